This is an optimization exercise on Yosys and OpenROAD, whose aim is small area, a short achievable clock period and few clock cycles per item, not a production implementation. Only simulation tests tie the RTL to the original design; equivalence was not proved. Runs are listed by start time; runs that overlapped did not see each other's results, and the first one shown may already differ from the original design. The series may have gaps, and a smaller design here may also do less where the tests do not look.

<file path="flow/run.sh">
#!/bin/bash
# synth_recipe.tcl (not shown) runs the flow's synth.tcl, then flattens the netlist and writes it again
# the make line also repeats each setting of config.mk as NAME=value (left out here)
make -C /OpenROAD-flow-scripts/flow DESIGN_CONFIG=/design/flow/config.mk WORK_HOME=/design/flow/orfs CLKGATE_MAP_FILE= SYNTH_SCRIPT=/design/flow/synth_recipe.tcl finish
</file>
<file path="flow/config.mk">
export PLATFORM = sky130hd
export DESIGN_NAME = stream_byte_reassembler_core
export DESIGN_NICKNAME = stream_byte_reassembler_core
export VERILOG_FILES = /design/flow/design.v
export SDC_FILE = /design/flow/constraint.sdc
export NUM_CORES = 4
export LEC_CHECK = 0
export CAP_MARGIN = 20
export CORE_MARGIN = 2
export CORE_UTILIZATION = 40
export SLEW_MARGIN = 20
</file>
<file path="flow/constraint.sdc">
create_clock -name core_clock -period 6.0 [get_ports {clk}]
set_input_delay 1.2000 -clock core_clock [delete_from_list [all_inputs] [get_ports {clk}]]
set_output_delay 1.2000 -clock core_clock [all_outputs]
set_load 0.01 [all_outputs]
</file>
<file path="flow/design.v">
package sbr_pkg;
	localparam int WINDOW  = 64;
	localparam int IW      = $clog2(WINDOW);
	localparam int CW      = $clog2(WINDOW + 1);
	localparam int SW      = CW + 1;
	localparam int POS_W   = 32;
	localparam int BYTE_W  = 8;
	localparam int SPACE_W = 7;
endpackage
module sbr_ram #(
	parameter int WIDTH = 8,
	parameter int DEPTH = 64
) (
	input  logic                     clk,
	input  logic                     we,
	input  logic [$clog2(DEPTH)-1:0] waddr,
	input  logic [WIDTH-1:0]         wdata,
	input  logic                     re,
	input  logic [$clog2(DEPTH)-1:0] raddr,
	output logic [WIDTH-1:0]         rdata
);
	logic [WIDTH-1:0] mem_q [DEPTH];
	always_ff @(posedge clk) begin
		if (we) begin
			mem_q[waddr] <= wdata;
		end
		if (re) begin
			rdata <= mem_q[raddr];
		end
	end
endmodule
import sbr_pkg::*;
module sbr_marks (
	input  logic          clk,
	input  logic          arst_n,
	input  logic          set_en,
	input  logic [IW-1:0] set_idx,
	input  logic          clr_en,
	input  logic [IW-1:0] clr_idx,
	input  logic [IW-1:0] rd_idx,
	output logic          rd_bit
);
	logic [WINDOW-1:0] valid_q;
	always_ff @(posedge clk or negedge arst_n) begin
		if (!arst_n) begin
			valid_q <= '0;
		end else begin
			if (set_en) begin
				valid_q[set_idx] <= 1'b1;
			end
			if (clr_en) begin
				valid_q[clr_idx] <= 1'b0;
			end
		end
	end
	assign rd_bit = valid_q[rd_idx];
endmodule
import sbr_pkg::*;
module stream_byte_reassembler_core (
	input  logic               clk,
	input  logic               arst_n,
	input  logic               req_valid,
	output logic               req_stall,
	input  logic               kind,
	input  logic [POS_W-1:0]   stream_index,
	input  logic [BYTE_W-1:0]  data_byte,
	input  logic               ends_stream,
	input  logic [SPACE_W-1:0] downstream_space,
	output logic               rsp_valid,
	input  logic               rsp_stall,
	output logic               out_valid,
	output logic [BYTE_W-1:0]  out_byte,
	output logic               last_of_run,
	output logic [SPACE_W-1:0] pending_count,
	output logic               stream_closed
);
	typedef enum logic [4:0] {
		ST_IDLE  = 5'b00001,
		ST_STORE = 5'b00010,
		ST_SCAN  = 5'b00100,
		ST_READ  = 5'b01000,
		ST_EMIT  = 5'b10000
	} sbr_state_t;
	typedef struct packed {
		logic          set_en;
		logic [IW-1:0] set_idx;
		logic          clr_en;
		logic [IW-1:0] clr_idx;
		logic [IW-1:0] rd_idx;
	} sbr_mark_ctl_t;
	function automatic logic [IW-1:0] ring_add(input logic [IW-1:0] a, input logic [CW-1:0] b);
		logic [SW-1:0] s;
		begin
			s = {{(SW-IW){1'b0}}, a} + {1'b0, b};
			if (s >= SW'(WINDOW)) begin
				s = s - SW'(WINDOW);
			end
			ring_add = s[IW-1:0];
		end
	endfunction
	sbr_state_t        state_q;
	logic              kind_q;
	logic [POS_W-1:0]  idx_q;
	logic [BYTE_W-1:0] byte_q;
	logic              ends_q;
	logic [CW-1:0]     space_q;
	logic [POS_W-1:0]  next_q;
	logic [IW-1:0]     head_q;
	logic [POS_W-1:0]  total_q;
	logic              end_known_q;
	logic [CW-1:0]     pending_q;
	logic              closed_q;
	logic [CW-1:0]     cnt_q;
	logic [IW-1:0]     rd_ptr_q;
	logic [CW-1:0]     remain_q;
	logic              data_res_q;
	logic [POS_W:0]    diff;
	logic              in_win;
	logic [IW-1:0]     store_slot;
	logic [CW-1:0]     space_sat;
	logic [POS_W-1:0]  next_n;
	logic              mark_bit;
	logic [BYTE_W-1:0] ram_rdata;
	logic              ram_we;
	logic              ram_re;
	sbr_mark_ctl_t     mark_ctl;
	assign diff       = {1'b0, idx_q} - {1'b0, next_q};
	assign in_win     = !kind_q && !diff[POS_W] && (diff[POS_W-1:0] < POS_W'(space_q));
	assign store_slot = ring_add(head_q, diff[CW-1:0]);
	assign space_sat  = (downstream_space > SPACE_W'(WINDOW)) ? CW'(WINDOW)
	                                                          : downstream_space[CW-1:0];
	assign next_n     = next_q + POS_W'(cnt_q);
	always_comb begin
		mark_ctl.set_en  = (state_q == ST_STORE) && in_win;
		mark_ctl.set_idx = store_slot;
		mark_ctl.clr_en  = (state_q == ST_READ);
		mark_ctl.clr_idx = rd_ptr_q;
		mark_ctl.rd_idx  = (state_q == ST_STORE) ? store_slot : ring_add(head_q, cnt_q);
		ram_we           = (state_q == ST_STORE) && in_win;
		ram_re           = (state_q == ST_READ);
	end
	sbr_marks u_marks (
		.clk    (clk),
		.arst_n (arst_n),
		.set_en (mark_ctl.set_en),
		.set_idx(mark_ctl.set_idx),
		.clr_en (mark_ctl.clr_en),
		.clr_idx(mark_ctl.clr_idx),
		.rd_idx (mark_ctl.rd_idx),
		.rd_bit (mark_bit)
	);
	sbr_ram #(
		.WIDTH (BYTE_W),
		.DEPTH (WINDOW)
	) u_ring (
		.clk   (clk),
		.we    (ram_we),
		.waddr (store_slot),
		.wdata (byte_q),
		.re    (ram_re),
		.raddr (rd_ptr_q),
		.rdata (ram_rdata)
	);
	always_ff @(posedge clk or negedge arst_n) begin
		if (!arst_n) begin
			state_q     <= ST_IDLE;
			next_q      <= '0;
			head_q      <= '0;
			total_q     <= '0;
			end_known_q <= 1'b0;
			pending_q   <= '0;
			closed_q    <= 1'b0;
			cnt_q       <= '0;
			rd_ptr_q    <= '0;
			remain_q    <= '0;
			data_res_q  <= 1'b0;
		end else begin
			unique case (state_q)
				ST_IDLE: begin
					if (req_valid) begin
						remain_q   <= '0;
						data_res_q <= 1'b0;
						state_q    <= closed_q ? ST_EMIT : ST_STORE;
					end
				end
				ST_STORE: begin
					if (in_win && !mark_bit) begin
						pending_q <= pending_q + CW'(1);
					end
					if (ends_q) begin
						total_q     <= idx_q + POS_W'(!kind_q);
						end_known_q <= 1'b1;
					end
					cnt_q   <= '0;
					state_q <= ST_SCAN;
				end
				ST_SCAN: begin
					if ((cnt_q < space_q) && mark_bit) begin
						cnt_q <= cnt_q + CW'(1);
					end else begin
						next_q    <= next_n;
						pending_q <= pending_q - cnt_q;
						head_q    <= ring_add(head_q, cnt_q);
						rd_ptr_q  <= head_q;
						remain_q  <= cnt_q;
						if (end_known_q && (total_q == next_n)) begin
							closed_q <= 1'b1;
						end
						data_res_q <= 1'b0;
						state_q    <= (cnt_q == '0) ? ST_EMIT : ST_READ;
					end
				end
				ST_READ: begin
					rd_ptr_q   <= ring_add(rd_ptr_q, CW'(1));
					remain_q   <= remain_q - CW'(1);
					data_res_q <= 1'b1;
					state_q    <= ST_EMIT;
				end
				ST_EMIT: begin
					if (!rsp_stall) begin
						state_q <= (remain_q == '0) ? ST_IDLE : ST_READ;
					end
				end
				default: begin
					state_q <= ST_IDLE;
				end
			endcase
		end
	end
	always_ff @(posedge clk) begin
		if ((state_q == ST_IDLE) && req_valid) begin
			kind_q  <= kind;
			idx_q   <= stream_index;
			byte_q  <= data_byte;
			ends_q  <= ends_stream;
			space_q <= space_sat;
		end
	end
	assign req_stall     = (state_q != ST_IDLE);
	assign rsp_valid     = (state_q == ST_EMIT);
	assign out_valid     = data_res_q;
	assign out_byte      = data_res_q ? ram_rdata : '0;
	assign last_of_run   = (remain_q == '0);
	assign pending_count = SPACE_W'(pending_q);
	assign stream_closed = closed_q;
endmodule
</file>
==> flow_metrics.tcl, run 1 <==
set metrics [dict create \
    worstMarginPinSlew_ns 1.151 \
    place.gp.congestion 0.9377 \
    grt_pass1_vias 22760 \
    start_util_pct 40.51 \
    cts_buffers 79 \
    cts_tree "done" \
    synth_ff_type "edfxtp_1" \
    io_pins 73 \
    syn_nets 2694 \
    drt-pass1-iter-count 8 \
    clkLatencyLatePin_ns 0.65 \
    num_antenna_cells 0 \
    clock_skew_ns 0.04141 \
    grt_overflow 0 \
    drt-total-wl_um 98400 \
    synth_edf_count 569 \
    cts.sinks 738 \
    die_area_um2 90660 \
    finalCritPeriodShare_pct 88.56 \
    yosysWarnings 3 \
    setup_violations 0 \
    ys_types 95 \
    rsz0062_at_grt "false" \
    critPathArrivalTime_ns 5.85 \
    grt_use_total_pct 21.77 \
    layout.cells.non_filler 3940 \
    cts_resized 0 \
    maxCapViolCount 0 \
    wl_per_cell_um 24.98 \
    port_buffers 72 \
    ys_ff_latch 738 \
    routed_via_density 5.796 \
    post-place-cells 3795 \
    critPathLaunchType "register" \
    core_um2 87160 \
    critPathRequiredTime_ns 6.53 \
    cts_setup_buffers 0 \
    hp-class "reg2reg" \
    path_class "reg2reg" \
    die_w_um 301.1 \
    met3_length_um 5837 \
    wl_met1_um 42800 \
    slew_violations 0 \
    num_rows 108 \
    die_h_um 301.1 \
    multi_input_area_um2 13020 \
    drive_gt1_share_pct 17.20 \
    endpoint_kind "register" \
    drtIter0Drc 2249 \
    fmax_mhz 188.2 \
    yosysSeqAreaShare_pct 60.38 \
    top_layer_used "met5" \
    drc_errors 0 \
    detail-route-antenna-nets 0 \
    cts_buffer_depth 3 \
    clockRootBuffer "clkbuf_16" \
    cts.clk_slew.worst_paths_ns 0.06 \
    grt_start_max_net_pins 104 \
    cts_hold_buf 0 \
    fin_setup_tns_ns 0 \
    slew-limit-headroom_pct 23.01 \
    vias 22840 \
    worstPathMaxFanout 14 \
    htree_num_levels 3 \
    synth-async-reset-ratio_pct 22.90 \
    seq_area_um2 21330 \
    finalHoldViolCount 0 \
    dp_hpwl_um 67260 \
    synth_cells 2557 \
    syn_avg_cell_area_um2 13.81 \
    synth_area_um2 35310 \
    layout_min_cycle_time_ns 5.313 \
    finalNetCount 2858 \
    area.growth.synth_to_final_pct 14.98 \
    antenna_found_initial 3 \
    routed-wl-met2_um 47130 \
    outcome "timing/DRC/antenna clean" \
    fillers 7568 \
    grt_pass1_wl_um 147700 \
]
==> cells in the mapped netlist (6+ instances only) <==
library cell / count / area (µm²)
o211ai_1: 24 / 180.2
mux4_2: 168 / 3784
and3_1: 27 / 168.9
o22a_1: 7 / 61.31
clkbuf_1: 73 / 274.0
o221ai_1: 7 / 61.31
or3_1: 9 / 56.30
xor2_1: 36 / 315.3
nand3_2: 7 / 70.07
dfrtp_1: 168 / 4204
nor2_1: 121 / 454.2
nand4_1: 36 / 225.2
buf_2: 12 / 60.06
nand2_1: 172 / 645.6
nor3_1: 100 / 500.5
o21a_1: 11 / 82.58
xnor2_1: 107 / 937.2
a211oi_1: 22 / 165.2
or2_2: 10 / 62.56
ha_1: 79 / 988.5
o31ai_1: 8 / 60.06
nand3_1: 51 / 255.2
inv_1: 151 / 566.8
nor2b_1: 13 / 81.33
and2_1: 18 / 112.6
and4_1: 10 / 87.58
nor4_1: 15 / 93.84
nand2b_1: 14 / 87.58
a21o_1: 21 / 157.7
mux2_2: 21 / 236.5
o2111ai_1: 9 / 78.83
a211o_1: 6 / 52.55
mux2i_1: 12 / 120.1
a31oi_1: 7 / 43.79
o21ai_0: 97 / 485.5
buf_1: 14 / 52.55
o22ai_1: 53 / 331.6
a21oi_1: 148 / 740.7
edfxtp_1: 569 / 17090
o21bai_1: 8 / 60.06
==> registers in the layout, summed over array words and instances (netlist names), 5 cells and up <==
register         flops
next_q              32
cnt_q                7
u_marks.valid_q     64
pending_q            7
space_q              7
total_q             32
u_ring.mem_q       512
byte_q               8
state_q              5
head_q               6
remain_q             7
rd_ptr_q             6
idx_q               32
u_ring.rdata         8
==> cell families (layout without fill, tap and decap cells) <==
logic type	Yosys count	in the layout	share of synthesized area (%)
compound gates	495	495	9.104
xor+xnor	144	144	3.611
fa+ha+maj	84	84	3.083
buf+inv	256	484	2.881
flops	738	738	60.38
mux	202	202	11.77
simple gates	638	638	9.175
==> cells in the final DEF, fill, tap and decap left out, drive strengths merged, types with 9 or more instances in the layout <==
| cell type | count |
|---|---|
| or2 | 11 |
| nand2b | 14 |
| inv | 152 |
| or3 | 9 |
| nor2b | 13 |
| xnor2 | 107 |
| o2111ai | 9 |
| clkdlybuf4s50 | 71 |
| nand3 | 58 |
| nor4 | 17 |
| a211oi | 22 |
| nand2 | 173 |
| o21ai | 100 |
| edfxtp | 569 |
| dfrtp | 168 |
| o221ai | 9 |
| xor2 | 36 |
| and4 | 10 |
| a21o | 21 |
| a21oi | 149 |
| nor2 | 122 |
| o22ai | 53 |
| mux2 | 22 |
| buf | 117 |
| clkbuf | 105 |
| and3 | 27 |
| ha | 79 |
| o211ai | 25 |
| and2 | 19 |
| mux4 | 168 |
| clkinv | 32 |
| mux2i | 12 |
| nand4 | 36 |
| o21a | 11 |
| nor3 | 105 |
==> worst max-delay path, cell delays in order (launching register included) <==
cell and delay [ns]:
edfxtp_1 0.35, inv_1 0.05, ha_1 0.22, fa_1 0.40, xnor2_1 0.32, ha_1 0.35, xnor2_1 0.74, nor3_1 0.19
a32oi_1 0.38, o22ai_1 0.15, nor4_1 0.60, o221ai_2 0.36, a21oi_2 0.43, buf_4 0.29, or2_2 0.18, and3b_1 0.18
==> final cells by class <==
cell class | count | area share (%)
Clock inverter | 40 | 0.9801
Tap cell | 1155 | 3.560
Sequential cell | 738 | 52.53
Inverter | 151 | 1.396
Timing Repair Buffer | 188 | 4.108
Clock buffer | 105 | 5.363
Multi-Input combinational cell | 1563 | 32.06
==> per-layer routing <==
metal / global-route usage (%) / vias to the layer above
li1: - / 10210
met1: 30.60 / 11650
met5: 0 / -
met3: 3.062 / 162
met2: 35.34 / 814
met4: 6.373 / 2
==> final timing paths <==
kind,startpoint,to,slack (ns),cells after the start
setup / recovery,idx_q[0],state_q[3],0.69,15
hold / removal,end_known_q,end_known_q,0.47,1
setup reg to reg,idx_q[0],state_q[3],0.69,15
hold reg to reg,end_known_q,end_known_q,0.47,1
max in group asynchronous,arst_n,next_q[31],4.36,2
min in group asynchronous,arst_n,u_marks.valid_q[4],0.54,1
==> per-stage QoR <==
step / setup WS, ns / hold slack (ns) / util, % / cell area, µm²
final: 0.6866 / 0.4679 / 46.58 / 40600
after global routing: 0.5230 / 0.5165 / 46.58 / 40600
after CTS: 0.7789 / 0.4638 / 46.57 / 40590
after detailed placement: 0.7957 / 0.4457 / 43.62 / 38020
after global placement: 0.7991 / 0.4495 / 43.61 / 38010
after floorplan: 1.774 / 0.4253 / - / 35310
Testbench counts, summed over its fixed seeds: cycles 56,841, items 9,629.
Power of run 1 is not shown: the default activity estimate is doubtful for this run.
==> run 2, diff against run 1 <==
==> flow/design.v (replaced) <==
package sbr_pkg;
	localparam int WINDOW  = 64;
	localparam int IW      = $clog2(WINDOW);
	localparam int POS_W   = 32;
	localparam int BYTE_W  = 8;
	localparam int SPACE_W = 7;
endpackage
import sbr_pkg::*;
module stream_byte_reassembler_core (
	input  logic               clk,
	input  logic               arst_n,
	input  logic               req_valid,
	output logic               req_stall,
	input  logic               kind,
	input  logic [POS_W-1:0]   stream_index,
	input  logic [BYTE_W-1:0]  data_byte,
	input  logic               ends_stream,
	input  logic [SPACE_W-1:0] downstream_space,
	output logic               rsp_valid,
	input  logic               rsp_stall,
	output logic               out_valid,
	output logic [BYTE_W-1:0]  out_byte,
	output logic               last_of_run,
	output logic [SPACE_W-1:0] pending_count,
	output logic               stream_closed
);
	localparam int HW = POS_W - IW;
	function automatic logic [IW-1:0] pe64(input logic [WINDOW-1:0] x);
		logic [WINDOW-1:0]      v;
		logic [WINDOW*IW-1:0]   ix;
		logic [WINDOW-1:0]      nv;
		logic [WINDOW*IW-1:0]   nix;
		begin
			v  = x;
			ix = '0;
			for (int l = 0; l < IW; l++) begin
				nv  = '0;
				nix = '0;
				for (int i = 0; i < (WINDOW >> (l + 1)); i++) begin
					nv[i] = v[2*i] | v[2*i+1];
					for (int b = 0; b < IW; b++) begin
						if (b < l)
							nix[i*IW+b] = v[2*i] ? ix[(2*i)*IW+b] : ix[(2*i+1)*IW+b];
						else if (b == l)
							nix[i*IW+b] = !v[2*i];
					end
				end
				v  = nv;
				ix = nix;
			end
			pe64 = ix[IW-1:0];
		end
	endfunction
	logic              qv_q;
	logic              qkind_q;
	logic [POS_W-1:0]  qpos_q;
	logic [BYTE_W-1:0] qbyte_q;
	logic              qends_q;
	logic [SPACE_W-1:0] qroom_q;
	logic [POS_W-1:0]  next_q;
	logic [WINDOW-1:0] mark_q;
	logic [BYTE_W-1:0] ring_q [WINDOW];
	logic [POS_W-1:0]  end_q;
	logic              end_known_q;
	logic              closed_q;
	logic [SPACE_W-1:0] pending_q;
	logic              em_q;
	logic [IW-1:0]     rp_q;
	logic [IW-1:0]     ef_q;
	logic              ov_q;
	logic              od_q;
	logic [BYTE_W-1:0] ob_q;
	logic              ol_q;
	logic [SPACE_W-1:0] op_q;
	logic              oc_q;
	logic              free, do_proc, do_emit, take;
	assign free      = !ov_q || !rsp_stall;
	assign do_emit   = em_q && free;
	assign do_proc   = qv_q && !em_q && free;
	assign req_stall = qv_q && (em_q || (ov_q && rsp_stall));
	assign take      = req_valid && !req_stall;
	logic [IW-1:0]     h;
	logic [HW-1:0]     nhi, nhi1;
	logic [IW-1:0]     plo;
	logic [HW-1:0]     phi;
	logic [SPACE_W-1:0] room;
	logic              in_range, in_win;
	logic [IW-1:0]     d6;
	logic [WINDOW-1:0] pdec, hdec, fdec, ge_h, set_v, zz, zhi;
	logic [IW-1:0]     hr, f, fa, fb;
	logic              carry, nonempty, last0, st_h;
	logic [SPACE_W-1:0] ps, t, u, pend_new;
	logic [POS_W-1:0]  e, end_n;
	logic              endk_n, close_n;
	logic              eq_h, eq_h1;
	logic [BYTE_W-1:0] rd_byte;
	assign h    = next_q[IW-1:0];
	assign nhi  = next_q[POS_W-1:IW];
	assign nhi1 = nhi + HW'(1);
	assign plo  = qpos_q[IW-1:0];
	assign phi  = qpos_q[POS_W-1:IW];
	assign room = closed_q ? '0 : qroom_q;
	assign in_range = ((phi == nhi) && (plo >= h)) || ((phi == nhi1) && (plo < h));
	assign d6       = plo - h;
	assign in_win   = !qkind_q && in_range && ({1'b0, d6} < room);
	assign st_h     = in_win && (plo == h);
	assign hr = h + room[IW-1:0];
	always_comb begin
		for (int i = 0; i < WINDOW; i++) begin
			pdec[i] = (plo == IW'(i));
			hdec[i] = (h == IW'(i));
			fdec[i] = (hr == IW'(i)) && !room[IW];
			ge_h[i] = (IW'(i) >= h);
		end
	end
	assign set_v = pdec & {WINDOW{in_win}};
	assign zz  = ~(mark_q | set_v) | fdec;
	assign zhi = zz & ge_h;
	assign carry = ~|zhi;
	assign fa  = pe64(zhi);
	assign fb  = pe64(zz);
	assign f   = !carry ? fa : (|zz) ? fb : h;
	assign nonempty = !zz[h];
	assign last0    = !nonempty || (f == h + IW'(1));
	assign ps       = pending_q + SPACE_W'(in_win && !mark_q[plo]);
	assign t        = ps + SPACE_W'(h);
	assign u        = t - SPACE_W'(f);
	assign pend_new = u ^ {carry, {(SPACE_W-1){1'b0}}};
	assign e      = qpos_q + POS_W'(!qkind_q);
	assign endk_n = end_known_q || (qends_q && !closed_q);
	assign end_n  = (qends_q && !closed_q) ? e : end_q;
	assign eq_h   = (end_n[POS_W-1:IW] == nhi);
	assign eq_h1  = (end_n[POS_W-1:IW] == nhi1);
	assign close_n = closed_q || (endk_n && (end_n[IW-1:0] == f) && (carry ? eq_h1 : eq_h));
	assign rd_byte = ring_q[rp_q];
	always_ff @(posedge clk or negedge arst_n) begin
		if (!arst_n) begin
			qv_q        <= 1'b0;
			next_q      <= '0;
			mark_q      <= '0;
			end_known_q <= 1'b0;
			closed_q    <= 1'b0;
			pending_q   <= '0;
			em_q        <= 1'b0;
			rp_q        <= '0;
			ov_q        <= 1'b0;
		end else begin
			if (take) begin
				qv_q <= 1'b1;
			end else if (do_proc) begin
				qv_q <= 1'b0;
			end
			if (do_proc) begin
				next_q      <= {carry ? nhi1 : nhi, f};
				end_known_q <= endk_n;
				closed_q    <= close_n;
				pending_q   <= pend_new;
				em_q        <= nonempty && !last0;
				rp_q        <= nonempty ? h + IW'(1) : h;
				mark_q      <= (mark_q | set_v) & ~(hdec & {WINDOW{nonempty}});
				ov_q        <= 1'b1;
			end else if (do_emit) begin
				em_q   <= (rp_q + IW'(1) != ef_q);
				rp_q   <= rp_q + IW'(1);
				mark_q <= mark_q & ~(WINDOW'(1) << rp_q);
				ov_q   <= 1'b1;
			end else if (!rsp_stall) begin
				ov_q <= 1'b0;
			end
		end
	end
	always_ff @(posedge clk) begin
		if (take) begin
			qkind_q <= kind;
			qpos_q  <= stream_index;
			qbyte_q <= data_byte;
			qends_q <= ends_stream;
			qroom_q <= (downstream_space > SPACE_W'(WINDOW)) ? SPACE_W'(WINDOW) : downstream_space;
		end
		if (do_proc) begin
			for (int i = 0; i < WINDOW; i++) begin
				if (set_v[i]) ring_q[i] <= qbyte_q;
			end
			if (qends_q && !closed_q) end_q <= e;
			ef_q <= f;
			od_q <= nonempty;
			ob_q <= !nonempty ? '0 : st_h ? qbyte_q : rd_byte;
			ol_q <= last0;
			op_q <= pend_new;
			oc_q <= close_n;
		end else if (do_emit) begin
			od_q <= 1'b1;
			ob_q <= rd_byte;
			ol_q <= (rp_q + IW'(1) == ef_q);
		end
	end
	assign rsp_valid     = ov_q;
	assign out_valid     = od_q;
	assign out_byte      = ob_q;
	assign last_of_run   = ol_q;
	assign pending_count = op_q;
	assign stream_closed = oc_q;
endmodule
==> run 2 against run 1 <==
  * Now fails the layout checks on negative setup slack
  * Synthesized cell count increased by 39%
  * Clock skew is 0.010 ns higher
  * Sequential share of layout area decreased by 12 points
  * Count of clock-buffer cells in the layout shrank 5
  * Non-clock buffer count grew 1022
  * Via count grew 71%
  * Wire length grew 120%
  * Final area increased by 31%
  * Cell count grew 53%
==> flow_metrics.tcl, run 2 <==
set metrics [dict create \
    slew_violations 0 \
    worstPathMaxFanout 7 \
    syn_nets 3662 \
    synth-async-reset-ratio_pct 15.60 \
    slew-limit-headroom_pct 11.81 \
    drt-pass1-iter-count 9 \
    setup_violations 99 \
    top_register "ring_q" \
    yosysSeqAreaShare_pct 54.87 \
    cp.buffers_inverters 9 \
    core_um2 96570 \
    endpoint_kind "register" \
    maxCapViolCount 0 \
    routed_via_density 6.473 \
    synth_area_um2 38970 \
    hold_depth 1 \
    die_h_um 316.1 \
    worst_path_max_delay_cell "fa_1" \
    dp_hpwl_um 164900 \
    grt_pass1_wl_um 295500 \
    cts.sinks 731 \
    vias 39070 \
    grt_start_max_net_pins 115 \
    yosysWarnings 2 \
    critPathLaunchType "register" \
    rsz0062_at_grt "true" \
    clockRootBuffer "clkbuf_16" \
    detail-route-antenna-nets 0 \
    hp-class "reg2reg" \
    synth_cells 3566 \
    reg.largest.list "ring_q (512), mark_q (64)" \
    path_class "reg2reg" \
    critPathArrivalTime_ns 7.99 \
    fin_hold_ws_ns 0.4519 \
    io_pins 73 \
    slowest_delay_ns 0.57 \
    cts_buffers 78 \
    finalHoldViolCount 0 \
    failed_checks "negative setup slack" \
    synth.largest_area_cell "edfxtp_1" \
    worstMarginPinSlew_ns 1.318 \
    port_buffers 72 \
    layout_min_cycle_time_ns 7.380 \
    grt_use_total_pct 43.12 \
    cts_buffer_depth 3 \
    ys_types 110 \
    drc_errors 0 \
    ys_ff_latch 731 \
    netlist_top_cells_count "edfxtp_1 (617), nor2_1 (390), nand2_1 (348), o21ai_0 (176), a21oi_1 (169)" \
    layout_commonest_cell "buf_4" \
    cpMostUsedCell "inv_2" \
    final_cell_mix "buf_4 (1092), edfxtp_1 (617), nor2_1 (359)" \
    num_rows 114 \
    finalNetCount 4790 \
    drive_gt1_share_pct 32.39 \
    cts_tree "done" \
    yosysMostFrequentCell "edfxtp_1" \
    antenna_found_initial 11 \
    ff2ff_path_depth 39 \
    drtIter0Drc 5670 \
    path_depth 39 \
    start_util_pct 40.35 \
    cts.clk_slew.worst_paths_ns 0.06 \
    largest_reg_flops 512 \
    clkLatencyLatePin_ns 0.69 \
    die_w_um 316.1 \
    critPathRequiredTime_ns 6.61 \
    finalWorstSetupSlack_ns -1.380 \
    clock_skew_ns 0.05160 \
    crit_family "compound AO/OA/AOI/OAI gates" \
    outcome "failed layout checks" \
    cts_hold_buf 0 \
    synth_area_leaders "edfxtp_1 (48%), dfrtp_1 (7.3%), nor2_1 (3.8%)" \
    wl_per_cell_um 36.01 \
    finalCritPeriodShare_pct 123.0 \
    htree_num_levels 3 \
    synth_edf_count 617 \
    syn_avg_cell_area_um2 10.93 \
    die_area_um2 99940 \
    drt-total-wl_um 217400 \
    place.gp.congestion 1.173 \
    synth_ff_type "edfxtp_1" \
    synth_top_area_share_pct 47.55 \
    fmax_mhz 135.5 \
    grt_overflow 0 \
    grt_pass1_vias 36910 \
    area.growth.synth_to_final_pct 36.90 \
]
## run 2: changes by cell type in the layout (fill, tap and decap cells not counted), moves of 48 or more
cell,before,now
a221oi_1,5,68
buf_4,110,1092
inv_1,151,55
o21ai_0,97,156
a31oi_1,7,64
mux4_2,168,38
dfrtp_1,164,113
ha_1,79,31
a22o_1,3,69
nand2_1,170,337
a22oi_1,4,117
nor2_1,120,359
edfxtp_1,569,617
## run 2: worst paths after layout
| check | from | end | slack [ns] |
|---|---|---|---|
| min in group asynchronous | arst_n | next_q[17] | 0.56 |
| max | qpos_q[0] | pending_q[6] | -1.38 |
| min reg2reg | end_known_q | end_known_q | 0.45 |
| max reg2reg | qpos_q[0] | pending_q[6] | -1.38 |
| min | end_known_q | end_known_q | 0.45 |
| max in group asynchronous | arst_n | mark_q[56] | 4.75 |
## run 2: cells by family after synthesis
group | Yosys count | share of synthesized area, %
AO/OA/AOI/OAI | 1066 | 19.01
XOR/XNOR | 171 | 3.952
adder cells (fa/ha/maj) | 43 | 1.554
buffers and inverters | 232 | 2.312
flip-flops | 731 | 54.87
multiplexers | 59 | 2.758
AND/OR/NAND/NOR | 1264 | 15.55
## run 2: cell type report
class | instances | area [µm²]
clock buffers | 100 | 2064
well taps | 1276 | 1597
diodes | 6 | 15.01
multi-input cells | 2603 | 17940
repair buffers | 1210 | 9630
inverters | 70 | 276.5
fillers | 8513 | 43220
clock inverters | 40 | 449.2
flip-flops and latches | 731 | 21380
## run 2: routing by layer
layer  GRT usage [%]  share of wire [%]
met1           54.27                 37
met2           64.33                 43
met3           11.99                 11
met4           30.26                8.9
met5               0              0.019
## run 2: per-stage QoR
stage / TNS, ns / instances / instance area, µm² / util [%] / setup WS, ns
floorplan: -13.23 / 3566 / 39160 / - / -1.329
global placement: -108.73 / 5849 / 49360 / 51.12 / -2.336
detailed placement: -103.15 / 5849 / 49360 / 51.12 / -2.320
CTS: -39.01 / 6009 / 52490 / 54.35 / -1.409
global route: -68.28 / 6030 / 53330 / 55.23 / -1.723
finish: -39.72 / 6036 / 53350 / 55.25 / -1.380
## run 2: worst reg2reg max path, delay by kind of cell (launching register included)
family          cells  cell delay, ns
compound gates     13            1.95
simple gates        9            1.75
fa+ha+maj           5            1.70
buf+inv             9            1.00
xor+xnor            3            0.50
flops               1            0.43
## run 2: timing repair
action | 4_1_cts | 5_1_grt
setup endpoints to repair | 124 | 134
resized for setup | 96 | 148
setup buffers | 23 | 20
pin swaps | 43 | 50
hold endpoints to repair | 0 | 0
Testbench counts for the RTL of run 2, summed over its fixed seeds: cycles 14,724, items 9,629.
Power of run 2 is not shown: the default activity estimate is doubtful for this run.
==> run 3, diff against run 2 <==
==> flow/design.v (replaced) <==
package sbr_pkg;
	localparam int WINDOW  = 64;
	localparam int IW      = $clog2(WINDOW);
	localparam int POS_W   = 32;
	localparam int BYTE_W  = 8;
	localparam int SPACE_W = 7;
endpackage
import sbr_pkg::*;
module stream_byte_reassembler_core (
	input  logic               clk,
	input  logic               arst_n,
	input  logic               req_valid,
	output logic               req_stall,
	input  logic               kind,
	input  logic [POS_W-1:0]   stream_index,
	input  logic [BYTE_W-1:0]  data_byte,
	input  logic               ends_stream,
	input  logic [SPACE_W-1:0] downstream_space,
	output logic               rsp_valid,
	input  logic               rsp_stall,
	output logic               out_valid,
	output logic [BYTE_W-1:0]  out_byte,
	output logic               last_of_run,
	output logic [SPACE_W-1:0] pending_count,
	output logic               stream_closed
);
	function automatic logic [IW-1:0] pe64(input logic [WINDOW-1:0] x);
		logic [WINDOW-1:0]      v;
		logic [WINDOW*IW-1:0]   ix;
		logic [WINDOW-1:0]      nv;
		logic [WINDOW*IW-1:0]   nix;
		begin
			v  = x;
			ix = '0;
			for (int l = 0; l < IW; l++) begin
				nv  = '0;
				nix = '0;
				for (int i = 0; i < (WINDOW >> (l + 1)); i++) begin
					nv[i] = v[2*i] | v[2*i+1];
					for (int b = 0; b < IW; b++) begin
						if (b < l)
							nix[i*IW+b] = v[2*i] ? ix[(2*i)*IW+b] : ix[(2*i+1)*IW+b];
						else if (b == l)
							nix[i*IW+b] = !v[2*i];
					end
				end
				v  = nv;
				ix = nix;
			end
			pe64 = ix[IW-1:0];
		end
	endfunction
	logic              qv_q;
	logic              qkind_q;
	logic [IW-1:0]     qplo_q;
	logic [SPACE_W-1:0] qd_q;
	logic              qsmall_q;
	logic [BYTE_W-1:0] qbyte_q;
	logic [SPACE_W-1:0] qroom_q;
	logic [POS_W-1:0]  next_q;
	logic [WINDOW-1:0] rel_q;
	logic [BYTE_W-1:0] ring_q [WINDOW];
	logic [POS_W-1:0]  end_q;
	logic              end_known_q;
	logic              closed_q;
	logic [SPACE_W-1:0] pb_q;    
	logic [SPACE_W-1:0] k_q;     
	logic              em_q;
	logic [SPACE_W-1:0] rem_q;
	logic              ov_q;
	logic              od_q;
	logic [BYTE_W-1:0] ob_q;
	logic              ol_q;
	logic              oc_q;
	logic              free, do_proc, do_emit, take, adv;
	assign free      = !ov_q || !rsp_stall;
	assign do_emit   = em_q && free;
	assign do_proc   = qv_q && !em_q && free;
	assign req_stall = qv_q && (em_q || (ov_q && rsp_stall));
	assign take      = req_valid && !req_stall;
	logic [IW-1:0]     h, d6;
	logic [POS_W-1:0]  endrel;
	logic [SPACE_W-1:0] room, pend, k;
	logic              in_range, in_win, st0;
	logic [WINDOW-1:0] ddec, rdec, setk, z;
	logic              nonempty, last0, close_n;
	logic [BYTE_W-1:0] rd_byte;
	assign h    = next_q[IW-1:0];
	assign room = closed_q ? '0 : qroom_q;
	assign d6   = qd_q[IW-1:0];
	assign pend = pb_q - k_q;
	assign in_range = !qkind_q && qsmall_q && !qd_q[IW];
	assign in_win   = in_range && (qd_q < room);
	assign st0      = in_win && (d6 == '0);
	always_comb begin
		for (int i = 0; i < WINDOW; i++) begin
			ddec[i] = (d6 == IW'(i));
			rdec[i] = (room == SPACE_W'(i));
		end
	end
	assign setk = ddec & {WINDOW{in_range}};
	assign z    = ~(rel_q | setk) | rdec;
	assign k    = (|z) ? {1'b0, pe64(z)} : SPACE_W'(WINDOW);
	assign nonempty = !z[0];
	assign last0    = z[0] || z[1];
	assign endrel  = end_q - next_q;
	assign close_n = closed_q || (end_known_q && (endrel[POS_W-1:SPACE_W] == '0) &&
	                              (endrel[SPACE_W-1:0] == k));
	assign rd_byte = ring_q[h];
	assign adv     = (do_proc && nonempty) || do_emit;
	logic [POS_W-1:0]  da;
	logic [SPACE_W-1:0] dn;
	logic              sn;
	assign da = stream_index - next_q;
	always_comb begin
		if (adv) begin
			dn = da[SPACE_W-1:0] - SPACE_W'(1);
			sn = ((da[POS_W-1:SPACE_W] == '0) && (da[SPACE_W-1:0] != '0)) ||
			     ((da[POS_W-1:SPACE_W] == (POS_W-SPACE_W)'(1)) && (da[SPACE_W-1:0] == '0));
		end else begin
			dn = da[SPACE_W-1:0];
			sn = (da[POS_W-1:SPACE_W] == '0);
		end
	end
	always_ff @(posedge clk or negedge arst_n) begin
		if (!arst_n) begin
			qv_q        <= 1'b0;
			next_q      <= '0;
			rel_q       <= '0;
			end_known_q <= 1'b0;
			closed_q    <= 1'b0;
			pb_q        <= '0;
			k_q         <= '0;
			em_q        <= 1'b0;
			ov_q        <= 1'b0;
		end else begin
			if (take) begin
				qv_q <= 1'b1;
				if (ends_stream) end_known_q <= 1'b1;
			end else if (do_proc) begin
				qv_q <= 1'b0;
			end
			if (adv) begin
				next_q <= next_q + POS_W'(1);
			end
			if (do_proc) begin
				closed_q <= close_n;
				pb_q     <= pend + SPACE_W'(in_win && !rel_q[d6]);
				k_q      <= k;
				em_q     <= !last0;
				rel_q    <= nonempty ? ((rel_q | (ddec & {WINDOW{in_win}})) >> 1)
				                     :  (rel_q | (ddec & {WINDOW{in_win}}));
				ov_q     <= 1'b1;
			end else if (do_emit) begin
				em_q  <= (rem_q != SPACE_W'(2));
				rel_q <= rel_q >> 1;
				ov_q  <= 1'b1;
			end else if (!rsp_stall) begin
				ov_q <= 1'b0;
			end
		end
	end
	always_ff @(posedge clk) begin
		if (take) begin
			qkind_q  <= kind;
			qplo_q   <= stream_index[IW-1:0];
			qd_q     <= dn;
			qsmall_q <= sn;
			qbyte_q  <= data_byte;
			qroom_q  <= (downstream_space > SPACE_W'(WINDOW)) ? SPACE_W'(WINDOW) : downstream_space;
			if (ends_stream) end_q <= stream_index + POS_W'(!kind);
		end else if (adv) begin
			qd_q <= qd_q - SPACE_W'(1);
			if (qd_q == '0) qsmall_q <= 1'b0;
		end
		if (do_proc) begin
			if (in_win) ring_q[qplo_q] <= qbyte_q;
			rem_q <= k;
			od_q  <= nonempty;
			ob_q  <= !nonempty ? '0 : st0 ? qbyte_q : rd_byte;
			ol_q  <= last0;
			oc_q  <= close_n;
		end else if (do_emit) begin
			rem_q <= rem_q - SPACE_W'(1);
			od_q  <= 1'b1;
			ob_q  <= rd_byte;
			ol_q  <= (rem_q == SPACE_W'(2));
		end
	end
	assign rsp_valid     = ov_q;
	assign out_valid     = od_q;
	assign out_byte      = ob_q;
	assign last_of_run   = ol_q;
	assign pending_count = pend;
	assign stream_closed = oc_q;
endmodule
==> run 3 against run 2 <==
  * Now clean on timing, DRC and antenna
  * Synthesized cell count is 24% lower
  * Largest cell class unchanged
  * Fmax grew 46%
  * Global-route usage shrank 20 points
  * First-iteration DRC count shrank 48%
==> flow_metrics.tcl, run 3 <==
set metrics [dict create \
    reg2reg_slack_ns 0.93 \
    min-delay-start "end_known_q" \
    r2r_start "qd_q[3]" \
    maxCapViolCount 0 \
    slew_violations 0 \
    fin_util_pct 45.54 \
    rsz0062_at_grt "false" \
    drt-pass1-iter-count 5 \
    routed_via_density 6.077 \
    hp-class "reg2reg" \
    syn_avg_cell_area_um2 13.23 \
    drt-total-wl_um 107600 \
    synth_edf_count 592 \
    die_h_um 303.9 \
    synth-async-reset-ratio_pct 16.27 \
    setup_violations 0 \
    clock_skew_ns 0.06068 \
    wl_per_cell_um 26.54 \
    path_cells "buf_4 -> nor2b_1 -> a31oi_1 -> a311oi_1 -> nand2_1 -> nor4_2 -> nand2_2 -> o32a_1 -> mux2i_1 -> o2111ai_1 -> nor4_2 -> nand4_1 -> o41ai_2" \
    yosysSeqAreaShare_pct 57.40 \
    endpoint_kind "register" \
    critPathArrivalTime_ns 5.53 \
    worst_path_max_delay_cell "nor2b_1" \
    finalHoldViolCount 0 \
    netlist_top_cells_count "edfxtp_1 (592), a21oi_1 (195), nor2_1 (193), mux4_2 (189), nand2_1 (174)" \
    layout_min_cycle_time_ns 5.071 \
    worstPathMaxFanout 12 \
    detail-route-antenna-nets 0 \
    dp_hpwl_um 75230 \
    ys_ff_latch 707 \
    reg.largest.list "ring_q (512), rel_q (64)" \
    die_area_um2 92380 \
    grt_overflow 0 \
    place.gp.congestion 0.9322 \
    drc_errors 0 \
    fillers 7870 \
    critPathLaunchType "register" \
    cts_buffers 79 \
    clkLatencyLatePin_ns 0.67 \
    synth_area_um2 35990 \
    synth_top_area_share_pct 49.40 \
    outcome "timing/DRC/antenna clean" \
    cts_setup_buffers 0 \
    worstMarginPinSlew_ns 1.121 \
    cts_tree "done" \
    synth_area_leaders "edfxtp_1 (49%), mux4_2 (12%), dfrtp_1 (8.0%)" \
    die_w_um 303.9 \
    cts_buffer_depth 3 \
    path_class "reg2reg" \
    synth_ff_type "edfxtp_1" \
    grt_use_total_pct 23.06 \
    hold_depth 1 \
    core_um2 89600 \
    cp.buffers_inverters 1 \
    finalCritPeriodShare_pct 84.51 \
    ff2ff_path_depth 13 \
    area.growth.synth_to_final_pct 13.38 \
    cts_hold_buf 0 \
    cts_resized 0 \
    slew-limit-headroom_pct 25.20 \
    io_pins 73 \
    cts.sinks 707 \
    finalNetCount 2952 \
    largest_reg_flops 512 \
    reg2reg_to "oc_q" \
    fmax_mhz 197.2 \
    syn_nets 2864 \
    cts.clk_slew.worst_paths_ns 0.06 \
    clockRootBuffer "clkbuf_16" \
    layout_commonest_cell "edfxtp_1" \
    cpMostUsedCell "nor4_2" \
    start_util_pct 40.16 \
    synth_cells 2721 \
    vias 24650 \
    ys_types 94 \
    dp_slack_ns 0.6351 \
    drtIter0Drc 2934 \
    finalWorstSetupSlack_ns 0.9292 \
    grt_start_max_net_pins 67 \
    grt_pass1_wl_um 160900 \
    synth.largest_area_cell "edfxtp_1" \
    num_rows 110 \
    final_cell_mix "edfxtp_1 (592), a21oi_1 (195), nor2_1 (191)" \
    slowest_delay_ns 0.75 \
    htree_num_levels 3 \
    antenna_found_initial 10 \
    top_register "ring_q" \
    drive_gt1_share_pct 15.27 \
    crit_family "simple AND/OR/NAND/NOR gates" \
    yosysWarnings 1 \
    port_buffers 72 \
    critPathRequiredTime_ns 6.46 \
    grt_pass1_vias 24520 \
    min_to "end_known_q" \
    fin_setup_tns_ns 0 \
    yosysMostFrequentCell "edfxtp_1" \
]
## run 3: cell types whose count changed in the layout (fill, tap and decap cells not counted), moves of 31 or more
cell,change
a21oi_1,+41
a221oi_1,-59
a22o_1,-68
a22oi_1,-112
buf_4,-1004
ha_1,+56
inv_1,+31
mux4_2,+151
nand2_1,-164
nand3_1,-31
nand4_1,-60
nor2_1,-168
o21ai_0,-58
xor2_1,-33
## run 3: layer usage
layer	share of wire, %	vias to the layer above	GRT usage, %
li1	-	10870	-
met1	42	12470	31.58
met2	47	1100	36.93
met3	7.6	205	4.276
met4	3.2	2	8.180
met5	0.010	-	0
## run 3: worst max path at each step
stage,start,endpoint,slack (ns),depth (start not counted)
3_5_place_dp,stream_index[0],qsmall_q,0.64,17
2_1_floorplan,stream_index[0],qsmall_q,1.68,16
4_1_cts,qd_q[3],oc_q,0.94,13
6_report,qd_q[3],oc_q,0.93,13
3_3_place_gp,stream_index[0],qsmall_q,0.69,17
5_1_grt,qd_q[3],oc_q,0.59,13
## run 3: area by class of cell
type / instances / area (µm²) / share of cell area [%]
sequential: 707 / 20660 / 50.64
multi-input combinational: 1772 / 14400 / 35.29
clock buffer: 98 / 2069 / 5.072
tap: 1176 / 1471 / 3.606
timing repair buffer: 159 / 1371 / 3.361
clock inverter: 49 / 475.5 / 1.165
inverter: 90 / 339.1 / 0.8310
antenna: 5 / 12.51 / 0.03067
## run 3: logic make-up after synthesis
logic type      after synthesis  synth area share [%]
simple gates                713                 9.836
flops                       707                 57.40
compound gates              645                 11.69
buf+inv                     242                 2.722
mux                         202                 12.19
xor+xnor                    122                 2.969
fa+ha+maj                    90                 3.192
## run 3: worst register-to-register path, cell delays in order (launching register included)
cell and delay (ns):
edfxtp_1 0.63, buf_4 0.31, nor2b_1 0.75, a31oi_1 0.28, a311oi_1 0.55, nand2_1 0.18, nor4_2 0.50, nand2_2 0.20
o32a_1 0.46, mux2i_1 0.19, o2111ai_1 0.17, nor4_2 0.17, nand4_1 0.16, o41ai_2 0.32
## run 3: metrics by stage
step,instances,cell area [µm²],hold slack (ns)
after floorplan,2721,35990,0.4324
after detailed placement,3904,38230,0.4597
final,4056,40800,0.4772
after global routing,4055,40800,0.4967
after CTS,4051,40780,0.4823
after global placement,3904,38230,0.4617
Testbench counts for the RTL of run 3, summed over its fixed seeds: cycles 14,724, items 9,629.
Power of run 3 is not shown: the default activity estimate is doubtful for this run.
==> run 4, diff against run 3 <==
--- a/flow/config.mk
+++ b/flow/config.mk
@@ -8,4 +8,5 @@
 export CAP_MARGIN = 20
 export CORE_MARGIN = 2
 export CORE_UTILIZATION = 40
+export SETUP_SLACK_MARGIN = 2.5
 export SLEW_MARGIN = 20
==> run 4 against run 3 <==
  * Still clean
  * Clock skew is 0.032 ns lower
  * Synthesized cell count is the same
  * Core utilization grew 5.5 points
  * Final area grew 12%
  * Sequential share of layout area down 5.4 points
  * Area after synthesis unchanged
  * Global-route usage is 1.3 points higher
  * Fmax is 29% higher
  * Worst setup slack improved by 1.1 ns
  * Hold slack got worse by 0.0061 ns
  * Highest routed layer unchanged
==> flow_metrics.tcl, run 4 <==
set metrics [dict create \
    critPathLaunchType "register" \
    hp-class "reg2reg" \
    netlist_top_cells_count "edfxtp_1 (592), a21oi_1 (195), nor2_1 (193), mux4_2 (189), nand2_1 (174)" \
    layout_commonest_cell "edfxtp_1" \
    start_util_pct 40.16 \
    port_buffers 72 \
    drt-pass1-iter-count 7 \
    largest_reg_flops 512 \
    cts_buffers 77 \
    finalHoldViolCount 0 \
    place.gp.congestion 1.000 \
    reg2reg_to "oc_q" \
    finalNetCount 3170 \
    critPathLaunch "qd_q[0]" \
    worstMarginPinSlew_ns 1.062 \
    io_pins 73 \
    cp.buffers_inverters 4 \
    maxCapViolCount 0 \
    yosysMostFrequentCell "edfxtp_1" \
    detail-route-antenna-nets 0 \
    grt_pass1_vias 25350 \
    synth_xor_area_share_pct 2.969 \
    worst_path_max_delay_cell "edfxtp_1" \
    cpMostUsedCell "buf_6" \
    die_w_um 303.9 \
    core_um2 89600 \
    dp_hpwl_um 75310 \
    outcome "timing/DRC/antenna clean" \
    crit_family "compound AO/OA/AOI/OAI gates" \
    synth_fa_ha_area_share_pct 3.192 \
    critPathArrivalTime_ns 4.39 \
    setup_violations 0 \
    worstPathMaxFanout 5 \
    synth_ff_type "edfxtp_1" \
    fmax_mhz 254.2 \
    cts_hold_buf 0 \
    ff2ff_path_depth 17 \
    grt_overflow 0 \
    yosysWarnings 1 \
    fin_util_pct 51.03 \
    cts_buffer_depth 3 \
    synth-async-reset-ratio_pct 16.27 \
    top_register "ring_q" \
    path_class "reg2reg" \
    synth_area_leaders "edfxtp_1 (49%), mux4_2 (12%), dfrtp_1 (8.0%)" \
    r2r_start "qd_q[0]" \
    crit_end "oc_q" \
    syn_avg_cell_area_um2 13.23 \
    fin_setup_tns_ns 0 \
    clkLatencyLatePin_ns 0.66 \
    drc_errors 0 \
    ys_ff_latch 707 \
    slew_violations 0 \
    synth_compound_area_share_pct 11.69 \
    clockRootBuffer "clkbuf_16" \
    path_depth 17 \
    synth.largest_area_cell "edfxtp_1" \
    synthMuxAreaShare_pct 12.19 \
    synth_comb_area_leader "multiplexers" \
    yosysSeqAreaShare_pct 57.40 \
    drt-total-wl_um 117700 \
    clock_skew_ns 0.02903 \
    syn_nets 2864 \
    grt_start_max_net_pins 66 \
    area.growth.synth_to_final_pct 27.06 \
    cts.sinks 707 \
    die_area_um2 92380 \
    endpoint_kind "register" \
    rsz0062_at_grt "true" \
    final_cell_mix "edfxtp_1 (592), mux4_2 (189), buf_4 (185)" \
    synth_cells 2721 \
    drtIter0Drc 3487 \
    routed_via_density 6.192 \
    synth_top_area_share_pct 49.40 \
    path_cells "buf_6 -> inv_6 -> ha_4 -> nor4bb_4 -> buf_6 -> buf_6 -> a31oi_2 -> a311oi_2 -> nand2_2 -> a311oi_1 -> o31a_1 -> o32a_1 -> mux2i_1 -> o2111ai_1 -> nor4_2 -> nand4_1 -> o41ai_2" \
    reg.largest.list "ring_q (512), rel_q (64)" \
    seq_area_um2 20670 \
    multi_input_area_um2 16630 \
    slowest_delay_ns 0.45 \
    antenna_found_initial 4 \
    layout_min_cycle_time_ns 3.934 \
    reg2reg_slack_ns 2.07 \
    wl_per_cell_um 27.57 \
    htree_num_levels 3 \
    die_h_um 303.9 \
    cts.clk_slew.worst_paths_ns 0.06 \
    synth_edf_count 592 \
    ys_types 94 \
    slew-limit-headroom_pct 28.53 \
    synth_area_um2 35990 \
    synth-simple-area-share_pct 9.836 \
    cts_tree "done" \
    grt_pass1_wl_um 169500 \
    fillers 7391 \
    vias 26440 \
    grt_use_total_pct 24.40 \
    num_rows 110 \
    drive_gt1_share_pct 31.34 \
    critPathRequiredTime_ns 6.45 \
    finalCritPeriodShare_pct 65.57 \
]
run 4: cell count changes in the layout (fill, tap and decap cells not counted), moves of 27 or more:
cell,delta
nor2_1,-60
buf_6,+53
nor3_4,+29
buf_12,+53
ha_1,-35
clkdlybuf4s50_1,-27
nor2_4,+57
nor3_1,-34
buf_4,+97
run 4: per-layer routing:
layer  part of all wire (%)  vias to the layer above  track usage, %  wire length [µm]
met5                  0.011                        -               0                13
met4                    4.3                        2           8.747              5050
met3                    7.4                      274           3.914              8699
met2                     47                     1362           39.31             55530
met1                     41                    13470           33.58             48420
li1                       -                    11330               -                 -
run 4: how the worst min path moves through the flow:
stage | from | endpoint | slack [ns] | cells after the start
floorplan | end_known_q | end_known_q | 0.43 | 1
global placement | end_known_q | end_known_q | 0.46 | 1
detailed placement | end_known_q | end_known_q | 0.45 | 1
CTS | end_known_q | end_known_q | 0.47 | 1
global route | next_q[14] | next_q[14] | 0.51 | 1
finish | end_known_q | end_known_q | 0.47 | 1
run 4: what timing repair did:
item,in CTS,in global routing
setup endpoints to repair,624,527
cloned,5,7
pin swaps,100,140
gates resized for setup,308,215
setup buffers,140,100
run 4: stage by stage:
| step | setup WS [ns] | instance area [µm²] | instances | hold WS [ns] |
|---|---|---|---|---|
| final | 2.066 | 45720 | 4269 | 0.4711 |
| after global routing | 1.929 | 45720 | 4267 | 0.5050 |
| after CTS | 2.066 | 43530 | 4155 | 0.4718 |
| after detailed placement | 0.9727 | 38330 | 3869 | 0.4482 |
| after global placement | 1.086 | 38330 | 3869 | 0.4560 |
| after floorplan | 1.998 | 36470 | 2721 | 0.4324 |
run 4: cell families (layout without fill, tap and decap cells):
family          count (synthesis)  count (layout)
xor+xnor                      122             122
compound gates                645             645
mux                           202             202
flops                         707             707
fa+ha+maj                      90              90
other cells                     0               4
simple gates                  713             717
buf+inv                       242             606
run 4: worst reg2reg max path: stages (launching register included):
cell	delay (ns)
edfxtp_1	0.45
buf_6	0.16
inv_6	0.06
ha_4	0.16
nor4bb_4	0.22
buf_6	0.17
buf_6	0.12
a31oi_2	0.09
a311oi_2	0.32
nand2_2	0.20
a311oi_1	0.32
o31a_1	0.22
o32a_1	0.24
mux2i_1	0.20
o2111ai_1	0.13
nor4_2	0.15
nand4_1	0.18
o41ai_2	0.33
run 4: layout make-up:
cell class / instances / area share, %
diodes: 4 / 0.02189
clock inverters: 46 / 1.119
well taps: 1176 / 3.218
repair buffers: 375 / 8.820
clock buffers: 95 / 4.477
flip-flops and latches: 707 / 45.20
inverters: 90 / 0.7772
multi-input cells: 1776 / 36.36
Power of run 4 is not shown: the default activity estimate is doubtful for this run.
==> run 5, diff against run 4 <==
--- a/flow/design.v
+++ b/flow/design.v
@@ -62,16 +62,17 @@
 	logic [BYTE_W-1:0] ring_q [WINDOW];
 	logic [POS_W-1:0]  end_q;
 	logic              end_known_q;
-	logic              closed_q;
-	logic [SPACE_W-1:0] pb_q;    
-	logic [SPACE_W-1:0] k_q;     
+	logic              closed_q;    
+	logic              pcl_q;       
+	logic [SPACE_W-1:0] er_q;
+	logic [SPACE_W-1:0] pb_q;       
+	logic [SPACE_W-1:0] k_q;        
 	logic              em_q;
 	logic [SPACE_W-1:0] rem_q;
 	logic              ov_q;
 	logic              od_q;
 	logic [BYTE_W-1:0] ob_q;
 	logic              ol_q;
-	logic              oc_q;
 	logic              free, do_proc, do_emit, take, adv;
 	assign free      = !ov_q || !rsp_stall;
 	assign do_emit   = em_q && free;
@@ -80,46 +81,47 @@
 	assign take      = req_valid && !req_stall;
 	logic [IW-1:0]     h, d6;
 	logic [POS_W-1:0]  endrel;
-	logic [SPACE_W-1:0] room, pend, k;
-	logic              in_range, in_win, st0;
+	logic [SPACE_W-1:0] pend, k, kk;
+	logic              closed, in_range, in_win, st0;
 	logic [WINDOW-1:0] ddec, rdec, setk, z;
-	logic              nonempty, last0, close_n;
+	logic              nonempty, last0, z0, z1;
 	logic [BYTE_W-1:0] rd_byte;
-	assign h    = next_q[IW-1:0];
-	assign room = closed_q ? '0 : qroom_q;
-	assign d6   = qd_q[IW-1:0];
-	assign pend = pb_q - k_q;
+	assign h      = next_q[IW-1:0];
+	assign d6     = qd_q[IW-1:0];
+	assign pend   = pb_q - k_q;
+	assign closed = closed_q || (pcl_q && (er_q == k_q));
 	assign in_range = !qkind_q && qsmall_q && !qd_q[IW];
-	assign in_win   = in_range && (qd_q < room);
+	assign in_win   = !closed && in_range && (qd_q < qroom_q);
 	assign st0      = in_win && (d6 == '0);
 	always_comb begin
 		for (int i = 0; i < WINDOW; i++) begin
 			ddec[i] = (d6 == IW'(i));
-			rdec[i] = (room == SPACE_W'(i));
+			rdec[i] = (qroom_q == SPACE_W'(i));
 		end
 	end
 	assign setk = ddec & {WINDOW{in_range}};
 	assign z    = ~(rel_q | setk) | rdec;
-	assign k    = (|z) ? {1'b0, pe64(z)} : SPACE_W'(WINDOW);
-	assign nonempty = !z[0];
-	assign last0    = z[0] || z[1];
-	assign endrel  = end_q - next_q;
-	assign close_n = closed_q || (end_known_q && (endrel[POS_W-1:SPACE_W] == '0) &&
-	                              (endrel[SPACE_W-1:0] == k));
+	assign kk   = (|z) ? {1'b0, pe64(z)} : SPACE_W'(WINDOW);
+	assign k    = closed ? '0 : kk;
+	assign nonempty = !closed && !z[0];
+	assign last0    = closed || z[0] || z[1];
+	assign endrel = end_q - next_q;
 	assign rd_byte = ring_q[h];
 	assign adv     = (do_proc && nonempty) || do_emit;
-	logic [POS_W-1:0]  da;
-	logic [SPACE_W-1:0] dn;
-	logic              sn;
-	assign da = stream_index - next_q;
+	logic [POS_W-IW-2:0] nh, nh1;
+	logic [SPACE_W-1:0]  lo, dn;
+	logic                eqa, eqb, sn;
+	assign nh  = next_q[POS_W-1:SPACE_W];
+	assign nh1 = nh + 1'b1;
+	assign lo  = stream_index[SPACE_W-1:0] - next_q[SPACE_W-1:0];
+	assign eqa = (stream_index[POS_W-1:SPACE_W] == nh);
+	assign eqb = (stream_index[POS_W-1:SPACE_W] == nh1);
 	always_comb begin
+		sn = (stream_index[SPACE_W-1:0] >= next_q[SPACE_W-1:0]) ? eqa : eqb;
+		dn = lo;
 		if (adv) begin
-			dn = da[SPACE_W-1:0] - SPACE_W'(1);
-			sn = ((da[POS_W-1:SPACE_W] == '0) && (da[SPACE_W-1:0] != '0)) ||
-			     ((da[POS_W-1:SPACE_W] == (POS_W-SPACE_W)'(1)) && (da[SPACE_W-1:0] == '0));
-		end else begin
-			dn = da[SPACE_W-1:0];
-			sn = (da[POS_W-1:SPACE_W] == '0);
+			dn = lo - SPACE_W'(1);
+			sn = (sn && (lo != '0)) || (eqb && (lo == '0));
 		end
 	end
 	always_ff @(posedge clk or negedge arst_n) begin
@@ -129,6 +131,7 @@
 			rel_q       <= '0;
 			end_known_q <= 1'b0;
 			closed_q    <= 1'b0;
+			pcl_q       <= 1'b0;
 			pb_q        <= '0;
 			k_q         <= '0;
 			em_q        <= 1'b0;
@@ -144,12 +147,15 @@
 				next_q <= next_q + POS_W'(1);
 			end
 			if (do_proc) begin
-				closed_q <= close_n;
+				closed_q <= closed;
+				pcl_q    <= !closed && end_known_q && (endrel[POS_W-1:SPACE_W] == '0);
 				pb_q     <= pend + SPACE_W'(in_win && !rel_q[d6]);
 				k_q      <= k;
 				em_q     <= !last0;
-				rel_q    <= nonempty ? ((rel_q | (ddec & {WINDOW{in_win}})) >> 1)
-				                     :  (rel_q | (ddec & {WINDOW{in_win}}));
+				if (!closed) begin
+					rel_q <= nonempty ? ((rel_q | (ddec & {WINDOW{in_win}})) >> 1)
+					                  :  (rel_q | (ddec & {WINDOW{in_win}}));
+				end
 				ov_q     <= 1'b1;
 			end else if (do_emit) begin
 				em_q  <= (rem_q != SPACE_W'(2));
@@ -175,11 +181,11 @@
 		end
 		if (do_proc) begin
 			if (in_win) ring_q[qplo_q] <= qbyte_q;
+			er_q  <= endrel[SPACE_W-1:0];
 			rem_q <= k;
 			od_q  <= nonempty;
 			ob_q  <= !nonempty ? '0 : st0 ? qbyte_q : rd_byte;
 			ol_q  <= last0;
-			oc_q  <= close_n;
 		end else if (do_emit) begin
 			rem_q <= rem_q - SPACE_W'(1);
 			od_q  <= 1'b1;
@@ -192,5 +198,5 @@
 	assign out_byte      = ob_q;
 	assign last_of_run   = ol_q;
 	assign pending_count = pend;
-	assign stream_closed = oc_q;
+	assign stream_closed = closed;
 endmodule
==> run 5 against run 4 <==
  * Cell count shrank 8.2%
  * Critical path type is now reg2out
  * Non-clock buffer count shrank 164
  * Core utilization shrank 2.9 points
  * Highest routed layer is now met4
  * Area after synthesis shrank 2.2%
  * Critical endpoint is now pending_count[6]
  * Critical path depth shrank 7
  * Worst setup slack gained 0.23 ns
  * Fmax grew 6.1%
  * Clock skew grew 0.0072 ns
==> flow_metrics.tcl, run 5 <==
set metrics [dict create \
    outcome "timing/DRC/antenna clean" \
    cts_buffer_depth 3 \
    yosysWarnings 1 \
    synth_top_area_share_pct 51.01 \
    vias 23970 \
    die_area_um2 90410 \
    critPathArrivalTime_ns 2.51 \
    critPathLaunchType "register" \
    num_rows 108 \
    port_buffers 72 \
    final_cell_mix "edfxtp_1 (598), a21oi_1 (192), mux4_2 (189)" \
    largest_reg_flops 512 \
    synth-async-reset-ratio_pct 16.25 \
    reg.largest.list "ring_q (512), rel_q (64)" \
    critPathLaunch "pb_q[0]" \
    reg2reg_to "rem_q[1]" \
    place.gp.congestion 0.9648 \
    syn_avg_cell_area_um2 13.73 \
    finalCritPeriodShare_pct 61.81 \
    crit_end "pending_count[6]" \
    synth_area_leaders "edfxtp_1 (51%), mux4_2 (12%), dfrtp_1 (8.2%)" \
    cts_buffers 78 \
    worst_path_max_delay_cell "dfrtp_1" \
    fillers 7553 \
    start_util_pct 40.46 \
    layout_min_cycle_time_ns 3.709 \
    cts.sinks 714 \
    drt-pass1-iter-count 5 \
    crit_family "compound AO/OA/AOI/OAI gates" \
    worstPathMaxFanout 2 \
    endpoint_kind "output port" \
    routed_via_density 6.117 \
    maxCapViolCount 0 \
    antenna_found_initial 0 \
    grt_start_max_net_pins 72 \
    wl_per_cell_um 27.13 \
    r2r_start "qd_q[0]" \
    dp_hpwl_um 69550 \
    cpMostUsedCell "inv_2" \
    netlist_top_cells_count "edfxtp_1 (598), a21oi_1 (203), mux4_2 (189), nor2_1 (171), nand2_1 (150)" \
    path_cells "inv_2 -> ha_4 -> inv_2 -> fa_2 -> a21o_1 -> a21oi_2 -> o21bai_1 -> a21oi_1 -> xnor2_1 -> buf_2" \
    finalNetCount 2820 \
    synth_area_um2 35210 \
    slew-limit-headroom_pct 28.95 \
    final_area_um2 41920 \
    grt_use_total_pct 23.31 \
    slowest_delay_ns 0.37 \
    layout_commonest_cell "edfxtp_1" \
    reg2reg_slack_ns 2.51 \
    ff2ff_path_depth 12 \
    dpl-instance-area_um2 37150 \
    drc_errors 0 \
    hp-class "reg2reg" \
    clockRootBuffer "clkbuf_16" \
    drive_gt1_share_pct 23.63 \
    finalHoldViolCount 0 \
    syn_nets 2685 \
    fin_setup_tns_ns 0 \
    path_depth 10 \
    fin_util_pct 48.17 \
    htree_num_levels 3 \
    yosysMostFrequentCell "edfxtp_1" \
    fmax_mhz 269.6 \
    clock_skew_ns 0.03619 \
    area.growth.synth_to_final_pct 19.06 \
    num_antenna_cells 0 \
    io_pins 73 \
    drtIter0Drc 2623 \
    grt_pass1_wl_um 158100 \
    detail-route-antenna-nets 0 \
    die_h_um 300.7 \
    setup_violations 0 \
    synth_edf_count 598 \
    cp.buffers_inverters 3 \
    critPathRequiredTime_ns 4.80 \
    yosysSeqAreaShare_pct 59.25 \
    synth_ff_type "edfxtp_1" \
    grt_overflow 0 \
    ys_types 89 \
    rsz0062_at_grt "true" \
    cts.clk_slew.worst_paths_ns 0.06 \
    multi_input_area_um2 14610 \
    top_register "ring_q" \
    synth_cells 2565 \
    slew_violations 0 \
    cts_tree "done" \
    clkLatencyLatePin_ns 0.65 \
    core_um2 87020 \
    drt-total-wl_um 106300 \
    fin_hold_ws_ns 0.4680 \
    ys_ff_latch 714 \
    synth.largest_area_cell "edfxtp_1" \
    path_class "reg2out" \
    grt_pass1_vias 23960 \
    worstMarginPinSlew_ns 1.063 \
    seq_area_um2 20870 \
    die_w_um 300.7 \
]
run 5: worst min-delay path by stage:
| stage | from | endpoint | slack [ns] | cells past startpoint |
|---|---|---|---|---|
| after floorplan | end_known_q | end_known_q | 0.44 | 1 |
| after global placement | end_known_q | end_known_q | 0.45 | 1 |
| after detailed placement | end_known_q | end_known_q | 0.45 | 1 |
| after CTS | end_known_q | end_known_q | 0.47 | 1 |
| after global routing | end_known_q | end_known_q | 0.48 | 1 |
| final | end_known_q | end_known_q | 0.47 | 1 |
run 5: per-stage QoR:
stage / setup slack, ns / cells
6_report: 2.291 / 3918
4_1_cts: 2.198 / 3873
2_1_floorplan: 2.506 / 2565
5_1_grt: 2.138 / 3918
3_5_place_dp: 0.9760 / 3686
3_3_place_gp: 0.9869 / 3686
run 5: what timing repair did:
item | 4_1_cts | 5_1_grt
hold buffers | 0 | 0
pin swaps | 26 | 34
resized for setup | 261 | 77
setup buffers | 43 | 42
setup endpoints to repair | 642 | 617
gates cloned | 1 | 3
run 5: cells by family (layout without fill, tap and decap cells):
family / Yosys count / after routing / synth area share [%]
AO/OA/AOI/OAI: 583 / 583 / 10.41
AND/OR/NAND/NOR: 617 / 617 / 8.984
adder cells (fa/ha/maj): 67 / 67 / 2.445
multiplexers: 194 / 194 / 12.24
flip-flops: 714 / 714 / 59.25
buffers and inverters: 231 / 429 / 2.719
XOR/XNOR: 159 / 159 / 3.955
run 5: metal layers:
| layer | wire [µm] | part of all wire, % | GRT usage (%) | vias to the layer above |
|---|---|---|---|---|
| li1 | - | - | - | 10330 |
| met1 | 42730 | 40 | 31.14 | 12170 |
| met2 | 51220 | 48 | 38.36 | 1222 |
| met3 | 8102 | 7.6 | 4.048 | 239 |
| met4 | 4233 | 4.0 | 8.458 | 0 |
| met5 | 0 | 0 | 0 | - |
run 5: area by class of cell:
| type | count | area share (%) |
|---|---|---|
| Clock buffer | 97 | 4.922 |
| Timing Repair Buffer | 211 | 5.027 |
| Multi-Input combinational cell | 1620 | 34.86 |
| Clock inverter | 46 | 1.254 |
| Tap cell | 1155 | 3.448 |
| Sequential cell | 714 | 49.79 |
| Inverter | 75 | 0.6985 |
Testbench counts for the RTL of run 5, summed over its fixed seeds: cycles 14,724, items 9,629.
Power of run 5 is not shown: the default activity estimate is doubtful for this run.
==> run 6, diff against run 5 <==
--- a/flow/config.mk
+++ b/flow/config.mk
@@ -8,5 +8,5 @@
 export CAP_MARGIN = 20
 export CORE_MARGIN = 2
 export CORE_UTILIZATION = 40
-export SETUP_SLACK_MARGIN = 2.5
+export SETUP_SLACK_MARGIN = 3.0
 export SLEW_MARGIN = 20
==> run 6 against run 5 <==
  * Register-to-register slack better by 0.05 ns
  * Wire length up 6.0%
  * Critical path type unchanged
  * Via count increased by 5.3%
  * Non-clock buffer count grew 187
  * Sequential share of layout area fell by 3.5 points
  * Core utilization up 3.6 points
  * Fmax fell by 1.0%
  * Hold slack better by 0.014 ns
  * Largest cell class unchanged
==> flow_metrics.tcl, run 6 <==
set metrics [dict create \
    cts_tree "done" \
    num_rows 108 \
    cp.buffers_inverters 2 \
    fillers 7150 \
    antenna_found_initial 2 \
    die_area_um2 90410 \
    start_util_pct 40.46 \
    slew_violations 0 \
    worstPathMaxFanout 2 \
    clkLatencyLatePin_ns 0.66 \
    path_cells "ha_4 -> inv_2 -> fa_2 -> a21o_1 -> a21oi_2 -> o21bai_1 -> a21oi_2 -> xnor2_2 -> buf_2" \
    reg.largest.list "ring_q (512), rel_q (64)" \
    area.growth.synth_to_final_pct 28.08 \
    drt-pass1-iter-count 8 \
    routed_via_density 6.146 \
    reg2reg_slack_ns 2.56 \
    finalNetCount 3009 \
    grt_pass1_wl_um 163200 \
    slowest_delay_ns 0.41 \
    drc_errors 0 \
    cts.clk_slew.worst_paths_ns 0.07 \
    outcome "timing/DRC/antenna clean" \
    synth_cells 2565 \
    ff2ff_path_depth 13 \
    netlist_top_cells_count "edfxtp_1 (598), a21oi_1 (203), mux4_2 (189), nor2_1 (171), nand2_1 (150)" \
    yosysMostFrequentCell "edfxtp_1" \
    io_pins 73 \
    slew-limit-headroom_pct 31.82 \
    endpoint_kind "output port" \
    rsz0062_at_grt "true" \
    multi_input_area_um2 15610 \
    path_depth 9 \
    grt_overflow 0 \
    syn_avg_cell_area_um2 13.73 \
    synth_area_leaders "edfxtp_1 (51%), mux4_2 (12%), dfrtp_1 (8.2%)" \
    synth-async-reset-ratio_pct 16.25 \
    drive_gt1_share_pct 34.41 \
    cts_buffers 77 \
    synth_top_area_share_pct 51.01 \
    wl_per_cell_um 27.43 \
    fin_hold_ws_ns 0.4817 \
    ys_ff_latch 714 \
    crit_family "compound AO/OA/AOI/OAI gates" \
    synth_area_um2 35210 \
    vias 25240 \
    drtIter0Drc 2980 \
    grt_start_max_net_pins 117 \
    layout_commonest_cell "edfxtp_1" \
    yosysWarnings 1 \
    top_register "ring_q" \
    critPathRequiredTime_ns 4.80 \
    worst_path_max_delay_cell "dfrtp_1" \
    place.gp.congestion 0.9820 \
    path_class "reg2out" \
    yosysSeqAreaShare_pct 59.25 \
    cts_buffer_depth 3 \
    die_w_um 300.7 \
    finalHoldViolCount 0 \
    htree_num_levels 3 \
    cts.sinks 714 \
    hp-class "reg2reg" \
    cts_hold_buf 0 \
    ys_types 89 \
    hold_depth 1 \
    grt_use_total_pct 24.18 \
    dp_hpwl_um 68700 \
    critPathArrivalTime_ns 2.55 \
    syn_nets 2685 \
    clock_skew_ns 0.05489 \
    critPathLaunchType "register" \
    synth_ff_type "edfxtp_1" \
    largest_reg_flops 512 \
    seq_area_um2 20880 \
    die_h_um 300.7 \
    layout_min_cycle_time_ns 3.747 \
    synth_edf_count 598 \
    cpMostUsedCell "a21oi_2" \
    grt_pass1_vias 24890 \
    maxCapViolCount 0 \
    core_um2 87020 \
    fin_setup_tns_ns 0 \
    fmax_mhz 266.9 \
    port_buffers 72 \
    setup_violations 0 \
    finalCritPeriodShare_pct 62.45 \
    synth.largest_area_cell "edfxtp_1" \
    final_cell_mix "edfxtp_1 (598), buf_4 (220), mux4_2 (189)" \
    detail-route-antenna-nets 0 \
    drt-total-wl_um 112600 \
    clockRootBuffer "clkbuf_16" \
    worstMarginPinSlew_ns 1.020 \
]
-- run 6: cell types whose count changed in the layout (fill, tap and decap cells not counted), sizes merged, moves of 2 or more --
| cell | change |
|---|---|
| buf | +188 |
| bufinv | +3 |
| clkbuf | +7 |
| clkdlybuf4s15 | +2 |
| clkdlybuf4s50 | -14 |
| clkinv | -8 |
| dlygate4sd2 | -4 |
| dlymetal6s2s | +6 |
| inv | +4 |
-- run 6: worst paths after layout --
| check | start | end |
|---|---|---|
| worst max-delay path | k_q[0] | pending_count[6] |
| worst min-delay path | end_known_q | end_known_q |
| worst max register to register | qd_q[0] | pb_q[6] |
| worst min register to register | end_known_q | end_known_q |
| max in group asynchronous | arst_n | next_q[1] |
| min in group asynchronous | arst_n | rel_q[11] |
-- run 6: routing by layer --
layer / vias up / GRT usage, % / routed length [µm]
met4: 2 / 10.95 / 5803
met5: - / 0 / 12
met1: 12790 / 32.11 / 43710
li1: 10750 / - / -
met2: 1378 / 38.84 / 53380
met3: 319 / 4.430 / 9736
-- run 6: cell type report --
type	count	share of cell area [%]
inverter	75	0.7104
clock buffer	96	4.565
timing repair buffer	398	9.254
timing repair inverter	2	0.03885
antenna	1	0.005550
multi-input combinational	1621	34.61
clock inverter	44	1.296
tap	1155	3.205
sequential	714	46.31
-- run 6: worst register-to-register path, delay by kind of cell, from the launching register on --
family / cells / cell delay (ns)
flip-flops: 1 / 0.38
XOR/XNOR: 1 / 0.17
adder cells (fa/ha/maj): 2 / 0.34
buffers and inverters: 2 / 0.32
AND/OR/NAND/NOR: 4 / 0.43
AO/OA/AOI/OAI: 1 / 0.08
multiplexers: 3 / 1.60
-- run 6: kinds of logic (layout without fill, tap and decap cells) --
kind of cell,after synthesis,after routing,synth area share [%]
flip-flops,714,714,59.25
AND/OR/NAND/NOR,617,618,8.984
AO/OA/AOI/OAI,583,583,10.41
buffers and inverters,231,615,2.719
multiplexers,194,194,12.24
XOR/XNOR,159,159,3.955
adder cells (fa/ha/maj),67,67,2.445
other,0,1,0
-- run 6: timing repair --
item                       in CTS  in global routing
gates resized for setup       399                221
setup buffers                 182                 85
pin swaps                      96                125
setup endpoints to repair     670                614
gates cloned                   11                  9
-- run 6: stage by stage --
step | cells | worst slack [ns] | instance area [µm²] | util, %
after detailed placement | 3678 | 1.307 | 37480 | 43.07
final | 4106 | 2.253 | 45090 | 51.81
after CTS | 4011 | 2.177 | 43350 | 49.81
after global routing | 4105 | 2.117 | 45090 | 51.81
after floorplan | 2565 | 2.731 | 35650 | -
after global placement | 3678 | 1.410 | 37480 | 43.07
Power of run 6 is not shown: the default activity estimate is doubtful for this run.
==> run 7, diff against run 6 <==
--- a/flow/design.v
+++ b/flow/design.v
@@ -69,18 +69,25 @@
 	logic [SPACE_W-1:0] k_q;        
 	logic              em_q;
 	logic [SPACE_W-1:0] rem_q;
+	logic              rv_q;
+	logic              rd_q;
+	logic [BYTE_W-1:0] rb_q;
+	logic              rl_q;
 	logic              ov_q;
 	logic              od_q;
 	logic [BYTE_W-1:0] ob_q;
 	logic              ol_q;
-	logic              free, do_proc, do_emit, take, adv;
-	assign free      = !ov_q || !rsp_stall;
-	assign do_emit   = em_q && free;
-	assign do_proc   = qv_q && !em_q && free;
-	assign req_stall = qv_q && (em_q || (ov_q && rsp_stall));
+	logic [SPACE_W-1:0] op_q;
+	logic              oc_q;
+	logic              o_free, r_move, r_free, do_proc, do_emit, take, adv;
+	assign o_free    = !ov_q || !rsp_stall;
+	assign r_move    = rv_q && o_free;
+	assign r_free    = !rv_q || o_free;
+	assign do_emit   = em_q && r_free;
+	assign do_proc   = qv_q && !em_q && r_free;
+	assign req_stall = qv_q && (em_q || (rv_q && ov_q && rsp_stall));
 	assign take      = req_valid && !req_stall;
 	logic [IW-1:0]     h, d6;
-	logic [POS_W-1:0]  endrel;
 	logic [SPACE_W-1:0] pend, k, kk;
 	logic              closed, in_range, in_win, st0;
 	logic [WINDOW-1:0] ddec, rdec, setk, z;
@@ -105,7 +112,6 @@
 	assign k    = closed ? '0 : kk;
 	assign nonempty = !closed && !z[0];
 	assign last0    = closed || z[0] || z[1];
-	assign endrel = end_q - next_q;
 	assign rd_byte = ring_q[h];
 	assign adv     = (do_proc && nonempty) || do_emit;
 	logic [POS_W-IW-2:0] nh, nh1;
@@ -124,6 +130,11 @@
 			sn = (sn && (lo != '0)) || (eqb && (lo == '0));
 		end
 	end
+	logic [SPACE_W-1:0] er;
+	logic               er_small;
+	assign er       = end_q[SPACE_W-1:0] - next_q[SPACE_W-1:0];
+	assign er_small = (end_q[SPACE_W-1:0] < next_q[SPACE_W-1:0]) ? (end_q[POS_W-1:SPACE_W] == nh1)
+	                                                           : (end_q[POS_W-1:SPACE_W] == nh);
 	always_ff @(posedge clk or negedge arst_n) begin
 		if (!arst_n) begin
 			qv_q        <= 1'b0;
@@ -135,6 +146,7 @@
 			pb_q        <= '0;
 			k_q         <= '0;
 			em_q        <= 1'b0;
+			rv_q        <= 1'b0;
 			ov_q        <= 1'b0;
 		end else begin
 			if (take) begin
@@ -148,7 +160,7 @@
 			end
 			if (do_proc) begin
 				closed_q <= closed;
-				pcl_q    <= !closed && end_known_q && (endrel[POS_W-1:SPACE_W] == '0);
+				pcl_q    <= !closed && end_known_q && er_small;
 				pb_q     <= pend + SPACE_W'(in_win && !rel_q[d6]);
 				k_q      <= k;
 				em_q     <= !last0;
@@ -156,15 +168,23 @@
 					rel_q <= nonempty ? ((rel_q | (ddec & {WINDOW{in_win}})) >> 1)
 					                  :  (rel_q | (ddec & {WINDOW{in_win}}));
 				end
-				ov_q     <= 1'b1;
+				rv_q     <= 1'b1;
 			end else if (do_emit) begin
 				em_q  <= (rem_q != SPACE_W'(2));
 				rel_q <= rel_q >> 1;
-				ov_q  <= 1'b1;
+				rv_q  <= 1'b1;
+			end else if (r_move) begin
+				rv_q <= 1'b0;
+			end
+			if (r_move) begin
+				ov_q <= 1'b1;
 			end else if (!rsp_stall) begin
 				ov_q <= 1'b0;
 			end
 		end
+	end
+	always_ff @(posedge clk) begin
+		if (qv_q && !em_q && in_win) ring_q[qplo_q] <= qbyte_q;
 	end
 	always_ff @(posedge clk) begin
 		if (take) begin
@@ -180,23 +200,29 @@
 			if (qd_q == '0) qsmall_q <= 1'b0;
 		end
 		if (do_proc) begin
-			if (in_win) ring_q[qplo_q] <= qbyte_q;
-			er_q  <= endrel[SPACE_W-1:0];
+			er_q  <= er;
 			rem_q <= k;
-			od_q  <= nonempty;
-			ob_q  <= !nonempty ? '0 : st0 ? qbyte_q : rd_byte;
-			ol_q  <= last0;
+			rd_q  <= nonempty;
+			rb_q  <= !nonempty ? '0 : st0 ? qbyte_q : rd_byte;
+			rl_q  <= last0;
 		end else if (do_emit) begin
 			rem_q <= rem_q - SPACE_W'(1);
-			od_q  <= 1'b1;
-			ob_q  <= rd_byte;
-			ol_q  <= (rem_q == SPACE_W'(2));
+			rd_q  <= 1'b1;
+			rb_q  <= rd_byte;
+			rl_q  <= (rem_q == SPACE_W'(2));
+		end
+		if (r_move) begin
+			od_q <= rd_q;
+			ob_q <= rb_q;
+			ol_q <= rl_q;
+			op_q <= pend;
+			oc_q <= closed;
 		end
 	end
 	assign rsp_valid     = ov_q;
 	assign out_valid     = od_q;
 	assign out_byte      = ob_q;
 	assign last_of_run   = ol_q;
-	assign pending_count = pend;
-	assign stream_closed = closed;
+	assign pending_count = op_q;
+	assign stream_closed = oc_q;
 endmodule
--- a/flow/config.mk
+++ b/flow/config.mk
@@ -8,5 +8,5 @@
 export CAP_MARGIN = 20
 export CORE_MARGIN = 2
 export CORE_UTILIZATION = 40
-export SETUP_SLACK_MARGIN = 3.0
+export SETUP_SLACK_MARGIN = 2.5
 export SLEW_MARGIN = 20
==> run 7 against run 6 <==
  * Via count fell by 7.4%
  * Still clean on timing, DRC and antenna
  * Area after synthesis about the same
  * Core utilization is 4.4 points lower
==> flow_metrics.tcl, run 7 <==
set metrics [dict create \
    min-delay-start "rd_q" \
    ys_types 89 \
    dp_hpwl_um 68540 \
    io_pins 73 \
    cp.buffers_inverters 2 \
    yosysWarnings 1 \
    cts_tree "done" \
    cts.sinks 733 \
    synth_area_um2 35200 \
    yosysMostFrequentCell "edfxtp_1" \
    drt-total-wl_um 102800 \
    top_register "ring_q" \
    reg2reg_to "pb_q[6]" \
    min_to "od_q" \
    r2r_start "qd_q[0]" \
    path_class "reg2reg" \
    rsz0062_at_grt "true" \
    drc_errors 0 \
    finalHoldViolCount 0 \
    path_cells "buf_12 -> buf_4 -> mux4_2 -> mux4_2 -> mux4_2 -> nor2_2 -> ha_2 -> ha_1 -> and2_4 -> nand3_1 -> nor3_2 -> xnor2_1 -> o21ai_0" \
    die_w_um 300.6 \
    port_buffers 72 \
    grt_overflow 0 \
    critPathArrivalTime_ns 3.96 \
    crit_family "multiplexers" \
    critPathLaunchType "register" \
    synth_cells 2529 \
    layout_min_cycle_time_ns 3.457 \
    antenna_found_initial 5 \
    synth.largest_area_cell "edfxtp_1" \
    routed_via_density 6.055 \
    endpoint_kind "register" \
    fin_setup_tns_ns 0 \
    fmax_mhz 289.3 \
    grt_pass1_wl_um 153000 \
    cts.clk_slew.worst_paths_ns 0.06 \
    finalCritPeriodShare_pct 57.61 \
    cts_buffer_depth 3 \
    synth_ff_type "edfxtp_1" \
    ff2ff_path_depth 13 \
    hold_depth 0 \
    vias 23370 \
    detail-route-antenna-nets 0 \
    layout_commonest_cell "edfxtp_1" \
    core_um2 87020 \
    cts_hold_buf 0 \
    grt_pass1_vias 23210 \
    yosysSeqAreaShare_pct 60.87 \
    syn_nets 2626 \
    place.gp.congestion 0.9634 \
    clock_skew_ns 0.03310 \
    syn_avg_cell_area_um2 13.92 \
    drtIter0Drc 2475 \
    num_rows 108 \
    slew-limit-headroom_pct 16.72 \
    final_cell_mix "edfxtp_1 (616), mux4_2 (181), a21oi_1 (165)" \
    synth_top_area_share_pct 52.56 \
    slowest_delay_ns 0.53 \
    reg.largest.list "ring_q (512), rel_q (64)" \
    outcome "timing/DRC/antenna clean" \
    grt_use_total_pct 22.58 \
    wl_per_cell_um 26.63 \
    worstMarginPinSlew_ns 1.248 \
    cts_buffers 82 \
    hp-class "reg2reg" \
    maxCapViolCount 0 \
    worstPathMaxFanout 11 \
    worst_path_max_delay_cell "mux4_2" \
    start_util_pct 40.44 \
    setup_violations 0 \
    slew_violations 0 \
    finalNetCount 2734 \
    clkLatencyLatePin_ns 0.66 \
    die_area_um2 90380 \
    largest_reg_flops 512 \
    htree_num_levels 3 \
    netlist_top_cells_count "edfxtp_1 (616), nor2_1 (231), mux4_2 (181), a21oi_1 (172), nand2_1 (150)" \
    area.growth.synth_to_final_pct 17.17 \
    synth-async-reset-ratio_pct 15.96 \
    reg2reg_slack_ns 2.54 \
    critPathRequiredTime_ns 6.50 \
    synth_area_leaders "edfxtp_1 (53%), mux4_2 (12%), dfrtp_1 (8.3%)" \
    drt-pass1-iter-count 6 \
    drive_gt1_share_pct 21.45 \
    cpMostUsedCell "mux4_2" \
    die_h_um 300.6 \
    grt_start_max_net_pins 68 \
    synth_edf_count 616 \
    clockRootBuffer "clkbuf_16" \
    ys_ff_latch 733 \
]
[run 7: changes by cell type in the layout (fill, tap and decap cells not counted), sizes merged, moves of 14 or more]
cell	delta
buf	-224
nor2	+59
a21oi	-29
xor2	+28
o21ai	-25
clkdlybuf4s50	+24
a311oi	-23
ha	-23
edfxtp	+18
inv	-15
xnor2	-14
[run 7: cell type report]
type | instances | area [µm²]
multi-input cells | 1579 | 13670
diodes | 1 | 2.502
repair buffers | 176 | 1657
clock buffers | 111 | 2235
flip-flops and latches | 733 | 21440
well taps | 1155 | 1445
clock inverters | 40 | 526.8
fillers | 7554 | 45790
inverters | 65 | 260.3
[run 7: through the flow]
step	cells	utilization, %	hold slack, ns	area [µm²]	setup WS [ns]
global route	3860	47.39	0.4500	41240	2.400
finish	3860	47.39	0.4301	41240	2.543
detailed placement	3656	42.67	0.4205	37140	1.426
global placement	3655	42.66	0.4038	37120	1.502
CTS	3834	46.77	0.4333	40700	2.147
floorplan	2529	-	0.4003	35200	2.515
[run 7: cells by family after synthesis]
kind of cell,count (synthesis),synth area share (%)
adders and majority gates,44,1.628
muxes,188,11.79
xor gates and xnor gates,173,4.305
buffers and inverters,217,2.588
DFF,733,60.87
AOI/OAI and AO/OA,497,8.934
and+or+nand+nor,677,9.879
[run 7: worst max-delay path by stage]
stage,cells after the start,from,end
detailed placement,9,rsp_stall,qsmall_q
finish,13,qd_q[0],pb_q[6]
global route,13,qd_q[0],pb_q[6]
CTS,7,k_q[6],rb_q[1]
global placement,11,qd_q[1],rem_q[0]
floorplan,13,next_q[1],pcl_q
[run 7: routing by layer]
metal	global-route usage (%)	up-vias	wire, µm
met5	0	-	46
met4	8.280	8	3834
met3	3.983	278	8015
met2	35.99	1195	48650
met1	31.14	11840	42230
li1	-	10050	-
[run 7: repair_timing]
| action | CTS | global route |
|---|---|---|
| pin swaps | 9 | 10 |
| setup endpoints to repair | 663 | 305 |
| gates cloned | 0 | 1 |
| setup buffers | 27 | 24 |
| resized for setup | 170 | 71 |
Testbench counts for the RTL of run 7, summed over its fixed seeds: cycles 14,732, items 9,629.
Power of run 7 is not shown: the default activity estimate is doubtful for this run.
==> run 8, diff against run 7 <==
--- a/flow/config.mk
+++ b/flow/config.mk
@@ -8,5 +8,5 @@
 export CAP_MARGIN = 20
 export CORE_MARGIN = 2
 export CORE_UTILIZATION = 40
-export SETUP_SLACK_MARGIN = 2.5
+export SETUP_SLACK_MARGIN = 2.0
 export SLEW_MARGIN = 20
==> run 8 against run 7 <==
  * Clock skew increased by 0.021 ns
  * Sequential share of layout area up 1.4 points
  * Die area unchanged
  * Synthesized cell count stayed put
  * Cell count shrank 1.2%
  * Flip-flop and latch count is the same
  * Fmax shrank 14%
  * Still clean
  * Global-route usage fell by 0.57 points
  * Count of clock-buffer cells in the layout down 6
  * First-iteration DRC count decreased by 2.7%
  * Critical path type unchanged
==> flow_metrics.tcl, run 8 <==
set metrics [dict create \
    synth_cells 2529 \
    synth.largest_area_cell "edfxtp_1" \
    finalNetCount 2689 \
    htree_num_levels 3 \
    critPathLaunch "qroom_q[5]" \
    drt-pass1-iter-count 6 \
    setup_violations 0 \
    critPathArrivalTime_ns 4.30 \
    start_util_pct 40.44 \
    r2r_start "qroom_q[5]" \
    synth_area_leaders "edfxtp_1 (53%), mux4_2 (12%), dfrtp_1 (8.3%)" \
    endpoint_kind "register" \
    ys_types 89 \
    drc_errors 0 \
    min-delay-start "rd_q" \
    syn_nets 2626 \
    top_register "ring_q" \
    cts.clk_slew.worst_paths_ns 0.06 \
    synth_area_um2 35200 \
    slew_violations 0 \
    grt_use_total_pct 22.01 \
    path_cells "inv_1 -> ha_1 -> a21o_1 -> a211oi_1 -> o211a_1 -> o21ai_1 -> buf_4 -> nor2_1 -> nand3_2 -> nor2_4" \
    synth-async-reset-ratio_pct 15.96 \
    fmax_mhz 250.1 \
    grt_pass1_vias 22750 \
    drtIter0Drc 2407 \
    netlist_top_cells_count "edfxtp_1 (616), nor2_1 (231), mux4_2 (181), a21oi_1 (172), nand2_1 (150)" \
    layout_commonest_cell "edfxtp_1" \
    grt.busiest_layer "met2" \
    maxCapViolCount 0 \
    cts_buffer_depth 3 \
    die_area_um2 90380 \
    largest_reg_flops 512 \
    vias 23060 \
    grt_pass1_wl_um 149700 \
    fin_setup_tns_ns 0 \
    synth_edf_count 616 \
    yosysMostFrequentCell "edfxtp_1" \
    cts_hold_buf 0 \
    ys_ff_latch 733 \
    grt_util_met1_pct 31.06 \
    dp_hpwl_um 67310 \
    yosysWarnings 1 \
    clock_skew_ns 0.05422 \
    place.gp.congestion 0.9735 \
    syn_avg_cell_area_um2 13.92 \
    critPathRequiredTime_ns 6.30 \
    detail-route-antenna-nets 0 \
    reg.largest.list "ring_q (512), rel_q (64)" \
    worstPathMaxFanout 8 \
    drt-total-wl_um 100300 \
    grt_overflow 0 \
    io_pins 73 \
    met3_usage_pct 3.622 \
    finalHoldViolCount 0 \
    drive_gt1_share_pct 18.29 \
    area.growth.synth_to_final_pct 14.13 \
    yosysSeqAreaShare_pct 60.87 \
    layout_min_cycle_time_ns 3.999 \
    port_buffers 72 \
    wl_per_cell_um 26.29 \
    cts_buffers 81 \
    antenna_found_initial 3 \
    worstMarginPinSlew_ns 1.057 \
    routed_via_density 6.048 \
    clkLatencyLatePin_ns 0.66 \
    core_um2 87020 \
    use_met2_pct 35.05 \
    outcome "timing/DRC/antenna clean" \
    grt_start_max_net_pins 67 \
    num_rows 108 \
    synth_ff_type "edfxtp_1" \
    synth_top_area_share_pct 52.56 \
    hp-class "reg2reg" \
    path_class "reg2reg" \
    rsz0062_at_grt "true" \
    die_h_um 300.6 \
    clockRootBuffer "clkbuf_16" \
    slew-limit-headroom_pct 28.98 \
    cts.sinks 733 \
    worst_path_max_delay_cell "nand3_2" \
    slowest_delay_ns 0.59 \
    finalCritPeriodShare_pct 66.65 \
    cts_tree "done" \
    die_w_um 300.6 \
    final_cell_mix "edfxtp_1 (616), mux4_2 (181), a21oi_1 (171)" \
    critPathLaunchType "register" \
]
==> run 8: cell counts after synthesis <==
Identical to the previous run, type by type.
==> run 8: final timing paths <==
kind	endpoint	slack, ns	cells after the start
worst max-delay path	ring_q[57][3]	2.00	10
min in group asynchronous	qv_q	0.46	1
max in group asynchronous	rel_q[39]	4.29	2
worst min register to register	od_q	0.43	0
worst max register to register	ring_q[57][3]	2.00	10
worst min-delay path	od_q	0.43	0
==> run 8: kinds of logic (layout without fill, tap and decap cells) <==
| kind of cell | after synthesis | after routing | share of synthesized area [%] |
|---|---|---|---|
| AOI/OAI and AO/OA | 497 | 497 | 8.934 |
| xor gates and xnor gates | 173 | 173 | 4.305 |
| adders and majority gates | 44 | 44 | 1.628 |
| buffers and inverters | 217 | 345 | 2.588 |
| DFF | 733 | 733 | 60.87 |
| muxes | 188 | 188 | 11.79 |
| other | 0 | 1 | 0 |
| and+or+nand+nor | 677 | 677 | 9.879 |
==> run 8: routing by layer <==
metal  vias up  share of wire (%)  wire (µm)
met2      1171                 47      47180
li1       9969                  -          -
met3       218                7.8       7802
met4         4                3.0       3029
met1     11700                 42      42220
met5         -              0.024         24
==> run 8: critical path, delay by kind of cell (launching register included) <==
family	cells	cell delay [ns]
adder cells (fa/ha/maj)	1	0.34
flip-flops	1	0.54
buffers and inverters	2	0.32
AO/OA/AOI/OAI	4	1.06
AND/OR/NAND/NOR	3	1.39
==> run 8: stage by stage <==
step	util (%)	cell area [µm²]	hold WS (ns)	std cells	setup slack, ns
after floorplan	-	35200	0.4003	2529	2.116
after global placement	42.60	37070	0.4040	3648	1.599
after detailed placement	42.60	37070	0.4198	3648	1.423
after CTS	45.79	39850	0.4259	3807	1.652
after global routing	46.16	40170	0.4290	3813	1.876
final	46.16	40170	0.4284	3813	2.001
==> run 8: layout make-up <==
class	count	area (µm²)
clock buffers	105	2168
clock inverters	43	432.9
multi-input cells	1579	13260
flip-flops and latches	733	21430
fillers	7598	46850
diodes	1	2.502
well taps	1155	1445
inverters	65	246.5
repair buffers	132	1185
==> run 8: timing repair <==
item,CTS,global route
endpoints found under the setup margin,517,444
resized for setup,32,84
setup buffers,11,5
cloned,0,0
pin swaps,5,1
Power of run 8 is not shown: the default activity estimate is doubtful for this run.
==> run 9, diff against run 8 <==
==> flow/design.v (replaced) <==
package sbr_pkg;
	localparam int WINDOW  = 64;
	localparam int IW      = $clog2(WINDOW);
	localparam int POS_W   = 32;
	localparam int BYTE_W  = 8;
	localparam int SPACE_W = 7;
endpackage
import sbr_pkg::*;
module stream_byte_reassembler_core (
	input  logic               clk,
	input  logic               arst_n,
	input  logic               req_valid,
	output logic               req_stall,
	input  logic               kind,
	input  logic [POS_W-1:0]   stream_index,
	input  logic [BYTE_W-1:0]  data_byte,
	input  logic               ends_stream,
	input  logic [SPACE_W-1:0] downstream_space,
	output logic               rsp_valid,
	input  logic               rsp_stall,
	output logic               out_valid,
	output logic [BYTE_W-1:0]  out_byte,
	output logic               last_of_run,
	output logic [SPACE_W-1:0] pending_count,
	output logic               stream_closed
);
	function automatic logic [IW-1:0] pe64(input logic [WINDOW-1:0] x);
		logic [WINDOW-1:0]      v;
		logic [WINDOW*IW-1:0]   ix;
		logic [WINDOW-1:0]      nv;
		logic [WINDOW*IW-1:0]   nix;
		begin
			v  = x;
			ix = '0;
			for (int l = 0; l < IW; l++) begin
				nv  = '0;
				nix = '0;
				for (int i = 0; i < (WINDOW >> (l + 1)); i++) begin
					nv[i] = v[2*i] | v[2*i+1];
					for (int b = 0; b < IW; b++) begin
						if (b < l)
							nix[i*IW+b] = v[2*i] ? ix[(2*i)*IW+b] : ix[(2*i+1)*IW+b];
						else if (b == l)
							nix[i*IW+b] = !v[2*i];
					end
				end
				v  = nv;
				ix = nix;
			end
			pe64 = ix[IW-1:0];
		end
	endfunction
	logic              qv_q;
	logic              qkind_q;
	logic [IW-1:0]     qplo_q;
	logic [SPACE_W-1:0] qd_q;
	logic              qsmall_q;
	logic [BYTE_W-1:0] qbyte_q;
	logic [SPACE_W-1:0] qroom_q;
	logic [POS_W-1:0]  next_q;
	logic [WINDOW-1:0] rel_q;
	logic [BYTE_W-1:0] ring_q [WINDOW];
	logic [POS_W-1:0]  end_q;
	logic              end_known_q;
	logic              blk_q;       
	logic              em_q;
	logic [SPACE_W-1:0] ra_q;
	logic              r1v_q, r1d_q, r1l_q, r1f_q, r1nm_q, r1s_q, r1pcl_q;
	logic [BYTE_W-1:0] r1b_q;
	logic [IW-1:0]     r1rk_q;
	logic [SPACE_W-1:0] r1er_q;
	logic              r2v_q, r2d_q, r2l_q, r2f_q, r2nm_q, r2s_q, r2pcl_q;
	logic [BYTE_W-1:0] r2b_q;
	logic [IW-1:0]     r2k_q;
	logic [SPACE_W-1:0] r2er_q;
	logic              ov_q;
	logic              od_q;
	logic [BYTE_W-1:0] ob_q;
	logic              ol_q;
	logic [SPACE_W-1:0] op_q;
	logic              oc_q;
	logic              o_free, r2_move, r2_free, r1_move, r1_free;
	logic              do_proc, do_emit, take, adv;
	assign o_free    = !ov_q || !rsp_stall;
	assign r2_move   = r2v_q && o_free;
	assign r2_free   = !r2v_q || o_free;
	assign r1_move   = r1v_q && r2_free;
	assign r1_free   = !r1v_q || r2_free;
	assign do_emit   = em_q && r1_free;
	assign do_proc   = qv_q && !em_q && !blk_q && r1_free;
	assign req_stall = qv_q && (em_q || blk_q || (r1v_q && r2v_q && ov_q && rsp_stall));
	assign take      = req_valid && !req_stall;
	logic [IW-1:0]     h, d6;
	logic              closed, in_range, in_win, st0, nm;
	logic              z0, z1, nonempty, last0, last_e;
	logic [WINDOW-1:0] ddec, setv;
	logic [SPACE_W-1:0] room1;
	logic [BYTE_W-1:0] rd_byte;
	assign h      = next_q[IW-1:0];
	assign d6     = qd_q[IW-1:0];
	assign closed = oc_q;
	assign in_range = !qkind_q && qsmall_q && !qd_q[IW];
	assign in_win   = !closed && in_range && (qd_q < qroom_q);
	assign st0      = in_win && (d6 == '0);
	assign nm       = in_win && !rel_q[d6];
	assign room1    = qroom_q - SPACE_W'(1);
	always_comb begin
		for (int i = 0; i < WINDOW; i++) begin
			ddec[i] = (d6 == IW'(i));
		end
	end
	assign setv = ddec & {WINDOW{in_win}};
	assign z0       = !(rel_q[0] || (in_range && (d6 == IW'(0)))) || (qroom_q == '0);
	assign z1       = !(rel_q[1] || (in_range && (d6 == IW'(1)))) || (qroom_q == SPACE_W'(1));
	assign nonempty = !closed && !z0;
	assign last0    = closed || z0 || z1;
	assign last_e   = (ra_q == SPACE_W'(1)) || !rel_q[1];
	logic [SPACE_W-1:0] er;
	logic               er_small;
	logic [POS_W-SPACE_W-1:0] nh, nh1;
	assign nh       = next_q[POS_W-1:SPACE_W];
	assign nh1      = nh + 1'b1;
	assign er       = end_q[SPACE_W-1:0] - next_q[SPACE_W-1:0];
	assign er_small = (end_q[SPACE_W-1:0] < next_q[SPACE_W-1:0]) ? (end_q[POS_W-1:SPACE_W] == nh1)
	                                                           : (end_q[POS_W-1:SPACE_W] == nh);
	assign rd_byte = ring_q[h];
	assign adv     = (do_proc && nonempty) || do_emit;
	logic [WINDOW-1:0] kdec, kz;
	always_comb begin
		for (int i = 0; i < WINDOW; i++) begin
			kdec[i] = (r1rk_q == IW'(i));
		end
	end
	assign kz = ~rel_q | kdec;
	logic [SPACE_W-1:0] kfull, pa_new;
	logic               cl_new;
	assign kfull  = {1'b0, r2k_q} + SPACE_W'(r2s_q);
	assign pa_new = op_q + SPACE_W'(r2nm_q) - kfull;
	assign cl_new = oc_q || (r2pcl_q && (r2er_q == kfull));
	logic [SPACE_W-1:0]  lo, dn;
	logic                eqa, eqb, sn;
	assign lo  = stream_index[SPACE_W-1:0] - next_q[SPACE_W-1:0];
	assign eqa = (stream_index[POS_W-1:SPACE_W] == nh);
	assign eqb = (stream_index[POS_W-1:SPACE_W] == nh1);
	always_comb begin
		sn = (stream_index[SPACE_W-1:0] >= next_q[SPACE_W-1:0]) ? eqa : eqb;
		dn = lo;
		if (adv) begin
			dn = lo - SPACE_W'(1);
			sn = (sn && (lo != '0)) || (eqb && (lo == '0));
		end
	end
	always_ff @(posedge clk or negedge arst_n) begin
		if (!arst_n) begin
			qv_q        <= 1'b0;
			next_q      <= '0;
			rel_q       <= '0;
			end_known_q <= 1'b0;
			blk_q       <= 1'b0;
			em_q        <= 1'b0;
			r1v_q       <= 1'b0;
			r2v_q       <= 1'b0;
			ov_q        <= 1'b0;
			op_q        <= '0;
			oc_q        <= 1'b0;
		end else begin
			if (take) begin
				qv_q <= 1'b1;
				if (ends_stream) end_known_q <= 1'b1;
			end else if (do_proc) begin
				qv_q <= 1'b0;
			end
			if (adv) begin
				next_q <= next_q + POS_W'(1);
			end
			if (do_proc) begin
				blk_q <= !closed && end_known_q && er_small;
			end else if (r2_move && r2f_q && r2pcl_q) begin
				blk_q <= 1'b0;
			end
			if (do_proc) begin
				em_q <= !last0;
				if (nonempty) begin
					rel_q <= (rel_q | setv) >> 1;
				end else begin
					rel_q <= rel_q | setv;
				end
				r1v_q <= 1'b1;
			end else if (do_emit) begin
				em_q  <= !last_e;
				rel_q <= rel_q >> 1;
				r1v_q <= 1'b1;
			end else if (r1_move) begin
				r1v_q <= 1'b0;
			end
			if (r1_move) begin
				r2v_q <= 1'b1;
			end else if (r2_move) begin
				r2v_q <= 1'b0;
			end
			if (r2_move) begin
				ov_q <= 1'b1;
				if (r2f_q) begin
					op_q <= pa_new;
					oc_q <= cl_new;
				end
			end else if (!rsp_stall) begin
				ov_q <= 1'b0;
			end
		end
	end
	always_ff @(posedge clk) begin
		if (qv_q && !em_q && in_win) ring_q[qplo_q] <= qbyte_q;
	end
	always_ff @(posedge clk) begin
		if (take) begin
			qkind_q  <= kind;
			qplo_q   <= stream_index[IW-1:0];
			qd_q     <= dn;
			qsmall_q <= sn;
			qbyte_q  <= data_byte;
			qroom_q  <= (downstream_space > SPACE_W'(WINDOW)) ? SPACE_W'(WINDOW) : downstream_space;
			if (ends_stream) end_q <= stream_index + POS_W'(!kind);
		end else if (adv) begin
			qd_q <= qd_q - SPACE_W'(1);
			if (qd_q == '0) qsmall_q <= 1'b0;
		end
		if (do_proc) begin
			ra_q    <= room1;
			r1d_q   <= nonempty;
			r1b_q   <= !nonempty ? '0 : st0 ? qbyte_q : rd_byte;
			r1l_q   <= last0;
			r1f_q   <= 1'b1;
			r1nm_q  <= nm;
			r1s_q   <= nonempty;
			r1pcl_q <= !closed && end_known_q && er_small;
			r1er_q  <= er;
			r1rk_q  <= room1[IW-1:0];
		end else if (do_emit) begin
			ra_q    <= ra_q - SPACE_W'(1);
			r1d_q   <= 1'b1;
			r1b_q   <= rd_byte;
			r1l_q   <= last_e;
			r1f_q   <= 1'b0;
		end
		if (r1_move) begin
			r2d_q   <= r1d_q;
			r2b_q   <= r1b_q;
			r2l_q   <= r1l_q;
			r2f_q   <= r1f_q;
			r2nm_q  <= r1nm_q;
			r2s_q   <= r1s_q;
			r2pcl_q <= r1pcl_q;
			r2er_q  <= r1er_q;
			r2k_q   <= r1s_q ? pe64(kz) : '0;
		end
		if (r2_move) begin
			od_q <= r2d_q;
			ob_q <= r2b_q;
			ol_q <= r2l_q;
		end
	end
	assign rsp_valid     = ov_q;
	assign out_valid     = od_q;
	assign out_byte      = ob_q;
	assign last_of_run   = ol_q;
	assign pending_count = op_q;
	assign stream_closed = oc_q;
endmodule
--- a/flow/config.mk
+++ b/flow/config.mk
@@ -8,5 +8,5 @@
 export CAP_MARGIN = 20
 export CORE_MARGIN = 2
 export CORE_UTILIZATION = 40
-export SETUP_SLACK_MARGIN = 2.0
+export SETUP_SLACK_MARGIN = 2.5
 export SLEW_MARGIN = 20
==> run 9 against run 8 <==
  * Global-route usage fell by 1.0 points
  * Clock skew fell by 0.0030 ns
  * Register-to-register slack improved by 0.59 ns
  * Synthesized cell count fell by 2.9%
  * Still clean on timing, DRC and antenna
  * Cell count fell by 0.58%
  * Final area rose by 3.1%
  * Count of clock-buffer cells in the layout rose by 1
  * Critical path depth fell by 5
  * First-iteration DRC count rose by 16%
  * Sequential share of layout area rose by 0.14 points
  * Die area rose by 1.1%
==> flow_metrics.tcl, run 9 <==
set metrics [dict create \
    synth_cells 2456 \
    area.growth.synth_to_final_pct 16.29 \
    antenna_found_initial 3 \
    finalWorstSetupSlack_ns 2.564 \
    path_cells "dlygate4sd2_1 -> and4_4 -> o31ai_4 -> inv_1 -> clkdlybuf4s15_1" \
    finalCritPeriodShare_pct 57.26 \
    finalHoldViolCount 0 \
    grt_util_met1_pct 29.10 \
    reg2reg_to "qd_q[6]" \
    syn_avg_cell_area_um2 14.50 \
    fillers 7560 \
    die_h_um 302.3 \
    critPathRequiredTime_ns 4.80 \
    endpoint_kind "output port" \
    cts_buffers 81 \
    core_um2 88240 \
    use_met2_pct 33.39 \
    synth_area_leaders "edfxtp_1 (54%), mux4_2 (12%), dfrtp_1 (7.8%)" \
    vias 22610 \
    critPathArrivalTime_ns 2.24 \
    layout_commonest_cell "edfxtp_1" \
    clkLatencyLatePin_ns 0.66 \
    ys_types 93 \
    path_depth 5 \
    path_class "in2out" \
    dp_slack_ns 1.530 \
    cts.clk_slew.worst_paths_ns 0.06 \
    drtIter0Drc 2794 \
    ys_ff_latch 756 \
    die_w_um 302.3 \
    synth.largest_area_cell "edfxtp_1" \
    routed_via_density 5.965 \
    cts.sinks 756 \
    num_rows 109 \
    hp-class "reg2reg" \
    final_cell_mix "edfxtp_1 (644), mux4_2 (189), nand2_1 (145)" \
    slowest_delay_ns 0.28 \
    fmax_mhz 291.1 \
    ff2ff_path_depth 10 \
    synth_ff_type "edfxtp_1" \
    die_area_um2 91400 \
    detail-route-antenna-nets 0 \
    clockRootBuffer "clkbuf_16" \
    clock_skew_ns 0.05125 \
    fin_setup_tns_ns 0 \
    drive_gt1_share_pct 19.82 \
    worstPathMaxFanout 4 \
    synth-async-reset-ratio_pct 14.68 \
    port_buffers 72 \
    maxCapViolCount 0 \
    io_pins 73 \
    synth_area_um2 35600 \
    met3_usage_pct 3.620 \
    grt.busiest_layer "met2" \
    netlist_top_cells_count "edfxtp_1 (644), nor2_1 (200), mux4_2 (189), nand2_1 (147), xnor2_1 (117)" \
    cts_buffer_depth 3 \
    crit_family "buffers and inverters" \
    grt_pass1_wl_um 144000 \
    syn_nets 2561 \
    worstMarginPinSlew_ns 1.044 \
    grt_use_total_pct 20.98 \
    synth_top_area_share_pct 54.32 \
    finalNetCount 2662 \
    cts_tree "done" \
    top_register "ring_q" \
    grt_pass1_vias 22380 \
    slew-limit-headroom_pct 30.12 \
    slew_violations 0 \
    place.gp.congestion 0.9591 \
    yosysWarnings 1 \
    worst_path_max_delay_cell "dlygate4sd2_1" \
    dpl-instance-area_um2 37570 \
    layout.cells.non_filler 3791 \
    dp_hpwl_um 63740 \
    start_util_pct 40.35 \
    reg2reg_slack_ns 2.59 \
    post-place-cells 3604 \
    synth_edf_count 644 \
    largest_reg_flops 512 \
    critPathLaunchType "input port" \
    setup_violations 0 \
    yosysSeqAreaShare_pct 62.18 \
    final_area_um2 41400 \
    reg.largest.list "ring_q (512), rel_q (64)" \
    cts_hold_buf 0 \
    layout_min_cycle_time_ns 3.436 \
    rsz0062_at_grt "false" \
    critPathLaunch "rsp_stall" \
    cp.buffers_inverters 3 \
    grt_start_max_net_pins 81 \
    drt-total-wl_um 96570 \
    crit_end "req_stall" \
    grt_overflow 0 \
    drt-pass1-iter-count 7 \
    outcome "timing/DRC/antenna clean" \
    wl_per_cell_um 25.47 \
    yosysMostFrequentCell "edfxtp_1" \
    r2r_start "qd_q[0]" \
    drc_errors 0 \
    htree_num_levels 3 \
]
[run 9: worst min-delay path by stage]
stage                        start      end  slack, ns  cells after the start
after global routing        arst_n     qv_q       0.42                      1
after detailed placement  r2b_q[1]  ob_q[1]       0.40                      0
after CTS                   arst_n  op_q[5]       0.39                      1
after global placement    r2b_q[7]  ob_q[7]       0.40                      0
after floorplan           r2b_q[0]  ob_q[0]       0.40                      0
final                     r2b_q[1]  ob_q[1]       0.42                      0
[run 9: kinds of logic (layout without fill, tap and decap cells)]
logic type | after synthesis | in the layout | synth area share [%]
DFF | 756 | 756 | 62.18
and+or+nand+nor | 646 | 646 | 9.082
AOI/OAI and AO/OA | 421 | 421 | 7.834
buffers and inverters | 202 | 370 | 2.358
muxes | 194 | 194 | 12.10
xor gates and xnor gates | 184 | 184 | 4.527
adders and majority gates | 53 | 53 | 1.919
other | 0 | 2 | 0
[run 9: what timing repair did]
| action | 4_1_cts | 5_1_grt |
|---|---|---|
| setup buffers | 12 | 20 |
| pin swaps | 13 | 9 |
| gates cloned | 1 | 1 |
| resized for setup | 128 | 40 |
| setup endpoints to repair | 612 | 562 |
[run 9: cell type report]
| class | count | area [µm²] | share of cell area (%) |
|---|---|---|---|
| inverter | 62 | 240.2 | 0.5803 |
| multi-input combinational | 1498 | 13230 | 31.96 |
| clock buffer | 106 | 2232 | 5.392 |
| timing repair inverter | 1 | 7.507 | 0.01813 |
| antenna | 2 | 5.005 | 0.01209 |
| sequential | 756 | 22150 | 53.50 |
| clock inverter | 44 | 539.3 | 1.303 |
| timing repair buffer | 157 | 1541 | 3.723 |
| tap | 1165 | 1458 | 3.521 |
[run 9: per-stage QoR]
step	util (%)	hold WS, ns
3_5_place_dp	42.58	0.4045
3_3_place_gp	42.58	0.4014
4_1_cts	46.44	0.3949
2_1_floorplan	-	0.4003
6_report	46.92	0.4176
5_1_grt	46.91	0.4152
[run 9: layer usage]
metal	wire length, µm	vias up
li1	-	9785
met1	40350	11560
met2	45610	1046
met3	7254	222
met4	3321	4
met5	31	-
Testbench counts for the RTL of run 9, summed over its fixed seeds: cycles 14,740, items 9,629.
Power of run 9 is not shown: the default activity estimate is doubtful for this run.
==> run 10, diff against run 9 <==
==> flow/design.v: back to that of run 7 <==
--- a/flow/config.mk
+++ b/flow/config.mk
@@ -8,5 +8,5 @@
 export CAP_MARGIN = 20
 export CORE_MARGIN = 2
 export CORE_UTILIZATION = 40
-export SETUP_SLACK_MARGIN = 2.5
+export SETUP_SLACK_MARGIN = 2.8
 export SLEW_MARGIN = 20
==> run 10 against run 9 <==
  * Critical path depth is 8 higher
  * Flip-flop and latch count is 23 lower
  * Largest cell class unchanged
  * Global-route usage is 2.2 points higher
  * Fmax is 0.27% higher
  * Core utilization is 2.1 points higher
  * Synthesized cell count is 3.0% higher
  * Register-to-register slack worse by 0.02 ns
  * Wire length is 11% higher
  * Final area is 3.0% higher
==> flow_metrics.tcl, run 10 <==
set metrics [dict create \
    drc_errors 0 \
    fillers 7392 \
    reg.largest.list "ring_q (512), rel_q (64)" \
    place.gp.congestion 0.9400 \
    die_w_um 300.6 \
    synth_top_area_share_pct 52.56 \
    yosysSeqAreaShare_pct 60.87 \
    fmax_mhz 291.8 \
    slew-limit-headroom_pct 26.22 \
    synth_area_um2 35200 \
    drt-pass1-iter-count 12 \
    top_register "ring_q" \
    grt_overflow 0 \
    maxCapViolCount 0 \
    yosysWarnings 1 \
    setup_violations 0 \
    grt_start_max_net_pins 81 \
    largest_reg_flops 512 \
    finalNetCount 2802 \
    hp-class "reg2reg" \
    endpoint_kind "register" \
    dp_slack_ns 1.504 \
    rsz0062_at_grt "true" \
    die_h_um 300.6 \
    dpl-instance-area_um2 37130 \
    port_buffers 72 \
    final_area_um2 42630 \
    drt-total-wl_um 106700 \
    grt_use_total_pct 23.16 \
    critPathArrivalTime_ns 3.94 \
    critPathLaunchType "register" \
    finalHoldViolCount 0 \
    synth_edf_count 616 \
    synth-async-reset-ratio_pct 15.96 \
    worstPathMaxFanout 6 \
    io_pins 73 \
    syn_nets 2626 \
    slew_violations 0 \
    finalCritPeriodShare_pct 57.11 \
    clock_skew_ns 0.04054 \
    cts.clk_slew.worst_paths_ns 0.06 \
    finalWorstSetupSlack_ns 2.574 \
    grt_pass1_vias 23480 \
    cts.sinks 733 \
    synth_cells 2529 \
    synth_area_leaders "edfxtp_1 (53%), mux4_2 (12%), dfrtp_1 (8.3%)" \
    routed_via_density 6.115 \
    start_util_pct 40.44 \
    yosysMostFrequentCell "edfxtp_1" \
    worstMarginPinSlew_ns 1.106 \
    path_class "reg2reg" \
    num_rows 108 \
    cts_buffers 81 \
    reg2reg_slack_ns 2.57 \
    final_cell_mix "edfxtp_1 (616), mux4_2 (181), a21oi_1 (159)" \
    drive_gt1_share_pct 26.44 \
    layout_commonest_cell "edfxtp_1" \
    ys_types 89 \
    cts_tree "done" \
    wl_per_cell_um 27.18 \
    dp_hpwl_um 67570 \
    die_area_um2 90380 \
    grt_pass1_wl_um 156900 \
    ys_ff_latch 733 \
    drtIter0Drc 2902 \
    clkLatencyLatePin_ns 0.66 \
    vias 24020 \
    area.growth.synth_to_final_pct 21.13 \
    critPathRequiredTime_ns 6.51 \
    clockRootBuffer "clkbuf_16" \
    layout_min_cycle_time_ns 3.426 \
    syn_avg_cell_area_um2 13.92 \
    detail-route-antenna-nets 0 \
    cts_buffer_depth 3 \
    num_antenna_cells 0 \
    outcome "timing/DRC/antenna clean" \
    synth_ff_type "edfxtp_1" \
    fin_setup_tns_ns 0 \
    core_um2 87020 \
    netlist_top_cells_count "edfxtp_1 (616), nor2_1 (231), mux4_2 (181), a21oi_1 (172), nand2_1 (150)" \
    synth.largest_area_cell "edfxtp_1" \
    antenna_found_initial 6 \
    htree_num_levels 3 \
]
-- run 10: cell count changes in the layout (fill, tap and decap cells not counted), sizes merged, moves of 23 or more --
cell	previous run	this run
a211oi	14	48
a21oi	116	174
a31oi	17	74
buf	85	169
edfxtp	644	616
nor2	201	233
o21ai	87	64
-- run 10: worst paths after layout --
kind	start	end	depth (start not counted)
worst max-delay path	qd_q[0]	pb_q[6]	13
worst min-delay path	rl_q	ol_q	0
worst max register to register	qd_q[0]	pb_q[6]	13
worst min register to register	rl_q	ol_q	0
max in group asynchronous	arst_n	next_q[25]	2
min in group asynchronous	arst_n	em_q	1
-- run 10: kinds of logic (layout without fill, tap and decap cells) --
kind of cell,Yosys count,in the layout,share of synthesized area [%]
compound gates,497,498,8.934
xor+xnor,173,173,4.305
fa+ha+maj,44,44,1.628
buf+inv,217,457,2.588
flops,733,733,60.87
mux,188,188,11.79
simple gates,677,679,9.879
-- run 10: layout make-up --
class	count	area, µm²	share of cell area, %
clock inverter	51	585.6	1.373
sequential	733	21440	50.29
inverter	65	276.5	0.6486
clock buffer	99	2166	5.080
multi-input combinational	1582	14310	33.56
timing repair buffer	242	2412	5.658
tap	1155	1445	3.390
-- run 10: per-stage QoR --
stage                     hold WS (ns)  util [%]  cells
after CTS                       0.4254     48.00   3881
after global routing            0.4346     48.99   3927
after global placement          0.4040     42.66   3647
final                           0.4279     48.99   3927
after detailed placement        0.4111     42.66   3647
after floorplan                 0.4003         -   2529
-- run 10: timing repair --
action / in CTS / in global routing
gates resized for setup: 275 / 113
pin swaps: 48 / 34
gates cloned: 5 / 3
hold buffers: 0 / 0
setup buffers: 79 / 43
endpoints found under the setup margin: 658 / 607
-- run 10: routing by layer --
metal,vias to the layer above,wire length (µm),global-route usage [%]
li1,10220,-,-
met1,12240,44140,32.92
met2,1305,49600,36.13
met3,246,9335,4.264
met4,10,3597,7.510
met5,-,66,0
-- run 10: critical path: stages (launching register included) --
cell,delay (ns)
edfxtp_1,0.36
buf_6,0.15
buf_12,0.14
mux4_2,0.52
mux4_2,0.54
mux4_2,0.55
nor2_4,0.16
ha_4,0.16
ha_4,0.12
and2_4,0.14
nand3_2,0.08
nor3_2,0.15
xnor2_1,0.15
o21ai_1,0.08
Testbench counts for the RTL of run 10, summed over its fixed seeds: cycles 14,732, items 9,629.
Power of run 10 is not shown: the default activity estimate is doubtful for this run.
==> run 11, diff against run 10 <==
==> flow/design.v: back to that of run 9 <==
--- a/flow/config.mk
+++ b/flow/config.mk
@@ -8,5 +8,5 @@
 export CAP_MARGIN = 20
 export CORE_MARGIN = 2
 export CORE_UTILIZATION = 40
-export SETUP_SLACK_MARGIN = 2.8
+export SETUP_SLACK_MARGIN = 3.0
 export SLEW_MARGIN = 20
==> run 11 against run 10 <==
  * Critical path type is now in2out
  * Flip-flop and latch count up 23
  * Wire length down 5.7%
  * Global-route usage down 1.6 points
  * Area after synthesis up 1.1%
  * Register-to-register slack better by 0.46 ns
  * Sequential share of layout area up 1.5 points
  * Clock skew down 0.025 ns
  * Critical endpoint is now req_stall
  * Cell count down 1.4%
  * Hold slack worse by 0.0088 ns
  * Highest routed layer is now met4
==> flow_metrics.tcl, run 11 <==
set metrics [dict create \
    cts_tree "done" \
    ff2ff_path_depth 10 \
    synth_edf_count 644 \
    die_area_um2 91400 \
    worstMarginPinSlew_ns 1.025 \
    core_um2 88240 \
    vias 23120 \
    dp_hpwl_um 63660 \
    synth_area_leaders "edfxtp_1 (54%), mux4_2 (12%), dfrtp_1 (7.8%)" \
    drc_errors 0 \
    htree_num_levels 3 \
    drt-total-wl_um 100700 \
    fin_hold_ws_ns 0.4191 \
    synth_cells 2456 \
    multi_input_area_um2 13660 \
    clock_skew_ns 0.01547 \
    critPathLaunchType "input port" \
    grt_pass1_vias 22610 \
    syn_avg_cell_area_um2 14.50 \
    top_register "ring_q" \
    critPathArrivalTime_ns 1.91 \
    grt_overflow 0 \
    clockRootBuffer "clkbuf_16" \
    routed-wl-met2_um 48310 \
    die_w_um 302.3 \
    detail-route-antenna-nets 0 \
    syn_nets 2561 \
    netlist_top_cells_count "edfxtp_1 (644), nor2_1 (200), mux4_2 (189), nand2_1 (147), xnor2_1 (117)" \
    min-delay-start "r1er_q[1]" \
    slew-limit-headroom_pct 31.43 \
    cts.sinks 756 \
    finalHoldViolCount 0 \
    cts_buffers 81 \
    hp-class "reg2reg" \
    yosysSeqAreaShare_pct 62.18 \
    fillers 7408 \
    grt_start_max_net_pins 68 \
    final_cell_mix "edfxtp_1 (644), mux4_2 (189), nand2_1 (142)" \
    synth-async-reset-ratio_pct 14.68 \
    critPathLaunch "rsp_stall" \
    wl_met1_um 41780 \
    cts_buffer_depth 3 \
    grt_use_total_pct 21.59 \
    ys_ff_latch 756 \
    wl_per_cell_um 26.00 \
    synth_area_um2 35600 \
    slew_violations 0 \
    clkLatencyLatePin_ns 0.64 \
    cts.clk_slew.worst_paths_ns 0.06 \
    reg.largest.list "ring_q (512), rel_q (64)" \
    min_to "r2er_q[1]" \
    yosysMostFrequentCell "edfxtp_1" \
    grt_pass1_wl_um 147500 \
    io_pins 73 \
    start_util_pct 40.35 \
    endpoint_kind "output port" \
    critPathRequiredTime_ns 4.80 \
    routed_via_density 5.970 \
    path_class "in2out" \
    fin_setup_tns_ns 0 \
    die_h_um 302.3 \
    seq_area_um2 22160 \
    drt-pass1-iter-count 6 \
    outcome "timing/DRC/antenna clean" \
    synth_ff_type "edfxtp_1" \
    area.growth.synth_to_final_pct 20.20 \
    reg2reg_to "blk_q" \
    top_layer_used "met4" \
    yosysWarnings 1 \
    fmax_mhz 321.7 \
    port_buffers 72 \
    r2r_start "next_q[0]" \
    rsz0062_at_grt "true" \
    met3_length_um 7507 \
    antenna_found_initial 3 \
    cts_hold_buf 0 \
    layout_min_cycle_time_ns 3.108 \
    largest_reg_flops 512 \
    reg2reg_slack_ns 3.03 \
    setup_violations 0 \
    num_rows 109 \
    finalNetCount 2752 \
    layout_commonest_cell "edfxtp_1" \
    ys_types 93 \
    worstPathMaxFanout 2 \
    drtIter0Drc 2370 \
    synth.largest_area_cell "edfxtp_1" \
    place.gp.congestion 0.9905 \
    synth_top_area_share_pct 54.32 \
    drive_gt1_share_pct 24.80 \
    maxCapViolCount 0 \
    hold_depth 0 \
    finalCritPeriodShare_pct 51.80 \
]
[run 11: changes by cell type after synthesis, moves of 19 or more]
cell,before,now
a211oi_1,48,12
a21oi_1,172,115
a31oi_1,73,17
buf_2,49,26
edfxtp_1,616,644
nor2_1,231,200
o21ai_0,63,86
o22ai_1,12,31
[run 11: through the flow]
step / setup slack, ns / instance area [µm²] / std cells / utilization, %
6_report: 2.892 / 42790 / 3872 / 48.50
5_1_grt: 2.839 / 42790 / 3871 / 48.49
4_1_cts: 2.847 / 41840 / 3809 / 47.42
3_5_place_dp: 1.385 / 37660 / 3599 / 42.68
3_3_place_gp: 1.487 / 37660 / 3599 / 42.68
2_1_floorplan: 2.795 / 35780 / 2456 / -
[run 11: routing by layer]
layer / up-vias / GRT usage (%)
met5: - / 0
met4: 0 / 6.601
met3: 197 / 3.354
met2: 1069 / 34.78
met1: 11880 / 30.30
li1: 9965 / -
[run 11: worst max-delay path by stage]
stage | endpoint | cells after the start | slack [ns]
after floorplan | next_q[11] | 8 | 2.79
after global placement | rel_q[42] | 10 | 1.49
after detailed placement | rel_q[16] | 10 | 1.39
after CTS | req_stall | 5 | 2.85
after global routing | req_stall | 5 | 2.84
final | req_stall | 5 | 2.89
[run 11: layout make-up]
cell class	count	share of cell area, %
diodes	1	0.005848
flip-flops and latches	756	51.79
well taps	1165	3.406
multi-input cells	1498	31.92
inverters	62	0.5848
clock buffers	104	5.058
repair buffers	248	6.365
clock inverters	38	0.8655
[run 11: kinds of logic after synthesis]
family	share of synthesized area (%)
flops	62.18
simple gates	9.082
compound gates	7.834
buf+inv	2.358
mux	12.10
xor+xnor	4.527
fa+ha+maj	1.919
[run 11: what timing repair did]
item	CTS	global route
setup endpoints to repair	695	620
pin swaps	44	36
gates resized for setup	221	77
gates cloned	3	7
setup buffers	65	54
[run 11: critical path, cell delays in order]
cell     delay, ns
buf_8         0.09
and4_4        0.19
o31ai_4       0.22
inv_1         0.07
buf_2         0.14
Testbench counts for the RTL of run 11, summed over its fixed seeds: cycles 14,740, items 9,629.
Power of run 11 is not shown: the default activity estimate is doubtful for this run.
==> run 12, diff against run 11 <==
--- a/flow/config.mk
+++ b/flow/config.mk
@@ -8,5 +8,6 @@
 export CAP_MARGIN = 20
 export CORE_MARGIN = 2
 export CORE_UTILIZATION = 40
-export SETUP_SLACK_MARGIN = 3.0
+export CTS_BUF_LIST = sky130_fd_sc_hd__clkbuf_4 sky130_fd_sc_hd__clkbuf_8
+export SETUP_SLACK_MARGIN = 2.5
 export SLEW_MARGIN = 20
==> run 12 against run 11 <==
  * Clock skew up 0.029 ns
  * Count of clock-buffer cells in the layout rose by 84
  * Flip-flop and latch count is the same
  * Global-route usage down 0.26 points
  * Via count fell by 1.6%
  * Worst setup slack got worse by 0.33 ns
  * Die area unchanged
  * Largest cell class unchanged
  * Final area is 4.0% lower
  * Hold slack lost 0.11 ns
  * Register-to-register slack got worse by 0.43 ns
  * Critical path depth stayed put
  * Non-clock buffer count fell by 95
==> flow_metrics.tcl, run 12 <==
set metrics [dict create \
    yosysSeqAreaShare_pct 62.18 \
    synth_edf_count 644 \
    clock_skew_ns 0.04475 \
    routed_via_density 5.888 \
    slew-limit-headroom_pct 33.26 \
    start_util_pct 40.35 \
    worstPathMaxFanout 4 \
    die_w_um 302.3 \
    layout_min_cycle_time_ns 3.436 \
    synth_area_leaders "edfxtp_1 (54%), mux4_2 (12%), dfrtp_1 (7.8%)" \
    top_register "ring_q" \
    finalHoldViolCount 0 \
    drt-total-wl_um 97060 \
    core_um2 88240 \
    synth_area_um2 35600 \
    clkLatencyLatePin_ns 0.79 \
    rsz0062_at_grt "false" \
    synth_comb_area_leader "multiplexers" \
    synth_cells 2456 \
    largest_reg_flops 512 \
    ys_types 93 \
    path_class "in2out" \
    grt_pass1_vias 22740 \
    grt_pass1_wl_um 145500 \
    fmax_mhz 291.0 \
    cts_tree "done" \
    detail-route-antenna-nets 0 \
    drc_errors 0 \
    slowest_delay_ns 0.28 \
    cts_buffers 130 \
    area.growth.synth_to_final_pct 15.39 \
    htree_num_levels 4 \
    syn_avg_cell_area_um2 14.50 \
    setup_violations 0 \
    vias 22750 \
    grt_start_max_net_pins 66 \
    synth-simple-area-share_pct 9.082 \
    critPathLaunchType "input port" \
    die_area_um2 91400 \
    num_rows 109 \
    maxCapViolCount 0 \
    fin_setup_tns_ns 0 \
    finalCritPeriodShare_pct 57.27 \
    grt_overflow 0 \
    cts_buffer_depth 3 \
    worstMarginPinSlew_ns 0.9981 \
    layout_commonest_cell "edfxtp_1" \
    syn_nets 2561 \
    synthMuxAreaShare_pct 12.10 \
    netlist_top_cells_count "edfxtp_1 (644), nor2_1 (200), mux4_2 (189), nand2_1 (147), xnor2_1 (117)" \
    synth_xor_area_share_pct 4.527 \
    ys_ff_latch 756 \
    synth_compound_area_share_pct 7.834 \
    wl_per_cell_um 25.12 \
    antenna_found_initial 5 \
    endpoint_kind "output port" \
    synth-async-reset-ratio_pct 14.68 \
    path_cells "dlygate4sd2_1 -> and4_4 -> o31ai_4 -> inv_1 -> clkdlybuf4s15_1" \
    drtIter0Drc 2724 \
    place.gp.congestion 0.9591 \
    grt_use_total_pct 21.33 \
    drive_gt1_share_pct 22.28 \
    dp_hpwl_um 63740 \
    finalNetCount 2707 \
    critPathArrivalTime_ns 2.24 \
    reg.largest.list "ring_q (512), rel_q (64)" \
    cp.buffers_inverters 3 \
    fin_hold_ws_ns 0.3109 \
    drt-pass1-iter-count 8 \
    port_buffers 72 \
    io_pins 73 \
    slew_violations 0 \
    clockRootBuffer "clkbuf_8" \
    synth.largest_area_cell "edfxtp_1" \
    cts.sinks 756 \
    die_h_um 302.3 \
    cts.clk_slew.worst_paths_ns 0.06 \
    worst_path_max_delay_cell "dlygate4sd2_1" \
    synth_fa_ha_area_share_pct 1.919 \
    critPathRequiredTime_ns 4.80 \
    outcome "timing/DRC/antenna clean" \
    synth_ff_type "edfxtp_1" \
    yosysWarnings 1 \
    synth_top_area_share_pct 54.32 \
    final_cell_mix "edfxtp_1 (644), mux4_2 (189), nand2_1 (145)" \
    yosysMostFrequentCell "edfxtp_1" \
    crit_family "buffers and inverters" \
    hp-class "in2async" \
]
-- run 12: per-layer routing --
| metal | GRT usage [%] | part of all wire, % |
|---|---|---|
| met1 | 29.62 | 42 |
| met2 | 33.28 | 47 |
| met3 | 4.367 | 7.7 |
| met4 | 7.897 | 3.2 |
| met5 | 0 | 0.013 |
-- run 12: cells by family after synthesis --
family          Yosys count
flops                   756
simple gates            646
compound gates          421
buf+inv                 202
mux                     194
xor+xnor                184
fa+ha+maj                53
-- run 12: metrics by stage --
stage	setup WS (ns)	cell area (µm²)	utilization, %	instances
5_1_grt	2.477	41080	46.56	3864
2_1_floorplan	2.508	35600	-	2456
3_3_place_gp	1.674	37570	42.58	3604
4_1_cts	2.185	40690	46.12	3840
3_5_place_dp	1.530	37570	42.58	3604
6_report	2.564	41080	46.56	3864
-- run 12: layout make-up --
| type | instances | area [µm²] |
|---|---|---|
| inverters | 62 | 240.2 |
| clock inverters | 40 | 277.8 |
| fillers | 7608 | 47160 |
| flip-flops and latches | 756 | 22150 |
| diodes | 1 | 2.502 |
| repair inverters | 1 | 7.507 |
| repair buffers | 153 | 1464 |
| multi-input cells | 1498 | 13210 |
| well taps | 1165 | 1458 |
| clock buffers | 188 | 2275 |
-- run 12: worst reg2reg max path: cells and delay by family (launching register included) --
family          cells  cell delay, ns
xor+xnor            1            0.16
buf+inv             2            0.50
simple gates        3            0.92
flops               1            0.53
fa+ha+maj           1            0.34
compound gates      3            0.67
-- run 12: worst paths after layout --
check | from | end | slack [ns] | cells past startpoint
max in group asynchronous | arst_n | next_q[0] | 4.65 | 2
max | rsp_stall | req_stall | 2.56 | 5
min | arst_n | ov_q | 0.31 | 1
min in group core_clock | r2b_q[3] | ob_q[3] | 0.41 | 0
max reg2reg | qd_q[0] | qd_q[6] | 2.60 | 10
min reg2reg | r2b_q[3] | ob_q[3] | 0.41 | 0
-- run 12: timing repair --
action	4_1_cts	5_1_grt
cloned	2	0
setup buffers	6	22
setup endpoints to repair	607	564
hold buffers	0	0
pin swaps	1	6
resized for setup	122	39
Power of run 12 is not shown: the default activity estimate is doubtful for this run.
==> run 13, diff against run 12 <==
--- a/flow/config.mk
+++ b/flow/config.mk
@@ -9,5 +9,5 @@
 export CORE_MARGIN = 2
 export CORE_UTILIZATION = 40
 export CTS_BUF_LIST = sky130_fd_sc_hd__clkbuf_4 sky130_fd_sc_hd__clkbuf_8
-export SETUP_SLACK_MARGIN = 2.5
+export SETUP_SLACK_MARGIN = 3.3
 export SLEW_MARGIN = 20
==> run 13 against run 12 <==
  * Area after synthesis is the same
  * Via count grew 5.3%
  * Synthesized cell count is the same
  * Largest cell class unchanged
  * Worst setup slack gained 0.26 ns
  * Cell count grew 5.3%
  * Final area grew 9.0%
  * Fmax grew 8.1%
  * Sequential share of layout area shrank 4.4 points
  * Register-to-register slack gained 0.37 ns
==> flow_metrics.tcl, run 13 <==
set metrics [dict create \
    setup_violations 0 \
    critPathLaunchType "input port" \
    drt-pass1-iter-count 8 \
    finalCritPeriodShare_pct 52.98 \
    fmax_mhz 314.6 \
    top_register "ring_q" \
    layout_min_cycle_time_ns 3.179 \
    syn_nets 2561 \
    place.gp.congestion 0.9323 \
    layout_commonest_cell "edfxtp_1" \
    fin_util_pct 50.74 \
    yosysMostFrequentCell "edfxtp_1" \
    synth_fa_ha_area_share_pct 1.919 \
    synth-async-reset-ratio_pct 14.68 \
    wl_per_cell_um 25.43 \
    cts.sinks 756 \
    synth_cells 2456 \
    fillers 7222 \
    endpoint_kind "output port" \
    port_buffers 72 \
    die_area_um2 91400 \
    drive_gt1_share_pct 33.31 \
    synth_top_area_share_pct 54.32 \
    yosysSeqAreaShare_pct 62.18 \
    syn_avg_cell_area_um2 14.50 \
    synth_comb_area_leader "multiplexers" \
    synth.largest_area_cell "edfxtp_1" \
    cts.clk_slew.worst_paths_ns 0.06 \
    ys_ff_latch 756 \
    detail-route-antenna-nets 0 \
    slew_violations 0 \
    clockRootBuffer "clkbuf_8" \
    dp_hpwl_um 63250 \
    final_cell_mix "edfxtp_1 (644), mux4_2 (189), buf_4 (147)" \
    crit_family "buffers and inverters" \
    cts_buffer_depth 3 \
    worstMarginPinSlew_ns 0.9719 \
    netlist_top_cells_count "edfxtp_1 (644), nor2_1 (200), mux4_2 (189), nand2_1 (147), xnor2_1 (117)" \
    largest_reg_flops 512 \
    critPathRequiredTime_ns 4.80 \
    io_pins 73 \
    synth_area_leaders "edfxtp_1 (54%), mux4_2 (12%), dfrtp_1 (7.8%)" \
    finalHoldViolCount 0 \
    clock_skew_ns 0.05320 \
    yosysWarnings 1 \
    finalNetCount 2904 \
    grt_pass1_vias 23480 \
    die_w_um 302.3 \
    antenna_found_initial 3 \
    slowest_delay_ns 0.29 \
    synth-simple-area-share_pct 9.082 \
    rsz0062_at_grt "true" \
    grt_overflow 0 \
    synth_compound_area_share_pct 7.834 \
    start_util_pct 40.35 \
    critPathArrivalTime_ns 1.98 \
    drc_errors 0 \
    htree_num_levels 3 \
    routed_via_density 5.886 \
    outcome "timing/DRC/antenna clean" \
    maxCapViolCount 0 \
    cts_buffers 120 \
    drt-total-wl_um 103500 \
    worstPathMaxFanout 3 \
    path_cells "buf_8 -> and4_4 -> o31ai_4 -> inv_1 -> buf_2" \
    vias 23950 \
    synth_xor_area_share_pct 4.527 \
    reg.largest.list "ring_q (512), rel_q (64)" \
    fin_hold_ws_ns 0.3029 \
    area.growth.synth_to_final_pct 25.75 \
    clkLatencyLatePin_ns 0.80 \
    worst_path_max_delay_cell "o31ai_4" \
    synth_area_um2 35600 \
    cp.buffers_inverters 3 \
    synth_edf_count 644 \
    die_h_um 302.3 \
    grt_pass1_wl_um 150600 \
    hp-class "in2async" \
    fin_setup_tns_ns 0 \
    cts_tree "done" \
    grt_start_max_net_pins 69 \
    grt_use_total_pct 22.04 \
    num_rows 109 \
    core_um2 88240 \
    synthMuxAreaShare_pct 12.10 \
    drtIter0Drc 2583 \
    ys_types 93 \
    cts_hold_buf 0 \
    synth_ff_type "edfxtp_1" \
    slew-limit-headroom_pct 35.01 \
    path_class "in2out" \
]
==> run 13: cell counts after synthesis <==
Identical to the previous run, type by type.
==> run 13: worst paths after layout <==
path | start | to | slack (ns) | depth (start not counted)
worst max-delay path | rsp_stall | req_stall | 2.82 | 5
worst min-delay path | arst_n | next_q[28] | 0.30 | 1
worst max register to register | qd_q[1] | ring_q[4][7] | 2.97 | 13
worst min register to register | r1er_q[0] | r2er_q[0] | 0.43 | 0
max in group asynchronous | arst_n | next_q[0] | 4.34 | 2
min in group core_clock | r1er_q[0] | r2er_q[0] | 0.43 | 0
==> run 13: what timing repair did <==
item	CTS	global route
gates resized for setup	265	186
setup buffers	171	67
pin swaps	78	81
setup endpoints to repair	761	663
cloned	6	10
==> run 13: logic make-up after synthesis <==
kind of cell | count (synthesis)
adders and majority gates | 53
AOI/OAI and AO/OA | 421
xor gates and xnor gates | 184
muxes | 194
buffers and inverters | 202
DFF | 756
and+or+nand+nor | 646
==> run 13: cell type report <==
cell class	instances	area, µm²	area share [%]
antenna	1	2.502	0.005590
timing repair inverter	1	7.507	0.01677
multi-input combinational	1499	14230	31.79
inverter	62	282.8	0.6316
timing repair buffer	359	4183	9.343
sequential	756	22170	49.52
tap	1165	1458	3.256
clock inverter	66	452.9	1.012
clock buffer	160	1977	4.416
==> run 13: metal layers <==
layer | routed length [µm] | global-route usage, %
met3 | 8329 | 3.993
met1 | 42260 | 30.52
met4 | 3463 | 7.614
met2 | 49430 | 35.13
met5 | 11 | 0
==> run 13: per-stage QoR <==
step,cells,setup WS [ns],instance area [µm²]
3_3_place_gp,3587,1.559,38000
3_5_place_dp,3588,1.414,38010
2_1_floorplan,2456,2.793,36370
5_1_grt,4069,2.766,44770
6_report,4069,2.821,44770
4_1_cts,3991,2.769,43280
==> run 13: worst reg2reg max path, delay by kind of cell, from the launching register on <==
family | cells | cell delay [ns]
buffers and inverters | 5 | 0.84
DFF | 1 | 0.43
and+or+nand+nor | 4 | 0.68
adders and majority gates | 1 | 0.20
AOI/OAI and AO/OA | 3 | 0.59
Power of run 13 is not shown: the default activity estimate is doubtful for this run.
==> run 14, diff against run 13 <==
--- a/flow/design.v
+++ b/flow/design.v
@@ -88,8 +88,10 @@
 	assign r1_free   = !r1v_q || r2_free;
 	assign do_emit   = em_q && r1_free;
 	assign do_proc   = qv_q && !em_q && !blk_q && r1_free;
-	assign req_stall = qv_q && (em_q || blk_q || (r1v_q && r2v_q && ov_q && rsp_stall));
 	assign take      = req_valid && !req_stall;
+	logic              sta_q, stb_q;
+	logic              qv_n, em_n, blk_n, r1v_n, r2v_n, ov_n;
+	assign req_stall = sta_q || (stb_q && rsp_stall);
 	logic [IW-1:0]     h, d6;
 	logic              closed, in_range, in_win, st0, nm;
 	logic              z0, z1, nonempty, last0, last_e;
@@ -150,6 +152,15 @@
 			sn = (sn && (lo != '0)) || (eqb && (lo == '0));
 		end
 	end
+	always_comb begin
+		qv_n  = take ? 1'b1 : do_proc ? 1'b0 : qv_q;
+		em_n  = do_proc ? !last0 : do_emit ? !last_e : em_q;
+		blk_n = do_proc ? (!closed && end_known_q && er_small)
+		                : (r2_move && r2f_q && r2pcl_q) ? 1'b0 : blk_q;
+		r1v_n = (do_proc || do_emit) ? 1'b1 : r1_move ? 1'b0 : r1v_q;
+		r2v_n = r1_move ? 1'b1 : r2_move ? 1'b0 : r2v_q;
+		ov_n  = r2_move ? 1'b1 : !rsp_stall ? 1'b0 : ov_q;
+	end
 	always_ff @(posedge clk or negedge arst_n) begin
 		if (!arst_n) begin
 			qv_q        <= 1'b0;
@@ -161,51 +172,37 @@
 			r1v_q       <= 1'b0;
 			r2v_q       <= 1'b0;
 			ov_q        <= 1'b0;
+			sta_q       <= 1'b0;
+			stb_q       <= 1'b0;
 			op_q        <= '0;
 			oc_q        <= 1'b0;
 		end else begin
-			if (take) begin
-				qv_q <= 1'b1;
-				if (ends_stream) end_known_q <= 1'b1;
-			end else if (do_proc) begin
-				qv_q <= 1'b0;
+			qv_q  <= qv_n;
+			em_q  <= em_n;
+			blk_q <= blk_n;
+			r1v_q <= r1v_n;
+			r2v_q <= r2v_n;
+			ov_q  <= ov_n;
+			sta_q <= qv_n && (em_n || blk_n);
+			stb_q <= qv_n && r1v_n && r2v_n && ov_n;
+			if (take && ends_stream) begin
+				end_known_q <= 1'b1;
 			end
 			if (adv) begin
 				next_q <= next_q + POS_W'(1);
 			end
 			if (do_proc) begin
-				blk_q <= !closed && end_known_q && er_small;
-			end else if (r2_move && r2f_q && r2pcl_q) begin
-				blk_q <= 1'b0;
-			end
-			if (do_proc) begin
-				em_q <= !last0;
 				if (nonempty) begin
 					rel_q <= (rel_q | setv) >> 1;
 				end else begin
 					rel_q <= rel_q | setv;
 				end
-				r1v_q <= 1'b1;
 			end else if (do_emit) begin
-				em_q  <= !last_e;
 				rel_q <= rel_q >> 1;
-				r1v_q <= 1'b1;
-			end else if (r1_move) begin
-				r1v_q <= 1'b0;
-			end
-			if (r1_move) begin
-				r2v_q <= 1'b1;
-			end else if (r2_move) begin
-				r2v_q <= 1'b0;
-			end
-			if (r2_move) begin
-				ov_q <= 1'b1;
-				if (r2f_q) begin
-					op_q <= pa_new;
-					oc_q <= cl_new;
-				end
-			end else if (!rsp_stall) begin
-				ov_q <= 1'b0;
+			end
+			if (r2_move && r2f_q) begin
+				op_q <= pa_new;
+				oc_q <= cl_new;
 			end
 		end
 	end
--- a/flow/config.mk
+++ b/flow/config.mk
@@ -9,5 +9,5 @@
 export CORE_MARGIN = 2
 export CORE_UTILIZATION = 40
 export CTS_BUF_LIST = sky130_fd_sc_hd__clkbuf_4 sky130_fd_sc_hd__clkbuf_8
-export SETUP_SLACK_MARGIN = 3.3
+export SETUP_SLACK_MARGIN = 3.0
 export SLEW_MARGIN = 20
==> run 14 against run 13 <==
  * Worst setup slack gained 0.20 ns
  * Count of clock-buffer cells in the layout grew 17
  * Clock skew shrank 0.015 ns
  * Fmax grew 6.8%
  * Core utilization shrank 2.3 points
  * Wire length grew 0.25%
  * Via count shrank 1.6%
  * Critical path type is now reg2reg
  * Synthesized cell count grew 1.3%
  * Critical path depth grew 3
  * Die area shrank 0.32%
==> flow_metrics.tcl, run 14 <==
set metrics [dict create \
    outcome "timing/DRC/antenna clean" \
    drt-pass1-iter-count 7 \
    yosysSeqAreaShare_pct 62.52 \
    synth_cells 2489 \
    fmax_mhz 336.1 \
    hp-class "in2async" \
    setup_violations 0 \
    layout_min_cycle_time_ns 2.975 \
    worstMarginPinSlew_ns 1.080 \
    synth_area_leaders "edfxtp_1 (54%), mux4_2 (12%), dfrtp_1 (8.0%)" \
    synth.largest_area_cell "edfxtp_1" \
    maxCapViolCount 0 \
    top_register "ring_q" \
    path_cells "buf_12 -> buf_8 -> clkbuf_16 -> mux4_2 -> mux4_2 -> mux4_2 -> nand2b_1 -> nand2_1" \
    critPathLaunchType "register" \
    slew-limit-headroom_pct 27.99 \
    drc_errors 0 \
    top_layer_used "met5" \
    synth-simple-area-share_pct 8.960 \
    clkLatencyLatePin_ns 0.82 \
    grt_pass1_vias 22720 \
    ys_ff_latch 758 \
    synth-async-reset-ratio_pct 14.91 \
    cts_tree "done" \
    path_class "reg2reg" \
    yosysWarnings 1 \
    core_um2 88100 \
    layout_commonest_cell "edfxtp_1" \
    netlist_top_cells_count "edfxtp_1 (644), nand2_1 (188), mux4_2 (185), nor2_1 (185), a21oi_1 (137)" \
    grt_pass1_wl_um 150900 \
    drive_gt1_share_pct 27.11 \
    fin_setup_tns_ns 0 \
    finalNetCount 2840 \
    worst_path_max_delay_cell "mux4_2" \
    slew_violations 0 \
    cpMostUsedCell "mux4_2" \
    num_rows 109 \
    syn_avg_cell_area_um2 14.26 \
    synth_compound_area_share_pct 7.712 \
    dp_hpwl_um 64070 \
    synth_ff_type "edfxtp_1" \
    wl_met1_um 43120 \
    io_pins 73 \
    cts.clk_slew.worst_paths_ns 0.06 \
    final_cell_mix "edfxtp_1 (644), mux4_2 (185), nand2_1 (183)" \
    synth_edf_count 644 \
    area.growth.synth_to_final_pct 20.30 \
    largest_reg_flops 512 \
    clockRootBuffer "clkbuf_8" \
    synth_area_um2 35480 \
    antenna_found_initial 5 \
    vias 23560 \
    wl_per_cell_um 25.94 \
    crit_family "multiplexers" \
    ff2ff_path_depth 8 \
    cts.sinks 758 \
    grt_overflow 0 \
    syn_nets 2593 \
    synth_fa_ha_area_share_pct 1.862 \
    synth_xor_area_share_pct 4.640 \
    start_util_pct 40.28 \
    die_w_um 301.8 \
    die_area_um2 91110 \
    rsz0062_at_grt "true" \
    grt_use_total_pct 22.37 \
    grt_start_max_net_pins 72 \
    drt-total-wl_um 103700 \
    endpoint_kind "register" \
    place.gp.congestion 0.9343 \
    ys_types 87 \
    finalHoldViolCount 0 \
    port_buffers 72 \
    synthMuxAreaShare_pct 11.89 \
    cts_buffers 130 \
    critPathArrivalTime_ns 3.54 \
    cts_buffer_depth 3 \
    drtIter0Drc 2438 \
    cp.buffers_inverters 3 \
    clock_skew_ns 0.03868 \
    critPathRequiredTime_ns 6.56 \
    cts_hold_buf 0 \
    met3_length_um 9494 \
    routed-wl-met2_um 48590 \
    reg.largest.list "ring_q (512), rel_q (64)" \
    synth_comb_area_leader "multiplexers" \
    finalCritPeriodShare_pct 49.59 \
    routed_via_density 5.891 \
    path_depth 8 \
    htree_num_levels 4 \
    synth_top_area_share_pct 54.50 \
    die_h_um 301.8 \
    worstPathMaxFanout 6 \
    slowest_delay_ns 0.54 \
    yosysMostFrequentCell "edfxtp_1" \
    detail-route-antenna-nets 0 \
]
-- run 14: layout make-up --
class	count	area, µm²
antenna	2	5.005
clock buffer	177	2173
clock inverter	52	478.0
fill	7525	45420
inverter	60	261.5
multi-input combinational	1532	13290
sequential	758	22220
tap	1165	1458
timing repair buffer	252	2790
timing repair inverter	2	15.01
-- run 14: kinds of logic (layout without fill, tap and decap cells) --
group                    Yosys count  count (layout)
other                              0               2
XOR/XNOR                         188             188
multiplexers                     190             190
AO/OA/AOI/OAI                    445             445
adder cells (fa/ha/maj)           51              51
buffers and inverters            201             543
AND/OR/NAND/NOR                  656             658
flip-flops                       758             758
-- run 14: final timing paths --
path                            from  slack, ns   endpoint
setup / recovery           next_q[0]       3.02   r1b_q[0]
hold reg to reg             r2b_q[0]       0.42    ob_q[0]
min in group core_clock     r2b_q[0]       0.42    ob_q[0]
setup reg to reg           next_q[0]       3.02   r1b_q[0]
hold / removal                arst_n       0.42  rel_q[45]
max in group asynchronous     arst_n       4.39  next_q[0]
-- run 14: repair_timing --
item,4_1_cts,5_1_grt
pin swaps,26,21
resized for setup,177,95
setup buffers,51,76
endpoints found under the setup margin,646,566
gates cloned,11,10
-- run 14: metal layers --
layer | vias to the layer above | global-route usage [%]
met5 | - | 0
met4 | 6 | 6.506
met3 | 183 | 4.123
met2 | 1237 | 34.72
met1 | 11980 | 32.29
li1 | 10160 | -
-- run 14: metrics by stage --
step           setup slack (ns)  hold WS, ns  util, %  cells  cell area, µm²
3_5_place_dp              1.262       0.4045    42.43   3621           37380
6_report                  3.025       0.4163    48.45   4000           42690
2_1_floorplan             2.764       0.4003        -   2489           35560
3_3_place_gp              1.332       0.4083    42.42   3621           37380
4_1_cts                   2.778       0.4185    47.04   3912           41450
5_1_grt                   2.972       0.4307    48.45   3999           42680
Testbench counts for the RTL of run 14, summed over its fixed seeds: cycles 14,740, items 9,629.
Power of run 14 is not shown: the default activity estimate is doubtful for this run.
==> run 15, diff against run 14 <==
--- a/flow/config.mk
+++ b/flow/config.mk
@@ -9,5 +9,5 @@
 export CORE_MARGIN = 2
 export CORE_UTILIZATION = 40
 export CTS_BUF_LIST = sky130_fd_sc_hd__clkbuf_4 sky130_fd_sc_hd__clkbuf_8
-export SETUP_SLACK_MARGIN = 3.0
+export SETUP_SLACK_MARGIN = 3.3
 export SLEW_MARGIN = 20
==> run 15 against run 14 <==
  * First-iteration DRC count up 5.3%
  * Flip-flop and latch count unchanged
  * Count of clock-buffer cells in the layout up 8
  * Via count up 2.6%
  * Register-to-register slack better by 0.02 ns
  * Global-route usage up 0.67 points
  * Non-clock buffer count up 154
  * Synthesized cell count unchanged
  * Critical endpoint is now r1b_q[4]
  * Largest cell class unchanged
==> flow_metrics.tcl, run 15 <==
set metrics [dict create \
    io_pins 73 \
    layout.cells.non_filler 4163 \
    cts_hold_buf 0 \
    synth_fa_ha_area_share_pct 1.862 \
    path_cells "buf_12 -> buf_8 -> buf_16 -> mux4_2 -> mux4_2 -> mux4_2 -> nand2b_1 -> nand2_1" \
    cts_buffers 132 \
    reg.largest.list "ring_q (512), rel_q (64)" \
    detail-route-antenna-nets 0 \
    die_h_um 301.8 \
    slew-limit-headroom_pct 32.30 \
    largest_reg_flops 512 \
    synth-simple-area-share_pct 8.960 \
    synth_cells 2489 \
    netlist_top_cells_count "edfxtp_1 (644), nand2_1 (188), mux4_2 (185), nor2_1 (185), a21oi_1 (137)" \
    cts.sinks 758 \
    finalWorstSetupSlack_ns 3.042 \
    ys_ff_latch 758 \
    synth_area_leaders "edfxtp_1 (54%), mux4_2 (12%), dfrtp_1 (8.0%)" \
    cpMostUsedCell "mux4_2" \
    die_area_um2 91110 \
    yosysSeqAreaShare_pct 62.52 \
    finalCritPeriodShare_pct 49.31 \
    num_rows 109 \
    cts_tree "done" \
    setup_violations 0 \
    synth_ff_type "edfxtp_1" \
    grt_overflow 0 \
    drive_gt1_share_pct 35.94 \
    routed_via_density 5.810 \
    layout_min_cycle_time_ns 2.958 \
    htree_num_levels 4 \
    synth_top_area_share_pct 54.50 \
    ys_types 87 \
    slew_violations 0 \
    worstPathMaxFanout 8 \
    top_register "ring_q" \
    cts_buffer_depth 3 \
    cp.buffers_inverters 3 \
    yosysMostFrequentCell "edfxtp_1" \
    wl_per_cell_um 25.47 \
    drt-pass1-iter-count 5 \
    die_w_um 301.8 \
    drc_errors 0 \
    endpoint_kind "register" \
    synth_area_um2 35480 \
    clock_skew_ns 0.04957 \
    path_class "reg2reg" \
    dp_hpwl_um 63330 \
    grt_pass1_vias 23800 \
    final_cell_mix "edfxtp_1 (644), buf_4 (201), mux4_2 (185)" \
    synth.largest_area_cell "edfxtp_1" \
    rsz0062_at_grt "true" \
    place.gp.congestion 0.9119 \
    outcome "timing/DRC/antenna clean" \
    syn_nets 2593 \
    layout_commonest_cell "edfxtp_1" \
    worstMarginPinSlew_ns 1.015 \
    cts.clk_slew.worst_paths_ns 0.06 \
    slowest_delay_ns 0.56 \
    fin_setup_tns_ns 0 \
    critPathArrivalTime_ns 3.51 \
    synth_edf_count 644 \
    clkLatencyLatePin_ns 0.81 \
    worst_path_max_delay_cell "mux4_2" \
    grt_use_total_pct 23.04 \
    critPathRequiredTime_ns 6.55 \
    grt_start_max_net_pins 69 \
    vias 24190 \
    fmax_mhz 338.0 \
    synth-async-reset-ratio_pct 14.91 \
    synthMuxAreaShare_pct 11.89 \
    area.growth.synth_to_final_pct 28.16 \
    critPathLaunchType "register" \
    syn_avg_cell_area_um2 14.26 \
    dp_slack_ns 1.349 \
    finalNetCount 2999 \
    start_util_pct 40.28 \
    hp-class "reg2reg" \
    fin_util_pct 51.62 \
    yosysWarnings 1 \
    core_um2 88100 \
    grt_pass1_wl_um 154900 \
    antenna_found_initial 7 \
    port_buffers 72 \
    finalHoldViolCount 0 \
    crit_family "multiplexers" \
    synth_comb_area_leader "multiplexers" \
    synth_compound_area_share_pct 7.712 \
    synth_xor_area_share_pct 4.640 \
    clockRootBuffer "clkbuf_8" \
    drt-total-wl_um 106000 \
    post-place-cells 3615 \
    maxCapViolCount 0 \
    drtIter0Drc 2566 \
]
-- run 15: cell counts after synthesis --
No cell type changed its count.
-- run 15: worst paths after layout --
kind | endpoint | slack [ns] | start | depth (start not counted)
worst max-delay path | r1b_q[4] | 3.04 | next_q[0] | 8
worst min-delay path | r2er_q[0] | 0.41 | r1er_q[0] | 0
worst max register to register | r1b_q[4] | 3.04 | next_q[0] | 8
worst min register to register | r2er_q[0] | 0.41 | r1er_q[0] | 0
max in group asynchronous | next_q[1] | 4.08 | arst_n | 2
min in group asynchronous | rel_q[61] | 0.52 | arst_n | 1
-- run 15: logic make-up after synthesis --
| family | after synthesis |
|---|---|
| flops | 758 |
| simple gates | 656 |
| compound gates | 445 |
| buf+inv | 201 |
| mux | 190 |
| xor+xnor | 188 |
| fa+ha+maj | 51 |
-- run 15: area by class of cell --
cell class | count | area (µm²)
Fill cell | 7275 | 42630
Sequential cell | 758 | 22220
Multi-Input combinational cell | 1535 | 14250
Timing Repair Buffer | 406 | 4557
Clock buffer | 185 | 2283
Tap cell | 1165 | 1458
Clock inverter | 48 | 392.9
Inverter | 60 | 281.5
Timing Repair inverter | 2 | 15.01
Antenna cell | 4 | 10.01
-- run 15: timing repair --
item | 4_1_cts | 5_1_grt
setup endpoints to repair | 703 | 611
cloned | 18 | 2
pin swaps | 92 | 119
resized for setup | 352 | 140
setup buffers | 192 | 99
-- run 15: metal layers --
| metal | vias up | part of all wire (%) | track usage (%) |
|---|---|---|---|
| li1 | 10490 | - | - |
| met1 | 12270 | 41 | 32.10 |
| met2 | 1167 | 47 | 36.26 |
| met3 | 256 | 8.2 | 4.194 |
| met4 | 2 | 3.7 | 8.545 |
| met5 | - | 0.012 | 0 |
-- run 15: per-stage QoR --
stage                     hold WS (ns)  area [µm²]
after floorplan                 0.4003       36180
after global placement          0.4023       37800
after detailed placement        0.4072       37800
after CTS                       0.4204       44000
after global routing            0.4261       45470
final                           0.4125       45470
Power of run 15 is not shown: the default activity estimate is doubtful for this run.
==> run 16, diff against run 15 <==
--- a/flow/design.v
+++ b/flow/design.v
@@ -64,7 +64,6 @@
 	logic              end_known_q;
 	logic              blk_q;       
 	logic              em_q;
-	logic [SPACE_W-1:0] ra_q;
 	logic              r1v_q, r1d_q, r1l_q, r1f_q, r1nm_q, r1s_q, r1pcl_q;
 	logic [BYTE_W-1:0] r1b_q;
 	logic [IW-1:0]     r1rk_q;
@@ -91,6 +90,9 @@
 	assign take      = req_valid && !req_stall;
 	logic              sta_q, stb_q;
 	logic              qv_n, em_n, blk_n, r1v_n, r2v_n, ov_n;
+	logic              we_q, we_n;
+	logic              qkind_n, qsmall_n;
+	logic [SPACE_W-1:0] qd_n, qroom_n, room_in;
 	assign req_stall = sta_q || (stb_q && rsp_stall);
 	logic [IW-1:0]     h, d6;
 	logic              closed, in_range, in_win, st0, nm;
@@ -116,7 +118,7 @@
 	assign z1       = !(rel_q[1] || (in_range && (d6 == IW'(1)))) || (qroom_q == SPACE_W'(1));
 	assign nonempty = !closed && !z0;
 	assign last0    = closed || z0 || z1;
-	assign last_e   = (ra_q == SPACE_W'(1)) || !rel_q[1];
+	assign last_e   = (r1rk_q == IW'(1)) || !rel_q[1];
 	logic [SPACE_W-1:0] er;
 	logic               er_small;
 	logic [POS_W-SPACE_W-1:0] nh, nh1;
@@ -142,15 +144,23 @@
 	logic [SPACE_W-1:0]  lo, dn;
 	logic                eqa, eqb, sn;
 	assign lo  = stream_index[SPACE_W-1:0] - next_q[SPACE_W-1:0];
+	assign room_in = (downstream_space > SPACE_W'(WINDOW)) ? SPACE_W'(WINDOW) : downstream_space;
 	assign eqa = (stream_index[POS_W-1:SPACE_W] == nh);
 	assign eqb = (stream_index[POS_W-1:SPACE_W] == nh1);
-	always_comb begin
-		sn = (stream_index[SPACE_W-1:0] >= next_q[SPACE_W-1:0]) ? eqa : eqb;
-		dn = lo;
-		if (adv) begin
-			dn = lo - SPACE_W'(1);
-			sn = (sn && (lo != '0)) || (eqb && (lo == '0));
-		end
+	logic [SPACE_W-1:0]  lo1;
+	logic                sn0, sn1, win0, win1;
+	assign sn0  = (stream_index[SPACE_W-1:0] >= next_q[SPACE_W-1:0]) ? eqa : eqb;
+	assign lo1  = lo - SPACE_W'(1);
+	assign sn1  = (sn0 && (lo != '0)) || (eqb && (lo == '0));
+	assign win0 = !kind && sn0 && !lo[IW] && (lo < room_in);
+	assign win1 = !kind && sn1 && !lo1[IW] && (lo1 < room_in);
+	assign dn   = adv ? lo1 : lo;
+	assign sn   = adv ? sn1 : sn0;
+	always_comb begin
+		qkind_n  = take ? kind : qkind_q;
+		qroom_n  = take ? room_in : qroom_q;
+		qd_n     = take ? dn : adv ? qd_q - SPACE_W'(1) : qd_q;
+		qsmall_n = take ? sn : (adv && (qd_q == '0)) ? 1'b0 : qsmall_q;
 	end
 	always_comb begin
 		qv_n  = take ? 1'b1 : do_proc ? 1'b0 : qv_q;
@@ -160,6 +170,14 @@
 		r1v_n = (do_proc || do_emit) ? 1'b1 : r1_move ? 1'b0 : r1v_q;
 		r2v_n = r1_move ? 1'b1 : r2_move ? 1'b0 : r2v_q;
 		ov_n  = r2_move ? 1'b1 : !rsp_stall ? 1'b0 : ov_q;
+		if (take) begin
+			we_n = adv ? win1 : win0;
+		end else if (adv) begin
+			we_n = !qkind_q && qsmall_q && (qd_q != '0) && (qd_q <= SPACE_W'(WINDOW)) && (qd_q <= qroom_q);
+		end else begin
+			we_n = !qkind_q && qsmall_q && !qd_q[IW] && (qd_q < qroom_q);
+		end
+		we_n = we_n && qv_n && !em_n;
 	end
 	always_ff @(posedge clk or negedge arst_n) begin
 		if (!arst_n) begin
@@ -173,6 +191,7 @@
 			r2v_q       <= 1'b0;
 			ov_q        <= 1'b0;
 			sta_q       <= 1'b0;
+			we_q        <= 1'b0;
 			stb_q       <= 1'b0;
 			op_q        <= '0;
 			oc_q        <= 1'b0;
@@ -185,6 +204,7 @@
 			ov_q  <= ov_n;
 			sta_q <= qv_n && (em_n || blk_n);
 			stb_q <= qv_n && r1v_n && r2v_n && ov_n;
+			we_q  <= we_n;
 			if (take && ends_stream) begin
 				end_known_q <= 1'b1;
 			end
@@ -207,23 +227,19 @@
 		end
 	end
 	always_ff @(posedge clk) begin
-		if (qv_q && !em_q && in_win) ring_q[qplo_q] <= qbyte_q;
+		if (we_q) ring_q[qplo_q] <= qbyte_q;
 	end
 	always_ff @(posedge clk) begin
 		if (take) begin
-			qkind_q  <= kind;
 			qplo_q   <= stream_index[IW-1:0];
-			qd_q     <= dn;
-			qsmall_q <= sn;
 			qbyte_q  <= data_byte;
-			qroom_q  <= (downstream_space > SPACE_W'(WINDOW)) ? SPACE_W'(WINDOW) : downstream_space;
 			if (ends_stream) end_q <= stream_index + POS_W'(!kind);
-		end else if (adv) begin
-			qd_q <= qd_q - SPACE_W'(1);
-			if (qd_q == '0) qsmall_q <= 1'b0;
-		end
+		end
+		qkind_q  <= qkind_n;
+		qroom_q  <= qroom_n;
+		qd_q     <= qd_n;
+		qsmall_q <= qsmall_n;
 		if (do_proc) begin
-			ra_q    <= room1;
 			r1d_q   <= nonempty;
 			r1b_q   <= !nonempty ? '0 : st0 ? qbyte_q : rd_byte;
 			r1l_q   <= last0;
@@ -234,7 +250,7 @@
 			r1er_q  <= er;
 			r1rk_q  <= room1[IW-1:0];
 		end else if (do_emit) begin
-			ra_q    <= ra_q - SPACE_W'(1);
+			r1rk_q  <= r1rk_q - IW'(1);
 			r1d_q   <= 1'b1;
 			r1b_q   <= rd_byte;
 			r1l_q   <= last_e;
==> run 16 against run 15 <==
  * Wire length increased by 3.2%
  * Flip-flop and latch count decreased by 6
  * Global-route usage about the same
  * Count of clock-buffer cells in the layout decreased by 1
==> flow_metrics.tcl, run 16 <==
set metrics [dict create \
    seq_area_um2 22030 \
    antenna_found_initial 3 \
    finalNetCount 3025 \
    top_register "ring_q" \
    fin_setup_tns_ns 0 \
    post-place-cells 3755 \
    synth-async-reset-ratio_pct 15.16 \
    path_cells "buf_12 -> inv_12 -> ha_4 -> inv_2 -> fa_2 -> a211oi_4 -> o21bai_1 -> a21oi_2 -> xnor2_2 -> inv_2 -> xnor2_1 -> ha_1 -> o21ai_1 -> a21o_1 -> and3b_1 -> mux2i_1 -> o21ai_1 -> a31o_2" \
    io_pins 73 \
    drc_errors 0 \
    slowest_delay_ns 0.47 \
    ys_types 95 \
    layout.cells.non_filler 4184 \
    netlist_top_cells_count "edfxtp_1 (637), nand2_1 (195), mux4_2 (189), nor2_1 (165), o21ai_0 (137)" \
    dpl-instance-area_um2 38430 \
    grt_overflow 0 \
    grt_use_total_pct 23.09 \
    setup_violations 0 \
    cp.buffers_inverters 4 \
    cts_buffer_depth 3 \
    finalCritPeriodShare_pct 55.76 \
    routed_via_density 6.015 \
    reg.largest.list "ring_q (512), rel_q (64)" \
    layout_min_cycle_time_ns 3.346 \
    wl_per_cell_um 26.15 \
    grt_pass1_wl_um 161900 \
    path_class "in2reg" \
    worstPathMaxFanout 4 \
    clock_skew_ns 0.05042 \
    clockRootBuffer "clkbuf_8" \
    drt-total-wl_um 109400 \
    detail-route-antenna-nets 0 \
    ys_ff_latch 752 \
    synth_ff_type "edfxtp_1" \
    slew_violations 0 \
    port_buffers 72 \
    grt_start_max_net_pins 66 \
    cts_tree "done" \
    yosysMostFrequentCell "edfxtp_1" \
    clkLatencyLatePin_ns 0.82 \
    drive_gt1_share_pct 30.63 \
    grt_pass1_vias 24310 \
    synth_top_area_share_pct 52.64 \
    die_w_um 305.4 \
    worstMarginPinSlew_ns 1.092 \
    critPathLaunchType "input port" \
    yosysWarnings 1 \
    fin_hold_ws_ns 0.4183 \
    die_h_um 305.4 \
    vias 25170 \
    start_util_pct 40.37 \
    cts.sinks 752 \
    synth_cells 2625 \
    endpoint_kind "register" \
    dp_hpwl_um 68240 \
    synth_edf_count 637 \
    layout_commonest_cell "edfxtp_1" \
    hp-class "reg2reg" \
    cts.clk_slew.worst_paths_ns 0.06 \
    finalHoldViolCount 0 \
    outcome "timing/DRC/antenna clean" \
    rsz0062_at_grt "true" \
    syn_nets 2743 \
    core_um2 90010 \
    multi_input_area_um2 14830 \
    final_area_um2 44490 \
    syn_avg_cell_area_um2 13.84 \
    yosysSeqAreaShare_pct 60.55 \
    area.growth.synth_to_final_pct 22.45 \
    critPathRequiredTime_ns 6.66 \
    crit_family "compound AO/OA/AOI/OAI gates" \
    num_rows 110 \
    drtIter0Drc 2755 \
    htree_num_levels 4 \
    synth_area_leaders "edfxtp_1 (53%), mux4_2 (12%), dfrtp_1 (7.9%)" \
    worst_path_max_delay_cell "fa_2" \
    fmax_mhz 298.9 \
    place.gp.congestion 0.9259 \
    synth_area_um2 36340 \
    fillers 7670 \
    cts_buffers 130 \
    critPathArrivalTime_ns 4.01 \
    largest_reg_flops 512 \
    slew-limit-headroom_pct 27.21 \
    maxCapViolCount 0 \
    cts_hold_buf 0 \
    die_area_um2 93270 \
    final_cell_mix "edfxtp_1 (637), mux4_2 (189), nand2_1 (182)" \
    synth.largest_area_cell "edfxtp_1" \
    drt-pass1-iter-count 8 \
]
[run 16: cell count changes after synthesis, moves of 15 or more]
| cell | change |
|---|---|
| a31oi_1 | -18 |
| clkbuf_1 | +15 |
| inv_1 | +16 |
| nor2_1 | -20 |
| nor3_1 | +29 |
| o21ai_0 | +29 |
| xnor2_1 | -27 |
[run 16: routing by layer]
metal	up-vias	part of all wire (%)	global-route usage, %
li1	10800	-	-
met1	12800	43	33.37
met2	1305	46	35.10
met3	262	8.2	4.479
met4	0	3.3	7.618
met5	-	0	0
[run 16: cells by family (layout without fill, tap and decap cells)]
logic type                 Yosys count  in the layout  share of synthesized area [%]
buffers and inverters              234            610                          2.579
muxes                              198            198                          11.98
adders and majority gates           65             65                          2.300
DFF                                752            752                          60.55
other                                0              1                              0
xor gates and xnor gates           173            173                          4.170
and+or+nand+nor                    739            745                          10.32
AOI/OAI and AO/OA                  464            464                          8.106
[run 16: final timing paths]
check / startpoint / end / slack [ns] / depth (start not counted)
max: stream_index[0] / we_q / 2.65 / 18
max in group asynchronous: arst_n / next_q[22] / 4.04 / 2
max reg2reg: next_q[0] / we_q / 2.77 / 16
min: r1er_q[1] / r2er_q[1] / 0.42 / 0
min reg2reg: r1er_q[1] / r2er_q[1] / 0.42 / 0
min in group asynchronous: arst_n / op_q[0] / 0.46 / 1
[run 16: area by class of cell]
| cell class | count | area share [%] |
|---|---|---|
| clock inverters | 48 | 0.9786 |
| repair inverters | 2 | 0.02812 |
| flip-flops and latches | 752 | 49.52 |
| well taps | 1176 | 3.307 |
| inverters | 76 | 0.7199 |
| multi-input cells | 1645 | 33.33 |
| clock buffers | 184 | 4.989 |
| diodes | 1 | 0.005624 |
| repair buffers | 300 | 7.120 |
[run 16: worst register-to-register path, stage by stage, from the launching register on]
cell and delay, ns:
dfrtp_4 0.44, ha_4 0.14, inv_2 0.04, fa_2 0.47, a211oi_4 0.26, o21bai_1 0.12, a21oi_2 0.19, xnor2_2 0.16
inv_2 0.07, xnor2_1 0.13, ha_1 0.28, o21ai_1 0.06, a21o_1 0.16, and3b_1 0.15, mux2i_1 0.13, o21ai_1 0.09
a31o_2 0.20
[run 16: through the flow]
stage               utilization, %  setup WS [ns]
global route                 49.43          2.560
CTS                          48.10          2.767
floorplan                        -          2.176
global placement             42.69          1.125
finish                       49.43          2.654
detailed placement           42.70          1.145
[run 16: what timing repair did]
item / CTS / global route
gates cloned: 19 / 8
endpoints found under the hold margin: 0 / 0
setup buffers: 107 / 62
resized for setup: 333 / 172
endpoints found under the setup margin: 200 / 120
pin swaps: 50 / 81
Testbench counts for the RTL of run 16, summed over its fixed seeds: cycles 14,740, items 9,629.
Power of run 16 is not shown: the default activity estimate is doubtful for this run.
==> run 17, diff against run 16 <==
==> flow/design.v: back to that of run 14 <==
--- a/flow/config.mk
+++ b/flow/config.mk
@@ -7,7 +7,7 @@
 export LEC_CHECK = 0
 export CAP_MARGIN = 20
 export CORE_MARGIN = 2
-export CORE_UTILIZATION = 40
+export CORE_UTILIZATION = 55
 export CTS_BUF_LIST = sky130_fd_sc_hd__clkbuf_4 sky130_fd_sc_hd__clkbuf_8
-export SETUP_SLACK_MARGIN = 3.3
+export SETUP_SLACK_MARGIN = 3.0
 export SLEW_MARGIN = 20
==> run 17 against run 16 <==
  * Worst setup slack improved by 0.28 ns
  * Area after synthesis down 2.3%
  * First-iteration DRC count rose by 2.2%
  * Critical path depth decreased by 7
  * Critical path type unchanged
  * Largest cell class unchanged
==> flow_metrics.tcl, run 17 <==
set metrics [dict create \
    cts_buffers 119 \
    slew-limit-headroom_pct 27.12 \
    fin_util_pct 64.83 \
    dp_hpwl_um 63000 \
    clock_skew_ns 0.07323 \
    outcome "timing/DRC/antenna clean" \
    critPathArrivalTime_ns 3.54 \
    finalHoldViolCount 0 \
    synth_top_area_share_pct 54.50 \
    seq_area_um2 22210 \
    die_area_um2 66560 \
    reg.largest.list "ring_q (512), rel_q (64)" \
    rsz0062_at_grt "true" \
    synth_edf_count 644 \
    fin_setup_tns_ns 0 \
    drt-total-wl_um 99960 \
    maxCapViolCount 0 \
    min-delay-start "r2d_q" \
    antenna_found_initial 2 \
    ys_types 87 \
    yosysMostFrequentCell "edfxtp_1" \
    vias 23270 \
    htree_num_levels 3 \
    critPathRequiredTime_ns 6.47 \
    final_cell_mix "edfxtp_1 (644), mux4_2 (185), nand2_1 (183)" \
    grt_overflow 0 \
    slew_violations 0 \
    worstPathMaxFanout 22 \
    drive_gt1_share_pct 24.52 \
    synth_area_um2 35480 \
    fmax_mhz 325.9 \
    port_buffers 72 \
    cts_buffer_depth 3 \
    drtIter0Drc 2816 \
    dp_slack_ns 0.6762 \
    hp-class "reg2reg" \
    endpoint_kind "register" \
    grt_pass1_wl_um 147800 \
    grt_start_max_net_pins 69 \
    syn_nets 2593 \
    layout_min_cycle_time_ns 3.069 \
    reg2reg_to "qd_q[5]" \
    clockRootBuffer "clkbuf_8" \
    top_register "ring_q" \
    cts_tree "done" \
    largest_reg_flops 512 \
    drt-pass1-iter-count 6 \
    grt_use_total_pct 29.89 \
    min_to "od_q" \
    drc_errors 0 \
    core_um2 64120 \
    critPathLaunchType "input port" \
    finalNetCount 2787 \
    routed_via_density 6.406 \
    synth_area_leaders "edfxtp_1 (54%), mux4_2 (12%), dfrtp_1 (8.0%)" \
    synth.largest_area_cell "edfxtp_1" \
    num_rows 93 \
    wl_per_cell_um 27.51 \
    fillers 4678 \
    multi_input_area_um2 13310 \
    path_class "in2reg" \
    hold_depth 0 \
    post-place-cells 3313 \
    netlist_top_cells_count "edfxtp_1 (644), nand2_1 (188), mux4_2 (185), nor2_1 (185), a21oi_1 (137)" \
    cts.clk_slew.worst_paths_ns 0.06 \
    die_w_um 258 \
    finalCritPeriodShare_pct 51.14 \
    finalWorstSetupSlack_ns 2.931 \
    ff2ff_path_depth 11 \
    yosysSeqAreaShare_pct 62.52 \
    io_pins 73 \
    grt_pass1_vias 22810 \
    cts.sinks 758 \
    place.gp.congestion 0.9200 \
    clkLatencyLatePin_ns 0.78 \
    worstMarginPinSlew_ns 1.091 \
    yosysWarnings 1 \
    start_util_pct 55.34 \
    r2r_start "qd_q[1]" \
    die_h_um 258 \
    cts_hold_buf 0 \
    synth_cells 2489 \
    area.growth.synth_to_final_pct 17.15 \
    ys_ff_latch 758 \
    setup_violations 0 \
    layout_commonest_cell "edfxtp_1" \
    reg2reg_slack_ns 2.97 \
    synth_ff_type "edfxtp_1" \
    layout.cells.non_filler 3633 \
    syn_avg_cell_area_um2 14.26 \
    synth-async-reset-ratio_pct 14.91 \
    detail-route-antenna-nets 0 \
]
-- run 17: changes by cell type in the layout (fill, tap and decap cells not counted), sizes merged, moves of 12 or more --
cell,change
o22ai,+13
nor2,+21
nor3,-28
buf,-102
clkbuf,-17
xnor2,+27
ha,-14
clkdlybuf4s50,+19
inv,-22
a31oi,+18
xor2,-12
o21ai,-31
-- run 17: critical path, cell delays in order --
cell and delay, ns:
buf_4 0.16, and4_1 0.19, or3_4 0.48, inv_12 0.13, a21oi_4 0.09, inv_4 0.15, nand2_8 0.15, or4b_4 0.57
nor3_2 0.14, xor2_1 0.16, a21oi_1 0.09
-- run 17: logic make-up after synthesis --
group,share of synthesized area [%]
flip-flops,62.52
AND/OR/NAND/NOR,8.960
AO/OA/AOI/OAI,7.712
buffers and inverters,2.415
multiplexers,11.89
XOR/XNOR,4.640
adder cells (fa/ha/maj),1.862
-- run 17: through the flow --
stage / hold WS [ns] / area, µm²
floorplan: 0.4003 / 35560
global placement: 0.4027 / 37010
detailed placement: 0.4045 / 37010
CTS: 0.4143 / 41000
global route: 0.4241 / 41570
finish: 0.4167 / 41570
-- run 17: metal layers --
metal	wire length (µm)	GRT usage, %	share of wire (%)	vias up
met2	48330	47.70	48	1139
met5	0	0	0	-
met1	40320	41.68	40	11860
li1	-	-	-	10050
met3	6799	3.828	6.8	229
met4	4513	13.39	4.5	0
-- run 17: layout make-up --
cell class              count  area share (%)
flip-flops and latches    758           53.42
multi-input cells        1531           32.03
repair buffers            212           5.496
clock buffers             166           4.879
well taps                 855           2.574
clock inverters            49          0.9542
inverters                  60          0.6231
repair inverters            1         0.02107
diodes                      1        0.006020
-- run 17: what timing repair did --
action	in CTS	in global routing
gates resized for setup	218	49
pin swaps	50	13
setup buffers	58	36
cloned	5	5
setup endpoints to repair	694	297
-- run 17: how the worst max path moves through the flow --
stage / slack, ns / startpoint / depth (start not counted) / to
6_report: 2.93 / rsp_stall / 11 / qd_q[5]
5_1_grt: 2.89 / qd_q[1] / 11 / qd_q[5]
4_1_cts: 2.83 / qd_q[0] / 10 / rel_q[48]
3_5_place_dp: 0.68 / rsp_stall / 11 / qd_q[5]
3_3_place_gp: 0.71 / rsp_stall / 11 / qd_q[5]
2_1_floorplan: 2.76 / rsp_stall / 10 / qd_q[5]
Testbench counts for the RTL of run 17, summed over its fixed seeds: cycles 14,740, items 9,629.
Power of run 17 is not shown: the default activity estimate is doubtful for this run.
==> run 18, diff against run 17 <==
--- a/flow/design.v
+++ b/flow/design.v
@@ -51,7 +51,6 @@
 		end
 	endfunction
 	logic              qv_q;
-	logic              qkind_q;
 	logic [IW-1:0]     qplo_q;
 	logic [SPACE_W-1:0] qd_q;
 	logic              qsmall_q;
@@ -64,12 +63,11 @@
 	logic              end_known_q;
 	logic              blk_q;       
 	logic              em_q;
-	logic [SPACE_W-1:0] ra_q;
-	logic              r1v_q, r1d_q, r1l_q, r1f_q, r1nm_q, r1s_q, r1pcl_q;
+	logic              r1v_q, r1d_q, r1l_q, r1f_q, r1nm_q, r1pcl_q;
 	logic [BYTE_W-1:0] r1b_q;
 	logic [IW-1:0]     r1rk_q;
 	logic [SPACE_W-1:0] r1er_q;
-	logic              r2v_q, r2d_q, r2l_q, r2f_q, r2nm_q, r2s_q, r2pcl_q;
+	logic              r2v_q, r2d_q, r2l_q, r2f_q, r2nm_q, r2pcl_q;
 	logic [BYTE_W-1:0] r2b_q;
 	logic [IW-1:0]     r2k_q;
 	logic [SPACE_W-1:0] r2er_q;
@@ -101,7 +99,7 @@
 	assign h      = next_q[IW-1:0];
 	assign d6     = qd_q[IW-1:0];
 	assign closed = oc_q;
-	assign in_range = !qkind_q && qsmall_q && !qd_q[IW];
+	assign in_range = qsmall_q && !qd_q[IW];
 	assign in_win   = !closed && in_range && (qd_q < qroom_q);
 	assign st0      = in_win && (d6 == '0);
 	assign nm       = in_win && !rel_q[d6];
@@ -116,7 +114,7 @@
 	assign z1       = !(rel_q[1] || (in_range && (d6 == IW'(1)))) || (qroom_q == SPACE_W'(1));
 	assign nonempty = !closed && !z0;
 	assign last0    = closed || z0 || z1;
-	assign last_e   = (ra_q == SPACE_W'(1)) || !rel_q[1];
+	assign last_e   = (r1rk_q == IW'(1)) || !rel_q[1];
 	logic [SPACE_W-1:0] er;
 	logic               er_small;
 	logic [POS_W-SPACE_W-1:0] nh, nh1;
@@ -136,7 +134,7 @@
 	assign kz = ~rel_q | kdec;
 	logic [SPACE_W-1:0] kfull, pa_new;
 	logic               cl_new;
-	assign kfull  = {1'b0, r2k_q} + SPACE_W'(r2s_q);
+	assign kfull  = {1'b0, r2k_q} + SPACE_W'(r2d_q);
 	assign pa_new = op_q + SPACE_W'(r2nm_q) - kfull;
 	assign cl_new = oc_q || (r2pcl_q && (r2er_q == kfull));
 	logic [SPACE_W-1:0]  lo, dn;
@@ -211,10 +209,9 @@
 	end
 	always_ff @(posedge clk) begin
 		if (take) begin
-			qkind_q  <= kind;
 			qplo_q   <= stream_index[IW-1:0];
 			qd_q     <= dn;
-			qsmall_q <= sn;
+			qsmall_q <= sn && !kind;
 			qbyte_q  <= data_byte;
 			qroom_q  <= (downstream_space > SPACE_W'(WINDOW)) ? SPACE_W'(WINDOW) : downstream_space;
 			if (ends_stream) end_q <= stream_index + POS_W'(!kind);
@@ -223,18 +220,16 @@
 			if (qd_q == '0) qsmall_q <= 1'b0;
 		end
 		if (do_proc) begin
-			ra_q    <= room1;
 			r1d_q   <= nonempty;
 			r1b_q   <= !nonempty ? '0 : st0 ? qbyte_q : rd_byte;
 			r1l_q   <= last0;
 			r1f_q   <= 1'b1;
 			r1nm_q  <= nm;
-			r1s_q   <= nonempty;
 			r1pcl_q <= !closed && end_known_q && er_small;
 			r1er_q  <= er;
 			r1rk_q  <= room1[IW-1:0];
 		end else if (do_emit) begin
-			ra_q    <= ra_q - SPACE_W'(1);
+			r1rk_q  <= r1rk_q - IW'(1);
 			r1d_q   <= 1'b1;
 			r1b_q   <= rd_byte;
 			r1l_q   <= last_e;
@@ -246,10 +241,9 @@
 			r2l_q   <= r1l_q;
 			r2f_q   <= r1f_q;
 			r2nm_q  <= r1nm_q;
-			r2s_q   <= r1s_q;
 			r2pcl_q <= r1pcl_q;
 			r2er_q  <= r1er_q;
-			r2k_q   <= r1s_q ? pe64(kz) : '0;
+			r2k_q   <= r1d_q ? pe64(kz) : '0;
 		end
 		if (r2_move) begin
 			od_q <= r2d_q;
--- a/flow/config.mk
+++ b/flow/config.mk
@@ -7,7 +7,7 @@
 export LEC_CHECK = 0
 export CAP_MARGIN = 20
 export CORE_MARGIN = 2
-export CORE_UTILIZATION = 55
+export CORE_UTILIZATION = 40
 export CTS_BUF_LIST = sky130_fd_sc_hd__clkbuf_4 sky130_fd_sc_hd__clkbuf_8
 export SETUP_SLACK_MARGIN = 3.0
 export SLEW_MARGIN = 20
==> run 18 against run 17 <==
  * Still clean
  * Clock skew shrank 0.030 ns
  * Count of clock-buffer cells in the layout grew 2
  * Global-route usage shrank 6.4 points
  * Hold slack gained 0.0036 ns
  * Non-clock buffer count grew 26
  * Core utilization shrank 16 points
  * Register-to-register slack lost 0.06 ns
  * Via count grew 5.7%
  * Die area grew 38%
  * Critical path depth shrank 4
  * Critical path type is now reg2reg
  * Critical endpoint is now r1b_q[6]
==> flow_metrics.tcl, run 18 <==
set metrics [dict create \
    outcome "timing/DRC/antenna clean" \
    yosysWarnings 1 \
    die_h_um 302.9 \
    cts_tree "done" \
    drc_errors 0 \
    ys_types 91 \
    synth_area_um2 35730 \
    finalHoldViolCount 0 \
    cts_buffers 130 \
    yosysSeqAreaShare_pct 61.25 \
    core_um2 88510 \
    yosysMostFrequentCell "edfxtp_1" \
    slowest_delay_ns 0.57 \
    layout_commonest_cell "edfxtp_1" \
    cts.sinks 748 \
    htree_num_levels 4 \
    finalNetCount 2871 \
    critPathLaunchType "register" \
    num_rows 109 \
    final_cell_mix "edfxtp_1 (634), mux4_2 (189), nor2_1 (144)" \
    fin_util_pct 48.63 \
    setup_violations 0 \
    grt_pass1_vias 23940 \
    grt_pass1_wl_um 159600 \
    drt-pass1-iter-count 24 \
    cts.clk_slew.worst_paths_ns 0.06 \
    die_w_um 302.9 \
    detail-route-antenna-nets 0 \
    port_buffers 72 \
    worst_path_max_delay_cell "dfrtp_4" \
    maxCapViolCount 0 \
    finalCritPeriodShare_pct 51.53 \
    top_register "ring_q" \
    vias 24610 \
    io_pins 73 \
    syn_avg_cell_area_um2 14.06 \
    critPathRequiredTime_ns 6.56 \
    fin_hold_ws_ns 0.4203 \
    routed_via_density 6.102 \
    area.growth.synth_to_final_pct 20.46 \
    path_class "reg2reg" \
    worstPathMaxFanout 7 \
    layout.cells.non_filler 4033 \
    fmax_mhz 323.4 \
    fillers 7415 \
    syn_nets 2649 \
    endpoint_kind "register" \
    start_util_pct 40.37 \
    synth_cells 2542 \
    antenna_found_initial 3 \
    grt_overflow 0 \
    layout_min_cycle_time_ns 3.092 \
    cts_buffer_depth 3 \
    cts_hold_buf 0 \
    rsz0062_at_grt "true" \
    clkLatencyLatePin_ns 0.84 \
    drt-total-wl_um 108100 \
    reg.largest.list "ring_q (512), rel_q (64)" \
    critPathArrivalTime_ns 3.66 \
    cpMostUsedCell "mux4_2" \
    worstMarginPinSlew_ns 1.050 \
    path_cells "buf_6 -> buf_12 -> buf_16 -> mux4_2 -> mux4_2 -> mux4_2 -> a22o_1" \
    post-place-cells 3672 \
    hp-class "reg2reg" \
    synth_area_leaders "edfxtp_1 (53%), mux4_2 (12%), dfrtp_1 (7.9%)" \
    slew-limit-headroom_pct 29.80 \
    slew_violations 0 \
    clockRootBuffer "clkbuf_8" \
    wl_per_cell_um 26.80 \
    grt_start_max_net_pins 66 \
    drtIter0Drc 3043 \
    synth_edf_count 634 \
    place.gp.congestion 0.9599 \
    dp_hpwl_um 67460 \
    largest_reg_flops 512 \
    die_area_um2 91740 \
    fin_setup_tns_ns 0 \
    netlist_top_cells_count "edfxtp_1 (634), nor2_1 (220), mux4_2 (189), nand2_1 (137), o21ai_0 (136)" \
    synth_top_area_share_pct 53.28 \
    synth.largest_area_cell "edfxtp_1" \
    synth-async-reset-ratio_pct 15.11 \
    synth_ff_type "edfxtp_1" \
    grt_use_total_pct 23.44 \
    ys_ff_latch 748 \
    clock_skew_ns 0.04284 \
    drive_gt1_share_pct 27.42 \
]
-- run 18: changes by cell type after synthesis, moves of 10 or more --
cell,previous run,this run
xnor2_1,122,102
nand3_1,69,50
nor2_1,185,220
a22oi_1,13,1
edfxtp_1,644,634
nor3_1,44,56
o21ai_0,108,136
o32a_1,1,13
buf_1,14,27
nand2_1,188,137
-- run 18: worst max-delay path: cells and delay by family, from the launching register on --
family / cells / cell delay (ns)
flip-flops: 1 / 0.57
AO/OA/AOI/OAI: 1 / 0.24
buffers and inverters: 3 / 0.40
multiplexers: 3 / 1.62
-- run 18: worst paths after layout --
| path | startpoint | endpoint | slack [ns] | cells past startpoint |
|---|---|---|---|---|
| setup / recovery | next_q[0] | r1b_q[6] | 2.91 | 7 |
| hold / removal | r1b_q[1] | r2b_q[1] | 0.42 | 0 |
| setup reg to reg | next_q[0] | r1b_q[6] | 2.91 | 7 |
| hold reg to reg | r1b_q[1] | r2b_q[1] | 0.42 | 0 |
| max in group asynchronous | arst_n | next_q[8] | 4.46 | 2 |
| min in group asynchronous | arst_n | r2v_q | 0.45 | 1 |
-- run 18: kinds of logic (layout without fill, tap and decap cells) --
kind of cell / count (synthesis) / count (layout) / synth area share, %
other cells: 0 / 2 / 0
mux: 196 / 196 / 12.12
buf+inv: 210 / 533 / 2.339
flops: 748 / 748 / 61.25
fa+ha+maj: 55 / 55 / 1.982
compound gates: 495 / 495 / 8.891
xor+xnor: 177 / 177 / 4.339
simple gates: 661 / 662 / 9.083
-- run 18: through the flow --
stage	setup slack [ns]	area [µm²]
finish	2.908	43040
global route	2.862	43040
CTS	2.891	42350
detailed placement	1.284	37700
global placement	1.249	37700
floorplan	2.822	35810
-- run 18: cell type report --
class | instances | area (µm²) | share of cell area (%)
well taps | 1165 | 1458 | 3.387
flip-flops and latches | 748 | 21920 | 50.92
inverters | 61 | 250.2 | 0.5814
diodes | 2 | 5.005 | 0.01163
clock inverters | 66 | 649.4 | 1.509
clock buffers | 168 | 2112 | 4.907
repair buffers | 238 | 2411 | 5.602
multi-input cells | 1585 | 14240 | 33.08
-- run 18: per-layer routing --
metal	vias up	share of wire, %	GRT usage, %
met5	-	0.020	0
li1	10420	-	-
met3	252	9.5	5.206
met2	1521	46	35.83
met1	12410	42	33.50
met4	4	3.0	7.342
-- run 18: repair_timing --
action	CTS	global route
resized for setup	282	78
pin swaps	38	39
endpoints found under the hold margin	0	0
setup endpoints to repair	668	496
setup buffers	63	49
cloned	12	1
Testbench counts for the RTL of run 18, summed over its fixed seeds: cycles 14,740, items 9,629.
Power of run 18 is not shown: the default activity estimate is doubtful for this run.
==> run 19, diff against run 18 <==
--- a/flow/config.mk
+++ b/flow/config.mk
@@ -8,6 +8,8 @@
 export CAP_MARGIN = 20
 export CORE_MARGIN = 2
 export CORE_UTILIZATION = 40
-export CTS_BUF_LIST = sky130_fd_sc_hd__clkbuf_4 sky130_fd_sc_hd__clkbuf_8
+export CTS_BUF_LIST = sky130_fd_sc_hd__clkbuf_4 sky130_fd_sc_hd__clkbuf_8 sky130_fd_sc_hd__clkbuf_16
+export CTS_CLUSTER_DIAMETER = 60
+export CTS_CLUSTER_SIZE = 18
 export SETUP_SLACK_MARGIN = 3.0
 export SLEW_MARGIN = 20
==> run 19 against run 18 <==
  * Core utilization down 0.57 points
  * Final area down 1.2%
  * Flip-flop and latch count unchanged
  * Still clean on timing, DRC and antenna
  * Sequential share of layout area up 0.60 points
  * Worst setup slack better by 0.012 ns
  * Fmax up 0.38%
  * Cell count down 3.1%
  * Critical path depth unchanged
  * Area after synthesis unchanged
  * Critical endpoint is now r1b_q[5]
==> flow_metrics.tcl, run 19 <==
set metrics [dict create \
    port_buffers 72 \
    clock_skew_ns 0.07116 \
    hp-class "reg2reg" \
    dp_hpwl_um 67460 \
    htree_num_levels 2 \
    die_h_um 302.9 \
    layout_commonest_cell "edfxtp_1" \
    num_rows 109 \
    synth_cells 2542 \
    grt_start_max_net_pins 66 \
    clockRootBuffer "clkbuf_16" \
    routed_via_density 6.219 \
    vias 24300 \
    worstPathMaxFanout 6 \
    die_area_um2 91740 \
    synth-async-reset-ratio_pct 15.11 \
    ys_types 91 \
    layout.cells.non_filler 3908 \
    final_cell_mix "edfxtp_1 (634), mux4_2 (189), nor2_1 (143)" \
    slew_violations 0 \
    path_class "reg2reg" \
    synth_area_um2 35730 \
    top_register "ring_q" \
    finalHoldViolCount 0 \
    cts_buffer_depth 3 \
    yosysSeqAreaShare_pct 61.25 \
    post-place-cells 3672 \
    area.growth.synth_to_final_pct 19.05 \
    fillers 7406 \
    cts_buffers 58 \
    die_w_um 302.9 \
    worstMarginPinSlew_ns 1.017 \
    critPathRequiredTime_ns 6.37 \
    crit_family "multiplexers" \
    grt_pass1_vias 23350 \
    synth_ff_type "edfxtp_1" \
    syn_nets 2649 \
    synth_area_leaders "edfxtp_1 (53%), mux4_2 (12%), dfrtp_1 (7.9%)" \
    drc_errors 0 \
    rsz0062_at_grt "true" \
    yosysWarnings 1 \
    clkLatencyLatePin_ns 0.69 \
    synth_top_area_share_pct 53.28 \
    drt-total-wl_um 107600 \
    wl_per_cell_um 27.54 \
    synth_edf_count 634 \
    detail-route-antenna-nets 0 \
    antenna_found_initial 4 \
    drive_gt1_share_pct 25.89 \
    fin_setup_tns_ns 0 \
    critPathLaunchType "register" \
    largest_reg_flops 512 \
    layout_min_cycle_time_ns 3.080 \
    slowest_delay_ns 0.55 \
    path_cells "buf_12 -> buf_12 -> clkbuf_16 -> mux4_2 -> mux4_2 -> mux4_2 -> a22o_1" \
    core_um2 88510 \
    reg.largest.list "ring_q (512), rel_q (64)" \
    outcome "timing/DRC/antenna clean" \
    setup_violations 0 \
    cp.buffers_inverters 3 \
    critPathArrivalTime_ns 3.45 \
    endpoint_kind "register" \
    grt_pass1_wl_um 157500 \
    cts.clk_slew.worst_paths_ns 0.07 \
    syn_avg_cell_area_um2 14.06 \
    grt_use_total_pct 22.95 \
    maxCapViolCount 0 \
    yosysMostFrequentCell "edfxtp_1" \
    cpMostUsedCell "mux4_2" \
    drt-pass1-iter-count 25 \
    place.gp.congestion 0.9599 \
    start_util_pct 40.37 \
    drtIter0Drc 3045 \
    cts_tree "done" \
    worst_path_max_delay_cell "mux4_2" \
    netlist_top_cells_count "edfxtp_1 (634), nor2_1 (220), mux4_2 (189), nand2_1 (137), o21ai_0 (136)" \
    finalCritPeriodShare_pct 51.34 \
    finalNetCount 2814 \
    io_pins 73 \
    grt_overflow 0 \
    cts.sinks 748 \
    fmax_mhz 324.6 \
    synth.largest_area_cell "edfxtp_1" \
    ys_ff_latch 748 \
    slew-limit-headroom_pct 32.01 \
]
## run 19: cell counts after synthesis
Identical to the previous run, type by type.
## run 19: cell type report
class / instances / area, µm² / area share (%)
Sequential cell: 748 / 21920 / 51.52
Timing Repair Buffer: 253 / 2641 / 6.209
Multi-Input combinational cell: 1585 / 14370 / 33.79
Clock inverter: 28 / 372.9 / 0.8765
Antenna cell: 1 / 2.502 / 0.005883
Clock buffer: 67 / 1525 / 3.586
Tap cell: 1165 / 1458 / 3.427
Inverter: 61 / 247.7 / 0.5824
## run 19: worst register-to-register path, stage by stage, from the launching register on
cell and delay, ns:
dfrtp_4 0.45, buf_12 0.15, buf_12 0.15, clkbuf_16 0.20
mux4_2 0.54, mux4_2 0.55, mux4_2 0.55, a22o_1 0.20
## run 19: path summary, 6_finish.rpt
path                       startpoint   endpoint  slack (ns)  cells after the start
setup reg to reg            next_q[0]   r1b_q[5]        2.92                      7
hold / removal               r2b_q[6]    ob_q[6]        0.43                      0
setup / recovery            next_q[0]   r1b_q[5]        2.92                      7
max in group asynchronous      arst_n  next_q[9]        4.30                      2
min in group asynchronous      arst_n   rel_q[6]        0.59                      1
hold reg to reg              r2b_q[6]    ob_q[6]        0.43                      0
## run 19: layer usage
layer	GRT usage, %	vias up	part of all wire [%]
met4	6.510	4	3.4
met1	33.28	12330	41
met2	35.63	1496	46
li1	-	10240	-
met5	0	-	0.020
met3	4.039	236	9.7
## run 19: cell families after synthesis
kind of cell             share of synthesized area [%]
flip-flops                                       61.25
AND/OR/NAND/NOR                                  9.083
AO/OA/AOI/OAI                                    8.891
buffers and inverters                            2.339
multiplexers                                     12.12
XOR/XNOR                                         4.339
adder cells (fa/ha/maj)                          1.982
## run 19: per-stage QoR
| step | utilization (%) | instance area, µm² | hold WS (ns) | setup slack, ns |
|---|---|---|---|---|
| after floorplan | - | 35810 | 0.4003 | 2.822 |
| after global placement | 42.59 | 37700 | 0.4132 | 1.249 |
| after detailed placement | 42.59 | 37700 | 0.4102 | 1.284 |
| final | 48.06 | 42540 | 0.4258 | 2.920 |
| after CTS | 46.97 | 41570 | 0.4285 | 2.888 |
| after global routing | 48.06 | 42540 | 0.4424 | 2.841 |
## run 19: what timing repair did
item | CTS | global route
pin swaps | 40 | 44
endpoints found under the setup margin | 662 | 358
setup buffers | 68 | 54
gates resized for setup | 284 | 101
gates cloned | 12 | 6
hold buffers | 0 | 0
Power of run 19 is not shown: the default activity estimate is doubtful for this run.
==> run 20, diff against run 19 <==
--- a/flow/design.v
+++ b/flow/design.v
@@ -51,6 +51,7 @@
 		end
 	endfunction
 	logic              qv_q;
+	logic              qkind_q;
 	logic [IW-1:0]     qplo_q;
 	logic [SPACE_W-1:0] qd_q;
 	logic              qsmall_q;
@@ -99,7 +100,7 @@
 	assign h      = next_q[IW-1:0];
 	assign d6     = qd_q[IW-1:0];
 	assign closed = oc_q;
-	assign in_range = qsmall_q && !qd_q[IW];
+	assign in_range = !qkind_q && qsmall_q && !qd_q[IW];
 	assign in_win   = !closed && in_range && (qd_q < qroom_q);
 	assign st0      = in_win && (d6 == '0);
 	assign nm       = in_win && !rel_q[d6];
@@ -211,7 +212,8 @@
 		if (take) begin
 			qplo_q   <= stream_index[IW-1:0];
 			qd_q     <= dn;
-			qsmall_q <= sn && !kind;
+			qkind_q  <= kind;
+			qsmall_q <= sn;
 			qbyte_q  <= data_byte;
 			qroom_q  <= (downstream_space > SPACE_W'(WINDOW)) ? SPACE_W'(WINDOW) : downstream_space;
 			if (ends_stream) end_q <= stream_index + POS_W'(!kind);
--- a/flow/config.mk
+++ b/flow/config.mk
@@ -8,8 +8,6 @@
 export CAP_MARGIN = 20
 export CORE_MARGIN = 2
 export CORE_UTILIZATION = 40
-export CTS_BUF_LIST = sky130_fd_sc_hd__clkbuf_4 sky130_fd_sc_hd__clkbuf_8 sky130_fd_sc_hd__clkbuf_16
-export CTS_CLUSTER_DIAMETER = 60
-export CTS_CLUSTER_SIZE = 18
+export CTS_BUF_LIST = sky130_fd_sc_hd__clkbuf_4 sky130_fd_sc_hd__clkbuf_8
 export SETUP_SLACK_MARGIN = 3.0
 export SLEW_MARGIN = 20
==> run 20 against run 19 <==
  * Flip-flop and latch count increased by 1
  * Hold slack got worse by 0.0082 ns
  * Core utilization increased by 0.49 points
  * Area after synthesis decreased by 0.16%
  * Global-route usage about the same
  * Critical path type is now in2reg
  * Critical endpoint is now qsmall_q
  * Largest cell class unchanged
==> flow_metrics.tcl, run 20 <==
set metrics [dict create \
    vias 24310 \
    critPathRequiredTime_ns 6.48 \
    yosysMostFrequentCell "edfxtp_1" \
    cts_buffers 121 \
    critPathLaunchType "input port" \
    setup_violations 0 \
    synth-async-reset-ratio_pct 15.09 \
    cts.clk_slew.worst_paths_ns 0.06 \
    yosysWarnings 1 \
    yosysSeqAreaShare_pct 61.43 \
    reg.largest.list "ring_q (512), rel_q (64)" \
    largest_reg_flops 512 \
    grt_use_total_pct 22.94 \
    dpl-instance-area_um2 37610 \
    cts_hold_buf 0 \
    grt_overflow 0 \
    grt_start_max_net_pins 66 \
    detail-route-antenna-nets 0 \
    cts_buffer_depth 3 \
    layout_min_cycle_time_ns 3.062 \
    finalCritPeriodShare_pct 51.04 \
    fillers 7553 \
    final_area_um2 42910 \
    wl_per_cell_um 26.71 \
    synth.largest_area_cell "edfxtp_1" \
    die_area_um2 91590 \
    top_register "ring_q" \
    maxCapViolCount 0 \
    htree_num_levels 3 \
    die_w_um 302.6 \
    drc_errors 0 \
    routed_via_density 6.014 \
    endpoint_kind "register" \
    drt-total-wl_um 108000 \
    final_cell_mix "edfxtp_1 (635), nand2_1 (203), mux4_2 (181)" \
    critPathArrivalTime_ns 3.54 \
    slew-limit-headroom_pct 32.35 \
    worstMarginPinSlew_ns 1.015 \
    num_rows 109 \
    synth_top_area_share_pct 53.45 \
    synth_ff_type "edfxtp_1" \
    place.gp.congestion 0.9563 \
    dp_hpwl_um 67410 \
    drtIter0Drc 2963 \
    io_pins 73 \
    ys_ff_latch 749 \
    port_buffers 72 \
    finalNetCount 2891 \
    post-place-cells 3681 \
    clock_skew_ns 0.05246 \
    synth_area_um2 35670 \
    fin_setup_tns_ns 0 \
    cts_tree "done" \
    drt-pass1-iter-count 6 \
    ys_types 93 \
    outcome "timing/DRC/antenna clean" \
    grt_pass1_wl_um 156700 \
    synth_area_leaders "edfxtp_1 (53%), mux4_2 (11%), dfrtp_1 (7.9%)" \
    fmax_mhz 326.6 \
    synth_cells 2568 \
    path_class "in2reg" \
    syn_nets 2675 \
    syn_avg_cell_area_um2 13.89 \
    synth_edf_count 635 \
    cts.sinks 749 \
    drive_gt1_share_pct 27.44 \
    grt_pass1_vias 23850 \
    clockRootBuffer "clkbuf_8" \
    worstPathMaxFanout 6 \
    seq_area_um2 21960 \
    fin_hold_ws_ns 0.4175 \
    slew_violations 0 \
    netlist_top_cells_count "edfxtp_1 (635), nand2_1 (210), nor2_1 (201), mux4_2 (181), a21oi_1 (139)" \
    clkLatencyLatePin_ns 0.78 \
    antenna_found_initial 5 \
    layout.cells.non_filler 4042 \
    rsz0062_at_grt "true" \
    core_um2 88370 \
    layout_commonest_cell "edfxtp_1" \
    die_h_um 302.6 \
    hp-class "reg2reg" \
    multi_input_area_um2 14230 \
    area.growth.synth_to_final_pct 20.27 \
    finalHoldViolCount 0 \
    start_util_pct 40.37 \
]
==> run 20: changes by cell type after synthesis, moves of 19 or more <==
cell and change:
a211oi_1 -19, nand2_1 +73, nand3_1 +20, nor2_1 -19, o21ai_0 -37, nor3_1 -20
==> run 20: final cells by class <==
class / instances / share of cell area (%)
multi-input combinational: 1604 / 33.16
clock buffer: 158 / 4.572
tap: 1165 / 3.397
timing repair inverter: 1 / 0.02041
clock inverter: 56 / 1.094
sequential: 749 / 51.18
inverter: 57 / 0.6066
timing repair buffer: 250 / 5.961
antenna: 2 / 0.01166
==> run 20: per-stage QoR <==
| step | setup slack [ns] | utilization [%] |
|---|---|---|
| after floorplan | 2.711 | - |
| after global placement | 1.542 | 42.52 |
| after detailed placement | 1.434 | 42.55 |
| after CTS | 3.000 | 47.34 |
| after global routing | 2.874 | 48.55 |
| final | 2.938 | 48.55 |
==> run 20: worst paths after layout <==
check / cells past startpoint / startpoint / slack (ns) / end
setup / recovery: 8 / stream_index[3] / 2.94 / qsmall_q
hold / removal: 0 / r1b_q[5] / 0.42 / r2b_q[5]
setup reg to reg: 11 / next_q[1] / 2.96 / sta_q
hold reg to reg: 0 / r1b_q[5] / 0.42 / r2b_q[5]
max in group asynchronous: 2 / arst_n / 4.01 / next_q[17]
min in group asynchronous: 1 / arst_n / 0.53 / rel_q[39]
==> run 20: kinds of logic (layout without fill, tap and decap cells) <==
logic type / count (synthesis) / count (layout) / share of synthesized area, %
AOI/OAI and AO/OA: 465 / 467 / 8.435
xor gates and xnor gates: 179 / 179 / 4.395
adders and majority gates: 55 / 55 / 1.985
buffers and inverters: 218 / 522 / 2.445
DFF: 749 / 749 / 61.43
muxes: 188 / 188 / 11.63
other: 0 / 2 / 0
and+or+nand+nor: 714 / 715 / 9.677
==> run 20: layer usage <==
layer / vias to the layer above / track usage [%] / part of all wire [%]
li1: 10390 / - / -
met1: 12330 / 30.84 / 40
met2: 1297 / 36.93 / 48
met3: 286 / 4.884 / 8.4
met4: 6 / 8.234 / 3.9
met5: - / 0 / 0.039
==> run 20: repair_timing <==
item / CTS / global route
setup buffers: 67 / 67
cloned: 6 / 5
endpoints found under the setup margin: 671 / 519
pin swaps: 34 / 49
resized for setup: 280 / 89
==> run 20: worst max-delay path, stage by stage <==
cell and delay [ns]:
dlygate4sd2_1 0.50, ha_1 0.36, a21boi_1 0.18, o31ai_2 0.36, o311ai_4 0.20, and3_1 0.20, a31oi_2 0.22, mux2_4 0.32
Testbench counts for the RTL of run 20, summed over its fixed seeds: cycles 14,740, items 9,629.
Power of run 20 is not shown: the default activity estimate is doubtful for this run.
==> run 21, diff against run 20 <==
==> flow/design.v: back to that of run 14 <==
--- a/flow/config.mk
+++ b/flow/config.mk
@@ -5,6 +5,7 @@
 export SDC_FILE = /design/flow/constraint.sdc
 export NUM_CORES = 4
 export LEC_CHECK = 0
+export ABC_AREA = 1
 export CAP_MARGIN = 20
 export CORE_MARGIN = 2
 export CORE_UTILIZATION = 40
==> run 21 against run 20 <==
  * Still clean
  * Synthesized cell count increased by 45%
  * Wire length up 2.0%
  * Non-clock buffer count shrank 59
  * Clock skew decreased by 0.0085 ns
  * Via count rose by 18%
  * Core utilization decreased by 1.2 points
  * Hold slack got worse by 0.013 ns
==> flow_metrics.tcl, run 21 <==
set metrics [dict create \
    routed_via_density 5.585 \
    netlist_top_cells_count "edfxtp_1 (644), nand2_1 (594), nor2_1 (497), o21ai_0 (465), inv_1 (324)" \
    setup_violations 0 \
    cts.clk_slew.worst_paths_ns 0.06 \
    min_to "r2b_q[6]" \
    hp-class "reg2reg" \
    rsz0062_at_grt "true" \
    fin_setup_tns_ns 0 \
    reg.largest.list "ring_q (512), rel_q (64)" \
    slew-limit-headroom_pct 33.10 \
    wl_per_cell_um 21.41 \
    synth_area_leaders "edfxtp_1 (52%), dfrtp_1 (7.6%), o21ai_0 (6.3%)" \
    path_class "in2out" \
    min-delay-start "r1b_q[6]" \
    cts.sinks 758 \
    die_area_um2 94930 \
    synth_top_area_share_pct 52.28 \
    critPathLaunchType "input port" \
    grt_start_max_net_pins 115 \
    maxCapViolCount 0 \
    worst_path_max_delay_cell "clkdlybuf4s15_1" \
    finalCritPeriodShare_pct 49.35 \
    vias 28720 \
    cts_buffers 133 \
    cts_hold_buf 0 \
    synth-async-reset-ratio_pct 14.91 \
    final_cell_mix "edfxtp_1 (644), nand2_1 (583), o21ai_0 (462)" \
    layout_min_cycle_time_ns 2.961 \
    grt_use_total_pct 22.90 \
    path_cells "clkdlybuf4s15_1 -> nand2_2 -> nand2_4 -> buf_6" \
    grt_overflow 0 \
    synth_edf_count 644 \
    synth_area_um2 36990 \
    synth.largest_area_cell "edfxtp_1" \
    synth_cells 3715 \
    r2r_start "r1rk_q[4]" \
    layout_commonest_cell "edfxtp_1" \
    antenna_found_initial 4 \
    finalNetCount 3955 \
    crit_family "buffers and inverters" \
    top_register "ring_q" \
    dp_hpwl_um 68420 \
    area.growth.synth_to_final_pct 17.45 \
    io_pins 73 \
    die_h_um 308.1 \
    cts_buffer_depth 3 \
    critPathRequiredTime_ns 4.80 \
    num_rows 111 \
    start_util_pct 40.35 \
    reg2reg_to "r2k_q[2]" \
    drt-total-wl_um 110100 \
    cts_tree "done" \
    place.gp.congestion 0.9690 \
    clkLatencyLatePin_ns 0.82 \
    finalHoldViolCount 0 \
    syn_avg_cell_area_um2 9.957 \
    largest_reg_flops 512 \
    outcome "timing/DRC/antenna clean" \
    drc_errors 0 \
    yosysWarnings 1 \
    reg2reg_slack_ns 3.09 \
    ys_types 58 \
    slowest_delay_ns 0.21 \
    grt_pass1_vias 26780 \
    cp.buffers_inverters 2 \
    port_buffers 72 \
    fmax_mhz 337.7 \
    synth_ff_type "edfxtp_1" \
    core_um2 91660 \
    yosysSeqAreaShare_pct 59.98 \
    worstPathMaxFanout 2 \
    critPathArrivalTime_ns 1.76 \
    hold_depth 0 \
    drtIter0Drc 3065 \
    endpoint_kind "output port" \
    slew_violations 0 \
    ys_ff_latch 758 \
    syn_nets 3819 \
    drt-pass1-iter-count 6 \
    grt_pass1_wl_um 165100 \
    htree_num_levels 4 \
    clock_skew_ns 0.04395 \
    drive_gt1_share_pct 13.10 \
    clockRootBuffer "clkbuf_8" \
    die_w_um 308.1 \
    yosysMostFrequentCell "edfxtp_1" \
    ff2ff_path_depth 14 \
    detail-route-antenna-nets 0 \
    worstMarginPinSlew_ns 1.001 \
]
==> run 21: what timing repair did <==
item / 4_1_cts / 5_1_grt
resized for setup: 209 / 61
pin swaps: 7 / 22
setup buffers: 18 / 49
cloned: 2 / 0
setup endpoints to repair: 651 / 613
==> run 21: kinds of logic (layout without fill, tap and decap cells) <==
family | Yosys count | in the layout | synth area share (%)
compound gates | 885 | 885 | 14.26
simple gates | 1371 | 1371 | 15.46
xor+xnor | 129 | 129 | 3.054
fa+ha+maj | 51 | 51 | 1.786
flops | 758 | 758 | 59.98
buf+inv | 521 | 759 | 5.459
other cells | 0 | 4 | 0
==> run 21: worst register-to-register path, delay by kind of cell (launching register included) <==
| kind | cells | cell delay [ns] |
|---|---|---|
| compound gates | 4 | 0.84 |
| flops | 1 | 0.49 |
| buf+inv | 3 | 0.56 |
| simple gates | 7 | 0.84 |
==> run 21: how the worst max path moves through the flow <==
stage                            end            start  cells past startpoint
after floorplan             qsmall_q  stream_index[0]                     14
after global placement     end_q[31]  stream_index[0]                     13
after detailed placement   end_q[31]  stream_index[0]                     13
after CTS                 next_q[27]          qd_q[1]                     15
after global routing        r2k_q[3]        r1rk_q[5]                     14
final                      req_stall        rsp_stall                      4
==> run 21: area by class of cell <==
class | count | area, µm²
Sequential cell | 758 | 22200
Clock buffer | 193 | 2312
Multi-Input combinational cell | 2436 | 13670
Inverter | 331 | 1281
Clock inverter | 44 | 401.6
Tap cell | 1186 | 1484
Antenna cell | 4 | 10.01
Fill cell | 8498 | 48220
Timing Repair Buffer | 191 | 2081
==> run 21: stage by stage <==
step,area (µm²),instances,hold slack (ns),setup slack (ns),util (%)
finish,43450,5143,0.4041,3.039,47.40
global route,43440,5141,0.4000,2.904,47.39
CTS,42670,5090,0.3965,2.955,46.55
detailed placement,38900,4833,0.4045,1.656,42.43
global placement,38900,4833,0.4012,1.676,42.43
floorplan,37040,3715,0.4003,3.004,-
==> run 21: metal layers <==
layer  share of wire [%]  GRT usage [%]  up-vias
met1                  43          31.99    13970
met2                  46          36.18     1134
met4                 2.9          7.794        0
li1                    -              -    13420
met5                   0              0        -
met3                 7.4          3.814      205
Testbench counts for the RTL of run 21, summed over its fixed seeds: cycles 14,740, items 9,629.
Power of run 21 is not shown: the default activity estimate is doubtful for this run.
==> run 22, diff against run 21 <==
--- a/flow/config.mk
+++ b/flow/config.mk
@@ -5,10 +5,11 @@
 export SDC_FILE = /design/flow/constraint.sdc
 export NUM_CORES = 4
 export LEC_CHECK = 0
-export ABC_AREA = 1
 export CAP_MARGIN = 20
 export CORE_MARGIN = 2
 export CORE_UTILIZATION = 40
-export CTS_BUF_LIST = sky130_fd_sc_hd__clkbuf_4 sky130_fd_sc_hd__clkbuf_8
+export CTS_BUF_LIST = sky130_fd_sc_hd__clkbuf_4 sky130_fd_sc_hd__clkbuf_8 sky130_fd_sc_hd__clkbuf_16
+export CTS_CLUSTER_DIAMETER = 60
+export CTS_CLUSTER_SIZE = 24
 export SETUP_SLACK_MARGIN = 3.0
 export SLEW_MARGIN = 20
==> run 22 against run 21 <==
  * Wire length shrank 7.7%
  * Worst setup slack got worse by 0.0086 ns
  * Global-route usage decreased by 1.2 points
  * Synthesized cell count shrank 33%
  * Critical path type is now reg2reg
==> flow_metrics.tcl, run 22 <==
set metrics [dict create \
    drive_gt1_share_pct 24.47 \
    drtIter0Drc 2826 \
    ys_ff_latch 758 \
    top_register "ring_q" \
    synth_cells 2489 \
    grt_pass1_wl_um 148100 \
    cp.buffers_inverters 3 \
    finalNetCount 2758 \
    crit_family "multiplexers" \
    maxCapViolCount 0 \
    clkLatencyLatePin_ns 0.67 \
    synth_area_leaders "edfxtp_1 (54%), mux4_2 (12%), dfrtp_1 (8.0%)" \
    finalHoldViolCount 0 \
    setup_violations 0 \
    drt-total-wl_um 101600 \
    synth.largest_area_cell "edfxtp_1" \
    cts_buffers 58 \
    wl_per_cell_um 26.27 \
    cts_tree "done" \
    drt-pass1-iter-count 5 \
    place.gp.congestion 0.9343 \
    cts.clk_slew.worst_paths_ns 0.09 \
    yosysMostFrequentCell "edfxtp_1" \
    finalCritPeriodShare_pct 49.49 \
    worst_path_max_delay_cell "mux4_2" \
    endpoint_kind "register" \
    die_w_um 301.8 \
    cts_hold_buf 0 \
    die_area_um2 91110 \
    core_um2 88100 \
    synth_ff_type "edfxtp_1" \
    grt_overflow 0 \
    detail-route-antenna-nets 0 \
    fin_util_pct 47.69 \
    worstPathMaxFanout 5 \
    synth_top_area_share_pct 54.50 \
    slew_violations 0 \
    htree_num_levels 2 \
    path_class "reg2reg" \
    layout_min_cycle_time_ns 2.969 \
    synth_area_um2 35480 \
    worstMarginPinSlew_ns 1.038 \
    critPathLaunchType "register" \
    rsz0062_at_grt "true" \
    path_cells "buf_4 -> buf_12 -> buf_12 -> mux4_2 -> mux4_2 -> mux4_2 -> nand2b_1 -> nand2_1" \
    slowest_delay_ns 0.56 \
    yosysWarnings 1 \
    hp-class "reg2reg" \
    grt_use_total_pct 21.69 \
    clock_skew_ns 0.03474 \
    clockRootBuffer "clkbuf_16" \
    yosysSeqAreaShare_pct 62.52 \
    grt_pass1_vias 22120 \
    syn_nets 2593 \
    cts.sinks 758 \
    start_util_pct 40.28 \
    cpMostUsedCell "mux4_2" \
    die_h_um 301.8 \
    reg.largest.list "ring_q (512), rel_q (64)" \
    synth-async-reset-ratio_pct 14.91 \
    drc_errors 0 \
    vias 23070 \
    port_buffers 72 \
    critPathArrivalTime_ns 3.37 \
    synth_edf_count 644 \
    num_rows 109 \
    fmax_mhz 336.8 \
    cts_buffer_depth 3 \
    dp_hpwl_um 64070 \
    area.growth.synth_to_final_pct 18.42 \
    layout_commonest_cell "edfxtp_1" \
    fin_setup_tns_ns 0 \
    io_pins 73 \
    grt_start_max_net_pins 72 \
    netlist_top_cells_count "edfxtp_1 (644), nand2_1 (188), mux4_2 (185), nor2_1 (185), a21oi_1 (137)" \
    antenna_found_initial 4 \
    outcome "timing/DRC/antenna clean" \
    ys_types 87 \
    syn_avg_cell_area_um2 14.26 \
    critPathRequiredTime_ns 6.40 \
    largest_reg_flops 512 \
    slew-limit-headroom_pct 30.81 \
    routed_via_density 5.965 \
    final_cell_mix "edfxtp_1 (644), mux4_2 (185), nand2_1 (181)" \
]
[run 22: cell count changes after synthesis, sizes merged, moves of 52 or more]
cell,change
clkbuf,-55
nand2,-411
o2111ai,-52
o22ai,-72
inv,-270
nand3,-100
xnor2,+86
mux4,+185
o21ai,-361
o31ai,-53
nor2,-320
[run 22: path summary, 6_finish.rpt]
path | cells past startpoint | end | start | slack (ns)
max in group asynchronous | 2 | next_q[1] | arst_n | 4.20
worst max-delay path | 8 | r1b_q[0] | next_q[0] | 3.03
min in group asynchronous | 1 | rel_q[41] | arst_n | 0.58
worst min-delay path | 0 | ob_q[0] | r2b_q[0] | 0.41
worst min register to register | 0 | ob_q[0] | r2b_q[0] | 0.41
worst max register to register | 8 | r1b_q[0] | next_q[0] | 3.03
[run 22: cell type report]
class | count | area, µm²
Timing Repair inverter | 2 | 15.01
Antenna cell | 1 | 2.502
Fill cell | 7558 | 46080
Tap cell | 1165 | 1458
Multi-Input combinational cell | 1532 | 13320
Sequential cell | 758 | 22220
Clock inverter | 44 | 693.2
Timing Repair Buffer | 242 | 2566
Clock buffer | 63 | 1489
Inverter | 60 | 261.5
[run 22: timing repair]
| item | 4_1_cts | 5_1_grt |
|---|---|---|
| resized for setup | 193 | 87 |
| endpoints found under the hold margin | 0 | 0 |
| cloned | 9 | 8 |
| setup buffers | 44 | 77 |
| endpoints found under the setup margin | 648 | 572 |
| pin swaps | 22 | 21 |
[run 22: cells by family after synthesis]
group | count (synthesis) | synth area share [%]
flops | 758 | 62.52
simple gates | 656 | 8.960
compound gates | 445 | 7.712
buf+inv | 201 | 2.415
mux | 190 | 11.89
xor+xnor | 188 | 4.640
fa+ha+maj | 51 | 1.862
[run 22: metal layers]
layer	vias to the layer above	routed length (µm)	global-route usage (%)	part of all wire [%]
met5	-	37	0	0.036
met4	6	2162	4.632	2.1
met1	11820	43480	31.89	43
li1	9974	-	-	-
met3	154	8352	3.476	8.2
met2	1116	47570	34.20	47
[run 22: per-stage QoR]
stage	setup WS, ns	hold slack (ns)	instances	cell area, µm²
2_1_floorplan	2.764	0.4003	2489	35560
3_3_place_gp	1.332	0.4083	3621	37380
3_5_place_dp	1.262	0.4045	3621	37380
4_1_cts	2.879	0.4063	3781	40890
5_1_grt	2.924	0.4230	3866	42020
6_report	3.031	0.4070	3867	42020
Power of run 22 is not shown: the default activity estimate is doubtful for this run.
==> run 23, diff against run 22 <==
--- a/flow/config.mk
+++ b/flow/config.mk
@@ -10,6 +10,6 @@
 export CORE_UTILIZATION = 40
 export CTS_BUF_LIST = sky130_fd_sc_hd__clkbuf_4 sky130_fd_sc_hd__clkbuf_8 sky130_fd_sc_hd__clkbuf_16
 export CTS_CLUSTER_DIAMETER = 60
-export CTS_CLUSTER_SIZE = 24
+export CTS_CLUSTER_SIZE = 18
 export SETUP_SLACK_MARGIN = 3.0
 export SLEW_MARGIN = 20
==> run 23 against run 22 <==
  * Core utilization is essentially flat
  * Hold slack worse by 0.0025 ns
  * Worst setup slack got worse by 0.057 ns
  * Wire length increased by 0.47%
  * Synthesized cell count is the same
  * Non-clock buffer count fell by 26
  * Clock skew is 0.0036 ns lower
  * Count of clock-buffer cells in the layout up 13
  * Global-route usage rose by 0.27 points
  * Still clean on timing, DRC and antenna
  * Critical endpoint is now qd_q[5]
==> flow_metrics.tcl, run 23 <==
set metrics [dict create \
    outcome "timing/DRC/antenna clean" \
    drc_errors 0 \
    grt_use_total_pct 21.96 \
    finalWorstSetupSlack_ns 2.974 \
    ys_types 87 \
    layout_min_cycle_time_ns 3.026 \
    path_depth 11 \
    finalNetCount 2743 \
    io_pins 73 \
    yosysSeqAreaShare_pct 62.52 \
    crit_family "simple AND/OR/NAND/NOR gates" \
    drtIter0Drc 2892 \
    rsz0062_at_grt "true" \
    crit_end "qd_q[5]" \
    min-delay-start "r2b_q[0]" \
    cts_buffers 69 \
    reg.largest.list "ring_q (512), rel_q (64)" \
    cp.buffers_inverters 3 \
    num_rows 109 \
    slowest_delay_ns 0.55 \
    critPathLaunchType "register" \
    synth.largest_area_cell "edfxtp_1" \
    htree_num_levels 3 \
    grt_pass1_wl_um 149100 \
    netlist_top_cells_count "edfxtp_1 (644), nand2_1 (188), mux4_2 (185), nor2_1 (185), a21oi_1 (137)" \
    fin_setup_tns_ns 0 \
    die_area_um2 91110 \
    wl_per_cell_um 26.52 \
    clkLatencyLatePin_ns 0.64 \
    synth_edf_count 644 \
    reg2reg_slack_ns 2.97 \
    maxCapViolCount 0 \
    yosysMostFrequentCell "edfxtp_1" \
    finalHoldViolCount 0 \
    detail-route-antenna-nets 0 \
    cts_tree "done" \
    critPathLaunch "qd_q[1]" \
    dp_slack_ns 1.262 \
    critPathRequiredTime_ns 6.37 \
    place.gp.congestion 0.9343 \
    worst_path_max_delay_cell "or4b_4" \
    largest_reg_flops 512 \
    path_class "reg2reg" \
    die_w_um 301.8 \
    worstPathMaxFanout 11 \
    synth_ff_type "edfxtp_1" \
    clockRootBuffer "clkbuf_16" \
    core_um2 88100 \
    slew_violations 0 \
    yosysWarnings 1 \
    cts_buffer_depth 3 \
    grt_pass1_vias 22240 \
    port_buffers 72 \
    die_h_um 301.8 \
    routed_via_density 5.989 \
    synth_top_area_share_pct 54.50 \
    area.growth.synth_to_final_pct 18.46 \
    clock_skew_ns 0.03116 \
    slew-limit-headroom_pct 31.30 \
    top_register "ring_q" \
    synth_area_um2 35480 \
    drt-pass1-iter-count 6 \
    fmax_mhz 330.5 \
    path_cells "buf_12 -> inv_1 -> ha_4 -> a41oi_1 -> o31a_1 -> bufinv_8 -> nand2_8 -> or4b_4 -> nor3_2 -> xor2_1 -> a21oi_1" \
    hp-class "reg2reg" \
    worstMarginPinSlew_ns 1.030 \
    setup_violations 0 \
    syn_avg_cell_area_um2 14.26 \
    dp_hpwl_um 64070 \
    critPathArrivalTime_ns 3.40 \
    syn_nets 2593 \
    reg2reg_to "qd_q[5]" \
    layout_commonest_cell "edfxtp_1" \
    grt_overflow 0 \
    vias 23060 \
    drt-total-wl_um 102100 \
    grt_start_max_net_pins 72 \
    cts.clk_slew.worst_paths_ns 0.08 \
    synth-async-reset-ratio_pct 14.91 \
    cts.sinks 758 \
    ys_ff_latch 758 \
    synth_cells 2489 \
    start_util_pct 40.28 \
    finalCritPeriodShare_pct 50.43 \
    r2r_start "qd_q[1]" \
    drive_gt1_share_pct 23.55 \
    endpoint_kind "register" \
    synth_area_leaders "edfxtp_1 (54%), mux4_2 (12%), dfrtp_1 (8.0%)" \
    final_cell_mix "edfxtp_1 (644), mux4_2 (185), nand2_1 (182)" \
    antenna_found_initial 5 \
    ff2ff_path_depth 11 \
]
run 23: cell count changes in the layout (fill, tap and decap cells not counted), sizes merged:
cell | before | now
buf | 165 | 139
clkinv | 14 | 19
clkdlybuf4s15 | 0 | 1
bufinv | 3 | 5
inv | 86 | 73
clkbuf | 71 | 85
bufbuf | 2 | 1
clkdlybuf4s50 | 59 | 58
clkinvlp | 3 | 5
run 23: kinds of logic (layout without fill, tap and decap cells):
| kind of cell | after synthesis | count (layout) | synth area share (%) |
|---|---|---|---|
| mux | 190 | 190 | 11.89 |
| buf+inv | 201 | 394 | 2.415 |
| other cells | 0 | 1 | 0 |
| fa+ha+maj | 51 | 51 | 1.862 |
| compound gates | 445 | 445 | 7.712 |
| flops | 758 | 758 | 62.52 |
| xor+xnor | 188 | 188 | 4.640 |
| simple gates | 656 | 658 | 8.960 |
run 23: worst min path at each step:
stage | to | cells after the start
floorplan | ob_q[0] | 0
global placement | r2b_q[6] | 0
detailed placement | r2b_q[7] | 0
CTS | ob_q[0] | 0
global route | ob_q[0] | 0
finish | ob_q[0] | 0
run 23: per-layer routing:
| layer | vias up | track usage (%) | part of all wire, % |
|---|---|---|---|
| li1 | 9923 | - | - |
| met1 | 11840 | 32.06 | 42 |
| met2 | 1127 | 34.43 | 47 |
| met3 | 165 | 3.634 | 8.5 |
| met4 | 4 | 5.469 | 2.4 |
| met5 | - | 0 | 0.023 |
run 23: worst register-to-register path, stage by stage (launching register included):
cell and delay (ns):
edfxtp_1 0.50, buf_12 0.18, inv_1 0.11, ha_4 0.16, a41oi_1 0.15, o31a_1 0.35, bufinv_8 0.24, nand2_8 0.10
or4b_4 0.55, nor3_2 0.14, xor2_1 0.17, a21oi_1 0.09
run 23: timing repair:
item / CTS / global route
hold buffers: 0 / 0
endpoints found under the setup margin: 649 / 553
setup buffers: 42 / 51
pin swaps: 19 / 23
gates resized for setup: 186 / 91
cloned: 11 / 8
run 23: metrics by stage:
step	hold slack, ns	utilization, %	std cells	cell area, µm²
5_1_grt	0.4166	47.71	3849	42030
6_report	0.4045	47.71	3850	42040
4_1_cts	0.4045	46.62	3790	41080
2_1_floorplan	0.4003	-	2489	35560
3_3_place_gp	0.4083	42.42	3621	37380
3_5_place_dp	0.4045	42.43	3621	37380
run 23: cell type report:
| type | instances | area, µm² |
|---|---|---|
| clock buffer | 76 | 1792 |
| fill | 7549 | 46070 |
| timing repair inverter | 2 | 15.01 |
| clock inverter | 40 | 556.8 |
| tap | 1165 | 1458 |
| inverter | 60 | 257.7 |
| multi-input combinational | 1532 | 13290 |
| sequential | 758 | 22220 |
| antenna | 1 | 2.502 |
| timing repair buffer | 216 | 2451 |
Power of run 23 is not shown: the default activity estimate is doubtful for this run.
==> run 24, diff against run 23 <==
--- a/flow/config.mk
+++ b/flow/config.mk
@@ -8,8 +8,8 @@
 export CAP_MARGIN = 20
 export CORE_MARGIN = 2
 export CORE_UTILIZATION = 40
-export CTS_BUF_LIST = sky130_fd_sc_hd__clkbuf_4 sky130_fd_sc_hd__clkbuf_8 sky130_fd_sc_hd__clkbuf_16
+export CTS_BUF_LIST = sky130_fd_sc_hd__clkbuf_8 sky130_fd_sc_hd__clkbuf_16
 export CTS_CLUSTER_DIAMETER = 60
-export CTS_CLUSTER_SIZE = 18
+export CTS_CLUSTER_SIZE = 30
 export SETUP_SLACK_MARGIN = 3.0
 export SLEW_MARGIN = 20
==> run 24 against run 23 <==
  * Critical path type unchanged
  * Synthesized cell count did not move
  * Worst setup slack improved by 0.035 ns
  * Count of clock-buffer cells in the layout fell by 17
  * Still clean on timing, DRC and antenna
  * Area after synthesis did not move
  * Clock skew rose by 0.0070 ns
  * Core utilization rose by 0.24 points
  * Non-clock buffer count rose by 36
  * Die area did not move
  * Cell count rose by 0.78%
  * First-iteration DRC count fell by 9.5%
  * Via count barely moved
  * Register-to-register slack improved by 0.03 ns
==> flow_metrics.tcl, run 24 <==
set metrics [dict create \
    synth_ff_type "edfxtp_1" \
    htree_num_levels 2 \
    drc_errors 0 \
    final_cell_mix "edfxtp_1 (644), mux4_2 (185), nand2_1 (182)" \
    reg2reg_slack_ns 3.01 \
    slew-limit-headroom_pct 30.69 \
    clkLatencyLatePin_ns 0.68 \
    hold_depth 0 \
    cp.buffers_inverters 3 \
    cts_hold_buf 0 \
    cpMostUsedCell "mux4_2" \
    die_w_um 301.8 \
    num_rows 109 \
    grt_start_max_net_pins 72 \
    io_pins 73 \
    grt_use_total_pct 21.95 \
    cts_tree "done" \
    worst_path_max_delay_cell "mux4_2" \
    worstPathMaxFanout 7 \
    critPathRequiredTime_ns 6.40 \
    ys_types 87 \
    detail-route-antenna-nets 0 \
    synth_area_leaders "edfxtp_1 (54%), mux4_2 (12%), dfrtp_1 (8.0%)" \
    grt_overflow 0 \
    grt_pass1_vias 22230 \
    wl_per_cell_um 26.33 \
    drt-pass1-iter-count 7 \
    synth_area_um2 35480 \
    finalNetCount 2768 \
    start_util_pct 40.28 \
    die_area_um2 91110 \
    place.gp.congestion 0.9343 \
    ys_ff_latch 758 \
    reg.largest.list "ring_q (512), rel_q (64)" \
    routed_via_density 5.939 \
    netlist_top_cells_count "edfxtp_1 (644), nand2_1 (188), mux4_2 (185), nor2_1 (185), a21oi_1 (137)" \
    min_to "ob_q[0]" \
    syn_avg_cell_area_um2 14.26 \
    drive_gt1_share_pct 24.76 \
    synth-async-reset-ratio_pct 14.91 \
    path_cells "buf_12 -> buf_8 -> buf_16 -> mux4_2 -> mux4_2 -> mux4_2 -> nand2b_1 -> nand2_1" \
    finalHoldViolCount 0 \
    endpoint_kind "register" \
    synth_edf_count 644 \
    synth_cells 2489 \
    fillers 7519 \
    min-delay-start "r2b_q[0]" \
    clock_skew_ns 0.03816 \
    synth_top_area_share_pct 54.50 \
    rsz0062_at_grt "true" \
    top_register "ring_q" \
    yosysWarnings 1 \
    hp-class "reg2reg" \
    core_um2 88100 \
    cts_buffers 58 \
    ff2ff_path_depth 8 \
    largest_reg_flops 512 \
    cts.clk_slew.worst_paths_ns 0.09 \
    dp_hpwl_um 64070 \
    critPathArrivalTime_ns 3.39 \
    syn_nets 2593 \
    die_h_um 301.8 \
    vias 23040 \
    crit_family "multiplexers" \
    slowest_delay_ns 0.54 \
    slew_violations 0 \
    layout_commonest_cell "edfxtp_1" \
    path_class "reg2reg" \
    layout_min_cycle_time_ns 2.991 \
    area.growth.synth_to_final_pct 19.05 \
    maxCapViolCount 0 \
    antenna_found_initial 3 \
    worstMarginPinSlew_ns 1.040 \
    critPathLaunchType "register" \
    yosysSeqAreaShare_pct 62.52 \
    r2r_start "next_q[0]" \
    synth.largest_area_cell "edfxtp_1" \
    fmax_mhz 334.3 \
    yosysMostFrequentCell "edfxtp_1" \
    drt-total-wl_um 102100 \
    port_buffers 72 \
    drtIter0Drc 2617 \
    cts.sinks 758 \
    reg2reg_to "r1b_q[0]" \
    finalCritPeriodShare_pct 49.86 \
    clockRootBuffer "clkbuf_16" \
    setup_violations 0 \
    outcome "timing/DRC/antenna clean" \
    cts_buffer_depth 3 \
    fin_setup_tns_ns 0 \
    grt_pass1_wl_um 149500 \
]
[run 24: how the worst max path moves through the flow]
stage / from / endpoint / slack (ns) / cells past startpoint
floorplan: rsp_stall / qd_q[5] / 2.76 / 10
global placement: rsp_stall / qd_q[5] / 1.33 / 11
detailed placement: rsp_stall / qd_q[5] / 1.26 / 11
CTS: qroom_q[1] / ring_q[55][4] / 2.88 / 10
global route: qd_q[6] / qd_q[5] / 2.94 / 9
finish: next_q[0] / r1b_q[0] / 3.01 / 8
[run 24: cell type report]
| cell class | count | area (µm²) | share of cell area, % |
|---|---|---|---|
| clock inverters | 51 | 794.5 | 1.881 |
| inverters | 60 | 261.5 | 0.6190 |
| well taps | 1165 | 1458 | 3.451 |
| multi-input cells | 1532 | 13300 | 31.47 |
| flip-flops and latches | 758 | 22220 | 52.59 |
| diodes | 1 | 2.502 | 0.005924 |
| clock buffers | 59 | 1465 | 3.468 |
| repair buffers | 252 | 2735 | 6.475 |
| repair inverters | 2 | 15.01 | 0.03554 |
[run 24: what timing repair did]
action,in CTS,in global routing
setup buffers,48,79
cloned,13,8
gates resized for setup,200,79
endpoints found under the hold margin,0,0
endpoints found under the setup margin,648,571
pin swaps,22,19
[run 24: cells by family (layout without fill, tap and decap cells)]
group | after synthesis | after routing | share of synthesized area, %
AOI/OAI and AO/OA | 445 | 445 | 7.712
xor gates and xnor gates | 188 | 188 | 4.640
adders and majority gates | 51 | 51 | 1.862
buffers and inverters | 201 | 424 | 2.415
DFF | 758 | 758 | 62.52
muxes | 190 | 190 | 11.89
other | 0 | 1 | 0
and+or+nand+nor | 656 | 658 | 8.960
[run 24: worst register-to-register path: stages, from the launching register on]
cell      delay, ns
dfrtp_4        0.52
buf_12         0.15
buf_8          0.14
buf_16         0.16
mux4_2         0.53
mux4_2         0.54
mux4_2         0.52
nand2b_1       0.10
nand2_1        0.07
[run 24: routing by layer]
layer / up-vias / part of all wire [%] / wire length (µm) / track usage [%]
met5: - / 0.023 / 23 / 0
met4: 4 / 2.4 / 2449 / 4.727
li1: 9972 / - / - / -
met3: 159 / 8.0 / 8145 / 3.512
met2: 1005 / 47 / 47910 / 34.65
met1: 11900 / 43 / 43610 / 32.23
[run 24: metrics by stage]
step	setup slack [ns]	utilization (%)	std cells	hold WS (ns)	cell area, µm²
final	3.009	47.95	3880	0.4071	42240
after global routing	2.938	47.95	3879	0.4230	42240
after CTS	2.877	46.69	3792	0.4063	41130
after detailed placement	1.262	42.43	3621	0.4045	37380
after global placement	1.332	42.42	3621	0.4083	37380
after floorplan	2.764	-	2489	0.4003	35560
Power of run 24 is not shown: the default activity estimate is doubtful for this run.
==> run 25, diff against run 24 <==
--- a/flow/config.mk
+++ b/flow/config.mk
@@ -7,9 +7,9 @@
 export LEC_CHECK = 0
 export CAP_MARGIN = 20
 export CORE_MARGIN = 2
-export CORE_UTILIZATION = 40
-export CTS_BUF_LIST = sky130_fd_sc_hd__clkbuf_8 sky130_fd_sc_hd__clkbuf_16
+export CORE_UTILIZATION = 50
+export CTS_BUF_LIST = sky130_fd_sc_hd__clkbuf_4 sky130_fd_sc_hd__clkbuf_8 sky130_fd_sc_hd__clkbuf_16
 export CTS_CLUSTER_DIAMETER = 60
-export CTS_CLUSTER_SIZE = 30
+export CTS_CLUSTER_SIZE = 24
 export SETUP_SLACK_MARGIN = 3.0
 export SLEW_MARGIN = 20
==> run 25 against run 24 <==
  * Register-to-register slack worse by 0.04 ns
  * Sequential share of layout area rose by 1.1 points
  * Non-clock buffer count shrank 32
  * Clock skew down 0.0010 ns
  * Largest cell class unchanged
==> flow_metrics.tcl, run 25 <==
set metrics [dict create \
    outcome "timing/DRC/antenna clean" \
    ff2ff_path_depth 10 \
    rsz0062_at_grt "true" \
    finalNetCount 2737 \
    worst_path_max_delay_cell "edfxtp_1" \
    num_antenna_cells 0 \
    clockRootBuffer "clkbuf_16" \
    htree_num_levels 2 \
    drive_gt1_share_pct 23.49 \
    netlist_top_cells_count "edfxtp_1 (644), nand2_1 (188), mux4_2 (185), nor2_1 (185), a21oi_1 (137)" \
    fin_setup_tns_ns 0 \
    endpoint_kind "register" \
    detail-route-antenna-nets 0 \
    layout_min_cycle_time_ns 3.031 \
    synth_ff_type "edfxtp_1" \
    synth_cells 2489 \
    clock_skew_ns 0.03713 \
    grt_pass1_wl_um 147900 \
    slowest_delay_ns 0.44 \
    area.growth.synth_to_final_pct 16.63 \
    vias 22870 \
    critPathArrivalTime_ns 3.32 \
    drc_errors 0 \
    die_w_um 270.4 \
    reg2reg_slack_ns 2.97 \
    port_buffers 72 \
    grt_use_total_pct 27.07 \
    reg2reg_to "ring_q[44][3]" \
    hp-class "reg2reg" \
    syn_avg_cell_area_um2 14.26 \
    min-delay-start "r2b_q[5]" \
    grt_util_met1_pct 36.66 \
    routed_via_density 6.320 \
    hold_depth 0 \
    yosysWarnings 1 \
    yosysSeqAreaShare_pct 62.52 \
    reg.largest.list "ring_q (512), rel_q (64)" \
    core_um2 70150 \
    synth_area_leaders "edfxtp_1 (54%), mux4_2 (12%), dfrtp_1 (8.0%)" \
    fmax_mhz 329.9 \
    path_cells "buf_12 -> nand2b_1 -> a21o_1 -> a21o_1 -> a21o_1 -> a21oi_2 -> clkdlybuf4s15_2 -> nand3_1 -> buf_4 -> nor2_2" \
    met3_usage_pct 3.512 \
    cts.clk_slew.worst_paths_ns 0.08 \
    io_pins 73 \
    layout.cells.non_filler 3618 \
    synth_top_area_share_pct 54.50 \
    final_cell_mix "edfxtp_1 (644), mux4_2 (185), nand2_1 (183)" \
    critPathRequiredTime_ns 6.29 \
    synth_area_um2 35480 \
    drtIter0Drc 2664 \
    min_to "ob_q[5]" \
    r2r_start "qd_q[0]" \
    yosysMostFrequentCell "edfxtp_1" \
    use_met2_pct 44.84 \
    critPathLaunchType "register" \
    largest_reg_flops 512 \
    drt-pass1-iter-count 7 \
    slew-limit-headroom_pct 29.67 \
    dp_hpwl_um 63940 \
    finalHoldViolCount 0 \
    top_register "ring_q" \
    grt.busiest_layer "met2" \
    grt_start_max_net_pins 69 \
    grt_overflow 0 \
    synth_edf_count 644 \
    cts_tree "done" \
    cpMostUsedCell "a21o_1" \
    worstPathMaxFanout 12 \
    worstMarginPinSlew_ns 1.049 \
    cp.buffers_inverters 3 \
    drt-total-wl_um 100800 \
    post-place-cells 3396 \
    slew_violations 0 \
    synth.largest_area_cell "edfxtp_1" \
    num_rows 97 \
    antenna_found_initial 1 \
    grt_pass1_vias 22340 \
    setup_violations 0 \
    layout_commonest_cell "edfxtp_1" \
    cts.sinks 758 \
    cts_buffers 55 \
    syn_nets 2593 \
    start_util_pct 50.58 \
    die_area_um2 73120 \
    clkLatencyLatePin_ns 0.66 \
    path_class "reg2reg" \
    ys_ff_latch 758 \
    cts_buffer_depth 3 \
    maxCapViolCount 0 \
    synth-async-reset-ratio_pct 14.91 \
    wl_per_cell_um 27.85 \
    ys_types 87 \
    crit_family "compound AO/OA/AOI/OAI gates" \
    die_h_um 270.4 \
    place.gp.congestion 0.9691 \
    finalCritPeriodShare_pct 50.52 \
]
[run 25: layout make-up]
cell class	instances	area, µm²
repair inverters	3	26.28
well taps	940	1176
inverters	60	282.8
repair buffers	220	2321
fillers	5531	28770
clock inverters	43	601.8
clock buffers	59	1441
flip-flops and latches	758	22220
multi-input cells	1535	13320
[run 25: worst max path at each step]
stage	to	depth (start not counted)	slack [ns]	startpoint
finish	ring_q[44][3]	10	2.97	qd_q[0]
global route	ring_q[28][2]	10	2.85	qd_q[0]
CTS	ring_q[48][4]	10	2.85	qroom_q[1]
detailed placement	qsmall_q	10	0.91	rsp_stall
global placement	qsmall_q	10	0.88	rsp_stall
floorplan	qd_q[5]	10	2.76	rsp_stall
[run 25: logic make-up after synthesis]
logic type | share of synthesized area (%)
AOI/OAI and AO/OA | 7.712
xor gates and xnor gates | 4.640
adders and majority gates | 1.862
buffers and inverters | 2.415
DFF | 62.52
muxes | 11.89
and+or+nand+nor | 8.960
[run 25: per-stage QoR]
| step | setup WS, ns | utilization, % | hold WS, ns | instance area (µm²) |
|---|---|---|---|---|
| after global placement | 0.8795 | 52.89 | 0.4053 | 37100 |
| final | 2.969 | 58.99 | 0.4239 | 41380 |
| after global routing | 2.855 | 58.99 | 0.4305 | 41380 |
| after CTS | 2.853 | 57.82 | 0.4271 | 40560 |
| after detailed placement | 0.9066 | 52.89 | 0.4063 | 37100 |
| after floorplan | 2.764 | - | 0.4003 | 35560 |
[run 25: routing by layer]
metal  wire length, µm  vias up
met1             40300    11680
met5                 0        -
li1                  -     9917
met4              4513        0
met3              6519      233
met2             49420     1038
[run 25: repair_timing]
action | in CTS | in global routing
hold buffers | 0 | 0
cloned | 11 | 7
endpoints found under the setup margin | 729 | 349
pin swaps | 22 | 27
setup buffers | 53 | 49
resized for setup | 204 | 81
[run 25: worst reg2reg max path, delay by kind of cell (launching register included)]
family	cells	cell delay, ns
AND/OR/NAND/NOR	3	0.69
buffers and inverters	3	0.74
flip-flops	1	0.44
AO/OA/AOI/OAI	4	0.79
Power of run 25 is not shown: the default activity estimate is doubtful for this run.
==> run 26, diff against run 25 <==
--- a/flow/config.mk
+++ b/flow/config.mk
@@ -7,9 +7,10 @@
 export LEC_CHECK = 0
 export CAP_MARGIN = 20
 export CORE_MARGIN = 2
-export CORE_UTILIZATION = 50
+export CORE_UTILIZATION = 40
 export CTS_BUF_LIST = sky130_fd_sc_hd__clkbuf_4 sky130_fd_sc_hd__clkbuf_8 sky130_fd_sc_hd__clkbuf_16
 export CTS_CLUSTER_DIAMETER = 60
 export CTS_CLUSTER_SIZE = 24
+export PLACE_DENSITY = 0.72
 export SETUP_SLACK_MARGIN = 3.0
 export SLEW_MARGIN = 20
==> run 26 against run 25 <==
  * Die area rose by 25%
  * Hold slack got worse by 0.0059 ns
  * Flip-flop and latch count did not move
  * Core utilization fell by 11 points
  * Count of clock-buffer cells in the layout rose by 2
  * Area after synthesis did not move
  * Highest routed layer is now met5
==> flow_metrics.tcl, run 26 <==
set metrics [dict create \
    synth_edf_count 644 \
    cts_buffers 56 \
    synth_area_leaders "edfxtp_1 (54%), mux4_2 (12%), dfrtp_1 (8.0%)" \
    synth-async-reset-ratio_pct 14.91 \
    min-delay-start "r2b_q[3]" \
    drive_gt1_share_pct 23.37 \
    syn_nets 2593 \
    netlist_top_cells_count "edfxtp_1 (644), nand2_1 (188), mux4_2 (185), nor2_1 (185), a21oi_1 (137)" \
    synth_ff_type "edfxtp_1" \
    htree_num_levels 2 \
    reg2reg_to "r1b_q[4]" \
    finalNetCount 2733 \
    grt_overflow 0 \
    cpMostUsedCell "buf_2" \
    place.gp.congestion 0.9600 \
    start_util_pct 40.28 \
    detail-route-antenna-nets 0 \
    port_buffers 72 \
    grt_pass1_vias 21950 \
    min_to "ob_q[3]" \
    core_um2 88100 \
    cts_buffer_depth 3 \
    critPathRequiredTime_ns 4.80 \
    hp-class "reg2reg" \
    hold_depth 0 \
    maxCapViolCount 0 \
    reg.largest.list "ring_q (512), rel_q (64)" \
    routed_via_density 5.956 \
    layout_min_cycle_time_ns 2.970 \
    synthMuxAreaShare_pct 11.89 \
    die_h_um 301.8 \
    synth_comb_area_leader "multiplexers" \
    drt-total-wl_um 95270 \
    critPathArrivalTime_ns 1.77 \
    ys_ff_latch 758 \
    ff2ff_path_depth 8 \
    drc_errors 0 \
    synth.largest_area_cell "edfxtp_1" \
    cts_tree "done" \
    drt-pass1-iter-count 6 \
    clock_skew_ns 0.06255 \
    r2r_start "next_q[0]" \
    clockRootBuffer "clkbuf_16" \
    antenna_found_initial 6 \
    finalHoldViolCount 0 \
    cts.sinks 758 \
    rsz0062_at_grt "true" \
    grt_pass1_wl_um 139900 \
    grt_use_total_pct 20.23 \
    num_rows 109 \
    critPathLaunch "rsp_stall" \
    synth_xor_area_share_pct 4.640 \
    area.growth.synth_to_final_pct 17.96 \
    synth_area_um2 35480 \
    synth_fa_ha_area_share_pct 1.862 \
    fmax_mhz 336.7 \
    clkLatencyLatePin_ns 0.69 \
    synth_cells 2489 \
    slew-limit-headroom_pct 33.19 \
    layout_commonest_cell "edfxtp_1" \
    yosysWarnings 1 \
    outcome "timing/DRC/antenna clean" \
    worstMarginPinSlew_ns 0.9992 \
    ys_types 87 \
    synth_compound_area_share_pct 7.712 \
    die_area_um2 91110 \
    top_register "ring_q" \
    worst_path_max_delay_cell "a21oi_2" \
    drtIter0Drc 3068 \
    wl_per_cell_um 24.81 \
    fin_setup_tns_ns 0 \
    synth_top_area_share_pct 54.50 \
    worstPathMaxFanout 5 \
    path_class "in2out" \
    syn_avg_cell_area_um2 14.26 \
    slew_violations 0 \
    yosysSeqAreaShare_pct 62.52 \
    critPathLaunchType "input port" \
    dp_hpwl_um 58830 \
    final_cell_mix "edfxtp_1 (644), mux4_2 (185), nand2_1 (182)" \
    io_pins 73 \
    slowest_delay_ns 0.20 \
    largest_reg_flops 512 \
    synth-simple-area-share_pct 8.960 \
    yosysMostFrequentCell "edfxtp_1" \
    finalCritPeriodShare_pct 49.49 \
    reg2reg_slack_ns 3.03 \
    endpoint_kind "output port" \
    cts.clk_slew.worst_paths_ns 0.07 \
    fin_hold_ws_ns 0.4180 \
    setup_violations 0 \
    die_w_um 301.8 \
    path_cells "buf_2 -> a21oi_2 -> inv_1 -> buf_2" \
    vias 22870 \
    grt_start_max_net_pins 69 \
]
run 26: cell types whose count changed in the layout (fill, tap and decap cells not counted), sizes merged, moves of 3 or more:
cell           delta
dlygate4sd2       +3
clkbuf            +5
buf               -3
dlymetal6s2s      -5
clkinvlp          -4
clkdlybuf4s50     +3
inv               +6
run 26: worst max path at each step:
stage | endpoint | slack (ns) | cells after the start
detailed placement | next_q[27] | 1.30 | 12
floorplan | qd_q[5] | 2.76 | 10
global route | qd_q[6] | 2.94 | 10
finish | req_stall | 3.03 | 4
global placement | next_q[14] | 1.40 | 11
CTS | r1b_q[0] | 3.00 | 6
run 26: stage by stage:
stage / setup WS (ns) / instances / utilization, % / cell area (µm²)
floorplan: 2.764 / 2489 / - / 35560
global placement: 1.397 / 3613 / 42.34 / 37300
detailed placement: 1.304 / 3614 / 42.36 / 37320
CTS: 2.995 / 3785 / 46.59 / 41050
global route: 2.939 / 3839 / 47.51 / 41850
finish: 3.030 / 3840 / 47.51 / 41860
run 26: logic make-up (layout without fill, tap and decap cells):
| family | count (synthesis) | in the layout |
|---|---|---|
| buffers and inverters | 201 | 383 |
| adders and majority gates | 51 | 51 |
| muxes | 190 | 190 |
| AOI/OAI and AO/OA | 445 | 445 |
| and+or+nand+nor | 656 | 659 |
| DFF | 758 | 758 |
| xor gates and xnor gates | 188 | 188 |
| other | 0 | 1 |
run 26: layer usage:
metal	track usage, %	part of all wire [%]	wire [µm]
met1	28.90	40	38390
met2	31.64	46	44250
met3	3.426	9.7	9234
met4	6.648	3.5	3331
met5	0	0.062	59
run 26: what timing repair did:
item / 4_1_cts / 5_1_grt
setup buffers: 59 / 49
resized for setup: 218 / 72
hold buffers: 0 / 0
setup endpoints to repair: 678 / 532
pin swaps: 43 / 21
gates cloned: 9 / 5
run 26: critical path, delay by kind of cell:
family / cells / cell delay (ns)
compound gates: 1 / 0.20
buf+inv: 3 / 0.37
run 26: final cells by class:
| cell class | count | area (µm²) |
|---|---|---|
| Multi-Input combinational cell | 1533 | 13430 |
| Timing Repair Buffer | 218 | 2412 |
| Clock buffer | 61 | 1456 |
| Inverter | 60 | 260.3 |
| Sequential cell | 758 | 22210 |
| Antenna cell | 1 | 2.502 |
| Timing Repair inverter | 2 | 15.01 |
| Clock inverter | 42 | 609.3 |
| Fill cell | 7386 | 46250 |
| Tap cell | 1165 | 1458 |
Power of run 26 is not shown: the default activity estimate is doubtful for this run.
==> run 27, diff against run 26 <==
--- a/flow/config.mk
+++ b/flow/config.mk
@@ -11,6 +11,5 @@
 export CTS_BUF_LIST = sky130_fd_sc_hd__clkbuf_4 sky130_fd_sc_hd__clkbuf_8 sky130_fd_sc_hd__clkbuf_16
 export CTS_CLUSTER_DIAMETER = 60
 export CTS_CLUSTER_SIZE = 24
-export PLACE_DENSITY = 0.72
-export SETUP_SLACK_MARGIN = 3.0
+export SETUP_SLACK_MARGIN = 3.15
 export SLEW_MARGIN = 20
==> run 27 against run 26 <==
  * Area after synthesis did not move
  * Final area rose by 2.9%
  * Non-clock buffer count rose by 62
  * Critical path depth rose by 4
  * Via count rose by 2.8%
  * Critical path type is now reg2reg
  * Critical endpoint is now r1b_q[0]
==> flow_metrics.tcl, run 27 <==
set metrics [dict create \
    slew_violations 0 \
    synth-async-reset-ratio_pct 14.91 \
    dp_hpwl_um 64920 \
    largest_reg_flops 512 \
    critPathRequiredTime_ns 6.41 \
    drt-pass1-iter-count 6 \
    synth_area_um2 35480 \
    worstPathMaxFanout 15 \
    path_cells "buf_6 -> buf_12 -> buf_16 -> mux4_2 -> mux4_2 -> mux4_2 -> nand2b_1 -> nand2_1" \
    htree_num_levels 2 \
    worst_path_max_delay_cell "mux4_2" \
    drive_gt1_share_pct 27.60 \
    cp.buffers_inverters 3 \
    synth_ff_type "edfxtp_1" \
    syn_avg_cell_area_um2 14.26 \
    ys_ff_latch 758 \
    drt-total-wl_um 104400 \
    netlist_top_cells_count "edfxtp_1 (644), nand2_1 (188), mux4_2 (185), nor2_1 (185), a21oi_1 (137)" \
    critPathLaunchType "register" \
    fin_setup_tns_ns 0 \
    grt_use_total_pct 22.65 \
    wl_per_cell_um 26.74 \
    dp_slack_ns 1.161 \
    setup_violations 0 \
    clockRootBuffer "clkbuf_16" \
    path_class "reg2reg" \
    die_area_um2 91110 \
    area.growth.synth_to_final_pct 21.34 \
    crit_family "multiplexers" \
    finalNetCount 2796 \
    cts_hold_buf 0 \
    clkLatencyLatePin_ns 0.64 \
    grt_overflow 0 \
    synth.largest_area_cell "edfxtp_1" \
    slowest_delay_ns 0.58 \
    num_rows 109 \
    cts_buffer_depth 3 \
    antenna_found_initial 6 \
    synth_edf_count 644 \
    clock_skew_ns 0.02415 \
    cts.clk_slew.worst_paths_ns 0.09 \
    critPathArrivalTime_ns 3.37 \
    drtIter0Drc 2811 \
    cts.sinks 758 \
    io_pins 73 \
    drc_errors 0 \
    fmax_mhz 337.5 \
    die_w_um 301.8 \
    synth_top_area_share_pct 54.50 \
    grt_pass1_vias 22920 \
    outcome "timing/DRC/antenna clean" \
    final_cell_mix "edfxtp_1 (644), mux4_2 (185), nand2_1 (176)" \
    layout_min_cycle_time_ns 2.963 \
    finalWorstSetupSlack_ns 3.037 \
    start_util_pct 40.28 \
    ys_types 87 \
    reg.largest.list "ring_q (512), rel_q (64)" \
    top_register "ring_q" \
    slew-limit-headroom_pct 31.41 \
    hp-class "reg2reg" \
    vias 23500 \
    cts_tree "done" \
    core_um2 88100 \
    rsz0062_at_grt "true" \
    maxCapViolCount 0 \
    port_buffers 72 \
    grt_start_max_net_pins 71 \
    synth_area_leaders "edfxtp_1 (54%), mux4_2 (12%), dfrtp_1 (8.0%)" \
    cpMostUsedCell "mux4_2" \
    endpoint_kind "register" \
    synth_cells 2489 \
    place.gp.congestion 0.9121 \
    finalCritPeriodShare_pct 49.38 \
    fin_util_pct 48.87 \
    worstMarginPinSlew_ns 1.029 \
    yosysMostFrequentCell "edfxtp_1" \
    detail-route-antenna-nets 0 \
    die_h_um 301.8 \
    fillers 7416 \
    syn_nets 2593 \
    yosysSeqAreaShare_pct 62.52 \
    routed_via_density 6.018 \
    grt_pass1_wl_um 153900 \
    layout_commonest_cell "edfxtp_1" \
    yosysWarnings 1 \
    cts_buffers 57 \
    finalHoldViolCount 0 \
]
-- run 27: changes by cell type in the layout (fill, tap and decap cells not counted), sizes merged, moves of 4 or more --
cell / before / now
clkdlybuf4s15: 0 / 4
clkdlybuf4s50: 61 / 53
buf: 144 / 205
inv: 83 / 76
-- run 27: logic make-up after synthesis --
| family | Yosys count | share of synthesized area (%) |
|---|---|---|
| fa+ha+maj | 51 | 1.862 |
| flops | 758 | 62.52 |
| buf+inv | 201 | 2.415 |
| compound gates | 445 | 7.712 |
| mux | 190 | 11.89 |
| simple gates | 656 | 8.960 |
| xor+xnor | 188 | 4.640 |
-- run 27: final timing paths --
check / startpoint / end / slack, ns / cells after the start
worst max-delay path: next_q[0] / r1b_q[0] / 3.04 / 8
worst min-delay path: r1pcl_q / r2pcl_q / 0.42 / 0
worst max register to register: next_q[0] / r1b_q[0] / 3.04 / 8
worst min register to register: r1pcl_q / r2pcl_q / 0.42 / 0
max in group asynchronous: arst_n / next_q[14] / 4.20 / 2
min in group asynchronous: arst_n / rel_q[7] / 0.62 / 1
-- run 27: stage by stage --
| stage | hold WS [ns] | instance area, µm² | std cells |
|---|---|---|---|
| 6_report | 0.4166 | 43060 | 3905 |
| 5_1_grt | 0.4252 | 43060 | 3905 |
| 4_1_cts | 0.4164 | 42040 | 3838 |
| 3_5_place_dp | 0.4045 | 37420 | 3615 |
| 3_3_place_gp | 0.4053 | 37420 | 3615 |
| 2_1_floorplan | 0.4003 | 35660 | 2489 |
-- run 27: timing repair --
action,in CTS,in global routing
pin swaps,66,51
gates resized for setup,310,105
cloned,19,4
setup buffers,98,62
endpoints found under the setup margin,674,556
-- run 27: per-layer routing --
layer,track usage [%],part of all wire [%]
met3,4.848,9.4
met2,34.29,45
met5,0,0.028
met1,33.23,43
met4,6.070,3.0
-- run 27: layout make-up --
class | instances | area (µm²) | share of cell area, %
Multi-Input combinational cell | 1533 | 13850 | 32.18
Tap cell | 1165 | 1458 | 3.385
Timing Repair inverter | 2 | 15.01 | 0.03487
Inverter | 60 | 275.3 | 0.6393
Clock inverter | 40 | 505.5 | 1.174
Timing Repair Buffer | 280 | 3182 | 7.390
Antenna cell | 1 | 2.502 | 0.005812
Sequential cell | 758 | 22220 | 51.60
Clock buffer | 66 | 1546 | 3.592
Power of run 27 is not shown: the default activity estimate is doubtful for this run.
==> run 28, diff against run 27 <==
==> flow/design.v: back to that of run 20 <==
--- a/flow/config.mk
+++ b/flow/config.mk
@@ -11,5 +11,5 @@
 export CTS_BUF_LIST = sky130_fd_sc_hd__clkbuf_4 sky130_fd_sc_hd__clkbuf_8 sky130_fd_sc_hd__clkbuf_16
 export CTS_CLUSTER_DIAMETER = 60
 export CTS_CLUSTER_SIZE = 24
-export SETUP_SLACK_MARGIN = 3.15
+export SETUP_SLACK_MARGIN = 3.0
 export SLEW_MARGIN = 20
==> run 28 against run 27 <==
  * Still clean on timing, DRC and antenna
  * Area after synthesis increased by 0.54%
  * Worst setup slack got worse by 0.086 ns
  * Wire length increased by 2.5%
  * Critical path depth increased by 2
  * Flip-flop and latch count decreased by 9
  * Register-to-register slack got worse by 0.03 ns
  * Critical path type is now in2reg
==> flow_metrics.tcl, run 28 <==
set metrics [dict create \
    outcome "timing/DRC/antenna clean" \
    layout_min_cycle_time_ns 3.049 \
    path_class "in2reg" \
    critPathLaunchType "input port" \
    setup_violations 0 \
    io_pins 73 \
    synth_edf_count 635 \
    routed-wl-met2_um 50750 \
    cts.clk_slew.worst_paths_ns 0.08 \
    drt-total-wl_um 107000 \
    detail-route-antenna-nets 0 \
    synth_ff_type "edfxtp_1" \
    die_area_um2 91590 \
    clockRootBuffer "clkbuf_16" \
    worst_path_max_delay_cell "or4_4" \
    critPathArrivalTime_ns 3.46 \
    layout_commonest_cell "edfxtp_1" \
    top_register "ring_q" \
    worstMarginPinSlew_ns 1.006 \
    path_depth 10 \
    grt_pass1_vias 23330 \
    synth-async-reset-ratio_pct 15.09 \
    fmax_mhz 328.0 \
    hp-class "reg2reg" \
    clock_skew_ns 0.03196 \
    synth_cells 2568 \
    routed_via_density 6.128 \
    grt_pass1_wl_um 155600 \
    die_w_um 302.6 \
    yosysMostFrequentCell "edfxtp_1" \
    slew-limit-headroom_pct 32.72 \
    reg.largest.list "ring_q (512), rel_q (64)" \
    top_layer_used "met5" \
    synth.largest_area_cell "edfxtp_1" \
    finalCritPeriodShare_pct 50.82 \
    port_buffers 72 \
    cp.buffers_inverters 1 \
    synth_area_leaders "edfxtp_1 (53%), mux4_2 (11%), dfrtp_1 (7.9%)" \
    met3_length_um 9563 \
    yosysWarnings 1 \
    fin_setup_tns_ns 0 \
    grt_overflow 0 \
    synth_top_area_share_pct 53.45 \
    antenna_found_initial 2 \
    hold_depth 0 \
    critPathRequiredTime_ns 6.41 \
    slowest_delay_ns 0.44 \
    fin_hold_ws_ns 0.4281 \
    num_rows 109 \
    grt_use_total_pct 22.73 \
    worstPathMaxFanout 6 \
    core_um2 88370 \
    drive_gt1_share_pct 26.14 \
    largest_reg_flops 512 \
    cts.sinks 749 \
    yosysSeqAreaShare_pct 61.43 \
    htree_num_levels 2 \
    start_util_pct 40.37 \
    dp_hpwl_um 67410 \
    vias 24090 \
    finalHoldViolCount 0 \
    wl_per_cell_um 27.22 \
    finalNetCount 2830 \
    place.gp.congestion 0.9563 \
    final_cell_mix "edfxtp_1 (635), nand2_1 (203), mux4_2 (181)" \
    crit_family "simple AND/OR/NAND/NOR gates" \
    area.growth.synth_to_final_pct 19.58 \
    cts_tree "done" \
    ys_ff_latch 749 \
    rsz0062_at_grt "true" \
    drtIter0Drc 3377 \
    syn_nets 2675 \
    die_h_um 302.6 \
    ys_types 93 \
    drt-pass1-iter-count 6 \
    synth_area_um2 35670 \
    drc_errors 0 \
    clkLatencyLatePin_ns 0.67 \
    cts_buffer_depth 3 \
    grt_start_max_net_pins 66 \
    cts_buffers 57 \
    ff2ff_path_depth 9 \
    slew_violations 0 \
    maxCapViolCount 0 \
    path_cells "buf_2 -> ha_1 -> nor2b_1 -> o21ai_2 -> a21boi_2 -> or4_4 -> o311ai_4 -> and3_4 -> a31oi_4 -> mux2_4" \
    netlist_top_cells_count "edfxtp_1 (635), nand2_1 (210), nor2_1 (201), mux4_2 (181), a21oi_1 (139)" \
    endpoint_kind "register" \
    wl_met1_um 42580 \
    syn_avg_cell_area_um2 13.89 \
]
run 28: cell types whose count changed in the layout (fill, tap and decap cells not counted), moves of 10 or more:
cell	before	now
o32a_1	1	19
buf_6	24	10
xnor2_1	116	94
a211oi_1	22	10
nor2_1	104	127
and2_1	11	21
xor2_1	61	77
nand2_1	176	203
run 28: metrics by stage:
step,setup WS [ns],cells,cell area (µm²),utilization (%)
2_1_floorplan,2.711,2568,35770,-
3_3_place_gp,1.542,3680,37580,42.52
3_5_place_dp,1.434,3681,37610,42.55
4_1_cts,2.935,3870,41720,47.21
5_1_grt,2.909,3931,42660,48.27
6_report,2.951,3932,42660,48.27
run 28: worst paths after layout:
check | start | end | slack (ns)
min in group asynchronous | arst_n | rel_q[54] | 0.62
setup reg to reg | r1rk_q[0] | r2k_q[1] | 3.01
hold / removal | r1b_q[5] | r2b_q[5] | 0.43
hold reg to reg | r1b_q[5] | r2b_q[5] | 0.43
max in group asynchronous | arst_n | next_q[16] | 3.95
setup / recovery | stream_index[1] | qsmall_q | 2.95
run 28: repair_timing:
item                                   in CTS  in global routing
endpoints found under the hold margin       0                  0
gates cloned                                7                  4
pin swaps                                  51                 46
setup endpoints to repair                 675                504
setup buffers                              80                 57
hold buffers                                0                  0
resized for setup                         305                 83
run 28: kinds of logic after synthesis:
logic type / share of synthesized area, %
adder cells (fa/ha/maj): 1.985
buffers and inverters: 2.445
AND/OR/NAND/NOR: 9.677
XOR/XNOR: 4.395
multiplexers: 11.63
AO/OA/AOI/OAI: 8.435
flip-flops: 61.43
run 28: final cells by class:
class,instances,area (µm²)
fill,7500,45720
sequential,749,21960
multi-input combinational,1604,14320
timing repair buffer,253,2635
tap,1165,1458
clock buffer,60,1455
clock inverter,42,558.0
inverter,57,264.0
timing repair inverter,1,8.758
antenna,1,2.502
run 28: per-layer routing:
layer | up-vias | track usage, %
li1 | 10230 | -
met1 | 12210 | 31.30
met2 | 1399 | 36.97
met3 | 260 | 3.967
met4 | 2 | 6.967
met5 | - | 0
run 28: worst register-to-register path, cell delays in order, from the launching register on:
cell,delay (ns)
edfxtp_1,0.55
inv_2,0.13
ha_4,0.20
or4_4,0.58
a211o_1,0.34
or2_4,0.26
buf_6,0.12
a41o_1,0.21
o211ai_1,0.18
a31oi_1,0.15
Testbench counts for the RTL of run 28, summed over its fixed seeds: cycles 14,740, items 9,629.
Power of run 28 is not shown: the default activity estimate is doubtful for this run.
==> run 29, diff against run 28 <==
==> flow/design.v: back to that of run 14 <==
--- a/flow/config.mk
+++ b/flow/config.mk
@@ -5,6 +5,7 @@
 export SDC_FILE = /design/flow/constraint.sdc
 export NUM_CORES = 4
 export LEC_CHECK = 0
+export ABC_AREA = 1
 export CAP_MARGIN = 20
 export CORE_MARGIN = 2
 export CORE_UTILIZATION = 40
==> run 29 against run 28 <==
  * Synthesized cell count increased by 45%
  * Clock skew barely moved
  * Fmax rose by 2.5%
  * Critical path depth is 6 lower
  * Via count increased by 18%
  * Worst setup slack improved by 0.074 ns
  * Wire length is 2.6% higher
  * Die area rose by 3.6%
  * Register-to-register slack better by 0.04 ns
  * Count of clock-buffer cells in the layout up 4
==> flow_metrics.tcl, run 29 <==
set metrics [dict create \
    cts_buffer_depth 3 \
    yosysSeqAreaShare_pct 59.98 \
    vias 28360 \
    slew_violations 0 \
    finalHoldViolCount 0 \
    synth_ff_type "edfxtp_1" \
    slowest_delay_ns 0.22 \
    rsz0062_at_grt "true" \
    worst_path_max_delay_cell "clkdlybuf4s15_1" \
    dp_hpwl_um 68420 \
    drc_errors 0 \
    core_um2 91660 \
    area.growth.synth_to_final_pct 16.61 \
    layout_commonest_cell "edfxtp_1" \
    critPathRequiredTime_ns 4.80 \
    reg2reg_slack_ns 3.05 \
    drt-total-wl_um 109800 \
    hold_depth 0 \
    final_area_um2 43140 \
    maxCapViolCount 0 \
    clkLatencyLatePin_ns 0.67 \
    die_area_um2 94930 \
    drive_gt1_share_pct 10.92 \
    cts.clk_slew.worst_paths_ns 0.07 \
    die_h_um 308.1 \
    fin_setup_tns_ns 0 \
    netlist_top_cells_count "edfxtp_1 (644), nand2_1 (594), nor2_1 (497), o21ai_0 (465), inv_1 (324)" \
    cts_tree "done" \
    cts_hold_buf 0 \
    slew-limit-headroom_pct 36.30 \
    port_buffers 72 \
    outcome "timing/DRC/antenna clean" \
    reg.largest.list "ring_q (512), rel_q (64)" \
    grt_start_max_net_pins 115 \
    setup_violations 0 \
    yosysMostFrequentCell "edfxtp_1" \
    worstPathMaxFanout 2 \
    layout.cells.non_filler 5033 \
    crit_family "buffers and inverters" \
    die_w_um 308.1 \
    post-place-cells 4833 \
    synth-async-reset-ratio_pct 14.91 \
    synth_area_um2 36990 \
    hp-class "reg2reg" \
    htree_num_levels 2 \
    cts.sinks 758 \
    worstMarginPinSlew_ns 0.9531 \
    syn_nets 3819 \
    routed_via_density 5.634 \
    clockRootBuffer "clkbuf_16" \
    layout_min_cycle_time_ns 2.975 \
    wl_per_cell_um 21.82 \
    drt-pass1-iter-count 6 \
    seq_area_um2 22200 \
    critPathArrivalTime_ns 1.78 \
    top_register "ring_q" \
    start_util_pct 40.35 \
    reg2reg_to "sta_q" \
    critPathLaunchType "input port" \
    grt_use_total_pct 22.57 \
    grt_overflow 0 \
    antenna_found_initial 3 \
    synth_edf_count 644 \
    largest_reg_flops 512 \
    fin_hold_ws_ns 0.4184 \
    synth_cells 3715 \
    path_class "in2out" \
    clock_skew_ns 0.03179 \
    detail-route-antenna-nets 0 \
    grt_pass1_wl_um 163900 \
    ys_types 58 \
    place.gp.congestion 0.9690 \
    min_to "ob_q[5]" \
    synth.largest_area_cell "edfxtp_1" \
    r2r_start "next_q[4]" \
    io_pins 73 \
    ff2ff_path_depth 18 \
    min-delay-start "r2b_q[5]" \
    multi_input_area_um2 13690 \
    dpl-instance-area_um2 38900 \
    cts_buffers 61 \
    endpoint_kind "output port" \
    fillers 8517 \
    path_cells "clkdlybuf4s15_1 -> nand2_2 -> nand2_4 -> buf_6" \
    yosysWarnings 1 \
    fmax_mhz 336.1 \
    finalCritPeriodShare_pct 49.59 \
    num_rows 111 \
    ys_ff_latch 758 \
    syn_avg_cell_area_um2 9.957 \
    cp.buffers_inverters 2 \
    synth_top_area_share_pct 52.28 \
    finalNetCount 3897 \
    grt_pass1_vias 26240 \
    synth_area_leaders "edfxtp_1 (52%), dfrtp_1 (7.6%), o21ai_0 (6.3%)" \
    final_cell_mix "edfxtp_1 (644), nand2_1 (586), o21ai_0 (462)" \
    drtIter0Drc 3302 \
]
-- run 29: changes by cell type in the layout (fill, tap and decap cells not counted), sizes merged, moves of 98 or more --
cell,change
nor2,+306
inv,+273
o21ai,+365
nand2,+388
nand3,+98
mux4,-181
-- run 29: what timing repair did --
item                                   4_1_cts  5_1_grt
pin swaps                                   18       11
cloned                                       2        2
resized for setup                          214       57
setup endpoints to repair                  659      458
setup buffers                               38       41
endpoints found under the hold margin        0        0
-- run 29: per-layer routing --
metal | track usage [%] | vias up | part of all wire, %
met4 | 6.092 | 0 | 2.4
met1 | 32.01 | 13800 | 43
met2 | 36.25 | 1126 | 47
met5 | 0 | - | 0
li1 | - | 13280 | -
met3 | 3.216 | 154 | 7.7
-- run 29: logic make-up (layout without fill, tap and decap cells) --
group	after synthesis	after routing	share of synthesized area, %
AOI/OAI and AO/OA	885	885	14.26
xor gates and xnor gates	129	129	3.054
adders and majority gates	51	51	1.786
buffers and inverters	521	650	5.459
DFF	758	758	59.98
other	0	2	0
and+or+nand+nor	1371	1372	15.46
-- run 29: worst register-to-register path, cell delays in order (launching register included) --
cell       delay [ns]
dfrtp_2          0.39
buf_12           0.12
inv_2            0.04
buf_12           0.11
ha_1             0.30
nand2_1          0.10
nor2_1           0.24
a21oi_4          0.11
buf_4            0.16
bufbuf_16        0.29
o211ai_1         0.16
nand2_1          0.15
nor2_1           0.15
nand2_1          0.10
nor2_4           0.16
nand4_1          0.14
nand3_1          0.10
nand2_1          0.05
inv_1            0.04
-- run 29: cell type report --
type / instances / share of cell area [%]
Sequential cell: 758 / 51.47
Multi-Input combinational cell: 2437 / 31.74
Timing Repair Buffer: 204 / 5.212
Clock buffer: 64 / 3.672
Tap cell: 1186 / 3.440
Inverter: 331 / 2.970
Clock inverter: 51 / 1.485
Antenna cell: 2 / 0.01160
-- run 29: worst max-delay path by stage --
stage	slack [ns]	endpoint	depth (start not counted)	startpoint
global route	2.87	sta_q	21	next_q[4]
detailed placement	1.66	end_q[31]	13	stream_index[0]
global placement	1.68	end_q[31]	13	stream_index[0]
CTS	2.99	ring_q[21][5]	11	qd_q[1]
floorplan	3.00	qsmall_q	14	stream_index[0]
finish	3.02	req_stall	4	rsp_stall
-- run 29: through the flow --
step / setup WS (ns) / util [%]
floorplan: 3.004 / -
global placement: 1.676 / 42.43
detailed placement: 1.656 / 42.43
CTS: 2.985 / 46.34
global route: 2.865 / 47.05
finish: 3.025 / 47.06
Testbench counts for the RTL of run 29, summed over its fixed seeds: cycles 14,740, items 9,629.
Power of run 29 is not shown: the default activity estimate is doubtful for this run.
==> run 30, diff against run 29 <==
--- a/flow/config.mk
+++ b/flow/config.mk
@@ -5,7 +5,6 @@
 export SDC_FILE = /design/flow/constraint.sdc
 export NUM_CORES = 4
 export LEC_CHECK = 0
-export ABC_AREA = 1
 export CAP_MARGIN = 20
 export CORE_MARGIN = 2
 export CORE_UTILIZATION = 40
@@ -14,3 +13,4 @@
 export CTS_CLUSTER_SIZE = 24
 export SETUP_SLACK_MARGIN = 3.0
 export SLEW_MARGIN = 20
+export TNS_END_PERCENT = 0
==> run 30 against run 29 <==
  * Hold slack better by 0.0041 ns
  * Non-clock buffer count is 42 lower
  * Flip-flop and latch count stayed put
  * Highest routed layer is now met5
==> flow_metrics.tcl, run 30 <==
set metrics [dict create \
    die_w_um 301.8 \
    finalCritPeriodShare_pct 52.25 \
    critPathArrivalTime_ns 3.74 \
    syn_avg_cell_area_um2 14.26 \
    finalNetCount 2680 \
    yosysMostFrequentCell "edfxtp_1" \
    clockRootBuffer "clkbuf_16" \
    synth_edf_count 644 \
    critPathLaunchType "register" \
    dpl-instance-area_um2 37350 \
    synth_area_um2 35480 \
    drt-total-wl_um 98370 \
    final_cell_mix "edfxtp_1 (644), mux4_2 (185), nand2_1 (184)" \
    path_class "reg2reg" \
    start_util_pct 40.28 \
    place.gp.congestion 0.9117 \
    synth.largest_area_cell "edfxtp_1" \
    area.growth.synth_to_final_pct 15.59 \
    synth_cells 2489 \
    critPathRequiredTime_ns 6.60 \
    worstPathMaxFanout 9 \
    synth-simple-area-share_pct 8.960 \
    core_um2 88100 \
    final_area_um2 41010 \
    synth_comb_area_leader "multiplexers" \
    cts_buffer_depth 3 \
    synth_xor_area_share_pct 4.640 \
    synth_compound_area_share_pct 7.712 \
    yosysSeqAreaShare_pct 62.52 \
    clkLatencyLatePin_ns 0.68 \
    cts_hold_buf 0 \
    die_h_um 301.8 \
    endpoint_kind "register" \
    drc_errors 0 \
    largest_reg_flops 512 \
    top_register "ring_q" \
    grt_pass1_wl_um 147800 \
    drtIter0Drc 2428 \
    maxCapViolCount 0 \
    grt_util_met1_pct 31.13 \
    drt-pass1-iter-count 6 \
    htree_num_levels 2 \
    ys_types 87 \
    synth-async-reset-ratio_pct 14.91 \
    grt_overflow 0 \
    fin_setup_tns_ns 0 \
    layout_min_cycle_time_ns 3.135 \
    synth_area_leaders "edfxtp_1 (54%), mux4_2 (12%), dfrtp_1 (8.0%)" \
    cts_tree "done" \
    finalWorstSetupSlack_ns 2.865 \
    yosysWarnings 1 \
    netlist_top_cells_count "edfxtp_1 (644), nand2_1 (188), mux4_2 (185), nor2_1 (185), a21oi_1 (137)" \
    slew_violations 0 \
    synth_ff_type "edfxtp_1" \
    detail-route-antenna-nets 0 \
    slew-limit-headroom_pct 25.47 \
    dp_slack_ns 1.282 \
    fin_hold_ws_ns 0.4225 \
    vias 22520 \
    grt_pass1_vias 22370 \
    slowest_delay_ns 0.50 \
    ys_ff_latch 758 \
    path_cells "inv_1 -> ha_1 -> nor2b_1 -> o2111ai_2 -> a21oi_4 -> nor2_4 -> a21oi_1 -> nor4_1 -> nand4_1 -> buf_4 -> nor3_2 -> a21o_1" \
    num_rows 109 \
    grt_use_total_pct 21.57 \
    cts.sinks 758 \
    synth_fa_ha_area_share_pct 1.862 \
    grt.busiest_layer "met2" \
    rsz0062_at_grt "true" \
    drive_gt1_share_pct 20.43 \
    synthMuxAreaShare_pct 11.89 \
    hp-class "reg2reg" \
    synth_top_area_share_pct 54.50 \
    cts_buffers 60 \
    cts.clk_slew.worst_paths_ns 0.09 \
    io_pins 73 \
    antenna_found_initial 6 \
    reg.largest.list "ring_q (512), rel_q (64)" \
    die_area_um2 91110 \
    clock_skew_ns 0.03576 \
    finalHoldViolCount 0 \
    syn_nets 2593 \
    met3_usage_pct 3.878 \
    outcome "timing/DRC/antenna clean" \
    use_met2_pct 33.74 \
    layout_commonest_cell "edfxtp_1" \
    port_buffers 72 \
    fmax_mhz 319.0 \
    dp_hpwl_um 64760 \
    worst_path_max_delay_cell "dfrtp_4" \
    worstMarginPinSlew_ns 1.111 \
    wl_per_cell_um 25.93 \
    grt_start_max_net_pins 69 \
    setup_violations 0 \
    routed_via_density 5.936 \
]
run 30: cell types whose count changed after synthesis, sizes merged, moves of 55 or more:
cell / delta
nand2: -411
o21ai: -361
nor2: -320
inv: -270
mux4: +185
nand3: -100
xnor2: +86
o22ai: -72
clkbuf: -55
run 30: critical path: cells and delay by family (launching register included):
kind	cells	cell delay, ns
simple gates	5	1.20
compound gates	4	0.66
flops	1	0.50
buf+inv	2	0.43
fa+ha+maj	1	0.28
run 30: cell type report:
| type | instances | area [µm²] |
|---|---|---|
| Antenna cell | 1 | 2.502 |
| Inverter | 60 | 251.5 |
| Timing Repair inverter | 2 | 15.01 |
| Clock inverter | 51 | 729.5 |
| Sequential cell | 758 | 22210 |
| Timing Repair Buffer | 162 | 1744 |
| Tap cell | 1165 | 1458 |
| Fill cell | 7689 | 47090 |
| Clock buffer | 63 | 1524 |
| Multi-Input combinational cell | 1532 | 13080 |
run 30: per-layer routing:
| layer | share of wire, % | routed length [µm] | up-vias |
|---|---|---|---|
| li1 | - | - | 9796 |
| met1 | 43 | 42300 | 11510 |
| met2 | 46 | 45630 | 1026 |
| met3 | 7.8 | 7704 | 177 |
| met4 | 2.7 | 2674 | 10 |
| met5 | 0.063 | 62 | - |
run 30: per-stage QoR:
step	std cells	utilization [%]
2_1_floorplan	2489	-
4_1_cts	3792	46.54
6_report	3794	46.55
5_1_grt	3793	46.55
3_3_place_gp	3619	42.39
3_5_place_dp	3619	42.39
run 30: what timing repair did:
item / CTS / global route
setup buffers: 53 / 1
gates cloned: 6 / 0
setup endpoints to repair: 665 / 595
resized for setup: 194 / 1
pin swaps: 39 / 0
run 30: logic make-up after synthesis:
group / after synthesis
XOR/XNOR: 188
AO/OA/AOI/OAI: 445
multiplexers: 190
AND/OR/NAND/NOR: 656
flip-flops: 758
buffers and inverters: 201
adder cells (fa/ha/maj): 51
run 30: final timing paths:
| path | from | to | slack, ns | cells past startpoint |
|---|---|---|---|---|
| max | next_q[1] | sta_q | 2.86 | 12 |
| min | r1b_q[6] | r2b_q[6] | 0.42 | 0 |
| max reg2reg | next_q[1] | sta_q | 2.86 | 12 |
| min reg2reg | r1b_q[6] | r2b_q[6] | 0.42 | 0 |
| max in group asynchronous | arst_n | next_q[1] | 4.49 | 2 |
| min in group asynchronous | arst_n | rel_q[25] | 0.49 | 1 |
Power of run 30 is not shown: the default activity estimate is doubtful for this run.
==> run 31, diff against run 30 <==
--- a/flow/config.mk
+++ b/flow/config.mk
@@ -13,4 +13,4 @@
 export CTS_CLUSTER_SIZE = 24
 export SETUP_SLACK_MARGIN = 3.0
 export SLEW_MARGIN = 20
-export TNS_END_PERCENT = 0
+export TNS_END_PERCENT = 20
==> run 31 against run 30 <==
  * Synthesized cell count unchanged
  * Worst setup slack better by 0.10 ns
  * Wire length up 1.1%
  * Area after synthesis unchanged
  * Sequential share of layout area down 1.1 points
  * Core utilization up 1.0 points
  * Critical endpoint is now rel_q[55]
  * Flip-flop and latch count unchanged
==> flow_metrics.tcl, run 31 <==
set metrics [dict create \
    die_w_um 301.8 \
    reg2reg_to "rel_q[55]" \
    setup_violations 0 \
    layout_commonest_cell "edfxtp_1" \
    synth_edf_count 644 \
    die_area_um2 91110 \
    synth_cells 2489 \
    outcome "timing/DRC/antenna clean" \
    maxCapViolCount 0 \
    reg.largest.list "ring_q (512), rel_q (64)" \
    top_register "ring_q" \
    place.gp.congestion 0.9647 \
    clock_skew_ns 0.04684 \
    min-delay-start "r1b_q[6]" \
    synth_ff_type "edfxtp_1" \
    synth-async-reset-ratio_pct 14.91 \
    critPathArrivalTime_ns 3.50 \
    syn_avg_cell_area_um2 14.26 \
    syn_nets 2593 \
    grt_start_max_net_pins 69 \
    r2r_start "qd_q[5]" \
    port_buffers 72 \
    cpMostUsedCell "a21oi_1" \
    netlist_top_cells_count "edfxtp_1 (644), nand2_1 (188), mux4_2 (185), nor2_1 (185), a21oi_1 (137)" \
    grt_pass1_vias 22240 \
    antenna_found_initial 4 \
    hold_depth 0 \
    largest_reg_flops 512 \
    io_pins 73 \
    dp_slack_ns 1.267 \
    worstPathMaxFanout 15 \
    crit_family "compound AO/OA/AOI/OAI gates" \
    synth_top_area_share_pct 54.50 \
    layout_min_cycle_time_ns 3.035 \
    worst_path_max_delay_cell "o211ai_1" \
    cts.sinks 758 \
    finalWorstSetupSlack_ns 2.965 \
    yosysSeqAreaShare_pct 62.52 \
    fin_setup_tns_ns 0 \
    dp_hpwl_um 64180 \
    cp.buffers_inverters 3 \
    fmax_mhz 329.5 \
    routed_via_density 5.991 \
    drive_gt1_share_pct 24.12 \
    path_cells "ha_1 -> a21oi_1 -> o211ai_1 -> inv_1 -> o2111ai_1 -> buf_4 -> nor2_1 -> buf_4 -> a21oi_1 -> o22a_1 -> a21oi_1" \
    rsz0062_at_grt "true" \
    min_to "r2b_q[6]" \
    die_h_um 301.8 \
    synth_area_um2 35480 \
    slowest_delay_ns 0.54 \
    finalHoldViolCount 0 \
    finalNetCount 2733 \
    endpoint_kind "register" \
    cts.clk_slew.worst_paths_ns 0.08 \
    area.growth.synth_to_final_pct 18.15 \
    slew-limit-headroom_pct 31.78 \
    clockRootBuffer "clkbuf_16" \
    worstMarginPinSlew_ns 1.023 \
    cts_buffer_depth 3 \
    synth_area_leaders "edfxtp_1 (54%), mux4_2 (12%), dfrtp_1 (8.0%)" \
    drtIter0Drc 2663 \
    finalCritPeriodShare_pct 50.59 \
    vias 23050 \
    path_class "reg2reg" \
    start_util_pct 40.28 \
    core_um2 88100 \
    critPathLaunchType "register" \
    ff2ff_path_depth 11 \
    slew_violations 0 \
    final_cell_mix "edfxtp_1 (644), mux4_2 (185), nand2_1 (183)" \
    critPathRequiredTime_ns 6.47 \
    grt_use_total_pct 21.08 \
    fillers 7572 \
    htree_num_levels 3 \
    cts_buffers 66 \
    ys_ff_latch 758 \
    cts_tree "done" \
    clkLatencyLatePin_ns 0.64 \
    reg2reg_slack_ns 2.96 \
    num_rows 109 \
    grt_overflow 0 \
    drt-pass1-iter-count 6 \
    wl_per_cell_um 25.84 \
    detail-route-antenna-nets 0 \
    yosysWarnings 1 \
    drc_errors 0 \
    yosysMostFrequentCell "edfxtp_1" \
    hp-class "reg2reg" \
    grt_pass1_wl_um 144500 \
    synth.largest_area_cell "edfxtp_1" \
    ys_types 87 \
    drt-total-wl_um 99420 \
]
[run 31: repair_timing]
action / CTS / global route
hold buffers: 0 / 0
cloned: 4 / 10
gates resized for setup: 158 / 124
pin swaps: 17 / 26
setup endpoints to repair: 668 / 622
setup buffers: 28 / 67
[run 31: logic make-up after synthesis]
group                    after synthesis  share of synthesized area [%]
AO/OA/AOI/OAI                        445                          7.712
XOR/XNOR                             188                          4.640
adder cells (fa/ha/maj)               51                          1.862
buffers and inverters                201                          2.415
flip-flops                           758                          62.52
multiplexers                         190                          11.89
AND/OR/NAND/NOR                      656                          8.960
[run 31: layout make-up]
cell class                      instances  area [µm²]  share of cell area [%]
Clock inverter                         52       777.0                   1.853
Timing Repair inverter                  2       15.01                 0.03581
Clock buffer                           69        1709                   4.077
Antenna cell                            1       2.502                0.005969
Tap cell                             1165        1458                   3.477
Sequential cell                       758       22220                   53.00
Inverter                               60       261.5                  0.6237
Timing Repair Buffer                  206        2082                   4.966
Multi-Input combinational cell       1535       13400                   31.96
[run 31: worst max path at each step]
stage / startpoint / to / slack (ns) / cells past startpoint
global placement: rsp_stall / qd_q[5] / 1.32 / 11
global route: qd_q[1] / rel_q[55] / 2.84 / 11
finish: qd_q[5] / rel_q[55] / 2.96 / 11
CTS: stream_index[11] / end_q[29] / 2.80 / 8
detailed placement: rsp_stall / qd_q[5] / 1.27 / 11
floorplan: rsp_stall / qd_q[5] / 2.76 / 10
[run 31: through the flow]
| step | hold slack [ns] | util, % | std cells | area, µm² |
|---|---|---|---|---|
| 3_5_place_dp | 0.4054 | 42.38 | 3617 | 37330 |
| 3_3_place_gp | 0.4068 | 42.38 | 3617 | 37330 |
| 4_1_cts | 0.4234 | 46.26 | 3770 | 40760 |
| 5_1_grt | 0.4292 | 47.58 | 3847 | 41920 |
| 6_report | 0.4220 | 47.59 | 3848 | 41930 |
| 2_1_floorplan | 0.4003 | - | 2489 | 35540 |
[run 31: routing by layer]
layer / GRT usage, % / part of all wire (%) / vias to the layer above / wire (µm)
met5: 0 / 0.036 / - / 36
met4: 5.552 / 2.9 / 6 / 2878
met3: 3.369 / 8.4 / 220 / 8311
met2: 33.49 / 47 / 1165 / 46680
met1: 30.36 / 42 / 11760 / 41520
li1: - / - / 9905 / -
[run 31: worst reg2reg max path, stage by stage (launching register included)]
cell	delay, ns
edfxtp_1	0.51
ha_1	0.38
a21oi_1	0.09
o211ai_1	0.54
inv_1	0.20
o2111ai_1	0.17
buf_4	0.28
nor2_1	0.07
buf_4	0.21
a21oi_1	0.22
o22a_1	0.17
a21oi_1	0.06
Power of run 31 is not shown: the default activity estimate is doubtful for this run.
==> run 32, diff against run 31 <==
--- a/flow/config.mk
+++ b/flow/config.mk
@@ -11,6 +11,6 @@
 export CTS_BUF_LIST = sky130_fd_sc_hd__clkbuf_4 sky130_fd_sc_hd__clkbuf_8 sky130_fd_sc_hd__clkbuf_16
 export CTS_CLUSTER_DIAMETER = 60
 export CTS_CLUSTER_SIZE = 24
-export SETUP_SLACK_MARGIN = 3.0
+export SETUP_SLACK_MARGIN = 3.3
 export SLEW_MARGIN = 20
-export TNS_END_PERCENT = 20
+export TNS_END_PERCENT = 0
==> run 32 against run 31 <==
  * Count of clock-buffer cells in the layout fell by 6
  * Clock skew fell by 0.0095 ns
  * Synthesized cell count did not move
  * Critical path type unchanged
  * Largest cell class unchanged
  * Non-clock buffer count rose by 24
==> flow_metrics.tcl, run 32 <==
set metrics [dict create \
    outcome "timing/DRC/antenna clean" \
    routed-wl-met2_um 47520 \
    die_h_um 301.8 \
    synth_area_leaders "edfxtp_1 (54%), mux4_2 (12%), dfrtp_1 (8.0%)" \
    cts_buffers 60 \
    port_buffers 72 \
    syn_nets 2593 \
    synth_ff_type "edfxtp_1" \
    fillers 7573 \
    cts.sinks 758 \
    critPathLaunchType "register" \
    syn_avg_cell_area_um2 14.26 \
    dp_hpwl_um 64760 \
    synth_area_um2 35480 \
    cts.clk_slew.worst_paths_ns 0.09 \
    ys_ff_latch 758 \
    start_util_pct 40.28 \
    path_class "reg2reg" \
    fin_setup_tns_ns 0 \
    core_um2 88100 \
    hold_depth 0 \
    cts_buffer_depth 3 \
    grt_pass1_vias 22470 \
    clkLatencyLatePin_ns 0.68 \
    drc_errors 0 \
    cts_tree "done" \
    synth_edf_count 644 \
    critPathArrivalTime_ns 3.64 \
    top_register "ring_q" \
    seq_area_um2 22210 \
    grt_overflow 0 \
    largest_reg_flops 512 \
    r2r_start "qd_q[5]" \
    htree_num_levels 2 \
    rsz0062_at_grt "true" \
    layout_min_cycle_time_ns 3.045 \
    synth-async-reset-ratio_pct 14.91 \
    maxCapViolCount 0 \
    synth.largest_area_cell "edfxtp_1" \
    worstMarginPinSlew_ns 1.148 \
    place.gp.congestion 0.9117 \
    yosysWarnings 1 \
    layout_commonest_cell "edfxtp_1" \
    multi_input_area_um2 13320 \
    met3_length_um 8269 \
    finalNetCount 2748 \
    die_area_um2 91110 \
    routed_via_density 5.961 \
    num_rows 109 \
    grt_pass1_wl_um 148300 \
    ff2ff_path_depth 8 \
    yosysSeqAreaShare_pct 62.52 \
    wl_met1_um 43620 \
    clock_skew_ns 0.03734 \
    grt_use_total_pct 21.66 \
    die_w_um 301.8 \
    reg.largest.list "ring_q (512), rel_q (64)" \
    vias 23020 \
    final_cell_mix "edfxtp_1 (644), mux4_2 (185), nand2_1 (183)" \
    path_cells "ha_1 -> a21oi_1 -> o211ai_1 -> buf_4 -> a211oi_1 -> a221oi_1 -> o21ai_0 -> o21a_1" \
    finalHoldViolCount 0 \
    min_to "r2b_q[6]" \
    area.growth.synth_to_final_pct 18.61 \
    wl_per_cell_um 26.54 \
    drt-pass1-iter-count 5 \
    worstPathMaxFanout 8 \
    netlist_top_cells_count "edfxtp_1 (644), nand2_1 (188), mux4_2 (185), nor2_1 (185), a21oi_1 (137)" \
    io_pins 73 \
    reg2reg_slack_ns 2.95 \
    min-delay-start "r1b_q[6]" \
    detail-route-antenna-nets 0 \
    setup_violations 0 \
    endpoint_kind "register" \
    yosysMostFrequentCell "edfxtp_1" \
    finalCritPeriodShare_pct 50.75 \
    antenna_found_initial 7 \
    synth_top_area_share_pct 54.50 \
    cts_hold_buf 0 \
    slew-limit-headroom_pct 22.99 \
    synth_cells 2489 \
    clockRootBuffer "clkbuf_16" \
    fmax_mhz 328.4 \
    grt_start_max_net_pins 69 \
    ys_types 87 \
    hp-class "reg2reg" \
    top_layer_used "met5" \
    critPathRequiredTime_ns 6.60 \
    slowest_delay_ns 0.92 \
    worst_path_max_delay_cell "a211oi_1" \
    slew_violations 0 \
    drtIter0Drc 2465 \
    drive_gt1_share_pct 23.81 \
    reg2reg_to "rel_q[38]" \
    drt-total-wl_um 102500 \
]
-- run 32: cell types whose count changed in the layout (fill, tap and decap cells not counted), moves of 4 or more --
cell	change
buf_12	+10
buf_16	+4
dfrtp_1	+5
dfrtp_2	-5
inv_8	-4
nor2_2	+7
nor2_4	-11
-- run 32: worst max-delay path by stage --
stage / startpoint / endpoint / slack, ns
3_5_place_dp: rsp_stall / qd_q[5] / 1.28
3_3_place_gp: rsp_stall / qd_q[5] / 1.32
4_1_cts: qd_q[1] / ring_q[1][7] / 2.96
6_report: qd_q[5] / rel_q[38] / 2.95
5_1_grt: next_q[1] / sta_q / 2.94
2_1_floorplan: rsp_stall / qd_q[5] / 2.75
-- run 32: what timing repair did --
item,4_1_cts,5_1_grt
setup buffers,60,49
gates resized for setup,202,68
pin swaps,39,25
cloned,7,12
setup endpoints to repair,721,682
-- run 32: metal layers --
metal,vias to the layer above,global-route usage (%)
met2,1065,33.90
met1,11810,31.22
li1,9945,-
met4,10,5.882
met5,-,0
met3,197,3.979
-- run 32: worst max-delay path: cells and delay by family, from the launching register on --
kind                       cells  cell delay (ns)
DFF                            1             0.53
adders and majority gates      1             0.36
AOI/OAI and AO/OA              6             1.87
buffers and inverters          1             0.21
-- run 32: cells by family after synthesis --
kind of cell               after synthesis  synth area share (%)
AOI/OAI and AO/OA                      445                 7.712
buffers and inverters                  201                 2.415
xor gates and xnor gates               188                 4.640
DFF                                    758                 62.52
adders and majority gates               51                 1.862
and+or+nand+nor                        656                 8.960
muxes                                  190                 11.89
-- run 32: layout make-up --
| type | instances | area share (%) |
|---|---|---|
| clock inverters | 51 | 1.733 |
| repair inverters | 2 | 0.03567 |
| inverters | 60 | 0.6213 |
| multi-input cells | 1532 | 31.64 |
| well taps | 1165 | 3.463 |
| diodes | 1 | 0.005945 |
| clock buffers | 63 | 3.621 |
| repair buffers | 230 | 6.100 |
| flip-flops and latches | 758 | 52.78 |
-- run 32: metrics by stage --
| step | area (µm²) | utilization [%] | hold WS, ns | std cells | setup WS, ns |
|---|---|---|---|---|---|
| 2_1_floorplan | 35510 | - | 0.4003 | 2489 | 2.749 |
| 3_3_place_gp | 37350 | 42.39 | 0.4048 | 3619 | 1.323 |
| 3_5_place_dp | 37350 | 42.39 | 0.4057 | 3619 | 1.282 |
| 4_1_cts | 41120 | 46.67 | 0.4233 | 3800 | 2.964 |
| 5_1_grt | 42090 | 47.77 | 0.4374 | 3861 | 2.941 |
| 6_report | 42090 | 47.77 | 0.4212 | 3862 | 2.955 |
Power of run 32 is not shown: the default activity estimate is doubtful for this run.
==> run 33, diff against run 32 <==
--- a/flow/config.mk
+++ b/flow/config.mk
@@ -11,6 +11,6 @@
 export CTS_BUF_LIST = sky130_fd_sc_hd__clkbuf_4 sky130_fd_sc_hd__clkbuf_8 sky130_fd_sc_hd__clkbuf_16
 export CTS_CLUSTER_DIAMETER = 60
 export CTS_CLUSTER_SIZE = 24
-export SETUP_SLACK_MARGIN = 3.3
+export SETUP_SLACK_MARGIN = 3.2
 export SLEW_MARGIN = 20
-export TNS_END_PERCENT = 0
+export TNS_END_PERCENT = 50
==> run 33 against run 32 <==
  * Still clean
  * First-iteration DRC count up 12%
  * Fmax up 4.7%
  * Non-clock buffer count up 61
  * Critical path type unchanged
==> flow_metrics.tcl, run 33 <==
set metrics [dict create \
    netlist_top_cells_count "edfxtp_1 (644), nand2_1 (188), mux4_2 (185), nor2_1 (185), a21oi_1 (137)" \
    die_w_um 301.8 \
    setup_violations 0 \
    ff2ff_path_depth 8 \
    yosysSeqAreaShare_pct 62.52 \
    grt_overflow 0 \
    slew-limit-headroom_pct 33.89 \
    clock_skew_ns 0.05699 \
    top_register "ring_q" \
    synth-async-reset-ratio_pct 14.91 \
    dp_hpwl_um 63720 \
    rsz0062_at_grt "true" \
    r2r_start "next_q[0]" \
    synth.largest_area_cell "edfxtp_1" \
    critPathArrivalTime_ns 3.34 \
    min-delay-start "r2b_q[1]" \
    synth_cells 2489 \
    cts_buffer_depth 3 \
    drive_gt1_share_pct 27.98 \
    reg2reg_slack_ns 3.09 \
    clkLatencyLatePin_ns 0.68 \
    dp_slack_ns 1.356 \
    worstPathMaxFanout 7 \
    drt-pass1-iter-count 6 \
    critPathRequiredTime_ns 6.44 \
    htree_num_levels 2 \
    syn_avg_cell_area_um2 14.26 \
    wl_per_cell_um 26.09 \
    critPathLaunch "next_q[0]" \
    layout_commonest_cell "edfxtp_1" \
    cts.clk_slew.worst_paths_ns 0.09 \
    grt.busiest_layer "met2" \
    final_cell_mix "edfxtp_1 (644), mux4_2 (185), nand2_1 (167)" \
    fillers 7436 \
    hold_depth 0 \
    area.growth.synth_to_final_pct 21.58 \
    cts_buffers 58 \
    reg2reg_to "r1b_q[4]" \
    start_util_pct 40.28 \
    seq_area_um2 22220 \
    reg.largest.list "ring_q (512), rel_q (64)" \
    syn_nets 2593 \
    grt_pass1_vias 22910 \
    synth_area_um2 35480 \
    met3_usage_pct 3.986 \
    detail-route-antenna-nets 0 \
    cts.sinks 758 \
    ys_types 87 \
    port_buffers 72 \
    finalHoldViolCount 0 \
    maxCapViolCount 0 \
    synth_ff_type "edfxtp_1" \
    cts_tree "done" \
    drc_errors 0 \
    hp-class "reg2reg" \
    largest_reg_flops 512 \
    drt-total-wl_um 102200 \
    path_class "reg2reg" \
    worstMarginPinSlew_ns 0.9917 \
    routed_via_density 5.931 \
    yosysMostFrequentCell "edfxtp_1" \
    slew_violations 0 \
    grt_start_max_net_pins 77 \
    io_pins 73 \
    grt_util_met1_pct 31.36 \
    critPathLaunchType "register" \
    die_h_um 301.8 \
    grt_pass1_wl_um 150900 \
    clockRootBuffer "clkbuf_16" \
    place.gp.congestion 0.9155 \
    num_rows 109 \
    endpoint_kind "register" \
    grt_use_total_pct 22.07 \
    finalCritPeriodShare_pct 48.49 \
    antenna_found_initial 8 \
    multi_input_area_um2 13710 \
    fin_setup_tns_ns 0 \
    synth_area_leaders "edfxtp_1 (54%), mux4_2 (12%), dfrtp_1 (8.0%)" \
    fmax_mhz 343.7 \
    yosysWarnings 1 \
    synth_edf_count 644 \
    ys_ff_latch 758 \
    die_area_um2 91110 \
    core_um2 88100 \
    drtIter0Drc 2760 \
    synth_top_area_share_pct 54.50 \
    layout_min_cycle_time_ns 2.910 \
    outcome "timing/DRC/antenna clean" \
    vias 23240 \
    finalNetCount 2809 \
    finalWorstSetupSlack_ns 3.090 \
    min_to "ob_q[1]" \
    cts_hold_buf 0 \
    use_met2_pct 35.02 \
]
run 33: cell counts after synthesis:
Identical to the previous run, type by type.
run 33: layout make-up:
cell class | count | area share [%]
Antenna cell | 2 | 0.01160
Clock inverter | 43 | 1.398
Timing Repair Buffer | 291 | 7.735
Timing Repair inverter | 3 | 0.05511
Clock buffer | 64 | 3.509
Multi-Input combinational cell | 1533 | 31.78
Inverter | 60 | 0.6352
Sequential cell | 758 | 51.50
Tap cell | 1165 | 3.379
run 33: layer usage:
metal / vias to the layer above / wire length (µm) / share of wire, %
li1: 10070 / - / -
met1: 11860 / 42540 / 42
met2: 1091 / 47930 / 47
met3: 212 / 8589 / 8.4
met4: 10 / 3103 / 3.0
met5: - / 77 / 0.075
run 33: timing repair:
item | CTS | global route
gates cloned | 19 | 4
setup endpoints to repair | 698 | 608
pin swaps | 57 | 54
setup buffers | 107 | 64
gates resized for setup | 247 | 143
run 33: logic make-up (layout without fill, tap and decap cells):
group	count (synthesis)	in the layout	synth area share, %
and+or+nand+nor	656	659	8.960
xor gates and xnor gates	188	188	4.640
other	0	2	0
AOI/OAI and AO/OA	445	445	7.712
adders and majority gates	51	51	1.862
DFF	758	758	62.52
buffers and inverters	201	461	2.415
muxes	190	190	11.89
run 33: through the flow:
step	util [%]	hold slack, ns	instances	cell area, µm²
after floorplan	-	0.4003	2489	35770
after global placement	42.52	0.4071	3616	37460
after detailed placement	42.52	0.4045	3616	37460
after CTS	47.61	0.4197	3849	41940
after global routing	48.96	0.4249	3918	43140
final	48.97	0.4196	3919	43140
run 33: critical path, stage by stage (launching register included):
cell and delay, ns:
dfrtp_4 0.44, buf_12 0.16, buf_12 0.16, buf_16 0.13, mux4_2 0.55, mux4_2 0.53
mux4_2 0.54, nand2b_1 0.10, nand2_1 0.05
run 33: worst max-delay path by stage:
stage	end	slack, ns	cells after the start
finish	r1b_q[4]	3.09	8
global route	qsmall_q	3.03	10
CTS	qsmall_q	3.05	10
detailed placement	next_q[27]	1.36	11
global placement	qd_q[5]	1.36	11
floorplan	qd_q[5]	2.76	10
Power of run 33 is not shown: the default activity estimate is doubtful for this run.
==> run 34, diff against run 33 <==
--- a/flow/design.v
+++ b/flow/design.v
@@ -104,7 +104,7 @@
 	assign in_range = !qkind_q && qsmall_q && !qd_q[IW];
 	assign in_win   = !closed && in_range && (qd_q < qroom_q);
 	assign st0      = in_win && (d6 == '0);
-	assign nm       = in_win && !rel_q[d6];
+	assign nm       = in_win && !(|(rel_q & ddec));
 	assign room1    = qroom_q - SPACE_W'(1);
 	always_comb begin
 		for (int i = 0; i < WINDOW; i++) begin
@@ -125,7 +125,16 @@
 	assign er       = end_q[SPACE_W-1:0] - next_q[SPACE_W-1:0];
 	assign er_small = (end_q[SPACE_W-1:0] < next_q[SPACE_W-1:0]) ? (end_q[POS_W-1:SPACE_W] == nh1)
 	                                                           : (end_q[POS_W-1:SPACE_W] == nh);
-	assign rd_byte = ring_q[h];
+	logic [WINDOW-1:0] hdec;
+	always_comb begin
+		for (int i = 0; i < WINDOW; i++) begin
+			hdec[i] = (h == IW'(i));
+		end
+		rd_byte = '0;
+		for (int i = 0; i < WINDOW; i++) begin
+			rd_byte = rd_byte | (ring_q[i] & {BYTE_W{hdec[i]}});
+		end
+	end
 	assign adv     = (do_proc && nonempty) || do_emit;
 	logic [WINDOW-1:0] kdec, kz;
 	always_comb begin
--- a/flow/config.mk
+++ b/flow/config.mk
@@ -11,6 +11,5 @@
 export CTS_BUF_LIST = sky130_fd_sc_hd__clkbuf_4 sky130_fd_sc_hd__clkbuf_8 sky130_fd_sc_hd__clkbuf_16
 export CTS_CLUSTER_DIAMETER = 60
 export CTS_CLUSTER_SIZE = 24
-export SETUP_SLACK_MARGIN = 3.2
+export SETUP_SLACK_MARGIN = 3.0
 export SLEW_MARGIN = 20
-export TNS_END_PERCENT = 50
==> run 34 against run 33 <==
  * Still clean on timing, DRC and antenna
  * Die area fell by 1.6%
  * Clock skew fell by 0.010 ns
  * Via count rose by 20%
  * Synthesized cell count rose by 10%
  * Final area rose by 0.96%
  * First-iteration DRC count rose by 51%
  * Count of clock-buffer cells in the layout rose by 8
  * Fmax fell by 11%
  * Hold slack improved by 0.0021 ns
  * Critical path type unchanged
  * Highest routed layer unchanged
==> flow_metrics.tcl, run 34 <==
set metrics [dict create \
    grt_overflow 0 \
    reg2reg_to "r1b_q[2]" \
    fmax_mhz 307.3 \
    area.growth.synth_to_final_pct 24.76 \
    netlist_top_cells_count "edfxtp_1 (644), nor2_1 (253), nand2_1 (180), a22o_1 (141), a221oi_1 (139)" \
    worstMarginPinSlew_ns 0.9594 \
    place.gp.congestion 1.006 \
    grt_util_met1_pct 41.62 \
    synth_area_um2 34910 \
    ys_ff_latch 758 \
    die_w_um 299.4 \
    cts_buffers 68 \
    grt_pass1_wl_um 199600 \
    die_h_um 299.4 \
    critPathRequiredTime_ns 6.39 \
    drt-pass1-iter-count 6 \
    clkLatencyLatePin_ns 0.66 \
    layout_min_cycle_time_ns 3.254 \
    htree_num_levels 3 \
    rsz0062_at_grt "true" \
    start_util_pct 40.30 \
    grt.busiest_layer "met2" \
    use_met2_pct 48.52 \
    layout_commonest_cell "edfxtp_1" \
    yosysWarnings 1 \
    endpoint_kind "register" \
    path_class "reg2reg" \
    dp_hpwl_um 95770 \
    synth_cells 2745 \
    grt_pass1_vias 26260 \
    synth.largest_area_cell "edfxtp_1" \
    reg.largest.list "ring_q (512), rel_q (64)" \
    largest_reg_flops 512 \
    finalHoldViolCount 0 \
    synth_edf_count 644 \
    drtIter0Drc 4168 \
    synth_ff_type "edfxtp_1" \
    critPathLaunchType "register" \
    syn_nets 2852 \
    cts.sinks 758 \
    vias 27900 \
    clockRootBuffer "clkbuf_16" \
    synth_area_leaders "edfxtp_1 (55%), dfrtp_1 (8.1%), a22o_1 (3.5%)" \
    clock_skew_ns 0.04657 \
    r2r_start "next_q[1]" \
    synth_top_area_share_pct 55.39 \
    reg2reg_slack_ns 2.75 \
    drc_errors 0 \
    grt_use_total_pct 31.20 \
    cts_hold_buf 0 \
    setup_violations 0 \
    critPathArrivalTime_ns 3.64 \
    detail-route-antenna-nets 0 \
    fin_setup_tns_ns 0 \
    outcome "timing/DRC/antenna clean" \
    hold_depth 0 \
    cts.clk_slew.worst_paths_ns 0.08 \
    finalCritPeriodShare_pct 54.24 \
    finalNetCount 3147 \
    drive_gt1_share_pct 24.42 \
    maxCapViolCount 0 \
    met3_usage_pct 5.639 \
    antenna_found_initial 6 \
    core_um2 86620 \
    worstPathMaxFanout 8 \
    routed_via_density 6.567 \
    synth-async-reset-ratio_pct 14.91 \
    yosysSeqAreaShare_pct 63.55 \
    slew_violations 0 \
    yosysMostFrequentCell "edfxtp_1" \
    wl_per_cell_um 33.68 \
    cts_tree "done" \
    ys_types 90 \
    final_cell_mix "edfxtp_1 (644), buf_4 (219), nor2_1 (185)" \
    num_rows 108 \
    min-delay-start "r2b_q[4]" \
    syn_avg_cell_area_um2 12.72 \
    slew-limit-headroom_pct 36.04 \
    io_pins 73 \
    min_to "ob_q[4]" \
    ff2ff_path_depth 9 \
    die_area_um2 89660 \
    port_buffers 72 \
    drt-total-wl_um 143100 \
    top_register "ring_q" \
    grt_start_max_net_pins 66 \
    hp-class "reg2reg" \
    cts_buffer_depth 3 \
]
==> run 34: cell families (layout without fill, tap and decap cells) <==
family          Yosys count  after routing  synth area share [%]
simple gates            804            806                 11.48
flops                   758            758                 63.55
compound gates          754            754                 16.14
buf+inv                 193            538                 2.218
xor+xnor                172            172                 4.315
fa+ha+maj                54             54                 2.000
mux                      10             10                0.2975
other cells               0              1                     0
==> run 34: worst max-delay path by stage <==
stage	from	end	slack, ns	cells past startpoint
5_1_grt	next_q[0]	r1b_q[2]	2.70	9
3_5_place_dp	rsp_stall	next_q[16]	1.47	9
2_1_floorplan	stream_index[14]	qsmall_q	2.82	7
6_report	next_q[1]	r1b_q[2]	2.75	9
3_3_place_gp	rsp_stall	next_q[16]	1.50	9
4_1_cts	next_q[3]	r1b_q[7]	2.92	10
==> run 34: stage by stage <==
step                setup slack [ns]  area [µm²]  utilization (%)  hold slack, ns  cells
floorplan                      2.823       35000                -          0.4003   2745
global placement               1.503       37570            43.37          0.4106   3961
detailed placement             1.469       37570            43.37          0.4045   3961
CTS                            2.920       42520            49.08          0.4238   4193
global route                   2.700       43550            50.28          0.4325   4247
finish                         2.746       43560            50.28          0.4217   4248
==> run 34: cell type report <==
type,instances,area (µm²)
fillers,7335,43060
diodes,1,2.502
well taps,1155,1445
multi-input cells,1796,14100
clock buffers,72,1768
clock inverters,50,576.8
flip-flops and latches,758,22220
repair inverters,1,8.758
repair buffers,354,3169
inverters,61,265.3
==> run 34: routing by layer <==
layer,wire length (µm),up-vias
met1,54450,13970
met3,14850,457
li1,-,11460
met4,9891,6
met5,37,-
met2,63830,2008
==> run 34: critical path, stage by stage, from the launching register on <==
cell	delay (ns)
dfrtp_2	0.43
buf_4	0.17
ha_4	0.20
nand3_4	0.15
nor2_1	0.08
buf_6	0.17
a221oi_4	0.32
nand4_1	0.51
or4_4	0.74
a22o_1	0.22
==> run 34: repair_timing <==
| item | in CTS | in global routing |
|---|---|---|
| gates cloned | 3 | 1 |
| resized for setup | 403 | 123 |
| setup endpoints to repair | 661 | 485 |
| pin swaps | 73 | 50 |
| setup buffers | 107 | 53 |
Testbench counts for the RTL of run 34, summed over its fixed seeds: cycles 14,740, items 9,629.
Power of run 34 is not shown: the default activity estimate is doubtful for this run.
==> run 35, diff against run 34 <==
--- a/flow/config.mk
+++ b/flow/config.mk
@@ -11,5 +11,6 @@
 export CTS_BUF_LIST = sky130_fd_sc_hd__clkbuf_4 sky130_fd_sc_hd__clkbuf_8 sky130_fd_sc_hd__clkbuf_16
 export CTS_CLUSTER_DIAMETER = 60
 export CTS_CLUSTER_SIZE = 24
-export SETUP_SLACK_MARGIN = 3.0
+export SETUP_SLACK_MARGIN = 3.2
 export SLEW_MARGIN = 20
+export TNS_END_PERCENT = 50
==> run 35 against run 34 <==
  * Core utilization rose by 0.84 points
  * Die area unchanged
  * Wire length is essentially flat
  * Fmax fell by 4.2%
  * Non-clock buffer count rose by 42
  * Register-to-register slack worse by 0.14 ns
  * Final area is 1.7% higher
  * First-iteration DRC count fell by 7.7%
  * Synthesized cell count did not move
  * Via count up 0.87%
==> flow_metrics.tcl, run 35 <==
set metrics [dict create \
    path_class "reg2reg" \
    num_rows 108 \
    fin_setup_tns_ns 0 \
    critPathLaunch "next_q[1]" \
    drc_errors 0 \
    synth_area_leaders "edfxtp_1 (55%), dfrtp_1 (8.1%), a22o_1 (3.5%)" \
    cts_tree "done" \
    area.growth.synth_to_final_pct 26.85 \
    grt_use_total_pct 31.16 \
    die_w_um 299.4 \
    syn_avg_cell_area_um2 12.72 \
    worstMarginPinSlew_ns 1.304 \
    vias 28140 \
    netlist_top_cells_count "edfxtp_1 (644), nor2_1 (253), nand2_1 (180), a22o_1 (141), a221oi_1 (139)" \
    synth_top_area_share_pct 55.39 \
    cts_buffers 72 \
    min-delay-start "r1er_q[3]" \
    core_um2 86620 \
    largest_reg_flops 512 \
    port_buffers 72 \
    endpoint_kind "register" \
    layout_min_cycle_time_ns 3.398 \
    wl_per_cell_um 33.23 \
    outcome "timing/DRC/antenna clean" \
    dp_slack_ns 1.279 \
    reg.largest.list "ring_q (512), rel_q (64)" \
    synth_edf_count 644 \
    routed_via_density 6.541 \
    dp_hpwl_um 93200 \
    yosysSeqAreaShare_pct 63.55 \
    r2r_start "next_q[1]" \
    drive_gt1_share_pct 25.52 \
    fmax_mhz 294.3 \
    clock_skew_ns 0.05005 \
    drtIter0Drc 3846 \
    syn_nets 2852 \
    place.gp.congestion 0.9705 \
    synth_area_um2 34910 \
    maxCapViolCount 0 \
    grt_overflow 0 \
    critPathRequiredTime_ns 6.43 \
    ys_ff_latch 758 \
    worstPathMaxFanout 8 \
    finalWorstSetupSlack_ns 2.602 \
    synth-async-reset-ratio_pct 14.91 \
    slew-limit-headroom_pct 12.78 \
    ys_types 90 \
    slew_violations 0 \
    detail-route-antenna-nets 0 \
    clockRootBuffer "clkbuf_16" \
    synth.largest_area_cell "edfxtp_1" \
    critPathLaunchType "register" \
    htree_num_levels 3 \
    final_cell_mix "edfxtp_1 (644), buf_4 (247), nor2_1 (181)" \
    drt-pass1-iter-count 7 \
    finalCritPeriodShare_pct 56.63 \
    die_h_um 299.4 \
    hp-class "reg2reg" \
    finalNetCount 3195 \
    grt_start_max_net_pins 66 \
    start_util_pct 40.30 \
    grt_pass1_vias 26440 \
    clkLatencyLatePin_ns 0.67 \
    synth_ff_type "edfxtp_1" \
    synth_cells 2745 \
    yosysMostFrequentCell "edfxtp_1" \
    critPathArrivalTime_ns 3.83 \
    io_pins 73 \
    top_register "ring_q" \
    cts_buffer_depth 3 \
    grt_pass1_wl_um 199700 \
    yosysWarnings 1 \
    cts.sinks 758 \
    antenna_found_initial 1 \
    die_area_um2 89660 \
    cts.clk_slew.worst_paths_ns 0.09 \
    layout_commonest_cell "edfxtp_1" \
    drt-total-wl_um 142900 \
    setup_violations 0 \
    finalHoldViolCount 0 \
    cts_hold_buf 0 \
    rsz0062_at_grt "true" \
]
## run 35: cell counts after synthesis
Identical to the previous run, type by type.
## run 35: metrics by stage
stage / util, % / cell area (µm²) / hold slack [ns] / instances
after global placement: 43.37 / 37570 / 0.4062 / 3955
after detailed placement: 43.43 / 37620 / 0.4045 / 3957
after global routing: 51.12 / 44280 / 0.4383 / 4301
after CTS: 49.45 / 42830 / 0.4206 / 4228
after floorplan: - / 35040 / 0.4003 / 2745
final: 51.13 / 44280 / 0.4190 / 4302
## run 35: worst max-delay path, stage by stage (launching register included)
cell and delay (ns):
dfrtp_2 0.45, clkinvlp_4 0.15, buf_12 0.15, ha_4 0.19, nand2_2 0.12, nor2_2 0.20
a22o_1 0.30, a221oi_1 0.24, nand4_1 0.49, or4_4 0.68, a22o_1 0.22
## run 35: logic make-up (layout without fill, tap and decap cells)
logic type               count (synthesis)  in the layout  share of synthesized area [%]
AO/OA/AOI/OAI                          754            756                          16.14
XOR/XNOR                               172            172                          4.315
adder cells (fa/ha/maj)                 54             54                          2.000
buffers and inverters                  193            591                          2.218
flip-flops                             758            758                          63.55
multiplexers                            10             10                         0.2975
other                                    0              1                              0
AND/OR/NAND/NOR                        804            805                          11.48
## run 35: final cells by class
cell class                 instances  area [µm²]
fill                            7396       42330
sequential                       758       22220
multi-input combinational       1797       13930
timing repair buffer             396        3747
clock buffer                      77        1898
tap                             1155        1445
clock inverter                    55       748.2
inverter                          61       282.8
timing repair inverter             2       16.27
antenna                            1       2.502
## run 35: per-layer routing
layer | global-route usage (%) | vias to the layer above | wire length [µm]
met4 | 17.70 | 2 | 10180
met2 | 47.76 | 2008 | 63190
li1 | - | 11550 | -
met1 | 41.80 | 14110 | 54710
met3 | 5.719 | 480 | 14850
met5 | 0 | - | 11
## run 35: repair_timing
action / in CTS / in global routing
gates cloned: 7 / 3
setup buffers: 132 / 69
endpoints found under the setup margin: 713 / 443
gates resized for setup: 313 / 209
pin swaps: 83 / 74
## run 35: path summary, 6_finish.rpt
path | to | slack (ns) | depth (start not counted)
setup / recovery | r1b_q[6] | 2.60 | 10
hold / removal | r2er_q[3] | 0.42 | 0
setup reg to reg | r1b_q[6] | 2.60 | 10
hold reg to reg | r2er_q[3] | 0.42 | 0
max in group asynchronous | ov_q | 4.01 | 2
min in group asynchronous | next_q[26] | 0.63 | 1
Power of run 35 is not shown: the default activity estimate is doubtful for this run.
==> run 36, diff against run 35 <==
--- a/flow/design.v
+++ b/flow/design.v
@@ -104,14 +104,14 @@
 	assign in_range = !qkind_q && qsmall_q && !qd_q[IW];
 	assign in_win   = !closed && in_range && (qd_q < qroom_q);
 	assign st0      = in_win && (d6 == '0);
-	assign nm       = in_win && !(|(rel_q & ddec));
+	assign nm       = in_win && !rel_q[d6];
 	assign room1    = qroom_q - SPACE_W'(1);
 	always_comb begin
 		for (int i = 0; i < WINDOW; i++) begin
 			ddec[i] = (d6 == IW'(i));
 		end
 	end
-	assign setv = ddec & {WINDOW{in_win}};
+	assign setv = ddec & {WINDOW{in_win && !em_q}};
 	assign z0       = !(rel_q[0] || (in_range && (d6 == IW'(0)))) || (qroom_q == '0);
 	assign z1       = !(rel_q[1] || (in_range && (d6 == IW'(1)))) || (qroom_q == SPACE_W'(1));
 	assign nonempty = !closed && !z0;
@@ -125,16 +125,7 @@
 	assign er       = end_q[SPACE_W-1:0] - next_q[SPACE_W-1:0];
 	assign er_small = (end_q[SPACE_W-1:0] < next_q[SPACE_W-1:0]) ? (end_q[POS_W-1:SPACE_W] == nh1)
 	                                                           : (end_q[POS_W-1:SPACE_W] == nh);
-	logic [WINDOW-1:0] hdec;
-	always_comb begin
-		for (int i = 0; i < WINDOW; i++) begin
-			hdec[i] = (h == IW'(i));
-		end
-		rd_byte = '0;
-		for (int i = 0; i < WINDOW; i++) begin
-			rd_byte = rd_byte | (ring_q[i] & {BYTE_W{hdec[i]}});
-		end
-	end
+	assign rd_byte = ring_q[h];
 	assign adv     = (do_proc && nonempty) || do_emit;
 	logic [WINDOW-1:0] kdec, kz;
 	always_comb begin
@@ -200,14 +191,8 @@
 			if (adv) begin
 				next_q <= next_q + POS_W'(1);
 			end
-			if (do_proc) begin
-				if (nonempty) begin
-					rel_q <= (rel_q | setv) >> 1;
-				end else begin
-					rel_q <= rel_q | setv;
-				end
-			end else if (do_emit) begin
-				rel_q <= rel_q >> 1;
+			if (do_proc || do_emit) begin
+				rel_q <= adv ? ((rel_q | setv) >> 1) : (rel_q | setv);
 			end
 			if (r2_move && r2f_q) begin
 				op_q <= pa_new;
--- a/flow/config.mk
+++ b/flow/config.mk
@@ -11,6 +11,5 @@
 export CTS_BUF_LIST = sky130_fd_sc_hd__clkbuf_4 sky130_fd_sc_hd__clkbuf_8 sky130_fd_sc_hd__clkbuf_16
 export CTS_CLUSTER_DIAMETER = 60
 export CTS_CLUSTER_SIZE = 24
-export SETUP_SLACK_MARGIN = 3.2
+export SETUP_SLACK_MARGIN = 3.0
 export SLEW_MARGIN = 20
-export TNS_END_PERCENT = 50
==> run 36 against run 35 <==
  * Area after synthesis up 1.2%
  * Core utilization is 3.8 points lower
  * Critical endpoint is now r1b_q[0]
  * Cell count shrank 14%
  * Die area rose by 1.2%
  * Synthesized cell count decreased by 13%
  * Worst setup slack better by 0.34 ns
  * Wire length down 33%
  * First-iteration DRC count shrank 28%
  * Hold slack worse by 0.024 ns
  * Highest routed layer is now met4
  * Critical path depth is 1 lower
  * Fmax rose by 11%
==> flow_metrics.tcl, run 36 <==
set metrics [dict create \
    outcome "timing/DRC/antenna clean" \
    antenna_found_initial 0 \
    grt_start_max_net_pins 74 \
    fmax_mhz 326.8 \
    yosysSeqAreaShare_pct 62.81 \
    cts.sinks 758 \
    die_w_um 301.2 \
    cts_hold_buf 0 \
    drt-pass1-iter-count 6 \
    slowest_delay_ns 0.56 \
    grt_pass1_vias 21780 \
    synth_area_um2 35320 \
    clockRootBuffer "clkbuf_16" \
    rsz0062_at_grt "true" \
    die_area_um2 90700 \
    setup_violations 0 \
    clock_skew_ns 0.03462 \
    grt_overflow 0 \
    critPathArrivalTime_ns 3.44 \
    cts.clk_slew.worst_paths_ns 0.09 \
    finalHoldViolCount 0 \
    cts_buffer_depth 3 \
    min-delay-start "r1er_q[2]" \
    worstMarginPinSlew_ns 0.8589 \
    place.gp.congestion 0.9571 \
    synth_edf_count 644 \
    fin_setup_tns_ns 0 \
    cpMostUsedCell "mux4_2" \
    synth_area_leaders "edfxtp_1 (55%), mux4_2 (12%), dfrtp_1 (8.0%)" \
    cts_tree "done" \
    drc_errors 0 \
    synth_cells 2400 \
    slew_violations 0 \
    largest_reg_flops 512 \
    maxCapViolCount 0 \
    grt_use_total_pct 20.82 \
    reg2reg_slack_ns 2.94 \
    synth.largest_area_cell "edfxtp_1" \
    r2r_start "next_q[0]" \
    ys_ff_latch 758 \
    grt_pass1_wl_um 143600 \
    endpoint_kind "register" \
    start_util_pct 40.53 \
    dp_hpwl_um 61740 \
    syn_nets 2503 \
    netlist_top_cells_count "edfxtp_1 (644), mux4_2 (189), a21oi_1 (148), nor2_1 (135), nand2_1 (132)" \
    synth-async-reset-ratio_pct 14.91 \
    die_h_um 301.2 \
    finalCritPeriodShare_pct 51.01 \
    area.growth.synth_to_final_pct 16.84 \
    drtIter0Drc 2770 \
    drive_gt1_share_pct 24.83 \
    layout_min_cycle_time_ns 3.060 \
    layout_commonest_cell "edfxtp_1" \
    path_cells "buf_12 -> buf_12 -> buf_16 -> mux4_2 -> mux4_2 -> mux4_2 -> buf_6 -> nand2_2 -> o21ai_2" \
    path_class "reg2reg" \
    syn_avg_cell_area_um2 14.72 \
    htree_num_levels 2 \
    ys_types 85 \
    reg2reg_to "r1b_q[0]" \
    clkLatencyLatePin_ns 0.63 \
    detail-route-antenna-nets 0 \
    routed_via_density 6.039 \
    min_to "r2er_q[2]" \
    hold_depth 0 \
    ff2ff_path_depth 9 \
    synth_top_area_share_pct 54.75 \
    core_um2 87160 \
    reg.largest.list "ring_q (512), rel_q (64)" \
    num_antenna_cells 0 \
    io_pins 73 \
    drt-total-wl_um 95670 \
    critPathRequiredTime_ns 6.38 \
    final_cell_mix "edfxtp_1 (644), mux4_2 (189), a21oi_1 (141)" \
    yosysWarnings 1 \
    hp-class "reg2reg" \
    num_rows 108 \
    fin_hold_ws_ns 0.3953 \
    worstPathMaxFanout 7 \
    critPathLaunchType "register" \
    slew-limit-headroom_pct 42.74 \
    yosysMostFrequentCell "edfxtp_1" \
    vias 22300 \
    cts_buffers 52 \
    finalNetCount 2602 \
    synth_ff_type "edfxtp_1" \
    wl_per_cell_um 25.91 \
    port_buffers 72 \
    worst_path_max_delay_cell "mux4_2" \
    top_register "ring_q" \
]
==> run 36: metal layers <==
metal  share of wire, %  GRT usage (%)
met1                 42          29.95
met2                 48          33.64
met3                7.4          2.939
met4                2.3          4.726
met5                  0              0
==> run 36: kinds of logic (layout without fill, tap and decap cells) <==
kind of cell | Yosys count | after routing | synth area share, %
DFF | 758 | 758 | 62.81
muxes | 196 | 196 | 12.26
AOI/OAI and AO/OA | 449 | 450 | 8.186
xor gates and xnor gates | 176 | 176 | 4.364
buffers and inverters | 216 | 351 | 2.469
adders and majority gates | 51 | 51 | 1.863
and+or+nand+nor | 554 | 555 | 8.051
==> run 36: worst max path at each step <==
stage	startpoint	endpoint	slack (ns)
2_1_floorplan	stream_index[0]	qsmall_q	2.75
3_3_place_gp	rsp_stall	qsmall_q	1.16
3_5_place_dp	rsp_stall	qsmall_q	1.12
4_1_cts	next_q[0]	r1b_q[0]	2.91
5_1_grt	next_q[0]	r1b_q[0]	2.90
6_report	next_q[0]	r1b_q[0]	2.94
==> run 36: final cells by class <==
| type | count | area (µm²) |
|---|---|---|
| Multi-Input combinational cell | 1428 | 13350 |
| Clock inverter | 37 | 479.2 |
| Clock buffer | 55 | 1348 |
| Sequential cell | 758 | 22220 |
| Fill cell | 7419 | 45890 |
| Inverter | 65 | 266.5 |
| Tap cell | 1155 | 1445 |
| Timing Repair Buffer | 194 | 2157 |
==> run 36: through the flow <==
stage / cells / utilization, % / setup WS (ns) / cell area [µm²]
5_1_grt: 3692 / 47.35 / 2.902 / 41270
2_1_floorplan: 2400 / - / 2.752 / 35550
3_3_place_gp: 3506 / 42.80 / 1.155 / 37300
3_5_place_dp: 3507 / 42.82 / 1.122 / 37320
6_report: 3692 / 47.35 / 2.940 / 41270
4_1_cts: 3665 / 46.75 / 2.911 / 40750
==> run 36: repair_timing <==
action,4_1_cts,5_1_grt
gates cloned,9,1
endpoints found under the hold margin,0,0
pin swaps,35,23
setup buffers,57,23
gates resized for setup,273,59
endpoints found under the setup margin,718,439
==> run 36: critical path, delay by kind of cell, from the launching register on <==
family          cells  cell delay [ns]
compound gates      1             0.05
buf+inv             4             0.59
flops               1             0.45
mux                 3             1.67
simple gates        1             0.05
Testbench counts for the RTL of run 36, summed over its fixed seeds: cycles 14,740, items 9,629.
Power of run 36 is not shown: the default activity estimate is doubtful for this run.
==> run 37, diff against run 36 <==
--- a/flow/design.v
+++ b/flow/design.v
@@ -104,7 +104,7 @@
 	assign in_range = !qkind_q && qsmall_q && !qd_q[IW];
 	assign in_win   = !closed && in_range && (qd_q < qroom_q);
 	assign st0      = in_win && (d6 == '0);
-	assign nm       = in_win && !rel_q[d6];
+	assign nm       = in_win && !(|(rel_q & ddec));
 	assign room1    = qroom_q - SPACE_W'(1);
 	always_comb begin
 		for (int i = 0; i < WINDOW; i++) begin
==> run 37 against run 36 <==
  * Flip-flop and latch count stayed put
  * Hold slack better by 0.019 ns
  * Sequential share of layout area is 0.39 points lower
  * Register-to-register slack worse by 0.04 ns
  * Count of clock-buffer cells in the layout is 7 higher
  * Critical path depth stayed put
  * Area after synthesis is 0.24% higher
  * Highest routed layer is now met5
==> flow_metrics.tcl, run 37 <==
set metrics [dict create \
    rsz0062_at_grt "true" \
    reg2reg_to "qd_q[5]" \
    met3_length_um 7140 \
    clockRootBuffer "clkbuf_16" \
    port_buffers 72 \
    grt_pass1_vias 22190 \
    die_w_um 301.5 \
    yosysMostFrequentCell "edfxtp_1" \
    post-place-cells 3607 \
    layout_commonest_cell "edfxtp_1" \
    clock_skew_ns 0.1076 \
    start_util_pct 40.19 \
    path_class "in2reg" \
    synth_top_area_share_pct 54.61 \
    hp-class "reg2reg" \
    worstMarginPinSlew_ns 0.9744 \
    fin_setup_tns_ns 0 \
    syn_nets 2600 \
    grt_pass1_wl_um 146600 \
    antenna_found_initial 3 \
    synth.largest_area_cell "edfxtp_1" \
    drive_gt1_share_pct 22.63 \
    clkLatencyLatePin_ns 0.71 \
    critPathLaunch "rsp_stall" \
    die_area_um2 90920 \
    vias 22990 \
    synth_cells 2496 \
    wl_per_cell_um 26.24 \
    top_layer_used "met5" \
    drtIter0Drc 2651 \
    place.gp.congestion 0.9306 \
    core_um2 88100 \
    cts_buffer_depth 3 \
    wl_met1_um 42900 \
    num_antenna_cells 0 \
    min-delay-start "r1er_q[1]" \
    r2r_start "qroom_q[0]" \
    synth_area_um2 35410 \
    grt_start_max_net_pins 128 \
    critPathRequiredTime_ns 6.39 \
    final_cell_mix "edfxtp_1 (644), a21oi_1 (191), nand2_1 (180)" \
    slew_violations 0 \
    detail-route-antenna-nets 0 \
    reg2reg_slack_ns 2.90 \
    worstPathMaxFanout 8 \
    routed_via_density 6.046 \
    die_h_um 301.5 \
    largest_reg_flops 512 \
    cts.clk_slew.worst_paths_ns 0.08 \
    grt_overflow 0 \
    fin_util_pct 47.19 \
    htree_num_levels 2 \
    fmax_mhz 320.4 \
    ys_types 87 \
    area.growth.synth_to_final_pct 17.41 \
    syn_avg_cell_area_um2 14.19 \
    yosysWarnings 1 \
    drt-total-wl_um 99800 \
    critPathLaunchType "input port" \
    synth_area_leaders "edfxtp_1 (55%), mux4_2 (10%), dfrtp_1 (8.0%)" \
    slew-limit-headroom_pct 34.97 \
    finalNetCount 2691 \
    yosysSeqAreaShare_pct 62.66 \
    finalHoldViolCount 0 \
    layout.cells.non_filler 3803 \
    ff2ff_path_depth 9 \
    reg.largest.list "ring_q (512), rel_q (64)" \
    crit_end "qd_q[5]" \
    cts_buffers 60 \
    drc_errors 0 \
    grt_use_total_pct 21.42 \
    endpoint_kind "register" \
    setup_violations 0 \
    cts.sinks 758 \
    netlist_top_cells_count "edfxtp_1 (644), a21oi_1 (203), nand2_1 (186), mux4_2 (160), nor2_1 (132)" \
    synth-async-reset-ratio_pct 14.91 \
    ys_ff_latch 758 \
    dp_hpwl_um 64190 \
    drt-pass1-iter-count 6 \
    cts_tree "done" \
    io_pins 73 \
    finalCritPeriodShare_pct 52.02 \
    critPathArrivalTime_ns 3.51 \
    num_rows 109 \
    synth_ff_type "edfxtp_1" \
    layout_min_cycle_time_ns 3.121 \
    routed-wl-met2_um 47190 \
    outcome "timing/DRC/antenna clean" \
    top_register "ring_q" \
    maxCapViolCount 0 \
    synth_edf_count 644 \
]
==> run 37: cell types whose count changed in the layout (fill, tap and decap cells not counted), sizes merged, moves of 11 or more <==
cell and change:
a21oi +55, o21ai -28, mux4 -29, a211oi -12, a32oi -14, and3 -11
nand2 +54, a22oi -11, a311oi +49
==> run 37: worst min path at each step <==
stage,endpoint,slack [ns],depth (start not counted)
floorplan,ob_q[0],0.40,0
global placement,ob_q[7],0.41,0
detailed placement,r2b_q[5],0.41,0
CTS,r2er_q[1],0.42,0
global route,r2er_q[1],0.42,0
finish,r2er_q[1],0.41,0
==> run 37: what timing repair did <==
item,4_1_cts,5_1_grt
pin swaps,24,19
gates resized for setup,247,75
hold buffers,0,0
endpoints found under the hold margin,0,0
setup buffers,55,21
endpoints found under the setup margin,660,380
gates cloned,2,5
==> run 37: area by class of cell <==
class / count / area (µm²)
fill: 7574 / 46530
sequential: 758 / 22230
multi-input combinational: 1522 / 13500
timing repair buffer: 189 / 2004
clock buffer: 62 / 1523
tap: 1165 / 1458
clock inverter: 51 / 646.9
inverter: 56 / 219.0
==> run 37: worst max-delay path, stage by stage <==
cell,delay (ns)
buf_2,0.15
and4_1,0.16
or3_4,0.34
or4_4,0.48
and2_4,0.23
or4b_4,0.53
nor3_2,0.15
xor2_1,0.18
a21oi_1,0.08
==> run 37: stage by stage <==
stage | hold slack [ns] | area (µm²) | setup slack (ns)
detailed placement | 0.4072 | 37340 | 1.139
global placement | 0.4090 | 37340 | 1.098
floorplan | 0.4003 | 35530 | 2.430
finish | 0.4145 | 41570 | 2.879
CTS | 0.4160 | 41010 | 2.919
global route | 0.4193 | 41570 | 2.810
==> run 37: logic make-up after synthesis <==
kind of cell / count (synthesis) / synth area share [%]
buffers and inverters: 218 / 2.435
flip-flops: 758 / 62.66
AO/OA/AOI/OAI: 502 / 9.279
XOR/XNOR: 181 / 4.519
multiplexers: 165 / 10.32
adder cells (fa/ha/maj): 51 / 1.866
AND/OR/NAND/NOR: 621 / 8.922
==> run 37: metal layers <==
layer,global-route usage [%],vias up
li1,-,9995
met1,31.11,11860
met2,33.99,966
met3,3.213,170
met4,5.139,6
met5,0,-
Testbench counts for the RTL of run 37, summed over its fixed seeds: cycles 14,740, items 9,629.
Power of run 37 is not shown: the default activity estimate is doubtful for this run.
==> run 38, diff against run 37 <==
--- a/flow/design.v
+++ b/flow/design.v
@@ -104,7 +104,7 @@
 	assign in_range = !qkind_q && qsmall_q && !qd_q[IW];
 	assign in_win   = !closed && in_range && (qd_q < qroom_q);
 	assign st0      = in_win && (d6 == '0);
-	assign nm       = in_win && !(|(rel_q & ddec));
+	assign nm       = in_win && !rel_q[d6];
 	assign room1    = qroom_q - SPACE_W'(1);
 	always_comb begin
 		for (int i = 0; i < WINDOW; i++) begin
--- a/flow/config.mk
+++ b/flow/config.mk
@@ -11,5 +11,6 @@
 export CTS_BUF_LIST = sky130_fd_sc_hd__clkbuf_4 sky130_fd_sc_hd__clkbuf_8 sky130_fd_sc_hd__clkbuf_16
 export CTS_CLUSTER_DIAMETER = 60
 export CTS_CLUSTER_SIZE = 24
-export SETUP_SLACK_MARGIN = 3.0
+export SETUP_SLACK_MARGIN = 3.2
 export SLEW_MARGIN = 20
+export TNS_END_PERCENT = 50
==> run 38 against run 37 <==
  * Flip-flop and latch count unchanged
  * Critical path depth increased by 5
  * Fmax rose by 2.5%
  * Wire length down 2.6%
  * Global-route usage fell by 0.83 points
  * Critical endpoint is now sta_q
  * Non-clock buffer count up 78
  * Worst setup slack better by 0.076 ns
==> flow_metrics.tcl, run 38 <==
set metrics [dict create \
    cpMostUsedCell "buf_6" \
    synth_cells 2400 \
    grt_pass1_vias 21570 \
    clkLatencyLatePin_ns 0.65 \
    finalNetCount 2677 \
    layout_min_cycle_time_ns 3.046 \
    final_area_um2 42460 \
    largest_reg_flops 512 \
    slew_violations 0 \
    die_area_um2 90700 \
    outcome "timing/DRC/antenna clean" \
    area.growth.synth_to_final_pct 20.19 \
    die_h_um 301.2 \
    start_util_pct 40.53 \
    drt-total-wl_um 97190 \
    worst_path_max_delay_cell "dfrtp_4" \
    cts_buffers 54 \
    fmax_mhz 328.3 \
    clockRootBuffer "clkbuf_16" \
    fin_setup_tns_ns 0 \
    ys_ff_latch 758 \
    grt_pass1_wl_um 141200 \
    hp-class "reg2reg" \
    drc_errors 0 \
    fillers 7333 \
    drive_gt1_share_pct 27.93 \
    critPathArrivalTime_ns 3.58 \
    reg.largest.list "ring_q (512), rel_q (64)" \
    routed_via_density 5.978 \
    syn_avg_cell_area_um2 14.72 \
    final_cell_mix "edfxtp_1 (644), mux4_2 (189), a21oi_1 (141)" \
    path_class "reg2reg" \
    place.gp.congestion 0.9354 \
    wl_per_cell_um 25.77 \
    grt_start_max_net_pins 74 \
    clock_skew_ns 0.02944 \
    core_um2 87160 \
    cts.clk_slew.worst_paths_ns 0.08 \
    cts_buffer_depth 3 \
    yosysWarnings 1 \
    top_register "ring_q" \
    setup_violations 0 \
    dp_hpwl_um 60950 \
    synth_top_area_share_pct 54.75 \
    endpoint_kind "register" \
    synth_ff_type "edfxtp_1" \
    detail-route-antenna-nets 0 \
    vias 22550 \
    cts_hold_buf 0 \
    synth.largest_area_cell "edfxtp_1" \
    layout_commonest_cell "edfxtp_1" \
    finalCritPeriodShare_pct 50.76 \
    finalHoldViolCount 0 \
    yosysSeqAreaShare_pct 62.81 \
    drt-pass1-iter-count 6 \
    slew-limit-headroom_pct 31.15 \
    ys_types 85 \
    grt_overflow 0 \
    antenna_found_initial 2 \
    worstPathMaxFanout 6 \
    rsz0062_at_grt "true" \
    num_rows 108 \
    dpl-instance-area_um2 37380 \
    io_pins 73 \
    synth_edf_count 644 \
    synth_area_leaders "edfxtp_1 (55%), mux4_2 (12%), dfrtp_1 (8.0%)" \
    critPathLaunchType "register" \
    die_w_um 301.2 \
    maxCapViolCount 0 \
    num_antenna_cells 0 \
    grt_use_total_pct 20.58 \
    syn_nets 2503 \
    slowest_delay_ns 0.51 \
    yosysMostFrequentCell "edfxtp_1" \
    htree_num_levels 2 \
    netlist_top_cells_count "edfxtp_1 (644), mux4_2 (189), a21oi_1 (148), nor2_1 (135), nand2_1 (132)" \
    drtIter0Drc 2508 \
    cts_tree "done" \
    cts.sinks 758 \
    critPathRequiredTime_ns 6.54 \
    synth-async-reset-ratio_pct 14.91 \
    reg2reg_slack_ns 2.95 \
    worstMarginPinSlew_ns 1.033 \
    path_cells "buf_12 -> buf_12 -> ha_4 -> nand2b_4 -> a21o_1 -> buf_6 -> a21o_4 -> buf_6 -> buf_6 -> a211o_1 -> a22oi_2 -> nand4_1 -> buf_6 -> o41ai_4" \
    synth_area_um2 35320 \
    port_buffers 72 \
]
run 38: cell types whose count changed after synthesis, sizes merged, moves of 12 or more:
| cell | previous run | this run |
|---|---|---|
| clkbuf | 107 | 90 |
| mux4 | 160 | 189 |
| o21ai | 60 | 88 |
| nand2 | 186 | 132 |
| a311oi | 68 | 19 |
| a21oi | 203 | 148 |
| a32oi | 2 | 16 |
| inv | 52 | 65 |
| a211oi | 9 | 21 |
run 38: kinds of logic after synthesis:
kind of cell | Yosys count | synth area share [%]
AOI/OAI and AO/OA | 449 | 8.186
DFF | 758 | 62.81
and+or+nand+nor | 554 | 8.051
xor gates and xnor gates | 176 | 4.364
buffers and inverters | 216 | 2.469
muxes | 196 | 12.26
adders and majority gates | 51 | 1.863
run 38: worst max-delay path, delay by kind of cell (launching register included):
| kind | cells | cell delay [ns] |
|---|---|---|
| AO/OA/AOI/OAI | 5 | 1.12 |
| AND/OR/NAND/NOR | 2 | 0.29 |
| buffers and inverters | 6 | 0.86 |
| flip-flops | 1 | 0.51 |
| adder cells (fa/ha/maj) | 1 | 0.16 |
run 38: worst paths after layout:
kind,startpoint,end,depth (start not counted)
setup / recovery,next_q[0],sta_q,14
hold / removal,r1d_q,r2d_q,0
min in group asynchronous,arst_n,rel_q[36],1
max in group asynchronous,arst_n,next_q[1],2
setup reg to reg,next_q[0],sta_q,14
hold reg to reg,r1d_q,r2d_q,0
run 38: layout make-up:
cell class | instances | area, µm² | area share [%]
Clock buffer | 58 | 1405 | 3.310
Clock inverter | 41 | 499.2 | 1.176
Inverter | 65 | 282.8 | 0.6660
Multi-Input combinational cell | 1428 | 13530 | 31.86
Sequential cell | 758 | 22220 | 52.33
Tap cell | 1155 | 1445 | 3.404
Timing Repair Buffer | 267 | 3079 | 7.253
run 38: metrics by stage:
step,utilization [%],hold WS [ns],setup slack [ns],std cells
finish,48.71,0.4239,2.954,3772
global route,48.71,0.4292,2.928,3772
CTS,46.89,0.4245,2.843,3683
detailed placement,42.89,0.4045,1.559,3510
global placement,42.89,0.4047,1.643,3510
floorplan,-,0.4003,2.752,2400
run 38: per-layer routing:
| layer | global-route usage [%] | vias to the layer above | share of wire (%) |
|---|---|---|---|
| li1 | - | 9792 | - |
| met2 | 33.30 | 1026 | 48 |
| met1 | 29.32 | 11570 | 41 |
| met3 | 3.019 | 161 | 7.4 |
| met5 | 0 | - | 0 |
| met4 | 5.153 | 0 | 2.7 |
run 38: repair_timing:
item	CTS	global route
setup buffers	67	77
pin swaps	38	46
cloned	7	12
resized for setup	189	173
endpoints found under the setup margin	691	397
Testbench counts for the RTL of run 38, summed over its fixed seeds: cycles 14,740, items 9,629.
Power of run 38 is not shown: the default activity estimate is doubtful for this run.
==> run 39, diff against run 38 <==
--- a/flow/config.mk
+++ b/flow/config.mk
@@ -11,6 +11,5 @@
 export CTS_BUF_LIST = sky130_fd_sc_hd__clkbuf_4 sky130_fd_sc_hd__clkbuf_8 sky130_fd_sc_hd__clkbuf_16
 export CTS_CLUSTER_DIAMETER = 60
 export CTS_CLUSTER_SIZE = 24
-export SETUP_SLACK_MARGIN = 3.2
+export SETUP_SLACK_MARGIN = 3.1
 export SLEW_MARGIN = 20
-export TNS_END_PERCENT = 50
==> run 39 against run 38 <==
  * Still clean on timing, DRC and antenna
  * Synthesized cell count is the same
  * Core utilization down 0.24 points
  * Clock skew decreased by 0.0054 ns
  * Die area did not move
  * Worst setup slack got worse by 0.15 ns
  * Flip-flop and latch count unchanged
  * Sequential share of layout area increased by 0.25 points
  * Critical path depth is 5 lower
  * Cell count down 0.66%
  * Area after synthesis is the same
  * Hold slack hardly changed
  * Register-to-register slack worse by 0.15 ns
  * Critical endpoint is now r1b_q[7]
  * Largest cell class unchanged
  * Highest routed layer unchanged
==> flow_metrics.tcl, run 39 <==
set metrics [dict create \
    drive_gt1_share_pct 26.77 \
    grt_pass1_vias 21900 \
    top_register "ring_q" \
    cts.sinks 758 \
    clockRootBuffer "clkbuf_16" \
    yosysWarnings 1 \
    synth_cells 2400 \
    largest_reg_flops 512 \
    hp-class "reg2reg" \
    fillers 7299 \
    setup_violations 0 \
    layout.cells.non_filler 3747 \
    finalHoldViolCount 0 \
    drt-pass1-iter-count 6 \
    worstPathMaxFanout 7 \
    antenna_found_initial 0 \
    ff2ff_path_depth 9 \
    post-place-cells 3509 \
    synth.largest_area_cell "edfxtp_1" \
    endpoint_kind "register" \
    synth_ff_type "edfxtp_1" \
    yosysSeqAreaShare_pct 62.81 \
    drt-total-wl_um 96970 \
    slew-limit-headroom_pct 43.89 \
    finalCritPeriodShare_pct 53.21 \
    clock_skew_ns 0.02406 \
    maxCapViolCount 0 \
    die_h_um 301.2 \
    grt_pass1_wl_um 144500 \
    reg.largest.list "ring_q (512), rel_q (64)" \
    yosysMostFrequentCell "edfxtp_1" \
    num_antenna_cells 0 \
    rsz0062_at_grt "true" \
    io_pins 73 \
    htree_num_levels 2 \
    multi_input_area_um2 13500 \
    cts_buffer_depth 3 \
    syn_avg_cell_area_um2 14.72 \
    layout_commonest_cell "edfxtp_1" \
    drc_errors 0 \
    die_w_um 301.2 \
    finalNetCount 2651 \
    cts.clk_slew.worst_paths_ns 0.08 \
    num_rows 108 \
    detail-route-antenna-nets 0 \
    grt_use_total_pct 21.12 \
    seq_area_um2 22220 \
    final_cell_mix "edfxtp_1 (644), mux4_2 (189), a21oi_1 (142)" \
    fmax_mhz 313.3 \
    wl_per_cell_um 25.88 \
    synth_area_um2 35320 \
    syn_nets 2503 \
    die_area_um2 90700 \
    port_buffers 72 \
    area.growth.synth_to_final_pct 19.60 \
    slew_violations 0 \
    netlist_top_cells_count "edfxtp_1 (644), mux4_2 (189), a21oi_1 (148), nor2_1 (135), nand2_1 (132)" \
    worstMarginPinSlew_ns 0.8312 \
    grt_overflow 0 \
    path_class "reg2reg" \
    clkLatencyLatePin_ns 0.65 \
    core_um2 87160 \
    critPathArrivalTime_ns 3.57 \
    routed_via_density 6.010 \
    place.gp.congestion 0.9446 \
    synth_area_leaders "edfxtp_1 (55%), mux4_2 (12%), dfrtp_1 (8.0%)" \
    start_util_pct 40.53 \
    hold_depth 0 \
    ys_types 85 \
    cts_tree "done" \
    layout_min_cycle_time_ns 3.192 \
    dp_hpwl_um 60750 \
    cts_buffers 55 \
    vias 22520 \
    critPathRequiredTime_ns 6.38 \
    reg2reg_slack_ns 2.81 \
    synth-async-reset-ratio_pct 14.91 \
    ys_ff_latch 758 \
    critPathLaunchType "register" \
    synth_edf_count 644 \
    outcome "timing/DRC/antenna clean" \
    synth_top_area_share_pct 54.75 \
    drtIter0Drc 2597 \
    fin_setup_tns_ns 0 \
    grt_start_max_net_pins 75 \
]
==> run 39: final timing paths <==
| path | start | end |
|---|---|---|
| max | next_q[0] | r1b_q[7] |
| min | r1er_q[2] | r2er_q[2] |
| max reg2reg | next_q[0] | r1b_q[7] |
| min reg2reg | r1er_q[2] | r2er_q[2] |
| max in group asynchronous | arst_n | next_q[24] |
| min in group asynchronous | arst_n | rel_q[53] |
==> run 39: cell type report <==
type | instances | share of cell area, %
Clock inverter | 39 | 1.096
Tap cell | 1155 | 3.421
Clock buffer | 62 | 3.495
Multi-Input combinational cell | 1426 | 31.95
Sequential cell | 758 | 52.59
Timing Repair Buffer | 242 | 6.803
Inverter | 65 | 0.6486
==> run 39: through the flow <==
step | util [%] | setup slack, ns | cell area [µm²] | hold slack (ns)
after floorplan | - | 2.752 | 35670 | 0.4003
after global placement | 42.85 | 1.534 | 37350 | 0.4040
after detailed placement | 42.85 | 1.558 | 37350 | 0.4054
after CTS | 47.63 | 2.857 | 41520 | 0.4207
after global routing | 48.47 | 2.772 | 42250 | 0.4305
final | 48.47 | 2.808 | 42250 | 0.4242
==> run 39: cells by family (layout without fill, tap and decap cells) <==
family	count (synthesis)	in the layout	share of synthesized area (%)
flip-flops	758	758	62.81
AND/OR/NAND/NOR	554	554	8.051
AO/OA/AOI/OAI	449	449	8.186
buffers and inverters	216	408	2.469
multiplexers	196	196	12.26
XOR/XNOR	176	176	4.364
adder cells (fa/ha/maj)	51	51	1.863
==> run 39: timing repair <==
item	4_1_cts	5_1_grt
hold buffers	0	0
pin swaps	38	35
gates resized for setup	276	78
endpoints found under the setup margin	677	357
cloned	14	3
setup buffers	82	38
==> run 39: layer usage <==
metal | wire, µm | vias up | global-route usage (%)
met5 | 0 | - | 0
met4 | 1999 | 0 | 4.217
met3 | 7693 | 145 | 3.242
met2 | 46900 | 1032 | 34.38
met1 | 40380 | 11590 | 30.24
li1 | - | 9750 | -
==> run 39: worst max-delay path, cell delays in order (launching register included) <==
cell     delay, ns
dfrtp_4       0.49
buf_12        0.16
buf_12        0.14
buf_12        0.12
buf_16        0.14
mux4_2        0.44
mux4_2        0.55
mux4_2        0.55
a22oi_2       0.23
o21ai_2       0.11
Power of run 39 is not shown: the default activity estimate is doubtful for this run.
==> run 40, diff against run 39 <==
--- a/flow/design.v
+++ b/flow/design.v
@@ -111,7 +111,7 @@
 			ddec[i] = (d6 == IW'(i));
 		end
 	end
-	assign setv = ddec & {WINDOW{in_win && !em_q}};
+	assign setv = ddec & {WINDOW{in_win}};
 	assign z0       = !(rel_q[0] || (in_range && (d6 == IW'(0)))) || (qroom_q == '0);
 	assign z1       = !(rel_q[1] || (in_range && (d6 == IW'(1)))) || (qroom_q == SPACE_W'(1));
 	assign nonempty = !closed && !z0;
@@ -191,8 +191,14 @@
 			if (adv) begin
 				next_q <= next_q + POS_W'(1);
 			end
-			if (do_proc || do_emit) begin
-				rel_q <= adv ? ((rel_q | setv) >> 1) : (rel_q | setv);
+			if (do_proc) begin
+				if (nonempty) begin
+					rel_q <= (rel_q | setv) >> 1;
+				end else begin
+					rel_q <= rel_q | setv;
+				end
+			end else if (do_emit) begin
+				rel_q <= rel_q >> 1;
 			end
 			if (r2_move && r2f_q) begin
 				op_q <= pa_new;
--- a/flow/config.mk
+++ b/flow/config.mk
@@ -5,11 +5,11 @@
 export SDC_FILE = /design/flow/constraint.sdc
 export NUM_CORES = 4
 export LEC_CHECK = 0
-export CAP_MARGIN = 20
+export CAP_MARGIN = 5
 export CORE_MARGIN = 2
 export CORE_UTILIZATION = 40
 export CTS_BUF_LIST = sky130_fd_sc_hd__clkbuf_4 sky130_fd_sc_hd__clkbuf_8 sky130_fd_sc_hd__clkbuf_16
 export CTS_CLUSTER_DIAMETER = 60
 export CTS_CLUSTER_SIZE = 24
-export SETUP_SLACK_MARGIN = 3.1
-export SLEW_MARGIN = 20
+export SETUP_SLACK_MARGIN = 3.0
+export SLEW_MARGIN = 5
==> run 40 against run 39 <==
  * Die area increased by 0.45%
  * Via count increased by 2.7%
  * Synthesized cell count increased by 3.7%
  * Worst setup slack improved by 0.21 ns
  * Hold slack got worse by 0.0058 ns
  * Largest cell class unchanged
==> flow_metrics.tcl, run 40 <==
set metrics [dict create \
    min-delay-start "r2b_q[0]" \
    core_um2 88100 \
    critPathArrivalTime_ns 3.56 \
    syn_nets 2593 \
    worstPathMaxFanout 15 \
    dp_hpwl_um 64160 \
    synth_cells 2489 \
    layout_min_cycle_time_ns 2.985 \
    synth_area_leaders "edfxtp_1 (54%), mux4_2 (12%), dfrtp_1 (8.0%)" \
    synth_ff_type "edfxtp_1" \
    synth_edf_count 644 \
    setup_violations 0 \
    vias 23140 \
    cts_buffer_depth 3 \
    htree_num_levels 2 \
    synth.largest_area_cell "edfxtp_1" \
    wl_per_cell_um 26.31 \
    reg2reg_slack_ns 3.01 \
    post-place-cells 3621 \
    die_h_um 301.8 \
    clock_skew_ns 0.07153 \
    critPathLaunch "qd_q[5]" \
    yosysWarnings 1 \
    fmax_mhz 335.0 \
    grt_pass1_vias 22280 \
    worstMarginPinSlew_ns 1.039 \
    layout.cells.non_filler 3861 \
    hp-class "reg2reg" \
    cts.sinks 758 \
    clkLatencyLatePin_ns 0.71 \
    hold_depth 0 \
    dp_slack_ns 1.274 \
    finalCritPeriodShare_pct 49.75 \
    slowest_delay_ns 0.57 \
    syn_avg_cell_area_um2 14.26 \
    io_pins 73 \
    ys_types 87 \
    yosysSeqAreaShare_pct 62.52 \
    final_cell_mix "edfxtp_1 (644), mux4_2 (185), nand2_1 (183)" \
    drive_gt1_share_pct 24.08 \
    grt_start_max_net_pins 72 \
    fin_util_pct 47.69 \
    critPathRequiredTime_ns 6.58 \
    drc_errors 0 \
    grt_overflow 0 \
    finalHoldViolCount 0 \
    maxCapViolCount 0 \
    min_to "ob_q[0]" \
    finalWorstSetupSlack_ns 3.015 \
    ys_ff_latch 758 \
    r2r_start "qd_q[5]" \
    area.growth.synth_to_final_pct 18.42 \
    start_util_pct 40.28 \
    cts_buffers 60 \
    yosysMostFrequentCell "edfxtp_1" \
    path_class "reg2reg" \
    critPathLaunchType "register" \
    fillers 7600 \
    drtIter0Drc 2656 \
    drt-pass1-iter-count 6 \
    die_area_um2 91110 \
    path_cells "buf_4 -> nor2_2 -> a41oi_2 -> nor3_1 -> nand2_2 -> o21ai_0 -> nand2_1 -> o21ai_0 -> o31a_1" \
    synth-async-reset-ratio_pct 14.91 \
    drt-total-wl_um 101600 \
    port_buffers 72 \
    reg.largest.list "ring_q (512), rel_q (64)" \
    layout_commonest_cell "edfxtp_1" \
    synth_area_um2 35480 \
    routed_via_density 5.992 \
    place.gp.congestion 0.9343 \
    grt_use_total_pct 21.92 \
    grt_pass1_wl_um 149500 \
    ff2ff_path_depth 9 \
    largest_reg_flops 512 \
    cpMostUsedCell "o21ai_0" \
    endpoint_kind "register" \
    outcome "timing/DRC/antenna clean" \
    clockRootBuffer "clkbuf_16" \
    cts_tree "done" \
    finalNetCount 2748 \
    worst_path_max_delay_cell "nor3_1" \
    netlist_top_cells_count "edfxtp_1 (644), nand2_1 (188), mux4_2 (185), nor2_1 (185), a21oi_1 (137)" \
    slew_violations 0 \
    fin_setup_tns_ns 0 \
    reg2reg_to "rel_q[16]" \
    die_w_um 301.8 \
    detail-route-antenna-nets 0 \
    top_register "ring_q" \
    antenna_found_initial 5 \
    rsz0062_at_grt "true" \
    slew-limit-headroom_pct 30.75 \
    cts.clk_slew.worst_paths_ns 0.08 \
    num_rows 109 \
    synth_top_area_share_pct 54.50 \
]
run 40: cell types whose count changed in the layout (fill, tap and decap cells not counted), moves of 21 or more:
| cell | previous run | this run |
|---|---|---|
| nand2_1 | 129 | 183 |
| nor2_1 | 59 | 113 |
| nor2_4 | 70 | 47 |
| nor3_1 | 19 | 40 |
| o21ai_0 | 76 | 104 |
run 40: final cells by class:
class | count | area, µm² | share of cell area, %
tap | 1165 | 1458 | 3.469
clock inverter | 51 | 762.0 | 1.813
sequential | 758 | 22220 | 52.87
inverter | 60 | 261.5 | 0.6223
timing repair buffer | 230 | 2497 | 5.944
timing repair inverter | 2 | 15.01 | 0.03573
multi-input combinational | 1532 | 13290 | 31.63
antenna | 1 | 2.502 | 0.005955
clock buffer | 62 | 1516 | 3.609
run 40: worst max path at each step:
stage	depth (start not counted)	slack, ns	to
finish	9	3.01	rel_q[16]
global route	9	2.87	rel_q[16]
CTS	10	2.86	ring_q[37][1]
detailed placement	11	1.27	qd_q[5]
global placement	11	1.33	qd_q[5]
floorplan	10	2.76	qd_q[5]
run 40: metrics by stage:
stage | hold slack, ns | cell area, µm²
after detailed placement | 0.4045 | 37380
after global placement | 0.4083 | 37380
final | 0.4184 | 42020
after CTS | 0.4231 | 41070
after global routing | 0.4242 | 42020
after floorplan | 0.4003 | 35560
run 40: critical path, delay by kind of cell (launching register included):
kind                   cells  cell delay (ns)
and+or+nand+nor            4             1.26
buffers and inverters      1             0.20
DFF                        1             0.55
AOI/OAI and AO/OA          4             0.91
run 40: kinds of logic (layout without fill, tap and decap cells):
kind of cell	after synthesis	in the layout	share of synthesized area, %
AO/OA/AOI/OAI	445	445	7.712
XOR/XNOR	188	188	4.640
adder cells (fa/ha/maj)	51	51	1.862
buffers and inverters	201	405	2.415
flip-flops	758	758	62.52
multiplexers	190	190	11.89
other	0	1	0
AND/OR/NAND/NOR	656	658	8.960
run 40: repair_timing:
| item | CTS | global route |
|---|---|---|
| hold buffers | 0 | 0 |
| setup buffers | 43 | 63 |
| gates cloned | 13 | 6 |
| resized for setup | 187 | 83 |
| setup endpoints to repair | 646 | 585 |
| pin swaps | 14 | 22 |
run 40: routing by layer:
layer	part of all wire, %	vias to the layer above	wire length, µm	GRT usage [%]
li1	-	9943	-	-
met1	42	11860	42910	32.10
met4	2.5	6	2496	4.892
met3	8.7	173	8836	3.606
met5	0.028	-	28	0
met2	47	1155	47310	34.55
Testbench counts for the RTL of run 40, summed over its fixed seeds: cycles 14,740, items 9,629.
Power of run 40 is not shown: the default activity estimate is doubtful for this run.
==> run 41, diff against run 40 <==
--- a/flow/design.v
+++ b/flow/design.v
@@ -111,7 +111,7 @@
 			ddec[i] = (d6 == IW'(i));
 		end
 	end
-	assign setv = ddec & {WINDOW{in_win}};
+	assign setv = ddec & {WINDOW{in_win && !em_q}};
 	assign z0       = !(rel_q[0] || (in_range && (d6 == IW'(0)))) || (qroom_q == '0);
 	assign z1       = !(rel_q[1] || (in_range && (d6 == IW'(1)))) || (qroom_q == SPACE_W'(1));
 	assign nonempty = !closed && !z0;
@@ -191,14 +191,8 @@
 			if (adv) begin
 				next_q <= next_q + POS_W'(1);
 			end
-			if (do_proc) begin
-				if (nonempty) begin
-					rel_q <= (rel_q | setv) >> 1;
-				end else begin
-					rel_q <= rel_q | setv;
-				end
-			end else if (do_emit) begin
-				rel_q <= rel_q >> 1;
+			if (do_proc || do_emit) begin
+				rel_q <= adv ? ((rel_q | setv) >> 1) : (rel_q | setv);
 			end
 			if (r2_move && r2f_q) begin
 				op_q <= pa_new;
==> run 41 against run 40 <==
  * Critical path depth did not move
  * Via count fell by 4.2%
  * Synthesized cell count fell by 3.6%
  * Die area fell by 0.45%
  * Global-route usage fell by 1.1 points
  * Sequential share of layout area rose by 1.1 points
  * Wire length fell by 6.0%
  * Cell count fell by 4.2%
  * Flip-flop and latch count did not move
  * Count of clock-buffer cells in the layout fell by 5
==> flow_metrics.tcl, run 41 <==
set metrics [dict create \
    slowest_delay_ns 0.57 \
    num_rows 108 \
    io_pins 73 \
    clock_skew_ns 0.02538 \
    top_register "ring_q" \
    ys_types 85 \
    fin_setup_tns_ns 0 \
    drive_gt1_share_pct 24.24 \
    fmax_mhz 316.1 \
    die_area_um2 90700 \
    synth_top_area_share_pct 54.75 \
    antenna_found_initial 1 \
    grt_pass1_wl_um 143200 \
    fillers 7447 \
    synth-async-reset-ratio_pct 14.91 \
    rsz0062_at_grt "true" \
    netlist_top_cells_count "edfxtp_1 (644), mux4_2 (189), a21oi_1 (148), nor2_1 (135), nand2_1 (132)" \
    routed_via_density 5.988 \
    drtIter0Drc 2842 \
    drt-total-wl_um 95430 \
    worst_path_max_delay_cell "mux4_2" \
    final_cell_mix "edfxtp_1 (644), mux4_2 (189), a21oi_1 (142)" \
    layout_commonest_cell "edfxtp_1" \
    synth.largest_area_cell "edfxtp_1" \
    critPathRequiredTime_ns 6.39 \
    syn_nets 2503 \
    drt-pass1-iter-count 5 \
    die_w_um 301.2 \
    core_um2 87160 \
    outcome "timing/DRC/antenna clean" \
    cts_hold_buf 0 \
    yosysSeqAreaShare_pct 62.81 \
    grt_use_total_pct 20.85 \
    worstPathMaxFanout 7 \
    finalNetCount 2608 \
    synth_cells 2400 \
    wl_per_cell_um 25.79 \
    synth_edf_count 644 \
    cts.sinks 758 \
    cts_buffer_depth 3 \
    critPathLaunchType "register" \
    maxCapViolCount 0 \
    layout_min_cycle_time_ns 3.164 \
    endpoint_kind "register" \
    start_util_pct 40.53 \
    crit_family "multiplexers" \
    fin_util_pct 47.19 \
    finalHoldViolCount 0 \
    finalCritPeriodShare_pct 52.73 \
    port_buffers 72 \
    slew-limit-headroom_pct 8.345 \
    reg.largest.list "ring_q (512), rel_q (64)" \
    critPathArrivalTime_ns 3.55 \
    htree_num_levels 2 \
    fin_hold_ws_ns 0.4270 \
    slew_violations 0 \
    num_antenna_cells 0 \
    synth_area_um2 35320 \
    synth_ff_type "edfxtp_1" \
    detail-route-antenna-nets 0 \
    place.gp.congestion 0.9571 \
    cts_tree "done" \
    cts_buffers 51 \
    dpl-instance-area_um2 37300 \
    dp_hpwl_um 61480 \
    synth_area_leaders "edfxtp_1 (55%), mux4_2 (12%), dfrtp_1 (8.0%)" \
    hp-class "reg2reg" \
    setup_violations 0 \
    grt_overflow 0 \
    area.growth.synth_to_final_pct 16.45 \
    cts.clk_slew.worst_paths_ns 0.08 \
    ys_ff_latch 758 \
    die_h_um 301.2 \
    path_class "reg2reg" \
    grt_pass1_vias 21680 \
    grt_start_max_net_pins 74 \
    clockRootBuffer "clkbuf_16" \
    path_cells "buf_12 -> buf_12 -> buf_12 -> buf_16 -> mux4_2 -> mux4_2 -> mux4_2 -> a22oi_1 -> o21ai_1" \
    yosysWarnings 1 \
    largest_reg_flops 512 \
    clkLatencyLatePin_ns 0.64 \
    syn_avg_cell_area_um2 14.72 \
    yosysMostFrequentCell "edfxtp_1" \
    worstMarginPinSlew_ns 1.373 \
    drc_errors 0 \
    vias 22160 \
    final_area_um2 41130 \
    cp.buffers_inverters 4 \
]
-- run 41: changes by cell type after synthesis, moves of 15 or more --
cell      previous run  this run
buf_2               18        37
nor3_1              44        26
a32oi_1              1        16
nand2_1            188       132
o21ai_0            108        79
a311oi_1             2        19
a22oi_1             13        28
nand3_1             69        53
and3_1              20        38
nand4_1             31        46
nor2_1             185       135
-- run 41: area by class of cell --
class	instances	area (µm²)	share of cell area, %
clock buffer	57	1363	3.312
clock inverter	36	385.4	0.9369
inverter	65	262.8	0.6388
multi-input combinational	1428	13220	32.13
sequential	758	22220	54.01
tap	1155	1445	3.513
timing repair buffer	201	2243	5.454
-- run 41: kinds of logic (layout without fill, tap and decap cells) --
logic type	Yosys count	count (layout)	share of synthesized area, %
muxes	196	196	12.26
and+or+nand+nor	554	555	8.051
DFF	758	758	62.81
adders and majority gates	51	51	1.863
xor gates and xnor gates	176	176	4.364
buffers and inverters	216	359	2.469
AOI/OAI and AO/OA	449	450	8.186
-- run 41: path summary, 6_finish.rpt --
kind,depth (start not counted),startpoint,slack [ns],end
setup / recovery,9,next_q[0],2.84,r1b_q[1]
hold / removal,0,r2l_q,0.43,ol_q
setup reg to reg,9,next_q[0],2.84,r1b_q[1]
hold reg to reg,0,r2l_q,0.43,ol_q
max in group asynchronous,2,arst_n,4.03,next_q[19]
min in group asynchronous,1,arst_n,0.73,rel_q[27]
-- run 41: metal layers --
| layer | GRT usage, % | share of wire (%) |
|---|---|---|
| met1 | 30.29 | 43 |
| met2 | 33.73 | 48 |
| met3 | 2.586 | 6.8 |
| met4 | 4.549 | 2.1 |
| met5 | 0 | 0.0094 |
-- run 41: timing repair --
item | 4_1_cts | 5_1_grt
pin swaps | 32 | 15
gates cloned | 11 | 0
setup buffers | 63 | 26
endpoints found under the setup margin | 701 | 266
resized for setup | 243 | 51
-- run 41: through the flow --
| stage | instances | worst slack (ns) |
|---|---|---|
| after floorplan | 2400 | 2.752 |
| after global routing | 3700 | 2.717 |
| after detailed placement | 3506 | 1.171 |
| after global placement | 3506 | 1.155 |
| after CTS | 3673 | 2.871 |
| final | 3700 | 2.836 |
Testbench counts for the RTL of run 41, summed over its fixed seeds: cycles 14,740, items 9,629.
Power of run 41 is not shown: the default activity estimate is doubtful for this run.

-- afterwards: timing with drivers on the ports --
No port has a modelled driver above. Below, the same layouts with a new extraction and two added sets of constraints.
Step 1 (the two cells are an assumption about what drives the block):
set clk [get_ports {clk}]
set_driving_cell -lib_cell sky130_fd_sc_hd__clkbuf_16 $clk
set_driving_cell -lib_cell sky130_fd_sc_hd__buf_2 [delete_from_list [all_inputs] $clk]
Step 2 also shifts input and output timing later by t, the mid clock arrival at the registers, as if the neighbouring blocks saw the same clock.
a / b / c = no drivers / after step 1 / after step 2; a / b = the first two.
run | t, ns | slack for setup (ns) | worst slew at a driven data input, ns
run 1 | 0.695 | 0.687 / 0.687 / 0.687 | 0.05
run 2 | 0.742 | -1.380 / -1.380 / -1.380 | 0.04
run 3 | 0.693 | 0.929 / 0.929 / 0.544 | 0.11
run 4 | 0.706 | 2.066 / 2.066 / 1.532 | 0.15
run 5 | 0.698 | 2.291 / 2.227 / 1.928 | 0.04
run 6 | 0.700 | 2.253 / 2.189 / 2.432 | 0.14
run 7 | 0.710 | 2.543 / 2.543 / 1.885 | 0.14
run 8 | 0.700 | 2.001 / 2.001 / 1.507 | 0.11
run 9 | 0.695 | 2.564 / 2.543 / 1.922 | 0.12
run 10 | 0.707 | 2.574 / 2.574 / 2.176 | 0.09
run 11 | 0.691 | 2.892 / 2.851 / 2.417 | 0.05
run 12 | 0.829 | 2.564 / 2.542 / 1.844 | 0.12
run 13 | 0.832 | 2.821 / 2.745 / 2.474 | 0.10
run 14 | 0.867 | 3.025 / 3.020 / 2.261 | 0.13
run 15 | 0.843 | 3.042 / 3.042 / 2.429 | 0.14
run 16 | 0.861 | 2.654 / 2.671 / 1.810 | 0.09
run 17 | 0.799 | 2.931 / 2.970 / 2.171 | 0.07
run 18 | 0.875 | 2.908 / 2.908 / 2.101 | 0.08
run 19 | 0.708 | 2.920 / 2.920 / 2.312 | 0.08
run 20 | 0.811 | 2.938 / 2.907 / 2.096 | 0.10
run 21 | 0.861 | 3.039 / 3.016 / 2.288 | 0.12
run 22 | 0.717 | 3.031 / 2.966 / 2.339 | 0.12
run 23 | 0.703 | 2.974 / 2.974 / 2.360 | 0.12
run 24 | 0.727 | 3.009 / 3.009 / 2.327 | 0.12
run 25 | 0.715 | 2.969 / 2.965 / 2.345 | 0.06
run 26 | 0.719 | 3.030 / 2.969 / 2.321 | 0.13
run 27 | 0.701 | 3.037 / 3.037 / 2.374 | 0.13
run 28 | 0.724 | 2.951 / 2.932 / 2.207 | 0.10
run 29 | 0.729 | 3.025 / 3.002 / 2.288 | 0.12
run 30 | 0.738 | 2.865 / 2.865 / 2.156 | 0.14
run 31 | 0.685 | 2.965 / 2.965 / 2.405 | 0.14
run 32 | 0.736 | 2.955 / 2.955 / 2.343 | 0.12
run 33 | 0.718 | 3.090 / 3.090 / 2.451 | 0.15
run 34 | 0.705 | 2.746 / 2.746 / 2.193 | 0.13
run 35 | 0.711 | 2.602 / 2.602 / 2.248 | 0.09
run 36 | 0.678 | 2.940 / 2.940 / 2.401 | 0.05
run 37 | 0.722 | 2.879 / 2.893 / 2.171 | 0.11
run 38 | 0.699 | 2.954 / 2.954 / 2.369 | 0.08
run 39 | 0.702 | 2.808 / 2.808 / 2.302 | 0.05
run 40 | 0.741 | 3.015 / 2.973 / 2.380 | 0.14
run 41 | 0.685 | 2.836 / 2.836 / 2.367 | 0.06
For run 16, which loses most, drivers alone change the setup slack by +0.017 ns; drivers and shift together by -0.844 ns.
